This is an optimization exercise on Yosys and OpenROAD, whose aim is small area, a short achievable clock period and few clock cycles, not a production implementation.
At most, simulation tests tie the RTL to the original design; equivalence was not proved.
Order is by start time. A run may have started before the one above it ended, and the first run may already hold edits.
The series may have gaps, and a smaller design here may also do less where the tests do not look.
Function not checked in runs 25, 26, 29 and 30: the RTL went through the layout flow alone.

### config.mk
export PLATFORM = sky130hd
export DESIGN_NAME = trig_unit
export DESIGN_NICKNAME = trig_unit
export VERILOG_FILES = /design/flow/design.v
export SDC_FILE = /design/flow/constraint.sdc
export NUM_CORES = 4
export LEC_CHECK = 0
export CAP_MARGIN = 20
export CORE_MARGIN = 2
export CORE_UTILIZATION = 40
export SLEW_MARGIN = 20
### constraint.sdc
create_clock -name core_clock -period 10.0 [get_ports {clk}]
set_input_delay 2.0000 -clock core_clock [delete_from_list [all_inputs] [get_ports {clk}]]
set_output_delay 2.0000 -clock core_clock [all_outputs]
set_load 0.01 [all_outputs]
### design.v
package trig_pkg;
	typedef logic signed [20:0] fix_t;
	localparam int FIX_W = 21;
	localparam int FRAC_BITS = 16;
	localparam int MULT_LATENCY = 4;
	localparam int SINE_LATENCY = 20;
	localparam fix_t COEFF_LIN = 21'sd83443;
	localparam fix_t COEFF_SQ = 21'sd26561;
	localparam fix_t COEFF_REFINE = 21'sd14746;
	localparam int PI_FIX = 205887;
	localparam int TWO_PI_FIX = 411775;
	localparam int HALF_PI_FIX = 102944;
	localparam int RESULT_DEPTH = 4;
	localparam int AXIL_ADDR_W = 4;
	localparam int AXIL_DATA_W = 32;
	localparam logic [AXIL_ADDR_W-1:0] ADDR_ANGLE = 4'h0;
	localparam logic [AXIL_ADDR_W-1:0] ADDR_CTRL = 4'h4;
	localparam logic [AXIL_ADDR_W-1:0] ADDR_STATUS = 4'h8;
	localparam logic [AXIL_ADDR_W-1:0] ADDR_RESULT = 4'hC;
	localparam logic [1:0] RESP_OKAY = 2'b00;
	localparam logic [1:0] RESP_SLVERR = 2'b10;
	typedef struct packed {
		logic aw_valid;
		logic [AXIL_ADDR_W-1:0] aw_addr;
		logic w_valid;
		logic [AXIL_DATA_W-1:0] w_data;
		logic b_ready;
		logic ar_valid;
		logic [AXIL_ADDR_W-1:0] ar_addr;
		logic r_ready;
	} axil_req_t;
	typedef struct packed {
		logic aw_ready;
		logic w_ready;
		logic b_valid;
		logic [1:0] b_resp;
		logic ar_ready;
		logic r_valid;
		logic [AXIL_DATA_W-1:0] r_data;
		logic [1:0] r_resp;
	} axil_rsp_t;
	typedef struct packed {
		logic busy;
		logic spare;
		logic [2:0] count;
	} trig_status_t;
endpackage
`timescale 1ns/1ps
module fixed_mult (
	input logic clk,
	input logic en,
	input trig_pkg::fix_t a,
	input trig_pkg::fix_t b,
	output trig_pkg::fix_t p
);
	trig_pkg::fix_t a_q;
	trig_pkg::fix_t b_q;
	logic signed [2*trig_pkg::FIX_W-1:0] prod_q;
	logic signed [2*trig_pkg::FIX_W-1:0] prod_d;
	always_ff @(posedge clk) begin
		if (en) begin
			a_q <= a;
			b_q <= b;
			prod_q <= a_q * b_q;
			prod_d <= prod_q;
			p <= prod_d[trig_pkg::FRAC_BITS +: trig_pkg::FIX_W] + prod_d[trig_pkg::FRAC_BITS-1];
		end
	end
endmodule
`timescale 1ns/1ps
module fixed_scale #(
	parameter trig_pkg::fix_t COEFF = '0
) (
	input logic clk,
	input logic en,
	input trig_pkg::fix_t a,
	output trig_pkg::fix_t p
);
	trig_pkg::fix_t a_q;
	logic signed [2*trig_pkg::FIX_W-1:0] prod_q;
	logic signed [2*trig_pkg::FIX_W-1:0] prod_d;
	always_ff @(posedge clk) begin
		if (en) begin
			a_q <= a;
			prod_q <= a_q * COEFF;
			prod_d <= prod_q;
			p <= prod_d[trig_pkg::FRAC_BITS +: trig_pkg::FIX_W] + prod_d[trig_pkg::FRAC_BITS-1];
		end
	end
endmodule
`timescale 1ns/1ps
module angle_wrap (
	input logic clk,
	input logic reset,
	input logic en,
	input logic in_valid,
	input logic cos_sel,
	input trig_pkg::fix_t angle,
	output logic out_valid,
	output trig_pkg::fix_t wrapped
);
	logic signed [22:0] shifted;
	logic signed [22:0] folded;
	always_comb begin
		shifted = {{2{angle[20]}}, angle};
		if (cos_sel)
			shifted = shifted + 23'(trig_pkg::HALF_PI_FIX);
		if (shifted >= trig_pkg::PI_FIX + 2 * trig_pkg::TWO_PI_FIX)
			folded = shifted - 23'(3 * trig_pkg::TWO_PI_FIX);
		else if (shifted >= trig_pkg::PI_FIX + trig_pkg::TWO_PI_FIX)
			folded = shifted - 23'(2 * trig_pkg::TWO_PI_FIX);
		else if (shifted >= trig_pkg::PI_FIX)
			folded = shifted - 23'(trig_pkg::TWO_PI_FIX);
		else if (shifted < -trig_pkg::PI_FIX - 2 * trig_pkg::TWO_PI_FIX)
			folded = shifted + 23'(3 * trig_pkg::TWO_PI_FIX);
		else if (shifted < -trig_pkg::PI_FIX - trig_pkg::TWO_PI_FIX)
			folded = shifted + 23'(2 * trig_pkg::TWO_PI_FIX);
		else if (shifted < -trig_pkg::PI_FIX)
			folded = shifted + 23'(trig_pkg::TWO_PI_FIX);
		else
			folded = shifted;
	end
	always_ff @(posedge clk) begin
		if (reset)
			out_valid <= 1'b0;
		else if (en)
			out_valid <= in_valid;
	end
	always_ff @(posedge clk) begin
		if (en)
			wrapped <= folded[20:0];
	end
endmodule
`timescale 1ns/1ps
module sine_pipe (
	input logic clk,
	input logic reset,
	input logic en,
	input logic in_valid,
	input trig_pkg::fix_t angle,
	output logic out_valid,
	output trig_pkg::fix_t sin
);
	trig_pkg::fix_t angle_sq;
	trig_pkg::fix_t sq_term;
	trig_pkg::fix_t lin_term;
	trig_pkg::fix_t [trig_pkg::MULT_LATENCY-1:0] lin_d;
	trig_pkg::fix_t [2*trig_pkg::MULT_LATENCY-1:0] angle_d;
	trig_pkg::fix_t est;
	trig_pkg::fix_t [9:0] est_d;
	trig_pkg::fix_t est_sq;
	trig_pkg::fix_t est_norm;
	trig_pkg::fix_t diff;
	trig_pkg::fix_t refine;
	logic [trig_pkg::SINE_LATENCY-1:0] valid_d;
	fixed_mult u_angle_sq (
		.clk(clk),
		.en(en),
		.a(angle),
		.b(angle),
		.p(angle_sq)
	);
	fixed_scale #(.COEFF(trig_pkg::COEFF_SQ)) u_sq_term (
		.clk(clk),
		.en(en),
		.a(angle_sq),
		.p(sq_term)
	);
	fixed_scale #(.COEFF(trig_pkg::COEFF_LIN)) u_lin_term (
		.clk(clk),
		.en(en),
		.a(angle),
		.p(lin_term)
	);
	always_ff @(posedge clk) begin
		if (en) begin
			angle_d <= {angle_d[2*trig_pkg::MULT_LATENCY-2:0], angle};
			lin_d <= {lin_d[trig_pkg::MULT_LATENCY-2:0], lin_term};
			est <= angle_d[2*trig_pkg::MULT_LATENCY-1][20] ? lin_d[trig_pkg::MULT_LATENCY-1] + sq_term
				: lin_d[trig_pkg::MULT_LATENCY-1] - sq_term;
			est_d <= {est_d[8:0], est};
		end
	end
	fixed_mult u_est_sq (
		.clk(clk),
		.en(en),
		.a(est),
		.b(est),
		.p(est_sq)
	);
	always_ff @(posedge clk) begin
		if (en) begin
			est_norm <= est_d[3][20] ? -est_sq : est_sq;
			diff <= est_norm - est_d[4];
		end
	end
	fixed_scale #(.COEFF(trig_pkg::COEFF_REFINE)) u_refine (
		.clk(clk),
		.en(en),
		.a(diff),
		.p(refine)
	);
	always_ff @(posedge clk) begin
		if (en)
			sin <= refine + est_d[9];
	end
	always_ff @(posedge clk) begin
		if (reset)
			valid_d <= '0;
		else if (en)
			valid_d <= {valid_d[trig_pkg::SINE_LATENCY-2:0], in_valid};
	end
	assign out_valid = valid_d[trig_pkg::SINE_LATENCY-1];
endmodule
`timescale 1ns/1ps
module result_fifo (
	input logic clk,
	input logic reset,
	input logic push,
	input logic pop,
	input trig_pkg::fix_t push_data,
	output trig_pkg::fix_t head,
	output logic [2:0] count,
	output logic full
);
	trig_pkg::fix_t mem [trig_pkg::RESULT_DEPTH];
	logic [$clog2(trig_pkg::RESULT_DEPTH)-1:0] wr_ptr;
	logic [$clog2(trig_pkg::RESULT_DEPTH)-1:0] rd_ptr;
	logic do_push;
	logic do_pop;
	assign full = count == 3'(trig_pkg::RESULT_DEPTH);
	assign do_push = push && !full;
	assign do_pop = pop && (count != 3'd0);
	assign head = mem[rd_ptr];
	always_ff @(posedge clk) begin
		if (reset) begin
			wr_ptr <= '0;
			rd_ptr <= '0;
			count <= 3'd0;
		end else begin
			if (do_push)
				wr_ptr <= wr_ptr + 1'b1;
			if (do_pop)
				rd_ptr <= rd_ptr + 1'b1;
			count <= count + 3'(do_push) - 3'(do_pop);
		end
	end
	always_ff @(posedge clk) begin
		if (do_push)
			mem[wr_ptr] <= push_data;
	end
endmodule
`timescale 1ns/1ps
module trig_axil_regs (
	input logic clk,
	input logic reset,
	input trig_pkg::axil_req_t axil_req,
	output trig_pkg::axil_rsp_t axil_rsp,
	input logic out_valid,
	input logic full,
	input logic [2:0] count,
	input trig_pkg::fix_t head,
	output logic en,
	output logic launch_valid,
	output logic cos_sel,
	output logic pop,
	output trig_pkg::fix_t launch_angle
);
	logic wr_ready;
	logic wr_ok;
	logic rd_fire;
	logic b_valid;
	logic [1:0] b_resp;
	logic r_valid;
	logic [trig_pkg::AXIL_DATA_W-1:0] r_data;
	logic [1:0] r_resp;
	logic [trig_pkg::AXIL_DATA_W-1:0] rd_data;
	logic [1:0] rd_resp;
	localparam int IN_FLIGHT_W = $clog2(trig_pkg::SINE_LATENCY + 2);
	logic [IN_FLIGHT_W-1:0] in_flight;
	trig_pkg::trig_status_t status;
	assign en = !(full && out_valid);
	assign wr_ready = axil_req.aw_valid && axil_req.w_valid && !b_valid && en;
	assign wr_ok = (axil_req.aw_addr == trig_pkg::ADDR_ANGLE) || (axil_req.aw_addr == trig_pkg::ADDR_CTRL);
	assign launch_valid = wr_ready && (axil_req.aw_addr == trig_pkg::ADDR_ANGLE);
	assign launch_angle = axil_req.w_data[20:0];
	assign rd_fire = axil_req.ar_valid && !r_valid;
	assign pop = rd_fire && (axil_req.ar_addr == trig_pkg::ADDR_RESULT) && (count != 3'd0);
	assign status.busy = in_flight != '0;
	assign status.spare = 1'b0;
	assign status.count = count;
	always_comb begin
		rd_data = '0;
		rd_resp = trig_pkg::RESP_OKAY;
		case (axil_req.ar_addr)
			trig_pkg::ADDR_CTRL: rd_data = {31'd0, cos_sel};
			trig_pkg::ADDR_STATUS: rd_data = 32'(status);
			trig_pkg::ADDR_RESULT: begin
				if (count != 3'd0)
					rd_data = {{11{head[20]}}, head};
				else
					rd_resp = trig_pkg::RESP_SLVERR;
			end
			default: rd_resp = trig_pkg::RESP_SLVERR;
		endcase
	end
	always_ff @(posedge clk) begin
		if (reset) begin
			b_valid <= 1'b0;
			r_valid <= 1'b0;
			cos_sel <= 1'b0;
			in_flight <= '0;
		end else begin
			if (wr_ready)
				b_valid <= 1'b1;
			else if (axil_req.b_ready)
				b_valid <= 1'b0;
			if (rd_fire)
				r_valid <= 1'b1;
			else if (axil_req.r_ready)
				r_valid <= 1'b0;
			if (wr_ready && axil_req.aw_addr == trig_pkg::ADDR_CTRL)
				cos_sel <= axil_req.w_data[0];
			in_flight <= in_flight + IN_FLIGHT_W'(launch_valid)
				- IN_FLIGHT_W'(out_valid && en);
		end
	end
	always_ff @(posedge clk) begin
		if (wr_ready)
			b_resp <= wr_ok ? trig_pkg::RESP_OKAY : trig_pkg::RESP_SLVERR;
		if (rd_fire) begin
			r_data <= rd_data;
			r_resp <= rd_resp;
		end
	end
	assign axil_rsp.aw_ready = wr_ready;
	assign axil_rsp.w_ready = wr_ready;
	assign axil_rsp.b_valid = b_valid;
	assign axil_rsp.b_resp = b_resp;
	assign axil_rsp.ar_ready = !r_valid;
	assign axil_rsp.r_valid = r_valid;
	assign axil_rsp.r_data = r_data;
	assign axil_rsp.r_resp = r_resp;
endmodule
`timescale 1ns/1ps
module trig_top (
	input logic clk,
	input logic reset,
	input trig_pkg::axil_req_t axil_req,
	output trig_pkg::axil_rsp_t axil_rsp
);
	logic en;
	logic launch_valid;
	trig_pkg::fix_t launch_angle;
	logic cos_sel;
	logic wrap_valid;
	trig_pkg::fix_t wrap_angle;
	logic sin_valid;
	trig_pkg::fix_t sin_value;
	logic pop;
	trig_pkg::fix_t head;
	logic [2:0] count;
	logic full;
	trig_axil_regs u_regs (
		.clk(clk),
		.reset(reset),
		.axil_req(axil_req),
		.axil_rsp(axil_rsp),
		.out_valid(sin_valid),
		.full(full),
		.count(count),
		.head(head),
		.en(en),
		.launch_valid(launch_valid),
		.cos_sel(cos_sel),
		.pop(pop),
		.launch_angle(launch_angle)
	);
	angle_wrap u_wrap (
		.clk(clk),
		.reset(reset),
		.en(en),
		.in_valid(launch_valid),
		.cos_sel(cos_sel),
		.angle(launch_angle),
		.out_valid(wrap_valid),
		.wrapped(wrap_angle)
	);
	sine_pipe u_sine (
		.clk(clk),
		.reset(reset),
		.en(en),
		.in_valid(wrap_valid),
		.angle(wrap_angle),
		.out_valid(sin_valid),
		.sin(sin_value)
	);
	result_fifo u_fifo (
		.clk(clk),
		.reset(reset),
		.push(sin_valid),
		.pop(pop),
		.push_data(sin_value),
		.head(head),
		.count(count),
		.full(full)
	);
endmodule
`timescale 1ns/1ps
module trig_unit (
	input logic clk,
	input logic reset,
	input logic s_awvalid,
	input logic [3:0] s_awaddr,
	input logic s_wvalid,
	input logic [31:0] s_wdata,
	input logic s_bready,
	input logic s_arvalid,
	input logic [3:0] s_araddr,
	input logic s_rready,
	output logic s_awready,
	output logic s_wready,
	output logic s_bvalid,
	output logic [1:0] s_bresp,
	output logic s_arready,
	output logic s_rvalid,
	output logic [31:0] s_rdata,
	output logic [1:0] s_rresp
);
	trig_pkg::axil_req_t req;
	trig_pkg::axil_rsp_t rsp;
	assign req.aw_valid = s_awvalid;
	assign req.aw_addr = s_awaddr;
	assign req.w_valid = s_wvalid;
	assign req.w_data = s_wdata;
	assign req.b_ready = s_bready;
	assign req.ar_valid = s_arvalid;
	assign req.ar_addr = s_araddr;
	assign req.r_ready = s_rready;
	trig_top u_top (
		.clk(clk),
		.reset(reset),
		.axil_req(req),
		.axil_rsp(rsp)
	);
	assign s_awready = rsp.aw_ready;
	assign s_wready = rsp.w_ready;
	assign s_bvalid = rsp.b_valid;
	assign s_bresp = rsp.b_resp;
	assign s_arready = rsp.ar_ready;
	assign s_rvalid = rsp.r_valid;
	assign s_rdata = rsp.r_data;
	assign s_rresp = rsp.r_resp;
endmodule
### run.sh
#!/bin/bash
# synth_recipe.tcl (not shown) runs the flow's synth.tcl, then flattens the netlist and writes it again
# the make line also repeats each setting of config.mk as NAME=value (left out here)
make -C /OpenROAD-flow-scripts/flow DESIGN_CONFIG=/design/flow/config.mk WORK_HOME=/design/flow/orfs CLKGATE_MAP_FILE= SYNTH_SCRIPT=/design/flow/synth_recipe.tcl finish
==> results of run 1 <==
-- registers in the layout, indices dropped and copies added, names as in the netlist, 22 cells and up, named ones only --
register                        flops
u_top.u_sine.est_d                210
u_top.u_sine.u_lin_term.prod_q     22
u_top.u_sine.u_est_sq.prod_d       22
u_top.u_sine.u_angle_sq.prod_q     22
u_top.u_sine.angle_d               28
u_top.u_sine.u_lin_term.prod_d     22
u_top.u_fifo.mem                   84
u_top.u_sine.u_angle_sq.prod_d     22
u_top.u_sine.u_sq_term.prod_d      22
u_top.u_sine.u_sq_term.prod_q      22
u_top.u_sine.lin_d                 84
u_top.u_sine.u_est_sq.prod_q       22
-- Yosys cell counts (all sizes together), types with 15 or more instances --
cell    number
or3         21
o211ai      21
o31ai       15
inv       1701
nor2       313
nand4       28
o21ai      131
nor3        68
nand2      408
fa        1138
edfxtp     899
nand2b      24
a21o        36
nor2b       51
and3        34
a21oi      177
o21a        38
clkbuf      97
ha         687
or2         15
mux4        21
buf         44
xor2       116
a211oi      17
xnor2      295
dfxtp       38
nand3      111
a21boi      15
a31oi       27
and2       133
-- layout make-up --
class                   count  area, um^2  share of cell area (%)
clock buffers             115        2516                   2.869
repair buffers            129        1199                   1.367
well taps                2656        3323                   3.789
multi-input cells        4121       45770                   52.19
flip-flops and latches    937       27760                   31.65
inverters                1702        6396                   7.293
clock inverters            66       738.2                  0.8417
-- final timing paths --
path | startpoint | to | slack [ns] | depth (start not counted)
min reg2reg | u_top.u_sine.diff[9] | u_top.u_sine.u_refine.a_q[9] | 0.38 | 0
max | u_top.u_sine.angle_d[14] | u_top.u_sine.u_angle_sq.prod_q[35] | 1.44 | 25
max reg2reg | u_top.u_sine.angle_d[14] | u_top.u_sine.u_angle_sq.prod_q[35] | 1.44 | 25
min | u_top.u_sine.diff[9] | u_top.u_sine.u_refine.a_q[9] | 0.38 | 0
-- logic make-up (layout without fill, tap and decap cells) --
| family | Yosys count | after routing | synth area share (%) |
|---|---|---|---|
| flops | 937 | 937 | 34.46 |
| simple gates | 1245 | 1245 | 7.272 |
| fa+ha+maj | 1825 | 1825 | 38.96 |
| other cells | 1 | 2 | 0.004656 |
| compound gates | 603 | 603 | 5.203 |
| buf+inv | 1843 | 2012 | 8.741 |
| mux | 35 | 35 | 0.7674 |
| xor+xnor | 411 | 411 | 4.591 |
-- per-stage QoR --
stage	instances	hold slack, ns	setup slack [ns]	util [%]	instance area (um^2)
after global routing	9726	0.3949	0.9782	43.88	87700
after CTS	9725	0.3767	1.396	43.87	87670
after detailed placement	9544	0.4045	1.430	42.24	84420
after global placement	9543	0.4006	1.372	42.23	84410
final	9726	0.3824	1.442	43.88	87700
after floorplan	6901	0.4003	2.041	-	80550
-- worst register-to-register path, cell delays in order, from the launching register on --
cell,delay [ns]
edfxtp_1,1.04
inv_1,0.61
nor2_1,0.34
fa_1,0.49
fa_1,0.52
inv_1,0.05
fa_1,0.48
inv_1,0.05
fa_1,0.48
fa_1,0.50
fa_1,0.49
inv_1,0.05
fa_1,0.47
inv_1,0.04
ha_1,0.33
a21o_1,0.18
a21o_1,0.17
a221o_1,0.39
nand3_1,0.10
o211a_1,0.21
a311o_1,0.24
nand2_1,0.12
or4_1,0.43
a31o_2,0.27
a21oi_1,0.18
xnor2_1,0.08
-- routing by layer --
metal	global-route usage, %	vias up
met4	4.526	2
met3	1.971	214
met5	0	-
li1	-	22110
met1	21.07	23410
met2	28.79	798
==> flow_summary.json, run 1 <==
{
  "crit_fanout": 17,
  "synth_top_area_share_pct": 33.52,
  "cp-end-kind": "flop",
  "cp.arrival_ns": 8.99,
  "synth_seq_cells": 937,
  "worstSetupPathType": "flop to flop",
  "hold_viol_final": 0,
  "num-fill-cells": 18450,
  "synth_top_area_cell": "edfxtp_1",
  "fin_nets": 8861,
  "yosysWarningCount": 8,
  "max_freq_ghz": 0.1169,
  "synth.area.top_cells": "edfxtp_1 (34%), fa_1 (28%), ha_1 (11%), inv_1 (7.9%), xnor2_1 (3.2%)",
  "drive_gt1_share_pct": 4.512,
  "grt_pass1_vias": 50750,
  "cts_buffer_depth": 3,
  "slew_viol_final": 0,
  "min_period_ns": 8.558,
  "layout_commonest_cell": "inv_1",
  "io_pins": 88,
  "relSlewSlack_pct": 23.26,
  "wl_met1_um": 69850,
  "root_buffer": "clkbuf_16",
  "avgViaCountPerCell": 4.784,
  "drv_cap": 0,
  "worst_path_max_delay_cell": "edfxtp_1",
  "clock_skew_ns": 0.04280,
  "cts_tree": "done",
  "post_cts_resized": 0,
  "route.met3.wl_um": 6328,
  "detail_route.wl_per_cell_um": 16.59,
  "wirelength_um": 161400,
  "setup_viol": 0,
  "port_buffers": 74,
  "antenna_found_initial": 2,
  "drcViolationCount": 0,
  "final.setup.tns_ns": 0,
  "firstDrtPassIters": 5,
  "ys_seq_area_share_pct": 34.46,
  "cp_common_cell": "fa_1",
  "postRouteAntennaNets": 0,
  "drt_iter0_drc": 2607,
  "gp_congestion": 0.8788,
  "rows": 164,
  "hpwl_um": 128500,
  "cp_slowest_stage_delay_ns": 1.04,
  "vias": 46530,
  "clk_pin_slew_ns": 0.06,
  "outcome": "complete, no violations",
  "die_h_um": 452.7,
  "cts_max_level": 3,
  "start_kind": "flop",
  "ys_async_sr_fraction_pct": 0,
  "diodes": 0,
  "clock_latency_ns": 0.70,
  "grt_max_degree": 197,
  "clock-sinks": 937,
  "wl_met2_um": 81110,
  "syn_inst": 6900,
  "coreArea_mm2": 0.1999,
  "syn_area_per_cell_um2": 11.67,
  "initial_core_util_pct": 40.30,
  "post_cts_buffers": 0,
  "fin_crit_sh_pct": 85.58,
  "cp_top_family": "adder cells",
  "ctsHoldBuffers": 0,
  "grtUsageTotal_pct": 16.31,
  "netlist_area_mm2": 0.08054,
  "synth_edf_count": 899,
  "tightest_slew_ns": 1.151,
  "grt_overflow_total": 0,
  "highest_layer": "met5",
  "yosysUniqueCellTypes": 119,
  "rsz0062_at_grt": "false",
  "die_area_mm2": 0.2050,
  "area_growth_pct": 8.894,
  "hp-class": "flop to flop",
  "grt_pass1_wl_um": 267700,
  "layout_common_cells": "inv_1 (1697), fa_1 (1138), edfxtp_1 (899)",
  "cp.required_ns": 10.44,
  "crit_buf_inv": 5,
  "cts_buffers": 98,
  "die_w_um": 452.7,
  "synth_flop_cell": "edfxtp_1"
}
Testbench counts, summed over its fixed seeds: cycles 22,778.
Power of run 1 is not shown: default switching activity piles up to over one toggle a cycle in this logic, so the estimate is an artifact.
==> inputs of run 2 (changes only) <==
==> design.v (replaced) <==
package trig_pkg;
	typedef logic signed [20:0] fix_t;
	localparam int FIX_W = 21;
	localparam int FRAC_BITS = 16;
	localparam int PI_FIX = 205887;
	localparam int TWO_PI_FIX = 411775;
	localparam int HALF_PI_FIX = 102944;
	localparam int RESULT_DEPTH = 4;
	localparam logic [3:0] ADDR_ANGLE = 4'h0;
	localparam logic [3:0] ADDR_CTRL = 4'h4;
	localparam logic [3:0] ADDR_STATUS = 4'h8;
	localparam logic [3:0] ADDR_RESULT = 4'hC;
	localparam logic [1:0] RESP_OKAY = 2'b00;
	localparam logic [1:0] RESP_SLVERR = 2'b10;
endpackage
`timescale 1ns/1ps
module sq_angle (
	input logic [17:0] u,
	output logic [19:0] xx
);
	logic [35:0] acc;
	always_comb begin
		acc = 36'd32768;
		for (int i = 0; i < 18; i++)
			acc = acc + ((36'(u[i] ? (u >> (i + 1)) : 18'd0) << (2 * i + 2)) | (36'(u[i]) << (2 * i)));
	end
	assign xx = acc[35:16];
endmodule
module sq_est (
	input logic [15:0] t,
	output logic [14:0] v
);
	logic [32:0] acc;
	always_comb begin
		acc = {1'b0, t, 16'd0} + 33'd32767;
		for (int i = 0; i < 16; i++)
			acc = acc - ((33'(t[i] ? (t >> (i + 1)) : 16'd0) << (2 * i + 2)) | (33'(t[i]) << (2 * i)));
	end
	assign v = acc[30:16];
endmodule
`timescale 1ns/1ps
module scale_lin (
	input logic [17:0] u,
	input logic neg,
	output logic [18:0] lin
);
	logic [34:0] w;
	logic [34:0] acc;
	assign w = 35'(u);
	assign acc = (w << 16) + (w << 14) + (w << 10) + (w << 9) - (w << 4) + (w << 2) - w
		+ 35'd32768 - 35'(neg);
	assign lin = acc[34:16];
endmodule
module scale_sq (
	input logic [18:0] lin,
	input logic [19:0] xx,
	output logic signed [17:0] est
);
	logic [33:0] w;
	logic [33:0] acc;
	assign w = 34'(xx);
	assign acc = {lin[17:0], 16'd0} - (w << 15) + (w << 13) - (w << 11) + (w << 6) - w + 34'd32767;
	assign est = acc[33:16];
endmodule
module scale_refine (
	input logic [15:0] t,
	input logic [14:0] v,
	input logic neg,
	output logic [16:0] mag
);
	logic [32:0] w;
	logic [32:0] acc;
	assign w = 33'(v);
	assign acc = {1'b0, t, 16'd0} - (w << 14) + (w << 11) - (w << 9) + (w << 7) - (w << 5) + (w << 3) - (w << 1)
		+ 33'd32768 - 33'(neg);
	assign mag = acc[32:16];
endmodule
`timescale 1ns/1ps
module angle_wrap (
	input logic [20:0] angle,
	input logic cos_sel,
	output logic neg,
	output logic [17:0] mag
);
	localparam int P = trig_pkg::PI_FIX;
	localparam int T = trig_pkg::TWO_PI_FIX;
	localparam int H = trig_pkg::HALF_PI_FIX;
	logic signed [21:0] a;
	logic [2:0] up;
	logic [2:0] dn;
	logic signed [18:0] off;
	logic signed [18:0] pos;
	logic signed [18:0] ngt;
	assign a = {angle[20], angle};
	always_comb begin
		if (cos_sel) begin
			up[2] = a >= 22'sd0 + (P + 2 * T - H);
			up[1] = a >= 22'sd0 + (P + T - H);
			up[0] = a >= 22'sd0 + (P - H);
			dn[2] = a < 22'sd0 + (-P - 2 * T - H);
			dn[1] = a < 22'sd0 + (-P - T - H);
			dn[0] = a < 22'sd0 + (-P - H);
		end else begin
			up[2] = a >= 22'sd0 + (P + 2 * T);
			up[1] = a >= 22'sd0 + (P + T);
			up[0] = a >= 22'sd0 + P;
			dn[2] = a < 22'sd0 + (-P - 2 * T);
			dn[1] = a < 22'sd0 + (-P - T);
			dn[0] = a < 22'sd0 + (-P);
		end
	end
	always_comb begin
		int o;
		if (up[2]) o = -3 * T;
		else if (up[1]) o = -2 * T;
		else if (up[0]) o = -T;
		else if (dn[2]) o = 3 * T;
		else if (dn[1]) o = 2 * T;
		else if (dn[0]) o = T;
		else o = 0;
		off = 19'(o + (cos_sel ? H : 0));
	end
	assign pos = a[18:0] + off;
	assign ngt = ~a[18:0] + (19'sd1 - off);
	assign neg = pos[18];
	assign mag = neg ? ngt[17:0] : pos[17:0];
endmodule
`timescale 1ns/1ps
module sine_pipe (
	input logic clk,
	input logic reset,
	input logic in_valid,
	input logic [20:0] angle,
	input logic cos_sel,
	output logic out_valid,
	output logic out_neg,
	output logic [16:0] out_mag
);
	logic [20:0] a0;
	logic c0;
	logic n1;
	logic [17:0] u1;
	logic n2;
	logic [19:0] xx2;
	logic [18:0] lin2;
	logic n3;
	logic signed [17:0] e3;
	logic n4;
	logic [16:0] t4;
	logic [14:0] v4;
	logic [4:0] valid;
	logic nw;
	logic [17:0] uw;
	logic [19:0] xxw;
	logic [18:0] linw;
	logic signed [17:0] ew;
	logic [16:0] tw;
	logic [14:0] vw;
	logic [16:0] mw;
	angle_wrap u_wrap (
		.angle(a0),
		.cos_sel(c0),
		.neg(nw),
		.mag(uw)
	);
	sq_angle u_sq (
		.u(u1),
		.xx(xxw)
	);
	scale_lin u_lin (
		.u(u1),
		.neg(n1),
		.lin(linw)
	);
	scale_sq u_est (
		.lin(lin2),
		.xx(xx2),
		.est(ew)
	);
	assign tw = e3[17] ? {15'd0, 2'(~e3[1:0]) + 2'd1} : e3[16:0];
	sq_est u_sq_est (
		.t(tw[15:0]),
		.v(vw)
	);
	scale_refine u_refine (
		.t(t4[15:0]),
		.v(v4),
		.neg(n4),
		.mag(mw)
	);
	always_ff @(posedge clk) begin
		a0 <= angle;
		c0 <= cos_sel;
		n1 <= nw;
		u1 <= uw;
		n2 <= n1;
		xx2 <= xxw;
		lin2 <= linw;
		n3 <= n2;
		e3 <= ew;
		n4 <= n3 ^ e3[17];
		t4 <= tw;
		v4 <= vw;
	end
	always_ff @(posedge clk) begin
		if (reset)
			valid <= '0;
		else
			valid <= {valid[3:0], in_valid};
	end
	assign out_valid = valid[4];
	assign out_neg = n4;
	assign out_mag = {t4[16], 16'd0} | mw;
endmodule
`timescale 1ns/1ps
module result_fifo (
	input logic clk,
	input logic reset,
	input logic push,
	input logic pop,
	input logic push_neg,
	input logic [16:0] push_mag,
	output logic head_neg,
	output logic [16:0] head_mag,
	output logic [2:0] count
);
	logic [17:0] mem [trig_pkg::RESULT_DEPTH];
	logic [1:0] wr_ptr;
	logic [1:0] rd_ptr;
	assign {head_neg, head_mag} = mem[rd_ptr];
	always_ff @(posedge clk) begin
		if (reset) begin
			wr_ptr <= '0;
			rd_ptr <= '0;
			count <= 3'd0;
		end else begin
			if (push)
				wr_ptr <= wr_ptr + 1'b1;
			if (pop)
				rd_ptr <= rd_ptr + 1'b1;
			count <= count + 3'(push) - 3'(pop);
		end
	end
	always_ff @(posedge clk) begin
		if (push)
			mem[wr_ptr] <= {push_neg, push_mag};
	end
endmodule
`timescale 1ns/1ps
module trig_axil_regs (
	input logic clk,
	input logic reset,
	input logic s_awvalid,
	input logic [3:0] s_awaddr,
	input logic s_wvalid,
	input logic [31:0] s_wdata,
	input logic s_bready,
	input logic s_arvalid,
	input logic [3:0] s_araddr,
	input logic s_rready,
	output logic s_awready,
	output logic s_wready,
	output logic s_bvalid,
	output logic [1:0] s_bresp,
	output logic s_arready,
	output logic s_rvalid,
	output logic [31:0] s_rdata,
	output logic [1:0] s_rresp,
	input logic [2:0] count,
	input logic head_neg,
	input logic [16:0] head_mag,
	output logic launch,
	output logic cos_sel,
	output logic pop
);
	logic wr_ready;
	logic wr_fire;
	logic rd_fire;
	logic b_valid;
	logic b_err;
	logic r_valid;
	logic r_err;
	logic [16:0] r_lo;
	logic r_hi;
	logic [2:0] owed;
	logic [2:0] owed_next;
	logic b_valid_next;
	logic [17:0] head;
	logic [17:0] rd_val;
	logic rd_err;
	assign wr_fire = s_awvalid && s_wvalid && wr_ready;
	assign launch = wr_fire && (s_awaddr == trig_pkg::ADDR_ANGLE);
	assign rd_fire = s_arvalid && !r_valid;
	assign pop = rd_fire && (s_araddr == trig_pkg::ADDR_RESULT) && (count != 3'd0);
	assign owed_next = owed + 3'(launch) - 3'(pop);
	assign b_valid_next = wr_fire || (b_valid && !s_bready);
	assign head = head_neg ? -{1'b0, head_mag} : {1'b0, head_mag};
	always_comb begin
		rd_val = '0;
		rd_err = 1'b0;
		case (s_araddr)
			trig_pkg::ADDR_CTRL: rd_val = {17'd0, cos_sel};
			trig_pkg::ADDR_STATUS: rd_val = {13'd0, owed != count, 1'b0, count};
			trig_pkg::ADDR_RESULT: begin
				if (count != 3'd0)
					rd_val = head;
				else
					rd_err = 1'b1;
			end
			default: rd_err = 1'b1;
		endcase
	end
	always_ff @(posedge clk) begin
		if (reset) begin
			b_valid <= 1'b0;
			r_valid <= 1'b0;
			cos_sel <= 1'b0;
			owed <= 3'd0;
			wr_ready <= 1'b0;
		end else begin
			b_valid <= b_valid_next;
			if (rd_fire)
				r_valid <= 1'b1;
			else if (s_rready)
				r_valid <= 1'b0;
			if (wr_fire && s_awaddr == trig_pkg::ADDR_CTRL)
				cos_sel <= s_wdata[0];
			owed <= owed_next;
			wr_ready <= !b_valid_next && owed_next != 3'd4;
		end
	end
	always_ff @(posedge clk) begin
		if (wr_fire)
			b_err <= !(s_awaddr == trig_pkg::ADDR_ANGLE || s_awaddr == trig_pkg::ADDR_CTRL);
		if (rd_fire) begin
			r_err <= rd_err;
			r_lo <= rd_val[16:0];
			r_hi <= rd_val[17];
		end
	end
	assign s_awready = wr_ready;
	assign s_wready = wr_ready;
	assign s_bvalid = b_valid;
	assign s_bresp = {b_err, 1'b0};
	assign s_arready = !r_valid;
	assign s_rvalid = r_valid;
	assign s_rdata = {{15{r_hi}}, r_lo};
	assign s_rresp = {r_err, 1'b0};
endmodule
`timescale 1ns/1ps
module trig_top (
	input logic clk,
	input logic reset,
	input logic s_awvalid,
	input logic [3:0] s_awaddr,
	input logic s_wvalid,
	input logic [31:0] s_wdata,
	input logic s_bready,
	input logic s_arvalid,
	input logic [3:0] s_araddr,
	input logic s_rready,
	output logic s_awready,
	output logic s_wready,
	output logic s_bvalid,
	output logic [1:0] s_bresp,
	output logic s_arready,
	output logic s_rvalid,
	output logic [31:0] s_rdata,
	output logic [1:0] s_rresp
);
	logic launch;
	logic cos_sel;
	logic pop;
	logic [2:0] count;
	logic head_neg;
	logic [16:0] head_mag;
	logic sin_valid;
	logic sin_neg;
	logic [16:0] sin_mag;
	trig_axil_regs u_regs (
		.clk(clk),
		.reset(reset),
		.s_awvalid(s_awvalid),
		.s_awaddr(s_awaddr),
		.s_wvalid(s_wvalid),
		.s_wdata(s_wdata),
		.s_bready(s_bready),
		.s_arvalid(s_arvalid),
		.s_araddr(s_araddr),
		.s_rready(s_rready),
		.s_awready(s_awready),
		.s_wready(s_wready),
		.s_bvalid(s_bvalid),
		.s_bresp(s_bresp),
		.s_arready(s_arready),
		.s_rvalid(s_rvalid),
		.s_rdata(s_rdata),
		.s_rresp(s_rresp),
		.count(count),
		.head_neg(head_neg),
		.head_mag(head_mag),
		.launch(launch),
		.cos_sel(cos_sel),
		.pop(pop)
	);
	sine_pipe u_sine (
		.clk(clk),
		.reset(reset),
		.in_valid(launch),
		.angle(s_wdata[20:0]),
		.cos_sel(cos_sel),
		.out_valid(sin_valid),
		.out_neg(sin_neg),
		.out_mag(sin_mag)
	);
	result_fifo u_fifo (
		.clk(clk),
		.reset(reset),
		.push(sin_valid),
		.pop(pop),
		.push_neg(sin_neg),
		.push_mag(sin_mag),
		.head_neg(head_neg),
		.head_mag(head_mag),
		.count(count)
	);
endmodule
`timescale 1ns/1ps
module trig_unit (
	input logic clk,
	input logic reset,
	input logic s_awvalid,
	input logic [3:0] s_awaddr,
	input logic s_wvalid,
	input logic [31:0] s_wdata,
	input logic s_bready,
	input logic s_arvalid,
	input logic [3:0] s_araddr,
	input logic s_rready,
	output logic s_awready,
	output logic s_wready,
	output logic s_bvalid,
	output logic [1:0] s_bresp,
	output logic s_arready,
	output logic s_rvalid,
	output logic [31:0] s_rdata,
	output logic [1:0] s_rresp
);
	trig_top u_top (
		.clk(clk),
		.reset(reset),
		.s_awvalid(s_awvalid),
		.s_awaddr(s_awaddr),
		.s_wvalid(s_wvalid),
		.s_wdata(s_wdata),
		.s_bready(s_bready),
		.s_arvalid(s_arvalid),
		.s_araddr(s_araddr),
		.s_rready(s_rready),
		.s_awready(s_awready),
		.s_wready(s_wready),
		.s_bvalid(s_bvalid),
		.s_bresp(s_bresp),
		.s_arready(s_arready),
		.s_rvalid(s_rvalid),
		.s_rdata(s_rdata),
		.s_rresp(s_rresp)
	);
endmodule
==> flow_summary.json, run 2 <==
{
  "cts_buffer_depth": 3,
  "drt_iter0_drc": 1005,
  "layout_commonest_cell": "inv_1",
  "yosysUniqueCellTypes": 84,
  "num-fill-cells": 7501,
  "die_w_um": 283.1,
  "post_cts_resized": 0,
  "cp.arrival_ns": 7.41,
  "drive_gt1_share_pct": 3.728,
  "die_area_mm2": 0.08015,
  "io_pins": 88,
  "hp-class": "flop to flop",
  "drcViolationCount": 0,
  "reg_top3": "u_top.u_fifo.mem x72, u_top.u_sine.a0 x21, u_top.u_sine.xx2 x20",
  "final.setup.tns_ns": 0,
  "root_buffer": "clkbuf_16",
  "post_cts_buffers": 0,
  "port_buffers": 74,
  "synth_edf_count": 92,
  "synthMuxAreaShare_pct": 1.626,
  "final_cells": 4286,
  "grtUsageTotal_pct": 16.77,
  "gp_congestion": 0.8644,
  "diodes": 0,
  "firstDrtPassIters": 5,
  "min_period_ns": 6.896,
  "synth_seq_cells": 245,
  "clock_latency_ns": 0.60,
  "ys_seq_area_share_pct": 18.70,
  "cp.required_ns": 10.52,
  "avgViaCountPerCell": 4.859,
  "synth_fa_ha_area_share_pct": 47.28,
  "netlist_area_mm2": 0.03116,
  "fin_crit_sh_pct": 68.96,
  "rsz0062_at_grt": "false",
  "wirelength_um": 65850,
  "clock-sinks": 245,
  "fin_nets": 4215,
  "grt_pass1_vias": 21320,
  "tightest_slew_ns": 0.9843,
  "yosysWarningCount": 6,
  "crit_fanout": 17,
  "synth_most_common_cell": "inv_1",
  "start_kind": "flop",
  "cp-end-kind": "flop",
  "detail_route.wl_per_cell_um": 15.36,
  "slew_viol_final": 0,
  "synth_flop_cell": "dfxtp_1",
  "syn_inst": 3180,
  "relSlewSlack_pct": 34.38,
  "clk_pin_slew_ns": 0.07,
  "syn_area_per_cell_um2": 9.798,
  "ys_async_sr_fraction_pct": 0,
  "hold_viol_final": 0,
  "hpwl_um": 53360,
  "whs_ns": 0.3264,
  "drv_cap": 0,
  "worstSetupPathType": "flop to flop",
  "setup_viol": 0,
  "die_h_um": 283.1,
  "synth_compound_area_share_pct": 8.300,
  "cts_tree": "done",
  "synth_top_area_share_pct": 24.80,
  "ctsHoldBuffers": 0,
  "largest_register_ffs": 72,
  "max_freq_ghz": 0.1450,
  "regMostFlops": "u_top.u_fifo.mem",
  "dp_cells": 4232,
  "layout_common_cells": "inv_1 (683), ha_1 (559), fa_1 (386)",
  "antenna_found_initial": 0,
  "clock_skew_ns": 0.02665,
  "synthTopCellsByCount": "inv_1 (683), ha_1 (559), fa_1 (386)",
  "cts_buffers": 29,
  "outcome": "complete, no violations",
  "coreArea_mm2": 0.07734,
  "cts_max_level": 1,
  "initial_core_util_pct": 40.29,
  "grt_max_degree": 30,
  "grt_pass1_wl_um": 110100,
  "synth_comb_area_leader": "adder cells",
  "synth.area.top_cells": "fa_1 (25%), ha_1 (22%), dfxtp_1 (9.8%), edfxtp_1 (8.9%), inv_1 (8.2%)",
  "synth_top_area_cell": "fa_1",
  "rows": 102,
  "area_growth_pct": 9.208,
  "synth_xor_area_share_pct": 4.216,
  "yosys.area_share.simple_pct": 10.08,
  "grt_overflow_total": 0,
  "vias": 20820,
  "postRouteAntennaNets": 0
}
==> run 2: worst max-delay path, cell delays in order (launching register included) <==
cell     delay (ns)
dfxtp_1        0.56
nor2b_1        0.86
nand2_1        0.18
fa_1           0.46
fa_1           0.57
inv_1          0.06
fa_1           0.47
inv_1          0.05
fa_1           0.52
inv_1          0.06
fa_1           0.44
fa_1           0.51
inv_1          0.04
ha_1           0.23
a21o_1         0.18
a21oi_1        0.21
nand2_1        0.09
or4_1          0.47
a31oi_1        0.24
a21oi_1        0.13
a21o_1         0.20
a21oi_1        0.16
xnor2_1        0.12
==> run 2: layout make-up <==
type	instances	area [um^2]	share of cell area (%)
multi-input cells	2157	22300	65.52
flip-flops and latches	245	5826	17.12
inverters	688	2582	7.589
well taps	1040	1301	3.824
repair buffers	102	950.9	2.795
clock buffers	38	810.8	2.383
clock inverters	16	261.5	0.7685
==> run 2: stage by stage <==
step / area [um^2] / worst slack (ns) / util, %
after CTS: 34030 / 3.061 / 44.00
after global routing: 34030 / 2.716 / 44.00
after global placement: 32960 / 3.116 / 42.61
after floorplan: 31160 / 3.981 / -
final: 34030 / 3.104 / 44.00
after detailed placement: 32960 / 3.079 / 42.61
==> run 2: routing by layer <==
| metal | wire length [um] | vias to the layer above | share of wire, % | GRT usage (%) |
|---|---|---|---|---|
| met5 | 0 | - | 0 | 0 |
| met4 | 1196 | 0 | 1.8 | 3.095 |
| met3 | 3044 | 81 | 4.6 | 2.166 |
| met2 | 31190 | 361 | 47 | 28.81 |
| met1 | 30430 | 10040 | 46 | 22.78 |
| li1 | - | 10340 | - | - |
==> run 2: kinds of logic (layout without fill, tap and decap cells) <==
family / count (synthesis) / count (layout)
AO/OA/AOI/OAI: 387 / 387
AND/OR/NAND/NOR: 644 / 644
adder cells (fa/ha/maj): 946 / 946
multiplexers: 28 / 28
other: 1 / 2
buffers and inverters: 779 / 844
XOR/XNOR: 150 / 150
flip-flops: 245 / 245
==> run 2: worst paths after layout <==
path	start	endpoint	slack, ns	cells past startpoint
max	u_top.u_sine.e3[17]	u_top.u_sine.v4[14]	3.10	22
max reg2reg	u_top.u_sine.e3[17]	u_top.u_sine.v4[14]	3.10	22
min	u_top.u_sine.n2	u_top.u_sine.n3	0.33	0
min reg2reg	u_top.u_sine.n2	u_top.u_sine.n3	0.33	0
Testbench counts for the RTL of run 2, summed over its fixed seeds: cycles 11,258.
Power of run 2 is left out for the same reason.
--- run 3: outline of the changes from run 2 ---
design.v: 469 -> 2649 lines; modules unchanged: 1
  sq_angle: edited, 12 -> 492 lines, not shown
  sq_est: edited, 12 -> 544 lines, shown in part
  scale_lin: edited, 12 -> 405 lines, not shown
  scale_sq: edited, 11 -> 369 lines, not shown
  scale_refine: edited, 13 -> 390 lines, not shown
  angle_range: new, 29 lines
  angle_wrap: edited, 49 -> 29 lines
  sine_pipe: edited, 86 -> 100 lines, not shown
  result_fifo: edited, 33 -> 42 lines, not shown
  trig_axil_regs: edited, 100 -> 108 lines, not shown
  trig_top: edited, 77 -> 77 lines
==> module sq_est, changes in run 3, first 103 of 551 lines <==
@@ -2,11 +2,543 @@
 	input logic [15:0] t,
 	output logic [14:0] v
 );
-	logic [32:0] acc;
-	always_comb begin
-		acc = {1'b0, t, 16'd0} + 33'd32767;
-		for (int i = 0; i < 16; i++)
-			acc = acc - ((33'(t[i] ? (t >> (i + 1)) : 16'd0) << (2 * i + 2)) | (33'(t[i]) << (2 * i)));
-	end
-	assign v = acc[30:16];
+	logic [30:0] se_a;
+	logic [30:0] se_b;
+	logic [30:0] se_s;
+	logic se_w0;
+	logic se_w1;
+	logic se_w2;
+	logic se_w3;
+	logic se_w4;
+	logic se_w5;
+	logic se_w6;
+	logic se_w7;
+	logic se_w8;
+	logic se_w9;
+	logic se_w10;
+	logic se_w11;
+	logic se_w12;
+	logic se_w13;
+	logic se_w14;
+	logic se_w15;
+	logic se_w16;
+	logic se_w17;
+	logic se_w18;
+	logic se_w19;
+	logic se_w20;
+	logic se_w21;
+	logic se_w22;
+	logic se_w23;
+	logic se_w24;
+	logic se_w25;
+	logic se_w26;
+	logic se_w27;
+	logic se_w28;
+	logic se_w29;
+	logic se_w30;
+	logic se_w31;
+	logic se_w32;
+	logic se_w33;
+	logic se_w34;
+	logic se_w35;
+	logic se_w36;
+	logic se_w37;
+	logic se_w38;
+	logic se_w39;
+	logic se_w40;
+	logic se_w41;
+	logic se_w42;
+	logic se_w43;
+	logic se_w44;
+	logic se_w45;
+	logic se_w46;
+	logic se_w47;
+	logic se_w48;
+	logic se_w49;
+	logic se_w50;
+	logic se_w51;
+	logic se_w52;
+	logic se_w53;
+	logic se_w54;
+	logic se_w55;
+	logic se_w56;
+	logic se_w57;
+	logic se_w58;
+	logic se_w59;
+	logic se_w60;
+	logic se_w61;
+	logic se_w62;
+	logic se_w63;
+	logic se_w64;
+	logic se_w65;
+	logic se_w66;
+	logic se_w67;
+	logic se_w68;
+	logic se_w69;
+	logic se_w70;
+	logic se_w71;
+	logic se_w72;
+	logic se_w73;
+	logic se_w74;
+	logic se_w75;
+	logic se_w76;
+	logic se_w77;
+	logic se_w78;
+	logic se_w79;
+	logic se_w80;
+	logic se_w81;
+	logic se_w82;
+	logic se_w83;
+	logic se_w84;
+	logic se_w85;
+	logic se_w86;
+	logic se_w87;
+	logic se_w88;
==> module angle_range as of run 3 <==
module angle_range (
	input logic [20:0] angle,
	input logic cos_sel,
	output logic [2:0] up,
	output logic [2:0] dn
);
	localparam int P = trig_pkg::PI_FIX;
	localparam int T = trig_pkg::TWO_PI_FIX;
	localparam int H = trig_pkg::HALF_PI_FIX;
	logic signed [21:0] a;
	assign a = {angle[20], angle};
	always_comb begin
		if (cos_sel) begin
			up[2] = a >= 22'sd0 + (P + 2 * T - H);
			up[1] = a >= 22'sd0 + (P + T - H);
			up[0] = a >= 22'sd0 + (P - H);
			dn[2] = a < 22'sd0 + (-P - 2 * T - H);
			dn[1] = a < 22'sd0 + (-P - T - H);
			dn[0] = a < 22'sd0 + (-P - H);
		end else begin
			up[2] = a >= 22'sd0 + (P + 2 * T);
			up[1] = a >= 22'sd0 + (P + T);
			up[0] = a >= 22'sd0 + P;
			dn[2] = a < 22'sd0 + (-P - 2 * T);
			dn[1] = a < 22'sd0 + (-P - T);
			dn[0] = a < 22'sd0 + (-P);
		end
	end
endmodule
==> module angle_wrap as of run 3 <==
module angle_wrap (
	input logic [20:0] angle,
	input logic cos_sel,
	input logic [2:0] up,
	input logic [2:0] dn,
	output logic neg,
	output logic [17:0] mag
);
	localparam int T = trig_pkg::TWO_PI_FIX;
	localparam int H = trig_pkg::HALF_PI_FIX;
	logic signed [18:0] off;
	logic signed [18:0] pos;
	logic signed [18:0] ngt;
	always_comb begin
		int o;
		if (up[2]) o = -3 * T;
		else if (up[1]) o = -2 * T;
		else if (up[0]) o = -T;
		else if (dn[2]) o = 3 * T;
		else if (dn[1]) o = 2 * T;
		else if (dn[0]) o = T;
		else o = 0;
		off = 19'(o + (cos_sel ? H : 0));
	end
	assign pos = angle[18:0] + off;
	assign ngt = ~angle[18:0] + (19'sd1 - off);
	assign neg = pos[18];
	assign mag = neg ? ngt[17:0] : pos[17:0];
endmodule
==> module trig_top, changes in run 3 <==
@@ -21,7 +21,7 @@
 	logic launch;
 	logic cos_sel;
 	logic pop;
-	logic [2:0] count;
+	logic [3:0] fill;
 	logic head_neg;
 	logic [16:0] head_mag;
 	logic sin_valid;
@@ -46,7 +46,7 @@
 		.s_rvalid(s_rvalid),
 		.s_rdata(s_rdata),
 		.s_rresp(s_rresp),
-		.count(count),
+		.fill(fill),
 		.head_neg(head_neg),
 		.head_mag(head_mag),
 		.launch(launch),
@@ -72,6 +72,6 @@
 		.push_mag(sin_mag),
 		.head_neg(head_neg),
 		.head_mag(head_mag),
-		.count(count)
+		.fill(fill)
 	);
 endmodule
==> flow_summary.json, run 3 <==
{
  "outcome": "complete, no violations",
  "grtUsageTotal_pct": 17.96,
  "worst_path_max_delay_cell": "dfxtp_1",
  "yosysUniqueCellTypes": 78,
  "crit_fanout": 16,
  "postRouteAntennaNets": 0,
  "whs_ns": 0.3253,
  "ys_async_sr_fraction_pct": 0,
  "cp.arrival_ns": 7.25,
  "hpwl_um": 51630,
  "worstPathCellList": "clkinv_1, nor2_1, fa_1, fa_1, inv_1, fa_1, inv_1, fa_1, ha_1, and3_1, nand4_1, nor3_1, o21ai_1, a311oi_1, a21oi_1, xnor2_1",
  "layout_commonest_cell": "inv_1",
  "cts_tree": "done",
  "clock-sinks": 253,
  "placed_area_mm2": 0.03031,
  "gp_congestion": 0.8659,
  "drive_gt1_share_pct": 3.701,
  "clock_skew_ns": 0.02093,
  "initial_core_util_pct": 40.57,
  "cts_buffer_depth": 3,
  "synth_top_area_share_pct": 27.03,
  "cts_buffers": 31,
  "grt_pass1_vias": 20440,
  "die_area_mm2": 0.07343,
  "yosysWarningCount": 6,
  "cp_slowest_stage_delay_ns": 0.90,
  "reg_top3": "u_top.u_fifo.mem x72, u_top.u_sine.xx2 x20, u_top.u_sine.a0 x19",
  "synth_flop_cell": "dfxtp_1",
  "antenna_found_initial": 0,
  "cp-end-kind": "flop",
  "die_w_um": 271.0,
  "rows": 97,
  "vias": 19770,
  "port_buffers": 74,
  "final.setup.tns_ns": 0,
  "detail_route.wl_per_cell_um": 15.94,
  "synth_edf_count": 92,
  "layout_common_cells": "inv_1 (627), fa_1 (385), ha_1 (358)",
  "post-route-util_pct": 44.65,
  "drt_iter0_drc": 976,
  "cp.depth": 16,
  "synth_seq_cells": 253,
  "fin_nets": 3872,
  "synth_most_common_cell": "inv_1",
  "post_cts_resized": 0,
  "syn_inst": 3022,
  "largest_register_ffs": 72,
  "ctsHoldBuffers": 0,
  "firstDrtPassIters": 6,
  "ys_seq_area_share_pct": 21.00,
  "cts_max_level": 1,
  "area_growth_pct": 10.05,
  "grt_overflow_total": 0,
  "grt_pass1_wl_um": 107100,
  "hold_viol_final": 0,
  "syn_area_per_cell_um2": 9.434,
  "die_h_um": 271.0,
  "relSlewSlack_pct": 32.45,
  "rr_worst_depth": 16,
  "avgViaCountPerCell": 4.884,
  "regMostFlops": "u_top.u_fifo.mem",
  "post_cts_buffers": 0,
  "synth_top_area_cell": "fa_1",
  "worstSetupPathType": "flop to flop",
  "diodes": 0,
  "clk_pin_slew_ns": 0.06,
  "holdPathStages": 0,
  "synth.area.top_cells": "fa_1 (27%), ha_1 (16%), dfxtp_1 (11%), edfxtp_1 (9.7%), inv_1 (8.3%)",
  "crit_buf_inv": 3,
  "netlist_area_mm2": 0.02851,
  "finalInstanceArea_mm2": 0.03137,
  "fin_crit_sh_pct": 67.85,
  "start_kind": "flop",
  "cp.required_ns": 10.47,
  "cp_common_cell": "fa_1",
  "root_buffer": "clkbuf_16",
  "cp_top_family": "adder cells",
  "drv_cap": 0,
  "wirelength_um": 64520,
  "setup_viol": 0,
  "rsz0062_at_grt": "false",
  "io_pins": 88,
  "synthTopCellsByCount": "inv_1 (627), fa_1 (385), ha_1 (358)",
  "coreArea_mm2": 0.07027,
  "grt_max_degree": 29,
  "slew_viol_final": 0,
  "max_freq_ghz": 0.1474,
  "tightest_slew_ns": 1.013,
  "drcViolationCount": 0,
  "clock_latency_ns": 0.59,
  "hp-class": "flop to flop",
  "min_period_ns": 6.785
}
## run 3: path summary, 6_finish.rpt
check,slack [ns],startpoint,to
hold reg to reg,0.33,u_top.u_sine.n2,u_top.u_sine.n3
hold / removal,0.33,u_top.u_sine.n2,u_top.u_sine.n3
setup reg to reg,3.21,u_top.u_sine.u1[4],u_top.u_sine.xx2[17]
setup / recovery,3.21,u_top.u_sine.u1[4],u_top.u_sine.xx2[17]
## run 3: area by class of cell
type                    count  area, um^2
fillers                  6821       38900
multi-input cells        2046       19730
flip-flops and latches    253        5986
inverters                 639        2399
well taps                 940        1176
repair buffers            111        1018
clock buffers              36       814.5
clock inverters            22       247.7
## run 3: through the flow
stage	setup slack, ns	std cells
final	3.215	4047
after global routing	2.769	4047
after CTS	3.228	4047
after detailed placement	3.232	3989
after global placement	3.266	3989
after floorplan	4.454	3023
## run 3: cells by family after synthesis
group	count (synthesis)	share of synthesized area [%]
xor gates and xnor gates	130	3.994
adders and majority gates	743	42.75
DFF	253	21.00
AOI/OAI and AO/OA	426	9.861
and+or+nand+nor	734	12.14
other	1	0.01315
muxes	11	0.4038
buffers and inverters	724	9.848
## run 3: metal layers
| layer | GRT usage (%) | part of all wire [%] | up-vias | wire [um] |
|---|---|---|---|---|
| met5 | 0 | 0 | - | 0 |
| met4 | 3.824 | 2.2 | 0 | 1405 |
| met3 | 1.899 | 3.4 | 92 | 2216 |
| met2 | 32.03 | 49 | 349 | 31800 |
| met1 | 23.43 | 45 | 9555 | 29100 |
| li1 | - | - | 9771 | - |
Testbench counts for the RTL of run 3, summed over its fixed seeds: cycles 11,258.
Power of run 3 is left out for the same reason.
==> inputs of run 4 (changes only) <==
--- a/config.mk
+++ b/config.mk
@@ -8,4 +8,5 @@
 export CAP_MARGIN = 20
 export CORE_MARGIN = 2
 export CORE_UTILIZATION = 40
+export SETUP_SLACK_MARGIN = 5
 export SLEW_MARGIN = 20
==> flow_summary.json, run 4 <==
{
  "clock_latency_ns": 0.60,
  "initial_core_util_pct": 40.57,
  "area_growth_pct": 15.64,
  "max_freq_ghz": 0.1986,
  "antenna_found_initial": 2,
  "coreArea_mm2": 0.07027,
  "crit_fanout": 7,
  "cts_tree": "done",
  "die_area_mm2": 0.07343,
  "grt_max_degree": 29,
  "cp.arrival_ns": 5.52,
  "start_kind": "flop",
  "rows": 97,
  "yosysUniqueCellTypes": 78,
  "startpoint": "u_top.u_sine.e3[17]",
  "ys_async_sr_fraction_pct": 0,
  "largest_register_ffs": 72,
  "io_pins": 88,
  "cts_buffers": 31,
  "synth_seq_cells": 253,
  "layout_common_cells": "inv_1 (610), fa_1 (377), ha_1 (339)",
  "grt_pass1_wl_um": 107300,
  "syn_area_per_cell_um2": 9.434,
  "regMostFlops": "u_top.u_fifo.mem",
  "grtUsageMet3_pct": 1.961,
  "outcome": "complete, no violations",
  "cp-end-kind": "flop",
  "worstSetupPathType": "flop to flop",
  "synth_edf_count": 92,
  "detail_route.wl_per_cell_um": 15.93,
  "setup_viol": 0,
  "hp-class": "flop to flop",
  "slew_viol_final": 0,
  "ys_seq_area_share_pct": 21.00,
  "hold_viol_final": 0,
  "met2_usage_pct": 32.49,
  "hold_path_end": "u_top.u_sine.n3",
  "layout_commonest_cell": "inv_1",
  "vias": 20230,
  "drive_gt1_share_pct": 10.22,
  "port_buffers": 74,
  "grtUsageTotal_pct": 18.05,
  "rsz0062_at_grt": "true",
  "firstDrtPassIters": 5,
  "synth_most_common_cell": "inv_1",
  "synth_flop_cell": "dfxtp_1",
  "clk_pin_slew_ns": 0.06,
  "diodes": 0,
  "syn_inst": 3022,
  "rr_worst_depth": 21,
  "avgViaCountPerCell": 4.898,
  "final.setup.tns_ns": 0,
  "gp_congestion": 0.8786,
  "cts_buffer_depth": 3,
  "min_period_ns": 5.036,
  "r2r_end": "u_top.u_sine.v4[14]",
  "tightest_slew_ns": 1.004,
  "cp.required_ns": 10.48,
  "yosysWarningCount": 6,
  "synth_top_area_share_pct": 27.03,
  "wirelength_um": 65780,
  "holdPathStages": 0,
  "synth_top_area_cell": "fa_1",
  "synth.area.top_cells": "fa_1 (27%), ha_1 (16%), dfxtp_1 (11%), edfxtp_1 (9.7%), inv_1 (8.3%)",
  "worstHoldStart": "u_top.u_sine.n2",
  "relSlewSlack_pct": 33.09,
  "use_met1_pct": 22.97,
  "grt_pass1_vias": 20580,
  "r2r_start": "u_top.u_sine.e3[17]",
  "drv_cap": 0,
  "netlist_area_mm2": 0.02851,
  "root_buffer": "clkbuf_16",
  "synthTopCellsByCount": "inv_1 (627), fa_1 (385), ha_1 (358)",
  "fin_nets": 3956,
  "die_h_um": 271.0,
  "cts_max_level": 1,
  "postRouteAntennaNets": 0,
  "die_w_um": 271.0,
  "clock-sinks": 253,
  "drt_iter0_drc": 1001,
  "num-fill-cells": 6676,
  "hpwl_um": 51190,
  "rrSetupSlack_ns": 4.96,
  "ctsHoldBuffers": 0,
  "clock_skew_ns": 0.03397,
  "reg_top3": "u_top.u_fifo.mem x72, u_top.u_sine.xx2 x20, u_top.u_sine.a0 x19",
  "drcViolationCount": 0,
  "grt_overflow_total": 0,
  "grt.busiest_layer": "met2",
  "fin_crit_sh_pct": 50.36
}
## run 4: logic make-up after synthesis
family | share of synthesized area, %
adders and majority gates | 42.75
and+or+nand+nor | 12.14
buffers and inverters | 9.848
AOI/OAI and AO/OA | 9.861
DFF | 21.00
xor gates and xnor gates | 3.994
muxes | 0.4038
other | 0.01315
## run 4: metrics by stage
step | instance area [um^2] | utilization [%] | hold slack, ns | instances | setup WS, ns
2_1_floorplan | 28580 | - | 0.3096 | 3023 | 5.007
3_3_place_gp | 30310 | 43.13 | 0.3137 | 3983 | 3.298
3_5_place_dp | 30310 | 43.13 | 0.3294 | 3983 | 3.235
4_1_cts | 32280 | 45.93 | 0.3431 | 4085 | 4.846
5_1_grt | 32970 | 46.92 | 0.3527 | 4130 | 4.791
6_report | 32970 | 46.92 | 0.3382 | 4130 | 4.964
## run 4: how the worst max path moves through the flow
stage	end	slack (ns)	depth (start not counted)
global route	u_top.u_sine.v4[14]	4.79	20
floorplan	u_top.u_sine.v4[14]	5.01	21
CTS	u_top.u_sine.v4[14]	4.85	21
finish	u_top.u_sine.v4[14]	4.96	21
detailed placement	u_top.u_sine.xx2[17]	3.23	16
global placement	u_top.u_sine.xx2[17]	3.30	16
## run 4: final cells by class
type	instances	area, um^2	area share (%)
Tap cell	940	1176	3.568
Timing Repair Buffer	195	1876	5.689
Multi-Input combinational cell	2046	20260	61.46
Inverter	639	2492	7.560
Clock inverter	22	315.3	0.9564
Clock buffer	35	800.8	2.429
Sequential cell	253	6045	18.33
## run 4: worst max-delay path, cell delays in order (launching register included)
cell and delay [ns]:
dfxtp_4 0.39, buf_8 0.15, buf_6 0.13, nor2b_4 0.12, buf_6 0.14, nand2_2 0.05, ha_1 0.30, inv_2 0.04
fa_1 0.54, fa_1 0.46, fa_1 0.53, inv_2 0.05, ha_4 0.27, nand3_2 0.07, or3_4 0.33, or4b_1 0.46
a21o_1 0.22, nand3_4 0.13, a31oi_4 0.12, o2111ai_4 0.24, a21oi_2 0.09, xnor2_1 0.12
## run 4: what timing repair did
| action | in CTS | in global routing |
|---|---|---|
| hold endpoints to repair | 0 | 0 |
| gates resized for setup | 122 | 79 |
| setup buffers | 44 | 45 |
| cloned | 1 | 0 |
| setup endpoints to repair | 78 | 44 |
| pin swaps | 27 | 40 |
## run 4: routing by layer
metal / share of wire, % / wire length (um)
met5: 0 / 0
met4: 2.6 / 1707
met3: 4.1 / 2680
met2: 50 / 32640
met1: 44 / 28740
Power of run 4 is left out for the same reason.
==> inputs of run 5 (changes only) <==
==> flow/run.sh (new file) <==
#!/bin/bash
# The standard layout, with timing repair aiming further below the clock period
set -euo pipefail
bash standard.sh SETUP_SLACK_MARGIN=6.5 finish > standard_flow.log 2>&1
==> standard.sh (new file) <==
#!/bin/bash
# synth_recipe.tcl (not shown) runs the flow's synth.tcl, then flattens the netlist and writes it again
# the make line also repeats each setting of config.mk as NAME=value (left out here)
make -C /OpenROAD-flow-scripts/flow DESIGN_CONFIG=/design/flow/config.mk WORK_HOME=/design/flow/orfs CLKGATE_MAP_FILE= SYNTH_SCRIPT=/design/flow/synth_recipe.tcl "${@:-finish}"
removed: run.sh
==> flow_summary.json, run 5 <==
{
  "outcome": "complete, no violations",
  "root_buffer": "clkbuf_16",
  "syn_inst": 3022,
  "antenna_found_initial": 1,
  "postRouteAntennaNets": 0,
  "grtUsageTotal_pct": 19.50,
  "hold_viol_final": 0,
  "hp-class": "flop to flop",
  "yosysWarningCount": 6,
  "setup_viol": 0,
  "tightest_slew_ns": 1.046,
  "drive_gt1_share_pct": 22.51,
  "placed_area_mm2": 0.03100,
  "cts_buffers": 31,
  "port_buffers": 74,
  "rsz0062_at_grt": "true",
  "avgViaCountPerCell": 4.904,
  "fin_nets": 4070,
  "cts_tree": "done",
  "synth_flop_cell": "dfxtp_1",
  "initial_core_util_pct": 40.57,
  "drcViolationCount": 0,
  "ys_seq_area_share_pct": 21.00,
  "synth_top_area_cell": "fa_1",
  "largest_register_ffs": 72,
  "regMostFlops": "u_top.u_fifo.mem",
  "min_period_ns": 5.066,
  "grt_pass1_wl_um": 114500,
  "clock_latency_ns": 0.60,
  "cp.required_ns": 10.52,
  "ys_async_sr_fraction_pct": 0,
  "layout_common_cells": "inv_1 (586), fa_1 (359), ha_1 (302)",
  "cts_buffer_depth": 3,
  "cp-end-kind": "flop",
  "coreArea_mm2": 0.07027,
  "synthTopCellsByCount": "inv_1 (627), fa_1 (385), ha_1 (358)",
  "gp_congestion": 0.8529,
  "synth_seq_cells": 253,
  "startpoint": "u_top.u_sine.e3[17]",
  "synth_top_area_share_pct": 27.03,
  "clock-sinks": 253,
  "drv_cap": 0,
  "die_h_um": 271.0,
  "fin_crit_sh_pct": 50.66,
  "cts_max_level": 1,
  "area_growth_pct": 25.38,
  "rrSetupSlack_ns": 4.93,
  "worstSetupEndpoint": "u_top.u_sine.v4[7]",
  "max_freq_ghz": 0.1974,
  "grt_overflow_total": 0,
  "synth_edf_count": 92,
  "vias": 20820,
  "synth.area.top_cells": "fa_1 (27%), ha_1 (16%), dfxtp_1 (11%), edfxtp_1 (9.7%), inv_1 (8.3%)",
  "detail_route.wl_per_cell_um": 16.86,
  "syn_area_per_cell_um2": 9.434,
  "clock_skew_ns": 0.01204,
  "diodes": 0,
  "synth_most_common_cell": "inv_1",
  "io_pins": 88,
  "r2r_start": "u_top.u_sine.e3[17]",
  "firstDrtPassIters": 5,
  "grt_pass1_vias": 21500,
  "die_area_mm2": 0.07343,
  "wirelength_um": 71570,
  "layout_commonest_cell": "inv_1",
  "crit_fanout": 15,
  "r2r_end": "u_top.u_sine.v4[7]",
  "finalInstanceArea_mm2": 0.03575,
  "yosysUniqueCellTypes": 78,
  "final.setup.tns_ns": 0,
  "netlist_area_mm2": 0.02851,
  "cp.arrival_ns": 5.58,
  "worstSetupPathType": "flop to flop",
  "hpwl_um": 52020,
  "slew_viol_final": 0,
  "relSlewSlack_pct": 30.28,
  "rows": 97,
  "reg_top3": "u_top.u_fifo.mem x72, u_top.u_sine.xx2 x20, u_top.u_sine.a0 x19",
  "rr_worst_depth": 20,
  "clk_pin_slew_ns": 0.06,
  "start_kind": "flop",
  "drt_iter0_drc": 887,
  "grt_max_degree": 26,
  "die_w_um": 271.0
}
==> run 5: cell counts after synthesis <==
No cell type changed its count.
==> run 5: worst max-delay path, cell delays in order (launching register included) <==
cell	delay (ns)
dfxtp_4	0.40
buf_8	0.15
buf_6	0.12
nor2b_4	0.16
buf_8	0.19
nand2_1	0.08
ha_1	0.33
fa_1	0.44
fa_1	0.52
fa_1	0.47
ha_4	0.31
nand3_2	0.07
or3_4	0.33
or4b_1	0.46
a21o_1	0.21
nand3_4	0.12
buf_6	0.12
a31oi_4	0.08
o21bai_2	0.18
buf_4	0.14
xor2_1	0.12
==> run 5: area by class of cell <==
type                            count  area, um^2
Timing Repair inverter              1       5.005
Inverter                          639        2570
Clock inverter                     11       113.9
Multi-Input combinational cell   2046       21990
Tap cell                          940        1176
Timing Repair Buffer              308        2839
Sequential cell                   253        6155
Clock buffer                       47       895.9
Fill cell                        6309       34530
==> run 5: worst min path at each step <==
stage               startpoint              end  slack (ns)  cells past startpoint
3_3_place_gp   u_top.u_sine.n2  u_top.u_sine.n3        0.31                      0
4_1_cts        u_top.u_sine.n2  u_top.u_sine.n3        0.33                      0
6_report       u_top.u_sine.n2  u_top.u_sine.n3        0.33                      0
3_5_place_dp   u_top.u_sine.n2  u_top.u_sine.n3        0.31                      0
5_1_grt        u_top.u_sine.n2  u_top.u_sine.n3        0.34                      0
2_1_floorplan  u_top.u_sine.n2  u_top.u_sine.n3        0.31                      0
==> run 5: kinds of logic after synthesis <==
| family | synth area share [%] |
|---|---|
| AND/OR/NAND/NOR | 12.14 |
| buffers and inverters | 9.848 |
| AO/OA/AOI/OAI | 9.861 |
| other | 0.01315 |
| adder cells (fa/ha/maj) | 42.75 |
| XOR/XNOR | 3.994 |
| flip-flops | 21.00 |
| multiplexers | 0.4038 |
==> run 5: stage by stage <==
| stage | worst slack [ns] | hold WS, ns | util, % | std cells |
|---|---|---|---|---|
| after floorplan | 5.100 | 0.3096 | - | 3023 |
| after global placement | 4.456 | 0.3129 | 44.12 | 3968 |
| after detailed placement | 4.393 | 0.3128 | 44.12 | 3968 |
| after CTS | 4.836 | 0.3282 | 49.27 | 4189 |
| after global routing | 4.777 | 0.3403 | 50.87 | 4245 |
| final | 4.934 | 0.3267 | 50.87 | 4245 |
==> run 5: what timing repair did <==
action	4_1_cts	5_1_grt
pin swaps	145	111
endpoints found under the setup margin	190	183
gates resized for setup	339	201
setup buffers	160	55
hold buffers	0	0
gates cloned	3	1
==> run 5: per-layer routing <==
metal	wire length [um]	part of all wire, %	vias up	track usage, %
li1	-	-	10180	-
met1	30190	42	10150	24.16
met2	36250	51	372	35.13
met3	2829	4.0	117	2.512
met4	2301	3.2	0	5.932
met5	0	0	-	0
Power of run 5 is left out for the same reason.
==> inputs of run 6 (changes only) <==
--- a/design.v
+++ b/design.v
@@ -2295,7 +2295,7 @@
 	logic [19:0] xx2;
 	logic [17:0] lin2;
 	logic n3;
-	logic signed [17:0] e3;
+	logic [16:0] t3;
 	logic n4;
 	logic [16:0] t4;
 	logic [14:0] v4;
@@ -2338,9 +2338,12 @@
 		.xx(xx2),
 		.est(ew)
 	);
-	assign tw = e3[17] ? {15'd0, 2'(~e3[1:0]) + 2'd1} : e3[16:0];
+	assign tw[16] = ew[16] && !ew[17];
+	assign tw[15:2] = ew[16] ? 14'd0 : ew[15:2];
+	assign tw[1] = ew[17] ? ew[1] ^ ew[0] : ew[1];
+	assign tw[0] = ew[0];
 	sq_est u_sq_est (
-		.t(tw[15:0]),
+		.t(t3[15:0]),
 		.v(vw)
 	);
 	scale_refine u_refine (
@@ -2359,10 +2362,10 @@
 		n2 <= n1;
 		xx2 <= xxw;
 		lin2 <= linw;
-		n3 <= n2;
-		e3 <= ew;
-		n4 <= n3 ^ e3[17];
-		t4 <= tw;
+		n3 <= n2 ^ ew[17];
+		t3 <= tw;
+		n4 <= n3;
+		t4 <= t3;
 		v4 <= vw;
 	end
 	always_ff @(posedge clk) begin
==> run.sh (new file) <==
#!/bin/bash
# synth_recipe.tcl (not shown) runs the flow's synth.tcl, then flattens the netlist and writes it again
# the make line also repeats each setting of config.mk as NAME=value (left out here)
make -C /OpenROAD-flow-scripts/flow DESIGN_CONFIG=/design/flow/config.mk WORK_HOME=/design/flow/orfs CLKGATE_MAP_FILE= SYNTH_SCRIPT=/design/flow/synth_recipe.tcl finish
removed: flow/run.sh
removed: standard.sh
==> flow_summary.json, run 6 <==
{
  "yosysWarningCount": 6,
  "synth_top_area_share_pct": 27.29,
  "slew_viol_final": 0,
  "grt_pass1_vias": 20080,
  "syn_area_per_cell_um2": 9.446,
  "clock-sinks": 252,
  "yosysUniqueCellTypes": 88,
  "tightest_slew_ns": 1.048,
  "clock_latency_ns": 0.58,
  "crit_fanout": 14,
  "synthTopCellsByCount": "inv_1 (651), fa_1 (386), ha_1 (359)",
  "largest_register_ffs": 72,
  "finalInstanceArea_mm2": 0.03207,
  "rr_worst_depth": 19,
  "antenna_found_initial": 1,
  "reg_top3": "u_top.u_fifo.mem x72, u_top.u_sine.xx2 x20, u_top.u_sine.a0 x19",
  "coreArea_mm2": 0.07003,
  "die_h_um": 270.1,
  "port_buffers": 74,
  "fin_crit_sh_pct": 49.15,
  "outcome": "complete, no violations",
  "worstSetupPathType": "flop to flop",
  "layout_common_cells": "inv_1 (635), fa_1 (385), ha_1 (356)",
  "holdPathStages": 0,
  "gp_congestion": 0.8362,
  "relSlewSlack_pct": 30.14,
  "setup_viol": 0,
  "io_pins": 88,
  "die_w_um": 270.1,
  "syn_inst": 2998,
  "place_worst_setup_slack_ns": 4.029,
  "rsz0062_at_grt": "true",
  "cp.required_ns": 10.47,
  "cts_max_level": 1,
  "cp_top_family": "adder cells",
  "wirelength_um": 60520,
  "ctsHoldBuffers": 0,
  "hp-class": "flop to flop",
  "ys_async_sr_fraction_pct": 0,
  "synth_most_common_cell": "inv_1",
  "vias": 19650,
  "crit_buf_inv": 4,
  "cts_buffers": 30,
  "worst_slack_ns": 5.085,
  "clk_pin_slew_ns": 0.06,
  "cts_buffer_depth": 3,
  "synth_seq_cells": 252,
  "area_growth_pct": 13.25,
  "drcViolationCount": 0,
  "grtUsageTotal_pct": 16.85,
  "max_freq_ghz": 0.2034,
  "min_period_ns": 4.915,
  "start_kind": "flop",
  "rows": 97,
  "grt_max_degree": 31,
  "avgViaCountPerCell": 4.847,
  "drt_iter0_drc": 1135,
  "initial_core_util_pct": 40.44,
  "detail_route.wl_per_cell_um": 14.93,
  "synth.area.top_cells": "fa_1 (27%), ha_1 (16%), dfxtp_1 (11%), edfxtp_1 (9.8%), inv_1 (8.6%)",
  "regMostFlops": "u_top.u_fifo.mem",
  "cp_slowest_stage_delay_ns": 0.55,
  "layout_commonest_cell": "inv_1",
  "synth_flop_cell": "dfxtp_1",
  "clock_skew_ns": 0.01400,
  "cp-end-kind": "flop",
  "root_buffer": "clkbuf_16",
  "worst_path_max_delay_cell": "fa_1",
  "grt_overflow_total": 0,
  "fin_nets": 3881,
  "hold_viol_final": 0,
  "synth_top_area_cell": "fa_1",
  "synth_edf_count": 92,
  "cp.depth": 19,
  "grt_pass1_wl_um": 102100,
  "die_area_mm2": 0.07294,
  "cp_common_cell": "fa_1",
  "cts_tree": "done",
  "cp.arrival_ns": 5.38,
  "ys_seq_area_share_pct": 21.07,
  "hpwl_um": 47200,
  "firstDrtPassIters": 6,
  "placed_area_mm2": 0.03004,
  "final.setup.tns_ns": 0,
  "worstPathCellList": "clkinvlp_4, buf_8, nor2_1, fa_1, fa_1, inv_1, fa_1, fa_1, inv_1, ha_4, nand3_2, nor3_2, nand2_1, a21o_1, a31oi_4, o211ai_1, a21o_1, and3_1, a311o_1",
  "drive_gt1_share_pct": 7.613,
  "netlist_area_mm2": 0.02832,
  "diodes": 0,
  "drv_cap": 0,
  "postRouteAntennaNets": 0
}
-- run 6: changes by cell type after synthesis, moves of 6 or more --
cell and delta:
o21ai_1 -9, xor2_1 -11, xnor2_1 +7, o21a_1 -7
and3_1 -6, nand2_1 -18, nor2_1 +34, inv_1 +24
and2_1 -20, nor3_1 -17
-- run 6: metal layers --
layer  vias up  GRT usage (%)  share of wire (%)
met5         -              0                  0
met4         0          2.939                1.5
met3        53          1.743                3.3
met2       263          28.16                 47
met1      9616          23.89                 48
li1       9713              -                  -
-- run 6: cell families after synthesis --
| group | synth area share [%] |
|---|---|
| AO/OA/AOI/OAI | 9.994 |
| XOR/XNOR | 3.897 |
| adder cells (fa/ha/maj) | 43.15 |
| buffers and inverters | 10.19 |
| flip-flops | 21.07 |
| multiplexers | 0.2872 |
| other | 0.01324 |
| AND/OR/NAND/NOR | 11.40 |
-- run 6: through the flow --
step / util, % / hold slack (ns) / instances
after floorplan: - / 0.3096 / 2999
after global placement: 42.90 / 0.3121 / 3956
after detailed placement: 42.90 / 0.3146 / 3956
after CTS: 44.99 / 0.3291 / 4024
after global routing: 45.80 / 0.3396 / 4053
final: 45.80 / 0.3266 / 4053
-- run 6: what timing repair did --
item / CTS / global route
setup buffers: 12 / 28
resized for setup: 77 / 93
pin swaps: 3 / 12
endpoints found under the setup margin: 80 / 64
-- run 6: final timing paths --
path	start	to	slack [ns]
worst max-delay path	u_top.u_sine.u1[7]	u_top.u_sine.xx2[18]	5.08
worst min register to register	u_top.u_sine.t3[16]	u_top.u_sine.t4[16]	0.33
worst max register to register	u_top.u_sine.u1[7]	u_top.u_sine.xx2[18]	5.08
worst min-delay path	u_top.u_sine.t3[16]	u_top.u_sine.t4[16]	0.33
-- run 6: cell type report --
cell class	count	area, um^2
Clock buffer	37	832.0
Clock inverter	19	264.0
Fill cell	6694	37960
Inverter	663	2610
Multi-Input combinational cell	2002	19760
Sequential cell	252	6032
Tap cell	940	1176
Timing Repair Buffer	140	1394
Testbench counts for the RTL of run 6, summed over its fixed seeds: cycles 11,258.
Power of run 6 is left out for the same reason.
==> inputs of run 7 (changes only) <==
--- a/config.mk
+++ b/config.mk
@@ -7,6 +7,7 @@
 export LEC_CHECK = 0
 export CAP_MARGIN = 20
 export CORE_MARGIN = 2
-export CORE_UTILIZATION = 40
+export CORE_UTILIZATION = 65
+export PLACE_DENSITY = 0.75
 export SETUP_SLACK_MARGIN = 5
 export SLEW_MARGIN = 20
==> flow_summary.json, run 7 <==
{
  "met2_usage_pct": 51.06,
  "startpoint": "u_top.u_sine.u1[10]",
  "syn_area_per_cell_um2": 9.446,
  "yosysUniqueCellTypes": 88,
  "hp-class": "flop to flop",
  "drt_iter0_drc": 1264,
  "rows": 76,
  "die_area_mm2": 0.04525,
  "synth_seq_cells": 252,
  "cp.arrival_ns": 5.39,
  "synth_edf_count": 92,
  "vias": 20640,
  "crit_buf_inv": 4,
  "hpwl_um": 48730,
  "cp.required_ns": 10.45,
  "grt.busiest_layer": "met2",
  "min_period_ns": 4.938,
  "cts_buffers": 27,
  "netlist_area_mm2": 0.02832,
  "antenna_found_initial": 1,
  "reg_top3": "u_top.u_fifo.mem x72, u_top.u_sine.xx2 x20, u_top.u_sine.a0 x19",
  "grt_pass1_wl_um": 101900,
  "clk_pin_slew_ns": 0.06,
  "grtUsageMet3_pct": 4.192,
  "largest_register_ffs": 72,
  "firstDrtPassIters": 5,
  "start_kind": "flop",
  "cts_tree": "done",
  "crit_fanout": 6,
  "clock_latency_ns": 0.57,
  "detail_route.wl_per_cell_um": 17.10,
  "cp-end-kind": "flop",
  "synth_flop_cell": "dfxtp_1",
  "wirelength_um": 63440,
  "synth_most_common_cell": "inv_1",
  "ys_seq_area_share_pct": 21.07,
  "drv_cap": 0,
  "io_pins": 88,
  "synth_top_area_share_pct": 27.29,
  "r2r_start": "u_top.u_sine.u1[10]",
  "tightest_slew_ns": 1.001,
  "final.setup.tns_ns": 0,
  "postRouteAntennaNets": 0,
  "synth.area.top_cells": "fa_1 (27%), ha_1 (16%), dfxtp_1 (11%), edfxtp_1 (9.8%), inv_1 (8.6%)",
  "synth_top_area_cell": "fa_1",
  "whs_ns": 0.3271,
  "layout_commonest_cell": "inv_1",
  "grt_overflow_total": 0,
  "relSlewSlack_pct": 33.29,
  "syn_inst": 2998,
  "grt_pass1_vias": 21330,
  "cp_top_family": "adder cells",
  "cp_slowest_stage_delay_ns": 0.54,
  "yosysWarningCount": 6,
  "outcome": "complete, no violations",
  "max_freq_ghz": 0.2025,
  "place_worst_setup_slack_ns": 3.912,
  "grt_max_degree": 31,
  "worstPathCellList": "buf_12, buf_4, ha_1, fa_1, fa_1, inv_1, fa_1, fa_1, inv_1, ha_4, nand3_2, nor3_2, nand2_1, a21o_1, a31oi_4, o211ai_1, a21o_1, and3_1, a311o_1",
  "worst_path_max_delay_cell": "fa_1",
  "port_buffers": 74,
  "grtUsageTotal_pct": 28.29,
  "drcViolationCount": 0,
  "drive_gt1_share_pct": 8.131,
  "diodes": 0,
  "rsz0062_at_grt": "true",
  "worst_slack_ns": 5.062,
  "cts_buffer_depth": 3,
  "clock_skew_ns": 0.01221,
  "ctsHoldBuffers": 0,
  "slew_viol_final": 0,
  "worstSetupPathType": "flop to flop",
  "use_met1_pct": 34.38,
  "die_w_um": 212.7,
  "hold_viol_final": 0,
  "cp_common_cell": "fa_1",
  "die_h_um": 212.7,
  "clock-sinks": 252,
  "regMostFlops": "u_top.u_fifo.mem",
  "worstHoldStart": "u_top.u_sine.t3[16]",
  "initial_core_util_pct": 65.74,
  "synthTopCellsByCount": "inv_1 (651), fa_1 (386), ha_1 (359)",
  "gp_congestion": 0.9122,
  "layout_common_cells": "inv_1 (635), fa_1 (383), ha_1 (352)",
  "cts_max_level": 1,
  "coreArea_mm2": 0.04308,
  "fin_nets": 3895,
  "root_buffer": "clkbuf_16",
  "setup_viol": 0,
  "fin_crit_sh_pct": 49.38,
  "area_growth_pct": 11.53,
  "avgViaCountPerCell": 5.565,
  "ys_async_sr_fraction_pct": 0
}
-- run 7: cell counts after synthesis --
Identical to the previous run, type by type.
-- run 7: area by class of cell --
cell class                      instances  area [um^2]
Timing Repair Buffer                  157         1531
Multi-Input combinational cell       2002        19780
Clock buffer                           32        704.4
Fill cell                            3098        11490
Clock inverter                         18        172.7
Tap cell                              585        732.0
Sequential cell                       252         6048
Inverter                              663         2616
-- run 7: worst reg2reg max path, stage by stage (launching register included) --
cell and delay [ns]:
dfxtp_2 0.33, buf_12 0.14, buf_4 0.16, ha_1 0.22
fa_1 0.41, fa_1 0.54, inv_1 0.05, fa_1 0.45
fa_1 0.52, inv_1 0.07, ha_4 0.29, nand3_2 0.11
nor3_2 0.17, nand2_1 0.11, a21o_1 0.20, a31oi_4 0.19
o211ai_1 0.18, a21o_1 0.23, and3_1 0.15, a311o_1 0.31
-- run 7: layer usage --
metal  share of wire, %  vias to the layer above  wire length [um]
met1                 40                    10210             25400
li1                   -                     9733                 -
met3                5.4                      122              3436
met2                 52                      580             32750
met4                2.9                        2              1829
met5              0.027                        -                17
-- run 7: final timing paths --
| check | slack (ns) | depth (start not counted) | endpoint |
|---|---|---|---|
| setup reg to reg | 5.06 | 19 | u_top.u_sine.xx2[18] |
| setup / recovery | 5.06 | 19 | u_top.u_sine.xx2[18] |
| hold reg to reg | 0.33 | 0 | u_top.u_sine.t4[16] |
| hold / removal | 0.33 | 0 | u_top.u_sine.t4[16] |
-- run 7: what timing repair did --
action	4_1_cts	5_1_grt
setup buffers	18	51
resized for setup	82	105
pin swaps	1	27
endpoints found under the setup margin	72	79
-- run 7: per-stage QoR --
stage / cell area [um^2] / cells / utilization [%]
global route: 31580 / 3709 / 73.32
finish: 31580 / 3709 / 73.32
floorplan: 28330 / 2999 / -
CTS: 30790 / 3658 / 71.48
global placement: 29510 / 3590 / 68.50
detailed placement: 29510 / 3590 / 68.50
-- run 7: cells by family (layout without fill, tap and decap cells) --
logic type	after synthesis	in the layout	share of synthesized area [%]
fa+ha+maj	745	745	43.15
mux	8	8	0.2872
compound gates	420	420	9.994
xor+xnor	126	126	3.897
buf+inv	745	870	10.19
simple gates	701	701	11.40
other cells	1	2	0.01324
flops	252	252	21.07
Power of run 7 is left out for the same reason.
==> inputs of run 8 (changes only) <==
--- a/config.mk
+++ b/config.mk
@@ -7,7 +7,8 @@
 export LEC_CHECK = 0
 export CAP_MARGIN = 20
 export CORE_MARGIN = 2
-export CORE_UTILIZATION = 65
-export PLACE_DENSITY = 0.75
+export CORE_UTILIZATION = 60
+export CTS_CLUSTER_DIAMETER = 60
+export CTS_CLUSTER_SIZE = 40
 export SETUP_SLACK_MARGIN = 5
 export SLEW_MARGIN = 20
==> flow_summary.json, run 8 <==
{
  "min_period_ns": 4.914,
  "drt_iter0_drc": 1250,
  "grt_max_degree": 31,
  "synth_compound_area_share_pct": 9.994,
  "synth_top_area_share_pct": 27.29,
  "hold_viol_final": 0,
  "cp_top_family": "adder cells",
  "io_pins": 88,
  "cp.required_ns": 10.45,
  "syn_area_per_cell_um2": 9.446,
  "worstSetupPathType": "flop to flop",
  "outcome": "complete, no violations",
  "initial_core_util_pct": 60.83,
  "startpoint": "u_top.u_sine.u1[4]",
  "crit_buf_inv": 5,
  "hp-class": "flop to flop",
  "rrSetupSlack_ns": 5.09,
  "netlist_area_mm2": 0.02832,
  "synth_fa_ha_area_share_pct": 43.15,
  "diodes": 0,
  "firstDrtPassIters": 7,
  "synth_most_common_cell": "inv_1",
  "area_growth_pct": 11.03,
  "cts_max_level": 1,
  "synth_seq_cells": 252,
  "ctsHoldBuffers": 0,
  "start_kind": "flop",
  "drcViolationCount": 0,
  "postRouteAntennaNets": 0,
  "coreArea_mm2": 0.04656,
  "synthMuxAreaShare_pct": 0.2872,
  "root_buffer": "clkbuf_16",
  "yosysWarningCount": 6,
  "cp-end-kind": "flop",
  "vias": 20360,
  "grt_pass1_vias": 21390,
  "grt_overflow_total": 0,
  "ys_seq_area_share_pct": 21.07,
  "synth_comb_area_leader": "adder cells",
  "grt_pass1_wl_um": 105800,
  "largest_register_ffs": 72,
  "die_w_um": 221.3,
  "rsz0062_at_grt": "true",
  "drv_cap": 0,
  "cp_common_cell": "fa_1",
  "synth_flop_cell": "dfxtp_1",
  "avgViaCountPerCell": 5.480,
  "drive_gt1_share_pct": 7.432,
  "die_h_um": 221.3,
  "antenna_found_initial": 0,
  "regMostFlops": "u_top.u_fifo.mem",
  "relSlewSlack_pct": 30.85,
  "port_buffers": 74,
  "cts_buffers": 23,
  "clock-sinks": 252,
  "detail_route.wl_per_cell_um": 17.37,
  "slew_viol_final": 0,
  "ys_async_sr_fraction_pct": 0,
  "worst_path_max_delay_cell": "fa_1",
  "synth_top_area_cell": "fa_1",
  "synth_edf_count": 92,
  "syn_inst": 2998,
  "yosysUniqueCellTypes": 88,
  "max_freq_ghz": 0.2035,
  "clock_latency_ns": 0.57,
  "crit_fanout": 16,
  "die_area_mm2": 0.04895,
  "layout_commonest_cell": "inv_1",
  "grtUsageTotal_pct": 26.49,
  "cts_tree": "done",
  "wirelength_um": 64520,
  "setup_viol": 0,
  "cts_buffer_depth": 3,
  "synth_xor_area_share_pct": 3.897,
  "gp_congestion": 0.8803,
  "reg_top3": "u_top.u_fifo.mem x72, u_top.u_sine.xx2 x20, u_top.u_sine.a0 x19",
  "fin_nets": 3883,
  "hpwl_um": 50660,
  "fin_crit_sh_pct": 49.14,
  "cp_slowest_stage_delay_ns": 0.52,
  "layout_common_cells": "inv_1 (638), fa_1 (386), ha_1 (355)",
  "tightest_slew_ns": 1.037,
  "synthTopCellsByCount": "inv_1 (651), fa_1 (386), ha_1 (359)",
  "final.setup.tns_ns": 0,
  "rows": 79,
  "clk_pin_slew_ns": 0.09,
  "r2r_start": "u_top.u_sine.u1[4]",
  "clock_skew_ns": 0.04158,
  "worstHoldStart": "u_top.u_sine.t3[16]",
  "worstPathCellList": "buf_6, clkinvlp_4, nor2_1, fa_1, fa_1, inv_1, fa_1, fa_1, inv_1, ha_4, nand3_2, nor3_2, nand2_1, a21o_1, a31oi_4, o211ai_1, buf_4, a21o_1, and3_1, a311o_1",
  "cp.arrival_ns": 5.37,
  "synth.area.top_cells": "fa_1 (27%), ha_1 (16%), dfxtp_1 (11%), edfxtp_1 (9.8%), inv_1 (8.6%)",
  "yosys.area_share.simple_pct": 11.40
}
==> run 8: cell counts after synthesis <==
No cell type changed its count.
==> run 8: cell families (layout without fill, tap and decap cells) <==
kind of cell	Yosys count	count (layout)
fa+ha+maj	745	745
compound gates	420	420
xor+xnor	126	126
simple gates	701	701
flops	252	252
buf+inv	745	854
other cells	1	2
mux	8	8
==> run 8: final cells by class <==
type                            count  area, um^2
Multi-Input combinational cell   2002       19780
Fill cell                        3745       15110
Sequential cell                   252        6025
Inverter                          663        2610
Timing Repair Buffer              149        1426
Tap cell                          607       759.5
Clock buffer                       23       575.6
Clock inverter                     19       271.5
==> run 8: timing repair <==
action                                  4_1_cts  5_1_grt
endpoints found under the setup margin       79       74
setup buffers                                19       35
pin swaps                                     2       14
gates resized for setup                      72       88
==> run 8: per-stage QoR <==
stage / hold WS, ns / util, % / setup slack (ns) / instance area (um^2) / instances
3_5_place_dp: 0.3184 / 63.55 / 3.952 / 29590 / 3619
6_report: 0.3381 / 67.54 / 5.086 / 31440 / 3715
2_1_floorplan: 0.3096 / - / 5.029 / 28330 / 2999
5_1_grt: 0.3540 / 67.54 / 4.895 / 31440 / 3715
3_3_place_gp: 0.3140 / 63.55 / 3.976 / 29590 / 3619
4_1_cts: 0.3405 / 66.17 / 4.973 / 30810 / 3680
==> run 8: worst reg2reg max path: cells and delay by family (launching register included) <==
family	cells	cell delay (ns)
adders and majority gates	5	2.23
AOI/OAI and AO/OA	5	0.97
and+or+nand+nor	5	0.66
buffers and inverters	5	0.63
DFF	1	0.32
==> run 8: worst paths after layout <==
| check | to | cells past startpoint |
|---|---|---|
| setup / recovery | u_top.u_sine.xx2[18] | 20 |
| setup reg to reg | u_top.u_sine.xx2[18] | 20 |
| hold / removal | u_top.u_sine.t4[16] | 0 |
| hold reg to reg | u_top.u_sine.t4[16] | 0 |
==> run 8: per-layer routing <==
metal | GRT usage [%] | vias to the layer above | part of all wire (%)
li1 | - | 9699 | -
met1 | 34.28 | 10130 | 43
met2 | 47.52 | 435 | 51
met3 | 2.364 | 99 | 4.0
met4 | 7.404 | 0 | 2.3
met5 | 0 | - | 0
Power of run 8 is left out for the same reason.
==> inputs of run 9 (changes only) <==
--- a/config.mk
+++ b/config.mk
@@ -8,7 +8,5 @@
 export CAP_MARGIN = 20
 export CORE_MARGIN = 2
 export CORE_UTILIZATION = 60
-export CTS_CLUSTER_DIAMETER = 60
-export CTS_CLUSTER_SIZE = 40
 export SETUP_SLACK_MARGIN = 5
 export SLEW_MARGIN = 20
==> flow_summary.json, run 9 <==
{
  "slew_viol_final": 0,
  "yosysWarningCount": 6,
  "min_period_ns": 4.855,
  "cts_buffer_depth": 3,
  "die_w_um": 221.3,
  "drv_cap": 0,
  "hold_viol_final": 0,
  "diodes": 0,
  "antenna_found_initial": 0,
  "regMostFlops": "u_top.u_fifo.mem",
  "hp-class": "flop to flop",
  "final.setup.tns_ns": 0,
  "syn_inst": 2998,
  "synth_top_area_cell": "fa_1",
  "relSlewSlack_pct": 30.40,
  "root_buffer": "clkbuf_16",
  "gp_congestion": 0.8803,
  "synth_comb_area_leader": "adder cells",
  "synth_xor_area_share_pct": 3.897,
  "rows": 79,
  "synthTopCellsByCount": "inv_1 (651), fa_1 (386), ha_1 (359)",
  "reg_top3": "u_top.u_fifo.mem x72, u_top.u_sine.xx2 x20, u_top.u_sine.a0 x19",
  "fin_crit_sh_pct": 48.55,
  "largest_register_ffs": 72,
  "synth_fa_ha_area_share_pct": 43.15,
  "synth_seq_cells": 252,
  "crit_fanout": 7,
  "io_pins": 88,
  "clock_skew_ns": 0.01283,
  "die_area_mm2": 0.04895,
  "port_buffers": 74,
  "synthMuxAreaShare_pct": 0.2872,
  "vias": 20520,
  "cp.arrival_ns": 5.31,
  "tightest_slew_ns": 1.044,
  "synth_top_area_share_pct": 27.29,
  "cts_tree": "done",
  "setup_viol": 0,
  "start_kind": "flop",
  "avgViaCountPerCell": 5.494,
  "grt_pass1_wl_um": 106000,
  "coreArea_mm2": 0.04656,
  "cp.required_ns": 10.45,
  "drt_iter0_drc": 1293,
  "seqCellArea_mm2": 0.006031,
  "wirelength_um": 64920,
  "worstSetupPathType": "flop to flop",
  "yosys.area_share.simple_pct": 11.40,
  "rsz0062_at_grt": "false",
  "netlist_area_mm2": 0.02832,
  "syn_area_per_cell_um2": 9.446,
  "cp-end-kind": "flop",
  "clock_latency_ns": 0.57,
  "multi_input_area_mm2": 0.01977,
  "drcViolationCount": 0,
  "layout_common_cells": "inv_1 (638), fa_1 (385), ha_1 (354)",
  "drive_gt1_share_pct": 7.894,
  "synth_most_common_cell": "inv_1",
  "initial_core_util_pct": 60.83,
  "ys_seq_area_share_pct": 21.07,
  "grtUsageTotal_pct": 26.59,
  "synth_edf_count": 92,
  "cts_buffers": 29,
  "synth_flop_cell": "dfxtp_1",
  "postRouteAntennaNets": 0,
  "fin_nets": 3898,
  "layout_commonest_cell": "inv_1",
  "detail_route.wl_per_cell_um": 17.38,
  "hpwl_um": 50660,
  "ys_async_sr_fraction_pct": 0,
  "synth_compound_area_share_pct": 9.994,
  "die_h_um": 221.3,
  "grt_max_degree": 31,
  "num-fill-cells": 3706,
  "grt_overflow_total": 0,
  "clk_pin_slew_ns": 0.06,
  "area_growth_pct": 11.93,
  "firstDrtPassIters": 7,
  "clock-sinks": 252,
  "synth.area.top_cells": "fa_1 (27%), ha_1 (16%), dfxtp_1 (11%), edfxtp_1 (9.8%), inv_1 (8.6%)",
  "grt_pass1_vias": 21400,
  "yosysUniqueCellTypes": 88,
  "outcome": "complete, no violations",
  "max_freq_ghz": 0.2060,
  "cts_max_level": 1
}
-- run 9: cell count changes in the layout (fill, tap and decap cells not counted), moves of 5 or more --
cell	before	now
clkbuf_16	23	29
buf_4	61	69
clkbuf_8	0	5
clkbuf_1	0	9
-- run 9: routing by layer --
| metal | share of wire (%) | up-vias | global-route usage (%) |
|---|---|---|---|
| li1 | - | 9738 | - |
| met1 | 43 | 10210 | 34.45 |
| met2 | 51 | 464 | 47.44 |
| met3 | 3.7 | 114 | 2.337 |
| met4 | 2.6 | 0 | 7.880 |
| met5 | 0 | - | 0 |
-- run 9: repair_timing --
item                       CTS  global route
resized for setup           76            98
pin swaps                    2            20
hold buffers                 0             0
setup endpoints to repair   83            74
setup buffers               20            43
-- run 9: worst max-delay path, cell delays in order, from the launching register on --
cell	delay, ns
dfxtp_4	0.39
clkinvlp_4	0.10
buf_4	0.16
buf_6	0.17
nor2_1	0.08
fa_1	0.44
fa_1	0.55
inv_1	0.05
fa_1	0.45
fa_1	0.51
inv_1	0.06
ha_4	0.29
nand3_2	0.10
nor3_2	0.15
nand2_1	0.09
a21o_1	0.19
a31oi_4	0.18
o211ai_1	0.13
a21o_1	0.21
and3_1	0.14
a311o_1	0.30
-- run 9: worst paths after layout --
path	endpoint	slack [ns]	depth (start not counted)	startpoint
setup reg to reg	u_top.u_sine.xx2[18]	5.14	20	u_top.u_sine.u1[11]
hold reg to reg	u_top.u_sine.t4[16]	0.33	0	u_top.u_sine.t3[16]
setup / recovery	u_top.u_sine.xx2[18]	5.14	20	u_top.u_sine.u1[11]
hold / removal	u_top.u_sine.t4[16]	0.33	0	u_top.u_sine.t3[16]
-- run 9: cells by family (layout without fill, tap and decap cells) --
logic type,Yosys count,after routing
AO/OA/AOI/OAI,420,420
AND/OR/NAND/NOR,701,701
XOR/XNOR,126,126
other,1,2
multiplexers,8,8
flip-flops,252,252
adder cells (fa/ha/maj),745,745
buffers and inverters,745,875
-- run 9: area by class of cell --
type / count / share of cell area (%)
repair buffers: 158 / 4.820
clock inverters: 10 / 0.4856
multi-input cells: 2002 / 62.37
clock buffers: 44 / 2.629
flip-flops and latches: 252 / 19.03
well taps: 607 / 2.396
inverters: 663 / 8.274
-- run 9: through the flow --
step                utilization [%]  worst slack, ns  instances  hold slack [ns]  cell area (um^2)
global route                  68.08            4.949       3736           0.3462             31700
CTS                           66.52            4.946       3693           0.3321             30970
detailed placement            63.55            3.952       3619           0.3184             29590
floorplan                         -            5.029       2999           0.3096             28330
global placement              63.55            3.976       3619           0.3140             29590
finish                        68.08            5.145       3736           0.3308             31700
Power of run 9 is left out for the same reason.
==> inputs of run 10 (changes only) <==
--- a/design.v
+++ b/design.v
@@ -2257,7 +2257,6 @@
 	localparam int H = trig_pkg::HALF_PI_FIX;
 	logic signed [18:0] off;
 	logic signed [18:0] pos;
-	logic signed [18:0] ngt;
 	always_comb begin
 		int o;
 		if (up[2]) o = -3 * T;
@@ -2270,9 +2269,8 @@
 		off = 19'(o + (cos_sel ? H : 0));
 	end
 	assign pos = angle[18:0] + off;
-	assign ngt = ~angle[18:0] + (19'sd1 - off);
 	assign neg = pos[18];
-	assign mag = neg ? ngt[17:0] : pos[17:0];
+	assign mag = (pos[17:0] ^ {18{neg}}) + 18'(neg);
 endmodule
 `timescale 1ns/1ps
 module sine_pipe (
==> flow_summary.json, run 10 <==
{
  "initial_core_util_pct": 60.76,
  "gp_congestion": 0.8724,
  "fin_crit_sh_pct": 48.38,
  "regMostFlops": "u_top.u_fifo.mem",
  "avgViaCountPerCell": 5.467,
  "outcome": "complete, no violations",
  "synth_top_area_cell": "fa_1",
  "drive_gt1_share_pct": 8.918,
  "cts_max_level": 1,
  "largest_register_ffs": 72,
  "synth_seq_cells": 252,
  "met2_usage_pct": 47.35,
  "diodes": 0,
  "post-route-util_pct": 68.54,
  "hold_viol_final": 0,
  "cts_buffer_depth": 3,
  "port_buffers": 74,
  "fin_nets": 3735,
  "ctsHoldBuffers": 0,
  "coreArea_mm2": 0.04538,
  "die_w_um": 218.4,
  "io_pins": 88,
  "netlist_area_mm2": 0.02757,
  "ys_seq_area_share_pct": 21.64,
  "worstSetupPathType": "flop to flop",
  "final.setup.tns_ns": 0,
  "crit_fanout": 5,
  "yosysUniqueCellTypes": 78,
  "grt_max_degree": 26,
  "syn_area_per_cell_um2": 9.597,
  "rsz0062_at_grt": "true",
  "drv_cap": 0,
  "cp-end-kind": "flop",
  "cts_tree": "done",
  "postRouteAntennaNets": 0,
  "cp.arrival_ns": 5.31,
  "clock_latency_ns": 0.60,
  "grt.busiest_layer": "met2",
  "antenna_found_initial": 2,
  "min_period_ns": 4.838,
  "wirelength_um": 63620,
  "drt_iter0_drc": 1214,
  "vias": 19650,
  "start_kind": "flop",
  "reg_top3": "u_top.u_fifo.mem x72, u_top.u_sine.xx2 x20, u_top.u_sine.a0 x19",
  "slew_viol_final": 0,
  "synth_most_common_cell": "inv_1",
  "root_buffer": "clkbuf_16",
  "cts_buffers": 30,
  "grtUsageTotal_pct": 27.41,
  "yosysWarningCount": 6,
  "relSlewSlack_pct": 31.21,
  "grt_overflow_total": 0,
  "synth_edf_count": 92,
  "tightest_slew_ns": 1.032,
  "die_h_um": 218.4,
  "grt_pass1_vias": 20340,
  "synth.area.top_cells": "fa_1 (28%), ha_1 (15%), dfxtp_1 (12%), edfxtp_1 (10%), inv_1 (8.0%)",
  "synth_flop_cell": "dfxtp_1",
  "synth_top_area_share_pct": 28.17,
  "clock-sinks": 252,
  "hpwl_um": 49090,
  "detail_route.wl_per_cell_um": 17.70,
  "grtUsageMet3_pct": 3.006,
  "synthTopCellsByCount": "inv_1 (591), fa_1 (388), ha_1 (330)",
  "max_freq_ghz": 0.2067,
  "clk_pin_slew_ns": 0.06,
  "cp.required_ns": 10.47,
  "die_area_mm2": 0.04769,
  "rows": 78,
  "clock_skew_ns": 0.04627,
  "syn_inst": 2873,
  "num-fill-cells": 3585,
  "layout_common_cells": "inv_1 (578), fa_1 (385), ha_1 (320)",
  "hp-class": "flop to flop",
  "grt_pass1_wl_um": 103100,
  "setup_viol": 0,
  "firstDrtPassIters": 5,
  "layout_commonest_cell": "inv_1",
  "ys_async_sr_fraction_pct": 0,
  "drcViolationCount": 0,
  "use_met1_pct": 36.40,
  "area_growth_pct": 12.81
}
==> run 10: cell count changes after synthesis, moves of 9 or more <==
cell / change
inv_1: -60
nor2_1: -34
ha_1: -29
o21a_1: +14
a22oi_1: +11
a21oi_1: -10
xor2_1: +10
a221oi_1: -9
and3_1: +9
==> run 10: worst max-delay path: stages (launching register included) <==
cell and delay, ns:
dfxtp_2 0.39, inv_1 0.12, ha_1 0.29, inv_1 0.05
fa_1 0.40, fa_1 0.46, fa_1 0.49, inv_1 0.04
ha_1 0.35, a21o_1 0.20, a211oi_1 0.23, o21ai_0 0.12
a221o_1 0.40, o2111ai_4 0.27, a31oi_4 0.17, mux2i_4 0.30
nand2_2 0.13, a211oi_2 0.21, nand3_1 0.09
==> run 10: metrics by stage <==
step / std cells / worst slack (ns) / hold slack [ns] / area, um^2
6_report: 3594 / 5.162 / 0.3276 / 31100
5_1_grt: 3594 / 4.935 / 0.3316 / 31100
4_1_cts: 3572 / 5.000 / 0.3298 / 30570
3_5_place_dp: 3483 / 3.846 / 0.3157 / 28840
3_3_place_gp: 3483 / 3.937 / 0.3134 / 28830
2_1_floorplan: 2874 / 4.914 / 0.3096 / 27600
==> run 10: routing by layer <==
layer  vias to the layer above  wire length (um)  share of wire, %
li1                       9368                 -                 -
met3                       107              2766               4.3
met1                      9726             27770                44
met2                       449             31080                49
met5                         -                 0                 0
met4                         0              2005               3.2
==> run 10: path summary, 6_finish.rpt <==
check                                          start             endpoint  slack (ns)  cells after the start
worst max-delay path            u_top.u_sine.xx2[17]   u_top.u_sine.t3[1]        5.16                     18
worst min-delay path             u_top.u_sine.t3[16]  u_top.u_sine.t4[16]        0.33                      0
worst max register to register  u_top.u_sine.xx2[17]   u_top.u_sine.t3[1]        5.16                     18
worst min register to register   u_top.u_sine.t3[16]  u_top.u_sine.t4[16]        0.33                      0
==> run 10: area by class of cell <==
cell class	count	area, um^2	area share, %
repair inverters	1	3.754	0.01207
clock inverters	18	232.7	0.7482
flip-flops and latches	252	6017	19.35
well taps	600	750.7	2.414
inverters	603	2361	7.591
repair buffers	145	1459	4.690
multi-input cells	1937	19420	62.45
clock buffers	38	855.8	2.752
==> run 10: repair_timing <==
item | CTS | global route
setup endpoints to repair | 99 | 69
setup buffers | 32 | 22
cloned | 1 | 0
pin swaps | 8 | 20
gates resized for setup | 112 | 79
==> run 10: cell families after synthesis <==
logic type	synth area share (%)
fa+ha+maj	43.15
flops	21.64
compound gates	9.548
buf+inv	9.607
simple gates	11.55
xor+xnor	4.098
mux	0.3993
other cells	0.01360
Testbench counts for the RTL of run 10, summed over its fixed seeds: cycles 11,258.
Power of run 10 is left out for the same reason.
==> run 11: too many edits to list; what changed since run 10 <==
design.v: 2650 -> 2112 lines; modules unchanged: 4
  fa_c: new, 10 lines
  ha_c: new, 9 lines
  sine_pipe: edited, 103 -> 1804 lines, shown in part
  removed: sq_angle, sq_est, scale_lin, scale_sq, scale_refine, angle_range, angle_wrap
  code outside the modules changed too, not shown
==> module fa_c as of run 11 <==
module fa_c (
	input logic a,
	input logic b,
	input logic c,
	output logic s,
	output logic co
);
	assign s = a ^ b ^ c;
	assign co = (a & b) | (c & (a ^ b));
endmodule
==> module ha_c as of run 11 <==
module ha_c (
	input logic a,
	input logic b,
	output logic s,
	output logic co
);
	assign s = a ^ b;
	assign co = a & b;
endmodule
==> module sine_pipe, changes in run 11, first 83 of 1804 lines <==
@@ -8,6 +8,9 @@
 	output logic out_neg,
 	output logic [16:0] out_mag
 );
+	localparam int P = trig_pkg::PI_FIX;
+	localparam int T = trig_pkg::TWO_PI_FIX;
+	localparam int H = trig_pkg::HALF_PI_FIX;
 	logic [20:0] a0;
 	logic c0;
 	logic [2:0] up0;
@@ -23,8 +26,11 @@
 	logic [16:0] t4;
 	logic [14:0] v4;
 	logic [4:0] valid;
+	logic signed [21:0] aw;
 	logic [2:0] upw;
 	logic [2:0] dnw;
+	logic signed [18:0] off;
+	logic signed [18:0] pos;
 	logic nw;
 	logic [17:0] uw;
 	logic [19:0] xxw;
@@ -33,48 +39,1743 @@
 	logic [16:0] tw;
 	logic [14:0] vw;
 	logic [16:0] mw;
-	angle_range u_range (
-		.angle(angle),
-		.cos_sel(cos_sel),
-		.up(upw),
-		.dn(dnw)
-	);
-	angle_wrap u_wrap (
-		.angle(a0),
-		.cos_sel(c0),
-		.up(up0),
-		.dn(dn0),
-		.neg(nw),
-		.mag(uw)
-	);
-	sq_angle u_sq (
-		.u(u1),
-		.xx(xxw)
-	);
-	scale_lin u_lin (
-		.u(u1),
-		.neg(n1),
-		.lin(linw)
-	);
-	scale_sq u_est (
-		.lin(lin2),
-		.xx(xx2),
-		.est(ew)
-	);
+	assign aw = {angle[20], angle};
+	always_comb begin
+		if (cos_sel) begin
+			upw[2] = aw >= 22'sd0 + (P + 2 * T - H);
+			upw[1] = aw >= 22'sd0 + (P + T - H);
+			upw[0] = aw >= 22'sd0 + (P - H);
+			dnw[2] = aw < 22'sd0 + (-P - 2 * T - H);
+			dnw[1] = aw < 22'sd0 + (-P - T - H);
+			dnw[0] = aw < 22'sd0 + (-P - H);
+		end else begin
+			upw[2] = aw >= 22'sd0 + (P + 2 * T);
+			upw[1] = aw >= 22'sd0 + (P + T);
+			upw[0] = aw >= 22'sd0 + P;
+			dnw[2] = aw < 22'sd0 + (-P - 2 * T);
+			dnw[1] = aw < 22'sd0 + (-P - T);
+			dnw[0] = aw < 22'sd0 + (-P);
+		end
+	end
+	always_comb begin
+		int o;
+		if (up0[2]) o = -3 * T;
+		else if (up0[1]) o = -2 * T;
+		else if (up0[0]) o = -T;
+		else if (dn0[2]) o = 3 * T;
+		else if (dn0[1]) o = 2 * T;
+		else if (dn0[0]) o = T;
+		else o = 0;
+		off = 19'(o + (c0 ? H : 0));
+	end
--- a/config.mk
+++ b/config.mk
@@ -10,3 +10,5 @@
 export CORE_UTILIZATION = 60
 export SETUP_SLACK_MARGIN = 5
 export SLEW_MARGIN = 20
+export SYNTH_HIERARCHICAL = 1
+export SYNTH_MINIMUM_KEEP_SIZE = 0
==> flow_summary.json, run 11 <==
{
  "yosysWarningCount": 10,
  "grt_pass1_vias": 19220,
  "gp_congestion": 0.8498,
  "clock_latency_ns": 0.57,
  "reg_top3": "u_top.u_fifo.mem x72, u_top.u_sine.xx2 x20, u_top.u_sine.a0 x19",
  "hpwl_um": 43740,
  "synthTopCellsByCount": "fa_1 (398), ha_1 (296), nor2_1 (278)",
  "yosysUniqueCellTypes": 82,
  "layout_commonest_cell": "fa_1",
  "die_area_mm2": 0.04487,
  "cts_tree": "done",
  "ctsHoldBuffers": 0,
  "regMostFlops": "u_top.u_fifo.mem",
  "io_pins": 88,
  "cp-end-kind": "flop",
  "cp.required_ns": 10.48,
  "ys_seq_area_share_pct": 23.02,
  "synth_seq_cells": 252,
  "hold_path_end": "u_top.u_sine.t4[16]",
  "fin_crit_sh_pct": 50.07,
  "diodes": 0,
  "ys_async_sr_fraction_pct": 0,
  "grt_overflow_total": 0,
  "outcome": "complete, no violations",
  "drv_cap": 0,
  "holdPathStages": 0,
  "cts_max_level": 1,
  "grt_pass1_wl_um": 96820,
  "drcViolationCount": 0,
  "synth_top_area_cell": "fa_1",
  "cts_buffers": 29,
  "fin_nets": 3354,
  "worstHoldStart": "u_top.u_sine.t3[16]",
  "netlist_area_mm2": 0.02592,
  "syn_area_per_cell_um2": 10.40,
  "grt_max_degree": 26,
  "hold_viol_final": 0,
  "setup_viol": 0,
  "rrSetupSlack_ns": 4.99,
  "rows": 76,
  "rr_worst_depth": 19,
  "synth_top_area_share_pct": 30.74,
  "clk_pin_slew_ns": 0.06,
  "postRouteAntennaNets": 0,
  "startpoint": "u_top.u_sine.u1[0]",
  "port_buffers": 74,
  "finalInstanceArea_mm2": 0.02961,
  "area_growth_pct": 14.27,
  "clock-sinks": 252,
  "synth_most_common_cell": "fa_1",
  "min_period_ns": 5.007,
  "final.setup.tns_ns": 0,
  "crit_fanout": 5,
  "max_freq_ghz": 0.1997,
  "drive_gt1_share_pct": 12.44,
  "layout_common_cells": "fa_1 (386), ha_1 (282), nor2_1 (265)",
  "start_kind": "flop",
  "grtUsageTotal_pct": 27.20,
  "r2r_start": "u_top.u_sine.u1[0]",
  "largest_register_ffs": 72,
  "coreArea_mm2": 0.04289,
  "avgViaCountPerCell": 5.645,
  "relSlewSlack_pct": 34.04,
  "hp-class": "flop to flop",
  "placed_area_mm2": 0.02701,
  "die_h_um": 211.8,
  "firstDrtPassIters": 5,
  "syn_inst": 2493,
  "synth.area.top_cells": "fa_1 (31%), ha_1 (14%), dfxtp_1 (12%), edfxtp_1 (11%), nor2_1 (4.0%)",
  "tightest_slew_ns": 0.9893,
  "cp.arrival_ns": 5.49,
  "wirelength_um": 59280,
  "detail_route.wl_per_cell_um": 18.40,
  "rsz0062_at_grt": "true",
  "die_w_um": 211.8,
  "slew_viol_final": 0,
  "num-fill-cells": 3339,
  "root_buffer": "clkbuf_16",
  "cts_buffer_depth": 3,
  "r2r_end": "u_top.u_sine.xx2[18]",
  "worstSetupPathType": "flop to flop",
  "synth_flop_cell": "dfxtp_1",
  "antenna_found_initial": 0,
  "drt_iter0_drc": 940,
  "clock_skew_ns": 0.01401,
  "synth_edf_count": 92,
  "vias": 18180,
  "initial_core_util_pct": 60.43
}
[run 11: cell type report]
cell class	instances	area [um^2]	share of cell area (%)
timing repair buffer	181	1570	5.303
clock buffer	43	852.1	2.877
sequential	252	6115	20.65
multi-input combinational	1902	19110	64.54
tap	585	732.0	2.472
clock inverter	11	82.58	0.2789
timing repair inverter	4	35.03	0.1183
inverter	243	1115	3.765
[run 11: cell families after synthesis]
kind of cell,count (synthesis),synth area share [%]
fa+ha+maj,694,45.03
mux,13,0.5021
compound gates,378,9.868
flops,252,23.02
xor+xnor,131,4.456
other cells,1,0.01447
buf+inv,340,5.373
simple gates,684,11.73
[run 11: metrics by stage]
step	std cells	setup slack [ns]	hold slack [ns]	utilization [%]
floorplan	2494	4.990	0.3096	-
global placement	3062	3.994	0.3161	62.97
detailed placement	3062	4.016	0.3200	62.99
CTS	3192	4.981	0.3347	67.94
global route	3221	4.831	0.3437	69.05
finish	3221	4.993	0.3304	69.05
[run 11: critical path: stages (launching register included)]
cell and delay, ns:
dfxtp_4 0.36, clkinvlp_4 0.19, nor2_4 0.15, ha_4 0.14, fa_1 0.44, fa_2 0.57, fa_2 0.45, fa_2 0.48
ha_4 0.18, a21o_1 0.15, a21o_1 0.15, a21o_1 0.16, a21oi_2 0.11, o21ai_1 0.08, a221o_1 0.37, a41o_1 0.24
o211a_1 0.30, o21ai_4 0.20, a21oi_2 0.07, a31oi_1 0.13
[run 11: modules after synthesis, one instance, submodules excluded, excerpt]
module | cells inside | flops+latches
trig_axil_regs | 177 | 28
ha_c | 1 | 0
fa_c | 1 | 0
result_fifo | 184 | 84
sine_pipe | 1662 | 140
[run 11: timing repair]
action                     4_1_cts  5_1_grt
setup endpoints to repair       82       43
pin swaps                       25       49
setup buffers                   72       29
gates resized for setup        150       64
gates cloned                     4        0
[run 11: how the worst max path moves through the flow]
stage	slack [ns]	end	cells past startpoint
detailed placement	4.02	u_top.u_sine.xx2[18]	19
floorplan	4.99	u_top.u_sine.xx2[18]	20
global route	4.83	u_top.u_sine.xx2[18]	19
global placement	3.99	u_top.u_sine.xx2[18]	19
finish	4.99	u_top.u_sine.xx2[18]	19
CTS	4.98	u_top.u_sine.xx2[18]	19
[run 11: metal layers]
| metal | wire length (um) | vias up | track usage (%) | part of all wire [%] |
|---|---|---|---|---|
| met4 | 1468 | 0 | 6.921 | 2.5 |
| met3 | 1842 | 88 | 2.344 | 3.1 |
| met1 | 25310 | 9158 | 35.27 | 43 |
| li1 | - | 8599 | - | - |
| met2 | 30660 | 338 | 49.24 | 52 |
| met5 | 0 | - | 0 | 0 |
Testbench counts for the RTL of run 11, summed over its fixed seeds: cycles 11,258.
Power of run 11 is left out for the same reason.
--- run 12: outline of the changes from run 11 ---
design.v: 2112 -> 3430 lines; modules unchanged: 6
  pg_c: new, 11 lines
  gg_c: new, 8 lines
  ao_c: new, 7 lines
  an_c: new, 7 lines
  sine_pipe: edited, 1804 -> 3089 lines, shown in part
==> module pg_c as of run 12 <==
module pg_c (
	input logic gh,
	input logic ph,
	input logic gl,
	input logic pl,
	output logic g,
	output logic p
);
	assign g = gh | (ph & gl);
	assign p = ph & pl;
endmodule
==> module gg_c as of run 12 <==
module gg_c (
	input logic gh,
	input logic ph,
	input logic gl,
	output logic g
);
	assign g = gh | (ph & gl);
endmodule
==> module ao_c as of run 12 <==
module ao_c (
	input logic ph,
	input logic gl,
	output logic g
);
	assign g = ph & gl;
endmodule
==> module an_c as of run 12 <==
module an_c (
	input logic ph,
	input logic pl,
	output logic p
);
	assign p = ph & pl;
endmodule
==> module sine_pipe, changes in run 12, first 108 of 1432 lines <==
@@ -71,9 +71,6 @@
 	assign pos = a0[18:0] + off;
 	assign nw = pos[18];
 	assign uw = (pos[17:0] ^ {18{nw}}) + 18'(nw);
-	logic [35:0] sq_a;
-	logic [35:0] sq_b;
-	logic [35:0] sq_s;
 	logic sq_w0;
 	logic sq_w1;
 	logic sq_w2;
@@ -314,6 +311,187 @@
 	logic sq_w237;
 	logic sq_w238;
 	logic sq_w239;
+	logic sq_g2;
+	logic sq_p2;
+	logic sq_g4;
+	logic sq_p4;
+	logic sq_g5;
+	logic sq_p5;
+	logic sq_g6;
+	logic sq_p6;
+	logic sq_g7;
+	logic sq_p7;
+	logic sq_g8;
+	logic sq_p8;
+	logic sq_g9;
+	logic sq_p9;
+	logic sq_g10;
+	logic sq_p10;
+	logic sq_g11;
+	logic sq_p11;
+	logic sq_g12;
+	logic sq_p12;
+	logic sq_g13;
+	logic sq_p13;
+	logic sq_g14;
+	logic sq_p14;
+	logic sq_g15;
+	logic sq_p15;
+	logic sq_g16;
+	logic sq_p16;
+	logic sq_g17;
+	logic sq_p17;
+	logic sq_g18;
+	logic sq_p18;
+	logic sq_g19;
+	logic sq_p19;
+	logic sq_g20;
+	logic sq_p20;
+	logic sq_g21;
+	logic sq_p21;
+	logic sq_g22;
+	logic sq_p22;
+	logic sq_g23;
+	logic sq_p23;
+	logic sq_g24;
+	logic sq_p24;
+	logic sq_g25;
+	logic sq_p25;
+	logic sq_g26;
+	logic sq_p26;
+	logic sq_g27;
+	logic sq_p27;
+	logic sq_g28;
+	logic sq_p28;
+	logic sq_g29;
+	logic sq_p29;
+	logic sq_g30;
+	logic sq_p30;
+	logic sq_g31;
+	logic sq_p31;
+	logic sq_g32;
+	logic sq_p32;
+	logic sq_g33;
+	logic sq_p33;
+	logic sq_g34;
+	logic sq_p34;
+	logic sq_c64;
+	logic sq_c65;
+	logic sq_c66;
+	logic sq_c67;
+	logic sq_c68;
+	logic sq_c69;
+	logic sq_c70;
+	logic sq_c71;
+	logic sq_c72;
+	logic sq_c73;
+	logic sq_c74;
+	logic sq_c75;
+	logic sq_c76;
+	logic sq_c77;
+	logic sq_c78;
+	logic sq_c79;
+	logic sq_c80;
+	logic sq_c81;
+	logic sq_c82;
+	logic sq_c83;
+	logic sq_c84;
+	logic sq_c85;
+	logic sq_c86;
+	logic sq_c87;
+	logic sq_c88;
+	logic sq_c89;
+	logic sq_c90;
+	logic sq_c91;
+	logic sq_c92;
+	logic sq_c93;
==> flow_summary.json, run 12 <==
{
  "drive_gt1_share_pct": 4.188,
  "gp_congestion": 0.8670,
  "cts_tree": "done",
  "yosysWarningCount": 10,
  "avgViaCountPerCell": 5.683,
  "wl_met1_um": 26080,
  "port_buffers": 74,
  "wirelength_um": 58610,
  "final.setup.tns_ns": 0,
  "hpwl_um": 46370,
  "clock-sinks": 252,
  "cp.arrival_ns": 5.24,
  "cp.required_ns": 10.44,
  "num-fill-cells": 3737,
  "route.met3.wl_um": 1770,
  "vias": 18740,
  "area_growth_pct": 7.804,
  "tightest_slew_ns": 0.9656,
  "layout_common_cells": "fa_1 (398), a21o_1 (309), ha_1 (303)",
  "ctsHoldBuffers": 0,
  "diodes": 0,
  "wl_met2_um": 29540,
  "antenna_found_initial": 1,
  "io_pins": 88,
  "firstDrtPassIters": 5,
  "fin_nets": 3424,
  "detail_route.wl_per_cell_um": 17.77,
  "highest_layer": "met4",
  "slew_viol_final": 0,
  "regMostFlops": "u_top.u_fifo.mem",
  "crit_fanout": 20,
  "cts_buffer_depth": 3,
  "clock_skew_ns": 0.02006,
  "grt_overflow_total": 0,
  "clock_latency_ns": 0.57,
  "rows": 78,
  "relSlewSlack_pct": 35.63,
  "worstSetupPathType": "flop to flop",
  "largest_register_ffs": 72,
  "grt_max_degree": 26,
  "die_w_um": 218.8,
  "min_period_ns": 4.797,
  "drv_cap": 0,
  "worstPathCellList": "clkinv_4, nor2_1, fa_1, fa_1, fa_1, fa_1, ha_1, and2_1, a21o_1, a21o_2, a21o_1, a21o_1, a21o_1, xor2_1",
  "grt_pass1_vias": 19900,
  "cp_slowest_stage_delay_ns": 0.58,
  "cp_top_family": "adder cells",
  "layout_commonest_cell": "fa_1",
  "clk_pin_slew_ns": 0.06,
  "hp-class": "flop to flop",
  "setup_viol": 0,
  "start_kind": "flop",
  "reg_top3": "u_top.u_fifo.mem x72, u_top.u_sine.xx2 x20, u_top.u_sine.a0 x19",
  "netlist_area_mm2": 0.02769,
  "postRouteAntennaNets": 0,
  "rsz0062_at_grt": "true",
  "die_area_mm2": 0.04788,
  "cts_max_level": 1,
  "max_freq_ghz": 0.2085,
  "coreArea_mm2": 0.04548,
  "die_h_um": 218.8,
  "worst_path_max_delay_cell": "fa_1",
  "outcome": "complete, no violations",
  "syn_area_per_cell_um2": 10.41,
  "syn_inst": 2659,
  "drcViolationCount": 0,
  "drt_iter0_drc": 1087,
  "grtUsageTotal_pct": 25.53,
  "grt_pass1_wl_um": 98710,
  "cts_buffers": 28,
  "root_buffer": "clkbuf_16",
  "initial_core_util_pct": 60.88,
  "cp-end-kind": "flop",
  "crit_buf_inv": 1,
  "fin_crit_sh_pct": 47.97,
  "hold_viol_final": 0
}
-- run 12: worst paths after layout --
path	from	end	slack (ns)	cells after the start
min reg2reg	u_top.u_sine.t3[16]	u_top.u_sine.t4[16]	0.33	0
max reg2reg	u_top.u_sine.u1[6]	u_top.u_sine.xx2[17]	5.20	14
max	u_top.u_sine.u1[6]	u_top.u_sine.xx2[17]	5.20	14
min	u_top.u_sine.t3[16]	u_top.u_sine.t4[16]	0.33	0
-- run 12: repair_timing --
| action | CTS | global route |
|---|---|---|
| hold endpoints to repair | 0 | 0 |
| endpoints found under the setup margin | 37 | 9 |
| gates resized for setup | 47 | 17 |
| setup buffers | 7 | 2 |
-- run 12: area by class of cell --
class / instances / area [um^2] / share of cell area, %
sequential: 252 / 5996 / 20.09
clock buffer: 34 / 743.2 / 2.490
clock inverter: 18 / 175.2 / 0.5868
inverter: 233 / 978.4 / 3.278
multi-input combinational: 2076 / 20380 / 68.29
tap: 600 / 750.7 / 2.515
timing repair buffer: 85 / 823.3 / 2.758
-- run 12: through the flow --
stage	hold slack (ns)	setup WS [ns]	std cells	util, %	cell area [um^2]
after floorplan	0.3096	5.214	2660	-	27690
after global placement	0.3157	4.345	3237	63.12	28710
after detailed placement	0.3214	4.261	3237	63.12	28710
after CTS	0.3302	5.000	3296	65.49	29780
after global routing	0.3353	5.000	3298	65.64	29850
final	0.3288	5.203	3298	65.64	29850
-- run 12: metal layers --
metal / track usage (%) / vias to the layer above
li1: - / 8908
met4: 5.923 / 0
met2: 45.15 / 311
met1: 34.15 / 9449
met5: 0 / -
met3: 2.273 / 73
-- run 12: worst register-to-register path, cell delays in order (launching register included) --
cell      delay, ns
dfxtp_2        0.50
clkinv_4       0.25
nor2_1         0.19
fa_1           0.47
fa_1           0.58
fa_1           0.43
fa_1           0.47
ha_1           0.33
and2_1         0.18
a21o_1         0.23
a21o_2         0.31
a21o_1         0.24
a21o_1         0.18
a21o_1         0.16
xor2_1         0.15
Testbench counts for the RTL of run 12, summed over its fixed seeds: cycles 11,258.
Power of run 12 is left out for the same reason.
==> run 13: too many edits to list; what changed since run 12 <==
design.v: 3430 -> 3543 lines; modules unchanged: 10
  sine_pipe: edited, 3089 -> 3202 lines, shown in part
==> module sine_pipe, changes in run 13, first 107 of 1738 lines <==
@@ -30,7 +30,7 @@
 	logic [2:0] upw;
 	logic [2:0] dnw;
 	logic signed [18:0] off;
-	logic signed [18:0] pos;
+	logic [18:0] pos;
 	logic nw;
 	logic [17:0] uw;
 	logic [19:0] xxw;
@@ -68,9 +68,175 @@
 		else o = 0;
 		off = 19'(o + (c0 ? H : 0));
 	end
-	assign pos = a0[18:0] + off;
-	assign nw = pos[18];
-	assign uw = (pos[17:0] ^ {18{nw}}) + 18'(nw);
+	logic fo_g0;
+	logic fo_p0;
+	logic fo_g1;
+	logic fo_p1;
+	logic fo_g2;
+	logic fo_p2;
+	logic fo_g3;
+	logic fo_p3;
+	logic fo_g4;
+	logic fo_p4;
+	logic fo_g5;
+	logic fo_p5;
+	logic fo_g6;
+	logic fo_p6;
+	logic fo_g7;
+	logic fo_p7;
+	logic fo_g8;
+	logic fo_p8;
+	logic fo_g9;
+	logic fo_p9;
+	logic fo_g10;
+	logic fo_p10;
+	logic fo_g11;
+	logic fo_p11;
+	logic fo_g12;
+	logic fo_p12;
+	logic fo_g13;
+	logic fo_p13;
+	logic fo_g14;
+	logic fo_p14;
+	logic fo_g15;
+	logic fo_p15;
+	logic fo_g16;
+	logic fo_p16;
+	logic fo_g17;
+	logic fo_p17;
+	logic fo_g18;
+	logic fo_p18;
+	logic fo_c38;
+	logic fo_c39;
+	logic fo_c40;
+	logic fo_c41;
+	logic fo_c42;
+	logic fo_c43;
+	logic fo_c44;
+	logic fo_c45;
+	logic fo_c46;
+	logic fo_c47;
+	logic fo_c48;
+	logic fo_c49;
+	logic fo_c50;
+	logic fo_c51;
+	logic fo_c52;
+	logic fo_c53;
+	logic fo_c54;
+	logic fo_c55;
+	logic fo_c56;
+	logic fo_c57;
+	logic fo_c58;
+	logic fo_c59;
+	logic fo_c60;
+	logic fo_c61;
+	logic fo_c62;
+	logic fo_c63;
+	logic fo_c64;
+	logic fo_c65;
+	logic fo_c66;
+	logic fo_c67;
+	logic fo_c68;
+	logic fo_c69;
+	logic fo_c70;
+	logic fo_c71;
+	logic fo_c72;
+	logic fo_c73;
+	logic fo_c74;
+	logic fo_c75;
+	logic fo_c76;
+	logic fo_c77;
+	logic fo_c78;
+	logic fo_c79;
+	logic fo_c80;
+	logic fo_c81;
+	logic fo_c82;
+	logic fo_c83;
+	logic fo_c84;
+	logic fo_c85;
+	logic fo_c86;
+	logic fo_c87;
+	logic fo_c88;
+	logic fo_c89;
+	logic fo_c90;
==> flow_summary.json, run 13 <==
{
  "cts_buffers": 29,
  "clock-sinks": 252,
  "hp-class": "flop to flop",
  "worstSetupPathType": "flop to flop",
  "initial_core_util_pct": 61.08,
  "cp-end-kind": "flop",
  "clock_skew_ns": 0.01060,
  "min_period_ns": 4.831,
  "die_area_mm2": 0.04693,
  "grt_max_degree": 26,
  "clk_pin_slew_ns": 0.06,
  "hold_viol_final": 0,
  "rsz0062_at_grt": "true",
  "start_kind": "flop",
  "grt_pass1_vias": 19600,
  "max_freq_ghz": 0.2070,
  "worstPathCellList": "clkinv_4, nor2_1, fa_1, fa_1, fa_1, fa_1, ha_1, a21o_1, a21o_1, a21o_1, a21o_1, a21o_1, a21o_1, xor2_1",
  "reg_top3": "u_top.u_fifo.mem x72, u_top.u_sine.xx2 x20, u_top.u_sine.a0 x19",
  "gp_congestion": 0.8675,
  "fin_crit_sh_pct": 48.31,
  "yosysWarningCount": 10,
  "rows": 77,
  "grt_overflow_total": 0,
  "final.setup.tns_ns": 0,
  "port_buffers": 74,
  "relSlewSlack_pct": 30.56,
  "coreArea_mm2": 0.04441,
  "fin_nets": 3305,
  "cts_max_level": 1,
  "grtUsageTotal_pct": 27.23,
  "cp.arrival_ns": 5.30,
  "cp_slowest_stage_delay_ns": 0.53,
  "clock_latency_ns": 0.58,
  "drcViolationCount": 0,
  "antenna_found_initial": 2,
  "cp.required_ns": 10.47,
  "crit_fanout": 20,
  "postRouteAntennaNets": 0,
  "largest_register_ffs": 72,
  "worst_path_max_delay_cell": "fa_1",
  "die_h_um": 216.6,
  "drive_gt1_share_pct": 4.371,
  "layout_commonest_cell": "fa_1",
  "outcome": "complete, no violations",
  "vias": 18380,
  "grt_pass1_wl_um": 101900,
  "regMostFlops": "u_top.u_fifo.mem",
  "netlist_area_mm2": 0.02713,
  "detail_route.wl_per_cell_um": 19.04,
  "io_pins": 88,
  "avgViaCountPerCell": 5.743,
  "slew_viol_final": 0,
  "syn_area_per_cell_um2": 10.54,
  "syn_inst": 2573,
  "setup_viol": 0,
  "cts_tree": "done",
  "firstDrtPassIters": 5,
  "drt_iter0_drc": 1123,
  "area_growth_pct": 7.795,
  "root_buffer": "clkbuf_16",
  "layout_common_cells": "fa_1 (388), a21o_1 (337), ha_1 (285)",
  "die_w_um": 216.6,
  "drv_cap": 0,
  "wirelength_um": 60950,
  "tightest_slew_ns": 1.040,
  "cts_buffer_depth": 3,
  "cp_common_cell": "a21o_1",
  "hpwl_um": 46960
}
run 13: path summary, 6_finish.rpt:
path	from	to	slack [ns]	cells after the start
setup / recovery	u_top.u_sine.u1[14]	u_top.u_sine.xx2[18]	5.17	14
hold / removal	u_top.u_sine.t3[16]	u_top.u_sine.t4[16]	0.33	0
setup reg to reg	u_top.u_sine.u1[14]	u_top.u_sine.xx2[18]	5.17	14
hold reg to reg	u_top.u_sine.t3[16]	u_top.u_sine.t4[16]	0.33	0
run 13: layout make-up:
class / count / area, um^2
sequential: 252 / 5991
fill: 3627 / 15170
tap: 592 / 740.7
antenna: 1 / 2.502
clock buffer: 42 / 848.3
timing repair buffer: 81 / 793.3
inverter: 157 / 665.6
clock inverter: 12 / 86.33
multi-input combinational: 2064 / 20110
run 13: per-layer routing:
metal | global-route usage, % | part of all wire [%] | vias to the layer above
met3 | 3.916 | 4.9 | 104
met1 | 38.05 | 45 | 9183
met4 | 9.018 | 3.1 | 0
met5 | 0 | 0 | -
li1 | - | - | 8657
met2 | 43.92 | 47 | 440
run 13: worst max-delay path: cells and delay by family (launching register included):
family	cells	cell delay [ns]
XOR/XNOR	1	0.15
buffers and inverters	1	0.26
AO/OA/AOI/OAI	6	1.39
adder cells (fa/ha/maj)	5	2.19
AND/OR/NAND/NOR	1	0.20
flip-flops	1	0.51
run 13: per-stage QoR:
stage	worst slack, ns	cell area (um^2)	instances	util (%)	hold WS [ns]
after floorplan	5.302	27140	2576	-	0.3096
after global placement	4.433	28140	3143	63.36	0.3112
after detailed placement	4.333	28140	3143	63.36	0.3143
after CTS	5.005	29170	3200	65.69	0.3278
after global routing	4.987	29240	3200	65.83	0.3391
final	5.170	29240	3201	65.84	0.3258
run 13: repair_timing:
item	CTS	global route
setup endpoints to repair	30	52
pin swaps	0	0
gates resized for setup	34	25
hold buffers	0	0
setup buffers	3	0
Testbench counts for the RTL of run 13, summed over its fixed seeds: cycles 11,258.
Power of run 13 is left out for the same reason.
==> inputs of run 14 (changes only) <==
--- a/design.v
+++ b/design.v
@@ -86,6 +86,7 @@
 	logic [2:0] dn0;
 	logic n1;
 	logic [17:0] u1;
+	logic [17:0] un1;
 	logic n2;
 	logic [19:0] xx2;
 	logic [17:0] lin2;
@@ -730,49 +731,49 @@
 	logic sq_c183;
 	logic sq_c184;
 	logic sq_c185;
-	ha_c u_sq_w0 (.a((u1[0] & u1[12])), .b((u1[1] & u1[11])), .s(sq_w0), .co(sq_w1));
-	fa_c u_sq_w2 (.a((u1[0] & u1[13])), .b((u1[1] & u1[12])), .c((u1[2] & u1[11])), .s(sq_w2), .co(sq_w3));
-	assign sq_w4 = ~((u1[0] & u1[14]) ^ (u1[1] & u1[13]));
-	assign sq_w5 = (u1[0] & u1[14]) | (u1[1] & u1[13]);
-	fa_c u_sq_w6 (.a((u1[2] & u1[12])), .b((u1[3] & u1[11])), .c((u1[4] & u1[10])), .s(sq_w6), .co(sq_w7));
-	fa_c u_sq_w8 (.a((u1[0] & u1[15])), .b((u1[1] & u1[14])), .c((u1[2] & u1[13])), .s(sq_w8), .co(sq_w9));
-	fa_c u_sq_w10 (.a((u1[3] & u1[12])), .b((u1[4] & u1[11])), .c((u1[5] & u1[10])), .s(sq_w10), .co(sq_w11));
-	fa_c u_sq_w12 (.a((u1[0] & u1[16])), .b((u1[1] & u1[15])), .c((u1[2] & u1[14])), .s(sq_w12), .co(sq_w13));
-	fa_c u_sq_w14 (.a((u1[3] & u1[13])), .b((u1[4] & u1[12])), .c((u1[5] & u1[11])), .s(sq_w14), .co(sq_w15));
-	ha_c u_sq_w16 (.a((u1[6] & u1[10])), .b((u1[7] & u1[9])), .s(sq_w16), .co(sq_w17));
-	fa_c u_sq_w18 (.a((u1[0] & u1[17])), .b((u1[1] & u1[16])), .c((u1[2] & u1[15])), .s(sq_w18), .co(sq_w19));
-	fa_c u_sq_w20 (.a((u1[3] & u1[14])), .b((u1[4] & u1[13])), .c((u1[5] & u1[12])), .s(sq_w20), .co(sq_w21));
-	fa_c u_sq_w22 (.a((u1[6] & u1[11])), .b((u1[7] & u1[10])), .c((u1[9] & ~u1[8])), .s(sq_w22), .co(sq_w23));
-	fa_c u_sq_w24 (.a((u1[1] & u1[17])), .b((u1[2] & u1[16])), .c((u1[3] & u1[15])), .s(sq_w24), .co(sq_w25));
-	fa_c u_sq_w26 (.a((u1[4] & u1[14])), .b((u1[5] & u1[13])), .c((u1[6] & u1[12])), .s(sq_w26), .co(sq_w27));
-	fa_c u_sq_w28 (.a((u1[7] & u1[11])), .b((u1[8] & u1[10])), .c((u1[9] & u1[8])), .s(sq_w28), .co(sq_w29));
-	fa_c u_sq_w30 (.a((u1[2] & u1[17])), .b((u1[3] & u1[16])), .c((u1[4] & u1[15])), .s(sq_w30), .co(sq_w31));
-	fa_c u_sq_w32 (.a((u1[5] & u1[14])), .b((u1[6] & u1[13])), .c((u1[7] & u1[12])), .s(sq_w32), .co(sq_w33));
-	ha_c u_sq_w34 (.a((u1[8] & u1[11])), .b((u1[10] & ~u1[9])), .s(sq_w34), .co(sq_w35));
-	fa_c u_sq_w36 (.a((u1[3] & u1[17])), .b((u1[4] & u1[16])), .c((u1[5] & u1[15])), .s(sq_w36), .co(sq_w37));
-	fa_c u_sq_w38 (.a((u1[6] & u1[14])), .b((u1[7] & u1[13])), .c((u1[8] & u1[12])), .s(sq_w38), .co(sq_w39));
-	ha_c u_sq_w40 (.a((u1[9] & u1[11])), .b((u1[10] & u1[9])), .s(sq_w40), .co(sq_w41));
-	fa_c u_sq_w42 (.a((u1[4] & u1[17])), .b((u1[5] & u1[16])), .c((u1[6] & u1[15])), .s(sq_w42), .co(sq_w43));
-	fa_c u_sq_w44 (.a((u1[7] & u1[14])), .b((u1[8] & u1[13])), .c((u1[9] & u1[12])), .s(sq_w44), .co(sq_w45));
-	fa_c u_sq_w46 (.a((u1[5] & u1[17])), .b((u1[6] & u1[16])), .c((u1[7] & u1[15])), .s(sq_w46), .co(sq_w47));
-	ha_c u_sq_w48 (.a((u1[8] & u1[14])), .b((u1[9] & u1[13])), .s(sq_w48), .co(sq_w49));
-	fa_c u_sq_w50 (.a((u1[6] & u1[17])), .b((u1[7] & u1[16])), .c((u1[8] & u1[15])), .s(sq_w50), .co(sq_w51));
-	ha_c u_sq_w52 (.a((u1[7] & u1[17])), .b((u1[8] & u1[16])), .s(sq_w52), .co(sq_w53));
-	ha_c u_sq_w54 (.a((u1[0] & u1[8])), .b((u1[1] & u1[7])), .s(sq_w54), .co(sq_w55));
-	fa_c u_sq_w56 (.a((u1[0] & u1[9])), .b((u1[1] & u1[8])), .c((u1[2] & u1[7])), .s(sq_w56), .co(sq_w57));
-	fa_c u_sq_w58 (.a((u1[0] & u1[10])), .b((u1[1] & u1[9])), .c((u1[2] & u1[8])), .s(sq_w58), .co(sq_w59));
-	ha_c u_sq_w60 (.a((u1[3] & u1[7])), .b((u1[4] & u1[6])), .s(sq_w60), .co(sq_w61));
-	fa_c u_sq_w62 (.a((u1[0] & u1[11])), .b((u1[1] & u1[10])), .c((u1[2] & u1[9])), .s(sq_w62), .co(sq_w63));
-	fa_c u_sq_w64 (.a((u1[3] & u1[8])), .b((u1[4] & u1[7])), .c((u1[6] & ~u1[5])), .s(sq_w64), .co(sq_w65));
-	fa_c u_sq_w66 (.a((u1[2] & u1[10])), .b((u1[3] & u1[9])), .c((u1[4] & u1[8])), .s(sq_w66), .co(sq_w67));
-	fa_c u_sq_w68 (.a((u1[5] & u1[7])), .b((u1[6] & u1[5])), .c(sq_w0), .s(sq_w68), .co(sq_w69));
-	fa_c u_sq_w70 (.a((u1[3] & u1[10])), .b((u1[4] & u1[9])), .c((u1[5] & u1[8])), .s(sq_w70), .co(sq_w71));
-	fa_c u_sq_w72 (.a((u1[7] & ~u1[6])), .b(sq_w1), .c(sq_w2), .s(sq_w72), .co(sq_w73));
-	fa_c u_sq_w74 (.a((u1[5] & u1[9])), .b((u1[6] & u1[8])), .c((u1[7] & u1[6])), .s(sq_w74), .co(sq_w75));
+	ha_c u_sq_w0 (.a((~(un1[0] | un1[12]))), .b((~(un1[1] | un1[11]))), .s(sq_w0), .co(sq_w1));
+	fa_c u_sq_w2 (.a((~(un1[0] | un1[13]))), .b((~(un1[1] | un1[12]))), .c((~(un1[2] | un1[11]))), .s(sq_w2), .co(sq_w3));
+	assign sq_w4 = ~((~(un1[0] | un1[14])) ^ (~(un1[1] | un1[13])));
+	assign sq_w5 = (~(un1[0] | un1[14])) | (~(un1[1] | un1[13]));
+	fa_c u_sq_w6 (.a((~(un1[2] | un1[12]))), .b((~(un1[3] | un1[11]))), .c((~(un1[4] | un1[10]))), .s(sq_w6), .co(sq_w7));
+	fa_c u_sq_w8 (.a((~(un1[0] | un1[15]))), .b((~(un1[1] | un1[14]))), .c((~(un1[2] | un1[13]))), .s(sq_w8), .co(sq_w9));
+	fa_c u_sq_w10 (.a((~(un1[3] | un1[12]))), .b((~(un1[4] | un1[11]))), .c((~(un1[5] | un1[10]))), .s(sq_w10), .co(sq_w11));
+	fa_c u_sq_w12 (.a((~(un1[0] | un1[16]))), .b((~(un1[1] | un1[15]))), .c((~(un1[2] | un1[14]))), .s(sq_w12), .co(sq_w13));
+	fa_c u_sq_w14 (.a((~(un1[3] | un1[13]))), .b((~(un1[4] | un1[12]))), .c((~(un1[5] | un1[11]))), .s(sq_w14), .co(sq_w15));
+	ha_c u_sq_w16 (.a((~(un1[6] | un1[10]))), .b((~(un1[7] | un1[9]))), .s(sq_w16), .co(sq_w17));
+	fa_c u_sq_w18 (.a((~(un1[0] | un1[17]))), .b((~(un1[1] | un1[16]))), .c((~(un1[2] | un1[15]))), .s(sq_w18), .co(sq_w19));
+	fa_c u_sq_w20 (.a((~(un1[3] | un1[14]))), .b((~(un1[4] | un1[13]))), .c((~(un1[5] | un1[12]))), .s(sq_w20), .co(sq_w21));
+	fa_c u_sq_w22 (.a((~(un1[6] | un1[11]))), .b((~(un1[7] | un1[10]))), .c((~(un1[9] | u1[8]))), .s(sq_w22), .co(sq_w23));
+	fa_c u_sq_w24 (.a((~(un1[1] | un1[17]))), .b((~(un1[2] | un1[16]))), .c((~(un1[3] | un1[15]))), .s(sq_w24), .co(sq_w25));
+	fa_c u_sq_w26 (.a((~(un1[4] | un1[14]))), .b((~(un1[5] | un1[13]))), .c((~(un1[6] | un1[12]))), .s(sq_w26), .co(sq_w27));
+	fa_c u_sq_w28 (.a((~(un1[7] | un1[11]))), .b((~(un1[8] | un1[10]))), .c((~(un1[9] | un1[8]))), .s(sq_w28), .co(sq_w29));
+	fa_c u_sq_w30 (.a((~(un1[2] | un1[17]))), .b((~(un1[3] | un1[16]))), .c((~(un1[4] | un1[15]))), .s(sq_w30), .co(sq_w31));
+	fa_c u_sq_w32 (.a((~(un1[5] | un1[14]))), .b((~(un1[6] | un1[13]))), .c((~(un1[7] | un1[12]))), .s(sq_w32), .co(sq_w33));
+	ha_c u_sq_w34 (.a((~(un1[8] | un1[11]))), .b((~(un1[10] | u1[9]))), .s(sq_w34), .co(sq_w35));
+	fa_c u_sq_w36 (.a((~(un1[3] | un1[17]))), .b((~(un1[4] | un1[16]))), .c((~(un1[5] | un1[15]))), .s(sq_w36), .co(sq_w37));
+	fa_c u_sq_w38 (.a((~(un1[6] | un1[14]))), .b((~(un1[7] | un1[13]))), .c((~(un1[8] | un1[12]))), .s(sq_w38), .co(sq_w39));
+	ha_c u_sq_w40 (.a((~(un1[9] | un1[11]))), .b((~(un1[10] | un1[9]))), .s(sq_w40), .co(sq_w41));
+	fa_c u_sq_w42 (.a((~(un1[4] | un1[17]))), .b((~(un1[5] | un1[16]))), .c((~(un1[6] | un1[15]))), .s(sq_w42), .co(sq_w43));
+	fa_c u_sq_w44 (.a((~(un1[7] | un1[14]))), .b((~(un1[8] | un1[13]))), .c((~(un1[9] | un1[12]))), .s(sq_w44), .co(sq_w45));
+	fa_c u_sq_w46 (.a((~(un1[5] | un1[17]))), .b((~(un1[6] | un1[16]))), .c((~(un1[7] | un1[15]))), .s(sq_w46), .co(sq_w47));
+	ha_c u_sq_w48 (.a((~(un1[8] | un1[14]))), .b((~(un1[9] | un1[13]))), .s(sq_w48), .co(sq_w49));
+	fa_c u_sq_w50 (.a((~(un1[6] | un1[17]))), .b((~(un1[7] | un1[16]))), .c((~(un1[8] | un1[15]))), .s(sq_w50), .co(sq_w51));
+	ha_c u_sq_w52 (.a((~(un1[7] | un1[17]))), .b((~(un1[8] | un1[16]))), .s(sq_w52), .co(sq_w53));
+	ha_c u_sq_w54 (.a((~(un1[0] | un1[8]))), .b((~(un1[1] | un1[7]))), .s(sq_w54), .co(sq_w55));
+	fa_c u_sq_w56 (.a((~(un1[0] | un1[9]))), .b((~(un1[1] | un1[8]))), .c((~(un1[2] | un1[7]))), .s(sq_w56), .co(sq_w57));
+	fa_c u_sq_w58 (.a((~(un1[0] | un1[10]))), .b((~(un1[1] | un1[9]))), .c((~(un1[2] | un1[8]))), .s(sq_w58), .co(sq_w59));
+	ha_c u_sq_w60 (.a((~(un1[3] | un1[7]))), .b((~(un1[4] | un1[6]))), .s(sq_w60), .co(sq_w61));
+	fa_c u_sq_w62 (.a((~(un1[0] | un1[11]))), .b((~(un1[1] | un1[10]))), .c((~(un1[2] | un1[9]))), .s(sq_w62), .co(sq_w63));
+	fa_c u_sq_w64 (.a((~(un1[3] | un1[8]))), .b((~(un1[4] | un1[7]))), .c((~(un1[6] | u1[5]))), .s(sq_w64), .co(sq_w65));
+	fa_c u_sq_w66 (.a((~(un1[2] | un1[10]))), .b((~(un1[3] | un1[9]))), .c((~(un1[4] | un1[8]))), .s(sq_w66), .co(sq_w67));
+	fa_c u_sq_w68 (.a((~(un1[5] | un1[7]))), .b((~(un1[6] | un1[5]))), .c(sq_w0), .s(sq_w68), .co(sq_w69));
+	fa_c u_sq_w70 (.a((~(un1[3] | un1[10]))), .b((~(un1[4] | un1[9]))), .c((~(un1[5] | un1[8]))), .s(sq_w70), .co(sq_w71));
+	fa_c u_sq_w72 (.a((~(un1[7] | u1[6]))), .b(sq_w1), .c(sq_w2), .s(sq_w72), .co(sq_w73));
+	fa_c u_sq_w74 (.a((~(un1[5] | un1[9]))), .b((~(un1[6] | un1[8]))), .c((~(un1[7] | un1[6]))), .s(sq_w74), .co(sq_w75));
 	fa_c u_sq_w76 (.a(sq_w3), .b(sq_w4), .c(sq_w6), .s(sq_w76), .co(sq_w77));
-	fa_c u_sq_w78 (.a((u1[6] & u1[9])), .b((u1[8] & ~u1[7])), .c(sq_w5), .s(sq_w78), .co(sq_w79));
+	fa_c u_sq_w78 (.a((~(un1[6] | un1[9]))), .b((~(un1[8] | u1[7]))), .c(sq_w5), .s(sq_w78), .co(sq_w79));
 	fa_c u_sq_w80 (.a(sq_w7), .b(sq_w8), .c(sq_w10), .s(sq_w80), .co(sq_w81));
-	fa_c u_sq_w82 (.a((u1[8] & u1[7])), .b(sq_w16), .c(sq_w9), .s(sq_w82), .co(sq_w83));
+	fa_c u_sq_w82 (.a((~(un1[8] | un1[7]))), .b(sq_w16), .c(sq_w9), .s(sq_w82), .co(sq_w83));
 	fa_c u_sq_w84 (.a(sq_w11), .b(sq_w12), .c(sq_w14), .s(sq_w84), .co(sq_w85));
 	fa_c u_sq_w86 (.a(sq_w17), .b(sq_w13), .c(sq_w15), .s(sq_w86), .co(sq_w87));
 	fa_c u_sq_w88 (.a(sq_w18), .b(sq_w20), .c(sq_w22), .s(sq_w88), .co(sq_w89));
@@ -782,25 +783,25 @@
 	fa_c u_sq_w96 (.a(sq_w29), .b(sq_w30), .c(sq_w32), .s(sq_w96), .co(sq_w97));
 	fa_c u_sq_w98 (.a(sq_w35), .b(sq_w40), .c(sq_w31), .s(sq_w98), .co(sq_w99));
 	fa_c u_sq_w100 (.a(sq_w33), .b(sq_w36), .c(sq_w38), .s(sq_w100), .co(sq_w101));
-	fa_c u_sq_w102 (.a((u1[11] & ~u1[10])), .b(sq_w41), .c(sq_w37), .s(sq_w102), .co(sq_w103));
+	fa_c u_sq_w102 (.a((~(un1[11] | u1[10]))), .b(sq_w41), .c(sq_w37), .s(sq_w102), .co(sq_w103));
 	fa_c u_sq_w104 (.a(sq_w39), .b(sq_w42), .c(sq_w44), .s(sq_w104), .co(sq_w105));
-	fa_c u_sq_w106 (.a((u1[10] & u1[12])), .b((u1[11] & u1[10])), .c(sq_w48), .s(sq_w106), .co(sq_w107));
+	fa_c u_sq_w106 (.a((~(un1[10] | un1[12]))), .b((~(un1[11] | un1[10]))), .c(sq_w48), .s(sq_w106), .co(sq_w107));
 	fa_c u_sq_w108 (.a(sq_w43), .b(sq_w45), .c(sq_w46), .s(sq_w108), .co(sq_w109));
-	fa_c u_sq_w110 (.a((u1[9] & u1[14])), .b((u1[10] & u1[13])), .c((u1[12] & ~u1[11])), .s(sq_w110), .co(sq_w111));
+	fa_c u_sq_w110 (.a((~(un1[9] | un1[14]))), .b((~(un1[10] | un1[13]))), .c((~(un1[12] | u1[11]))), .s(sq_w110), .co(sq_w111));
 	fa_c u_sq_w112 (.a(sq_w49), .b(sq_w47), .c(sq_w50), .s(sq_w112), .co(sq_w113));
-	fa_c u_sq_w114 (.a((u1[9] & u1[15])), .b((u1[10] & u1[14])), .c((u1[11] & u1[13])), .s(sq_w114), .co(sq_w115));
-	fa_c u_sq_w116 (.a((u1[12] & u1[11])), .b(sq_w52), .c(sq_w51), .s(sq_w116), .co(sq_w117));
-	fa_c u_sq_w118 (.a((u1[8] & u1[17])), .b((u1[9] & u1[16])), .c((u1[10] & u1[15])), .s(sq_w118), .co(sq_w119));
-	fa_c u_sq_w120 (.a((u1[11] & u1[14])), .b((u1[13] & ~u1[12])), .c(sq_w53), .s(sq_w120), .co(sq_w121));
-	fa_c u_sq_w122 (.a((u1[9] & u1[17])), .b((u1[10] & u1[16])), .c((u1[11] & u1[15])), .s(sq_w122), .co(sq_w123));
-	ha_c u_sq_w124 (.a((u1[12] & u1[14])), .b((u1[13] & u1[12])), .s(sq_w124), .co(sq_w125));
-	fa_c u_sq_w126 (.a((u1[10] & u1[17])), .b((u1[11] & u1[16])), .c((u1[12] & u1[15])), .s(sq_w126), .co(sq_w127));
-	ha_c u_sq_w128 (.a((u1[11] & u1[17])), .b((u1[12] & u1[16])), .s(sq_w128), .co(sq_w129));
-	ha_c u_sq_w130 (.a((u1[0] & u1[6])), .b((u1[1] & u1[5])), .s(sq_w130), .co(sq_w131));
-	fa_c u_sq_w132 (.a((u1[0] & u1[7])), .b((u1[1] & u1[6])), .c((u1[2] & u1[5])), .s(sq_w132), .co(sq_w133));
-	fa_c u_sq_w134 (.a((u1[2] & u1[6])), .b((u1[3] & u1[5])), .c((u1[4] & u1[3])), .s(sq_w134), .co(sq_w135));
-	fa_c u_sq_w136 (.a((u1[3] & u1[6])), .b((u1[5] & ~u1[4])), .c(sq_w55), .s(sq_w136), .co(sq_w137));
-	fa_c u_sq_w138 (.a((u1[5] & u1[4])), .b(sq_w60), .c(sq_w57), .s(sq_w138), .co(sq_w139));
+	fa_c u_sq_w114 (.a((~(un1[9] | un1[15]))), .b((~(un1[10] | un1[14]))), .c((~(un1[11] | un1[13]))), .s(sq_w114), .co(sq_w115));
+	fa_c u_sq_w116 (.a((~(un1[12] | un1[11]))), .b(sq_w52), .c(sq_w51), .s(sq_w116), .co(sq_w117));
+	fa_c u_sq_w118 (.a((~(un1[8] | un1[17]))), .b((~(un1[9] | un1[16]))), .c((~(un1[10] | un1[15]))), .s(sq_w118), .co(sq_w119));
+	fa_c u_sq_w120 (.a((~(un1[11] | un1[14]))), .b((~(un1[13] | u1[12]))), .c(sq_w53), .s(sq_w120), .co(sq_w121));
+	fa_c u_sq_w122 (.a((~(un1[9] | un1[17]))), .b((~(un1[10] | un1[16]))), .c((~(un1[11] | un1[15]))), .s(sq_w122), .co(sq_w123));
+	ha_c u_sq_w124 (.a((~(un1[12] | un1[14]))), .b((~(un1[13] | un1[12]))), .s(sq_w124), .co(sq_w125));
+	fa_c u_sq_w126 (.a((~(un1[10] | un1[17]))), .b((~(un1[11] | un1[16]))), .c((~(un1[12] | un1[15]))), .s(sq_w126), .co(sq_w127));
+	ha_c u_sq_w128 (.a((~(un1[11] | un1[17]))), .b((~(un1[12] | un1[16]))), .s(sq_w128), .co(sq_w129));
+	ha_c u_sq_w130 (.a((~(un1[0] | un1[6]))), .b((~(un1[1] | un1[5]))), .s(sq_w130), .co(sq_w131));
+	fa_c u_sq_w132 (.a((~(un1[0] | un1[7]))), .b((~(un1[1] | un1[6]))), .c((~(un1[2] | un1[5]))), .s(sq_w132), .co(sq_w133));
+	fa_c u_sq_w134 (.a((~(un1[2] | un1[6]))), .b((~(un1[3] | un1[5]))), .c((~(un1[4] | un1[3]))), .s(sq_w134), .co(sq_w135));
+	fa_c u_sq_w136 (.a((~(un1[3] | un1[6]))), .b((~(un1[5] | u1[4]))), .c(sq_w55), .s(sq_w136), .co(sq_w137));
+	fa_c u_sq_w138 (.a((~(un1[5] | un1[4]))), .b(sq_w60), .c(sq_w57), .s(sq_w138), .co(sq_w139));
 	fa_c u_sq_w140 (.a(sq_w61), .b(sq_w59), .c(sq_w62), .s(sq_w140), .co(sq_w141));
 	fa_c u_sq_w142 (.a(sq_w63), .b(sq_w65), .c(sq_w66), .s(sq_w142), .co(sq_w143));
 	fa_c u_sq_w144 (.a(sq_w67), .b(sq_w70), .c(sq_w69), .s(sq_w144), .co(sq_w145));
@@ -817,14 +818,14 @@
 	fa_c u_sq_w166 (.a(sq_w111), .b(sq_w114), .c(sq_w116), .s(sq_w166), .co(sq_w167));
 	fa_c u_sq_w168 (.a(sq_w115), .b(sq_w118), .c(sq_w120), .s(sq_w168), .co(sq_w169));
 	fa_c u_sq_w170 (.a(sq_w124), .b(sq_w119), .c(sq_w122), .s(sq_w170), .co(sq_w171));
-	fa_c u_sq_w172 (.a((u1[14] & ~u1[13])), .b(sq_w125), .c(sq_w123), .s(sq_w172), .co(sq_w173));
-	fa_c u_sq_w174 (.a((u1[13] & u1[15])), .b((u1[14] & u1[13])), .c(sq_w128), .s(sq_w174), .co(sq_w175));
-	fa_c u_sq_w176 (.a((u1[12] & u1[17])), .b((u1[13] & u1[16])), .c((u1[15] & ~u1[14])), .s(sq_w176), .co(sq_w177));
-	ha_c u_sq_w178 (.a((u1[13] & u1[17])), .b((u1[14] & u1[16])), .s(sq_w178), .co(sq_w179));
-	ha_c u_sq_w180 (.a((u1[0] & u1[4])), .b((u1[1] & u1[3])), .s(sq_w180), .co(sq_w181));
-	fa_c u_sq_w182 (.a((u1[0] & u1[5])), .b((u1[1] & u1[4])), .c((u1[3] & ~u1[2])), .s(sq_w182), .co(sq_w183));
-	fa_c u_sq_w184 (.a((u1[2] & u1[4])), .b((u1[3] & u1[2])), .c(sq_w130), .s(sq_w184), .co(sq_w185));
-	fa_c u_sq_w186 (.a((u1[4] & ~u1[3])), .b(sq_w131), .c(sq_w132), .s(sq_w186), .co(sq_w187));
+	fa_c u_sq_w172 (.a((~(un1[14] | u1[13]))), .b(sq_w125), .c(sq_w123), .s(sq_w172), .co(sq_w173));
+	fa_c u_sq_w174 (.a((~(un1[13] | un1[15]))), .b((~(un1[14] | un1[13]))), .c(sq_w128), .s(sq_w174), .co(sq_w175));
+	fa_c u_sq_w176 (.a((~(un1[12] | un1[17]))), .b((~(un1[13] | un1[16]))), .c((~(un1[15] | u1[14]))), .s(sq_w176), .co(sq_w177));
+	ha_c u_sq_w178 (.a((~(un1[13] | un1[17]))), .b((~(un1[14] | un1[16]))), .s(sq_w178), .co(sq_w179));
+	ha_c u_sq_w180 (.a((~(un1[0] | un1[4]))), .b((~(un1[1] | un1[3]))), .s(sq_w180), .co(sq_w181));
+	fa_c u_sq_w182 (.a((~(un1[0] | un1[5]))), .b((~(un1[1] | un1[4]))), .c((~(un1[3] | u1[2]))), .s(sq_w182), .co(sq_w183));
+	fa_c u_sq_w184 (.a((~(un1[2] | un1[4]))), .b((~(un1[3] | un1[2]))), .c(sq_w130), .s(sq_w184), .co(sq_w185));
+	fa_c u_sq_w186 (.a((~(un1[4] | u1[3]))), .b(sq_w131), .c(sq_w132), .s(sq_w186), .co(sq_w187));
 	fa_c u_sq_w188 (.a(sq_w54), .b(sq_w133), .c(sq_w134), .s(sq_w188), .co(sq_w189));
 	fa_c u_sq_w190 (.a(sq_w135), .b(sq_w56), .c(sq_w136), .s(sq_w190), .co(sq_w191));
 	fa_c u_sq_w192 (.a(sq_w58), .b(sq_w137), .c(sq_w138), .s(sq_w192), .co(sq_w193));
@@ -847,12 +848,12 @@
 	fa_c u_sq_w226 (.a(sq_w126), .b(sq_w172), .c(sq_w171), .s(sq_w226), .co(sq_w227));
 	fa_c u_sq_w228 (.a(sq_w127), .b(sq_w174), .c(sq_w173), .s(sq_w228), .co(sq_w229));
 	fa_c u_sq_w230 (.a(sq_w129), .b(sq_w176), .c(sq_w175), .s(sq_w230), .co(sq_w231));
-	fa_c u_sq_w232 (.a((u1[15] & u1[14])), .b(sq_w178), .c(sq_w177), .s(sq_w232), .co(sq_w233));
-	fa_c u_sq_w234 (.a((u1[14] & u1[17])), .b((u1[16] & ~u1[15])), .c(sq_w179), .s(sq_w234), .co(sq_w235));
-	ha_c u_sq_w236 (.a((u1[15] & u1[17])), .b((u1[16] & u1[15])), .s(sq_w236), .co(sq_w237));
-	ha_c u_sq_p3 (.a((u1[0] & u1[2])), .b((u1[1] & u1[0])), .s(sq_p3), .co(sq_g3));
-	ha_c u_sq_p4 (.a((u1[0] & u1[3])), .b((u1[2] & ~u1[1])), .s(sq_p4), .co(sq_g4));
-	ha_c u_sq_p5 (.a(sq_w180), .b((u1[2] & u1[1])), .s(sq_p5), .co(sq_g5));
+	fa_c u_sq_w232 (.a((~(un1[15] | un1[14]))), .b(sq_w178), .c(sq_w177), .s(sq_w232), .co(sq_w233));
+	fa_c u_sq_w234 (.a((~(un1[14] | un1[17]))), .b((~(un1[16] | u1[15]))), .c(sq_w179), .s(sq_w234), .co(sq_w235));
+	ha_c u_sq_w236 (.a((~(un1[15] | un1[17]))), .b((~(un1[16] | un1[15]))), .s(sq_w236), .co(sq_w237));
+	ha_c u_sq_p3 (.a((~(un1[0] | un1[2]))), .b((~(un1[1] | un1[0]))), .s(sq_p3), .co(sq_g3));
+	ha_c u_sq_p4 (.a((~(un1[0] | un1[3]))), .b((~(un1[2] | u1[1]))), .s(sq_p4), .co(sq_g4));
+	ha_c u_sq_p5 (.a(sq_w180), .b((~(un1[2] | un1[1]))), .s(sq_p5), .co(sq_g5));
 	ha_c u_sq_p6 (.a(sq_w181), .b(sq_w182), .s(sq_p6), .co(sq_g6));
 	ha_c u_sq_p7 (.a(sq_w183), .b(sq_w184), .s(sq_p7), .co(sq_g7));
 	ha_c u_sq_p8 (.a(sq_w185), .b(sq_w186), .s(sq_p8), .co(sq_g8));
@@ -881,7 +882,7 @@
 	ha_c u_sq_p31 (.a(sq_w231), .b(sq_w232), .s(sq_p31), .co(sq_g31));
 	ha_c u_sq_p32 (.a(sq_w233), .b(sq_w234), .s(sq_p32), .co(sq_g32));
 	ha_c u_sq_p33 (.a(sq_w235), .b(sq_w236), .s(sq_p33), .co(sq_g33));
-	ha_c u_sq_p34 (.a(sq_w237), .b((u1[17] & ~u1[16])), .s(sq_p34), .co(sq_g34));
+	ha_c u_sq_p34 (.a(sq_w237), .b((~(un1[17] | u1[16]))), .s(sq_p34), .co(sq_g34));
 	pg_c u_sq_c64 (.gh(sq_g15), .ph(sq_p15), .gl(sq_g14), .pl(sq_p14), .g(sq_c64), .p(sq_c65));
 	pg_c u_sq_c66 (.gh(sq_g13), .ph(sq_p13), .gl(sq_g12), .pl(sq_p12), .g(sq_c66), .p(sq_c67));
 	pg_c u_sq_c68 (.gh(sq_c64), .ph(sq_c65), .gl(sq_c66), .pl(sq_c67), .g(sq_c68), .p(sq_c69));
@@ -892,7 +893,7 @@
 	pg_c u_sq_c78 (.gh(sq_g7), .ph(sq_p7), .gl(sq_g6), .pl(sq_p6), .g(sq_c78), .p(sq_c79));
 	pg_c u_sq_c80 (.gh(sq_g5), .ph(sq_p5), .gl(sq_g4), .pl(sq_p4), .g(sq_c80), .p(sq_c81));
 	pg_c u_sq_c82 (.gh(sq_c78), .ph(sq_c79), .gl(sq_c80), .pl(sq_c81), .g(sq_c82), .p(sq_c83));
-	an_c u_sq_c84 (.ph(sq_p3), .pl((u1[1] & ~u1[0])), .p(sq_c84));
+	an_c u_sq_c84 (.ph(sq_p3), .pl((~(un1[1] | u1[0]))), .p(sq_c84));
 	gg_c u_sq_c85 (.gh(sq_c82), .ph(sq_c83), .gl(sq_g3), .g(sq_c85));
 	gg_c u_sq_c86 (.gh(sq_c76), .ph(sq_c77), .gl(sq_c85), .g(sq_c86));
 	pg_c u_sq_c87 (.gh(sq_g17), .ph(sq_p17), .gl(sq_g16), .pl(sq_p16), .g(sq_c87), .p(sq_c88));
@@ -904,8 +905,8 @@
 	pg_c u_sq_c99 (.gh(sq_g29), .ph(sq_p29), .gl(sq_g28), .pl(sq_p28), .g(sq_c99), .p(sq_c100));
 	pg_c u_sq_c101 (.gh(sq_g31), .ph(sq_p31), .gl(sq_g30), .pl(sq_p30), .g(sq_c101), .p(sq_c102));
 	pg_c u_sq_c103 (.gh(sq_g33), .ph(sq_p33), .gl(sq_g32), .pl(sq_p32), .g(sq_c103), .p(sq_c104));
-	ao_c u_sq_c105 (.ph((u1[17] & u1[16])), .gl(sq_g34), .g(sq_c105));
-	an_c u_sq_c106 (.ph((u1[17] & u1[16])), .pl(sq_p34), .p(sq_c106));
+	ao_c u_sq_c105 (.ph((~(un1[17] | un1[16]))), .gl(sq_g34), .g(sq_c105));
+	an_c u_sq_c106 (.ph((~(un1[17] | un1[16]))), .pl(sq_p34), .p(sq_c106));
 	pg_c u_sq_c107 (.gh(sq_g18), .ph(sq_p18), .gl(sq_c87), .pl(sq_c88), .g(sq_c107), .p(sq_c108));
 	pg_c u_sq_c109 (.gh(sq_c89), .ph(sq_c90), .gl(sq_c87), .pl(sq_c88), .g(sq_c109), .p(sq_c110));
 	pg_c u_sq_c111 (.gh(sq_g22), .ph(sq_p22), .gl(sq_c91), .pl(sq_c92), .g(sq_c111), .p(sq_c112));
@@ -955,7 +956,7 @@
 	gg_c u_sq_c183 (.gh(sq_c159), .ph(sq_c160), .gl(sq_c86), .g(sq_c183));
 	gg_c u_sq_c184 (.gh(sq_c161), .ph(sq_c162), .gl(sq_c86), .g(sq_c184));
 	gg_c u_sq_c185 (.gh(sq_c163), .ph(sq_c164), .gl(sq_c86), .g(sq_c185));
-	assign xxw = {(u1[17] & u1[16]) ^ sq_c185, sq_p34 ^ sq_c184, sq_p33 ^ sq_c183, sq_p32 ^ sq_c182, sq_p31 ^ sq_c181, sq_p30 ^ sq_c180, sq_p29 ^ sq_c179, sq_p28 ^ sq_c178, sq_p27 ^ sq_c177, sq_p26 ^ sq_c176, sq_p25 ^ sq_c175, sq_p24 ^ sq_c174, sq_p23 ^ sq_c173, sq_p22 ^ sq_c172, sq_p21 ^ sq_c171, sq_p20 ^ sq_c170, sq_p19 ^ sq_c169, sq_p18 ^ sq_c168, sq_p17 ^ sq_c167, sq_p16 ^ sq_c86};
+	assign xxw = {(~(un1[17] | un1[16])) ^ sq_c185, sq_p34 ^ sq_c184, sq_p33 ^ sq_c183, sq_p32 ^ sq_c182, sq_p31 ^ sq_c181, sq_p30 ^ sq_c180, sq_p29 ^ sq_c179, sq_p28 ^ sq_c178, sq_p27 ^ sq_c177, sq_p26 ^ sq_c176, sq_p25 ^ sq_c175, sq_p24 ^ sq_c174, sq_p23 ^ sq_c173, sq_p22 ^ sq_c172, sq_p21 ^ sq_c171, sq_p20 ^ sq_c170, sq_p19 ^ sq_c169, sq_p18 ^ sq_c168, sq_p17 ^ sq_c167, sq_p16 ^ sq_c86};
 	logic ln_w0;
 	logic ln_w1;
 	logic ln_w2;
@@ -1337,25 +1338,25 @@
 	logic ln_c176;
 	logic ln_c177;
 	logic ln_c178;
-	ha_c u_ln_w0 (.a(~u1[15]), .b(u1[13]), .s(ln_w0), .co(ln_w1));
-	fa_c u_ln_w2 (.a(~u1[16]), .b(u1[14]), .c(~u1[12]), .s(ln_w2), .co(ln_w3));
-	ha_c u_ln_w4 (.a(~u1[7]), .b(u1[5]), .s(ln_w4), .co(ln_w5));
-	fa_c u_ln_w6 (.a(~u1[17]), .b(u1[15]), .c(~u1[13]), .s(ln_w6), .co(ln_w7));
-	ha_c u_ln_w8 (.a(~u1[8]), .b(u1[6]), .s(ln_w8), .co(ln_w9));
-	fa_c u_ln_w10 (.a(u1[16]), .b(~u1[14]), .c(~u1[9]), .s(ln_w10), .co(ln_w11));
+	ha_c u_ln_w0 (.a(un1[15]), .b(u1[13]), .s(ln_w0), .co(ln_w1));
+	fa_c u_ln_w2 (.a(un1[16]), .b(u1[14]), .c(un1[12]), .s(ln_w2), .co(ln_w3));
+	ha_c u_ln_w4 (.a(un1[7]), .b(u1[5]), .s(ln_w4), .co(ln_w5));
+	fa_c u_ln_w6 (.a(un1[17]), .b(u1[15]), .c(un1[13]), .s(ln_w6), .co(ln_w7));
+	ha_c u_ln_w8 (.a(un1[8]), .b(u1[6]), .s(ln_w8), .co(ln_w9));
+	fa_c u_ln_w10 (.a(u1[16]), .b(un1[14]), .c(un1[9]), .s(ln_w10), .co(ln_w11));
 	ha_c u_ln_w12 (.a(u1[7]), .b(u1[4]), .s(ln_w12), .co(ln_w13));
-	fa_c u_ln_w14 (.a(u1[17]), .b(~u1[15]), .c(~u1[10]), .s(ln_w14), .co(ln_w15));
+	fa_c u_ln_w14 (.a(u1[17]), .b(un1[15]), .c(un1[10]), .s(ln_w14), .co(ln_w15));
 	ha_c u_ln_w16 (.a(u1[8]), .b(u1[5]), .s(ln_w16), .co(ln_w17));
-	ha_c u_ln_w18 (.a(~u1[16]), .b(~u1[11]), .s(ln_w18), .co(ln_w19));
-	ha_c u_ln_w20 (.a(~u1[17]), .b(~u1[12]), .s(ln_w20), .co(ln_w21));
-	ha_c u_ln_w22 (.a(~u1[9]), .b(u1[7]), .s(ln_w22), .co(ln_w23));
-	ha_c u_ln_w24 (.a(~u1[10]), .b(u1[8]), .s(ln_w24), .co(ln_w25));
-	fa_c u_ln_w26 (.a(~u1[11]), .b(u1[9]), .c(~u1[7]), .s(ln_w26), .co(ln_w27));
-	fa_c u_ln_w28 (.a(~u1[12]), .b(u1[10]), .c(~u1[8]), .s(ln_w28), .co(ln_w29));
-	fa_c u_ln_w30 (.a(~u1[13]), .b(u1[11]), .c(~u1[9]), .s(ln_w30), .co(ln_w31));
-	fa_c u_ln_w32 (.a(~u1[14]), .b(u1[12]), .c(~u1[10]), .s(ln_w32), .co(ln_w33));
-	ha_c u_ln_w34 (.a(~u1[5]), .b(u1[3]), .s(ln_w34), .co(ln_w35));
-	fa_c u_ln_w36 (.a(~u1[11]), .b(~u1[6]), .c(u1[4]), .s(ln_w36), .co(ln_w37));
+	ha_c u_ln_w18 (.a(un1[16]), .b(un1[11]), .s(ln_w18), .co(ln_w19));
+	ha_c u_ln_w20 (.a(un1[17]), .b(un1[12]), .s(ln_w20), .co(ln_w21));
+	ha_c u_ln_w22 (.a(un1[9]), .b(u1[7]), .s(ln_w22), .co(ln_w23));
+	ha_c u_ln_w24 (.a(un1[10]), .b(u1[8]), .s(ln_w24), .co(ln_w25));
+	fa_c u_ln_w26 (.a(un1[11]), .b(u1[9]), .c(un1[7]), .s(ln_w26), .co(ln_w27));
+	fa_c u_ln_w28 (.a(un1[12]), .b(u1[10]), .c(un1[8]), .s(ln_w28), .co(ln_w29));
+	fa_c u_ln_w30 (.a(un1[13]), .b(u1[11]), .c(un1[9]), .s(ln_w30), .co(ln_w31));
+	fa_c u_ln_w32 (.a(un1[14]), .b(u1[12]), .c(un1[10]), .s(ln_w32), .co(ln_w33));
+	ha_c u_ln_w34 (.a(un1[5]), .b(u1[3]), .s(ln_w34), .co(ln_w35));
+	fa_c u_ln_w36 (.a(un1[11]), .b(un1[6]), .c(u1[4]), .s(ln_w36), .co(ln_w37));
 	assign ln_w38 = ~(u1[1] ^ ln_w0);
 	assign ln_w39 = u1[1] | ln_w0;
 	assign ln_w40 = ~(u1[2] ^ u1[0]);
@@ -1374,33 +1375,33 @@
 	fa_c u_ln_w60 (.a(u1[10]), .b(u1[7]), .c(u1[5]), .s(ln_w60), .co(ln_w61));
 	assign ln_w62 = ~(ln_w19 ^ ln_w20);
 	assign ln_w63 = ln_w19 | ln_w20;
-	fa_c u_ln_w64 (.a(~u1[13]), .b(u1[11]), .c(u1[8]), .s(ln_w64), .co(ln_w65));
+	fa_c u_ln_w64 (.a(un1[13]), .b(u1[11]), .c(u1[8]), .s(ln_w64), .co(ln_w65));
 	ha_c u_ln_w66 (.a(u1[6]), .b(ln_w21), .s(ln_w66), .co(ln_w67));
-	fa_c u_ln_w68 (.a(~u1[14]), .b(u1[12]), .c(u1[9]), .s(ln_w68), .co(ln_w69));
+	fa_c u_ln_w68 (.a(un1[14]), .b(u1[12]), .c(u1[9]), .s(ln_w68), .co(ln_w69));
 	assign ln_w70 = ~u1[7];
 	assign ln_w71 = u1[7];
-	fa_c u_ln_w72 (.a(~u1[15]), .b(u1[13]), .c(u1[10]), .s(ln_w72), .co(ln_w73));
+	fa_c u_ln_w72 (.a(un1[15]), .b(u1[13]), .c(u1[10]), .s(ln_w72), .co(ln_w73));
 	assign ln_w74 = ~u1[8];
 	assign ln_w75 = u1[8];
-	fa_c u_ln_w76 (.a(~u1[16]), .b(u1[14]), .c(u1[11]), .s(ln_w76), .co(ln_w77));
+	fa_c u_ln_w76 (.a(un1[16]), .b(u1[14]), .c(u1[11]), .s(ln_w76), .co(ln_w77));
 	assign ln_w78 = ~u1[9];
 	assign ln_w79 = u1[9];
-	fa_c u_ln_w80 (.a(~u1[17]), .b(u1[15]), .c(u1[12]), .s(ln_w80), .co(ln_w81));
+	fa_c u_ln_w80 (.a(un1[17]), .b(u1[15]), .c(u1[12]), .s(ln_w80), .co(ln_w81));
 	assign ln_w82 = ~u1[10];
 	assign ln_w83 = u1[10];
 	ha_c u_ln_w84 (.a(u1[16]), .b(u1[13]), .s(ln_w84), .co(ln_w85));
 	ha_c u_ln_w86 (.a(u1[17]), .b(u1[14]), .s(ln_w86), .co(ln_w87));
-	ha_c u_ln_w88 (.a(~u1[4]), .b(u1[2]), .s(ln_w88), .co(ln_w89));
-	ha_c u_ln_w90 (.a(~u1[5]), .b(u1[3]), .s(ln_w90), .co(ln_w91));
-	ha_c u_ln_w92 (.a(~u1[6]), .b(u1[4]), .s(ln_w92), .co(ln_w93));
-	ha_c u_ln_w94 (.a(~u1[7]), .b(u1[5]), .s(ln_w94), .co(ln_w95));
-	ha_c u_ln_w96 (.a(~u1[8]), .b(u1[6]), .s(ln_w96), .co(ln_w97));
-	assign ln_w98 = ~(~u1[5] ^ ~u1[0]);
-	assign ln_w99 = ~u1[5] | ~u1[0];
-	fa_c u_ln_w100 (.a(~u1[6]), .b(~u1[1]), .c(ln_w23), .s(ln_w100), .co(ln_w101));
-	fa_c u_ln_w102 (.a(~u1[2]), .b(u1[0]), .c(ln_w25), .s(ln_w102), .co(ln_w103));
-	fa_c u_ln_w104 (.a(~u1[3]), .b(u1[1]), .c(ln_w27), .s(ln_w104), .co(ln_w105));
-	fa_c u_ln_w106 (.a(~u1[4]), .b(u1[2]), .c(ln_w29), .s(ln_w106), .co(ln_w107));
+	ha_c u_ln_w88 (.a(un1[4]), .b(u1[2]), .s(ln_w88), .co(ln_w89));
+	ha_c u_ln_w90 (.a(un1[5]), .b(u1[3]), .s(ln_w90), .co(ln_w91));
+	ha_c u_ln_w92 (.a(un1[6]), .b(u1[4]), .s(ln_w92), .co(ln_w93));
+	ha_c u_ln_w94 (.a(un1[7]), .b(u1[5]), .s(ln_w94), .co(ln_w95));
+	ha_c u_ln_w96 (.a(un1[8]), .b(u1[6]), .s(ln_w96), .co(ln_w97));
+	assign ln_w98 = ~(un1[5] ^ un1[0]);
+	assign ln_w99 = un1[5] | un1[0];
+	fa_c u_ln_w100 (.a(un1[6]), .b(un1[1]), .c(ln_w23), .s(ln_w100), .co(ln_w101));
+	fa_c u_ln_w102 (.a(un1[2]), .b(u1[0]), .c(ln_w25), .s(ln_w102), .co(ln_w103));
+	fa_c u_ln_w104 (.a(un1[3]), .b(u1[1]), .c(ln_w27), .s(ln_w104), .co(ln_w105));
+	fa_c u_ln_w106 (.a(un1[4]), .b(u1[2]), .c(ln_w29), .s(ln_w106), .co(ln_w107));
 	fa_c u_ln_w108 (.a(u1[0]), .b(ln_w34), .c(ln_w31), .s(ln_w108), .co(ln_w109));
 	fa_c u_ln_w110 (.a(ln_w35), .b(ln_w33), .c(ln_w36), .s(ln_w110), .co(ln_w111));
 	fa_c u_ln_w112 (.a(ln_w37), .b(ln_w40), .c(ln_w39), .s(ln_w112), .co(ln_w113));
@@ -1420,12 +1421,12 @@
 	assign ln_w138 = ~(u1[15] ^ u1[13]);
 	assign ln_w139 = u1[15] | u1[13];
 	ha_c u_ln_w140 (.a(u1[16]), .b(u1[14]), .s(ln_w140), .co(ln_w141));
-	assign ln_w142 = ~~u1[0];
-	assign ln_w143 = ~u1[0];
-	fa_c u_ln_w144 (.a(~u1[1]), .b(ln_w89), .c(ln_w90), .s(ln_w144), .co(ln_w145));
-	fa_c u_ln_w146 (.a(~u1[2]), .b(ln_w91), .c(ln_w92), .s(ln_w146), .co(ln_w147));
-	fa_c u_ln_w148 (.a(~u1[3]), .b(ln_w93), .c(ln_w94), .s(ln_w148), .co(ln_w149));
-	fa_c u_ln_w150 (.a(~u1[4]), .b(ln_w95), .c(ln_w96), .s(ln_w150), .co(ln_w151));
+	assign ln_w142 = ~un1[0];
+	assign ln_w143 = un1[0];
+	fa_c u_ln_w144 (.a(un1[1]), .b(ln_w89), .c(ln_w90), .s(ln_w144), .co(ln_w145));
+	fa_c u_ln_w146 (.a(un1[2]), .b(ln_w91), .c(ln_w92), .s(ln_w146), .co(ln_w147));
+	fa_c u_ln_w148 (.a(un1[3]), .b(ln_w93), .c(ln_w94), .s(ln_w148), .co(ln_w149));
+	fa_c u_ln_w150 (.a(un1[4]), .b(ln_w95), .c(ln_w96), .s(ln_w150), .co(ln_w151));
 	fa_c u_ln_w152 (.a(ln_w97), .b(ln_w22), .c(ln_w98), .s(ln_w152), .co(ln_w153));
 	fa_c u_ln_w154 (.a(ln_w24), .b(ln_w99), .c(ln_w100), .s(ln_w154), .co(ln_w155));
 	fa_c u_ln_w156 (.a(ln_w26), .b(ln_w101), .c(ln_w102), .s(ln_w156), .co(ln_w157));
@@ -1454,9 +1455,9 @@
 	assign ln_w199 = u1[16];
 	assign ln_w200 = ~u1[17];
 	assign ln_w201 = u1[17];
-	ha_c u_ln_p0 (.a(~u1[0]), .b(~n1), .s(ln_p0), .co(ln_g0));
-	ha_c u_ln_p2 (.a(~u1[2]), .b(u1[0]), .s(ln_p2), .co(ln_g2));
-	ha_c u_ln_p3 (.a(~u1[3]), .b(u1[1]), .s(ln_p3), .co(ln_g3));
+	ha_c u_ln_p0 (.a(un1[0]), .b(~n1), .s(ln_p0), .co(ln_g0));
+	ha_c u_ln_p2 (.a(un1[2]), .b(u1[0]), .s(ln_p2), .co(ln_g2));
+	ha_c u_ln_p3 (.a(un1[3]), .b(u1[1]), .s(ln_p3), .co(ln_g3));
 	ha_c u_ln_p4 (.a(ln_w142), .b(ln_w88), .s(ln_p4), .co(ln_g4));
 	ha_c u_ln_p5 (.a(ln_w143), .b(ln_w144), .s(ln_p5), .co(ln_g5));
 	ha_c u_ln_p6 (.a(ln_w145), .b(ln_w146), .s(ln_p6), .co(ln_g6));
@@ -1498,7 +1499,7 @@
 	pg_c u_ln_c82 (.gh(ln_g5), .ph(ln_p5), .gl(ln_g4), .pl(ln_p4), .g(ln_c82), .p(ln_c83));
 	pg_c u_ln_c84 (.gh(ln_c80), .ph(ln_c81), .gl(ln_c82), .pl(ln_c83), .g(ln_c84), .p(ln_c85));
 	pg_c u_ln_c86 (.gh(ln_g3), .ph(ln_p3), .gl(ln_g2), .pl(ln_p2), .g(ln_c86), .p(ln_c87));
-	ao_c u_ln_c88 (.ph(~u1[1]), .gl(ln_g0), .g(ln_c88));
+	ao_c u_ln_c88 (.ph(un1[1]), .gl(ln_g0), .g(ln_c88));
 	gg_c u_ln_c89 (.gh(ln_c86), .ph(ln_c87), .gl(ln_c88), .g(ln_c89));
 	gg_c u_ln_c90 (.gh(ln_c84), .ph(ln_c85), .gl(ln_c89), .g(ln_c90));
 	gg_c u_ln_c91 (.gh(ln_c78), .ph(ln_c79), .gl(ln_c90), .g(ln_c91));
@@ -3250,6 +3251,7 @@
 		dn0 <= dnw;
 		n1 <= nw;
 		u1 <= uw;
+		un1 <= ~uw;
 		n2 <= n1;
 		xx2 <= xxw;
 		lin2 <= linw;
==> flow_summary.json, run 14 <==
{
  "outcome": "complete, no violations",
  "gp_congestion": 0.8699,
  "cts_buffer_depth": 3,
  "reg_top3": "u_top.u_fifo.mem x72, u_top.u_sine.xx2 x20, u_top.u_sine.a0 x19",
  "grt_pass1_wl_um": 101500,
  "antenna_found_initial": 0,
  "seqCellArea_mm2": 0.006339,
  "avgViaCountPerCell": 5.714,
  "rrSetupSlack_ns": 5.22,
  "grt_pass1_vias": 19940,
  "layout_commonest_cell": "fa_1",
  "r2r_end": "u_top.u_sine.xx2[17]",
  "clk_pin_slew_ns": 0.06,
  "cp.required_ns": 10.47,
  "cp-end-kind": "flop",
  "slew_viol_final": 0,
  "firstDrtPassIters": 5,
  "grt_overflow_total": 0,
  "max_freq_ghz": 0.2093,
  "multi_input_area_mm2": 0.02023,
  "grtUsageTotal_pct": 26.48,
  "detail_route.wl_per_cell_um": 18.45,
  "r2r_start": "u_top.u_sine.un1[8]",
  "cts_buffers": 31,
  "io_pins": 88,
  "fin_nets": 3347,
  "rows": 78,
  "die_h_um": 218.8,
  "initial_core_util_pct": 60.87,
  "yosysWarningCount": 10,
  "syn_inst": 2628,
  "coreArea_mm2": 0.04548,
  "cts_tree": "done",
  "netlist_area_mm2": 0.02768,
  "rsz0062_at_grt": "false",
  "cts_max_level": 1,
  "finalInstanceArea_mm2": 0.02984,
  "num-fill-cells": 3626,
  "hp-class": "flop to flop",
  "diodes": 0,
  "regMostFlops": "u_top.u_fifo.mem",
  "final.setup.tns_ns": 0,
  "worstSetupEndpoint": "u_top.u_sine.xx2[17]",
  "syn_area_per_cell_um2": 10.53,
  "startpoint": "u_top.u_sine.un1[8]",
  "drcViolationCount": 0,
  "vias": 18590,
  "die_w_um": 218.8,
  "drive_gt1_share_pct": 3.580,
  "grt_max_degree": 26,
  "crit_fanout": 21,
  "port_buffers": 74,
  "die_area_mm2": 0.04787,
  "setup_viol": 0,
  "root_buffer": "clkbuf_16",
  "tightest_slew_ns": 1.008,
  "relSlewSlack_pct": 32.73,
  "placed_area_mm2": 0.02871,
  "clock_skew_ns": 0.01193,
  "fin_crit_sh_pct": 47.77,
  "rr_worst_depth": 13,
  "area_growth_pct": 7.787,
  "largest_register_ffs": 72,
  "clock-sinks": 270,
  "clock_latency_ns": 0.59,
  "cp.arrival_ns": 5.25,
  "drt_iter0_drc": 1102,
  "hpwl_um": 47090,
  "wirelength_um": 60050,
  "start_kind": "flop",
  "min_period_ns": 4.777,
  "layout_common_cells": "fa_1 (388), a21o_1 (339), ha_1 (283)",
  "hold_viol_final": 0,
  "worstSetupPathType": "flop to flop",
  "postRouteAntennaNets": 0,
  "drv_cap": 0
}
## run 14: routing by layer
layer | GRT usage (%) | up-vias | part of all wire (%)
met1 | 34.57 | 9318 | 43
met3 | 2.855 | 101 | 3.9
li1 | - | 8769 | -
met5 | 0 | - | 0
met2 | 47.28 | 404 | 50
met4 | 6.419 | 0 | 2.4
## run 14: final cells by class
type / count / share of cell area [%]
inverters: 158 / 1.988
flip-flops and latches: 270 / 21.24
clock inverters: 19 / 0.9225
well taps: 600 / 2.516
repair buffers: 87 / 2.809
multi-input cells: 2081 / 67.79
clock buffers: 39 / 2.734
## run 14: metrics by stage
| step | setup slack, ns | hold slack (ns) | cells | util, % |
|---|---|---|---|---|
| after floorplan | 5.321 | 0.3096 | 2631 | - |
| after global placement | 4.789 | 0.3127 | 3196 | 63.14 |
| after detailed placement | 4.797 | 0.3181 | 3196 | 63.14 |
| after CTS | 5.006 | 0.3329 | 3254 | 65.56 |
| after global routing | 5.015 | 0.3341 | 3254 | 65.61 |
| final | 5.223 | 0.3306 | 3254 | 65.61 |
## run 14: repair_timing
action                                 in CTS  in global routing
hold buffers                                0                  0
setup buffers                               0                  0
setup endpoints to repair                  15                 25
resized for setup                           3                 10
endpoints found under the hold margin       0                  0
## run 14: worst min path at each step
stage | startpoint | end | slack [ns] | depth (start not counted)
2_1_floorplan | u_top.u_sine.n3 | u_top.u_sine.n4 | 0.31 | 0
3_3_place_gp | u_top.u_sine.t3[16] | u_top.u_sine.t4[16] | 0.31 | 0
3_5_place_dp | u_top.u_sine.t3[16] | u_top.u_sine.t4[16] | 0.32 | 0
4_1_cts | u_top.u_sine.t3[16] | u_top.u_sine.t4[16] | 0.33 | 0
5_1_grt | u_top.u_sine.t3[16] | u_top.u_sine.t4[16] | 0.33 | 0
6_report | u_top.u_sine.t3[16] | u_top.u_sine.t4[16] | 0.33 | 0
## run 14: worst max-delay path, stage by stage (launching register included)
cell and delay (ns):
dfxtp_1 0.98, nor2_1 0.14, fa_1 0.50, fa_1 0.40, fa_1 0.51, fa_1 0.41
ha_1 0.33, and2_1 0.19, and2_1 0.17, a21o_1 0.26, a21o_1 0.26, a21o_1 0.19
a21o_1 0.16, xor2_1 0.15
Testbench counts for the RTL of run 14, summed over its fixed seeds: cycles 11,258.
Power of run 14 is left out for the same reason.
==> inputs of run 15 (changes only) <==
==> design.v: back to that of run 13 <==
==> flow/run.sh (new file) <==
#!/bin/bash
set -euo pipefail
bash standard.sh SETUP_SLACK_MARGIN=5.5 finish > standard_flow.log 2>&1
==> standard.sh (new file) <==
#!/bin/bash
# synth_recipe.tcl (not shown) runs the flow's synth.tcl, then flattens the netlist and writes it again
# the make line also repeats each setting of config.mk as NAME=value (left out here)
make -C /OpenROAD-flow-scripts/flow DESIGN_CONFIG=/design/flow/config.mk WORK_HOME=/design/flow/orfs CLKGATE_MAP_FILE= SYNTH_SCRIPT=/design/flow/synth_recipe.tcl "${@:-finish}"
removed: run.sh
==> flow_summary.json, run 15 <==
{
  "area_growth_pct": 11.16,
  "die_area_mm2": 0.04693,
  "drv_cap": 0,
  "clock_latency_ns": 0.57,
  "grt_max_degree": 26,
  "clk_pin_slew_ns": 0.05,
  "max_freq_ghz": 0.2285,
  "layout_commonest_cell": "fa_1",
  "crit_buf_inv": 0,
  "relSlewSlack_pct": 30.96,
  "grtUsageTotal_pct": 26.29,
  "netlist_area_mm2": 0.02713,
  "ctsHoldBuffers": 0,
  "grt_pass1_wl_um": 99840,
  "crit_fanout": 19,
  "drt_iter0_drc": 1074,
  "clock-sinks": 252,
  "rsz0062_at_grt": "false",
  "hp-class": "flop to flop",
  "outcome": "complete, no violations",
  "fin_crit_sh_pct": 43.77,
  "syn_area_per_cell_um2": 10.54,
  "cts_max_level": 1,
  "coreArea_mm2": 0.04441,
  "worst_slack_ns": 5.623,
  "min_period_ns": 4.377,
  "grt_pass1_vias": 19840,
  "regMostFlops": "u_top.u_fifo.mem",
  "drcViolationCount": 0,
  "cp.arrival_ns": 4.82,
  "cts_buffer_depth": 3,
  "final.setup.tns_ns": 0,
  "rrSetupSlack_ns": 5.62,
  "diodes": 0,
  "port_buffers": 74,
  "slew_viol_final": 0,
  "die_h_um": 216.6,
  "worst_path_max_delay_cell": "dfxtp_2",
  "cp-end-kind": "flop",
  "firstDrtPassIters": 6,
  "yosysWarningCount": 10,
  "wirelength_um": 60740,
  "start_kind": "flop",
  "cp_top_family": "adder cells",
  "hold_viol_final": 0,
  "grt_overflow_total": 0,
  "syn_inst": 2573,
  "largest_register_ffs": 72,
  "reg_top3": "u_top.u_fifo.mem x72, u_top.u_sine.xx2 x20, u_top.u_sine.a0 x19",
  "worstPathCellList": "nand2_1, fa_1, fa_1, fa_1, fa_1, ha_1, and2_1, a21o_1, a21o_1, a21o_1, a21o_1, xor2_1",
  "root_buffer": "clkbuf_16",
  "clock_skew_ns": 0.02336,
  "cp.required_ns": 10.44,
  "rows": 77,
  "detail_route.wl_per_cell_um": 18.71,
  "io_pins": 88,
  "cp_slowest_stage_delay_ns": 0.58,
  "tightest_slew_ns": 1.036,
  "worstSetupPathType": "flop to flop",
  "hpwl_um": 45980,
  "initial_core_util_pct": 61.08,
  "die_w_um": 216.6,
  "postRouteAntennaNets": 0,
  "cts_tree": "done",
  "fin_nets": 3352,
  "drive_gt1_share_pct": 8.968,
  "setup_viol": 0,
  "vias": 18670,
  "place_worst_setup_slack_ns": 4.599,
  "layout_common_cells": "fa_1 (381), a21o_1 (332), ha_1 (279)",
  "gp_congestion": 0.9120,
  "avgViaCountPerCell": 5.750,
  "antenna_found_initial": 0,
  "cts_buffers": 30
}
[run 15: changes by cell type in the layout (fill, tap and decap cells not counted), sizes merged, moves of 5 or more]
cell and delta:
xnor2 -5, xor2 -8, clkinv +16, buf +35, dfxtp -18, inv -18
clkinvlp +8
[run 15: worst paths after layout]
kind                            start             endpoint  depth (start not counted)
hold reg to reg   u_top.u_sine.t3[16]  u_top.u_sine.t4[16]                          0
setup / recovery  u_top.u_sine.t3[12]  u_top.u_sine.v4[13]                         12
hold / removal    u_top.u_sine.t3[16]  u_top.u_sine.t4[16]                          0
setup reg to reg  u_top.u_sine.t3[12]  u_top.u_sine.v4[13]                         12
[run 15: metrics by stage]
step | hold slack [ns] | cells | utilization (%) | instance area, um^2
floorplan | 0.3096 | 2576 | - | 27180
global placement | 0.3202 | 3144 | 63.43 | 28170
detailed placement | 0.3193 | 3144 | 63.43 | 28170
CTS | 0.3315 | 3209 | 66.66 | 29600
global route | 0.3360 | 3246 | 67.90 | 30160
finish | 0.3308 | 3246 | 67.90 | 30160
[run 15: final cells by class]
class / instances / area [um^2]
multi-input cells: 2065 / 20340
repair buffers: 122 / 1101
well taps: 592 / 740.7
repair inverters: 4 / 35.03
fillers: 3458 / 14260
clock inverters: 19 / 226.5
inverters: 157 / 815.8
clock buffers: 35 / 799.5
flip-flops and latches: 252 / 6092
[run 15: repair_timing]
action,CTS,global route
cloned,0,5
pin swaps,2,7
setup endpoints to repair,122,97
gates resized for setup,101,70
setup buffers,11,32
[run 15: layer usage]
layer	part of all wire [%]	track usage, %
met1	43	34.18
met4	2.5	7.283
met3	4.0	2.625
met5	0	0
met2	51	46.86
Testbench counts for the RTL of run 15, summed over its fixed seeds: cycles 11,258.
Power of run 15 is left out for the same reason.
==> inputs of run 16 (changes only) <==
==> flow/run.sh (replaced) <==
#!/bin/bash
set -euo pipefail
bash standard.sh SETUP_SLACK_MARGIN=6.5 finish > standard_flow.log 2>&1
==> flow_summary.json, run 16 <==
{
  "outcome": "complete, no violations",
  "drt_iter0_drc": 1237,
  "syn_area_per_cell_um2": 10.54,
  "detail_route.wl_per_cell_um": 19.94,
  "min_period_ns": 4.213,
  "max_freq_ghz": 0.2374,
  "cp.required_ns": 10.45,
  "port_buffers": 74,
  "die_area_mm2": 0.04693,
  "initial_core_util_pct": 61.08,
  "netlist_area_mm2": 0.02713,
  "gp_congestion": 0.8948,
  "relSlewSlack_pct": 34.38,
  "postRouteAntennaNets": 0,
  "num-fill-cells": 3026,
  "grt_pass1_vias": 20940,
  "largest_register_ffs": 72,
  "hp-class": "flop to flop",
  "dp_cells": 3141,
  "grt_max_degree": 26,
  "fin_nets": 3499,
  "final_cells": 3395,
  "reg_top3": "u_top.u_fifo.mem x72, u_top.u_sine.xx2 x20, u_top.u_sine.a0 x19",
  "grt_overflow_total": 0,
  "worst_path_max_delay_cell": "fa_1",
  "worst_slack_ns": 5.787,
  "crit_fanout": 6,
  "tightest_slew_ns": 0.9842,
  "r2r_start": "u_top.u_sine.u1[15]",
  "worstHoldStart": "u_top.u_sine.t3[16]",
  "root_buffer": "clkbuf_16",
  "place_worst_setup_slack_ns": 5.361,
  "ctsHoldBuffers": 0,
  "cts_buffer_depth": 3,
  "drv_cap": 0,
  "grtUsageTotal_pct": 28.81,
  "rsz0062_at_grt": "true",
  "clock-sinks": 252,
  "final.setup.tns_ns": 0,
  "rows": 77,
  "die_h_um": 216.6,
  "layout_common_cells": "fa_1 (341), a21o_1 (323), ha_1 (247)",
  "vias": 19690,
  "fin_crit_sh_pct": 42.13,
  "cts_max_level": 1,
  "cts_tree": "done",
  "cp_slowest_stage_delay_ns": 0.59,
  "grt_pass1_wl_um": 108400,
  "startpoint": "u_top.u_sine.u1[15]",
  "antenna_found_initial": 1,
  "worstPathCellList": "clkinv_8, buf_12, nor2_4, fa_1, fa_2, fa_1, fa_1, ha_4, and2_1, and2_1, a21o_4, a21o_1, a21o_1, a21o_1, xnor2_1",
  "clock_latency_ns": 0.58,
  "die_w_um": 216.6,
  "syn_inst": 2573,
  "yosysWarningCount": 10,
  "wirelength_um": 67680,
  "hold_viol_final": 0,
  "start_kind": "flop",
  "io_pins": 88,
  "placed_area_mm2": 0.02871,
  "clock_skew_ns": 0.01788,
  "firstDrtPassIters": 5,
  "setup_viol": 0,
  "hpwl_um": 45200,
  "slew_viol_final": 0,
  "regMostFlops": "u_top.u_fifo.mem",
  "area_growth_pct": 21.59,
  "cp.arrival_ns": 4.66,
  "clk_pin_slew_ns": 0.06,
  "worstSetupPathType": "flop to flop",
  "avgViaCountPerCell": 5.799,
  "cp-end-kind": "flop",
  "drive_gt1_share_pct": 21.12,
  "layout_commonest_cell": "fa_1",
  "diodes": 0,
  "drcViolationCount": 0,
  "finalInstanceArea_mm2": 0.03298,
  "coreArea_mm2": 0.04441,
  "cts_buffers": 30
}
==> run 16: cell count changes in the layout (fill, tap and decap cells not counted), sizes merged <==
cell and delta:
dlygate4sd2 +20, dlymetal6s2s +13, buf +126, clkinv +18, clkdlybuf4s15 +1, bufinv -1
clkdlybuf4s50 -34, clkbuf +7, inv +1, a21o +6, clkinvlp -8
==> run 16: critical path: cells and delay by family, from the launching register on <==
| family | cells | cell delay (ns) |
|---|---|---|
| xor+xnor | 1 | 0.13 |
| simple gates | 3 | 0.44 |
| buf+inv | 2 | 0.26 |
| compound gates | 4 | 0.75 |
| flops | 1 | 0.41 |
| fa+ha+maj | 5 | 2.11 |
==> run 16: metrics by stage <==
step	utilization (%)	hold WS, ns
6_report	74.27	0.3326
5_1_grt	74.27	0.3523
4_1_cts	72.02	0.3362
3_5_place_dp	64.64	0.3225
3_3_place_gp	64.64	0.3179
2_1_floorplan	-	0.3096
==> run 16: final timing paths <==
| kind | to | slack (ns) | cells after the start |
|---|---|---|---|
| setup / recovery | u_top.u_sine.xx2[19] | 5.79 | 15 |
| hold / removal | u_top.u_sine.t4[16] | 0.33 | 0 |
| setup reg to reg | u_top.u_sine.xx2[19] | 5.79 | 15 |
| hold reg to reg | u_top.u_sine.t4[16] | 0.33 | 0 |
==> run 16: metal layers <==
layer  vias to the layer above  track usage (%)  part of all wire, %
met5                         -                0                0.019
met4                         2            10.18                  4.1
met3                       187            3.705                  4.6
met2                       545            50.89                   50
met1                      9907            36.42                   41
li1                       9048                -                    -
==> run 16: layout make-up <==
| cell class | count | area, um^2 | share of cell area, % |
|---|---|---|---|
| multi-input combinational | 2071 | 21700 | 65.78 |
| inverter | 157 | 842.1 | 2.553 |
| clock buffer | 41 | 802.0 | 2.432 |
| sequential | 252 | 6147 | 18.64 |
| tap | 592 | 740.7 | 2.246 |
| timing repair buffer | 249 | 2397 | 7.268 |
| clock inverter | 15 | 158.9 | 0.4818 |
| timing repair inverter | 18 | 200.2 | 0.6069 |
==> run 16: repair_timing <==
| item | CTS | global route |
|---|---|---|
| endpoints found under the setup margin | 182 | 169 |
| gates resized for setup | 256 | 155 |
| setup buffers | 131 | 40 |
| cloned | 24 | 3 |
| pin swaps | 86 | 77 |
Power of run 16 is left out for the same reason.
==> inputs of run 17 (changes only) <==
==> flow/run.sh (replaced) <==
#!/bin/bash
set -euo pipefail
bash standard.sh SETUP_SLACK_MARGIN=6.0 finish > standard_flow.log 2>&1
==> flow_summary.json, run 17 <==
{
  "netlist_area_mm2": 0.02713,
  "antenna_found_initial": 0,
  "worstSetupPathType": "flop to flop",
  "max_freq_ghz": 0.2397,
  "clock_latency_ns": 0.59,
  "area_growth_pct": 17.83,
  "vias": 19260,
  "setup_viol": 0,
  "layout_commonest_cell": "fa_1",
  "die_h_um": 216.6,
  "relSlewSlack_pct": 30.89,
  "postRouteAntennaNets": 0,
  "avgViaCountPerCell": 5.734,
  "detail_route.wl_per_cell_um": 19.26,
  "die_area_mm2": 0.04693,
  "rr_worst_depth": 14,
  "min_period_ns": 4.172,
  "grt_max_degree": 26,
  "final.setup.tns_ns": 0,
  "r2r_start": "u_top.u_sine.u1[8]",
  "clk_pin_slew_ns": 0.06,
  "hp-class": "flop to flop",
  "cts_buffer_depth": 3,
  "clock_skew_ns": 0.02140,
  "reg_top3": "u_top.u_fifo.mem x72, u_top.u_sine.xx2 x20, u_top.u_sine.a0 x19",
  "cts_buffers": 29,
  "startpoint": "u_top.u_sine.u1[8]",
  "tightest_slew_ns": 1.037,
  "firstDrtPassIters": 5,
  "grtUsageTotal_pct": 27.94,
  "syn_area_per_cell_um2": 10.54,
  "initial_core_util_pct": 61.08,
  "layout_common_cells": "fa_1 (350), a21o_1 (326), ha_1 (251)",
  "cp.arrival_ns": 4.64,
  "worstPathCellList": "buf_4, nor2_4, fa_2, fa_1, fa_1, fa_1, ha_4, a21o_1, a21o_4, a21o_4, a21o_1, a21o_1, a21o_1, xor2_1",
  "crit_fanout": 4,
  "diodes": 0,
  "coreArea_mm2": 0.04441,
  "hold_viol_final": 0,
  "grt_pass1_wl_um": 105400,
  "drcViolationCount": 0,
  "syn_inst": 2573,
  "io_pins": 88,
  "cts_max_level": 1,
  "drt_iter0_drc": 1135,
  "clock-sinks": 252,
  "finalInstanceArea_mm2": 0.03196,
  "hpwl_um": 44960,
  "yosysWarningCount": 10,
  "port_buffers": 74,
  "grt_overflow_total": 0,
  "wirelength_um": 64660,
  "cp.required_ns": 10.47,
  "fin_nets": 3463,
  "root_buffer": "clkbuf_16",
  "r2r_end": "u_top.u_sine.xx2[17]",
  "slew_viol_final": 0,
  "drive_gt1_share_pct": 17.90,
  "gp_congestion": 0.8756,
  "worstSetupEndpoint": "u_top.u_sine.xx2[17]",
  "cp_common_cell": "a21o_1",
  "placed_area_mm2": 0.02855,
  "grt_pass1_vias": 20520,
  "start_kind": "flop",
  "fin_crit_sh_pct": 41.72,
  "regMostFlops": "u_top.u_fifo.mem",
  "cp-end-kind": "flop",
  "cp_slowest_stage_delay_ns": 0.59,
  "die_w_um": 216.6,
  "rrSetupSlack_ns": 5.83,
  "drv_cap": 0,
  "cts_tree": "done",
  "outcome": "complete, no violations",
  "largest_register_ffs": 72,
  "rows": 77,
  "rsz0062_at_grt": "true",
  "worst_path_max_delay_cell": "fa_1",
  "post-route-util_pct": 71.97
}
==> run 17: per-layer routing <==
| layer | GRT usage [%] | up-vias | part of all wire (%) |
|---|---|---|---|
| li1 | - | 8978 | - |
| met1 | 36.65 | 9689 | 43 |
| met2 | 49.04 | 468 | 50 |
| met3 | 3.004 | 120 | 4.1 |
| met4 | 8.242 | 0 | 3.0 |
| met5 | 0 | - | 0 |
==> run 17: cell type report <==
class                      count  area [um^2]
clock buffer                  42        859.6
tap                          592        740.7
timing repair buffer         215         1896
inverter                     157        845.8
multi-input combinational   2070        21170
timing repair inverter        18        162.7
clock inverter                12        140.1
sequential                   252         6155
fill                        3238        12450
==> run 17: worst min-delay path by stage <==
stage	start	to	slack [ns]	cells past startpoint
final	u_top.u_sine.n3	u_top.u_sine.n4	0.34	0
after global routing	u_top.u_sine.n3	u_top.u_sine.n4	0.35	0
after CTS	u_top.u_sine.n3	u_top.u_sine.n4	0.34	0
after detailed placement	u_top.u_sine.n3	u_top.u_sine.n4	0.33	0
after global placement	u_top.u_sine.n3	u_top.u_sine.n4	0.33	0
after floorplan	u_top.u_sine.n3	u_top.u_sine.n4	0.31	0
==> run 17: timing repair <==
item,CTS,global route
setup buffers,104,34
endpoints found under the hold margin,0,0
hold buffers,0,0
gates cloned,22,2
gates resized for setup,176,93
pin swaps,49,66
setup endpoints to repair,141,149
==> run 17: per-stage QoR <==
stage | hold slack (ns) | worst slack (ns) | instances
final | 0.3413 | 5.828 | 3358
after detailed placement | 0.3289 | 5.271 | 3142
after CTS | 0.3437 | 5.798 | 3322
after floorplan | 0.3096 | 5.869 | 2576
after global routing | 0.3533 | 5.694 | 3358
after global placement | 0.3310 | 5.321 | 3142
==> run 17: worst max-delay path, delay by kind of cell (launching register included) <==
family / cells / cell delay, ns
AOI/OAI and AO/OA: 6 / 1.14
DFF: 1 / 0.39
and+or+nand+nor: 1 / 0.04
buffers and inverters: 1 / 0.17
adders and majority gates: 5 / 2.18
xor gates and xnor gates: 1 / 0.13
Power of run 17 is left out for the same reason.
==> inputs of run 18 (changes only) <==
--- a/design.v
+++ b/design.v
@@ -1827,39 +1827,6 @@
 	logic es_c127;
 	logic es_c128;
 	logic es_c129;
-	logic es_c130;
-	logic es_c131;
-	logic es_c132;
-	logic es_c133;
-	logic es_c134;
-	logic es_c135;
-	logic es_c136;
-	logic es_c137;
-	logic es_c138;
-	logic es_c139;
-	logic es_c140;
-	logic es_c141;
-	logic es_c142;
-	logic es_c143;
-	logic es_c144;
-	logic es_c145;
-	logic es_c146;
-	logic es_c147;
-	logic es_c148;
-	logic es_c149;
-	logic es_c150;
-	logic es_c151;
-	logic es_c152;
-	logic es_c153;
-	logic es_c154;
-	logic es_c155;
-	logic es_c156;
-	logic es_c157;
-	logic es_c158;
-	logic es_c159;
-	logic es_c160;
-	logic es_c161;
-	logic es_c162;
 	ha_c u_es_w0 (.a(~xx2[15]), .b(xx2[9]), .s(es_w0), .co(es_w1));
 	fa_c u_es_w2 (.a(lin2[0]), .b(~xx2[16]), .c(xx2[10]), .s(es_w2), .co(es_w3));
 	ha_c u_es_w4 (.a(~xx2[5]), .b(xx2[3]), .s(es_w4), .co(es_w5));
@@ -1972,7 +1939,8 @@
 	an_c u_es_c73 (.ph(es_c71), .pl(es_c72), .p(es_c73));
 	an_c u_es_c74 (.ph(~xx2[3]), .pl(~xx2[2]), .p(es_c74));
 	gg_c u_es_c75 (.gh(es_c68), .ph(es_c69), .gl(es_c70), .g(es_c75));
-	pg_c u_es_c76 (.gh(es_g17), .ph(es_p17), .gl(es_g16), .pl(es_p16), .g(es_c76), .p(es_c77));
+	gg_c u_es_c76 (.gh(es_g16), .ph(es_p16), .gl(es_c75), .g(es_c76));
+	gg_c u_es_c77 (.gh(es_g17), .ph(es_p17), .gl(es_c76), .g(es_c77));
 	pg_c u_es_c78 (.gh(es_g19), .ph(es_p19), .gl(es_g18), .pl(es_p18), .g(es_c78), .p(es_c79));
 	pg_c u_es_c80 (.gh(es_g21), .ph(es_p21), .gl(es_g20), .pl(es_p20), .g(es_c80), .p(es_c81));
 	pg_c u_es_c82 (.gh(es_g23), .ph(es_p23), .gl(es_g22), .pl(es_p22), .g(es_c82), .p(es_c83));
@@ -1981,50 +1949,33 @@
 	pg_c u_es_c88 (.gh(es_g29), .ph(es_p29), .gl(es_g28), .pl(es_p28), .g(es_c88), .p(es_c89));
 	pg_c u_es_c90 (.gh(es_g31), .ph(es_p31), .gl(es_g30), .pl(es_p30), .g(es_c90), .p(es_c91));
 	pg_c u_es_c92 (.gh(es_g33), .ph(es_p33), .gl(es_g32), .pl(es_p32), .g(es_c92), .p(es_c93));
-	pg_c u_es_c94 (.gh(es_g18), .ph(es_p18), .gl(es_c76), .pl(es_c77), .g(es_c94), .p(es_c95));
-	pg_c u_es_c96 (.gh(es_c78), .ph(es_c79), .gl(es_c76), .pl(es_c77), .g(es_c96), .p(es_c97));
-	pg_c u_es_c98 (.gh(es_g22), .ph(es_p22), .gl(es_c80), .pl(es_c81), .g(es_c98), .p(es_c99));
-	pg_c u_es_c100 (.gh(es_c82), .ph(es_c83), .gl(es_c80), .pl(es_c81), .g(es_c100), .p(es_c101));
-	pg_c u_es_c102 (.gh(es_g26), .ph(es_p26), .gl(es_c84), .pl(es_c85), .g(es_c102), .p(es_c103));
-	pg_c u_es_c104 (.gh(es_c86), .ph(es_c87), .gl(es_c84), .pl(es_c85), .g(es_c104), .p(es_c105));
-	pg_c u_es_c106 (.gh(es_g30), .ph(es_p30), .gl(es_c88), .pl(es_c89), .g(es_c106), .p(es_c107));
-	pg_c u_es_c108 (.gh(es_c90), .ph(es_c91), .gl(es_c88), .pl(es_c89), .g(es_c108), .p(es_c109));
-	pg_c u_es_c110 (.gh(es_g20), .ph(es_p20), .gl(es_c96), .pl(es_c97), .g(es_c110), .p(es_c111));
-	pg_c u_es_c112 (.gh(es_c80), .ph(es_c81), .gl(es_c96), .pl(es_c97), .g(es_c112), .p(es_c113));
-	pg_c u_es_c114 (.gh(es_c98), .ph(es_c99), .gl(es_c96), .pl(es_c97), .g(es_c114), .p(es_c115));
-	pg_c u_es_c116 (.gh(es_c100), .ph(es_c101), .gl(es_c96), .pl(es_c97), .g(es_c116), .p(es_c117));
-	pg_c u_es_c118 (.gh(es_g28), .ph(es_p28), .gl(es_c104), .pl(es_c105), .g(es_c118), .p(es_c119));
-	pg_c u_es_c120 (.gh(es_c88), .ph(es_c89), .gl(es_c104), .pl(es_c105), .g(es_c120), .p(es_c121));
-	pg_c u_es_c122 (.gh(es_c106), .ph(es_c107), .gl(es_c104), .pl(es_c105), .g(es_c122), .p(es_c123));
-	pg_c u_es_c124 (.gh(es_c108), .ph(es_c109), .gl(es_c104), .pl(es_c105), .g(es_c124), .p(es_c125));
-	pg_c u_es_c126 (.gh(es_g24), .ph(es_p24), .gl(es_c116), .pl(es_c117), .g(es_c126), .p(es_c127));
-	pg_c u_es_c128 (.gh(es_c84), .ph(es_c85), .gl(es_c116), .pl(es_c117), .g(es_c128), .p(es_c129));
-	pg_c u_es_c130 (.gh(es_c102), .ph(es_c103), .gl(es_c116), .pl(es_c117), .g(es_c130), .p(es_c131));
-	pg_c u_es_c132 (.gh(es_c104), .ph(es_c105), .gl(es_c116), .pl(es_c117), .g(es_c132), .p(es_c133));
-	pg_c u_es_c134 (.gh(es_c118), .ph(es_c119), .gl(es_c116), .pl(es_c117), .g(es_c134), .p(es_c135));
-	pg_c u_es_c136 (.gh(es_c120), .ph(es_c121), .gl(es_c116), .pl(es_c117), .g(es_c136), .p(es_c137));
-	pg_c u_es_c138 (.gh(es_c122), .ph(es_c123), .gl(es_c116), .pl(es_c117), .g(es_c138), .p(es_c139));
-	pg_c u_es_c140 (.gh(es_c124), .ph(es_c125), .gl(es_c116), .pl(es_c117), .g(es_c140), .p(es_c141));
-	pg_c u_es_c142 (.gh(es_g32), .ph(es_p32), .gl(es_c140), .pl(es_c141), .g(es_c142), .p(es_c143));
-	pg_c u_es_c144 (.gh(es_c92), .ph(es_c93), .gl(es_c140), .pl(es_c141), .g(es_c144), .p(es_c145));
-	gg_c u_es_c146 (.gh(es_g16), .ph(es_p16), .gl(es_c75), .g(es_c146));
-	gg_c u_es_c147 (.gh(es_c76), .ph(es_c77), .gl(es_c75), .g(es_c147));
-	gg_c u_es_c148 (.gh(es_c94), .ph(es_c95), .gl(es_c75), .g(es_c148));
-	gg_c u_es_c149 (.gh(es_c96), .ph(es_c97), .gl(es_c75), .g(es_c149));
-	gg_c u_es_c150 (.gh(es_c110), .ph(es_c111), .gl(es_c75), .g(es_c150));
-	gg_c u_es_c151 (.gh(es_c112), .ph(es_c113), .gl(es_c75), .g(es_c151));
-	gg_c u_es_c152 (.gh(es_c114), .ph(es_c115), .gl(es_c75), .g(es_c152));
-	gg_c u_es_c153 (.gh(es_c116), .ph(es_c117), .gl(es_c75), .g(es_c153));
-	gg_c u_es_c154 (.gh(es_c126), .ph(es_c127), .gl(es_c75), .g(es_c154));
-	gg_c u_es_c155 (.gh(es_c128), .ph(es_c129), .gl(es_c75), .g(es_c155));
-	gg_c u_es_c156 (.gh(es_c130), .ph(es_c131), .gl(es_c75), .g(es_c156));
-	gg_c u_es_c157 (.gh(es_c132), .ph(es_c133), .gl(es_c75), .g(es_c157));
-	gg_c u_es_c158 (.gh(es_c134), .ph(es_c135), .gl(es_c75), .g(es_c158));
-	gg_c u_es_c159 (.gh(es_c136), .ph(es_c137), .gl(es_c75), .g(es_c159));
-	gg_c u_es_c160 (.gh(es_c138), .ph(es_c139), .gl(es_c75), .g(es_c160));
-	gg_c u_es_c161 (.gh(es_c140), .ph(es_c141), .gl(es_c75), .g(es_c161));
-	gg_c u_es_c162 (.gh(es_c142), .ph(es_c143), .gl(es_c75), .g(es_c162));
-	assign ew = {es_p33 ^ es_c162, es_p32 ^ es_c161, es_p31 ^ es_c160, es_p30 ^ es_c159, es_p29 ^ es_c158, es_p28 ^ es_c157, es_p27 ^ es_c156, es_p26 ^ es_c155, es_p25 ^ es_c154, es_p24 ^ es_c153, es_p23 ^ es_c152, es_p22 ^ es_c151, es_p21 ^ es_c150, es_p20 ^ es_c149, es_p19 ^ es_c148, es_p18 ^ es_c147, es_p17 ^ es_c146, es_p16 ^ es_c75};
+	gg_c u_es_c94 (.gh(es_g18), .ph(es_p18), .gl(es_c77), .g(es_c94));
+	gg_c u_es_c95 (.gh(es_c78), .ph(es_c79), .gl(es_c77), .g(es_c95));
+	pg_c u_es_c96 (.gh(es_g22), .ph(es_p22), .gl(es_c80), .pl(es_c81), .g(es_c96), .p(es_c97));
+	pg_c u_es_c98 (.gh(es_c82), .ph(es_c83), .gl(es_c80), .pl(es_c81), .g(es_c98), .p(es_c99));
+	pg_c u_es_c100 (.gh(es_g26), .ph(es_p26), .gl(es_c84), .pl(es_c85), .g(es_c100), .p(es_c101));
+	pg_c u_es_c102 (.gh(es_c86), .ph(es_c87), .gl(es_c84), .pl(es_c85), .g(es_c102), .p(es_c103));
+	pg_c u_es_c104 (.gh(es_g30), .ph(es_p30), .gl(es_c88), .pl(es_c89), .g(es_c104), .p(es_c105));
+	pg_c u_es_c106 (.gh(es_c90), .ph(es_c91), .gl(es_c88), .pl(es_c89), .g(es_c106), .p(es_c107));
+	gg_c u_es_c108 (.gh(es_g20), .ph(es_p20), .gl(es_c95), .g(es_c108));
+	gg_c u_es_c109 (.gh(es_c80), .ph(es_c81), .gl(es_c95), .g(es_c109));
+	gg_c u_es_c110 (.gh(es_c96), .ph(es_c97), .gl(es_c95), .g(es_c110));
+	gg_c u_es_c111 (.gh(es_c98), .ph(es_c99), .gl(es_c95), .g(es_c111));
+	pg_c u_es_c112 (.gh(es_g28), .ph(es_p28), .gl(es_c102), .pl(es_c103), .g(es_c112), .p(es_c113));
+	pg_c u_es_c114 (.gh(es_c88), .ph(es_c89), .gl(es_c102), .pl(es_c103), .g(es_c114), .p(es_c115));
+	pg_c u_es_c116 (.gh(es_c104), .ph(es_c105), .gl(es_c102), .pl(es_c103), .g(es_c116), .p(es_c117));
+	pg_c u_es_c118 (.gh(es_c106), .ph(es_c107), .gl(es_c102), .pl(es_c103), .g(es_c118), .p(es_c119));
+	gg_c u_es_c120 (.gh(es_g24), .ph(es_p24), .gl(es_c111), .g(es_c120));
+	gg_c u_es_c121 (.gh(es_c84), .ph(es_c85), .gl(es_c111), .g(es_c121));
+	gg_c u_es_c122 (.gh(es_c100), .ph(es_c101), .gl(es_c111), .g(es_c122));
+	gg_c u_es_c123 (.gh(es_c102), .ph(es_c103), .gl(es_c111), .g(es_c123));
+	gg_c u_es_c124 (.gh(es_c112), .ph(es_c113), .gl(es_c111), .g(es_c124));
+	gg_c u_es_c125 (.gh(es_c114), .ph(es_c115), .gl(es_c111), .g(es_c125));
+	gg_c u_es_c126 (.gh(es_c116), .ph(es_c117), .gl(es_c111), .g(es_c126));
+	gg_c u_es_c127 (.gh(es_c118), .ph(es_c119), .gl(es_c111), .g(es_c127));
+	gg_c u_es_c128 (.gh(es_g32), .ph(es_p32), .gl(es_c127), .g(es_c128));
+	gg_c u_es_c129 (.gh(es_c92), .ph(es_c93), .gl(es_c127), .g(es_c129));
+	assign ew = {es_p33 ^ es_c128, es_p32 ^ es_c127, es_p31 ^ es_c126, es_p30 ^ es_c125, es_p29 ^ es_c124, es_p28 ^ es_c123, es_p27 ^ es_c122, es_p26 ^ es_c121, es_p25 ^ es_c120, es_p24 ^ es_c111, es_p23 ^ es_c110, es_p22 ^ es_c109, es_p21 ^ es_c108, es_p20 ^ es_c95, es_p19 ^ es_c94, es_p18 ^ es_c77, es_p17 ^ es_c76, es_p16 ^ es_c75};
 	logic se_w0;
 	logic se_w1;
 	logic se_w2;
@@ -3345,6 +3296,7 @@
 	logic b_valid;
 	logic b_err;
 	logic r_valid;
+	logic ar_ready;
 	logic r_err;
 	logic [16:0] r_lo;
 	logic r_hi;
@@ -3358,7 +3310,7 @@
 	assign count = {fill[3], fill[1] && !fill[3], (fill[0] && !fill[1]) || (fill[2] && !fill[3])};
 	assign wr_fire = s_awvalid && s_wvalid && wr_ready;
 	assign launch = wr_fire && (s_awaddr == trig_pkg::ADDR_ANGLE);
-	assign rd_fire = s_arvalid && !r_valid;
+	assign rd_fire = s_arvalid && ar_ready;
 	assign pop = rd_fire && (s_araddr == trig_pkg::ADDR_RESULT) && fill[0];
 	always_comb begin
 		owed_next = owed;
@@ -3388,15 +3340,19 @@
 		if (reset) begin
 			b_valid <= 1'b0;
 			r_valid <= 1'b0;
+			ar_ready <= 1'b1;
 			cos_sel <= 1'b0;
 			owed <= 4'd0;
 			wr_ready <= 1'b0;
 		end else begin
 			b_valid <= b_valid_next;
-			if (rd_fire)
+			if (rd_fire) begin
 				r_valid <= 1'b1;
-			else if (s_rready)
+				ar_ready <= 1'b0;
+			end else if (s_rready) begin
 				r_valid <= 1'b0;
+				ar_ready <= 1'b1;
+			end
 			if (wr_fire && s_awaddr == trig_pkg::ADDR_CTRL)
 				cos_sel <= s_wdata[0];
 			owed <= owed_next;
@@ -3406,7 +3362,7 @@
 	always_ff @(posedge clk) begin
 		if (!b_valid)
 			b_err <= !(s_awaddr == trig_pkg::ADDR_ANGLE || s_awaddr == trig_pkg::ADDR_CTRL);
-		if (!r_valid) begin
+		if (ar_ready) begin
 			r_err <= rd_err;
 			r_lo <= rd_val[16:0];
 			r_hi <= rd_val[17];
@@ -3416,7 +3372,7 @@
 	assign s_wready = wr_ready;
 	assign s_bvalid = b_valid;
 	assign s_bresp = {b_err, 1'b0};
-	assign s_arready = !r_valid;
+	assign s_arready = ar_ready;
 	assign s_rvalid = r_valid;
 	assign s_rdata = {{15{r_hi}}, r_lo};
 	assign s_rresp = {r_err, 1'b0};
==> flow/run.sh (replaced) <==
#!/bin/bash
set -euo pipefail
bash standard.sh SETUP_SLACK_MARGIN=5.6 finish > standard_flow.log 2>&1
==> flow_summary.json, run 18 <==
{
  "cts_max_level": 1,
  "reg_top3": "u_top.u_fifo.mem x72, u_top.u_sine.xx2 x20, u_top.u_sine.a0 x19",
  "drive_gt1_share_pct": 10.07,
  "initial_core_util_pct": 60.79,
  "die_area_mm2": 0.04662,
  "grt_pass1_wl_um": 98830,
  "post-route-util_pct": 68.17,
  "r2r_start": "u_top.u_sine.u1[0]",
  "hold_viol_final": 0,
  "final.setup.tns_ns": 0,
  "crit_fanout": 7,
  "max_freq_ghz": 0.2302,
  "fin_nets": 3348,
  "hp-class": "flop to flop",
  "multi_input_area_mm2": 0.02020,
  "drt_iter0_drc": 1062,
  "wirelength_um": 58860,
  "postRouteAntennaNets": 0,
  "cp.arrival_ns": 4.79,
  "cts_tree": "done",
  "cp.required_ns": 10.44,
  "rsz0062_at_grt": "true",
  "die_w_um": 215.9,
  "grtUsageTotal_pct": 26.01,
  "layout_common_cells": "fa_1 (381), a21o_1 (310), ha_1 (279)",
  "avgViaCountPerCell": 5.688,
  "vias": 18450,
  "min_period_ns": 4.344,
  "detail_route.wl_per_cell_um": 18.15,
  "port_buffers": 74,
  "largest_register_ffs": 72,
  "cts_buffer_depth": 3,
  "start_kind": "flop",
  "coreArea_mm2": 0.04432,
  "cp_slowest_stage_delay_ns": 0.56,
  "cts_buffers": 30,
  "regMostFlops": "u_top.u_fifo.mem",
  "whs_ns": 0.3351,
  "gp_congestion": 0.8857,
  "rows": 77,
  "rr_worst_depth": 15,
  "hpwl_um": 44820,
  "clock_skew_ns": 0.01347,
  "diodes": 0,
  "clock-sinks": 253,
  "clk_pin_slew_ns": 0.06,
  "worstPathCellList": "clkinvlp_4, buf_6, nor2_4, fa_2, fa_2, fa_1, fa_1, ha_4, a21o_1, a21o_4, a21o_4, a21o_1, a21o_1, a21o_1, xor2_1",
  "layout_commonest_cell": "fa_1",
  "rrSetupSlack_ns": 5.66,
  "die_h_um": 215.9,
  "grt_pass1_vias": 19760,
  "tightest_slew_ns": 0.9788,
  "r2r_end": "u_top.u_sine.xx2[18]",
  "cp-end-kind": "flop",
  "worst_path_max_delay_cell": "fa_1",
  "slew_viol_final": 0,
  "worstSetupEndpoint": "u_top.u_sine.xx2[18]",
  "cp_common_cell": "a21o_1",
  "grt_overflow_total": 0,
  "fin_crit_sh_pct": 43.44,
  "syn_area_per_cell_um2": 10.56,
  "drcViolationCount": 0,
  "num-fill-cells": 3438,
  "syn_inst": 2551,
  "seqCellArea_mm2": 0.006155,
  "antenna_found_initial": 0,
  "worstSetupPathType": "flop to flop",
  "netlist_area_mm2": 0.02694,
  "firstDrtPassIters": 6,
  "area_growth_pct": 12.13,
  "relSlewSlack_pct": 34.75,
  "drv_cap": 0,
  "root_buffer": "clkbuf_16",
  "io_pins": 88,
  "setup_viol": 0,
  "yosysWarningCount": 10,
  "grt_max_degree": 27,
  "clock_latency_ns": 0.57,
  "outcome": "complete, no violations",
  "startpoint": "u_top.u_sine.u1[0]"
}
==> run 18: worst max-delay path, delay by kind of cell (launching register included) <==
kind / cells / cell delay, ns
buffers and inverters: 2 / 0.35
XOR/XNOR: 1 / 0.15
AND/OR/NAND/NOR: 1 / 0.10
flip-flops: 1 / 0.37
adder cells (fa/ha/maj): 5 / 2.06
AO/OA/AOI/OAI: 6 / 1.19
==> run 18: timing repair <==
action / in CTS / in global routing
hold buffers: 0 / 0
hold endpoints to repair: 0 / 0
endpoints found under the setup margin: 131 / 129
cloned: 2 / 3
setup buffers: 16 / 41
pin swaps: 2 / 21
gates resized for setup: 120 / 85
==> run 18: layout make-up <==
cell class	instances	share of cell area, %
well taps	592	2.452
inverters	160	2.750
multi-input cells	2039	66.85
repair buffers	139	4.183
flip-flops and latches	253	20.37
clock inverters	17	0.6129
repair inverters	5	0.1325
clock buffers	38	2.651
==> run 18: per-stage QoR <==
stage | instances | setup WS, ns | instance area, um^2
floorplan | 2554 | 5.604 | 27040
finish | 3243 | 5.656 | 30210
global route | 3243 | 5.542 | 30210
CTS | 3199 | 5.593 | 29560
detailed placement | 3126 | 4.962 | 28030
global placement | 3126 | 5.049 | 28030
==> run 18: worst min path at each step <==
stage                              startpoint                   to  slack, ns  cells past startpoint
after floorplan               u_top.u_sine.n3      u_top.u_sine.n4       0.31                      0
after global placement        u_top.u_sine.n3      u_top.u_sine.n4       0.32                      0
after detailed placement  u_top.u_sine.t3[16]  u_top.u_sine.t4[16]       0.32                      0
after CTS                 u_top.u_sine.t3[16]  u_top.u_sine.t4[16]       0.34                      0
after global routing          u_top.u_sine.n3      u_top.u_sine.n4       0.34                      0
final                     u_top.u_sine.t3[16]  u_top.u_sine.t4[16]       0.34                      0
==> run 18: per-layer routing <==
layer	wire, um	global-route usage [%]	up-vias
li1	-	-	8720
met1	25200	33.87	9219
met2	29940	46.67	420
met3	2414	2.734	86
met4	1306	6.256	0
met5	0	0	-
Testbench counts for the RTL of run 18, summed over its fixed seeds: cycles 11,258.
Power of run 18 is left out for the same reason.
==> inputs of run 19 (changes only) <==
==> flow/run.sh (replaced) <==
#!/bin/bash
set -euo pipefail
bash standard.sh SETUP_SLACK_MARGIN=5.9 finish > standard_flow.log 2>&1
==> flow_summary.json, run 19 <==
{
  "hold_viol_final": 0,
  "die_h_um": 215.9,
  "detail_route.wl_per_cell_um": 19.43,
  "final.setup.tns_ns": 0,
  "cts_max_level": 1,
  "worstSetupPathType": "flop to flop",
  "crit_fanout": 6,
  "wirelength_um": 65110,
  "grt_pass1_vias": 20440,
  "tightest_slew_ns": 0.9812,
  "seqCellArea_mm2": 0.006165,
  "die_w_um": 215.9,
  "grt.busiest_layer": "met2",
  "root_buffer": "clkbuf_16",
  "hpwl_um": 45080,
  "clk_pin_slew_ns": 0.06,
  "cts_buffers": 29,
  "cts_tree": "done",
  "drive_gt1_share_pct": 17.54,
  "port_buffers": 74,
  "num-fill-cells": 3230,
  "rsz0062_at_grt": "true",
  "min_period_ns": 4.228,
  "io_pins": 88,
  "antenna_found_initial": 1,
  "firstDrtPassIters": 6,
  "area_growth_pct": 18.06,
  "cp.arrival_ns": 4.68,
  "met2_usage_pct": 49.32,
  "cp.required_ns": 10.46,
  "initial_core_util_pct": 60.79,
  "use_met1_pct": 35.96,
  "drv_cap": 0,
  "multi_input_area_mm2": 0.02087,
  "clock_latency_ns": 0.57,
  "coreArea_mm2": 0.04432,
  "yosysWarningCount": 10,
  "clock_skew_ns": 0.008414,
  "grt_overflow_total": 0,
  "vias": 19260,
  "regMostFlops": "u_top.u_fifo.mem",
  "grt_max_degree": 27,
  "largest_register_ffs": 72,
  "post-route-util_pct": 71.77,
  "max_freq_ghz": 0.2365,
  "relSlewSlack_pct": 34.59,
  "layout_commonest_cell": "fa_1",
  "cp-end-kind": "flop",
  "rows": 77,
  "drcViolationCount": 0,
  "gp_congestion": 0.8989,
  "postRouteAntennaNets": 0,
  "syn_area_per_cell_um2": 10.56,
  "avgViaCountPerCell": 5.749,
  "final_cells": 3351,
  "drt_iter0_drc": 1245,
  "hp-class": "flop to flop",
  "layout_common_cells": "fa_1 (357), a21o_1 (308), ha_1 (256)",
  "cts_buffer_depth": 3,
  "fin_crit_sh_pct": 42.28,
  "outcome": "complete, no violations",
  "reg_top3": "u_top.u_fifo.mem x72, u_top.u_sine.xx2 x20, u_top.u_sine.a0 x19",
  "diodes": 0,
  "fin_nets": 3456,
  "start_kind": "flop",
  "grtUsageTotal_pct": 27.84,
  "grt_pass1_wl_um": 104600,
  "setup_viol": 0,
  "netlist_area_mm2": 0.02694,
  "clock-sinks": 253,
  "syn_inst": 2551,
  "grtUsageMet3_pct": 2.889,
  "slew_viol_final": 0,
  "die_area_mm2": 0.04662,
  "dp_cells": 3124
}
run 19: cell count changes in the layout (fill, tap and decap cells not counted), sizes merged:
cell      change
clkinv       +12
inv           +7
clkinvlp      -2
bufinv        -2
a21o          +6
clkbuf        -5
buf          +92
run 19: final timing paths:
| path | start | to | slack, ns | cells after the start |
|---|---|---|---|---|
| worst min-delay path | u_top.u_sine.n3 | u_top.u_sine.n4 | 0.33 | 0 |
| worst max register to register | u_top.u_sine.u1[15] | u_top.u_sine.xx2[19] | 5.77 | 15 |
| worst min register to register | u_top.u_sine.n3 | u_top.u_sine.n4 | 0.33 | 0 |
| worst max-delay path | u_top.u_sine.u1[15] | u_top.u_sine.xx2[19] | 5.77 | 15 |
run 19: through the flow:
step / setup slack (ns) / instance area (um^2) / hold WS [ns]
after floorplan: 5.869 / 27610 / 0.3096
after global placement: 5.159 / 28320 / 0.3139
after detailed placement: 5.101 / 28320 / 0.3121
after CTS: 5.725 / 30830 / 0.3270
after global routing: 5.643 / 31810 / 0.3428
final: 5.772 / 31810 / 0.3268
run 19: what timing repair did:
| item | CTS | global route |
|---|---|---|
| resized for setup | 164 | 116 |
| setup buffers | 100 | 51 |
| pin swaps | 70 | 87 |
| gates cloned | 16 | 6 |
| hold buffers | 0 | 0 |
| setup endpoints to repair | 147 | 148 |
run 19: layout make-up:
| cell class | count | share of cell area (%) |
|---|---|---|
| Timing Repair Buffer | 231 | 6.514 |
| Clock inverter | 21 | 0.5940 |
| Inverter | 160 | 2.651 |
| Clock buffer | 33 | 2.494 |
| Tap cell | 592 | 2.329 |
| Timing Repair inverter | 16 | 0.4406 |
| Multi-Input combinational cell | 2045 | 65.60 |
| Sequential cell | 253 | 19.38 |
run 19: metal layers:
metal	vias to the layer above	wire [um]
li1	8946	-
met3	117	2828
met1	9722	26970
met4	0	2107
met2	479	33200
met5	-	0
run 19: critical path: stages, from the launching register on:
cell and delay [ns]:
dfxtp_4 0.42, clkinv_8 0.09, buf_4 0.14, nor2_2 0.10, fa_1 0.43, fa_2 0.40
fa_1 0.47, fa_1 0.56, ha_4 0.22, a21o_1 0.17, a21o_4 0.22, a21o_4 0.23
a21o_4 0.22, a21o_1 0.17, a21o_1 0.16, xnor2_1 0.12
Power of run 19 is left out for the same reason.
==> inputs of run 20 (changes only) <==
--- a/design.v
+++ b/design.v
@@ -714,22 +714,6 @@
 	logic sq_c167;
 	logic sq_c168;
 	logic sq_c169;
-	logic sq_c170;
-	logic sq_c171;
-	logic sq_c172;
-	logic sq_c173;
-	logic sq_c174;
-	logic sq_c175;
-	logic sq_c176;
-	logic sq_c177;
-	logic sq_c178;
-	logic sq_c179;
-	logic sq_c180;
-	logic sq_c181;
-	logic sq_c182;
-	logic sq_c183;
-	logic sq_c184;
-	logic sq_c185;
 	ha_c u_sq_w0 (.a((u1[0] & u1[12])), .b((u1[1] & u1[11])), .s(sq_w0), .co(sq_w1));
 	fa_c u_sq_w2 (.a((u1[0] & u1[13])), .b((u1[1] & u1[12])), .c((u1[2] & u1[11])), .s(sq_w2), .co(sq_w3));
 	assign sq_w4 = ~((u1[0] & u1[14]) ^ (u1[1] & u1[13]));
@@ -898,64 +882,56 @@
 	pg_c u_sq_c87 (.gh(sq_g17), .ph(sq_p17), .gl(sq_g16), .pl(sq_p16), .g(sq_c87), .p(sq_c88));
 	pg_c u_sq_c89 (.gh(sq_g19), .ph(sq_p19), .gl(sq_g18), .pl(sq_p18), .g(sq_c89), .p(sq_c90));
 	pg_c u_sq_c91 (.gh(sq_g21), .ph(sq_p21), .gl(sq_g20), .pl(sq_p20), .g(sq_c91), .p(sq_c92));
-	pg_c u_sq_c93 (.gh(sq_g23), .ph(sq_p23), .gl(sq_g22), .pl(sq_p22), .g(sq_c93), .p(sq_c94));
-	pg_c u_sq_c95 (.gh(sq_g25), .ph(sq_p25), .gl(sq_g24), .pl(sq_p24), .g(sq_c95), .p(sq_c96));
-	pg_c u_sq_c97 (.gh(sq_g27), .ph(sq_p27), .gl(sq_g26), .pl(sq_p26), .g(sq_c97), .p(sq_c98));
-	pg_c u_sq_c99 (.gh(sq_g29), .ph(sq_p29), .gl(sq_g28), .pl(sq_p28), .g(sq_c99), .p(sq_c100));
-	pg_c u_sq_c101 (.gh(sq_g31), .ph(sq_p31), .gl(sq_g30), .pl(sq_p30), .g(sq_c101), .p(sq_c102));
-	pg_c u_sq_c103 (.gh(sq_g33), .ph(sq_p33), .gl(sq_g32), .pl(sq_p32), .g(sq_c103), .p(sq_c104));
-	ao_c u_sq_c105 (.ph((u1[17] & u1[16])), .gl(sq_g34), .g(sq_c105));
-	an_c u_sq_c106 (.ph((u1[17] & u1[16])), .pl(sq_p34), .p(sq_c106));
-	pg_c u_sq_c107 (.gh(sq_g18), .ph(sq_p18), .gl(sq_c87), .pl(sq_c88), .g(sq_c107), .p(sq_c108));
-	pg_c u_sq_c109 (.gh(sq_c89), .ph(sq_c90), .gl(sq_c87), .pl(sq_c88), .g(sq_c109), .p(sq_c110));
-	pg_c u_sq_c111 (.gh(sq_g22), .ph(sq_p22), .gl(sq_c91), .pl(sq_c92), .g(sq_c111), .p(sq_c112));
-	pg_c u_sq_c113 (.gh(sq_c93), .ph(sq_c94), .gl(sq_c91), .pl(sq_c92), .g(sq_c113), .p(sq_c114));
-	pg_c u_sq_c115 (.gh(sq_g26), .ph(sq_p26), .gl(sq_c95), .pl(sq_c96), .g(sq_c115), .p(sq_c116));
-	pg_c u_sq_c117 (.gh(sq_c97), .ph(sq_c98), .gl(sq_c95), .pl(sq_c96), .g(sq_c117), .p(sq_c118));
-	pg_c u_sq_c119 (.gh(sq_g30), .ph(sq_p30), .gl(sq_c99), .pl(sq_c100), .g(sq_c119), .p(sq_c120));
-	pg_c u_sq_c121 (.gh(sq_c101), .ph(sq_c102), .gl(sq_c99), .pl(sq_c100), .g(sq_c121), .p(sq_c122));
-	pg_c u_sq_c123 (.gh(sq_g34), .ph(sq_p34), .gl(sq_c103), .pl(sq_c104), .g(sq_c123), .p(sq_c124));
-	pg_c u_sq_c125 (.gh(sq_c105), .ph(sq_c106), .gl(sq_c103), .pl(sq_c104), .g(sq_c125), .p(sq_c126));
-	pg_c u_sq_c127 (.gh(sq_g20), .ph(sq_p20), .gl(sq_c109), .pl(sq_c110), .g(sq_c127), .p(sq_c128));
-	pg_c u_sq_c129 (.gh(sq_c91), .ph(sq_c92), .gl(sq_c109), .pl(sq_c110), .g(sq_c129), .p(sq_c130));
-	pg_c u_sq_c131 (.gh(sq_c111), .ph(sq_c112), .gl(sq_c109), .pl(sq_c110), .g(sq_c131), .p(sq_c132));
-	pg_c u_sq_c133 (.gh(sq_c113), .ph(sq_c114), .gl(sq_c109), .pl(sq_c110), .g(sq_c133), .p(sq_c134));
-	pg_c u_sq_c135 (.gh(sq_g28), .ph(sq_p28), .gl(sq_c117), .pl(sq_c118), .g(sq_c135), .p(sq_c136));
-	pg_c u_sq_c137 (.gh(sq_c99), .ph(sq_c100), .gl(sq_c117), .pl(sq_c118), .g(sq_c137), .p(sq_c138));
-	pg_c u_sq_c139 (.gh(sq_c119), .ph(sq_c120), .gl(sq_c117), .pl(sq_c118), .g(sq_c139), .p(sq_c140));
-	pg_c u_sq_c141 (.gh(sq_c121), .ph(sq_c122), .gl(sq_c117), .pl(sq_c118), .g(sq_c141), .p(sq_c142));
-	pg_c u_sq_c143 (.gh(sq_g24), .ph(sq_p24), .gl(sq_c133), .pl(sq_c134), .g(sq_c143), .p(sq_c144));
-	pg_c u_sq_c145 (.gh(sq_c95), .ph(sq_c96), .gl(sq_c133), .pl(sq_c134), .g(sq_c145), .p(sq_c146));
-	pg_c u_sq_c147 (.gh(sq_c115), .ph(sq_c116), .gl(sq_c133), .pl(sq_c134), .g(sq_c147), .p(sq_c148));
-	pg_c u_sq_c149 (.gh(sq_c117), .ph(sq_c118), .gl(sq_c133), .pl(sq_c134), .g(sq_c149), .p(sq_c150));
-	pg_c u_sq_c151 (.gh(sq_c135), .ph(sq_c136), .gl(sq_c133), .pl(sq_c134), .g(sq_c151), .p(sq_c152));
-	pg_c u_sq_c153 (.gh(sq_c137), .ph(sq_c138), .gl(sq_c133), .pl(sq_c134), .g(sq_c153), .p(sq_c154));
-	pg_c u_sq_c155 (.gh(sq_c139), .ph(sq_c140), .gl(sq_c133), .pl(sq_c134), .g(sq_c155), .p(sq_c156));
-	pg_c u_sq_c157 (.gh(sq_c141), .ph(sq_c142), .gl(sq_c133), .pl(sq_c134), .g(sq_c157), .p(sq_c158));
-	pg_c u_sq_c159 (.gh(sq_g32), .ph(sq_p32), .gl(sq_c157), .pl(sq_c158), .g(sq_c159), .p(sq_c160));
-	pg_c u_sq_c161 (.gh(sq_c103), .ph(sq_c104), .gl(sq_c157), .pl(sq_c158), .g(sq_c161), .p(sq_c162));
-	pg_c u_sq_c163 (.gh(sq_c123), .ph(sq_c124), .gl(sq_c157), .pl(sq_c158), .g(sq_c163), .p(sq_c164));
-	pg_c u_sq_c165 (.gh(sq_c125), .ph(sq_c126), .gl(sq_c157), .pl(sq_c158), .g(sq_c165), .p(sq_c166));
-	gg_c u_sq_c167 (.gh(sq_g16), .ph(sq_p16), .gl(sq_c86), .g(sq_c167));
-	gg_c u_sq_c168 (.gh(sq_c87), .ph(sq_c88), .gl(sq_c86), .g(sq_c168));
-	gg_c u_sq_c169 (.gh(sq_c107), .ph(sq_c108), .gl(sq_c86), .g(sq_c169));
-	gg_c u_sq_c170 (.gh(sq_c109), .ph(sq_c110), .gl(sq_c86), .g(sq_c170));
-	gg_c u_sq_c171 (.gh(sq_c127), .ph(sq_c128), .gl(sq_c86), .g(sq_c171));
-	gg_c u_sq_c172 (.gh(sq_c129), .ph(sq_c130), .gl(sq_c86), .g(sq_c172));
-	gg_c u_sq_c173 (.gh(sq_c131), .ph(sq_c132), .gl(sq_c86), .g(sq_c173));
-	gg_c u_sq_c174 (.gh(sq_c133), .ph(sq_c134), .gl(sq_c86), .g(sq_c174));
-	gg_c u_sq_c175 (.gh(sq_c143), .ph(sq_c144), .gl(sq_c86), .g(sq_c175));
-	gg_c u_sq_c176 (.gh(sq_c145), .ph(sq_c146), .gl(sq_c86), .g(sq_c176));
-	gg_c u_sq_c177 (.gh(sq_c147), .ph(sq_c148), .gl(sq_c86), .g(sq_c177));
-	gg_c u_sq_c178 (.gh(sq_c149), .ph(sq_c150), .gl(sq_c86), .g(sq_c178));
-	gg_c u_sq_c179 (.gh(sq_c151), .ph(sq_c152), .gl(sq_c86), .g(sq_c179));
-	gg_c u_sq_c180 (.gh(sq_c153), .ph(sq_c154), .gl(sq_c86), .g(sq_c180));
-	gg_c u_sq_c181 (.gh(sq_c155), .ph(sq_c156), .gl(sq_c86), .g(sq_c181));
-	gg_c u_sq_c182 (.gh(sq_c157), .ph(sq_c158), .gl(sq_c86), .g(sq_c182));
-	gg_c u_sq_c183 (.gh(sq_c159), .ph(sq_c160), .gl(sq_c86), .g(sq_c183));
-	gg_c u_sq_c184 (.gh(sq_c161), .ph(sq_c162), .gl(sq_c86), .g(sq_c184));
-	gg_c u_sq_c185 (.gh(sq_c163), .ph(sq_c164), .gl(sq_c86), .g(sq_c185));
-	assign xxw = {(u1[17] & u1[16]) ^ sq_c185, sq_p34 ^ sq_c184, sq_p33 ^ sq_c183, sq_p32 ^ sq_c182, sq_p31 ^ sq_c181, sq_p30 ^ sq_c180, sq_p29 ^ sq_c179, sq_p28 ^ sq_c178, sq_p27 ^ sq_c177, sq_p26 ^ sq_c176, sq_p25 ^ sq_c175, sq_p24 ^ sq_c174, sq_p23 ^ sq_c173, sq_p22 ^ sq_c172, sq_p21 ^ sq_c171, sq_p20 ^ sq_c170, sq_p19 ^ sq_c169, sq_p18 ^ sq_c168, sq_p17 ^ sq_c167, sq_p16 ^ sq_c86};
+	pg_c u_sq_c93 (.gh(sq_g18), .ph(sq_p18), .gl(sq_c87), .pl(sq_c88), .g(sq_c93), .p(sq_c94));
+	pg_c u_sq_c95 (.gh(sq_c89), .ph(sq_c90), .gl(sq_c87), .pl(sq_c88), .g(sq_c95), .p(sq_c96));
+	pg_c u_sq_c97 (.gh(sq_g20), .ph(sq_p20), .gl(sq_c95), .pl(sq_c96), .g(sq_c97), .p(sq_c98));
+	pg_c u_sq_c99 (.gh(sq_c91), .ph(sq_c92), .gl(sq_c95), .pl(sq_c96), .g(sq_c99), .p(sq_c100));
+	gg_c u_sq_c101 (.gh(sq_g16), .ph(sq_p16), .gl(sq_c86), .g(sq_c101));
+	gg_c u_sq_c102 (.gh(sq_c87), .ph(sq_c88), .gl(sq_c86), .g(sq_c102));
+	gg_c u_sq_c103 (.gh(sq_c93), .ph(sq_c94), .gl(sq_c86), .g(sq_c103));
+	gg_c u_sq_c104 (.gh(sq_c95), .ph(sq_c96), .gl(sq_c86), .g(sq_c104));
+	gg_c u_sq_c105 (.gh(sq_c97), .ph(sq_c98), .gl(sq_c86), .g(sq_c105));
+	gg_c u_sq_c106 (.gh(sq_c99), .ph(sq_c100), .gl(sq_c86), .g(sq_c106));
+	pg_c u_sq_c107 (.gh(sq_g23), .ph(sq_p23), .gl(sq_g22), .pl(sq_p22), .g(sq_c107), .p(sq_c108));
+	pg_c u_sq_c109 (.gh(sq_g25), .ph(sq_p25), .gl(sq_g24), .pl(sq_p24), .g(sq_c109), .p(sq_c110));
+	pg_c u_sq_c111 (.gh(sq_g27), .ph(sq_p27), .gl(sq_g26), .pl(sq_p26), .g(sq_c111), .p(sq_c112));
+	pg_c u_sq_c113 (.gh(sq_g29), .ph(sq_p29), .gl(sq_g28), .pl(sq_p28), .g(sq_c113), .p(sq_c114));
+	pg_c u_sq_c115 (.gh(sq_g31), .ph(sq_p31), .gl(sq_g30), .pl(sq_p30), .g(sq_c115), .p(sq_c116));
+	pg_c u_sq_c117 (.gh(sq_g33), .ph(sq_p33), .gl(sq_g32), .pl(sq_p32), .g(sq_c117), .p(sq_c118));
+	ao_c u_sq_c119 (.ph((u1[17] & u1[16])), .gl(sq_g34), .g(sq_c119));
+	an_c u_sq_c120 (.ph((u1[17] & u1[16])), .pl(sq_p34), .p(sq_c120));
+	pg_c u_sq_c121 (.gh(sq_g24), .ph(sq_p24), .gl(sq_c107), .pl(sq_c108), .g(sq_c121), .p(sq_c122));
+	pg_c u_sq_c123 (.gh(sq_c109), .ph(sq_c110), .gl(sq_c107), .pl(sq_c108), .g(sq_c123), .p(sq_c124));
+	pg_c u_sq_c125 (.gh(sq_g28), .ph(sq_p28), .gl(sq_c111), .pl(sq_c112), .g(sq_c125), .p(sq_c126));
+	pg_c u_sq_c127 (.gh(sq_c113), .ph(sq_c114), .gl(sq_c111), .pl(sq_c112), .g(sq_c127), .p(sq_c128));
+	pg_c u_sq_c129 (.gh(sq_g32), .ph(sq_p32), .gl(sq_c115), .pl(sq_c116), .g(sq_c129), .p(sq_c130));
+	pg_c u_sq_c131 (.gh(sq_c117), .ph(sq_c118), .gl(sq_c115), .pl(sq_c116), .g(sq_c131), .p(sq_c132));
+	pg_c u_sq_c133 (.gh(sq_g26), .ph(sq_p26), .gl(sq_c123), .pl(sq_c124), .g(sq_c133), .p(sq_c134));
+	pg_c u_sq_c135 (.gh(sq_c111), .ph(sq_c112), .gl(sq_c123), .pl(sq_c124), .g(sq_c135), .p(sq_c136));
+	pg_c u_sq_c137 (.gh(sq_c125), .ph(sq_c126), .gl(sq_c123), .pl(sq_c124), .g(sq_c137), .p(sq_c138));
+	pg_c u_sq_c139 (.gh(sq_c127), .ph(sq_c128), .gl(sq_c123), .pl(sq_c124), .g(sq_c139), .p(sq_c140));
+	pg_c u_sq_c141 (.gh(sq_g34), .ph(sq_p34), .gl(sq_c131), .pl(sq_c132), .g(sq_c141), .p(sq_c142));
+	pg_c u_sq_c143 (.gh(sq_c119), .ph(sq_c120), .gl(sq_c131), .pl(sq_c132), .g(sq_c143), .p(sq_c144));
+	pg_c u_sq_c145 (.gh(sq_g30), .ph(sq_p30), .gl(sq_c139), .pl(sq_c140), .g(sq_c145), .p(sq_c146));
+	pg_c u_sq_c147 (.gh(sq_c115), .ph(sq_c116), .gl(sq_c139), .pl(sq_c140), .g(sq_c147), .p(sq_c148));
+	pg_c u_sq_c149 (.gh(sq_c129), .ph(sq_c130), .gl(sq_c139), .pl(sq_c140), .g(sq_c149), .p(sq_c150));
+	pg_c u_sq_c151 (.gh(sq_c131), .ph(sq_c132), .gl(sq_c139), .pl(sq_c140), .g(sq_c151), .p(sq_c152));
+	pg_c u_sq_c153 (.gh(sq_c141), .ph(sq_c142), .gl(sq_c139), .pl(sq_c140), .g(sq_c153), .p(sq_c154));
+	pg_c u_sq_c155 (.gh(sq_c143), .ph(sq_c144), .gl(sq_c139), .pl(sq_c140), .g(sq_c155), .p(sq_c156));
+	gg_c u_sq_c157 (.gh(sq_g22), .ph(sq_p22), .gl(sq_c106), .g(sq_c157));
+	gg_c u_sq_c158 (.gh(sq_c107), .ph(sq_c108), .gl(sq_c106), .g(sq_c158));
+	gg_c u_sq_c159 (.gh(sq_c121), .ph(sq_c122), .gl(sq_c106), .g(sq_c159));
+	gg_c u_sq_c160 (.gh(sq_c123), .ph(sq_c124), .gl(sq_c106), .g(sq_c160));
+	gg_c u_sq_c161 (.gh(sq_c133), .ph(sq_c134), .gl(sq_c106), .g(sq_c161));
+	gg_c u_sq_c162 (.gh(sq_c135), .ph(sq_c136), .gl(sq_c106), .g(sq_c162));
+	gg_c u_sq_c163 (.gh(sq_c137), .ph(sq_c138), .gl(sq_c106), .g(sq_c163));
+	gg_c u_sq_c164 (.gh(sq_c139), .ph(sq_c140), .gl(sq_c106), .g(sq_c164));
+	gg_c u_sq_c165 (.gh(sq_c145), .ph(sq_c146), .gl(sq_c106), .g(sq_c165));
+	gg_c u_sq_c166 (.gh(sq_c147), .ph(sq_c148), .gl(sq_c106), .g(sq_c166));
+	gg_c u_sq_c167 (.gh(sq_c149), .ph(sq_c150), .gl(sq_c106), .g(sq_c167));
+	gg_c u_sq_c168 (.gh(sq_c151), .ph(sq_c152), .gl(sq_c106), .g(sq_c168));
+	gg_c u_sq_c169 (.gh(sq_c153), .ph(sq_c154), .gl(sq_c106), .g(sq_c169));
+	assign xxw = {(u1[17] & u1[16]) ^ sq_c169, sq_p34 ^ sq_c168, sq_p33 ^ sq_c167, sq_p32 ^ sq_c166, sq_p31 ^ sq_c165, sq_p30 ^ sq_c164, sq_p29 ^ sq_c163, sq_p28 ^ sq_c162, sq_p27 ^ sq_c161, sq_p26 ^ sq_c160, sq_p25 ^ sq_c159, sq_p24 ^ sq_c158, sq_p23 ^ sq_c157, sq_p22 ^ sq_c106, sq_p21 ^ sq_c105, sq_p20 ^ sq_c104, sq_p19 ^ sq_c103, sq_p18 ^ sq_c102, sq_p17 ^ sq_c101, sq_p16 ^ sq_c86};
 	logic ln_w0;
 	logic ln_w1;
 	logic ln_w2;
@@ -1321,22 +1297,6 @@
 	logic ln_c160;
 	logic ln_c161;
 	logic ln_c162;
-	logic ln_c163;
-	logic ln_c164;
-	logic ln_c165;
-	logic ln_c166;
-	logic ln_c167;
-	logic ln_c168;
-	logic ln_c169;
-	logic ln_c170;
-	logic ln_c171;
-	logic ln_c172;
-	logic ln_c173;
-	logic ln_c174;
-	logic ln_c175;
-	logic ln_c176;
-	logic ln_c177;
-	logic ln_c178;
 	ha_c u_ln_w0 (.a(~u1[15]), .b(u1[13]), .s(ln_w0), .co(ln_w1));
 	fa_c u_ln_w2 (.a(~u1[16]), .b(u1[14]), .c(~u1[12]), .s(ln_w2), .co(ln_w3));
 	ha_c u_ln_w4 (.a(~u1[7]), .b(u1[5]), .s(ln_w4), .co(ln_w5));
@@ -1505,56 +1465,48 @@
 	pg_c u_ln_c92 (.gh(ln_g17), .ph(ln_p17), .gl(ln_g16), .pl(ln_p16), .g(ln_c92), .p(ln_c93));
 	pg_c u_ln_c94 (.gh(ln_g19), .ph(ln_p19), .gl(ln_g18), .pl(ln_p18), .g(ln_c94), .p(ln_c95));
 	pg_c u_ln_c96 (.gh(ln_g21), .ph(ln_p21), .gl(ln_g20), .pl(ln_p20), .g(ln_c96), .p(ln_c97));
-	pg_c u_ln_c98 (.gh(ln_g23), .ph(ln_p23), .gl(ln_g22), .pl(ln_p22), .g(ln_c98), .p(ln_c99));
-	pg_c u_ln_c100 (.gh(ln_g25), .ph(ln_p25), .gl(ln_g24), .pl(ln_p24), .g(ln_c100), .p(ln_c101));
-	pg_c u_ln_c102 (.gh(ln_g27), .ph(ln_p27), .gl(ln_g26), .pl(ln_p26), .g(ln_c102), .p(ln_c103));
-	pg_c u_ln_c104 (.gh(ln_g29), .ph(ln_p29), .gl(ln_g28), .pl(ln_p28), .g(ln_c104), .p(ln_c105));
-	pg_c u_ln_c106 (.gh(ln_g31), .ph(ln_p31), .gl(ln_g30), .pl(ln_p30), .g(ln_c106), .p(ln_c107));
-	pg_c u_ln_c108 (.gh(ln_g33), .ph(ln_p33), .gl(ln_g32), .pl(ln_p32), .g(ln_c108), .p(ln_c109));
-	pg_c u_ln_c110 (.gh(ln_g18), .ph(ln_p18), .gl(ln_c92), .pl(ln_c93), .g(ln_c110), .p(ln_c111));
-	pg_c u_ln_c112 (.gh(ln_c94), .ph(ln_c95), .gl(ln_c92), .pl(ln_c93), .g(ln_c112), .p(ln_c113));
-	pg_c u_ln_c114 (.gh(ln_g22), .ph(ln_p22), .gl(ln_c96), .pl(ln_c97), .g(ln_c114), .p(ln_c115));
-	pg_c u_ln_c116 (.gh(ln_c98), .ph(ln_c99), .gl(ln_c96), .pl(ln_c97), .g(ln_c116), .p(ln_c117));
-	pg_c u_ln_c118 (.gh(ln_g26), .ph(ln_p26), .gl(ln_c100), .pl(ln_c101), .g(ln_c118), .p(ln_c119));
-	pg_c u_ln_c120 (.gh(ln_c102), .ph(ln_c103), .gl(ln_c100), .pl(ln_c101), .g(ln_c120), .p(ln_c121));
-	pg_c u_ln_c122 (.gh(ln_g30), .ph(ln_p30), .gl(ln_c104), .pl(ln_c105), .g(ln_c122), .p(ln_c123));
-	pg_c u_ln_c124 (.gh(ln_c106), .ph(ln_c107), .gl(ln_c104), .pl(ln_c105), .g(ln_c124), .p(ln_c125));
-	pg_c u_ln_c126 (.gh(ln_g20), .ph(ln_p20), .gl(ln_c112), .pl(ln_c113), .g(ln_c126), .p(ln_c127));
-	pg_c u_ln_c128 (.gh(ln_c96), .ph(ln_c97), .gl(ln_c112), .pl(ln_c113), .g(ln_c128), .p(ln_c129));
-	pg_c u_ln_c130 (.gh(ln_c114), .ph(ln_c115), .gl(ln_c112), .pl(ln_c113), .g(ln_c130), .p(ln_c131));
-	pg_c u_ln_c132 (.gh(ln_c116), .ph(ln_c117), .gl(ln_c112), .pl(ln_c113), .g(ln_c132), .p(ln_c133));
-	pg_c u_ln_c134 (.gh(ln_g28), .ph(ln_p28), .gl(ln_c120), .pl(ln_c121), .g(ln_c134), .p(ln_c135));
-	pg_c u_ln_c136 (.gh(ln_c104), .ph(ln_c105), .gl(ln_c120), .pl(ln_c121), .g(ln_c136), .p(ln_c137));
-	pg_c u_ln_c138 (.gh(ln_c122), .ph(ln_c123), .gl(ln_c120), .pl(ln_c121), .g(ln_c138), .p(ln_c139));
-	pg_c u_ln_c140 (.gh(ln_c124), .ph(ln_c125), .gl(ln_c120), .pl(ln_c121), .g(ln_c140), .p(ln_c141));
-	pg_c u_ln_c142 (.gh(ln_g24), .ph(ln_p24), .gl(ln_c132), .pl(ln_c133), .g(ln_c142), .p(ln_c143));
-	pg_c u_ln_c144 (.gh(ln_c100), .ph(ln_c101), .gl(ln_c132), .pl(ln_c133), .g(ln_c144), .p(ln_c145));
-	pg_c u_ln_c146 (.gh(ln_c118), .ph(ln_c119), .gl(ln_c132), .pl(ln_c133), .g(ln_c146), .p(ln_c147));
-	pg_c u_ln_c148 (.gh(ln_c120), .ph(ln_c121), .gl(ln_c132), .pl(ln_c133), .g(ln_c148), .p(ln_c149));
-	pg_c u_ln_c150 (.gh(ln_c134), .ph(ln_c135), .gl(ln_c132), .pl(ln_c133), .g(ln_c150), .p(ln_c151));
-	pg_c u_ln_c152 (.gh(ln_c136), .ph(ln_c137), .gl(ln_c132), .pl(ln_c133), .g(ln_c152), .p(ln_c153));
-	pg_c u_ln_c154 (.gh(ln_c138), .ph(ln_c139), .gl(ln_c132), .pl(ln_c133), .g(ln_c154), .p(ln_c155));
-	pg_c u_ln_c156 (.gh(ln_c140), .ph(ln_c141), .gl(ln_c132), .pl(ln_c133), .g(ln_c156), .p(ln_c157));
-	pg_c u_ln_c158 (.gh(ln_g32), .ph(ln_p32), .gl(ln_c156), .pl(ln_c157), .g(ln_c158), .p(ln_c159));
-	pg_c u_ln_c160 (.gh(ln_c108), .ph(ln_c109), .gl(ln_c156), .pl(ln_c157), .g(ln_c160), .p(ln_c161));
-	gg_c u_ln_c162 (.gh(ln_g16), .ph(ln_p16), .gl(ln_c91), .g(ln_c162));
-	gg_c u_ln_c163 (.gh(ln_c92), .ph(ln_c93), .gl(ln_c91), .g(ln_c163));
-	gg_c u_ln_c164 (.gh(ln_c110), .ph(ln_c111), .gl(ln_c91), .g(ln_c164));
-	gg_c u_ln_c165 (.gh(ln_c112), .ph(ln_c113), .gl(ln_c91), .g(ln_c165));
-	gg_c u_ln_c166 (.gh(ln_c126), .ph(ln_c127), .gl(ln_c91), .g(ln_c166));
-	gg_c u_ln_c167 (.gh(ln_c128), .ph(ln_c129), .gl(ln_c91), .g(ln_c167));
-	gg_c u_ln_c168 (.gh(ln_c130), .ph(ln_c131), .gl(ln_c91), .g(ln_c168));
-	gg_c u_ln_c169 (.gh(ln_c132), .ph(ln_c133), .gl(ln_c91), .g(ln_c169));
-	gg_c u_ln_c170 (.gh(ln_c142), .ph(ln_c143), .gl(ln_c91), .g(ln_c170));
-	gg_c u_ln_c171 (.gh(ln_c144), .ph(ln_c145), .gl(ln_c91), .g(ln_c171));
-	gg_c u_ln_c172 (.gh(ln_c146), .ph(ln_c147), .gl(ln_c91), .g(ln_c172));
-	gg_c u_ln_c173 (.gh(ln_c148), .ph(ln_c149), .gl(ln_c91), .g(ln_c173));
-	gg_c u_ln_c174 (.gh(ln_c150), .ph(ln_c151), .gl(ln_c91), .g(ln_c174));
-	gg_c u_ln_c175 (.gh(ln_c152), .ph(ln_c153), .gl(ln_c91), .g(ln_c175));
-	gg_c u_ln_c176 (.gh(ln_c154), .ph(ln_c155), .gl(ln_c91), .g(ln_c176));
-	gg_c u_ln_c177 (.gh(ln_c156), .ph(ln_c157), .gl(ln_c91), .g(ln_c177));
-	gg_c u_ln_c178 (.gh(ln_c158), .ph(ln_c159), .gl(ln_c91), .g(ln_c178));
-	assign linw = {ln_p33 ^ ln_c178, ln_p32 ^ ln_c177, ln_p31 ^ ln_c176, ln_p30 ^ ln_c175, ln_p29 ^ ln_c174, ln_p28 ^ ln_c173, ln_p27 ^ ln_c172, ln_p26 ^ ln_c171, ln_p25 ^ ln_c170, ln_p24 ^ ln_c169, ln_p23 ^ ln_c168, ln_p22 ^ ln_c167, ln_p21 ^ ln_c166, ln_p20 ^ ln_c165, ln_p19 ^ ln_c164, ln_p18 ^ ln_c163, ln_p17 ^ ln_c162, ln_p16 ^ ln_c91};
+	pg_c u_ln_c98 (.gh(ln_g18), .ph(ln_p18), .gl(ln_c92), .pl(ln_c93), .g(ln_c98), .p(ln_c99));
+	pg_c u_ln_c100 (.gh(ln_c94), .ph(ln_c95), .gl(ln_c92), .pl(ln_c93), .g(ln_c100), .p(ln_c101));
+	pg_c u_ln_c102 (.gh(ln_g20), .ph(ln_p20), .gl(ln_c100), .pl(ln_c101), .g(ln_c102), .p(ln_c103));
+	pg_c u_ln_c104 (.gh(ln_c96), .ph(ln_c97), .gl(ln_c100), .pl(ln_c101), .g(ln_c104), .p(ln_c105));
+	gg_c u_ln_c106 (.gh(ln_g16), .ph(ln_p16), .gl(ln_c91), .g(ln_c106));
+	gg_c u_ln_c107 (.gh(ln_c92), .ph(ln_c93), .gl(ln_c91), .g(ln_c107));
+	gg_c u_ln_c108 (.gh(ln_c98), .ph(ln_c99), .gl(ln_c91), .g(ln_c108));
+	gg_c u_ln_c109 (.gh(ln_c100), .ph(ln_c101), .gl(ln_c91), .g(ln_c109));
+	gg_c u_ln_c110 (.gh(ln_c102), .ph(ln_c103), .gl(ln_c91), .g(ln_c110));
+	gg_c u_ln_c111 (.gh(ln_c104), .ph(ln_c105), .gl(ln_c91), .g(ln_c111));
+	pg_c u_ln_c112 (.gh(ln_g23), .ph(ln_p23), .gl(ln_g22), .pl(ln_p22), .g(ln_c112), .p(ln_c113));
+	pg_c u_ln_c114 (.gh(ln_g25), .ph(ln_p25), .gl(ln_g24), .pl(ln_p24), .g(ln_c114), .p(ln_c115));
+	pg_c u_ln_c116 (.gh(ln_g27), .ph(ln_p27), .gl(ln_g26), .pl(ln_p26), .g(ln_c116), .p(ln_c117));
+	pg_c u_ln_c118 (.gh(ln_g29), .ph(ln_p29), .gl(ln_g28), .pl(ln_p28), .g(ln_c118), .p(ln_c119));
+	pg_c u_ln_c120 (.gh(ln_g31), .ph(ln_p31), .gl(ln_g30), .pl(ln_p30), .g(ln_c120), .p(ln_c121));
+	pg_c u_ln_c122 (.gh(ln_g33), .ph(ln_p33), .gl(ln_g32), .pl(ln_p32), .g(ln_c122), .p(ln_c123));
+	pg_c u_ln_c124 (.gh(ln_g24), .ph(ln_p24), .gl(ln_c112), .pl(ln_c113), .g(ln_c124), .p(ln_c125));
+	pg_c u_ln_c126 (.gh(ln_c114), .ph(ln_c115), .gl(ln_c112), .pl(ln_c113), .g(ln_c126), .p(ln_c127));
+	pg_c u_ln_c128 (.gh(ln_g28), .ph(ln_p28), .gl(ln_c116), .pl(ln_c117), .g(ln_c128), .p(ln_c129));
+	pg_c u_ln_c130 (.gh(ln_c118), .ph(ln_c119), .gl(ln_c116), .pl(ln_c117), .g(ln_c130), .p(ln_c131));
+	pg_c u_ln_c132 (.gh(ln_g32), .ph(ln_p32), .gl(ln_c120), .pl(ln_c121), .g(ln_c132), .p(ln_c133));
+	pg_c u_ln_c134 (.gh(ln_c122), .ph(ln_c123), .gl(ln_c120), .pl(ln_c121), .g(ln_c134), .p(ln_c135));
+	pg_c u_ln_c136 (.gh(ln_g26), .ph(ln_p26), .gl(ln_c126), .pl(ln_c127), .g(ln_c136), .p(ln_c137));
+	pg_c u_ln_c138 (.gh(ln_c116), .ph(ln_c117), .gl(ln_c126), .pl(ln_c127), .g(ln_c138), .p(ln_c139));
+	pg_c u_ln_c140 (.gh(ln_c128), .ph(ln_c129), .gl(ln_c126), .pl(ln_c127), .g(ln_c140), .p(ln_c141));
+	pg_c u_ln_c142 (.gh(ln_c130), .ph(ln_c131), .gl(ln_c126), .pl(ln_c127), .g(ln_c142), .p(ln_c143));
+	pg_c u_ln_c144 (.gh(ln_g30), .ph(ln_p30), .gl(ln_c142), .pl(ln_c143), .g(ln_c144), .p(ln_c145));
+	pg_c u_ln_c146 (.gh(ln_c120), .ph(ln_c121), .gl(ln_c142), .pl(ln_c143), .g(ln_c146), .p(ln_c147));
+	pg_c u_ln_c148 (.gh(ln_c132), .ph(ln_c133), .gl(ln_c142), .pl(ln_c143), .g(ln_c148), .p(ln_c149));
+	pg_c u_ln_c150 (.gh(ln_c134), .ph(ln_c135), .gl(ln_c142), .pl(ln_c143), .g(ln_c150), .p(ln_c151));
+	gg_c u_ln_c152 (.gh(ln_g22), .ph(ln_p22), .gl(ln_c111), .g(ln_c152));
+	gg_c u_ln_c153 (.gh(ln_c112), .ph(ln_c113), .gl(ln_c111), .g(ln_c153));
+	gg_c u_ln_c154 (.gh(ln_c124), .ph(ln_c125), .gl(ln_c111), .g(ln_c154));
+	gg_c u_ln_c155 (.gh(ln_c126), .ph(ln_c127), .gl(ln_c111), .g(ln_c155));
+	gg_c u_ln_c156 (.gh(ln_c136), .ph(ln_c137), .gl(ln_c111), .g(ln_c156));
+	gg_c u_ln_c157 (.gh(ln_c138), .ph(ln_c139), .gl(ln_c111), .g(ln_c157));
+	gg_c u_ln_c158 (.gh(ln_c140), .ph(ln_c141), .gl(ln_c111), .g(ln_c158));
+	gg_c u_ln_c159 (.gh(ln_c142), .ph(ln_c143), .gl(ln_c111), .g(ln_c159));
+	gg_c u_ln_c160 (.gh(ln_c144), .ph(ln_c145), .gl(ln_c111), .g(ln_c160));
+	gg_c u_ln_c161 (.gh(ln_c146), .ph(ln_c147), .gl(ln_c111), .g(ln_c161));
+	gg_c u_ln_c162 (.gh(ln_c148), .ph(ln_c149), .gl(ln_c111), .g(ln_c162));
+	assign linw = {ln_p33 ^ ln_c162, ln_p32 ^ ln_c161, ln_p31 ^ ln_c160, ln_p30 ^ ln_c159, ln_p29 ^ ln_c158, ln_p28 ^ ln_c157, ln_p27 ^ ln_c156, ln_p26 ^ ln_c155, ln_p25 ^ ln_c154, ln_p24 ^ ln_c153, ln_p23 ^ ln_c152, ln_p22 ^ ln_c111, ln_p21 ^ ln_c110, ln_p20 ^ ln_c109, ln_p19 ^ ln_c108, ln_p18 ^ ln_c107, ln_p17 ^ ln_c106, ln_p16 ^ ln_c91};
 	logic es_w0;
 	logic es_w1;
 	logic es_w2;
@@ -2373,22 +2325,6 @@
 	logic se_c130;
 	logic se_c131;
 	logic se_c132;
-	logic se_c133;
-	logic se_c134;
-	logic se_c135;
-	logic se_c136;
-	logic se_c137;
-	logic se_c138;
-	logic se_c139;
-	logic se_c140;
-	logic se_c141;
-	logic se_c142;
-	logic se_c143;
-	logic se_c144;
-	logic se_c145;
-	logic se_c146;
-	logic se_c147;
-	logic se_c148;
 	assign se_w0 = ~t3[0];
 	assign se_w1 = t3[0];
 	ha_c u_se_w2 (.a(t3[1]), .b(~(t3[1] & t3[15])), .s(se_w2), .co(se_w3));
@@ -2579,46 +2515,38 @@
 	pg_c u_se_c79 (.gh(se_g17), .ph(se_p17), .gl(se_g16), .pl(se_p16), .g(se_c79), .p(se_c80));
 	pg_c u_se_c81 (.gh(se_g19), .ph(se_p19), .gl(se_g18), .pl(se_p18), .g(se_c81), .p(se_c82));
 	pg_c u_se_c83 (.gh(se_g21), .ph(se_p21), .gl(se_g20), .pl(se_p20), .g(se_c83), .p(se_c84));
-	pg_c u_se_c85 (.gh(se_g23), .ph(se_p23), .gl(se_g22), .pl(se_p22), .g(se_c85), .p(se_c86));
-	pg_c u_se_c87 (.gh(se_g25), .ph(se_p25), .gl(se_g24), .pl(se_p24), .g(se_c87), .p(se_c88));
-	pg_c u_se_c89 (.gh(se_g27), .ph(se_p27), .gl(se_g26), .pl(se_p26), .g(se_c89), .p(se_c90));
-	pg_c u_se_c91 (.gh(se_g29), .ph(se_p29), .gl(se_g28), .pl(se_p28), .g(se_c91), .p(se_c92));
-	pg_c u_se_c93 (.gh(se_g18), .ph(se_p18), .gl(se_c79), .pl(se_c80), .g(se_c93), .p(se_c94));
-	pg_c u_se_c95 (.gh(se_c81), .ph(se_c82), .gl(se_c79), .pl(se_c80), .g(se_c95), .p(se_c96));
-	pg_c u_se_c97 (.gh(se_g22), .ph(se_p22), .gl(se_c83), .pl(se_c84), .g(se_c97), .p(se_c98));
-	pg_c u_se_c99 (.gh(se_c85), .ph(se_c86), .gl(se_c83), .pl(se_c84), .g(se_c99), .p(se_c100));
-	pg_c u_se_c101 (.gh(se_g26), .ph(se_p26), .gl(se_c87), .pl(se_c88), .g(se_c101), .p(se_c102));
-	pg_c u_se_c103 (.gh(se_c89), .ph(se_c90), .gl(se_c87), .pl(se_c88), .g(se_c103), .p(se_c104));
-	pg_c u_se_c105 (.gh(se_g30), .ph(se_p30), .gl(se_c91), .pl(se_c92), .g(se_c105), .p(se_c106));
-	pg_c u_se_c107 (.gh(se_g20), .ph(se_p20), .gl(se_c95), .pl(se_c96), .g(se_c107), .p(se_c108));
-	pg_c u_se_c109 (.gh(se_c83), .ph(se_c84), .gl(se_c95), .pl(se_c96), .g(se_c109), .p(se_c110));
-	pg_c u_se_c111 (.gh(se_c97), .ph(se_c98), .gl(se_c95), .pl(se_c96), .g(se_c111), .p(se_c112));
-	pg_c u_se_c113 (.gh(se_c99), .ph(se_c100), .gl(se_c95), .pl(se_c96), .g(se_c113), .p(se_c114));
-	pg_c u_se_c115 (.gh(se_g28), .ph(se_p28), .gl(se_c103), .pl(se_c104), .g(se_c115), .p(se_c116));
-	pg_c u_se_c117 (.gh(se_c91), .ph(se_c92), .gl(se_c103), .pl(se_c104), .g(se_c117), .p(se_c118));
-	pg_c u_se_c119 (.gh(se_c105), .ph(se_c106), .gl(se_c103), .pl(se_c104), .g(se_c119), .p(se_c120));
-	pg_c u_se_c121 (.gh(se_g24), .ph(se_p24), .gl(se_c113), .pl(se_c114), .g(se_c121), .p(se_c122));
-	pg_c u_se_c123 (.gh(se_c87), .ph(se_c88), .gl(se_c113), .pl(se_c114), .g(se_c123), .p(se_c124));
-	pg_c u_se_c125 (.gh(se_c101), .ph(se_c102), .gl(se_c113), .pl(se_c114), .g(se_c125), .p(se_c126));
-	pg_c u_se_c127 (.gh(se_c103), .ph(se_c104), .gl(se_c113), .pl(se_c114), .g(se_c127), .p(se_c128));
-	pg_c u_se_c129 (.gh(se_c115), .ph(se_c116), .gl(se_c113), .pl(se_c114), .g(se_c129), .p(se_c130));
-	pg_c u_se_c131 (.gh(se_c117), .ph(se_c118), .gl(se_c113), .pl(se_c114), .g(se_c131), .p(se_c132));
-	pg_c u_se_c133 (.gh(se_c119), .ph(se_c120), .gl(se_c113), .pl(se_c114), .g(se_c133), .p(se_c134));
-	gg_c u_se_c135 (.gh(se_g16), .ph(se_p16), .gl(se_c78), .g(se_c135));
-	gg_c u_se_c136 (.gh(se_c79), .ph(se_c80), .gl(se_c78), .g(se_c136));
-	gg_c u_se_c137 (.gh(se_c93), .ph(se_c94), .gl(se_c78), .g(se_c137));
-	gg_c u_se_c138 (.gh(se_c95), .ph(se_c96), .gl(se_c78), .g(se_c138));
-	gg_c u_se_c139 (.gh(se_c107), .ph(se_c108), .gl(se_c78), .g(se_c139));
-	gg_c u_se_c140 (.gh(se_c109), .ph(se_c110), .gl(se_c78), .g(se_c140));
-	gg_c u_se_c141 (.gh(se_c111), .ph(se_c112), .gl(se_c78), .g(se_c141));
-	gg_c u_se_c142 (.gh(se_c113), .ph(se_c114), .gl(se_c78), .g(se_c142));
-	gg_c u_se_c143 (.gh(se_c121), .ph(se_c122), .gl(se_c78), .g(se_c143));
-	gg_c u_se_c144 (.gh(se_c123), .ph(se_c124), .gl(se_c78), .g(se_c144));
-	gg_c u_se_c145 (.gh(se_c125), .ph(se_c126), .gl(se_c78), .g(se_c145));
-	gg_c u_se_c146 (.gh(se_c127), .ph(se_c128), .gl(se_c78), .g(se_c146));
-	gg_c u_se_c147 (.gh(se_c129), .ph(se_c130), .gl(se_c78), .g(se_c147));
-	gg_c u_se_c148 (.gh(se_c131), .ph(se_c132), .gl(se_c78), .g(se_c148));
-	assign vw = {se_p30 ^ se_c148, se_p29 ^ se_c147, se_p28 ^ se_c146, se_p27 ^ se_c145, se_p26 ^ se_c144, se_p25 ^ se_c143, se_p24 ^ se_c142, se_p23 ^ se_c141, se_p22 ^ se_c140, se_p21 ^ se_c139, se_p20 ^ se_c138, se_p19 ^ se_c137, se_p18 ^ se_c136, se_p17 ^ se_c135, se_p16 ^ se_c78};
+	pg_c u_se_c85 (.gh(se_g18), .ph(se_p18), .gl(se_c79), .pl(se_c80), .g(se_c85), .p(se_c86));
+	pg_c u_se_c87 (.gh(se_c81), .ph(se_c82), .gl(se_c79), .pl(se_c80), .g(se_c87), .p(se_c88));
+	pg_c u_se_c89 (.gh(se_g20), .ph(se_p20), .gl(se_c87), .pl(se_c88), .g(se_c89), .p(se_c90));
+	pg_c u_se_c91 (.gh(se_c83), .ph(se_c84), .gl(se_c87), .pl(se_c88), .g(se_c91), .p(se_c92));
+	gg_c u_se_c93 (.gh(se_g16), .ph(se_p16), .gl(se_c78), .g(se_c93));
+	gg_c u_se_c94 (.gh(se_c79), .ph(se_c80), .gl(se_c78), .g(se_c94));
+	gg_c u_se_c95 (.gh(se_c85), .ph(se_c86), .gl(se_c78), .g(se_c95));
+	gg_c u_se_c96 (.gh(se_c87), .ph(se_c88), .gl(se_c78), .g(se_c96));
+	gg_c u_se_c97 (.gh(se_c89), .ph(se_c90), .gl(se_c78), .g(se_c97));
+	gg_c u_se_c98 (.gh(se_c91), .ph(se_c92), .gl(se_c78), .g(se_c98));
+	pg_c u_se_c99 (.gh(se_g23), .ph(se_p23), .gl(se_g22), .pl(se_p22), .g(se_c99), .p(se_c100));
+	pg_c u_se_c101 (.gh(se_g25), .ph(se_p25), .gl(se_g24), .pl(se_p24), .g(se_c101), .p(se_c102));
+	pg_c u_se_c103 (.gh(se_g27), .ph(se_p27), .gl(se_g26), .pl(se_p26), .g(se_c103), .p(se_c104));
+	pg_c u_se_c105 (.gh(se_g29), .ph(se_p29), .gl(se_g28), .pl(se_p28), .g(se_c105), .p(se_c106));
+	pg_c u_se_c107 (.gh(se_g24), .ph(se_p24), .gl(se_c99), .pl(se_c100), .g(se_c107), .p(se_c108));
+	pg_c u_se_c109 (.gh(se_c101), .ph(se_c102), .gl(se_c99), .pl(se_c100), .g(se_c109), .p(se_c110));
+	pg_c u_se_c111 (.gh(se_g28), .ph(se_p28), .gl(se_c103), .pl(se_c104), .g(se_c111), .p(se_c112));
+	pg_c u_se_c113 (.gh(se_c105), .ph(se_c106), .gl(se_c103), .pl(se_c104), .g(se_c113), .p(se_c114));
+	pg_c u_se_c115 (.gh(se_g26), .ph(se_p26), .gl(se_c109), .pl(se_c110), .g(se_c115), .p(se_c116));
+	pg_c u_se_c117 (.gh(se_c103), .ph(se_c104), .gl(se_c109), .pl(se_c110), .g(se_c117), .p(se_c118));
+	pg_c u_se_c119 (.gh(se_c111), .ph(se_c112), .gl(se_c109), .pl(se_c110), .g(se_c119), .p(se_c120));
+	pg_c u_se_c121 (.gh(se_c113), .ph(se_c114), .gl(se_c109), .pl(se_c110), .g(se_c121), .p(se_c122));
+	pg_c u_se_c123 (.gh(se_g30), .ph(se_p30), .gl(se_c121), .pl(se_c122), .g(se_c123), .p(se_c124));
+	gg_c u_se_c125 (.gh(se_g22), .ph(se_p22), .gl(se_c98), .g(se_c125));
+	gg_c u_se_c126 (.gh(se_c99), .ph(se_c100), .gl(se_c98), .g(se_c126));
+	gg_c u_se_c127 (.gh(se_c107), .ph(se_c108), .gl(se_c98), .g(se_c127));
+	gg_c u_se_c128 (.gh(se_c109), .ph(se_c110), .gl(se_c98), .g(se_c128));
+	gg_c u_se_c129 (.gh(se_c115), .ph(se_c116), .gl(se_c98), .g(se_c129));
+	gg_c u_se_c130 (.gh(se_c117), .ph(se_c118), .gl(se_c98), .g(se_c130));
+	gg_c u_se_c131 (.gh(se_c119), .ph(se_c120), .gl(se_c98), .g(se_c131));
+	gg_c u_se_c132 (.gh(se_c121), .ph(se_c122), .gl(se_c98), .g(se_c132));
+	assign vw = {se_p30 ^ se_c132, se_p29 ^ se_c131, se_p28 ^ se_c130, se_p27 ^ se_c129, se_p26 ^ se_c128, se_p25 ^ se_c127, se_p24 ^ se_c126, se_p23 ^ se_c125, se_p22 ^ se_c98, se_p21 ^ se_c97, se_p20 ^ se_c96, se_p19 ^ se_c95, se_p18 ^ se_c94, se_p17 ^ se_c93, se_p16 ^ se_c78};
 	logic rf_w0;
 	logic rf_w1;
 	logic rf_w2;
@@ -2956,24 +2884,6 @@
 	logic rf_c146;
 	logic rf_c147;
 	logic rf_c148;
-	logic rf_c149;
-	logic rf_c150;
-	logic rf_c151;
-	logic rf_c152;
-	logic rf_c153;
-	logic rf_c154;
-	logic rf_c155;
-	logic rf_c156;
-	logic rf_c157;
-	logic rf_c158;
-	logic rf_c159;
-	logic rf_c160;
-	logic rf_c161;
-	logic rf_c162;
-	logic rf_c163;
-	logic rf_c164;
-	logic rf_c165;
-	logic rf_c166;
 	fa_c u_rf_w0 (.a(~v4[13]), .b(v4[11]), .c(~v4[9]), .s(rf_w0), .co(rf_w1));
 	fa_c u_rf_w2 (.a(~v4[14]), .b(v4[12]), .c(~v4[10]), .s(rf_w2), .co(rf_w3));
 	ha_c u_rf_w4 (.a(v4[8]), .b(~v4[6]), .s(rf_w4), .co(rf_w5));
@@ -3134,53 +3044,44 @@
 	pg_c u_rf_c85 (.gh(rf_g17), .ph(rf_p17), .gl(rf_g16), .pl(rf_p16), .g(rf_c85), .p(rf_c86));
 	pg_c u_rf_c87 (.gh(rf_g19), .ph(rf_p19), .gl(rf_g18), .pl(rf_p18), .g(rf_c87), .p(rf_c88));
 	pg_c u_rf_c89 (.gh(rf_g21), .ph(rf_p21), .gl(rf_g20), .pl(rf_p20), .g(rf_c89), .p(rf_c90));
-	pg_c u_rf_c91 (.gh(rf_g23), .ph(rf_p23), .gl(rf_g22), .pl(rf_p22), .g(rf_c91), .p(rf_c92));
-	pg_c u_rf_c93 (.gh(rf_g25), .ph(rf_p25), .gl(rf_g24), .pl(rf_p24), .g(rf_c93), .p(rf_c94));
-	pg_c u_rf_c95 (.gh(rf_g27), .ph(rf_p27), .gl(rf_g26), .pl(rf_p26), .g(rf_c95), .p(rf_c96));
-	pg_c u_rf_c97 (.gh(rf_g29), .ph(rf_p29), .gl(rf_g28), .pl(rf_p28), .g(rf_c97), .p(rf_c98));
-	pg_c u_rf_c99 (.gh(rf_g31), .ph(rf_p31), .gl(rf_g30), .pl(rf_p30), .g(rf_c99), .p(rf_c100));
-	pg_c u_rf_c101 (.gh(rf_g18), .ph(rf_p18), .gl(rf_c85), .pl(rf_c86), .g(rf_c101), .p(rf_c102));
-	pg_c u_rf_c103 (.gh(rf_c87), .ph(rf_c88), .gl(rf_c85), .pl(rf_c86), .g(rf_c103), .p(rf_c104));
-	pg_c u_rf_c105 (.gh(rf_g22), .ph(rf_p22), .gl(rf_c89), .pl(rf_c90), .g(rf_c105), .p(rf_c106));
-	pg_c u_rf_c107 (.gh(rf_c91), .ph(rf_c92), .gl(rf_c89), .pl(rf_c90), .g(rf_c107), .p(rf_c108));
-	pg_c u_rf_c109 (.gh(rf_g26), .ph(rf_p26), .gl(rf_c93), .pl(rf_c94), .g(rf_c109), .p(rf_c110));
-	pg_c u_rf_c111 (.gh(rf_c95), .ph(rf_c96), .gl(rf_c93), .pl(rf_c94), .g(rf_c111), .p(rf_c112));
-	pg_c u_rf_c113 (.gh(rf_g30), .ph(rf_p30), .gl(rf_c97), .pl(rf_c98), .g(rf_c113), .p(rf_c114));
-	pg_c u_rf_c115 (.gh(rf_c99), .ph(rf_c100), .gl(rf_c97), .pl(rf_c98), .g(rf_c115), .p(rf_c116));
-	pg_c u_rf_c117 (.gh(rf_g20), .ph(rf_p20), .gl(rf_c103), .pl(rf_c104), .g(rf_c117), .p(rf_c118));
-	pg_c u_rf_c119 (.gh(rf_c89), .ph(rf_c90), .gl(rf_c103), .pl(rf_c104), .g(rf_c119), .p(rf_c120));
-	pg_c u_rf_c121 (.gh(rf_c105), .ph(rf_c106), .gl(rf_c103), .pl(rf_c104), .g(rf_c121), .p(rf_c122));
-	pg_c u_rf_c123 (.gh(rf_c107), .ph(rf_c108), .gl(rf_c103), .pl(rf_c104), .g(rf_c123), .p(rf_c124));
-	pg_c u_rf_c125 (.gh(rf_g28), .ph(rf_p28), .gl(rf_c111), .pl(rf_c112), .g(rf_c125), .p(rf_c126));
-	pg_c u_rf_c127 (.gh(rf_c97), .ph(rf_c98), .gl(rf_c111), .pl(rf_c112), .g(rf_c127), .p(rf_c128));
-	pg_c u_rf_c129 (.gh(rf_c113), .ph(rf_c114), .gl(rf_c111), .pl(rf_c112), .g(rf_c129), .p(rf_c130));
-	pg_c u_rf_c131 (.gh(rf_c115), .ph(rf_c116), .gl(rf_c111), .pl(rf_c112), .g(rf_c131), .p(rf_c132));
-	pg_c u_rf_c133 (.gh(rf_g24), .ph(rf_p24), .gl(rf_c123), .pl(rf_c124), .g(rf_c133), .p(rf_c134));
-	pg_c u_rf_c135 (.gh(rf_c93), .ph(rf_c94), .gl(rf_c123), .pl(rf_c124), .g(rf_c135), .p(rf_c136));
-	pg_c u_rf_c137 (.gh(rf_c109), .ph(rf_c110), .gl(rf_c123), .pl(rf_c124), .g(rf_c137), .p(rf_c138));
-	pg_c u_rf_c139 (.gh(rf_c111), .ph(rf_c112), .gl(rf_c123), .pl(rf_c124), .g(rf_c139), .p(rf_c140));
-	pg_c u_rf_c141 (.gh(rf_c125), .ph(rf_c126), .gl(rf_c123), .pl(rf_c124), .g(rf_c141), .p(rf_c142));
-	pg_c u_rf_c143 (.gh(rf_c127), .ph(rf_c128), .gl(rf_c123), .pl(rf_c124), .g(rf_c143), .p(rf_c144));
-	pg_c u_rf_c145 (.gh(rf_c129), .ph(rf_c130), .gl(rf_c123), .pl(rf_c124), .g(rf_c145), .p(rf_c146));
-	pg_c u_rf_c147 (.gh(rf_c131), .ph(rf_c132), .gl(rf_c123), .pl(rf_c124), .g(rf_c147), .p(rf_c148));
-	pg_c u_rf_c149 (.gh(rf_w187), .ph(rf_c59), .gl(rf_c147), .pl(rf_c148), .g(rf_c149), .p(rf_c150));
-	gg_c u_rf_c151 (.gh(rf_g16), .ph(rf_p16), .gl(rf_c84), .g(rf_c151));
-	gg_c u_rf_c152 (.gh(rf_c85), .ph(rf_c86), .gl(rf_c84), .g(rf_c152));
-	gg_c u_rf_c153 (.gh(rf_c101), .ph(rf_c102), .gl(rf_c84), .g(rf_c153));
-	gg_c u_rf_c154 (.gh(rf_c103), .ph(rf_c104), .gl(rf_c84), .g(rf_c154));
-	gg_c u_rf_c155 (.gh(rf_c117), .ph(rf_c118), .gl(rf_c84), .g(rf_c155));
-	gg_c u_rf_c156 (.gh(rf_c119), .ph(rf_c120), .gl(rf_c84), .g(rf_c156));
-	gg_c u_rf_c157 (.gh(rf_c121), .ph(rf_c122), .gl(rf_c84), .g(rf_c157));
-	gg_c u_rf_c158 (.gh(rf_c123), .ph(rf_c124), .gl(rf_c84), .g(rf_c158));
-	gg_c u_rf_c159 (.gh(rf_c133), .ph(rf_c134), .gl(rf_c84), .g(rf_c159));
-	gg_c u_rf_c160 (.gh(rf_c135), .ph(rf_c136), .gl(rf_c84), .g(rf_c160));
-	gg_c u_rf_c161 (.gh(rf_c137), .ph(rf_c138), .gl(rf_c84), .g(rf_c161));
-	gg_c u_rf_c162 (.gh(rf_c139), .ph(rf_c140), .gl(rf_c84), .g(rf_c162));
-	gg_c u_rf_c163 (.gh(rf_c141), .ph(rf_c142), .gl(rf_c84), .g(rf_c163));
-	gg_c u_rf_c164 (.gh(rf_c143), .ph(rf_c144), .gl(rf_c84), .g(rf_c164));
-	gg_c u_rf_c165 (.gh(rf_c145), .ph(rf_c146), .gl(rf_c84), .g(rf_c165));
-	gg_c u_rf_c166 (.gh(rf_c147), .ph(rf_c148), .gl(rf_c84), .g(rf_c166));
-	assign mw = {rf_c59 ^ rf_c166, rf_p31 ^ rf_c165, rf_p30 ^ rf_c164, rf_p29 ^ rf_c163, rf_p28 ^ rf_c162, rf_p27 ^ rf_c161, rf_p26 ^ rf_c160, rf_p25 ^ rf_c159, rf_p24 ^ rf_c158, rf_p23 ^ rf_c157, rf_p22 ^ rf_c156, rf_p21 ^ rf_c155, rf_p20 ^ rf_c154, rf_p19 ^ rf_c153, rf_p18 ^ rf_c152, rf_p17 ^ rf_c151, rf_p16 ^ rf_c84};
+	pg_c u_rf_c91 (.gh(rf_g18), .ph(rf_p18), .gl(rf_c85), .pl(rf_c86), .g(rf_c91), .p(rf_c92));
+	pg_c u_rf_c93 (.gh(rf_c87), .ph(rf_c88), .gl(rf_c85), .pl(rf_c86), .g(rf_c93), .p(rf_c94));
+	pg_c u_rf_c95 (.gh(rf_g20), .ph(rf_p20), .gl(rf_c93), .pl(rf_c94), .g(rf_c95), .p(rf_c96));
+	pg_c u_rf_c97 (.gh(rf_c89), .ph(rf_c90), .gl(rf_c93), .pl(rf_c94), .g(rf_c97), .p(rf_c98));
+	gg_c u_rf_c99 (.gh(rf_g16), .ph(rf_p16), .gl(rf_c84), .g(rf_c99));
+	gg_c u_rf_c100 (.gh(rf_c85), .ph(rf_c86), .gl(rf_c84), .g(rf_c100));
+	gg_c u_rf_c101 (.gh(rf_c91), .ph(rf_c92), .gl(rf_c84), .g(rf_c101));
+	gg_c u_rf_c102 (.gh(rf_c93), .ph(rf_c94), .gl(rf_c84), .g(rf_c102));
+	gg_c u_rf_c103 (.gh(rf_c95), .ph(rf_c96), .gl(rf_c84), .g(rf_c103));
+	gg_c u_rf_c104 (.gh(rf_c97), .ph(rf_c98), .gl(rf_c84), .g(rf_c104));
+	pg_c u_rf_c105 (.gh(rf_g23), .ph(rf_p23), .gl(rf_g22), .pl(rf_p22), .g(rf_c105), .p(rf_c106));
+	pg_c u_rf_c107 (.gh(rf_g25), .ph(rf_p25), .gl(rf_g24), .pl(rf_p24), .g(rf_c107), .p(rf_c108));
+	pg_c u_rf_c109 (.gh(rf_g27), .ph(rf_p27), .gl(rf_g26), .pl(rf_p26), .g(rf_c109), .p(rf_c110));
+	pg_c u_rf_c111 (.gh(rf_g29), .ph(rf_p29), .gl(rf_g28), .pl(rf_p28), .g(rf_c111), .p(rf_c112));
+	pg_c u_rf_c113 (.gh(rf_g31), .ph(rf_p31), .gl(rf_g30), .pl(rf_p30), .g(rf_c113), .p(rf_c114));
+	pg_c u_rf_c115 (.gh(rf_g24), .ph(rf_p24), .gl(rf_c105), .pl(rf_c106), .g(rf_c115), .p(rf_c116));
+	pg_c u_rf_c117 (.gh(rf_c107), .ph(rf_c108), .gl(rf_c105), .pl(rf_c106), .g(rf_c117), .p(rf_c118));
+	pg_c u_rf_c119 (.gh(rf_g28), .ph(rf_p28), .gl(rf_c109), .pl(rf_c110), .g(rf_c119), .p(rf_c120));
+	pg_c u_rf_c121 (.gh(rf_c111), .ph(rf_c112), .gl(rf_c109), .pl(rf_c110), .g(rf_c121), .p(rf_c122));
+	pg_c u_rf_c123 (.gh(rf_w187), .ph(rf_c59), .gl(rf_c113), .pl(rf_c114), .g(rf_c123), .p(rf_c124));
+	pg_c u_rf_c125 (.gh(rf_g26), .ph(rf_p26), .gl(rf_c117), .pl(rf_c118), .g(rf_c125), .p(rf_c126));
+	pg_c u_rf_c127 (.gh(rf_c109), .ph(rf_c110), .gl(rf_c117), .pl(rf_c118), .g(rf_c127), .p(rf_c128));
+	pg_c u_rf_c129 (.gh(rf_c119), .ph(rf_c120), .gl(rf_c117), .pl(rf_c118), .g(rf_c129), .p(rf_c130));
+	pg_c u_rf_c131 (.gh(rf_c121), .ph(rf_c122), .gl(rf_c117), .pl(rf_c118), .g(rf_c131), .p(rf_c132));
+	pg_c u_rf_c133 (.gh(rf_g30), .ph(rf_p30), .gl(rf_c131), .pl(rf_c132), .g(rf_c133), .p(rf_c134));
+	pg_c u_rf_c135 (.gh(rf_c113), .ph(rf_c114), .gl(rf_c131), .pl(rf_c132), .g(rf_c135), .p(rf_c136));
+	pg_c u_rf_c137 (.gh(rf_c123), .ph(rf_c124), .gl(rf_c131), .pl(rf_c132), .g(rf_c137), .p(rf_c138));
+	gg_c u_rf_c139 (.gh(rf_g22), .ph(rf_p22), .gl(rf_c104), .g(rf_c139));
+	gg_c u_rf_c140 (.gh(rf_c105), .ph(rf_c106), .gl(rf_c104), .g(rf_c140));
+	gg_c u_rf_c141 (.gh(rf_c115), .ph(rf_c116), .gl(rf_c104), .g(rf_c141));
+	gg_c u_rf_c142 (.gh(rf_c117), .ph(rf_c118), .gl(rf_c104), .g(rf_c142));
+	gg_c u_rf_c143 (.gh(rf_c125), .ph(rf_c126), .gl(rf_c104), .g(rf_c143));
+	gg_c u_rf_c144 (.gh(rf_c127), .ph(rf_c128), .gl(rf_c104), .g(rf_c144));
+	gg_c u_rf_c145 (.gh(rf_c129), .ph(rf_c130), .gl(rf_c104), .g(rf_c145));
+	gg_c u_rf_c146 (.gh(rf_c131), .ph(rf_c132), .gl(rf_c104), .g(rf_c146));
+	gg_c u_rf_c147 (.gh(rf_c133), .ph(rf_c134), .gl(rf_c104), .g(rf_c147));
+	gg_c u_rf_c148 (.gh(rf_c135), .ph(rf_c136), .gl(rf_c104), .g(rf_c148));
+	assign mw = {rf_c59 ^ rf_c148, rf_p31 ^ rf_c147, rf_p30 ^ rf_c146, rf_p29 ^ rf_c145, rf_p28 ^ rf_c144, rf_p27 ^ rf_c143, rf_p26 ^ rf_c142, rf_p25 ^ rf_c141, rf_p24 ^ rf_c140, rf_p23 ^ rf_c139, rf_p22 ^ rf_c104, rf_p21 ^ rf_c103, rf_p20 ^ rf_c102, rf_p19 ^ rf_c101, rf_p18 ^ rf_c100, rf_p17 ^ rf_c99, rf_p16 ^ rf_c84};
 	assign nw = pos[18];
 	always_comb begin
 		logic seen;
==> flow/run.sh (replaced) <==
#!/bin/bash
set -euo pipefail
bash standard.sh SETUP_SLACK_MARGIN=5.3 finish > standard_flow.log 2>&1
==> flow_summary.json, run 20 <==
{
  "max_freq_ghz": 0.2227,
  "firstDrtPassIters": 7,
  "initial_core_util_pct": 61.09,
  "relSlewSlack_pct": 33.23,
  "antenna_found_initial": 1,
  "cts_tree": "done",
  "hold_viol_final": 0,
  "grt_overflow_total": 0,
  "grt_max_degree": 27,
  "coreArea_mm2": 0.04336,
  "reg_top3": "u_top.u_fifo.mem x72, u_top.u_sine.xx2 x20, u_top.u_sine.a0 x19",
  "layout_commonest_cell": "fa_1",
  "gp_congestion": 0.8941,
  "worstSetupPathType": "flop to flop",
  "clk_pin_slew_ns": 0.06,
  "drcViolationCount": 0,
  "cp-end-kind": "flop",
  "outcome": "complete, no violations",
  "finalInstanceArea_mm2": 0.02882,
  "ctsHoldBuffers": 0,
  "rrSetupSlack_ns": 5.51,
  "drive_gt1_share_pct": 5.659,
  "root_buffer": "clkbuf_16",
  "hp-class": "flop to flop",
  "port_buffers": 74,
  "clock_latency_ns": 0.57,
  "regMostFlops": "u_top.u_fifo.mem",
  "crit_fanout": 11,
  "detail_route.wl_per_cell_um": 18.14,
  "netlist_area_mm2": 0.02649,
  "rsz0062_at_grt": "false",
  "die_area_mm2": 0.04584,
  "final.setup.tns_ns": 0,
  "io_pins": 88,
  "vias": 17630,
  "fin_crit_sh_pct": 44.91,
  "cts_buffer_depth": 3,
  "die_h_um": 214.1,
  "grt_pass1_vias": 19150,
  "layout_common_cells": "fa_1 (388), a21o_1 (286), ha_1 (285)",
  "die_w_um": 214.1,
  "clock_skew_ns": 0.01026,
  "slew_viol_final": 0,
  "placed_area_mm2": 0.02753,
  "cp.arrival_ns": 4.84,
  "syn_inst": 2485,
  "avgViaCountPerCell": 5.664,
  "syn_area_per_cell_um2": 10.66,
  "tightest_slew_ns": 1.002,
  "cp.required_ns": 10.35,
  "postRouteAntennaNets": 0,
  "grtUsageTotal_pct": 25.38,
  "cts_buffers": 30,
  "fin_nets": 3224,
  "largest_register_ffs": 72,
  "drt_iter0_drc": 983,
  "drv_cap": 0,
  "place_worst_setup_slack_ns": 4.460,
  "min_period_ns": 4.491,
  "clock-sinks": 253,
  "cts_max_level": 1,
  "wirelength_um": 56460,
  "worst_slack_ns": 5.509,
  "diodes": 0,
  "setup_viol": 0,
  "rows": 76,
  "hpwl_um": 44170,
  "grt_pass1_wl_um": 95690,
  "area_growth_pct": 8.786,
  "start_kind": "flop",
  "yosysWarningCount": 10
}
[run 20: per-stage QoR]
| step | hold slack, ns | utilization (%) | std cells |
|---|---|---|---|
| after floorplan | 0.3096 | - | 2488 |
| after global placement | 0.3153 | 63.50 | 3053 |
| after detailed placement | 0.3189 | 63.50 | 3053 |
| after CTS | 0.3325 | 66.18 | 3110 |
| after global routing | 0.3418 | 66.45 | 3112 |
| final | 0.3285 | 66.45 | 3112 |
[run 20: cell type report]
cell class	instances	area, um^2
Sequential cell	253	6041
Multi-Input combinational cell	1973	19480
Clock inverter	16	177.7
Timing Repair Buffer	86	830.8
Fill cell	3481	14550
Clock buffer	39	845.8
Inverter	160	704.4
Tap cell	585	732.0
[run 20: critical path, cell delays in order (launching register included)]
cell	delay (ns)
dfxtp_1	0.43
inv_1	0.20
fa_1	0.56
inv_1	0.04
ha_1	0.18
inv_1	0.06
fa_1	0.44
fa_1	0.45
ha_1	0.31
and2_1	0.18
and2_1	0.18
and2_1	0.16
a21o_1	0.29
a21o_4	0.30
a21o_1	0.18
xor2_1	0.32
[run 20: worst paths after layout]
check,startpoint,end,cells past startpoint
setup / recovery,u_top.u_sine.v4[13],u_top.u_fifo.mem[2][13],15
hold / removal,u_top.u_sine.t3[16],u_top.u_sine.t4[16],0
setup reg to reg,u_top.u_sine.v4[13],u_top.u_fifo.mem[2][13],15
hold reg to reg,u_top.u_sine.t3[16],u_top.u_sine.t4[16],0
[run 20: what timing repair did]
item                       4_1_cts  5_1_grt
setup buffers                    2        2
resized for setup               50       46
pin swaps                        0        1
setup endpoints to repair      101       96
[run 20: layer usage]
layer  wire [um]  vias up  global-route usage, %
li1            -     8357                      -
met1       24060     8849                  32.81
met2       28770      343                  44.98
met3        2404       77                  3.745
met4        1222        0                  6.227
met5           0        -                      0
Testbench counts for the RTL of run 20, summed over its fixed seeds: cycles 11,258.
Power of run 20 is left out for the same reason.
==> inputs of run 21 (changes only) <==
==> flow/run.sh (replaced) <==
#!/bin/bash
set -euo pipefail
bash standard.sh SETUP_SLACK_MARGIN=5.8 finish > standard_flow.log 2>&1
==> flow_summary.json, run 21 <==
{
  "regMostFlops": "u_top.u_fifo.mem",
  "largest_register_ffs": 72,
  "syn_inst": 2485,
  "slew_viol_final": 0,
  "firstDrtPassIters": 5,
  "min_period_ns": 4.201,
  "drv_cap": 0,
  "yosysWarningCount": 10,
  "syn_area_per_cell_um2": 10.66,
  "cp.required_ns": 10.45,
  "cts_buffers": 29,
  "grt_overflow_total": 0,
  "initial_core_util_pct": 61.09,
  "grt_pass1_vias": 19740,
  "rsz0062_at_grt": "true",
  "reg_top3": "u_top.u_fifo.mem x72, u_top.u_sine.xx2 x20, u_top.u_sine.a0 x19",
  "outcome": "complete, no violations",
  "cts_max_level": 1,
  "tightest_slew_ns": 1.023,
  "clock_skew_ns": 0.02162,
  "final.setup.tns_ns": 0,
  "die_h_um": 214.1,
  "rrSetupSlack_ns": 5.80,
  "hp-class": "flop to flop",
  "antenna_found_initial": 0,
  "gp_congestion": 0.8901,
  "worstSetupPathType": "flop to flop",
  "cts_buffer_depth": 3,
  "relSlewSlack_pct": 31.79,
  "crit_buf_inv": 2,
  "max_freq_ghz": 0.2380,
  "num-fill-cells": 3371,
  "r2r_end": "u_top.u_sine.xx2[11]",
  "hpwl_um": 44120,
  "cts_tree": "done",
  "finalInstanceArea_mm2": 0.03036,
  "cp_slowest_stage_delay_ns": 0.58,
  "grtUsageTotal_pct": 26.63,
  "avgViaCountPerCell": 5.715,
  "worst_path_max_delay_cell": "fa_1",
  "rr_worst_depth": 14,
  "hold_viol_final": 0,
  "drcViolationCount": 0,
  "startpoint": "u_top.u_sine.u1[0]",
  "fin_crit_sh_pct": 42.01,
  "cp_top_family": "adder cells",
  "grt_max_degree": 27,
  "postRouteAntennaNets": 0,
  "start_kind": "flop",
  "crit_fanout": 7,
  "cp.arrival_ns": 4.65,
  "netlist_area_mm2": 0.02649,
  "drive_gt1_share_pct": 13.12,
  "port_buffers": 74,
  "ctsHoldBuffers": 0,
  "coreArea_mm2": 0.04336,
  "worstPathCellList": "clkinvlp_4, buf_6, nor2_4, fa_1, fa_2, fa_1, fa_1, ha_4, a21o_1, a21o_1, a21o_4, a21o_4, a21o_1, xor2_1",
  "die_area_mm2": 0.04584,
  "grt_pass1_wl_um": 99690,
  "wirelength_um": 60550,
  "setup_viol": 0,
  "die_w_um": 214.1,
  "layout_common_cells": "fa_1 (371), a21o_1 (277), ha_1 (270)",
  "fin_nets": 3327,
  "io_pins": 88,
  "clk_pin_slew_ns": 0.06,
  "placed_area_mm2": 0.02758,
  "detail_route.wl_per_cell_um": 18.83,
  "cp.depth": 14,
  "clock-sinks": 253,
  "clock_latency_ns": 0.58,
  "vias": 18370,
  "diodes": 0,
  "worstSetupEndpoint": "u_top.u_sine.xx2[11]",
  "layout_commonest_cell": "fa_1",
  "drt_iter0_drc": 1158,
  "root_buffer": "clkbuf_16",
  "rows": 76,
  "cp-end-kind": "flop",
  "r2r_start": "u_top.u_sine.u1[0]",
  "area_growth_pct": 14.63
}
-- run 21: cell type report --
cell class / instances / area [um^2] / area share, %
repair inverters: 6 / 52.55 / 0.1731
flip-flops and latches: 253 / 6167 / 20.31
repair buffers: 181 / 1614 / 5.316
multi-input cells: 1976 / 19950 / 65.71
well taps: 585 / 732.0 / 2.411
clock inverters: 12 / 115.1 / 0.3791
clock buffers: 42 / 887.1 / 2.922
inverters: 160 / 843.3 / 2.777
-- run 21: worst min-delay path by stage --
stage / startpoint / endpoint / slack, ns / depth (start not counted)
after floorplan: u_top.u_sine.n3 / u_top.u_sine.n4 / 0.31 / 0
final: u_top.u_sine.n3 / u_top.u_sine.n4 / 0.32 / 0
after global placement: u_top.u_sine.n3 / u_top.u_sine.n4 / 0.32 / 0
after detailed placement: u_top.u_sine.n3 / u_top.u_sine.n4 / 0.31 / 0
after global routing: u_top.u_sine.n3 / u_top.u_sine.n4 / 0.33 / 0
after CTS: u_top.u_sine.n3 / u_top.u_sine.n4 / 0.32 / 0
-- run 21: metal layers --
layer,wire length [um],global-route usage [%]
met2,31030,47.63
met3,2785,3.617
met4,1672,7.361
met5,0,0
met1,25060,33.93
-- run 21: per-stage QoR --
step                      hold slack [ns]  instances  utilization [%]  setup slack (ns)
after CTS                          0.3237       3161            68.33             5.760
after global routing               0.3307       3215            70.03             5.704
after detailed placement           0.3135       3052            63.61             5.146
final                              0.3225       3215            70.03             5.799
after global placement             0.3163       3052            63.61             5.183
after floorplan                    0.3096       2488                -             5.800
-- run 21: timing repair --
item	in CTS	in global routing
cloned	7	3
setup endpoints to repair	144	119
gates resized for setup	176	69
setup buffers	48	51
pin swaps	15	28
Power of run 21 is left out for the same reason.
==> inputs of run 22 (changes only) <==
==> flow/run.sh (replaced) <==
#!/bin/bash
set -euo pipefail
bash standard.sh SETUP_SLACK_MARGIN=5.6 finish > standard_flow.log 2>&1
--- a/config.mk
+++ b/config.mk
@@ -7,7 +7,8 @@
 export LEC_CHECK = 0
 export CAP_MARGIN = 20
 export CORE_MARGIN = 2
-export CORE_UTILIZATION = 60
+export CORE_UTILIZATION = 70
+export PLACE_DENSITY = 0.74
 export SETUP_SLACK_MARGIN = 5
 export SLEW_MARGIN = 20
 export SYNTH_HIERARCHICAL = 1
==> flow_summary.json, run 22 <==
{
  "largest_register_ffs": 72,
  "syn_inst": 2485,
  "initial_core_util_pct": 70.66,
  "worstSetupPathType": "flop to flop",
  "drive_gt1_share_pct": 9.292,
  "cp.arrival_ns": 4.87,
  "diodes": 0,
  "grt_pass1_wl_um": 94990,
  "grtUsageTotal_pct": 30.17,
  "drt_iter0_drc": 1087,
  "rows": 71,
  "netlist_area_mm2": 0.02649,
  "vias": 18200,
  "setup_viol": 0,
  "clk_pin_slew_ns": 0.06,
  "worst_slack_ns": 5.591,
  "final.setup.tns_ns": 0,
  "avgViaCountPerCell": 5.904,
  "die_h_um": 198.5,
  "crit_fanout": 19,
  "start_kind": "flop",
  "max_freq_ghz": 0.2268,
  "placed_area_mm2": 0.02744,
  "cts_max_level": 1,
  "wirelength_um": 57560,
  "gp_congestion": 0.9192,
  "cts_buffers": 29,
  "hp-class": "flop to flop",
  "grt_max_degree": 27,
  "slew_viol_final": 0,
  "clock-sinks": 253,
  "fin_crit_sh_pct": 44.09,
  "drcViolationCount": 0,
  "root_buffer": "clkbuf_16",
  "layout_common_cells": "fa_1 (385), ha_1 (283), a21o_1 (279)",
  "ctsHoldBuffers": 0,
  "finalInstanceArea_mm2": 0.02940,
  "die_area_mm2": 0.03941,
  "regMostFlops": "u_top.u_fifo.mem",
  "rrSetupSlack_ns": 5.59,
  "rsz0062_at_grt": "true",
  "cp.required_ns": 10.46,
  "port_buffers": 74,
  "cp-end-kind": "flop",
  "coreArea_mm2": 0.03749,
  "detail_route.wl_per_cell_um": 18.67,
  "yosysWarningCount": 10,
  "post-route-util_pct": 78.42,
  "clock_skew_ns": 0.01258,
  "reg_top3": "u_top.u_fifo.mem x72, u_top.u_sine.xx2 x20, u_top.u_sine.a0 x19",
  "firstDrtPassIters": 6,
  "hpwl_um": 42860,
  "drv_cap": 0,
  "cts_buffer_depth": 3,
  "die_w_um": 198.5,
  "syn_area_per_cell_um2": 10.66,
  "grt_pass1_vias": 19540,
  "layout_commonest_cell": "fa_1",
  "fin_nets": 3269,
  "grt_overflow_total": 0,
  "cts_tree": "done",
  "area_growth_pct": 10.99,
  "antenna_found_initial": 1,
  "place_worst_setup_slack_ns": 4.753,
  "outcome": "complete, no violations",
  "min_period_ns": 4.409,
  "tightest_slew_ns": 0.9872,
  "hold_viol_final": 0,
  "io_pins": 88,
  "clock_latency_ns": 0.58,
  "relSlewSlack_pct": 34.18,
  "postRouteAntennaNets": 0
}
## run 22: metal layers
layer | GRT usage [%] | vias up | part of all wire [%]
li1 | - | 8455 | -
met1 | 37.76 | 9121 | 41
met2 | 54.32 | 518 | 52
met3 | 4.493 | 108 | 5.1
met4 | 8.928 | 0 | 2.5
met5 | 0 | - | 0
## run 22: final cells by class
| class | instances | area (um^2) |
|---|---|---|
| multi-input cells | 1974 | 19650 |
| fillers | 2499 | 8090 |
| flip-flops and latches | 253 | 6120 |
| repair buffers | 128 | 1146 |
| inverters | 160 | 804.5 |
| clock buffers | 33 | 760.7 |
| well taps | 511 | 639.4 |
| clock inverters | 21 | 252.7 |
| repair inverters | 3 | 22.52 |
## run 22: stage by stage
step	hold slack [ns]	std cells
floorplan	0.3096	2488
global route	0.3409	3083
detailed placement	0.3164	2977
finish	0.3304	3083
global placement	0.3122	2977
CTS	0.3302	3041
## run 22: worst paths after layout
kind	endpoint	start	cells after the start
min	u_top.u_sine.n4	u_top.u_sine.n3	0
max reg2reg	u_top.u_sine.v4[7]	u_top.u_sine.t3[12]	13
min reg2reg	u_top.u_sine.n4	u_top.u_sine.n3	0
max	u_top.u_sine.v4[7]	u_top.u_sine.t3[12]	13
## run 22: repair_timing
action                     in CTS  in global routing
setup endpoints to repair     114                113
gates cloned                    2                  2
setup buffers                   8                 40
resized for setup             122                 58
pin swaps                       2                 15
## run 22: worst max-delay path, stage by stage (launching register included)
cell and delay [ns]:
dfxtp_4 0.49, nand2_1 0.14, fa_1 0.52, fa_1 0.43
fa_1 0.53, fa_1 0.43, ha_1 0.31, and2_1 0.18
and2_1 0.17, and2_1 0.15, a21o_1 0.26, a21o_2 0.30
a21o_1 0.19, xor2_1 0.15
Power of run 22 is left out for the same reason.
==> inputs of run 23 (changes only) <==
--- a/config.mk
+++ b/config.mk
@@ -7,8 +7,7 @@
 export LEC_CHECK = 0
 export CAP_MARGIN = 20
 export CORE_MARGIN = 2
-export CORE_UTILIZATION = 70
-export PLACE_DENSITY = 0.74
+export CORE_UTILIZATION = 60
 export SETUP_SLACK_MARGIN = 5
 export SLEW_MARGIN = 20
 export SYNTH_HIERARCHICAL = 1
==> flow_summary.json, run 23 <==
{
  "outcome": "complete, no violations",
  "wirelength_um": 58580,
  "clock-sinks": 253,
  "whs_ns": 0.3218,
  "grt_max_degree": 27,
  "cts_buffer_depth": 3,
  "drcViolationCount": 0,
  "crit_fanout": 6,
  "rsz0062_at_grt": "true",
  "worstSetupPathType": "flop to flop",
  "yosysWarningCount": 10,
  "antenna_found_initial": 0,
  "grtUsageTotal_pct": 25.93,
  "die_h_um": 214.1,
  "vias": 18050,
  "detail_route.wl_per_cell_um": 18.42,
  "fin_crit_sh_pct": 42.77,
  "clock_skew_ns": 0.01625,
  "coreArea_mm2": 0.04336,
  "hp-class": "flop to flop",
  "regMostFlops": "u_top.u_fifo.mem",
  "placed_area_mm2": 0.02753,
  "cp.required_ns": 10.47,
  "hold_viol_final": 0,
  "worst_slack_ns": 5.723,
  "hpwl_um": 44090,
  "syn_inst": 2485,
  "port_buffers": 74,
  "drive_gt1_share_pct": 9.750,
  "drv_cap": 0,
  "clk_pin_slew_ns": 0.06,
  "area_growth_pct": 12.30,
  "rows": 76,
  "grt_overflow_total": 0,
  "netlist_area_mm2": 0.02649,
  "slew_viol_final": 0,
  "min_period_ns": 4.277,
  "largest_register_ffs": 72,
  "num-fill-cells": 3407,
  "grt_pass1_wl_um": 97560,
  "ctsHoldBuffers": 0,
  "die_w_um": 214.1,
  "syn_area_per_cell_um2": 10.66,
  "drt_iter0_drc": 1066,
  "diodes": 0,
  "final.setup.tns_ns": 0,
  "layout_common_cells": "fa_1 (385), ha_1 (283), a21o_1 (281)",
  "root_buffer": "clkbuf_16",
  "place_worst_setup_slack_ns": 4.706,
  "reg_top3": "u_top.u_fifo.mem x72, u_top.u_sine.xx2 x20, u_top.u_sine.a0 x19",
  "relSlewSlack_pct": 32.96,
  "cp-end-kind": "flop",
  "cts_tree": "done",
  "layout_commonest_cell": "fa_1",
  "max_freq_ghz": 0.2338,
  "fin_nets": 3291,
  "clock_latency_ns": 0.59,
  "cts_buffers": 30,
  "firstDrtPassIters": 5,
  "cts_max_level": 1,
  "start_kind": "flop",
  "tightest_slew_ns": 1.006,
  "avgViaCountPerCell": 5.676,
  "setup_viol": 0,
  "gp_congestion": 0.8824,
  "grt_pass1_vias": 19410,
  "io_pins": 88,
  "die_area_mm2": 0.04584,
  "postRouteAntennaNets": 0,
  "finalInstanceArea_mm2": 0.02974,
  "initial_core_util_pct": 61.09,
  "cp.arrival_ns": 4.75
}
==> run 23: cell type report <==
type	instances	area, um^2	share of cell area, %
clock inverter	24	311.5	1.047
tap	585	732.0	2.461
timing repair buffer	147	1316	4.425
multi-input combinational	1975	19630	66.00
sequential	253	6151	20.68
clock buffer	32	758.2	2.549
inverter	160	809.5	2.722
timing repair inverter	4	35.03	0.1178
==> run 23: critical path, stage by stage, from the launching register on <==
cell	delay (ns)
dfxtp_2	0.38
inv_2	0.09
fa_1	0.56
fa_1	0.43
ha_1	0.31
a21o_1	0.16
a21o_1	0.17
a21o_1	0.14
a21o_1	0.19
a21o_1	0.18
a21o_1	0.21
a21o_1	0.21
a21o_4	0.25
a21o_4	0.23
a21o_1	0.21
xnor2_4	0.16
buf_4	0.15
and2_1	0.14
==> run 23: timing repair <==
action                     CTS  global route
setup buffers                9            57
setup endpoints to repair  124           112
gates cloned                 1             6
pin swaps                    3             9
gates resized for setup    128            57
==> run 23: path summary, 6_finish.rpt <==
check                             from             endpoint  slack (ns)  depth (start not counted)
setup / recovery  u_top.u_sine.xx2[13]  u_top.u_sine.t3[16]        5.72                         17
hold reg to reg        u_top.u_sine.n3      u_top.u_sine.n4        0.32                          0
setup reg to reg  u_top.u_sine.xx2[13]  u_top.u_sine.t3[16]        5.72                         17
hold / removal         u_top.u_sine.n3      u_top.u_sine.n4        0.32                          0
==> run 23: routing by layer <==
| metal | vias up | global-route usage (%) | wire length [um] | part of all wire (%) |
|---|---|---|---|---|
| met1 | 9051 | 33.55 | 24660 | 42 |
| met2 | 416 | 46.68 | 29800 | 51 |
| li1 | 8510 | - | - | - |
| met4 | 0 | 5.880 | 1330 | 2.3 |
| met5 | - | 0 | 0 | 0 |
| met3 | 74 | 3.121 | 2785 | 4.8 |
==> run 23: per-stage QoR <==
| stage | cells | utilization, % |
|---|---|---|
| detailed placement | 3051 | 63.49 |
| global placement | 3051 | 63.49 |
| CTS | 3117 | 67.03 |
| global route | 3180 | 68.60 |
| finish | 3180 | 68.60 |
| floorplan | 2488 | - |
Power of run 23 is left out for the same reason.
==> inputs of run 24 (changes only) <==
--- a/config.mk
+++ b/config.mk
@@ -5,6 +5,7 @@
 export SDC_FILE = /design/flow/constraint.sdc
 export NUM_CORES = 4
 export LEC_CHECK = 0
+export ABC_AREA = 1
 export CAP_MARGIN = 20
 export CORE_MARGIN = 2
 export CORE_UTILIZATION = 60
==> flow_summary.json, run 24 <==
{
  "outcome": "complete, no violations",
  "grt_pass1_wl_um": 107300,
  "largest_register_ffs": 72,
  "grt_max_degree": 24,
  "initial_core_util_pct": 61.07,
  "die_w_um": 222.2,
  "cp_common_cell": "nand2_1",
  "cp-end-kind": "flop",
  "cts_tree": "done",
  "cp_slowest_stage_delay_ns": 0.51,
  "max_freq_ghz": 0.2395,
  "root_buffer": "clkbuf_16",
  "tightest_slew_ns": 0.8359,
  "detail_route.wl_per_cell_um": 14.83,
  "start_kind": "flop",
  "die_h_um": 222.2,
  "drcViolationCount": 0,
  "netlist_area_mm2": 0.02855,
  "cts_max_level": 1,
  "layout_commonest_cell": "nand2_1",
  "drive_gt1_share_pct": 5.537,
  "final_cells": 4256,
  "ctsHoldBuffers": 0,
  "rr_worst_depth": 19,
  "syn_area_per_cell_um2": 8.000,
  "layout_common_cells": "nand2_1 (1203), inv_1 (844), fa_1 (388)",
  "cp.required_ns": 10.49,
  "avgViaCountPerCell": 4.953,
  "postRouteAntennaNets": 0,
  "slew_viol_final": 0,
  "clock_latency_ns": 0.58,
  "area_growth_pct": 9.421,
  "whs_ns": 0.3250,
  "coreArea_mm2": 0.04675,
  "crit_fanout": 23,
  "grt_overflow_total": 0,
  "antenna_found_initial": 0,
  "rsz0062_at_grt": "false",
  "hp-class": "flop to flop",
  "final.setup.tns_ns": 0,
  "yosysWarningCount": 10,
  "fin_crit_sh_pct": 41.76,
  "cp.depth": 19,
  "regMostFlops": "u_top.u_fifo.mem",
  "vias": 21080,
  "die_area_mm2": 0.04935,
  "worstPathCellList": "buf_6, clkinvlp_4, nor2_1, fa_1, fa_1, fa_1, fa_1, ha_1, nand2_1, inv_1, nand2_1, inv_1, nand2_1, inv_1, nand2_1, nand2_4, nand2_1, nand2_1, xor2_1",
  "clock-sinks": 253,
  "grtUsageTotal_pct": 26.70,
  "num-fill-cells": 4009,
  "holdPathStages": 0,
  "clock_skew_ns": 0.01668,
  "cp.arrival_ns": 4.67,
  "dp_cells": 4178,
  "gp_congestion": 0.8839,
  "crit_buf_inv": 5,
  "io_pins": 88,
  "clk_pin_slew_ns": 0.06,
  "rows": 79,
  "drt_iter0_drc": 1111,
  "syn_inst": 3569,
  "setup_viol": 0,
  "cp_top_family": "adder cells",
  "hold_path_end": "u_top.u_sine.t4[16]",
  "reg_top3": "u_top.u_fifo.mem x72, u_top.u_sine.xx2 x20, u_top.u_sine.a0 x19",
  "r2r_end": "u_top.u_sine.xx2[16]",
  "min_period_ns": 4.176,
  "hpwl_um": 49440,
  "relSlewSlack_pct": 44.21,
  "firstDrtPassIters": 5,
  "rrSetupSlack_ns": 5.82,
  "r2r_start": "u_top.u_sine.u1[9]",
  "port_buffers": 74,
  "wirelength_um": 63110,
  "worstHoldStart": "u_top.u_sine.t3[16]",
  "hold_viol_final": 0,
  "fin_nets": 4344,
  "cts_buffers": 30,
  "worstSetupPathType": "flop to flop",
  "grt_pass1_vias": 22140,
  "cts_buffer_depth": 3,
  "worst_path_max_delay_cell": "fa_1",
  "drv_cap": 0
}
run 24: cell count changes in the layout (fill, tap and decap cells not counted), moves of 26 or more:
cell	before	now
nand4_1	7	33
and2_1	188	0
nor2_1	215	124
inv_1	132	844
nand2_1	164	1203
a21o_1	281	0
nand3_1	7	36
dfxtp_4	41	11
buf_4	69	33
a22oi_1	37	0
run 24: worst max path at each step:
stage / start / endpoint / slack [ns]
after global routing: u_top.u_sine.v4[10] / u_top.u_fifo.mem[1][16] / 5.60
after global placement: u_top.u_sine.u1[1] / u_top.u_sine.xx2[16] / 5.23
after detailed placement: u_top.u_sine.u1[4] / u_top.u_sine.xx2[16] / 5.10
after floorplan: u_top.u_sine.u1[12] / u_top.u_sine.xx2[10] / 5.72
final: u_top.u_sine.u1[9] / u_top.u_sine.xx2[16] / 5.82
after CTS: u_top.u_sine.u1[9] / u_top.u_sine.xx2[16] / 5.58
run 24: worst register-to-register path, cell delays in order, from the launching register on:
cell,delay [ns]
dfxtp_1,0.32
buf_6,0.26
clkinvlp_4,0.25
nor2_1,0.15
fa_1,0.44
fa_1,0.40
fa_1,0.51
fa_1,0.42
ha_1,0.36
nand2_1,0.07
inv_1,0.07
nand2_1,0.05
inv_1,0.08
nand2_1,0.05
inv_1,0.04
nand2_1,0.08
nand2_4,0.18
nand2_1,0.09
nand2_1,0.08
xor2_1,0.20
run 24: cell type report:
type | count | area (um^2) | area share [%]
Clock inverter | 17 | 230.2 | 0.7369
Tap cell | 607 | 759.5 | 2.431
Clock buffer | 39 | 824.5 | 2.639
Antenna cell | 1 | 2.502 | 0.008009
Sequential cell | 253 | 6052 | 19.37
Timing Repair inverter | 1 | 7.507 | 0.02403
Inverter | 862 | 3254 | 10.42
Multi-Input combinational cell | 2359 | 18990 | 60.79
Timing Repair Buffer | 117 | 1121 | 3.588
run 24: metal layers:
metal	vias up	track usage [%]	wire length (um)
met5	-	0	0
met1	10060	34.51	27470
met4	0	5.950	1298
met2	409	48.11	31710
met3	91	3.101	2631
li1	10530	-	-
run 24: what timing repair did:
| action | CTS | global route |
|---|---|---|
| setup buffers | 0 | 20 |
| setup endpoints to repair | 87 | 115 |
| pin swaps | 0 | 1 |
| gates cloned | 0 | 1 |
| gates resized for setup | 27 | 67 |
run 24: metrics by stage:
stage	util [%]	worst slack, ns	area (um^2)
6_report	66.83	5.824	31240
5_1_grt	66.82	5.598	31240
4_1_cts	66.06	5.575	30890
3_5_place_dp	63.65	5.097	29760
3_3_place_gp	63.65	5.231	29760
2_1_floorplan	-	5.716	28560
Power of run 24 is left out for the same reason.
==> run 25: too many edits to list; what changed since run 24 <==
design.v: 3400 -> 3385 lines; modules unchanged: 10
  sine_pipe: edited, 3054 -> 3039 lines, shown in part
==> module sine_pipe, changes in run 25, first 80 of 947 lines <==
@@ -24,7 +24,7 @@
 	logic [16:0] t3;
 	logic n4;
 	logic [16:0] t4;
-	logic [14:0] v4;
+	logic [15:0] v4;
 	logic [4:0] valid;
 	logic signed [21:0] aw;
 	logic [2:0] upw;
@@ -37,7 +37,7 @@
 	logic [17:0] linw;
 	logic signed [17:0] ew;
 	logic [16:0] tw;
-	logic [14:0] vw;
+	logic [15:0] vw;
 	logic [16:0] mw;
 	assign aw = {angle[20], angle};
 	always_comb begin
@@ -2095,34 +2095,6 @@
 	logic se_w233;
 	logic se_w234;
 	logic se_w235;
-	logic se_w236;
-	logic se_w237;
-	logic se_w238;
-	logic se_w239;
-	logic se_w240;
-	logic se_w241;
-	logic se_w242;
-	logic se_w243;
-	logic se_w244;
-	logic se_w245;
-	logic se_w246;
-	logic se_w247;
-	logic se_w248;
-	logic se_w249;
-	logic se_w250;
-	logic se_w251;
-	logic se_w252;
-	logic se_w253;
-	logic se_w254;
-	logic se_w255;
-	logic se_w256;
-	logic se_w257;
-	logic se_w258;
-	logic se_w259;
-	logic se_w260;
-	logic se_w261;
-	logic se_w262;
-	logic se_w263;
 	logic se_g3;
 	logic se_p3;
 	logic se_g4;
@@ -2179,8 +2151,8 @@
 	logic se_p29;
 	logic se_g30;
 	logic se_p30;
-	logic se_c56;
-	logic se_c57;
+	logic se_g31;
+	logic se_p31;
 	logic se_c58;
 	logic se_c59;
 	logic se_c60;
@@ -2256,228 +2228,225 @@
 	logic se_c130;
 	logic se_c131;
 	logic se_c132;
-	assign se_w0 = ~t3[0];
-	assign se_w1 = t3[0];
-	ha_c u_se_w2 (.a(t3[1]), .b(~(t3[1] & t3[15])), .s(se_w2), .co(se_w3));
-	assign se_w4 = ~t3[2];
-	assign se_w5 = t3[2];
-	assign se_w6 = ~t3[3];
-	assign se_w7 = t3[3];
-	assign se_w8 = ~~(t3[0] & t3[10]);
-	assign se_w9 = ~(t3[0] & t3[10]);
-	ha_c u_se_w10 (.a(~(t3[0] & t3[11])), .b(~(t3[1] & t3[10])), .s(se_w10), .co(se_w11));
-	assign se_w12 = ~(~(t3[0] & t3[12]) ^ ~(t3[1] & t3[11]));
-	assign se_w13 = ~(t3[0] & t3[12]) | ~(t3[1] & t3[11]);
--- a/config.mk
+++ b/config.mk
@@ -5,7 +5,6 @@
 export SDC_FILE = /design/flow/constraint.sdc
 export NUM_CORES = 4
 export LEC_CHECK = 0
-export ABC_AREA = 1
 export CAP_MARGIN = 20
 export CORE_MARGIN = 2
 export CORE_UTILIZATION = 60
==> flow_summary.json, run 25 <==
{
  "outcome": "complete, no violations",
  "root_buffer": "clkbuf_16",
  "rrSetupSlack_ns": 5.69,
  "clock-sinks": 254,
  "syn_area_per_cell_um2": 10.69,
  "fin_nets": 3262,
  "drive_gt1_share_pct": 9.627,
  "regMostFlops": "u_top.u_fifo.mem",
  "io_pins": 88,
  "diodes": 0,
  "worstSetupPathType": "flop to flop",
  "syn_inst": 2473,
  "slew_viol_final": 0,
  "start_kind": "flop",
  "holdPathStages": 0,
  "grt_pass1_wl_um": 95500,
  "antenna_found_initial": 0,
  "grtUsageTotal_pct": 26.23,
  "num-fill-cells": 3328,
  "grt_max_degree": 27,
  "final.setup.tns_ns": 0,
  "initial_core_util_pct": 61.09,
  "detail_route.wl_per_cell_um": 18.16,
  "placed_area_mm2": 0.02748,
  "fin_crit_sh_pct": 43.09,
  "yosysWarningCount": 10,
  "grt_pass1_vias": 19020,
  "hp-class": "flop to flop",
  "gp_congestion": 0.9229,
  "drv_cap": 0,
  "cts_max_level": 1,
  "cp-end-kind": "flop",
  "cts_buffer_depth": 3,
  "clk_pin_slew_ns": 0.06,
  "clock_skew_ns": 0.01326,
  "firstDrtPassIters": 5,
  "setup_viol": 0,
  "vias": 17930,
  "cts_buffers": 31,
  "rr_worst_depth": 17,
  "die_h_um": 213.9,
  "min_period_ns": 4.309,
  "die_area_mm2": 0.04575,
  "die_w_um": 213.9,
  "hpwl_um": 43360,
  "cts_tree": "done",
  "drt_iter0_drc": 942,
  "largest_register_ffs": 72,
  "drcViolationCount": 0,
  "area_growth_pct": 12.05,
  "finalInstanceArea_mm2": 0.02962,
  "layout_commonest_cell": "fa_1",
  "netlist_area_mm2": 0.02643,
  "port_buffers": 74,
  "hold_viol_final": 0,
  "max_freq_ghz": 0.2321,
  "clock_latency_ns": 0.57,
  "crit_fanout": 7,
  "grt_overflow_total": 0,
  "wirelength_um": 57390,
  "coreArea_mm2": 0.04327,
  "relSlewSlack_pct": 33.32,
  "rows": 76,
  "cp.arrival_ns": 4.78,
  "tightest_slew_ns": 1.000,
  "ctsHoldBuffers": 0,
  "avgViaCountPerCell": 5.671,
  "layout_common_cells": "fa_1 (387), a21o_1 (283), ha_1 (270)",
  "rsz0062_at_grt": "true",
  "reg_top3": "u_top.u_fifo.mem x72, u_top.u_sine.xx2 x20, u_top.u_sine.a0 x19",
  "cp.required_ns": 10.47,
  "postRouteAntennaNets": 0
}
run 25: area by class of cell:
cell class	instances	area, um^2	area share (%)
Inverter	147	749.5	2.531
Timing Repair inverter	1	5.005	0.01690
Clock buffer	34	787.0	2.657
Tap cell	585	732.0	2.471
Multi-Input combinational cell	1979	19640	66.33
Timing Repair Buffer	137	1251	4.225
Clock inverter	24	284.0	0.9590
Sequential cell	254	6165	20.81
run 25: critical path, stage by stage (launching register included):
cell     delay [ns]
dfxtp_4        0.37
inv_2          0.09
fa_1           0.56
fa_1           0.43
ha_1           0.30
a21o_1         0.16
a21o_1         0.16
a21o_1         0.14
a21o_1         0.19
a21o_1         0.20
a21o_1         0.21
a21o_4         0.23
a21o_4         0.24
a21o_4         0.23
a21o_4         0.23
xnor2_4        0.15
buf_4          0.16
and2_1         0.15
run 25: final timing paths:
path,start,endpoint
worst max-delay path,u_top.u_sine.xx2[13],u_top.u_sine.t3[16]
worst min-delay path,u_top.u_sine.t3[16],u_top.u_sine.t4[16]
worst max register to register,u_top.u_sine.xx2[13],u_top.u_sine.t3[16]
worst min register to register,u_top.u_sine.t3[16],u_top.u_sine.t4[16]
run 25: per-stage QoR:
step	util [%]	hold WS (ns)	setup slack, ns	instances
2_1_floorplan	-	0.3096	5.601	2480
3_3_place_gp	63.52	0.3144	4.756	3043
3_5_place_dp	63.52	0.3153	4.706	3043
4_1_cts	67.04	0.3301	5.608	3114
5_1_grt	68.45	0.3566	5.577	3161
6_report	68.45	0.3264	5.691	3161
run 25: metal layers:
| metal | GRT usage, % | vias to the layer above | wire length, um |
|---|---|---|---|
| li1 | - | 8465 | - |
| met1 | 34.18 | 9020 | 24680 |
| met2 | 46.78 | 359 | 29020 |
| met3 | 3.046 | 83 | 2342 |
| met4 | 6.537 | 0 | 1341 |
| met5 | 0 | - | 0 |
run 25: what timing repair did:
action                     in CTS  in global routing
gates cloned                    2                  1
resized for setup             120                 72
pin swaps                       3                  9
setup buffers                  11                 46
setup endpoints to repair     130                 95
Power of run 25 is left out for the same reason.
==> inputs of run 26 (changes only) <==
--- a/design.v
+++ b/design.v
@@ -1779,6 +1779,23 @@
 	logic es_c127;
 	logic es_c128;
 	logic es_c129;
+	logic es_c130;
+	logic es_c131;
+	logic es_c132;
+	logic es_c133;
+	logic es_c134;
+	logic es_c135;
+	logic es_c136;
+	logic es_c137;
+	logic es_c138;
+	logic es_c139;
+	logic es_c140;
+	logic es_c141;
+	logic es_c142;
+	logic es_c143;
+	logic es_c144;
+	logic es_c145;
+	logic es_c146;
 	ha_c u_es_w0 (.a(~xx2[15]), .b(xx2[9]), .s(es_w0), .co(es_w1));
 	fa_c u_es_w2 (.a(lin2[0]), .b(~xx2[16]), .c(xx2[10]), .s(es_w2), .co(es_w3));
 	ha_c u_es_w4 (.a(~xx2[5]), .b(xx2[3]), .s(es_w4), .co(es_w5));
@@ -1891,43 +1908,51 @@
 	an_c u_es_c73 (.ph(es_c71), .pl(es_c72), .p(es_c73));
 	an_c u_es_c74 (.ph(~xx2[3]), .pl(~xx2[2]), .p(es_c74));
 	gg_c u_es_c75 (.gh(es_c68), .ph(es_c69), .gl(es_c70), .g(es_c75));
-	gg_c u_es_c76 (.gh(es_g16), .ph(es_p16), .gl(es_c75), .g(es_c76));
-	gg_c u_es_c77 (.gh(es_g17), .ph(es_p17), .gl(es_c76), .g(es_c77));
+	pg_c u_es_c76 (.gh(es_g17), .ph(es_p17), .gl(es_g16), .pl(es_p16), .g(es_c76), .p(es_c77));
 	pg_c u_es_c78 (.gh(es_g19), .ph(es_p19), .gl(es_g18), .pl(es_p18), .g(es_c78), .p(es_c79));
 	pg_c u_es_c80 (.gh(es_g21), .ph(es_p21), .gl(es_g20), .pl(es_p20), .g(es_c80), .p(es_c81));
-	pg_c u_es_c82 (.gh(es_g23), .ph(es_p23), .gl(es_g22), .pl(es_p22), .g(es_c82), .p(es_c83));
-	pg_c u_es_c84 (.gh(es_g25), .ph(es_p25), .gl(es_g24), .pl(es_p24), .g(es_c84), .p(es_c85));
-	pg_c u_es_c86 (.gh(es_g27), .ph(es_p27), .gl(es_g26), .pl(es_p26), .g(es_c86), .p(es_c87));
-	pg_c u_es_c88 (.gh(es_g29), .ph(es_p29), .gl(es_g28), .pl(es_p28), .g(es_c88), .p(es_c89));
-	pg_c u_es_c90 (.gh(es_g31), .ph(es_p31), .gl(es_g30), .pl(es_p30), .g(es_c90), .p(es_c91));
-	pg_c u_es_c92 (.gh(es_g33), .ph(es_p33), .gl(es_g32), .pl(es_p32), .g(es_c92), .p(es_c93));
-	gg_c u_es_c94 (.gh(es_g18), .ph(es_p18), .gl(es_c77), .g(es_c94));
-	gg_c u_es_c95 (.gh(es_c78), .ph(es_c79), .gl(es_c77), .g(es_c95));
-	pg_c u_es_c96 (.gh(es_g22), .ph(es_p22), .gl(es_c80), .pl(es_c81), .g(es_c96), .p(es_c97));
-	pg_c u_es_c98 (.gh(es_c82), .ph(es_c83), .gl(es_c80), .pl(es_c81), .g(es_c98), .p(es_c99));
-	pg_c u_es_c100 (.gh(es_g26), .ph(es_p26), .gl(es_c84), .pl(es_c85), .g(es_c100), .p(es_c101));
-	pg_c u_es_c102 (.gh(es_c86), .ph(es_c87), .gl(es_c84), .pl(es_c85), .g(es_c102), .p(es_c103));
-	pg_c u_es_c104 (.gh(es_g30), .ph(es_p30), .gl(es_c88), .pl(es_c89), .g(es_c104), .p(es_c105));
-	pg_c u_es_c106 (.gh(es_c90), .ph(es_c91), .gl(es_c88), .pl(es_c89), .g(es_c106), .p(es_c107));
-	gg_c u_es_c108 (.gh(es_g20), .ph(es_p20), .gl(es_c95), .g(es_c108));
-	gg_c u_es_c109 (.gh(es_c80), .ph(es_c81), .gl(es_c95), .g(es_c109));
-	gg_c u_es_c110 (.gh(es_c96), .ph(es_c97), .gl(es_c95), .g(es_c110));
-	gg_c u_es_c111 (.gh(es_c98), .ph(es_c99), .gl(es_c95), .g(es_c111));
-	pg_c u_es_c112 (.gh(es_g28), .ph(es_p28), .gl(es_c102), .pl(es_c103), .g(es_c112), .p(es_c113));
-	pg_c u_es_c114 (.gh(es_c88), .ph(es_c89), .gl(es_c102), .pl(es_c103), .g(es_c114), .p(es_c115));
-	pg_c u_es_c116 (.gh(es_c104), .ph(es_c105), .gl(es_c102), .pl(es_c103), .g(es_c116), .p(es_c117));
-	pg_c u_es_c118 (.gh(es_c106), .ph(es_c107), .gl(es_c102), .pl(es_c103), .g(es_c118), .p(es_c119));
-	gg_c u_es_c120 (.gh(es_g24), .ph(es_p24), .gl(es_c111), .g(es_c120));
-	gg_c u_es_c121 (.gh(es_c84), .ph(es_c85), .gl(es_c111), .g(es_c121));
-	gg_c u_es_c122 (.gh(es_c100), .ph(es_c101), .gl(es_c111), .g(es_c122));
-	gg_c u_es_c123 (.gh(es_c102), .ph(es_c103), .gl(es_c111), .g(es_c123));
-	gg_c u_es_c124 (.gh(es_c112), .ph(es_c113), .gl(es_c111), .g(es_c124));
-	gg_c u_es_c125 (.gh(es_c114), .ph(es_c115), .gl(es_c111), .g(es_c125));
-	gg_c u_es_c126 (.gh(es_c116), .ph(es_c117), .gl(es_c111), .g(es_c126));
-	gg_c u_es_c127 (.gh(es_c118), .ph(es_c119), .gl(es_c111), .g(es_c127));
-	gg_c u_es_c128 (.gh(es_g32), .ph(es_p32), .gl(es_c127), .g(es_c128));
-	gg_c u_es_c129 (.gh(es_c92), .ph(es_c93), .gl(es_c127), .g(es_c129));
-	assign ew = {es_p33 ^ es_c128, es_p32 ^ es_c127, es_p31 ^ es_c126, es_p30 ^ es_c125, es_p29 ^ es_c124, es_p28 ^ es_c123, es_p27 ^ es_c122, es_p26 ^ es_c121, es_p25 ^ es_c120, es_p24 ^ es_c111, es_p23 ^ es_c110, es_p22 ^ es_c109, es_p21 ^ es_c108, es_p20 ^ es_c95, es_p19 ^ es_c94, es_p18 ^ es_c77, es_p17 ^ es_c76, es_p16 ^ es_c75};
+	pg_c u_es_c82 (.gh(es_g18), .ph(es_p18), .gl(es_c76), .pl(es_c77), .g(es_c82), .p(es_c83));
+	pg_c u_es_c84 (.gh(es_c78), .ph(es_c79), .gl(es_c76), .pl(es_c77), .g(es_c84), .p(es_c85));
+	pg_c u_es_c86 (.gh(es_g20), .ph(es_p20), .gl(es_c84), .pl(es_c85), .g(es_c86), .p(es_c87));
+	pg_c u_es_c88 (.gh(es_c80), .ph(es_c81), .gl(es_c84), .pl(es_c85), .g(es_c88), .p(es_c89));
+	gg_c u_es_c90 (.gh(es_g16), .ph(es_p16), .gl(es_c75), .g(es_c90));
+	gg_c u_es_c91 (.gh(es_c76), .ph(es_c77), .gl(es_c75), .g(es_c91));
+	gg_c u_es_c92 (.gh(es_c82), .ph(es_c83), .gl(es_c75), .g(es_c92));
+	gg_c u_es_c93 (.gh(es_c84), .ph(es_c85), .gl(es_c75), .g(es_c93));
+	gg_c u_es_c94 (.gh(es_c86), .ph(es_c87), .gl(es_c75), .g(es_c94));
+	gg_c u_es_c95 (.gh(es_c88), .ph(es_c89), .gl(es_c75), .g(es_c95));
+	pg_c u_es_c96 (.gh(es_g23), .ph(es_p23), .gl(es_g22), .pl(es_p22), .g(es_c96), .p(es_c97));
+	pg_c u_es_c98 (.gh(es_g25), .ph(es_p25), .gl(es_g24), .pl(es_p24), .g(es_c98), .p(es_c99));
+	pg_c u_es_c100 (.gh(es_g27), .ph(es_p27), .gl(es_g26), .pl(es_p26), .g(es_c100), .p(es_c101));
+	pg_c u_es_c102 (.gh(es_g29), .ph(es_p29), .gl(es_g28), .pl(es_p28), .g(es_c102), .p(es_c103));
+	pg_c u_es_c104 (.gh(es_g31), .ph(es_p31), .gl(es_g30), .pl(es_p30), .g(es_c104), .p(es_c105));
+	pg_c u_es_c106 (.gh(es_g33), .ph(es_p33), .gl(es_g32), .pl(es_p32), .g(es_c106), .p(es_c107));
+	pg_c u_es_c108 (.gh(es_g24), .ph(es_p24), .gl(es_c96), .pl(es_c97), .g(es_c108), .p(es_c109));
+	pg_c u_es_c110 (.gh(es_c98), .ph(es_c99), .gl(es_c96), .pl(es_c97), .g(es_c110), .p(es_c111));
+	pg_c u_es_c112 (.gh(es_g28), .ph(es_p28), .gl(es_c100), .pl(es_c101), .g(es_c112), .p(es_c113));
+	pg_c u_es_c114 (.gh(es_c102), .ph(es_c103), .gl(es_c100), .pl(es_c101), .g(es_c114), .p(es_c115));
+	pg_c u_es_c116 (.gh(es_g32), .ph(es_p32), .gl(es_c104), .pl(es_c105), .g(es_c116), .p(es_c117));
+	pg_c u_es_c118 (.gh(es_c106), .ph(es_c107), .gl(es_c104), .pl(es_c105), .g(es_c118), .p(es_c119));
+	pg_c u_es_c120 (.gh(es_g26), .ph(es_p26), .gl(es_c110), .pl(es_c111), .g(es_c120), .p(es_c121));
+	pg_c u_es_c122 (.gh(es_c100), .ph(es_c101), .gl(es_c110), .pl(es_c111), .g(es_c122), .p(es_c123));
+	pg_c u_es_c124 (.gh(es_c112), .ph(es_c113), .gl(es_c110), .pl(es_c111), .g(es_c124), .p(es_c125));
+	pg_c u_es_c126 (.gh(es_c114), .ph(es_c115), .gl(es_c110), .pl(es_c111), .g(es_c126), .p(es_c127));
+	pg_c u_es_c128 (.gh(es_g30), .ph(es_p30), .gl(es_c126), .pl(es_c127), .g(es_c128), .p(es_c129));
+	pg_c u_es_c130 (.gh(es_c104), .ph(es_c105), .gl(es_c126), .pl(es_c127), .g(es_c130), .p(es_c131));
+	pg_c u_es_c132 (.gh(es_c116), .ph(es_c117), .gl(es_c126), .pl(es_c127), .g(es_c132), .p(es_c133));
+	pg_c u_es_c134 (.gh(es_c118), .ph(es_c119), .gl(es_c126), .pl(es_c127), .g(es_c134), .p(es_c135));
+	gg_c u_es_c136 (.gh(es_g22), .ph(es_p22), .gl(es_c95), .g(es_c136));
+	gg_c u_es_c137 (.gh(es_c96), .ph(es_c97), .gl(es_c95), .g(es_c137));
+	gg_c u_es_c138 (.gh(es_c108), .ph(es_c109), .gl(es_c95), .g(es_c138));
+	gg_c u_es_c139 (.gh(es_c110), .ph(es_c111), .gl(es_c95), .g(es_c139));
+	gg_c u_es_c140 (.gh(es_c120), .ph(es_c121), .gl(es_c95), .g(es_c140));
+	gg_c u_es_c141 (.gh(es_c122), .ph(es_c123), .gl(es_c95), .g(es_c141));
+	gg_c u_es_c142 (.gh(es_c124), .ph(es_c125), .gl(es_c95), .g(es_c142));
+	gg_c u_es_c143 (.gh(es_c126), .ph(es_c127), .gl(es_c95), .g(es_c143));
+	gg_c u_es_c144 (.gh(es_c128), .ph(es_c129), .gl(es_c95), .g(es_c144));
+	gg_c u_es_c145 (.gh(es_c130), .ph(es_c131), .gl(es_c95), .g(es_c145));
+	gg_c u_es_c146 (.gh(es_c132), .ph(es_c133), .gl(es_c95), .g(es_c146));
+	assign ew = {es_p33 ^ es_c146, es_p32 ^ es_c145, es_p31 ^ es_c144, es_p30 ^ es_c143, es_p29 ^ es_c142, es_p28 ^ es_c141, es_p27 ^ es_c140, es_p26 ^ es_c139, es_p25 ^ es_c138, es_p24 ^ es_c137, es_p23 ^ es_c136, es_p22 ^ es_c95, es_p21 ^ es_c94, es_p20 ^ es_c93, es_p19 ^ es_c92, es_p18 ^ es_c91, es_p17 ^ es_c90, es_p16 ^ es_c75};
 	logic se_w0;
 	logic se_w1;
 	logic se_w2;
==> flow_summary.json, run 26 <==
{
  "outcome": "complete, no violations",
  "num-fill-cells": 3489,
  "die_h_um": 214.2,
  "drcViolationCount": 0,
  "layout_common_cells": "fa_1 (388), a21o_1 (293), ha_1 (267)",
  "max_freq_ghz": 0.2330,
  "die_w_um": 214.2,
  "grt_overflow_total": 0,
  "drive_gt1_share_pct": 8.226,
  "tightest_slew_ns": 0.9799,
  "rsz0062_at_grt": "true",
  "placed_area_mm2": 0.02756,
  "reg_top3": "u_top.u_fifo.mem x72, u_top.u_sine.xx2 x20, u_top.u_sine.a0 x19",
  "grtUsageTotal_pct": 26.01,
  "multi_input_area_mm2": 0.01974,
  "diodes": 0,
  "relSlewSlack_pct": 34.67,
  "detail_route.wl_per_cell_um": 18.38,
  "cts_tree": "done",
  "post-route-util_pct": 67.14,
  "regMostFlops": "u_top.u_fifo.mem",
  "port_buffers": 74,
  "yosysWarningCount": 10,
  "grt_max_degree": 27,
  "setup_viol": 0,
  "hp-class": "flop to flop",
  "antenna_found_initial": 0,
  "hold_viol_final": 0,
  "firstDrtPassIters": 5,
  "area_growth_pct": 11.23,
  "cts_buffer_depth": 3,
  "syn_area_per_cell_um2": 10.66,
  "die_area_mm2": 0.04589,
  "largest_register_ffs": 72,
  "grt_pass1_wl_um": 96880,
  "crit_buf_inv": 2,
  "hpwl_um": 44660,
  "layout_commonest_cell": "fa_1",
  "syn_inst": 2487,
  "coreArea_mm2": 0.04393,
  "cts_max_level": 1,
  "cp_slowest_stage_delay_ns": 0.54,
  "startpoint": "u_top.u_sine.u1[0]",
  "slew_viol_final": 0,
  "ctsHoldBuffers": 0,
  "initial_core_util_pct": 60.36,
  "crit_fanout": 7,
  "netlist_area_mm2": 0.02652,
  "final.setup.tns_ns": 0,
  "start_kind": "flop",
  "min_period_ns": 4.292,
  "rows": 77,
  "fin_crit_sh_pct": 42.92,
  "seqCellArea_mm2": 0.006155,
  "root_buffer": "clkbuf_16",
  "io_pins": 88,
  "clock-sinks": 254,
  "cp_top_family": "adder cells",
  "cp.required_ns": 10.44,
  "r2r_start": "u_top.u_sine.u1[0]",
  "clk_pin_slew_ns": 0.06,
  "gp_congestion": 0.8633,
  "vias": 18060,
  "wirelength_um": 58030,
  "grt_pass1_vias": 19400,
  "cp_common_cell": "fa_1",
  "worstSetupPathType": "flop to flop",
  "finalInstanceArea_mm2": 0.02950,
  "avgViaCountPerCell": 5.721,
  "worstPathCellList": "clkinvlp_4, buf_6, nor2_2, fa_1, fa_1, fa_1, fa_1, ha_4, and2_1, a21o_1, a21o_1, a21o_4, a21o_1, xor2_1",
  "worst_path_max_delay_cell": "fa_1",
  "fin_nets": 3252,
  "worstHoldStart": "u_top.u_sine.n3",
  "cp-end-kind": "flop",
  "postRouteAntennaNets": 0,
  "clock_skew_ns": 0.04292,
  "cts_buffers": 30,
  "cp.arrival_ns": 4.73,
  "drv_cap": 0,
  "drt_iter0_drc": 1108,
  "clock_latency_ns": 0.59
}
==> run 26: cell type report <==
type,instances,share of cell area (%)
well taps,592,2.511
inverters,147,2.638
repair buffers,115,3.610
clock inverters,19,0.7423
clock buffers,37,2.702
flip-flops and latches,254,20.87
multi-input cells,1993,66.93
==> run 26: routing by layer <==
metal	share of wire [%]	global-route usage (%)	vias to the layer above
li1	-	-	8439
met1	43	34.18	9163
met2	50	45.65	387
met3	4.5	2.993	71
met4	2.2	7.431	0
met5	0	0	-
==> run 26: metrics by stage <==
step / setup slack [ns] / hold WS, ns / std cells
after global routing: 5.580 / 0.3344 / 3157
after detailed placement: 4.664 / 0.3121 / 3060
after CTS: 5.606 / 0.3266 / 3125
after global placement: 4.653 / 0.3124 / 3060
final: 5.709 / 0.3251 / 3157
after floorplan: 5.601 / 0.3096 / 2494
==> run 26: path summary, 6_finish.rpt <==
path	slack [ns]	cells past startpoint	endpoint
max	5.71	14	u_top.u_sine.xx2[13]
min	0.33	0	u_top.u_sine.n4
max reg2reg	5.71	14	u_top.u_sine.xx2[13]
min reg2reg	0.33	0	u_top.u_sine.n4
==> run 26: what timing repair did <==
action / CTS / global route
gates resized for setup: 121 / 59
gates cloned: 1 / 1
endpoints found under the setup margin: 139 / 92
setup buffers: 8 / 31
endpoints found under the hold margin: 0 / 0
pin swaps: 1 / 15
Power of run 26 is left out for the same reason.
==> run 27: too many edits to list; what changed since run 26 <==
design.v: 3410 -> 3425 lines; modules unchanged: 10
  sine_pipe: edited, 3064 -> 3079 lines, shown in part
==> module sine_pipe, changes in run 27, first 81 of 947 lines <==
@@ -24,7 +24,7 @@
 	logic [16:0] t3;
 	logic n4;
 	logic [16:0] t4;
-	logic [15:0] v4;
+	logic [14:0] v4;
 	logic [4:0] valid;
 	logic signed [21:0] aw;
 	logic [2:0] upw;
@@ -37,7 +37,7 @@
 	logic [17:0] linw;
 	logic signed [17:0] ew;
 	logic [16:0] tw;
-	logic [15:0] vw;
+	logic [14:0] vw;
 	logic [16:0] mw;
 	assign aw = {angle[20], angle};
 	always_comb begin
@@ -2120,6 +2120,34 @@
 	logic se_w233;
 	logic se_w234;
 	logic se_w235;
+	logic se_w236;
+	logic se_w237;
+	logic se_w238;
+	logic se_w239;
+	logic se_w240;
+	logic se_w241;
+	logic se_w242;
+	logic se_w243;
+	logic se_w244;
+	logic se_w245;
+	logic se_w246;
+	logic se_w247;
+	logic se_w248;
+	logic se_w249;
+	logic se_w250;
+	logic se_w251;
+	logic se_w252;
+	logic se_w253;
+	logic se_w254;
+	logic se_w255;
+	logic se_w256;
+	logic se_w257;
+	logic se_w258;
+	logic se_w259;
+	logic se_w260;
+	logic se_w261;
+	logic se_w262;
+	logic se_w263;
 	logic se_g3;
 	logic se_p3;
 	logic se_g4;
@@ -2176,8 +2204,8 @@
 	logic se_p29;
 	logic se_g30;
 	logic se_p30;
-	logic se_g31;
-	logic se_p31;
+	logic se_c56;
+	logic se_c57;
 	logic se_c58;
 	logic se_c59;
 	logic se_c60;
@@ -2253,225 +2281,228 @@
 	logic se_c130;
 	logic se_c131;
 	logic se_c132;
-	logic se_c133;
-	logic se_c134;
-	logic se_c135;
-	logic se_c136;
-	logic se_c137;
-	logic se_c138;
-	logic se_c139;
-	assign se_w0 = ~~(t3[0] & t3[10]);
-	assign se_w1 = ~(t3[0] & t3[10]);
-	ha_c u_se_w2 (.a(~(t3[0] & t3[11])), .b(~(t3[1] & t3[10])), .s(se_w2), .co(se_w3));
-	assign se_w4 = ~(~(t3[0] & t3[12]) ^ ~(t3[1] & t3[11]));
-	assign se_w5 = ~(t3[0] & t3[12]) | ~(t3[1] & t3[11]);
-	ha_c u_se_w6 (.a(~(t3[2] & t3[10])), .b(~(t3[3] & t3[9])), .s(se_w6), .co(se_w7));
==> flow_summary.json, run 27 <==
{
  "outcome": "complete, no violations",
  "largest_register_ffs": 72,
  "yosysWarningCount": 10,
  "clock-sinks": 253,
  "placed_area_mm2": 0.02765,
  "fin_crit_sh_pct": 42.62,
  "layout_commonest_cell": "fa_1",
  "antenna_found_initial": 0,
  "syn_inst": 2499,
  "cts_tree": "done",
  "start_kind": "flop",
  "syn_area_per_cell_um2": 10.64,
  "port_buffers": 74,
  "cp-end-kind": "flop",
  "min_period_ns": 4.262,
  "max_freq_ghz": 0.2346,
  "cp.required_ns": 10.46,
  "hold_viol_final": 0,
  "initial_core_util_pct": 60.51,
  "finalInstanceArea_mm2": 0.02959,
  "grt_pass1_wl_um": 97410,
  "drt_iter0_drc": 936,
  "netlist_area_mm2": 0.02658,
  "worstSetupPathType": "flop to flop",
  "io_pins": 88,
  "gp_congestion": 0.8895,
  "postRouteAntennaNets": 0,
  "fin_nets": 3278,
  "reg_top3": "u_top.u_fifo.mem x72, u_top.u_sine.xx2 x20, u_top.u_sine.a0 x19",
  "final.setup.tns_ns": 0,
  "detail_route.wl_per_cell_um": 18.22,
  "relSlewSlack_pct": 35.62,
  "cts_buffers": 31,
  "area_growth_pct": 11.30,
  "setup_viol": 0,
  "clk_pin_slew_ns": 0.06,
  "firstDrtPassIters": 5,
  "regMostFlops": "u_top.u_fifo.mem",
  "die_h_um": 214.5,
  "grtUsageTotal_pct": 25.82,
  "diodes": 0,
  "drcViolationCount": 0,
  "clock_latency_ns": 0.57,
  "die_w_um": 214.5,
  "r2r_end": "u_top.u_sine.xx2[13]",
  "drive_gt1_share_pct": 8.324,
  "drv_cap": 0,
  "cp.arrival_ns": 4.72,
  "num-fill-cells": 3501,
  "ctsHoldBuffers": 0,
  "layout_common_cells": "fa_1 (386), a21o_1 (290), ha_1 (282)",
  "hp-class": "flop to flop",
  "cts_buffer_depth": 3,
  "slew_viol_final": 0,
  "rrSetupSlack_ns": 5.74,
  "hpwl_um": 44140,
  "grt_overflow_total": 0,
  "rows": 77,
  "tightest_slew_ns": 0.9657,
  "vias": 18070,
  "clock_skew_ns": 0.006895,
  "avgViaCountPerCell": 5.693,
  "grt_max_degree": 27,
  "rsz0062_at_grt": "false",
  "die_area_mm2": 0.04601,
  "rr_worst_depth": 14,
  "cts_max_level": 1,
  "root_buffer": "clkbuf_16",
  "wirelength_um": 57840,
  "r2r_start": "u_top.u_sine.u1[0]",
  "grt_pass1_vias": 19550,
  "coreArea_mm2": 0.04393,
  "holdPathStages": 0,
  "worstHoldStart": "u_top.u_sine.t3[16]",
  "crit_fanout": 7,
  "hold_path_end": "u_top.u_sine.t4[16]"
}
[run 27: worst max path at each step]
| stage | from | slack (ns) | end |
|---|---|---|---|
| floorplan | u_top.u_sine.u1[7] | 5.61 | u_top.u_sine.xx2[12] |
| global placement | u_top.u_sine.u1[7] | 4.76 | u_top.u_sine.xx2[13] |
| detailed placement | u_top.u_sine.u1[16] | 4.72 | u_top.u_sine.xx2[13] |
| CTS | u_top.u_sine.u1[8] | 5.60 | u_top.u_sine.xx2[17] |
| global route | u_top.u_sine.u1[12] | 5.59 | u_top.u_sine.xx2[9] |
| finish | u_top.u_sine.u1[0] | 5.74 | u_top.u_sine.xx2[13] |
[run 27: timing repair]
item                                    in CTS  in global routing
setup buffers                                8                 31
resized for setup                          112                 60
cloned                                       1                  3
pin swaps                                    1                  7
endpoints found under the setup margin     114                 97
[run 27: metrics by stage]
stage	hold slack, ns	instances	util [%]	setup slack, ns
floorplan	0.3096	2502	-	5.607
global placement	0.3140	3074	62.94	4.756
detailed placement	0.3178	3074	62.94	4.724
CTS	0.3321	3141	66.27	5.600
global route	0.3417	3175	67.35	5.594
finish	0.3270	3175	67.35	5.738
[run 27: cell type report]
cell class	instances	area (um^2)	share of cell area [%]
clock buffers	40	893.4	3.019
clock inverters	18	162.7	0.5497
inverters	160	799.5	2.702
multi-input cells	1989	19730	66.67
flip-flops and latches	253	6132	20.72
well taps	592	740.7	2.503
repair buffers	121	1115	3.768
repair inverters	2	17.52	0.05920
[run 27: worst max-delay path: stages, from the launching register on]
cell and delay (ns):
dfxtp_4 0.38, clkinvlp_4 0.11, buf_4 0.17, nor2_2 0.14
fa_1 0.43, fa_1 0.42, fa_1 0.52, fa_1 0.45
ha_1 0.34, and2_1 0.16, a21o_1 0.19, a21o_4 0.25
a21o_4 0.23, a21o_1 0.18, xor2_1 0.16
[run 27: per-layer routing]
metal / up-vias / global-route usage, % / wire [um]
li1: 8503 / - / -
met4: 0 / 7.153 / 1496
met5: - / 0 / 0
met1: 9080 / 33.20 / 24690
met3: 87 / 3.305 / 2431
met2: 404 / 45.95 / 29220
Testbench counts for the RTL of run 27, summed over its fixed seeds: cycles 11,258.
Power of run 27 is left out for the same reason.
==> inputs of run 28 (changes only) <==
==> flow/run.sh (replaced) <==
#!/bin/bash
set -euo pipefail
bash standard.sh SETUP_SLACK_MARGIN=5.75 finish > standard_flow.log 2>&1
==> flow_summary.json, run 28 <==
{
  "outcome": "complete, no violations",
  "die_w_um": 214.5,
  "layout_commonest_cell": "fa_1",
  "initial_core_util_pct": 60.51,
  "diodes": 0,
  "num-fill-cells": 3381,
  "rows": 77,
  "gp_congestion": 0.8866,
  "yosysWarningCount": 10,
  "seqCellArea_mm2": 0.006146,
  "min_period_ns": 4.212,
  "drt_iter0_drc": 1126,
  "fin_nets": 3326,
  "layout_common_cells": "fa_1 (377), a21o_1 (286), ha_1 (276)",
  "detail_route.wl_per_cell_um": 18.44,
  "rrSetupSlack_ns": 5.79,
  "drive_gt1_share_pct": 11.10,
  "largest_register_ffs": 72,
  "rr_worst_depth": 14,
  "cts_max_level": 1,
  "drcViolationCount": 0,
  "cts_buffer_depth": 3,
  "reg_top3": "u_top.u_fifo.mem x72, u_top.u_sine.xx2 x20, u_top.u_sine.a0 x19",
  "clock-sinks": 253,
  "cp.required_ns": 10.46,
  "clock_skew_ns": 0.01549,
  "hold_path_end": "u_top.u_sine.n4",
  "grt_overflow_total": 0,
  "grt_pass1_wl_um": 98810,
  "ctsHoldBuffers": 0,
  "clock_latency_ns": 0.58,
  "grtUsageTotal_pct": 26.35,
  "cts_buffers": 30,
  "area_growth_pct": 13.49,
  "cts_tree": "done",
  "tightest_slew_ns": 1.044,
  "netlist_area_mm2": 0.02658,
  "postRouteAntennaNets": 0,
  "r2r_end": "u_top.u_sine.xx2[13]",
  "worstSetupPathType": "flop to flop",
  "setup_viol": 0,
  "whs_ns": 0.3249,
  "die_area_mm2": 0.04601,
  "hold_viol_final": 0,
  "syn_area_per_cell_um2": 10.64,
  "die_h_um": 214.5,
  "startpoint": "u_top.u_sine.u1[0]",
  "coreArea_mm2": 0.04393,
  "worstHoldStart": "u_top.u_sine.n3",
  "cp-end-kind": "flop",
  "hpwl_um": 43960,
  "root_buffer": "clkbuf_16",
  "antenna_found_initial": 0,
  "hp-class": "flop to flop",
  "relSlewSlack_pct": 30.40,
  "crit_fanout": 7,
  "clk_pin_slew_ns": 0.06,
  "grt_max_degree": 27,
  "io_pins": 88,
  "vias": 18370,
  "holdPathStages": 0,
  "cp.arrival_ns": 4.67,
  "max_freq_ghz": 0.2374,
  "wirelength_um": 59420,
  "slew_viol_final": 0,
  "avgViaCountPerCell": 5.702,
  "r2r_start": "u_top.u_sine.u1[0]",
  "grt_pass1_vias": 19810,
  "final.setup.tns_ns": 0,
  "start_kind": "flop",
  "fin_crit_sh_pct": 42.12,
  "drv_cap": 0,
  "rsz0062_at_grt": "true",
  "regMostFlops": "u_top.u_fifo.mem",
  "firstDrtPassIters": 6,
  "port_buffers": 74,
  "multi_input_area_mm2": 0.01990,
  "syn_inst": 2499
}
[run 28: cell types whose count changed in the layout (fill, tap and decap cells not counted), sizes merged]
cell / previous run / this run
clkinv: 22 / 30
bufinv: 1 / 4
clkbuf: 40 / 39
buf: 47 / 91
inv: 152 / 145
[run 28: metrics by stage]
| step | cells | setup slack (ns) | cell area, um^2 | util (%) |
|---|---|---|---|---|
| 2_1_floorplan | 2502 | 5.751 | 26700 | - |
| 3_3_place_gp | 3072 | 4.991 | 27670 | 62.98 |
| 3_5_place_dp | 3072 | 4.973 | 27670 | 62.98 |
| 4_1_cts | 3164 | 5.740 | 29470 | 67.09 |
| 5_1_grt | 3222 | 5.674 | 30170 | 68.67 |
| 6_report | 3222 | 5.788 | 30170 | 68.67 |
[run 28: worst max-delay path, cell delays in order (launching register included)]
cell and delay (ns):
dfxtp_4 0.39, clkinvlp_4 0.15, buf_6 0.17, nor2_4 0.11, fa_2 0.46, fa_2 0.35, fa_1 0.46, fa_1 0.55
ha_4 0.22, a21o_1 0.21, a21o_1 0.21, a21o_4 0.23, a21o_4 0.23, a21o_1 0.18, xor2_1 0.16
[run 28: what timing repair did]
action	CTS	global route
setup buffers	32	53
endpoints found under the setup margin	144	107
pin swaps	8	26
resized for setup	143	62
gates cloned	4	5
[run 28: final cells by class]
class                           count  area share [%]
Clock buffer                       39           2.704
Clock inverter                     17          0.7175
Inverter                          160           2.795
Multi-Input combinational cell   1989           65.94
Sequential cell                   253           20.37
Tap cell                          592           2.455
Timing Repair Buffer              165           4.811
Timing Repair inverter              7          0.2032
[run 28: layer usage]
layer	share of wire (%)	up-vias	wire [um]	track usage (%)
met5	0	-	0	0
met4	3.1	0	1862	8.148
met3	4.3	118	2574	3.206
met2	50	457	29740	45.98
met1	42	9211	25240	34.49
li1	-	8587	-	-
[run 28: how the worst max path moves through the flow]
stage	to	slack, ns	cells past startpoint
6_report	u_top.u_sine.xx2[13]	5.79	14
5_1_grt	u_top.u_sine.u1[5]	5.67	18
2_1_floorplan	u_top.u_sine.v4[12]	5.75	15
4_1_cts	u_top.u_sine.xx2[16]	5.74	13
3_3_place_gp	u_top.u_sine.xx2[18]	4.99	13
3_5_place_dp	u_top.u_sine.xx2[17]	4.97	13
Power of run 28 is left out for the same reason.
==> inputs of run 29 (changes only) <==
--- a/design.v
+++ b/design.v
@@ -86,6 +86,7 @@
 	logic [2:0] dn0;
 	logic n1;
 	logic [17:0] u1;
+	logic [17:0] un1;
 	logic n2;
 	logic [19:0] xx2;
 	logic [17:0] lin2;
@@ -714,49 +715,49 @@
 	logic sq_c167;
 	logic sq_c168;
 	logic sq_c169;
-	ha_c u_sq_w0 (.a((u1[0] & u1[12])), .b((u1[1] & u1[11])), .s(sq_w0), .co(sq_w1));
-	fa_c u_sq_w2 (.a((u1[0] & u1[13])), .b((u1[1] & u1[12])), .c((u1[2] & u1[11])), .s(sq_w2), .co(sq_w3));
-	assign sq_w4 = ~((u1[0] & u1[14]) ^ (u1[1] & u1[13]));
-	assign sq_w5 = (u1[0] & u1[14]) | (u1[1] & u1[13]);
-	fa_c u_sq_w6 (.a((u1[2] & u1[12])), .b((u1[3] & u1[11])), .c((u1[4] & u1[10])), .s(sq_w6), .co(sq_w7));
-	fa_c u_sq_w8 (.a((u1[0] & u1[15])), .b((u1[1] & u1[14])), .c((u1[2] & u1[13])), .s(sq_w8), .co(sq_w9));
-	fa_c u_sq_w10 (.a((u1[3] & u1[12])), .b((u1[4] & u1[11])), .c((u1[5] & u1[10])), .s(sq_w10), .co(sq_w11));
-	fa_c u_sq_w12 (.a((u1[0] & u1[16])), .b((u1[1] & u1[15])), .c((u1[2] & u1[14])), .s(sq_w12), .co(sq_w13));
-	fa_c u_sq_w14 (.a((u1[3] & u1[13])), .b((u1[4] & u1[12])), .c((u1[5] & u1[11])), .s(sq_w14), .co(sq_w15));
-	ha_c u_sq_w16 (.a((u1[6] & u1[10])), .b((u1[7] & u1[9])), .s(sq_w16), .co(sq_w17));
-	fa_c u_sq_w18 (.a((u1[0] & u1[17])), .b((u1[1] & u1[16])), .c((u1[2] & u1[15])), .s(sq_w18), .co(sq_w19));
-	fa_c u_sq_w20 (.a((u1[3] & u1[14])), .b((u1[4] & u1[13])), .c((u1[5] & u1[12])), .s(sq_w20), .co(sq_w21));
-	fa_c u_sq_w22 (.a((u1[6] & u1[11])), .b((u1[7] & u1[10])), .c((u1[9] & ~u1[8])), .s(sq_w22), .co(sq_w23));
-	fa_c u_sq_w24 (.a((u1[1] & u1[17])), .b((u1[2] & u1[16])), .c((u1[3] & u1[15])), .s(sq_w24), .co(sq_w25));
-	fa_c u_sq_w26 (.a((u1[4] & u1[14])), .b((u1[5] & u1[13])), .c((u1[6] & u1[12])), .s(sq_w26), .co(sq_w27));
-	fa_c u_sq_w28 (.a((u1[7] & u1[11])), .b((u1[8] & u1[10])), .c((u1[9] & u1[8])), .s(sq_w28), .co(sq_w29));
-	fa_c u_sq_w30 (.a((u1[2] & u1[17])), .b((u1[3] & u1[16])), .c((u1[4] & u1[15])), .s(sq_w30), .co(sq_w31));
-	fa_c u_sq_w32 (.a((u1[5] & u1[14])), .b((u1[6] & u1[13])), .c((u1[7] & u1[12])), .s(sq_w32), .co(sq_w33));
-	ha_c u_sq_w34 (.a((u1[8] & u1[11])), .b((u1[10] & ~u1[9])), .s(sq_w34), .co(sq_w35));
-	fa_c u_sq_w36 (.a((u1[3] & u1[17])), .b((u1[4] & u1[16])), .c((u1[5] & u1[15])), .s(sq_w36), .co(sq_w37));
-	fa_c u_sq_w38 (.a((u1[6] & u1[14])), .b((u1[7] & u1[13])), .c((u1[8] & u1[12])), .s(sq_w38), .co(sq_w39));
-	ha_c u_sq_w40 (.a((u1[9] & u1[11])), .b((u1[10] & u1[9])), .s(sq_w40), .co(sq_w41));
-	fa_c u_sq_w42 (.a((u1[4] & u1[17])), .b((u1[5] & u1[16])), .c((u1[6] & u1[15])), .s(sq_w42), .co(sq_w43));
-	fa_c u_sq_w44 (.a((u1[7] & u1[14])), .b((u1[8] & u1[13])), .c((u1[9] & u1[12])), .s(sq_w44), .co(sq_w45));
-	fa_c u_sq_w46 (.a((u1[5] & u1[17])), .b((u1[6] & u1[16])), .c((u1[7] & u1[15])), .s(sq_w46), .co(sq_w47));
-	ha_c u_sq_w48 (.a((u1[8] & u1[14])), .b((u1[9] & u1[13])), .s(sq_w48), .co(sq_w49));
-	fa_c u_sq_w50 (.a((u1[6] & u1[17])), .b((u1[7] & u1[16])), .c((u1[8] & u1[15])), .s(sq_w50), .co(sq_w51));
-	ha_c u_sq_w52 (.a((u1[7] & u1[17])), .b((u1[8] & u1[16])), .s(sq_w52), .co(sq_w53));
-	ha_c u_sq_w54 (.a((u1[0] & u1[8])), .b((u1[1] & u1[7])), .s(sq_w54), .co(sq_w55));
-	fa_c u_sq_w56 (.a((u1[0] & u1[9])), .b((u1[1] & u1[8])), .c((u1[2] & u1[7])), .s(sq_w56), .co(sq_w57));
-	fa_c u_sq_w58 (.a((u1[0] & u1[10])), .b((u1[1] & u1[9])), .c((u1[2] & u1[8])), .s(sq_w58), .co(sq_w59));
-	ha_c u_sq_w60 (.a((u1[3] & u1[7])), .b((u1[4] & u1[6])), .s(sq_w60), .co(sq_w61));
-	fa_c u_sq_w62 (.a((u1[0] & u1[11])), .b((u1[1] & u1[10])), .c((u1[2] & u1[9])), .s(sq_w62), .co(sq_w63));
-	fa_c u_sq_w64 (.a((u1[3] & u1[8])), .b((u1[4] & u1[7])), .c((u1[6] & ~u1[5])), .s(sq_w64), .co(sq_w65));
-	fa_c u_sq_w66 (.a((u1[2] & u1[10])), .b((u1[3] & u1[9])), .c((u1[4] & u1[8])), .s(sq_w66), .co(sq_w67));
-	fa_c u_sq_w68 (.a((u1[5] & u1[7])), .b((u1[6] & u1[5])), .c(sq_w0), .s(sq_w68), .co(sq_w69));
-	fa_c u_sq_w70 (.a((u1[3] & u1[10])), .b((u1[4] & u1[9])), .c((u1[5] & u1[8])), .s(sq_w70), .co(sq_w71));
-	fa_c u_sq_w72 (.a((u1[7] & ~u1[6])), .b(sq_w1), .c(sq_w2), .s(sq_w72), .co(sq_w73));
-	fa_c u_sq_w74 (.a((u1[5] & u1[9])), .b((u1[6] & u1[8])), .c((u1[7] & u1[6])), .s(sq_w74), .co(sq_w75));
+	ha_c u_sq_w0 (.a((~(un1[0] | un1[12]))), .b((~(un1[1] | un1[11]))), .s(sq_w0), .co(sq_w1));
+	fa_c u_sq_w2 (.a((~(un1[0] | un1[13]))), .b((~(un1[1] | un1[12]))), .c((~(un1[2] | un1[11]))), .s(sq_w2), .co(sq_w3));
+	assign sq_w4 = ~((~(un1[0] | un1[14])) ^ (~(un1[1] | un1[13])));
+	assign sq_w5 = (~(un1[0] | un1[14])) | (~(un1[1] | un1[13]));
+	fa_c u_sq_w6 (.a((~(un1[2] | un1[12]))), .b((~(un1[3] | un1[11]))), .c((~(un1[4] | un1[10]))), .s(sq_w6), .co(sq_w7));
+	fa_c u_sq_w8 (.a((~(un1[0] | un1[15]))), .b((~(un1[1] | un1[14]))), .c((~(un1[2] | un1[13]))), .s(sq_w8), .co(sq_w9));
+	fa_c u_sq_w10 (.a((~(un1[3] | un1[12]))), .b((~(un1[4] | un1[11]))), .c((~(un1[5] | un1[10]))), .s(sq_w10), .co(sq_w11));
+	fa_c u_sq_w12 (.a((~(un1[0] | un1[16]))), .b((~(un1[1] | un1[15]))), .c((~(un1[2] | un1[14]))), .s(sq_w12), .co(sq_w13));
+	fa_c u_sq_w14 (.a((~(un1[3] | un1[13]))), .b((~(un1[4] | un1[12]))), .c((~(un1[5] | un1[11]))), .s(sq_w14), .co(sq_w15));
+	ha_c u_sq_w16 (.a((~(un1[6] | un1[10]))), .b((~(un1[7] | un1[9]))), .s(sq_w16), .co(sq_w17));
+	fa_c u_sq_w18 (.a((~(un1[0] | un1[17]))), .b((~(un1[1] | un1[16]))), .c((~(un1[2] | un1[15]))), .s(sq_w18), .co(sq_w19));
+	fa_c u_sq_w20 (.a((~(un1[3] | un1[14]))), .b((~(un1[4] | un1[13]))), .c((~(un1[5] | un1[12]))), .s(sq_w20), .co(sq_w21));
+	fa_c u_sq_w22 (.a((~(un1[6] | un1[11]))), .b((~(un1[7] | un1[10]))), .c((~(un1[9] | u1[8]))), .s(sq_w22), .co(sq_w23));
+	fa_c u_sq_w24 (.a((~(un1[1] | un1[17]))), .b((~(un1[2] | un1[16]))), .c((~(un1[3] | un1[15]))), .s(sq_w24), .co(sq_w25));
+	fa_c u_sq_w26 (.a((~(un1[4] | un1[14]))), .b((~(un1[5] | un1[13]))), .c((~(un1[6] | un1[12]))), .s(sq_w26), .co(sq_w27));
+	fa_c u_sq_w28 (.a((~(un1[7] | un1[11]))), .b((~(un1[8] | un1[10]))), .c((~(un1[9] | un1[8]))), .s(sq_w28), .co(sq_w29));
+	fa_c u_sq_w30 (.a((~(un1[2] | un1[17]))), .b((~(un1[3] | un1[16]))), .c((~(un1[4] | un1[15]))), .s(sq_w30), .co(sq_w31));
+	fa_c u_sq_w32 (.a((~(un1[5] | un1[14]))), .b((~(un1[6] | un1[13]))), .c((~(un1[7] | un1[12]))), .s(sq_w32), .co(sq_w33));
+	ha_c u_sq_w34 (.a((~(un1[8] | un1[11]))), .b((~(un1[10] | u1[9]))), .s(sq_w34), .co(sq_w35));
+	fa_c u_sq_w36 (.a((~(un1[3] | un1[17]))), .b((~(un1[4] | un1[16]))), .c((~(un1[5] | un1[15]))), .s(sq_w36), .co(sq_w37));
+	fa_c u_sq_w38 (.a((~(un1[6] | un1[14]))), .b((~(un1[7] | un1[13]))), .c((~(un1[8] | un1[12]))), .s(sq_w38), .co(sq_w39));
+	ha_c u_sq_w40 (.a((~(un1[9] | un1[11]))), .b((~(un1[10] | un1[9]))), .s(sq_w40), .co(sq_w41));
+	fa_c u_sq_w42 (.a((~(un1[4] | un1[17]))), .b((~(un1[5] | un1[16]))), .c((~(un1[6] | un1[15]))), .s(sq_w42), .co(sq_w43));
+	fa_c u_sq_w44 (.a((~(un1[7] | un1[14]))), .b((~(un1[8] | un1[13]))), .c((~(un1[9] | un1[12]))), .s(sq_w44), .co(sq_w45));
+	fa_c u_sq_w46 (.a((~(un1[5] | un1[17]))), .b((~(un1[6] | un1[16]))), .c((~(un1[7] | un1[15]))), .s(sq_w46), .co(sq_w47));
+	ha_c u_sq_w48 (.a((~(un1[8] | un1[14]))), .b((~(un1[9] | un1[13]))), .s(sq_w48), .co(sq_w49));
+	fa_c u_sq_w50 (.a((~(un1[6] | un1[17]))), .b((~(un1[7] | un1[16]))), .c((~(un1[8] | un1[15]))), .s(sq_w50), .co(sq_w51));
+	ha_c u_sq_w52 (.a((~(un1[7] | un1[17]))), .b((~(un1[8] | un1[16]))), .s(sq_w52), .co(sq_w53));
+	ha_c u_sq_w54 (.a((~(un1[0] | un1[8]))), .b((~(un1[1] | un1[7]))), .s(sq_w54), .co(sq_w55));
+	fa_c u_sq_w56 (.a((~(un1[0] | un1[9]))), .b((~(un1[1] | un1[8]))), .c((~(un1[2] | un1[7]))), .s(sq_w56), .co(sq_w57));
+	fa_c u_sq_w58 (.a((~(un1[0] | un1[10]))), .b((~(un1[1] | un1[9]))), .c((~(un1[2] | un1[8]))), .s(sq_w58), .co(sq_w59));
+	ha_c u_sq_w60 (.a((~(un1[3] | un1[7]))), .b((~(un1[4] | un1[6]))), .s(sq_w60), .co(sq_w61));
+	fa_c u_sq_w62 (.a((~(un1[0] | un1[11]))), .b((~(un1[1] | un1[10]))), .c((~(un1[2] | un1[9]))), .s(sq_w62), .co(sq_w63));
+	fa_c u_sq_w64 (.a((~(un1[3] | un1[8]))), .b((~(un1[4] | un1[7]))), .c((~(un1[6] | u1[5]))), .s(sq_w64), .co(sq_w65));
+	fa_c u_sq_w66 (.a((~(un1[2] | un1[10]))), .b((~(un1[3] | un1[9]))), .c((~(un1[4] | un1[8]))), .s(sq_w66), .co(sq_w67));
+	fa_c u_sq_w68 (.a((~(un1[5] | un1[7]))), .b((~(un1[6] | un1[5]))), .c(sq_w0), .s(sq_w68), .co(sq_w69));
+	fa_c u_sq_w70 (.a((~(un1[3] | un1[10]))), .b((~(un1[4] | un1[9]))), .c((~(un1[5] | un1[8]))), .s(sq_w70), .co(sq_w71));
+	fa_c u_sq_w72 (.a((~(un1[7] | u1[6]))), .b(sq_w1), .c(sq_w2), .s(sq_w72), .co(sq_w73));
+	fa_c u_sq_w74 (.a((~(un1[5] | un1[9]))), .b((~(un1[6] | un1[8]))), .c((~(un1[7] | un1[6]))), .s(sq_w74), .co(sq_w75));
 	fa_c u_sq_w76 (.a(sq_w3), .b(sq_w4), .c(sq_w6), .s(sq_w76), .co(sq_w77));
-	fa_c u_sq_w78 (.a((u1[6] & u1[9])), .b((u1[8] & ~u1[7])), .c(sq_w5), .s(sq_w78), .co(sq_w79));
+	fa_c u_sq_w78 (.a((~(un1[6] | un1[9]))), .b((~(un1[8] | u1[7]))), .c(sq_w5), .s(sq_w78), .co(sq_w79));
 	fa_c u_sq_w80 (.a(sq_w7), .b(sq_w8), .c(sq_w10), .s(sq_w80), .co(sq_w81));
-	fa_c u_sq_w82 (.a((u1[8] & u1[7])), .b(sq_w16), .c(sq_w9), .s(sq_w82), .co(sq_w83));
+	fa_c u_sq_w82 (.a((~(un1[8] | un1[7]))), .b(sq_w16), .c(sq_w9), .s(sq_w82), .co(sq_w83));
 	fa_c u_sq_w84 (.a(sq_w11), .b(sq_w12), .c(sq_w14), .s(sq_w84), .co(sq_w85));
 	fa_c u_sq_w86 (.a(sq_w17), .b(sq_w13), .c(sq_w15), .s(sq_w86), .co(sq_w87));
 	fa_c u_sq_w88 (.a(sq_w18), .b(sq_w20), .c(sq_w22), .s(sq_w88), .co(sq_w89));
@@ -766,25 +767,25 @@
 	fa_c u_sq_w96 (.a(sq_w29), .b(sq_w30), .c(sq_w32), .s(sq_w96), .co(sq_w97));
 	fa_c u_sq_w98 (.a(sq_w35), .b(sq_w40), .c(sq_w31), .s(sq_w98), .co(sq_w99));
 	fa_c u_sq_w100 (.a(sq_w33), .b(sq_w36), .c(sq_w38), .s(sq_w100), .co(sq_w101));
-	fa_c u_sq_w102 (.a((u1[11] & ~u1[10])), .b(sq_w41), .c(sq_w37), .s(sq_w102), .co(sq_w103));
+	fa_c u_sq_w102 (.a((~(un1[11] | u1[10]))), .b(sq_w41), .c(sq_w37), .s(sq_w102), .co(sq_w103));
 	fa_c u_sq_w104 (.a(sq_w39), .b(sq_w42), .c(sq_w44), .s(sq_w104), .co(sq_w105));
-	fa_c u_sq_w106 (.a((u1[10] & u1[12])), .b((u1[11] & u1[10])), .c(sq_w48), .s(sq_w106), .co(sq_w107));
+	fa_c u_sq_w106 (.a((~(un1[10] | un1[12]))), .b((~(un1[11] | un1[10]))), .c(sq_w48), .s(sq_w106), .co(sq_w107));
 	fa_c u_sq_w108 (.a(sq_w43), .b(sq_w45), .c(sq_w46), .s(sq_w108), .co(sq_w109));
-	fa_c u_sq_w110 (.a((u1[9] & u1[14])), .b((u1[10] & u1[13])), .c((u1[12] & ~u1[11])), .s(sq_w110), .co(sq_w111));
+	fa_c u_sq_w110 (.a((~(un1[9] | un1[14]))), .b((~(un1[10] | un1[13]))), .c((~(un1[12] | u1[11]))), .s(sq_w110), .co(sq_w111));
 	fa_c u_sq_w112 (.a(sq_w49), .b(sq_w47), .c(sq_w50), .s(sq_w112), .co(sq_w113));
-	fa_c u_sq_w114 (.a((u1[9] & u1[15])), .b((u1[10] & u1[14])), .c((u1[11] & u1[13])), .s(sq_w114), .co(sq_w115));
-	fa_c u_sq_w116 (.a((u1[12] & u1[11])), .b(sq_w52), .c(sq_w51), .s(sq_w116), .co(sq_w117));
-	fa_c u_sq_w118 (.a((u1[8] & u1[17])), .b((u1[9] & u1[16])), .c((u1[10] & u1[15])), .s(sq_w118), .co(sq_w119));
-	fa_c u_sq_w120 (.a((u1[11] & u1[14])), .b((u1[13] & ~u1[12])), .c(sq_w53), .s(sq_w120), .co(sq_w121));
-	fa_c u_sq_w122 (.a((u1[9] & u1[17])), .b((u1[10] & u1[16])), .c((u1[11] & u1[15])), .s(sq_w122), .co(sq_w123));
-	ha_c u_sq_w124 (.a((u1[12] & u1[14])), .b((u1[13] & u1[12])), .s(sq_w124), .co(sq_w125));
-	fa_c u_sq_w126 (.a((u1[10] & u1[17])), .b((u1[11] & u1[16])), .c((u1[12] & u1[15])), .s(sq_w126), .co(sq_w127));
-	ha_c u_sq_w128 (.a((u1[11] & u1[17])), .b((u1[12] & u1[16])), .s(sq_w128), .co(sq_w129));
-	ha_c u_sq_w130 (.a((u1[0] & u1[6])), .b((u1[1] & u1[5])), .s(sq_w130), .co(sq_w131));
-	fa_c u_sq_w132 (.a((u1[0] & u1[7])), .b((u1[1] & u1[6])), .c((u1[2] & u1[5])), .s(sq_w132), .co(sq_w133));
-	fa_c u_sq_w134 (.a((u1[2] & u1[6])), .b((u1[3] & u1[5])), .c((u1[4] & u1[3])), .s(sq_w134), .co(sq_w135));
-	fa_c u_sq_w136 (.a((u1[3] & u1[6])), .b((u1[5] & ~u1[4])), .c(sq_w55), .s(sq_w136), .co(sq_w137));
-	fa_c u_sq_w138 (.a((u1[5] & u1[4])), .b(sq_w60), .c(sq_w57), .s(sq_w138), .co(sq_w139));
+	fa_c u_sq_w114 (.a((~(un1[9] | un1[15]))), .b((~(un1[10] | un1[14]))), .c((~(un1[11] | un1[13]))), .s(sq_w114), .co(sq_w115));
+	fa_c u_sq_w116 (.a((~(un1[12] | un1[11]))), .b(sq_w52), .c(sq_w51), .s(sq_w116), .co(sq_w117));
+	fa_c u_sq_w118 (.a((~(un1[8] | un1[17]))), .b((~(un1[9] | un1[16]))), .c((~(un1[10] | un1[15]))), .s(sq_w118), .co(sq_w119));
+	fa_c u_sq_w120 (.a((~(un1[11] | un1[14]))), .b((~(un1[13] | u1[12]))), .c(sq_w53), .s(sq_w120), .co(sq_w121));
+	fa_c u_sq_w122 (.a((~(un1[9] | un1[17]))), .b((~(un1[10] | un1[16]))), .c((~(un1[11] | un1[15]))), .s(sq_w122), .co(sq_w123));
+	ha_c u_sq_w124 (.a((~(un1[12] | un1[14]))), .b((~(un1[13] | un1[12]))), .s(sq_w124), .co(sq_w125));
+	fa_c u_sq_w126 (.a((~(un1[10] | un1[17]))), .b((~(un1[11] | un1[16]))), .c((~(un1[12] | un1[15]))), .s(sq_w126), .co(sq_w127));
+	ha_c u_sq_w128 (.a((~(un1[11] | un1[17]))), .b((~(un1[12] | un1[16]))), .s(sq_w128), .co(sq_w129));
+	ha_c u_sq_w130 (.a((~(un1[0] | un1[6]))), .b((~(un1[1] | un1[5]))), .s(sq_w130), .co(sq_w131));
+	fa_c u_sq_w132 (.a((~(un1[0] | un1[7]))), .b((~(un1[1] | un1[6]))), .c((~(un1[2] | un1[5]))), .s(sq_w132), .co(sq_w133));
+	fa_c u_sq_w134 (.a((~(un1[2] | un1[6]))), .b((~(un1[3] | un1[5]))), .c((~(un1[4] | un1[3]))), .s(sq_w134), .co(sq_w135));
+	fa_c u_sq_w136 (.a((~(un1[3] | un1[6]))), .b((~(un1[5] | u1[4]))), .c(sq_w55), .s(sq_w136), .co(sq_w137));
+	fa_c u_sq_w138 (.a((~(un1[5] | un1[4]))), .b(sq_w60), .c(sq_w57), .s(sq_w138), .co(sq_w139));
 	fa_c u_sq_w140 (.a(sq_w61), .b(sq_w59), .c(sq_w62), .s(sq_w140), .co(sq_w141));
 	fa_c u_sq_w142 (.a(sq_w63), .b(sq_w65), .c(sq_w66), .s(sq_w142), .co(sq_w143));
 	fa_c u_sq_w144 (.a(sq_w67), .b(sq_w70), .c(sq_w69), .s(sq_w144), .co(sq_w145));
@@ -801,14 +802,14 @@
 	fa_c u_sq_w166 (.a(sq_w111), .b(sq_w114), .c(sq_w116), .s(sq_w166), .co(sq_w167));
 	fa_c u_sq_w168 (.a(sq_w115), .b(sq_w118), .c(sq_w120), .s(sq_w168), .co(sq_w169));
 	fa_c u_sq_w170 (.a(sq_w124), .b(sq_w119), .c(sq_w122), .s(sq_w170), .co(sq_w171));
-	fa_c u_sq_w172 (.a((u1[14] & ~u1[13])), .b(sq_w125), .c(sq_w123), .s(sq_w172), .co(sq_w173));
-	fa_c u_sq_w174 (.a((u1[13] & u1[15])), .b((u1[14] & u1[13])), .c(sq_w128), .s(sq_w174), .co(sq_w175));
-	fa_c u_sq_w176 (.a((u1[12] & u1[17])), .b((u1[13] & u1[16])), .c((u1[15] & ~u1[14])), .s(sq_w176), .co(sq_w177));
-	ha_c u_sq_w178 (.a((u1[13] & u1[17])), .b((u1[14] & u1[16])), .s(sq_w178), .co(sq_w179));
-	ha_c u_sq_w180 (.a((u1[0] & u1[4])), .b((u1[1] & u1[3])), .s(sq_w180), .co(sq_w181));
-	fa_c u_sq_w182 (.a((u1[0] & u1[5])), .b((u1[1] & u1[4])), .c((u1[3] & ~u1[2])), .s(sq_w182), .co(sq_w183));
-	fa_c u_sq_w184 (.a((u1[2] & u1[4])), .b((u1[3] & u1[2])), .c(sq_w130), .s(sq_w184), .co(sq_w185));
-	fa_c u_sq_w186 (.a((u1[4] & ~u1[3])), .b(sq_w131), .c(sq_w132), .s(sq_w186), .co(sq_w187));
+	fa_c u_sq_w172 (.a((~(un1[14] | u1[13]))), .b(sq_w125), .c(sq_w123), .s(sq_w172), .co(sq_w173));
+	fa_c u_sq_w174 (.a((~(un1[13] | un1[15]))), .b((~(un1[14] | un1[13]))), .c(sq_w128), .s(sq_w174), .co(sq_w175));
+	fa_c u_sq_w176 (.a((~(un1[12] | un1[17]))), .b((~(un1[13] | un1[16]))), .c((~(un1[15] | u1[14]))), .s(sq_w176), .co(sq_w177));
+	ha_c u_sq_w178 (.a((~(un1[13] | un1[17]))), .b((~(un1[14] | un1[16]))), .s(sq_w178), .co(sq_w179));
+	ha_c u_sq_w180 (.a((~(un1[0] | un1[4]))), .b((~(un1[1] | un1[3]))), .s(sq_w180), .co(sq_w181));
+	fa_c u_sq_w182 (.a((~(un1[0] | un1[5]))), .b((~(un1[1] | un1[4]))), .c((~(un1[3] | u1[2]))), .s(sq_w182), .co(sq_w183));
+	fa_c u_sq_w184 (.a((~(un1[2] | un1[4]))), .b((~(un1[3] | un1[2]))), .c(sq_w130), .s(sq_w184), .co(sq_w185));
+	fa_c u_sq_w186 (.a((~(un1[4] | u1[3]))), .b(sq_w131), .c(sq_w132), .s(sq_w186), .co(sq_w187));
 	fa_c u_sq_w188 (.a(sq_w54), .b(sq_w133), .c(sq_w134), .s(sq_w188), .co(sq_w189));
 	fa_c u_sq_w190 (.a(sq_w135), .b(sq_w56), .c(sq_w136), .s(sq_w190), .co(sq_w191));
 	fa_c u_sq_w192 (.a(sq_w58), .b(sq_w137), .c(sq_w138), .s(sq_w192), .co(sq_w193));
@@ -831,12 +832,12 @@
 	fa_c u_sq_w226 (.a(sq_w126), .b(sq_w172), .c(sq_w171), .s(sq_w226), .co(sq_w227));
 	fa_c u_sq_w228 (.a(sq_w127), .b(sq_w174), .c(sq_w173), .s(sq_w228), .co(sq_w229));
 	fa_c u_sq_w230 (.a(sq_w129), .b(sq_w176), .c(sq_w175), .s(sq_w230), .co(sq_w231));
-	fa_c u_sq_w232 (.a((u1[15] & u1[14])), .b(sq_w178), .c(sq_w177), .s(sq_w232), .co(sq_w233));
-	fa_c u_sq_w234 (.a((u1[14] & u1[17])), .b((u1[16] & ~u1[15])), .c(sq_w179), .s(sq_w234), .co(sq_w235));
-	ha_c u_sq_w236 (.a((u1[15] & u1[17])), .b((u1[16] & u1[15])), .s(sq_w236), .co(sq_w237));
-	ha_c u_sq_p3 (.a((u1[0] & u1[2])), .b((u1[1] & u1[0])), .s(sq_p3), .co(sq_g3));
-	ha_c u_sq_p4 (.a((u1[0] & u1[3])), .b((u1[2] & ~u1[1])), .s(sq_p4), .co(sq_g4));
-	ha_c u_sq_p5 (.a(sq_w180), .b((u1[2] & u1[1])), .s(sq_p5), .co(sq_g5));
+	fa_c u_sq_w232 (.a((~(un1[15] | un1[14]))), .b(sq_w178), .c(sq_w177), .s(sq_w232), .co(sq_w233));
+	fa_c u_sq_w234 (.a((~(un1[14] | un1[17]))), .b((~(un1[16] | u1[15]))), .c(sq_w179), .s(sq_w234), .co(sq_w235));
+	ha_c u_sq_w236 (.a((~(un1[15] | un1[17]))), .b((~(un1[16] | un1[15]))), .s(sq_w236), .co(sq_w237));
+	ha_c u_sq_p3 (.a((~(un1[0] | un1[2]))), .b((~(un1[1] | un1[0]))), .s(sq_p3), .co(sq_g3));
+	ha_c u_sq_p4 (.a((~(un1[0] | un1[3]))), .b((~(un1[2] | u1[1]))), .s(sq_p4), .co(sq_g4));
+	ha_c u_sq_p5 (.a(sq_w180), .b((~(un1[2] | un1[1]))), .s(sq_p5), .co(sq_g5));
 	ha_c u_sq_p6 (.a(sq_w181), .b(sq_w182), .s(sq_p6), .co(sq_g6));
 	ha_c u_sq_p7 (.a(sq_w183), .b(sq_w184), .s(sq_p7), .co(sq_g7));
 	ha_c u_sq_p8 (.a(sq_w185), .b(sq_w186), .s(sq_p8), .co(sq_g8));
@@ -865,7 +866,7 @@
 	ha_c u_sq_p31 (.a(sq_w231), .b(sq_w232), .s(sq_p31), .co(sq_g31));
 	ha_c u_sq_p32 (.a(sq_w233), .b(sq_w234), .s(sq_p32), .co(sq_g32));
 	ha_c u_sq_p33 (.a(sq_w235), .b(sq_w236), .s(sq_p33), .co(sq_g33));
-	ha_c u_sq_p34 (.a(sq_w237), .b((u1[17] & ~u1[16])), .s(sq_p34), .co(sq_g34));
+	ha_c u_sq_p34 (.a(sq_w237), .b((~(un1[17] | u1[16]))), .s(sq_p34), .co(sq_g34));
 	pg_c u_sq_c64 (.gh(sq_g15), .ph(sq_p15), .gl(sq_g14), .pl(sq_p14), .g(sq_c64), .p(sq_c65));
 	pg_c u_sq_c66 (.gh(sq_g13), .ph(sq_p13), .gl(sq_g12), .pl(sq_p12), .g(sq_c66), .p(sq_c67));
 	pg_c u_sq_c68 (.gh(sq_c64), .ph(sq_c65), .gl(sq_c66), .pl(sq_c67), .g(sq_c68), .p(sq_c69));
@@ -876,7 +877,7 @@
 	pg_c u_sq_c78 (.gh(sq_g7), .ph(sq_p7), .gl(sq_g6), .pl(sq_p6), .g(sq_c78), .p(sq_c79));
 	pg_c u_sq_c80 (.gh(sq_g5), .ph(sq_p5), .gl(sq_g4), .pl(sq_p4), .g(sq_c80), .p(sq_c81));
 	pg_c u_sq_c82 (.gh(sq_c78), .ph(sq_c79), .gl(sq_c80), .pl(sq_c81), .g(sq_c82), .p(sq_c83));
-	an_c u_sq_c84 (.ph(sq_p3), .pl((u1[1] & ~u1[0])), .p(sq_c84));
+	an_c u_sq_c84 (.ph(sq_p3), .pl((~(un1[1] | u1[0]))), .p(sq_c84));
 	gg_c u_sq_c85 (.gh(sq_c82), .ph(sq_c83), .gl(sq_g3), .g(sq_c85));
 	gg_c u_sq_c86 (.gh(sq_c76), .ph(sq_c77), .gl(sq_c85), .g(sq_c86));
 	pg_c u_sq_c87 (.gh(sq_g17), .ph(sq_p17), .gl(sq_g16), .pl(sq_p16), .g(sq_c87), .p(sq_c88));
@@ -898,8 +899,8 @@
 	pg_c u_sq_c113 (.gh(sq_g29), .ph(sq_p29), .gl(sq_g28), .pl(sq_p28), .g(sq_c113), .p(sq_c114));
 	pg_c u_sq_c115 (.gh(sq_g31), .ph(sq_p31), .gl(sq_g30), .pl(sq_p30), .g(sq_c115), .p(sq_c116));
 	pg_c u_sq_c117 (.gh(sq_g33), .ph(sq_p33), .gl(sq_g32), .pl(sq_p32), .g(sq_c117), .p(sq_c118));
-	ao_c u_sq_c119 (.ph((u1[17] & u1[16])), .gl(sq_g34), .g(sq_c119));
-	an_c u_sq_c120 (.ph((u1[17] & u1[16])), .pl(sq_p34), .p(sq_c120));
+	ao_c u_sq_c119 (.ph((~(un1[17] | un1[16]))), .gl(sq_g34), .g(sq_c119));
+	an_c u_sq_c120 (.ph((~(un1[17] | un1[16]))), .pl(sq_p34), .p(sq_c120));
 	pg_c u_sq_c121 (.gh(sq_g24), .ph(sq_p24), .gl(sq_c107), .pl(sq_c108), .g(sq_c121), .p(sq_c122));
 	pg_c u_sq_c123 (.gh(sq_c109), .ph(sq_c110), .gl(sq_c107), .pl(sq_c108), .g(sq_c123), .p(sq_c124));
 	pg_c u_sq_c125 (.gh(sq_g28), .ph(sq_p28), .gl(sq_c111), .pl(sq_c112), .g(sq_c125), .p(sq_c126));
@@ -931,7 +932,7 @@
 	gg_c u_sq_c167 (.gh(sq_c149), .ph(sq_c150), .gl(sq_c106), .g(sq_c167));
 	gg_c u_sq_c168 (.gh(sq_c151), .ph(sq_c152), .gl(sq_c106), .g(sq_c168));
 	gg_c u_sq_c169 (.gh(sq_c153), .ph(sq_c154), .gl(sq_c106), .g(sq_c169));
-	assign xxw = {(u1[17] & u1[16]) ^ sq_c169, sq_p34 ^ sq_c168, sq_p33 ^ sq_c167, sq_p32 ^ sq_c166, sq_p31 ^ sq_c165, sq_p30 ^ sq_c164, sq_p29 ^ sq_c163, sq_p28 ^ sq_c162, sq_p27 ^ sq_c161, sq_p26 ^ sq_c160, sq_p25 ^ sq_c159, sq_p24 ^ sq_c158, sq_p23 ^ sq_c157, sq_p22 ^ sq_c106, sq_p21 ^ sq_c105, sq_p20 ^ sq_c104, sq_p19 ^ sq_c103, sq_p18 ^ sq_c102, sq_p17 ^ sq_c101, sq_p16 ^ sq_c86};
+	assign xxw = {(~(un1[17] | un1[16])) ^ sq_c169, sq_p34 ^ sq_c168, sq_p33 ^ sq_c167, sq_p32 ^ sq_c166, sq_p31 ^ sq_c165, sq_p30 ^ sq_c164, sq_p29 ^ sq_c163, sq_p28 ^ sq_c162, sq_p27 ^ sq_c161, sq_p26 ^ sq_c160, sq_p25 ^ sq_c159, sq_p24 ^ sq_c158, sq_p23 ^ sq_c157, sq_p22 ^ sq_c106, sq_p21 ^ sq_c105, sq_p20 ^ sq_c104, sq_p19 ^ sq_c103, sq_p18 ^ sq_c102, sq_p17 ^ sq_c101, sq_p16 ^ sq_c86};
 	logic ln_w0;
 	logic ln_w1;
 	logic ln_w2;
@@ -1297,25 +1298,25 @@
 	logic ln_c160;
 	logic ln_c161;
 	logic ln_c162;
-	ha_c u_ln_w0 (.a(~u1[15]), .b(u1[13]), .s(ln_w0), .co(ln_w1));
-	fa_c u_ln_w2 (.a(~u1[16]), .b(u1[14]), .c(~u1[12]), .s(ln_w2), .co(ln_w3));
-	ha_c u_ln_w4 (.a(~u1[7]), .b(u1[5]), .s(ln_w4), .co(ln_w5));
-	fa_c u_ln_w6 (.a(~u1[17]), .b(u1[15]), .c(~u1[13]), .s(ln_w6), .co(ln_w7));
-	ha_c u_ln_w8 (.a(~u1[8]), .b(u1[6]), .s(ln_w8), .co(ln_w9));
-	fa_c u_ln_w10 (.a(u1[16]), .b(~u1[14]), .c(~u1[9]), .s(ln_w10), .co(ln_w11));
+	ha_c u_ln_w0 (.a(un1[15]), .b(u1[13]), .s(ln_w0), .co(ln_w1));
+	fa_c u_ln_w2 (.a(un1[16]), .b(u1[14]), .c(un1[12]), .s(ln_w2), .co(ln_w3));
+	ha_c u_ln_w4 (.a(un1[7]), .b(u1[5]), .s(ln_w4), .co(ln_w5));
+	fa_c u_ln_w6 (.a(un1[17]), .b(u1[15]), .c(un1[13]), .s(ln_w6), .co(ln_w7));
+	ha_c u_ln_w8 (.a(un1[8]), .b(u1[6]), .s(ln_w8), .co(ln_w9));
+	fa_c u_ln_w10 (.a(u1[16]), .b(un1[14]), .c(un1[9]), .s(ln_w10), .co(ln_w11));
 	ha_c u_ln_w12 (.a(u1[7]), .b(u1[4]), .s(ln_w12), .co(ln_w13));
-	fa_c u_ln_w14 (.a(u1[17]), .b(~u1[15]), .c(~u1[10]), .s(ln_w14), .co(ln_w15));
+	fa_c u_ln_w14 (.a(u1[17]), .b(un1[15]), .c(un1[10]), .s(ln_w14), .co(ln_w15));
 	ha_c u_ln_w16 (.a(u1[8]), .b(u1[5]), .s(ln_w16), .co(ln_w17));
-	ha_c u_ln_w18 (.a(~u1[16]), .b(~u1[11]), .s(ln_w18), .co(ln_w19));
-	ha_c u_ln_w20 (.a(~u1[17]), .b(~u1[12]), .s(ln_w20), .co(ln_w21));
-	ha_c u_ln_w22 (.a(~u1[9]), .b(u1[7]), .s(ln_w22), .co(ln_w23));
-	ha_c u_ln_w24 (.a(~u1[10]), .b(u1[8]), .s(ln_w24), .co(ln_w25));
-	fa_c u_ln_w26 (.a(~u1[11]), .b(u1[9]), .c(~u1[7]), .s(ln_w26), .co(ln_w27));
-	fa_c u_ln_w28 (.a(~u1[12]), .b(u1[10]), .c(~u1[8]), .s(ln_w28), .co(ln_w29));
-	fa_c u_ln_w30 (.a(~u1[13]), .b(u1[11]), .c(~u1[9]), .s(ln_w30), .co(ln_w31));
-	fa_c u_ln_w32 (.a(~u1[14]), .b(u1[12]), .c(~u1[10]), .s(ln_w32), .co(ln_w33));
-	ha_c u_ln_w34 (.a(~u1[5]), .b(u1[3]), .s(ln_w34), .co(ln_w35));
-	fa_c u_ln_w36 (.a(~u1[11]), .b(~u1[6]), .c(u1[4]), .s(ln_w36), .co(ln_w37));
+	ha_c u_ln_w18 (.a(un1[16]), .b(un1[11]), .s(ln_w18), .co(ln_w19));
+	ha_c u_ln_w20 (.a(un1[17]), .b(un1[12]), .s(ln_w20), .co(ln_w21));
+	ha_c u_ln_w22 (.a(un1[9]), .b(u1[7]), .s(ln_w22), .co(ln_w23));
+	ha_c u_ln_w24 (.a(un1[10]), .b(u1[8]), .s(ln_w24), .co(ln_w25));
+	fa_c u_ln_w26 (.a(un1[11]), .b(u1[9]), .c(un1[7]), .s(ln_w26), .co(ln_w27));
+	fa_c u_ln_w28 (.a(un1[12]), .b(u1[10]), .c(un1[8]), .s(ln_w28), .co(ln_w29));
+	fa_c u_ln_w30 (.a(un1[13]), .b(u1[11]), .c(un1[9]), .s(ln_w30), .co(ln_w31));
+	fa_c u_ln_w32 (.a(un1[14]), .b(u1[12]), .c(un1[10]), .s(ln_w32), .co(ln_w33));
+	ha_c u_ln_w34 (.a(un1[5]), .b(u1[3]), .s(ln_w34), .co(ln_w35));
+	fa_c u_ln_w36 (.a(un1[11]), .b(un1[6]), .c(u1[4]), .s(ln_w36), .co(ln_w37));
 	assign ln_w38 = ~(u1[1] ^ ln_w0);
 	assign ln_w39 = u1[1] | ln_w0;
 	assign ln_w40 = ~(u1[2] ^ u1[0]);
@@ -1334,33 +1335,33 @@
 	fa_c u_ln_w60 (.a(u1[10]), .b(u1[7]), .c(u1[5]), .s(ln_w60), .co(ln_w61));
 	assign ln_w62 = ~(ln_w19 ^ ln_w20);
 	assign ln_w63 = ln_w19 | ln_w20;
-	fa_c u_ln_w64 (.a(~u1[13]), .b(u1[11]), .c(u1[8]), .s(ln_w64), .co(ln_w65));
+	fa_c u_ln_w64 (.a(un1[13]), .b(u1[11]), .c(u1[8]), .s(ln_w64), .co(ln_w65));
 	ha_c u_ln_w66 (.a(u1[6]), .b(ln_w21), .s(ln_w66), .co(ln_w67));
-	fa_c u_ln_w68 (.a(~u1[14]), .b(u1[12]), .c(u1[9]), .s(ln_w68), .co(ln_w69));
+	fa_c u_ln_w68 (.a(un1[14]), .b(u1[12]), .c(u1[9]), .s(ln_w68), .co(ln_w69));
 	assign ln_w70 = ~u1[7];
 	assign ln_w71 = u1[7];
-	fa_c u_ln_w72 (.a(~u1[15]), .b(u1[13]), .c(u1[10]), .s(ln_w72), .co(ln_w73));
+	fa_c u_ln_w72 (.a(un1[15]), .b(u1[13]), .c(u1[10]), .s(ln_w72), .co(ln_w73));
 	assign ln_w74 = ~u1[8];
 	assign ln_w75 = u1[8];
-	fa_c u_ln_w76 (.a(~u1[16]), .b(u1[14]), .c(u1[11]), .s(ln_w76), .co(ln_w77));
+	fa_c u_ln_w76 (.a(un1[16]), .b(u1[14]), .c(u1[11]), .s(ln_w76), .co(ln_w77));
 	assign ln_w78 = ~u1[9];
 	assign ln_w79 = u1[9];
-	fa_c u_ln_w80 (.a(~u1[17]), .b(u1[15]), .c(u1[12]), .s(ln_w80), .co(ln_w81));
+	fa_c u_ln_w80 (.a(un1[17]), .b(u1[15]), .c(u1[12]), .s(ln_w80), .co(ln_w81));
 	assign ln_w82 = ~u1[10];
 	assign ln_w83 = u1[10];
 	ha_c u_ln_w84 (.a(u1[16]), .b(u1[13]), .s(ln_w84), .co(ln_w85));
 	ha_c u_ln_w86 (.a(u1[17]), .b(u1[14]), .s(ln_w86), .co(ln_w87));
-	ha_c u_ln_w88 (.a(~u1[4]), .b(u1[2]), .s(ln_w88), .co(ln_w89));
-	ha_c u_ln_w90 (.a(~u1[5]), .b(u1[3]), .s(ln_w90), .co(ln_w91));
-	ha_c u_ln_w92 (.a(~u1[6]), .b(u1[4]), .s(ln_w92), .co(ln_w93));
-	ha_c u_ln_w94 (.a(~u1[7]), .b(u1[5]), .s(ln_w94), .co(ln_w95));
-	ha_c u_ln_w96 (.a(~u1[8]), .b(u1[6]), .s(ln_w96), .co(ln_w97));
-	assign ln_w98 = ~(~u1[5] ^ ~u1[0]);
-	assign ln_w99 = ~u1[5] | ~u1[0];
-	fa_c u_ln_w100 (.a(~u1[6]), .b(~u1[1]), .c(ln_w23), .s(ln_w100), .co(ln_w101));
-	fa_c u_ln_w102 (.a(~u1[2]), .b(u1[0]), .c(ln_w25), .s(ln_w102), .co(ln_w103));
-	fa_c u_ln_w104 (.a(~u1[3]), .b(u1[1]), .c(ln_w27), .s(ln_w104), .co(ln_w105));
-	fa_c u_ln_w106 (.a(~u1[4]), .b(u1[2]), .c(ln_w29), .s(ln_w106), .co(ln_w107));
+	ha_c u_ln_w88 (.a(un1[4]), .b(u1[2]), .s(ln_w88), .co(ln_w89));
+	ha_c u_ln_w90 (.a(un1[5]), .b(u1[3]), .s(ln_w90), .co(ln_w91));
+	ha_c u_ln_w92 (.a(un1[6]), .b(u1[4]), .s(ln_w92), .co(ln_w93));
+	ha_c u_ln_w94 (.a(un1[7]), .b(u1[5]), .s(ln_w94), .co(ln_w95));
+	ha_c u_ln_w96 (.a(un1[8]), .b(u1[6]), .s(ln_w96), .co(ln_w97));
+	assign ln_w98 = ~(un1[5] ^ un1[0]);
+	assign ln_w99 = un1[5] | un1[0];
+	fa_c u_ln_w100 (.a(un1[6]), .b(un1[1]), .c(ln_w23), .s(ln_w100), .co(ln_w101));
+	fa_c u_ln_w102 (.a(un1[2]), .b(u1[0]), .c(ln_w25), .s(ln_w102), .co(ln_w103));
+	fa_c u_ln_w104 (.a(un1[3]), .b(u1[1]), .c(ln_w27), .s(ln_w104), .co(ln_w105));
+	fa_c u_ln_w106 (.a(un1[4]), .b(u1[2]), .c(ln_w29), .s(ln_w106), .co(ln_w107));
 	fa_c u_ln_w108 (.a(u1[0]), .b(ln_w34), .c(ln_w31), .s(ln_w108), .co(ln_w109));
 	fa_c u_ln_w110 (.a(ln_w35), .b(ln_w33), .c(ln_w36), .s(ln_w110), .co(ln_w111));
 	fa_c u_ln_w112 (.a(ln_w37), .b(ln_w40), .c(ln_w39), .s(ln_w112), .co(ln_w113));
@@ -1380,12 +1381,12 @@
 	assign ln_w138 = ~(u1[15] ^ u1[13]);
 	assign ln_w139 = u1[15] | u1[13];
 	ha_c u_ln_w140 (.a(u1[16]), .b(u1[14]), .s(ln_w140), .co(ln_w141));
-	assign ln_w142 = ~~u1[0];
-	assign ln_w143 = ~u1[0];
-	fa_c u_ln_w144 (.a(~u1[1]), .b(ln_w89), .c(ln_w90), .s(ln_w144), .co(ln_w145));
-	fa_c u_ln_w146 (.a(~u1[2]), .b(ln_w91), .c(ln_w92), .s(ln_w146), .co(ln_w147));
-	fa_c u_ln_w148 (.a(~u1[3]), .b(ln_w93), .c(ln_w94), .s(ln_w148), .co(ln_w149));
-	fa_c u_ln_w150 (.a(~u1[4]), .b(ln_w95), .c(ln_w96), .s(ln_w150), .co(ln_w151));
+	assign ln_w142 = ~un1[0];
+	assign ln_w143 = un1[0];
+	fa_c u_ln_w144 (.a(un1[1]), .b(ln_w89), .c(ln_w90), .s(ln_w144), .co(ln_w145));
+	fa_c u_ln_w146 (.a(un1[2]), .b(ln_w91), .c(ln_w92), .s(ln_w146), .co(ln_w147));
+	fa_c u_ln_w148 (.a(un1[3]), .b(ln_w93), .c(ln_w94), .s(ln_w148), .co(ln_w149));
+	fa_c u_ln_w150 (.a(un1[4]), .b(ln_w95), .c(ln_w96), .s(ln_w150), .co(ln_w151));
 	fa_c u_ln_w152 (.a(ln_w97), .b(ln_w22), .c(ln_w98), .s(ln_w152), .co(ln_w153));
 	fa_c u_ln_w154 (.a(ln_w24), .b(ln_w99), .c(ln_w100), .s(ln_w154), .co(ln_w155));
 	fa_c u_ln_w156 (.a(ln_w26), .b(ln_w101), .c(ln_w102), .s(ln_w156), .co(ln_w157));
@@ -1414,9 +1415,9 @@
 	assign ln_w199 = u1[16];
 	assign ln_w200 = ~u1[17];
 	assign ln_w201 = u1[17];
-	ha_c u_ln_p0 (.a(~u1[0]), .b(~n1), .s(ln_p0), .co(ln_g0));
-	ha_c u_ln_p2 (.a(~u1[2]), .b(u1[0]), .s(ln_p2), .co(ln_g2));
-	ha_c u_ln_p3 (.a(~u1[3]), .b(u1[1]), .s(ln_p3), .co(ln_g3));
+	ha_c u_ln_p0 (.a(un1[0]), .b(~n1), .s(ln_p0), .co(ln_g0));
+	ha_c u_ln_p2 (.a(un1[2]), .b(u1[0]), .s(ln_p2), .co(ln_g2));
+	ha_c u_ln_p3 (.a(un1[3]), .b(u1[1]), .s(ln_p3), .co(ln_g3));
 	ha_c u_ln_p4 (.a(ln_w142), .b(ln_w88), .s(ln_p4), .co(ln_g4));
 	ha_c u_ln_p5 (.a(ln_w143), .b(ln_w144), .s(ln_p5), .co(ln_g5));
 	ha_c u_ln_p6 (.a(ln_w145), .b(ln_w146), .s(ln_p6), .co(ln_g6));
@@ -1458,7 +1459,7 @@
 	pg_c u_ln_c82 (.gh(ln_g5), .ph(ln_p5), .gl(ln_g4), .pl(ln_p4), .g(ln_c82), .p(ln_c83));
 	pg_c u_ln_c84 (.gh(ln_c80), .ph(ln_c81), .gl(ln_c82), .pl(ln_c83), .g(ln_c84), .p(ln_c85));
 	pg_c u_ln_c86 (.gh(ln_g3), .ph(ln_p3), .gl(ln_g2), .pl(ln_p2), .g(ln_c86), .p(ln_c87));
-	ao_c u_ln_c88 (.ph(~u1[1]), .gl(ln_g0), .g(ln_c88));
+	ao_c u_ln_c88 (.ph(un1[1]), .gl(ln_g0), .g(ln_c88));
 	gg_c u_ln_c89 (.gh(ln_c86), .ph(ln_c87), .gl(ln_c88), .g(ln_c89));
 	gg_c u_ln_c90 (.gh(ln_c84), .ph(ln_c85), .gl(ln_c89), .g(ln_c90));
 	gg_c u_ln_c91 (.gh(ln_c78), .ph(ln_c79), .gl(ln_c90), .g(ln_c91));
@@ -3127,6 +3128,7 @@
 		dn0 <= dnw;
 		n1 <= nw;
 		u1 <= uw;
+		un1 <= ~uw;
 		n2 <= n1;
 		xx2 <= xxw;
 		lin2 <= linw;
==> flow/run.sh (replaced) <==
#!/bin/bash
set -euo pipefail
bash standard.sh SETUP_SLACK_MARGIN=5.6 finish > standard_flow.log 2>&1
==> flow_summary.json, run 29 <==
{
  "outcome": "complete, no violations",
  "start_kind": "flop",
  "regMostFlops": "u_top.u_fifo.mem",
  "detail_route.wl_per_cell_um": 18.99,
  "clock_skew_ns": 0.01589,
  "cp_slowest_stage_delay_ns": 0.64,
  "cp_common_cell": "a21o_1",
  "grt_max_degree": 27,
  "layout_common_cells": "fa_1 (385), a21o_1 (291), ha_1 (279)",
  "port_buffers": 74,
  "reg_top3": "u_top.u_fifo.mem x72, u_top.u_sine.xx2 x20, u_top.u_sine.a0 x19",
  "root_buffer": "clkbuf_16",
  "drt_iter0_drc": 1024,
  "wirelength_um": 61150,
  "grt_pass1_vias": 19320,
  "cp.depth": 13,
  "drive_gt1_share_pct": 7.610,
  "cp-end-kind": "flop",
  "tightest_slew_ns": 1.029,
  "yosysWarningCount": 10,
  "grt_overflow_total": 0,
  "syn_inst": 2558,
  "initial_core_util_pct": 61.13,
  "die_w_um": 216.7,
  "io_pins": 88,
  "layout_commonest_cell": "fa_1",
  "gp_congestion": 0.8690,
  "clock-sinks": 271,
  "ctsHoldBuffers": 0,
  "num-fill-cells": 3492,
  "drcViolationCount": 0,
  "largest_register_ffs": 72,
  "finalInstanceArea_mm2": 0.03008,
  "max_freq_ghz": 0.2325,
  "cp.arrival_ns": 4.60,
  "holdPathStages": 0,
  "final.setup.tns_ns": 0,
  "cp_top_family": "adder cells",
  "die_h_um": 216.7,
  "drv_cap": 0,
  "cts_buffers": 31,
  "netlist_area_mm2": 0.02715,
  "setup_viol": 0,
  "worst_path_max_delay_cell": "fa_2",
  "die_area_mm2": 0.04697,
  "rsz0062_at_grt": "true",
  "area_growth_pct": 10.80,
  "cts_buffer_depth": 3,
  "syn_area_per_cell_um2": 10.61,
  "clock_latency_ns": 0.58,
  "clk_pin_slew_ns": 0.06,
  "postRouteAntennaNets": 0,
  "avgViaCountPerCell": 5.690,
  "placed_area_mm2": 0.02821,
  "rr_worst_depth": 13,
  "diodes": 0,
  "hp-class": "flop to flop",
  "cp.required_ns": 10.30,
  "rows": 77,
  "cts_max_level": 1,
  "grt_pass1_wl_um": 101000,
  "slew_viol_final": 0,
  "relSlewSlack_pct": 31.40,
  "antenna_found_initial": 0,
  "min_period_ns": 4.301,
  "grtUsageTotal_pct": 27.14,
  "fin_nets": 3321,
  "coreArea_mm2": 0.04441,
  "hold_viol_final": 0,
  "worstPathCellList": "inv_1, fa_1, fa_1, fa_2, ha_4, and2_4, a21o_1, a21o_1, a21o_4, a21o_4, a21o_1, xor2_2, nand2b_1",
  "crit_buf_inv": 1,
  "fin_crit_sh_pct": 43.01,
  "vias": 18320,
  "firstDrtPassIters": 5,
  "worstSetupPathType": "flop to flop",
  "crit_fanout": 7,
  "hpwl_um": 46340,
  "cts_tree": "done"
}
## run 29: layout make-up
class                           instances  area [um^2]  share of cell area (%)
Multi-Input combinational cell       2013        19950                   66.30
Sequential cell                       271         6452                   21.45
Timing Repair Buffer                  127         1225                   4.072
Clock buffer                           34        797.0                   2.649
Tap cell                              592        740.7                   2.462
Inverter                              159        609.3                   2.026
Clock inverter                         24        312.8                   1.040
## run 29: path summary, 6_finish.rpt
check / slack [ns] / end / start
setup / recovery: 5.70 / u_top.u_fifo.mem[0][16] / u_top.u_sine.v4[5]
hold / removal: 0.33 / u_top.u_sine.n4 / u_top.u_sine.n3
setup reg to reg: 5.70 / u_top.u_fifo.mem[0][16] / u_top.u_sine.v4[5]
hold reg to reg: 0.33 / u_top.u_sine.n4 / u_top.u_sine.n3
## run 29: stage by stage
step           cells  utilization, %  hold WS [ns]  setup WS, ns
2_1_floorplan   2561               -        0.3096         5.607
3_3_place_gp    3123           63.51        0.3130         5.065
3_5_place_dp    3123           63.51        0.3157         5.012
4_1_cts         3194           66.78        0.3307         5.596
5_1_grt         3220           67.73        0.3336         5.558
6_report        3220           67.73        0.3280         5.699
## run 29: timing repair
action                                  4_1_cts  5_1_grt
endpoints found under the setup margin      136      118
gates cloned                                  1        1
pin swaps                                     1       11
gates resized for setup                      77       54
setup buffers                                12       25
## run 29: layer usage
layer | track usage, % | part of all wire [%] | vias up
met1 | 39.60 | 47 | 9242
met3 | 2.568 | 4.2 | 75
li1 | - | - | 8624
met4 | 6.553 | 2.1 | 0
met2 | 44.04 | 47 | 382
met5 | 0 | 0 | -
## run 29: worst register-to-register path, cell delays in order, from the launching register on
cell	delay [ns]
dfxtp_1	0.50
inv_1	0.19
fa_1	0.53
fa_1	0.45
fa_2	0.64
ha_4	0.21
and2_4	0.15
a21o_1	0.19
a21o_1	0.17
a21o_4	0.22
a21o_4	0.23
a21o_1	0.20
xor2_2	0.16
nand2b_1	0.16
Power of run 29 is left out for the same reason.
==> run 30: too many edits to list; what changed since run 29 <==
design.v: 3427 -> 3371 lines; modules unchanged: 10
  sine_pipe: edited, 3081 -> 3025 lines, shown in part
==> module sine_pipe, changes in run 30, first 42 of 857 lines <==
@@ -17,7 +17,6 @@
 	logic [2:0] dn0;
 	logic n1;
 	logic [17:0] u1;
-	logic [17:0] un1;
 	logic n2;
 	logic [19:0] xx2;
 	logic [17:0] lin2;
@@ -167,20 +166,6 @@
 	logic fo_c95;
 	logic fo_c96;
 	logic fo_c97;
-	logic fo_c98;
-	logic fo_c99;
-	logic fo_c100;
-	logic fo_c101;
-	logic fo_c102;
-	logic fo_c103;
-	logic fo_c104;
-	logic fo_c105;
-	logic fo_c106;
-	logic fo_c107;
-	logic fo_c108;
-	logic fo_c109;
-	logic fo_c110;
-	logic fo_c111;
 	ha_c u_fo_p0 (.a(a0[0]), .b(off[0]), .s(fo_p0), .co(fo_g0));
 	ha_c u_fo_p1 (.a(a0[1]), .b(off[1]), .s(fo_p1), .co(fo_g1));
 	ha_c u_fo_p2 (.a(a0[2]), .b(off[2]), .s(fo_p2), .co(fo_g2));
@@ -209,35 +194,28 @@
 	pg_c u_fo_c50 (.gh(fo_g13), .ph(fo_p13), .gl(fo_g12), .pl(fo_p12), .g(fo_c50), .p(fo_c51));
 	pg_c u_fo_c52 (.gh(fo_g15), .ph(fo_p15), .gl(fo_g14), .pl(fo_p14), .g(fo_c52), .p(fo_c53));
 	pg_c u_fo_c54 (.gh(fo_g17), .ph(fo_p17), .gl(fo_g16), .pl(fo_p16), .g(fo_c54), .p(fo_c55));
-	pg_c u_fo_c56 (.gh(fo_g2), .ph(fo_p2), .gl(fo_c38), .pl(fo_c39), .g(fo_c56), .p(fo_c57));
-	pg_c u_fo_c58 (.gh(fo_c40), .ph(fo_c41), .gl(fo_c38), .pl(fo_c39), .g(fo_c58), .p(fo_c59));
-	pg_c u_fo_c60 (.gh(fo_g6), .ph(fo_p6), .gl(fo_c42), .pl(fo_c43), .g(fo_c60), .p(fo_c61));
-	pg_c u_fo_c62 (.gh(fo_c44), .ph(fo_c45), .gl(fo_c42), .pl(fo_c43), .g(fo_c62), .p(fo_c63));
-	pg_c u_fo_c64 (.gh(fo_g10), .ph(fo_p10), .gl(fo_c46), .pl(fo_c47), .g(fo_c64), .p(fo_c65));
-	pg_c u_fo_c66 (.gh(fo_c48), .ph(fo_c49), .gl(fo_c46), .pl(fo_c47), .g(fo_c66), .p(fo_c67));
-	pg_c u_fo_c68 (.gh(fo_g14), .ph(fo_p14), .gl(fo_c50), .pl(fo_c51), .g(fo_c68), .p(fo_c69));
-	pg_c u_fo_c70 (.gh(fo_c52), .ph(fo_c53), .gl(fo_c50), .pl(fo_c51), .g(fo_c70), .p(fo_c71));
-	pg_c u_fo_c72 (.gh(fo_g18), .ph(fo_p18), .gl(fo_c54), .pl(fo_c55), .g(fo_c72), .p(fo_c73));
==> flow_summary.json, run 30 <==
{
  "outcome": "complete, no violations",
  "rsz0062_at_grt": "false",
  "grt_max_degree": 27,
  "layout_common_cells": "fa_1 (386), ha_1 (282), a21o_1 (275)",
  "cts_buffers": 30,
  "ctsHoldBuffers": 0,
  "r2r_end": "u_top.u_sine.xx2[17]",
  "reg_top3": "u_top.u_fifo.mem x72, u_top.u_sine.xx2 x20, u_top.u_sine.a0 x19",
  "cts_max_level": 1,
  "cp_slowest_stage_delay_ns": 0.50,
  "hold_viol_final": 0,
  "detail_route.wl_per_cell_um": 18.28,
  "area_growth_pct": 11.78,
  "cp-end-kind": "flop",
  "wirelength_um": 57640,
  "cp.required_ns": 10.47,
  "firstDrtPassIters": 7,
  "gp_congestion": 0.9059,
  "hpwl_um": 43540,
  "rrSetupSlack_ns": 5.72,
  "largest_register_ffs": 72,
  "dp_cells": 3035,
  "setup_viol": 0,
  "port_buffers": 74,
  "rr_worst_depth": 14,
  "grt_pass1_wl_um": 93810,
  "vias": 17890,
  "holdPathStages": 0,
  "io_pins": 88,
  "min_period_ns": 4.278,
  "cts_buffer_depth": 3,
  "layout_commonest_cell": "fa_1",
  "avgViaCountPerCell": 5.672,
  "drcViolationCount": 0,
  "netlist_area_mm2": 0.02638,
  "num-fill-cells": 3350,
  "clock-sinks": 253,
  "cp_common_cell": "a21o_1",
  "crit_fanout": 22,
  "slew_viol_final": 0,
  "final_cells": 3154,
  "relSlewSlack_pct": 33.68,
  "tightest_slew_ns": 0.9948,
  "cts_tree": "done",
  "grt_pass1_vias": 18800,
  "die_area_mm2": 0.04566,
  "yosysWarningCount": 10,
  "clock_skew_ns": 0.01874,
  "drive_gt1_share_pct": 9.303,
  "syn_area_per_cell_um2": 10.68,
  "hp-class": "flop to flop",
  "clock_latency_ns": 0.58,
  "fin_nets": 3266,
  "die_h_um": 213.7,
  "worst_path_max_delay_cell": "fa_1",
  "coreArea_mm2": 0.04327,
  "grtUsageTotal_pct": 25.74,
  "antenna_found_initial": 0,
  "worstHoldStart": "u_top.u_sine.n3",
  "initial_core_util_pct": 60.97,
  "max_freq_ghz": 0.2338,
  "start_kind": "flop",
  "worstPathCellList": "clkinv_8, nor2_1, ha_1, fa_1, fa_1, fa_1, ha_1, a21o_1, a21o_1, a21o_1, a21o_1, a21o_1, a21o_1, xor2_1",
  "regMostFlops": "u_top.u_fifo.mem",
  "grt_overflow_total": 0,
  "diodes": 0,
  "root_buffer": "clkbuf_16",
  "final.setup.tns_ns": 0,
  "die_w_um": 213.7,
  "r2r_start": "u_top.u_sine.u1[10]",
  "drt_iter0_drc": 1009,
  "worstSetupPathType": "flop to flop",
  "hold_path_end": "u_top.u_sine.n4",
  "clk_pin_slew_ns": 0.06,
  "syn_inst": 2469,
  "drv_cap": 0,
  "cp.arrival_ns": 4.75,
  "fin_crit_sh_pct": 42.78,
  "whs_ns": 0.3257,
  "rows": 76,
  "postRouteAntennaNets": 0
}
## run 30: critical path: cells and delay by family, from the launching register on
kind	cells	cell delay, ns
buf+inv	1	0.16
compound gates	6	1.20
xor+xnor	1	0.15
simple gates	1	0.16
fa+ha+maj	5	2.04
flops	1	0.45
## run 30: cell type report
class | instances | area [um^2] | area share (%)
timing repair inverter | 8 | 66.31 | 0.2249
inverter | 160 | 822.0 | 2.788
clock buffer | 36 | 773.2 | 2.622
clock inverter | 19 | 183.9 | 0.6238
tap | 585 | 732.0 | 2.482
sequential | 253 | 6141 | 20.83
timing repair buffer | 134 | 1216 | 4.125
multi-input combinational | 1959 | 19550 | 66.31
## run 30: how the worst max path moves through the flow
stage	from	end	slack, ns	cells past startpoint
6_report	u_top.u_sine.u1[10]	u_top.u_sine.xx2[17]	5.72	14
2_1_floorplan	u_top.u_sine.u1[17]	u_top.u_sine.xx2[17]	5.61	15
5_1_grt	u_top.u_sine.xx2[17]	u_top.u_sine.t3[1]	5.58	13
4_1_cts	u_top.u_sine.t3[1]	u_top.u_sine.v4[11]	5.55	13
3_5_place_dp	u_top.u_sine.u1[2]	u_top.u_sine.xx2[13]	4.74	14
3_3_place_gp	u_top.u_sine.u1[4]	u_top.u_sine.xx2[17]	4.78	14
## run 30: stage by stage
stage                     cell area (um^2)  util, %  worst slack [ns]
after detailed placement             27430    63.40             4.742
after floorplan                      26440        -             5.608
after global routing                 29490    68.15             5.581
final                                29490    68.15             5.722
after CTS                            28800    66.56             5.551
after global placement               27430    63.40             4.776
## run 30: timing repair
| item | in CTS | in global routing |
|---|---|---|
| endpoints found under the setup margin | 129 | 99 |
| setup buffers | 5 | 49 |
| gates resized for setup | 109 | 67 |
| cloned | 2 | 8 |
| pin swaps | 0 | 8 |
## run 30: per-layer routing
metal  vias up  share of wire (%)  GRT usage, %
li1       8436                  -             -
met1      9028                 43         33.76
met2       332                 51         45.66
met3        93                3.6         2.739
met4         0                2.8         6.825
met5         -                  0             0
Power of run 30 is left out for the same reason.

[port drivers added, routing unchanged]
The flow's constraints put no driver on any port. The routed layouts listed below were extracted and timed again, unchanged, in two steps. Step 1 assumes that a clkbuf_16 drives the clock port and a buf_2 every other input. Step 2 also shifts input and output timing later by t, the mid clock arrival at the registers, as if the neighbouring blocks saw the same clock. Slacks: no drivers / after step 1 / after step 2; pairs: no drivers / after step 1.
run	shift t [ns]	setup WS [ns]	worst setup path after step 2	slew at the worst register clock pin (ns)	cell pins on the clock port's net
run 1	0.762	1.442 / 1.442 / 1.442	register to register	0.06 / 0.06	1
run 2	0.652	3.104 / 3.104 / 3.104	register to register	0.07 / 0.07	1
run 3	0.647	3.215 / 3.215 / 3.215	register to register	0.06 / 0.06	1
run 4	0.641	4.964 / 4.964 / 4.964	register to register	0.06 / 0.06	1
run 5	0.657	4.934 / 4.934 / 4.934	register to register	0.06 / 0.06	1
run 6	0.637	5.085 / 5.085 / 4.877	input to register	0.07 / 0.07	1
run 7	0.620	5.062 / 5.062 / 4.867	input to register	0.07 / 0.07	1
run 8	0.613	5.086 / 5.086 / 4.893	input to register	0.10 / 0.10	1
run 9	0.627	5.145 / 5.145 / 4.876	input to register	0.07 / 0.07	1
run 10	0.639	5.162 / 5.162 / 4.939	input to register	0.07 / 0.07	1
run 11	0.619	4.993 / 4.993 / 4.993	register to register	0.06 / 0.06	1
run 12	0.622	5.203 / 5.203 / 5.203	register to register	0.06 / 0.06	1
run 13	0.635	5.170 / 5.170 / 5.170	register to register	0.06 / 0.06	1
run 14	0.646	5.223 / 5.223 / 5.223	register to register	0.06 / 0.06	1
run 15	0.623	5.623 / 5.623 / 5.562	input to register	0.07 / 0.07	1
run 16	0.635	5.787 / 5.787 / 5.787	register to register	0.07 / 0.07	1
run 17	0.635	5.828 / 5.828 / 5.586	input to register	0.07 / 0.07	1
run 18	0.619	5.656 / 5.656 / 5.388	input to register	0.07 / 0.07	1
run 19	0.620	5.772 / 5.772 / 5.602	input to register	0.06 / 0.06	1
run 20	0.621	5.509 / 5.509 / 5.464	input to register	0.07 / 0.07	1
run 21	0.630	5.799 / 5.799 / 5.537	input to register	0.07 / 0.07	1
run 22	0.629	5.591 / 5.591 / 5.365	input to register	0.06 / 0.06	1
run 23	0.635	5.723 / 5.723 / 5.478	input to register	0.07 / 0.07	1
run 24	0.629	5.824 / 5.824 / 5.416	input to register	0.07 / 0.07	1
run 25	0.626	5.691 / 5.691 / 5.406	input to register	0.06 / 0.06	1
run 26	0.633	5.708 / 5.708 / 5.475	input to register	0.06 / 0.06	1
run 27	0.628	5.738 / 5.738 / 5.435	input to register	0.06 / 0.06	1
run 28	0.631	5.788 / 5.788 / 5.422	input to register	0.06 / 0.06	1
run 29	0.639	5.699 / 5.699 / 5.391	input to register	0.07 / 0.07	1
run 30	0.629	5.722 / 5.722 / 5.442	input to register	0.06 / 0.06	1
After both steps setup and hold are still met in every run listed. The setup slack of run 24, which loses most, moves by 0.000 ns with the drivers and by -0.408 ns with both steps.
